From an optimization exercise on the open Yosys and OpenROAD flow, aimed at small area, a short achievable clock period and few clock cycles; shortcuts taken in it are not production practice.
Where RTL was checked, it was by simulation tests only, not by an equivalence proof against the original.
Order is by start time. A run may have started before the one above it ended, and the first run may already hold edits.
Not every run is shown, and edits may drop behaviour that the tests do not exercise.
For runs 2 to 5, 8, 17, 19, 20, 23 to 25, 31 and 32, only the layout was checked, not whether the RTL still works.
Power and IR drop assume default switching activity.

==> flow/design.v <==
package fft_data_pkg;
  typedef logic signed [8+8-1:0] sample_t;
  typedef struct packed {
    sample_t re;
    sample_t im;
  } cplx_t;
  typedef struct packed {
    cplx_t upper;  
    cplx_t lower;  
  } cplx_pair_t;
endpackage
package fft_ctrl_pkg;
  typedef logic [$clog2(8)-1:0] bin_addr_t;
  typedef struct packed {
    bin_addr_t upper;
    bin_addr_t lower;
  } addr_pair_t;
  typedef logic [$clog2(3)-1:0] stage_t;
  typedef logic [$clog2(8/2)-1:0] twiddle_idx_t;
  typedef struct packed {
    logic       valid;
    addr_pair_t addr;
  } wr_cmd_t;
endpackage
`timescale 1ns/1ps
module fft_delay_line #(
  parameter int width = 1,
  parameter int depth = 1
) (
  input  logic             clk,
  input  logic             reset,
  input  logic [width-1:0] in,
  output logic [width-1:0] out
);
  logic [width-1:0] chain [depth];
  always_ff @(posedge clk) begin
    if (reset) begin
      for (int i = 0; i < depth; i++) begin
        chain[i] <= '0;
      end
    end else begin
      chain[0] <= in;
      for (int i = 1; i < depth; i++) begin
        chain[i] <= chain[i-1];
      end
    end
  end
  assign out = chain[depth-1];
endmodule
`timescale 1ns/1ps
module fft_sequencer (
  input  logic                       clk,
  input  logic                       reset,
  input  logic                       load,
  input  logic                       start,
  output logic                       done,
  output logic                       load_active,
  output fft_ctrl_pkg::wr_cmd_t      load_wr,
  output fft_ctrl_pkg::addr_pair_t   rd_pair,
  output logic                       bank_sel,
  output fft_ctrl_pkg::twiddle_idx_t twiddle_idx,
  output fft_ctrl_pkg::wr_cmd_t      bfly_wr
);
  localparam int cyc_w = $clog2(8);
  localparam int pairs = 8 / 2;
  localparam int pair_w = $clog2(pairs);
  localparam int last_stage = 3 - 1;
  logic                     running;
  logic [cyc_w-1:0]         cyc;
  logic [pair_w-1:0]        pair;
  logic [pair_w-1:0]        load_cnt;
  fft_ctrl_pkg::stage_t     stage;
  fft_ctrl_pkg::bin_addr_t  nat_upper;
  fft_ctrl_pkg::bin_addr_t  nat_lower;
  fft_ctrl_pkg::addr_pair_t wr_pair;
  logic                     slot_end;
  logic                     pair_last;
  logic                     stage_last;
  function automatic logic [2:0] bit_rev(input logic [2:0] a);
    bit_rev = {a[0], a[1], a[2]};
  endfunction
  function automatic logic [2:0] rot_left(input logic [2:0] a, input logic [1:0] s);
    logic [5:0] d;
    d = {a, a} << s;
    rot_left = d[5:3];
  endfunction
  assign slot_end   = (cyc == cyc_w'(8 - 1));
  assign pair_last  = (pair == pair_w'(pairs - 1));
  assign stage_last = (stage == fft_ctrl_pkg::stage_t'(last_stage));
  assign nat_upper = {pair, 1'b0};
  assign nat_lower = {pair, 1'b1};
  assign rd_pair.upper = (stage == '0) ? bit_rev(nat_upper) : rot_left(nat_upper, stage);
  assign rd_pair.lower = (stage == '0) ? bit_rev(nat_lower) : rot_left(nat_lower, stage);
  assign wr_pair.upper = rot_left(nat_upper, stage);  
  assign wr_pair.lower = rot_left(nat_lower, stage);
  assign twiddle_idx = pair &
      ~fft_ctrl_pkg::twiddle_idx_t'((1 << (last_stage - int'(stage))) - 1);
  assign load_active   = ~running;
  assign load_wr.valid = load & ~running;
  assign load_wr.addr  = {load_cnt, 1'b0, load_cnt, 1'b1};
  always_ff @(posedge clk) begin
    if (reset) begin
      running  <= 1'b0;
      cyc      <= '0;
      pair     <= '0;
      stage    <= '0;
      load_cnt <= '0;
      bank_sel <= 1'b0;
      done     <= 1'b0;
      bfly_wr  <= '0;
    end else begin
      bfly_wr <= '0;
      if (load && !running) begin
        load_cnt <= load_cnt + 1'b1;
        done     <= 1'b0;
      end
      if (start && !running) begin
        running  <= 1'b1;
        cyc      <= '0;
        pair     <= '0;
        stage    <= '0;
        load_cnt <= '0;
        bank_sel <= 1'b0;  
      end else if (running) begin
        if (cyc == '0) begin
          bfly_wr.valid <= 1'b1;  
          bfly_wr.addr  <= wr_pair;
        end
        cyc <= slot_end ? '0 : cyc + 1'b1;
        if (slot_end) begin
          pair <= pair + 1'b1;
          if (pair_last) begin
            stage    <= stage + 1'b1;
            bank_sel <= ~bank_sel;
            if (stage_last) begin
              stage   <= '0;
              running <= 1'b0;
              done    <= 1'b1;
            end
          end
        end
      end
    end
  end
endmodule
`timescale 1ns/1ps
module fft_butterfly (
  input  logic                       clk,
  input  logic                       reset,
  input  fft_data_pkg::cplx_pair_t   operands,
  input  fft_ctrl_pkg::twiddle_idx_t twiddle_idx,
  input  fft_ctrl_pkg::wr_cmd_t      bfly_wr,
  output fft_data_pkg::cplx_pair_t   results,
  output fft_ctrl_pkg::wr_cmd_t      res_wr
);
  localparam int w = 8 + 8;
  localparam int f = 8;
  typedef logic signed [2*w-1:0] prod_t;
  fft_ctrl_pkg::twiddle_idx_t idx_q;
  fft_data_pkg::cplx_t        odd_q;
  fft_data_pkg::cplx_t        odd_qq;
  fft_data_pkg::cplx_t        tw_q;
  prod_t                      p_rr, p_ii, p_ri, p_ir;
  fft_data_pkg::sample_t      t_rr, t_ii, t_ri, t_ir;
  fft_data_pkg::cplx_t        prod_q;
  fft_data_pkg::cplx_t        even_d;
  function automatic logic [31:0] twiddle_rom(input logic [1:0] idx);
    logic [31:0] tw;
    case (idx)
      2'd0:    tw = {16'sh0100, 16'sh0000};  
      2'd1:    tw = {16'sh00b5, 16'shff4b};  
      2'd2:    tw = {16'sh0000, 16'shff00};  
      default: tw = {16'shff4b, 16'shff4b};
    endcase
    twiddle_rom = tw;
  endfunction
  function automatic logic [15:0] round_q(input logic [31:0] p);
    logic [31:0] r;
    r = p + (32'd1 << (f - 1));
    round_q = r[w+f-1:f];
  endfunction
  always_ff @(posedge clk) begin
    idx_q  <= twiddle_idx;
    odd_q  <= operands.lower;
    tw_q   <= twiddle_rom(idx_q);  
    odd_qq <= odd_q;
    p_rr   <= $signed(odd_qq.re) * $signed(tw_q.re);
    p_ii   <= $signed(odd_qq.im) * $signed(tw_q.im);
    p_ri   <= $signed(odd_qq.re) * $signed(tw_q.im);
    p_ir   <= $signed(odd_qq.im) * $signed(tw_q.re);
    t_rr   <= round_q(p_rr);
    t_ii   <= round_q(p_ii);
    t_ri   <= round_q(p_ri);
    t_ir   <= round_q(p_ir);
    prod_q.re <= t_rr - t_ii;
    prod_q.im <= t_ri + t_ir;
    results.upper.re <= even_d.re + prod_q.re;  
    results.upper.im <= even_d.im + prod_q.im;
    results.lower.re <= even_d.re - prod_q.re;
    results.lower.im <= even_d.im - prod_q.im;
  end
  fft_delay_line #(
    .width(32),
    .depth(6 - 1)
  ) u_even_delay (
    .clk(clk),
    .reset(reset),
    .in(operands.upper),
    .out(even_d)
  );
  fft_delay_line #(
    .width(7),
    .depth(6)
  ) u_wr_delay (
    .clk(clk),
    .reset(reset),
    .in(bfly_wr),
    .out(res_wr)
  );
endmodule
`timescale 1ns/1ps
module fft_pingpong_mem (
  input  logic                     clk,
  input  logic                     reset,
  input  logic                     load_active,
  input  fft_ctrl_pkg::wr_cmd_t    load_wr,
  input  fft_data_pkg::cplx_pair_t load_data,
  input  fft_ctrl_pkg::addr_pair_t rd_pair,
  input  logic                     bank_sel,
  input  fft_ctrl_pkg::wr_cmd_t    res_wr,
  input  fft_data_pkg::cplx_pair_t results,
  output fft_data_pkg::cplx_pair_t operands,
  input  fft_ctrl_pkg::bin_addr_t  rd_addr,
  output fft_data_pkg::cplx_t      rd_data
);
  logic [31:0]              bank0 [0:8-1];
  logic [31:0]              bank1 [0:8-1];
  logic                     wr_en0, wr_en1;
  fft_ctrl_pkg::addr_pair_t wr_addr0;
  fft_data_pkg::cplx_pair_t wr_data0;
  always_comb begin
    wr_en0   = res_wr.valid && !load_active && (bank_sel != 1'b0);
    wr_addr0 = res_wr.addr;
    wr_data0 = results;
    if (load_active) begin
      wr_en0   = load_wr.valid;  
      wr_addr0 = load_wr.addr;
      wr_data0 = load_data;
    end
  end
  assign wr_en1 = res_wr.valid && !load_active && (bank_sel != 1'b1);
  always_ff @(posedge clk) begin
    if (wr_en0) begin
      bank0[wr_addr0.upper] <= wr_data0.upper;
      bank0[wr_addr0.lower] <= wr_data0.lower;
    end
    if (wr_en1) begin
      bank1[res_wr.addr.upper] <= results.upper;
      bank1[res_wr.addr.lower] <= results.lower;
    end
  end
  always_ff @(posedge clk) begin
    if (reset) begin
      operands <= '0;
      rd_data  <= '0;
    end else begin
      operands.upper <= bank_sel ? bank1[rd_pair.upper] : bank0[rd_pair.upper];
      operands.lower <= bank_sel ? bank1[rd_pair.lower] : bank0[rd_pair.lower];
      rd_data        <= bank1[rd_addr];  
    end
  end
endmodule
`timescale 1ns/1ps
module fft_top (
  input  logic        clk,
  input  logic        reset,
  input  logic        load,
  input  logic [63:0] load_data,  
  input  logic        start,
  output logic        done,
  input  logic [2:0]  rd_addr,
  output logic [31:0] rd_data     
);
  logic                       load_active;
  logic                       bank_sel;
  fft_ctrl_pkg::wr_cmd_t      load_wr;
  fft_ctrl_pkg::wr_cmd_t      bfly_wr;
  fft_ctrl_pkg::wr_cmd_t      res_wr;
  fft_ctrl_pkg::addr_pair_t   rd_pair;
  fft_ctrl_pkg::twiddle_idx_t twiddle_idx;
  fft_data_pkg::cplx_pair_t   operands;
  fft_data_pkg::cplx_pair_t   results;
  fft_sequencer u_sequencer (
    .clk(clk),
    .reset(reset),
    .load(load),
    .start(start),
    .done(done),
    .load_active(load_active),
    .load_wr(load_wr),
    .rd_pair(rd_pair),
    .bank_sel(bank_sel),
    .twiddle_idx(twiddle_idx),
    .bfly_wr(bfly_wr)
  );
  fft_pingpong_mem u_mem (
    .clk(clk),
    .reset(reset),
    .load_active(load_active),
    .load_wr(load_wr),
    .load_data(load_data),
    .rd_pair(rd_pair),
    .bank_sel(bank_sel),
    .res_wr(res_wr),
    .results(results),
    .operands(operands),
    .rd_addr(rd_addr),
    .rd_data(rd_data)
  );
  fft_butterfly u_butterfly (
    .clk(clk),
    .reset(reset),
    .operands(operands),
    .twiddle_idx(twiddle_idx),
    .bfly_wr(bfly_wr),
    .results(results),
    .res_wr(res_wr)
  );
endmodule
==> flow/run.sh <==
#!/bin/bash
# synth_recipe.tcl (not shown) runs the flow's synth.tcl, then flattens the netlist and writes it again
# the make line also repeats each setting of config.mk as NAME=value (left out here)
make -C /OpenROAD-flow-scripts/flow DESIGN_CONFIG=/design/flow/config.mk WORK_HOME=/design/flow/orfs CLKGATE_MAP_FILE= SYNTH_SCRIPT=/design/flow/synth_recipe.tcl finish
==> flow/config.mk <==
export PLATFORM = sky130hd
export DESIGN_NAME = fft_top
export DESIGN_NICKNAME = fft_top
export VERILOG_FILES = /design/flow/design.v
export SDC_FILE = /design/flow/constraint.sdc
export NUM_CORES = 4
export LEC_CHECK = 0
export CAP_MARGIN = 20
export CORE_MARGIN = 2
export CORE_UTILIZATION = 40
export SLEW_MARGIN = 20
==> flow/constraint.sdc <==
create_clock -name core_clock -period 6.5 [get_ports {clk}]
set_input_delay 1.3000 -clock core_clock [delete_from_list [all_inputs] [get_ports {clk}]]
set_output_delay 1.3000 -clock core_clock [all_outputs]
set_load 0.01 [all_outputs]
==> results of run 1 <==
cells by family (layout without fill, tap and decap cells):
family          Yosys count  after routing  share of synthesized area (%)
compound gates          577            577                           4.62
xor+xnor                300            300                           3.55
fa+ha+maj              1037           1037                           23.0
buf+inv                1224           1439                           6.40
flops                  1126           1126                           37.4
mux                     734            734                           16.9
other cells               0              5                              0
simple gates           1218           1218                           8.10
cells in the mapped netlist (5+ instances only):
cell / n / share of area [%]
a211o_1: 5 / 0.059
ha_1: 500 / 8.5
a31oi_1: 17 / 0.14
o21a_1: 18 / 0.18
and2_1: 162 / 1.4
edfxtp_1: 512 / 21
o41ai_1: 7 / 0.083
mux2i_1: 69 / 0.93
nand4_1: 15 / 0.13
buf_6: 10 / 0.15
a21boi_0: 6 / 0.061
o21bai_1: 28 / 0.28
xnor2_1: 221 / 2.6
clkbuf_1: 178 / 0.90
nand3_1: 65 / 0.44
buf_4: 9 / 0.091
buf_2: 20 / 0.14
or3_1: 12 / 0.10
nand2b_1: 30 / 0.25
buf_1: 58 / 0.29
a22oi_1: 5 / 0.051
inv_1: 946 / 4.8
o21ai_1: 7 / 0.047
dfxtp_1: 614 / 17
a21o_1: 39 / 0.40
nor3_1: 37 / 0.25
nor2_1: 444 / 2.3
xor2_1: 79 / 0.94
o21ai_0: 38 / 0.26
a221oi_1: 5 / 0.059
nor2b_1: 230 / 1.9
o31ai_1: 5 / 0.051
a211oi_1: 7 / 0.071
mux2_1: 29 / 0.44
nand2_1: 164 / 0.83
mux2_2: 252 / 3.8
fa_1: 537 / 15
o22ai_1: 12 / 0.10
mux4_2: 384 / 12
and3_1: 36 / 0.30
a21oi_1: 345 / 2.3
or2_2: 7 / 0.059
report_power, final:
group | total, W | internal, W | switching, W
Sequential | 0.00777 | 0.00759 | 0.000176
Combinational | 0.00103 | 0.000457 | 0.000575
Clock | 0.00803 | 0.00486 | 0.00317
through the flow:
step           instances  instance area [um^2]
2_1_floorplan       6216                 73900
3_3_place_gp        8654                 78500
3_5_place_dp        8655                 78500
4_1_cts             8895                 83300
5_1_grt             8895                 83300
6_report            8900                 83300
layer usage:
layer  routed length, um  share of wire, %  track usage (%)
met1               83600                41             28.9
met2               98700                48             36.9
met3               14600               7.1             4.00
met4                8120               4.0             8.32
met5                  13            0.0063                0
area by class of cell:
| class | instances | area share [%] |
|---|---|---|
| Tap cell | 2464 | 3.70 |
| Sequential cell | 1126 | 33.2 |
| Clock buffer | 174 | 4.64 |
| Timing Repair Buffer | 250 | 2.76 |
| Antenna cell | 5 | 0.0150 |
| Inverter | 949 | 4.28 |
| Multi-Input combinational cell | 3866 | 50.3 |
| Clock inverter | 66 | 1.07 |
critical path: stages (launching register included):
cell and delay (ns):
dfxtp_1 0.33, buf_12 0.16, nand2_1 0.16, inv_1 0.12, fa_1 0.57, inv_1 0.06, fa_1 0.45, fa_1 0.55
inv_1 0.06, fa_1 0.48, fa_1 0.49, inv_1 0.05, fa_1 0.48, inv_1 0.05, ha_1 0.32, o21ai_0 0.10
nand2b_1 0.12, nand3_1 0.11, a211oi_1 0.48, o2111ai_2 0.24, nand3_1 0.17, a31oi_2 0.12, o21bai_1 0.19, xnor2_1 0.08
registers in the layout (all words and copies together), names as in the netlist, 32 cells and up:
| signal | count |
|---|---|
| u_mem.rd_data | 32 |
| u_butterfly.prod_q | 32 |
| u_butterfly.odd_q | 32 |
| u_butterfly.u_even_delay.chain | 160 |
| u_butterfly.odd_qq | 32 |
| u_butterfly.results | 62 |
| u_mem.bank1 | 256 |
| u_butterfly.u_wr_delay.chain | 42 |
| u_mem.bank0 | 256 |
| u_mem.operands | 64 |
worst min path at each step:
stage	end	slack (ns)	start	cells after the start
after floorplan	u_butterfly.odd_q[0]	0.31	u_mem.operands[0]	0
after global placement	u_butterfly.odd_qq[30]	0.31	u_butterfly.odd_q[30]	0
after detailed placement	u_butterfly.odd_q[5]	0.31	u_mem.operands[5]	0
after CTS	u_butterfly.odd_qq[25]	0.31	u_butterfly.odd_q[25]	0
after global routing	u_butterfly.odd_qq[25]	0.32	u_butterfly.odd_q[25]	0
final	u_butterfly.odd_qq[25]	0.32	u_butterfly.odd_q[25]	0
==> run notes, run 1 <==
* Flop-to-flop setup slack at 0.41 ns
* Fin util at 45.5%
* Die width at 434 um
* R2R cell count at 23
* Post-synth EDFFs at 512
* Setup TNS at 0 ns
* Max-slew violation count at 0
* Asr flop ratio synth at 0%
* Crit-path max FO at 23
* Setup crit end: u_butterfly.p_ir[23]
* Slew HR at 25.8%
* Sink Count at 1126
* CTS Root Cell: clkbuf_16
* Fillers at 16600
* First drt pass iteration count at 6
* Core ar. at 183000 um^2
* Post-DR vias/cell at 5.32
* Worst path required time at 7.13 ns
* Pwr per Cell Area at 202 nW/um^2
* Largest net degree at the start of global routing at 161
* Number of global-route vias before repair at 49500
* Clock H-tree levels at 4
* Postcts setup bufs at 0
* Worst skew pair latency at 0.79 ns
* Final Setup Violations at 0
* Layout Skew at 0.0372 ns
* Maxcap violations at 0
* Syn_area_per_cell at 11.9 um^2
* Clock Path Buffers at 3
* RSZ-0062 raised after global routing: false
* CTS tree: built
* Worst hold margin at 0.316 ns
* Final Hold Fails at 0
* Arrival time at the worst endpoint at 6.73 ns
* Pre-CTS WS at 0.250 ns
* Synth Flop Type: dfxtp_1
* I/O pins at 104
* GPL Wtd Cong at 0.882
* Worst setup EP type: register
* Measured slew at the worst slew-check pin at 1.11 ns
* Startpoint types: register
* ANT nets after route at 0
* Initial Util at 40.3%
* Status: complete, no violations
* Register area at 27700 um^2
* Row cnt at 157
* Commonest non-fill, non-tap cells in the layout: inv_1 (945), dfxtp_1 (609), fa_1 (537), edfxtp_1 (512), ha_1 (500)
* Yosys warns at 7
* Via count at 47400
* Area of the multi-input gates at 41900 um^2
* Register bit total from synthesis at 1126
* DRC Markers at 0
* Seq/Total Area, Yosys at 37.4%
* Crit path from: u_butterfly.tw_q[23]
* Design Power at 0.0168 W
* Post-Syn Instances at 6216
* R2r startpoint: u_butterfly.tw_q[23]
* Clock transition at path regs at 0.05 ns
* Die height at 434 um
* Mapped cell area at 73900 um^2
* Number of port buffers at 103
* Library cells used by synthesis at 71
* Most common cell after layout, fill and taps aside: inv_1
* Grt total ovfl at 0
* HP Class: reg -> reg
* DRT Wirelength at 205000 um
* GR Util All Layers at 22.2%
* CTS Buf Count at 131
* Peak supply drop at 282 uV
* P_leak at 35.7 nW
* Share of layout cells above drive strength 1 at 16.7%
* DRT iter0 DRCs at 4370
* Resize count post-CTS at 0
* Detailed-route wire length per cell at 23.0 um
* Post-detailed-placement half-perimeter wirelength at 142000 um
* WS Path Type: reg -> reg
* FMAX at 164 MHz
* Number of hold buffers added after CTS at 0
* Area Growth Syn to Fin at 12.7%
* Initial antenna violation count at 16
* Tmin final at 6.09 ns
* Die ar. at 188000 um^2
* First-pass GRT wire length at 311000 um
* Worst R2R End: u_butterfly.p_ir[23]
* Final nets at 7432
* Period utilization at 93.7%
* Setup slack after layout at 0.406 ns
Testbench counts, summed over its fixed seeds: cycles 41,864.
==> inputs of run 2 (changes only) <==
==> flow/design.v (replaced) <==
package fft_data_pkg;
  typedef logic signed [8+8-1:0] sample_t;
  typedef struct packed {
    sample_t re;
    sample_t im;
  } cplx_t;
  typedef struct packed {
    cplx_t upper;  
    cplx_t lower;  
  } cplx_pair_t;
endpackage
package fft_ctrl_pkg;
  typedef logic [$clog2(8)-1:0] bin_addr_t;
  typedef struct packed {
    bin_addr_t upper;
    bin_addr_t lower;
  } addr_pair_t;
  typedef logic [$clog2(3)-1:0] stage_t;
  typedef logic [$clog2(8/2)-1:0] twiddle_idx_t;
  typedef struct packed {
    logic       valid;
    addr_pair_t addr;
  } wr_cmd_t;
endpackage
`timescale 1ns/1ps
module fft_top (
  input  logic        clk,
  input  logic        reset,
  input  logic        load,
  input  logic [63:0] load_data,  
  input  logic        start,
  output logic        done,
  input  logic [2:0]  rd_addr,
  output logic [31:0] rd_data     
);
  logic [31:0] e0, e1, e2, e3, f0, f1, f2, f3;
  logic        tr5, ti5;  
  function automatic logic [15:0] add_ks(input logic [15:0] a, input logic [15:0] b,
                                         input logic cin);
    logic [15:0] p, g, pp, gg;
    p = a ^ b;
    g = a & b;
    g[0] = g[0] | (p[0] & cin);
    pp = p;
    for (int d = 1; d < 16; d = d * 2) begin
      gg = g;
      for (int i = d; i < 16; i++) begin
        gg[i] = g[i] | (pp[i] & g[i-d]);
      end
      for (int i = 15; i >= d; i--) begin
        pp[i] = pp[i] & pp[i-d];
      end
      g = gg;
    end
    add_ks = p ^ {g[14:0], cin};
  endfunction
  function automatic logic [15:0] add_bk(input logic [15:0] a, input logic [15:0] b,
                                         input logic cin);
    logic [15:0] p, g, pp, gg;
    p = a ^ b;
    g = a & b;
    g[0] = g[0] | (p[0] & cin);
    pp = p;
    gg = g;
    for (int d = 1; d < 16; d = d * 2) begin
      for (int i = 2*d - 1; i < 16; i += 2*d) begin
        gg[i] = gg[i] | (pp[i] & gg[i-d]);
        pp[i] = pp[i] & pp[i-d];
      end
    end
    for (int d = 4; d >= 1; d = d / 2) begin
      for (int i = 3*d - 1; i < 16; i += 2*d) begin
        gg[i] = gg[i] | (pp[i] & gg[i-d]);
        pp[i] = pp[i] & pp[i-d];
      end
    end
    add_bk = p ^ {gg[14:0], cin};
  endfunction
  function automatic logic [31:0] macc(input logic [31:0] acc, input logic [31:0] x,
                                       input logic [2:0] c);
    logic [15:0] opr, opi;
    opr = c[2] ? x[15:0] : x[31:16];
    opi = c[2] ? x[31:16] : x[15:0];
    macc = {add_bk(acc[31:16], opr ^ {16{c[1]}}, c[1]),
            add_bk(acc[15:0], opi ^ {16{c[0]}}, c[0])};
  endfunction
  function automatic logic [15:0] mul181(input logic [15:0] v);
    logic [23:0] x, p;
    x = {8'd0, v};
    p = x + (x << 2) + (x << 4) + (x << 5) + (x << 7)
        + (v[15] ? 24'h4b0000 : 24'd0) + 24'd127;
    mul181 = p[23:8];
  endfunction
  logic k0, s13, n23, n12;
  always_ff @(posedge clk) begin
    if (reset) begin
      k0   <= 1'b1;
      s13  <= 1'b0;
      n23  <= 1'b0;
      n12  <= 1'b0;
      done <= 1'b0;
    end else if (load) begin
      k0   <= s13 & n23;
      s13  <= k0 | (n23 & ~s13);
      n23  <= n12;
      n12  <= k0 | (s13 & n12);
      done <= 1'b0;
    end else if (start) begin
      k0   <= 1'b1;
      s13  <= 1'b0;
      n23  <= 1'b0;
      n12  <= 1'b0;
      done <= 1'b1;
    end
  end
  logic [31:0] xh, xl;      
  logic [31:0] keep;
  logic [2:0]  c1, c2, c2f, c3;
  assign xh   = load_data[63:32];
  assign xl   = load_data[31:0];
  assign keep = {32{~k0}};  
  assign c1  = {s13, n23, n12};
  assign c2  = {1'b0, s13, s13};
  assign c2f = {1'b1, s13, ~s13};
  assign c3  = {s13, n12, n23};
  always_ff @(posedge clk) begin
    if (load) begin
      e0 <= macc(e0 & keep, xh, 3'b000);
      e1 <= macc(e1 & keep, xh, c1);
      e2 <= macc(e2 & keep, xh, c2);
      e3 <= macc(e3 & keep, xh, c3);
      f0 <= macc(f0 & keep, xl, 3'b000);
      f1 <= macc(f1 & keep, xl, c1);
      f2 <= macc(f2 & keep, xl, c2f);
      f3 <= macc(f3 & keep, xl, c3);
    end else if (start) begin
      f1  <= {mul181(f1[31:16]), mul181(f1[15:0])};
      f3  <= {mul181(f3[31:16]), mul181(f3[15:0])};
      tr5 <= (f1[23:16] == 8'h80);
      ti5 <= (f1[7:0] == 8'h80);
    end
  end
  logic [31:0] es, fs;
  logic [1:0]  j;
  logic        ng, odd;
  logic        nra, nrb, nia, nib;
  logic [1:0]  dr, di;
  assign j   = rd_addr[1:0];
  assign ng  = rd_addr[2];
  assign odd = rd_addr[0];
  always_comb begin
    case (j)
      2'd0:    begin es = e0; fs = f0; end
      2'd1:    begin es = e1; fs = f1; end
      2'd2:    begin es = e2; fs = f2; end
      default: begin es = e3; fs = f3; end
    endcase
  end
  assign nra = (j == 2'd3) ? ~ng : ng;
  assign nrb = ng;
  assign nia = ~ng;
  assign nib = (j == 2'd3) ? ~ng : ng;
  always_comb begin
    dr = {1'b0, nra} + {1'b0, odd & nrb};
    di = {1'b0, nib} + {1'b0, odd & nia};
    if (j == 2'd1) begin
      dr = ng ? dr - {1'b0, tr5} : dr + {1'b0, tr5};
      di = ng ? di - {1'b0, ti5} : di + {1'b0, ti5};
    end
  end
  logic [15:0] ra, rb, ia, ib;
  logic [15:0] rs, rc, is_, ic;
  assign ra = fs[31:16] ^ {16{nra}};
  assign rb = odd ? fs[15:0] ^ {16{nrb}} : 16'd0;
  assign ia = odd ? fs[31:16] ^ {16{nia}} : 16'd0;
  assign ib = fs[15:0] ^ {16{nib}};
  assign rs  = es[31:16] ^ ra ^ rb;
  assign rc  = {(es[30:16] & ra[14:0]) | (es[30:16] & rb[14:0]) | (ra[14:0] & rb[14:0]),
                dr[1] | dr[0]};
  assign is_ = es[15:0] ^ ia ^ ib;
  assign ic  = {(es[14:0] & ia[14:0]) | (es[14:0] & ib[14:0]) | (ia[14:0] & ib[14:0]),
                di[1] | di[0]};
  always_ff @(posedge clk) begin
    rd_data <= {add_ks(rs, rc, dr[1]), add_ks(is_, ic, di[1])};
  end
endmodule
==> run notes, run 2 <==
* Status: complete, no violations
* Number of port buffers at 103 (unchanged)
* R2R cell count at 17 (-26%)
* Flop-to-flop setup slack at 1.28 ns (+0.87 ns)
* Clock H-tree levels at 2 (-2)
* Die ar. at 89600 um^2 (-52%)
* DRC Markers at 0 (unchanged)
* HP Class: reg -> reg
* CTS Root Cell: clkbuf_16
* Count leader, synth: inv_1
* R2r startpoint: s13
* Register bit total from synthesis at 295 (-74%)
* FMAX at 179 MHz (+8.9%)
* Clock Path Buffers at 3 (unchanged)
* Share of layout cells above drive strength 1 at 5.60% (-11 points)
* Hold Path Stages at 2 (+2)
* Post-detailed-placement half-perimeter wirelength at 71000 um (-50%)
* Period utilization at 86.1% (-7.7 points)
* ANT nets after route at 0 (unchanged)
* Worst setup EP type: register
* Setup TNS at 0 ns (unchanged)
* Commonest cells in the netlist: inv_1 (626), ha_1 (379), fa_1 (318)
* Register area at 8500 um^2 (-69%)
* Max-slew violation count at 0 (unchanged)
* Grt total ovfl at 0 (unchanged)
* Initial Util at 40.3% (-0.058 points)
* Layout Skew at 0.0187 ns (-0.0185 ns)
* CTS tree: built
* Fillers at 8225 (-50%)
* Sink Count at 295 (-74%)
* First drt pass iteration count at 5 (-1)
* Startpoint types: input pin
* Seq/Total Area, Yosys at 24.3% (-13 points)
* DRT iter0 DRCs at 1429 (-67%)
* Post-Syn Instances at 3418 (-45%)
* Clock transition at path regs at 0.05 ns (about the same)
* Most common cell after layout, fill and taps aside: inv_1
* Area Growth Syn to Fin at 10.2%
* Library cells used by synthesis at 79 (+11%)
* Syn_area_per_cell at 10.2 um^2 (-14%)
* Yosys warns at 1 (-6)
* Largest net degree at the start of global routing at 118 (-27%)
* Detailed-route wire length per cell at 19.4 um (-16%)
* Resize count post-CTS at 0 (unchanged)
* Worst path required time at 6.89 ns (-0.24 ns)
* Yosys top cell area share at 22.2% (+1.4 points)
* ANT cells at 0 (-5)
* Top cells by area, synth: edfxtp_1 (22%), fa_1 (18%), ha_1 (14%), xnor2_1 (7.5%), inv_1 (6.7%)
* Top cell type by total area after synthesis: edfxtp_1
* Maxcap violations at 0 (unchanged)
* Number of global-route vias before repair at 24300 (-51%)
* Post-DR vias/cell at 5.13 (-3.7%)
* Worst skew pair latency at 0.59 ns (-0.20 ns)
* Final nets at 4255 (-43%)
* Die width at 299 um (-31%)
* I/O pins at 104 (unchanged)
* Commonest non-fill, non-tap cells in the layout: inv_1 (625), ha_1 (379), fa_1 (318), xnor2_1 (300), edfxtp_1 (258)
* CTS Buf Count at 41 (-69%)
* Slew HR at 39.2% (+13 points)
* Tmin final at 5.60 ns (-0.497 ns)
* DRT Wirelength at 90500 um (-56%)
* Hold Path End: done
* Asr flop ratio synth at 0% (unchanged)
* Arrival time at the worst endpoint at 5.98 ns (-0.75 ns)
* Die height at 299 um (-31%)
* Via count at 24000 (-49%)
* Post-synth EDFFs at 258 (-50%)
* Crit-path max FO at 5 (-78%)
* Row cnt at 108 (-31%)
* Final Hold Fails at 0 (unchanged)
* First-pass GRT wire length at 142000 um (-54%)
* Initial antenna violation count at 3 (-13)
* GPL Wtd Cong at 0.896 (+1.5%)
* Core ar. at 86600 um^2 (-53%)
* Final Setup Violations at 0 (unchanged)
* GR Util All Layers at 20.5% (-1.7 points)
* Mapped cell area at 34900 um^2 (-53%)
* Measured slew at the worst slew-check pin at 0.913 ns (-0.200 ns)
* RSZ-0062 raised after global routing: false
* Postcts setup bufs at 0 (unchanged)
* WS Path Type: in -> reg
* Area of the multi-input gates at 23700 um^2 (-44%)
* Number of hold buffers added after CTS at 0 (unchanged)
* Synth Flop Type: edfxtp_1
* Hold wc startpoint: done
* Worst R2R End: f1[15]
[run 2: cell types whose count changed in the layout (fill, tap and decap cells not counted), sizes merged, moves of 229 or more]
cell    before  now
edfxtp     512  258
nor2       445  120
inv        955  629
dfxtp      614   37
a21oi      345  116
mux2       281    0
mux4       384   64
[run 2: layout make-up]
type                       count  area share [%]
inverter                     627            6.12
sequential                   295            22.1
multi-input combinational   2397            61.6
tap                         1155            3.76
clock inverter                18           0.371
clock buffer                  57            2.89
timing repair buffer         125            3.20
[run 2: kinds of logic after synthesis]
| group | synth area share [%] |
|---|---|
| buf+inv | 7.89 |
| fa+ha+maj | 31.8 |
| simple gates | 9.10 |
| compound gates | 9.22 |
| xor+xnor | 11.3 |
| flops | 24.3 |
| mux | 6.34 |
[run 2: how the worst max path moves through the flow]
stage,to,from,depth (start not counted)
finish,f3[31],load_data[0],18
global route,f3[15],load_data[0],21
CTS,f3[15],load_data[16],21
detailed placement,f1[31],load_data[0],19
global placement,f3[15],load_data[16],21
floorplan,rd_data[14],rd_addr[1],24
[run 2: critical path, cell delays in order]
cell and delay, ns:
clkdlybuf4s50_1 0.57, mux2i_1 0.40, nor2_1 0.14, a22o_1 0.24, fa_1 0.47, a21o_1 0.18, a21o_1 0.22, a21o_1 0.21
a31oi_1 0.27, o21ai_0 0.24, o41ai_2 0.39, nor2_1 0.10, a211oi_1 0.33, fa_1 0.25, xnor2_1 0.08, xnor2_1 0.17
xnor2_1 0.14, a221oi_1 0.28
[run 2: routing by layer]
| layer | vias up | wire (um) | track usage [%] |
|---|---|---|---|
| met2 | 501 | 43000 | 34.5 |
| met1 | 11900 | 41700 | 28.5 |
| met4 | 4 | 1470 | 3.76 |
| met3 | 86 | 4370 | 2.77 |
| li1 | 11500 | - | - |
| met5 | - | 29 | 0 |
[run 2: per-stage QoR]
stage	setup WS [ns]	cells	hold slack (ns)	instance area [um^2]	utilization [%]
2_1_floorplan	0.891	3418	0.508	34900	-
3_3_place_gp	0.334	4599	0.490	37200	42.9
3_5_place_dp	0.286	4599	0.486	37200	42.9
4_1_cts	0.894	4674	0.503	38500	44.4
5_1_grt	0.432	4674	0.543	38500	44.4
6_report	0.904	4674	0.504	38500	44.4
Power of run 2 is not shown: default switching activity piles up to over one toggle a cycle in this logic, so the estimate is an artifact.
==> inputs of run 3 (changes only) <==
--- a/flow/config.mk
+++ b/flow/config.mk
@@ -8,4 +8,5 @@
 export CAP_MARGIN = 20
 export CORE_MARGIN = 2
 export CORE_UTILIZATION = 40
+export SETUP_SLACK_MARGIN = 2.5
 export SLEW_MARGIN = 20
==> run notes, run 3 <==
* Mapped cell area at 34900 um^2 (unchanged)
* Post-Syn Instances at 3418 (unchanged)
* Final Setup Violations at 0 (unchanged)
* Worst path required time at 6.78 ns (-0.11 ns)
* Status: complete, no violations
* Compound-cell area share of the yosys netlist at 9.22% (unchanged)
* Grt total ovfl at 0 (unchanged)
* Share of layout cells above drive strength 1 at 20.5% (+15 points)
* Setup TNS at 0 ns (unchanged)
* DRC Markers at 0 (unchanged)
* Syn_area_per_cell at 10.2 um^2 (unchanged)
* Die height at 299 um (unchanged)
* Seq/Total Area, Yosys at 24.3% (unchanged)
* Row cnt at 108 (unchanged)
* Max-slew violation count at 0 (unchanged)
* Largest net degree at the start of global routing at 152 (+29%)
* DRT Wirelength at 99000 um (+9.4%)
* Synth Flop Type: edfxtp_1
* Count leader, synth: inv_1
* CTS Root Cell: clkbuf_16
* XOR/XNOR Fraction of Synth Area at 11.3% (unchanged)
* First drt pass iteration count at 5 (unchanged)
* Register bit total from synthesis at 295 (unchanged)
* GPL Wtd Cong at 0.868 (-3.1%)
* Post-DR vias/cell at 5.19 (+1.2%)
* First-pass GRT wire length at 152000 um (+6.5%)
* Maxcap violations at 0 (unchanged)
* Combinational family with the most area after synthesis: adder cells
* Final Hold Fails at 0 (unchanged)
* Layout Skew at 0.0355 ns (+0.0168 ns)
* Most common cell after layout, fill and taps aside: inv_1
* Core ar. at 86600 um^2 (unchanged)
* Commonest non-fill, non-tap cells in the layout: inv_1 (574), ha_1 (351), fa_1 (286), xnor2_1 (273), edfxtp_1 (258)
* Startpoint types: input pin
* WS Path Type: in -> reg
* Worst hold margin at 0.512 ns (+0.00752 ns)
* Top cell type by total area after synthesis: edfxtp_1
* Asr flop ratio synth at 0% (unchanged)
* HP Class: reg -> reg
* Worst skew pair latency at 0.60 ns (about the same)
* Initial antenna violation count at 0 (-3)
* DRT iter0 DRCs at 1693 (+18%)
* Tmin final at 4.50 ns (-1.10 ns)
* Number of global-route vias before repair at 25200 (+3.4%)
* Number of hold buffers added after CTS at 0 (unchanged)
* Flop-to-flop setup slack at 2.17 ns (+0.89 ns)
* Area Growth Syn to Fin at 23.2%
* Die width at 299 um (unchanged)
* Library cells used by synthesis at 79 (unchanged)
* Initial Util at 40.3% (unchanged)
* Arrival time at the worst endpoint at 4.78 ns (-1.20 ns)
* Worst setup EP type: register
* Clock transition at path regs at 0.06 ns (about the same)
* FMAX at 222 MHz (+24%)
* ANT nets after route at 0 (unchanged)
* Post-synthesis adder-cell area fraction at 31.8% (unchanged)
* Via count at 25500 (+6.6%)
* Slew HR at 43.4% (+4.3 points)
* Post-synthesis simple-gate area fraction at 9.10% (unchanged)
* Clock Path Buffers at 3 (unchanged)
* Number of port buffers at 103 (unchanged)
* Clock H-tree levels at 2 (unchanged)
* Die ar. at 89600 um^2 (unchanged)
* Post-route insts no fill at 4924 (+5.3%)
* Post-detailed-placement half-perimeter wirelength at 71600 um (+0.85%)
* Commonest cells in the netlist: inv_1 (626), ha_1 (379), fa_1 (318)
* I/O pins at 104 (unchanged)
* Yosys warns at 1 (unchanged)
* Top cells by area, synth: edfxtp_1 (22%), fa_1 (18%), ha_1 (14%), xnor2_1 (7.5%), inv_1 (6.7%)
* Sink Count at 295 (unchanged)
* Measured slew at the worst slew-check pin at 0.849 ns (-0.0638 ns)
* CTS Buf Count at 40 (-2.4%)
* GR Util All Layers at 22.0% (+1.5 points)
* Crit-path max FO at 3 (-2)
* Period utilization at 69.3% (-17 points)
* Yosys top cell area share at 22.2% (unchanged)
* Post-synth EDFFs at 258 (unchanged)
* CTS tree: built
* Final nets at 4505 (+5.9%)
* Mux contribution to synthesized area at 6.34% (unchanged)
* Detailed-route wire length per cell at 20.1 um (+3.8%)
* Placed insts at 4602 (+0.065%)
* RSZ-0062 raised after global routing: true
[run 3: kinds of logic (layout without fill, tap and decap cells)]
logic type / Yosys count / after routing
simple gates: 651 / 651
xor+xnor: 450 / 450
buf+inv: 726 / 1076
other cells: 0 / 1
flops: 295 / 295
fa+ha+maj: 697 / 697
mux: 141 / 141
compound gates: 458 / 458
[run 3: path summary, 6_finish.rpt]
kind | from | end | cells after the start
worst min register to register | done | done | 2
worst max register to register | s13 | f1[15] | 19
worst max-delay path | load_data[0] | f1[15] | 19
worst min-delay path | done | done | 2
[run 3: worst max-delay path, cell delays in order]
cell and delay, ns:
buf_12 0.11, mux2i_4 0.27, nor2_4 0.08, a22o_1 0.21, fa_2 0.36, a21o_1 0.16
a21o_1 0.18, a21o_1 0.18, a31o_1 0.23, a41o_1 0.26, o41ai_4 0.30, nor2_1 0.09
a211oi_2 0.21, fa_2 0.24, xor2_1 0.17, xnor2_1 0.17, xnor2_1 0.10, nand2_1 0.07
o31ai_1 0.08
[run 3: final cells by class]
| class | instances | area (um^2) |
|---|---|---|
| clock buffers | 54 | 1080 |
| inverters | 627 | 2400 |
| repair buffers | 375 | 3630 |
| repair inverters | 1 | 8.76 |
| flip-flops and latches | 295 | 8500 |
| fillers | 7776 | 43600 |
| well taps | 1155 | 1450 |
| diodes | 1 | 2.50 |
| clock inverters | 19 | 211 |
| multi-input cells | 2397 | 25700 |
[run 3: what timing repair did]
action,CTS,global route
gates cloned,6,2
endpoints found under the hold margin,0,0
setup buffers,156,84
pin swaps,126,147
gates resized for setup,336,177
setup endpoints to repair,131,79
[run 3: metrics by stage]
| stage | worst slack, ns | cell area, um^2 | utilization [%] |
|---|---|---|---|
| 2_1_floorplan | 1.48 | 35400 | - |
| 6_report | 2.00 | 43000 | 49.6 |
| 5_1_grt | 1.87 | 43000 | 49.6 |
| 3_5_place_dp | 0.598 | 37600 | 43.5 |
| 4_1_cts | 1.98 | 41500 | 47.9 |
| 3_3_place_gp | 0.642 | 37600 | 43.5 |
[run 3: metal layers]
layer	vias to the layer above	track usage (%)	wire, um
met3	118	2.78	5530
li1	12000	-	-
met1	12800	31.5	45000
met4	0	4.87	2540
met5	-	0	0
met2	647	35.6	46000
Power of run 3 is left out for the same reason.
==> inputs of run 4 (changes only) <==
--- a/flow/design.v
+++ b/flow/design.v
@@ -118,20 +118,28 @@
   logic [2:0]  c1, c2, c2f, c3;
   assign xh   = load_data[63:32];
   assign xl   = load_data[31:0];
-  assign keep = {32{~k0}};  
+  assign keep = {32{~(k0 & load)}};  
   assign c1  = {s13, n23, n12};
   assign c2  = {1'b0, s13, s13};
   assign c2f = {1'b1, s13, ~s13};
   assign c3  = {s13, n12, n23};
+  logic [31:0] xhg, xlg;
+  logic [2:0]  c1g, c2g, c2fg, c3g;
+  assign xhg  = xh & {32{load}};
+  assign xlg  = xl & {32{load}};
+  assign c1g  = c1 & {3{load}};
+  assign c2g  = c2 & {3{load}};
+  assign c2fg = c2f & {3{load}};
+  assign c3g  = c3 & {3{load}};
   always_ff @(posedge clk) begin
+    e0 <= macc(e0 & keep, xhg, 3'b000);
+    e1 <= macc(e1 & keep, xhg, c1g);
+    e2 <= macc(e2 & keep, xhg, c2g);
+    e3 <= macc(e3 & keep, xhg, c3g);
+    f0 <= macc(f0 & keep, xlg, 3'b000);
+    f2 <= macc(f2 & keep, xlg, c2fg);
     if (load) begin
-      e0 <= macc(e0 & keep, xh, 3'b000);
-      e1 <= macc(e1 & keep, xh, c1);
-      e2 <= macc(e2 & keep, xh, c2);
-      e3 <= macc(e3 & keep, xh, c3);
-      f0 <= macc(f0 & keep, xl, 3'b000);
       f1 <= macc(f1 & keep, xl, c1);
-      f2 <= macc(f2 & keep, xl, c2f);
       f3 <= macc(f3 & keep, xl, c3);
     end else if (start) begin
       f1  <= {mul181(f1[31:16]), mul181(f1[15:0])};
==> run notes, run 4 <==
* Status: complete, no violations
* Startpoint types: input pin
* I/O pins at 104 (unchanged)
* Register bit total from synthesis at 295 (unchanged)
* Synth Flop Type: dfxtp_1
* Final nets at 4725 (+4.9%)
* Share of layout cells above drive strength 1 at 21.9% (+1.4 points)
* Most common cell after layout, fill and taps aside: inv_1
* CTS Buf Count at 41 (+2.5%)
* Count leader, synth: inv_1
* Yosys top cell area share at 18.8% (-3.4 points)
* First drt pass iteration count at 5 (unchanged)
* Post-Syn Instances at 3612 (+5.7%)
* Initial antenna violation count at 5 (+5)
* Area Growth Syn to Fin at 26.1%
* DRC Markers at 0 (unchanged)
* Max-slew violation count at 0 (unchanged)
* HP Class: reg -> reg
* Detailed-route wire length per cell at 19.5 um (-3.3%)
* Clock H-tree levels at 2 (unchanged)
* Top cells by area, synth: fa_1 (19%), ha_1 (14%), dfxtp_1 (14%), inv_1 (6.8%), xnor2_1 (6.5%)
* Period utilization at 68.5% (-0.73 points)
* Layout Skew at 0.0272 ns (-0.00838 ns)
* Crit-path max FO at 6 (+3)
* Post-detailed-placement half-perimeter wirelength at 72300 um (+0.94%)
* Number of port buffers at 103 (unchanged)
* Register area at 6580 um^2 (-23%)
* CTS tree: built
* Syn_area_per_cell at 9.35 um^2 (-8.4%)
* Commonest non-fill, non-tap cells in the layout: inv_1 (563), ha_1 (341), fa_1 (273), buf_4 (244), xnor2_1 (228)
* Final Hold Fails at 0 (unchanged)
* Top cell type by total area after synthesis: fa_1
* Largest net degree at the start of global routing at 68 (-55%)
* Library cells used by synthesis at 75 (-5.1%)
* DRT Wirelength at 99500 um (+0.48%)
* Worst path required time at 6.98 ns (+0.20 ns)
* Tmin final at 4.45 ns (-0.0477 ns)
* Number of global-route vias before repair at 26100 (+3.8%)
* Fin util at 50.9% (+1.3 points)
* Clock Path Buffers at 3 (unchanged)
* Via count at 25900 (+1.3%)
* Post-DR vias/cell at 5.06 (-2.5%)
* CTS Root Cell: clkbuf_16
* Commonest cells in the netlist: inv_1 (616), ha_1 (379), fa_1 (318)
* Fillers at 7511 (-3.4%)
* GR Util All Layers at 23.2% (+1.2 points)
* Seq/Total Area, Yosys at 19.4% (-4.9 points)
* Sink Count at 295 (unchanged)
* Mapped cell area at 33800 um^2 (-3.2%)
* Arrival time at the worst endpoint at 4.93 ns (+0.15 ns)
* Post-synth EDFFs at 66 (-74%)
* RSZ-0062 raised after global routing: true
* Die width at 295 um (-1.6%)
* Setup TNS at 0 ns (unchanged)
* DRT iter0 DRCs at 1678 (-0.89%)
* Grt total ovfl at 0 (unchanged)
* FMAX at 225 MHz (+1.1%)
* Worst setup EP type: register
* Measured slew at the worst slew-check pin at 1.06 ns (+0.208 ns)
* Maxcap violations at 0 (unchanged)
* Die ar. at 86800 um^2 (-3.1%)
* Clock transition at path regs at 0.05 ns (about the same)
* Worst skew pair latency at 0.58 ns (-0.02 ns)
* First-pass GRT wire length at 154000 um (+1.5%)
* Asr flop ratio synth at 0% (unchanged)
* ANT cells at 0 (-1)
* Die height at 295 um (-1.6%)
* Row cnt at 106 (-1.9%)
* WS Path Type: in -> reg
* ANT nets after route at 0 (unchanged)
* Core ar. at 83700 um^2 (-3.4%)
* GPL Wtd Cong at 0.866 (-0.25%)
* Initial Util at 40.4% (+0.087 points)
* Number of hold buffers added after CTS at 0 (unchanged)
* Area of the multi-input gates at 26800 um^2 (+4.1%)
* Worst hold margin at 0.503 ns (-0.00886 ns)
* Yosys warns at 1 (unchanged)
* Slew HR at 29.5% (-14 points)
* Final Setup Violations at 0 (unchanged)
==> run 4: cell types whose count changed after synthesis, sizes merged, moves of 50 or more <==
cell    delta
dfxtp    +192
a21oi     +52
nor2b    -132
edfxtp   -192
xnor2     -50
and2     +213
nor2      +70
==> run 4: what timing repair did <==
action,4_1_cts,5_1_grt
resized for setup,357,144
endpoints found under the setup margin,152,109
cloned,13,3
setup buffers,194,83
pin swaps,164,141
==> run 4: final cells by class <==
class / count / area share, %
Multi-Input combinational cell: 2577 / 62.8
Sequential cell: 295 / 15.4
Timing Repair Buffer: 424 / 9.79
Inverter: 617 / 5.62
Tap cell: 1134 / 3.33
Clock buffer: 61 / 2.80
Clock inverter: 7 / 0.182
Timing Repair inverter: 1 / 0.0264
==> run 4: final timing paths <==
path                                 start          end  slack (ns)  cells after the start
worst max-delay path            rd_addr[1]  rd_data[30]        2.05                     16
worst min-delay path                 e2[0]        e2[0]        0.50                      2
worst max register to register      f3[25]       f3[31]        2.07                     17
worst min register to register       e2[0]        e2[0]        0.50                      2
==> run 4: cells by family after synthesis <==
logic type | share of synthesized area [%]
AND/OR/NAND/NOR | 11.9
buffers and inverters | 8.29
adder cells (fa/ha/maj) | 32.9
AO/OA/AOI/OAI | 9.57
XOR/XNOR | 11.4
flip-flops | 19.4
multiplexers | 6.57
==> run 4: layer usage <==
layer	part of all wire [%]	global-route usage [%]	routed length, um
met5	0.021	0	21
met1	45	31.6	45000
met3	5.1	3.42	5080
met4	3.8	7.84	3750
met2	46	37.5	45700
==> run 4: metrics by stage <==
stage / std cells / worst slack (ns) / area [um^2]
floorplan: 3612 / 1.48 / 34900
global placement: 4755 / 0.852 / 36700
detailed placement: 4755 / 0.835 / 36700
CTS: 5030 / 2.08 / 41300
global route: 5116 / 1.90 / 42600
finish: 5116 / 2.05 / 42600
==> run 4: worst max-delay path, stage by stage <==
cell and delay, ns:
buf_16 0.12, buf_4 0.12, buf_6 0.09, buf_12 0.11
mux4_2 0.58, xor2_1 0.20, and2_4 0.17, fa_1 0.52
fa_2 0.36, a21o_1 0.17, a21oi_2 0.16, nor2b_1 0.06
o21a_1 0.21, o311ai_4 0.29, a31oi_4 0.15, o311ai_2 0.28
Power of run 4 is left out for the same reason.
==> inputs of run 5 (changes only) <==
--- a/flow/design.v
+++ b/flow/design.v
@@ -118,28 +118,20 @@
   logic [2:0]  c1, c2, c2f, c3;
   assign xh   = load_data[63:32];
   assign xl   = load_data[31:0];
-  assign keep = {32{~(k0 & load)}};  
+  assign keep = {32{~k0}};  
   assign c1  = {s13, n23, n12};
   assign c2  = {1'b0, s13, s13};
   assign c2f = {1'b1, s13, ~s13};
   assign c3  = {s13, n12, n23};
-  logic [31:0] xhg, xlg;
-  logic [2:0]  c1g, c2g, c2fg, c3g;
-  assign xhg  = xh & {32{load}};
-  assign xlg  = xl & {32{load}};
-  assign c1g  = c1 & {3{load}};
-  assign c2g  = c2 & {3{load}};
-  assign c2fg = c2f & {3{load}};
-  assign c3g  = c3 & {3{load}};
   always_ff @(posedge clk) begin
-    e0 <= macc(e0 & keep, xhg, 3'b000);
-    e1 <= macc(e1 & keep, xhg, c1g);
-    e2 <= macc(e2 & keep, xhg, c2g);
-    e3 <= macc(e3 & keep, xhg, c3g);
-    f0 <= macc(f0 & keep, xlg, 3'b000);
-    f2 <= macc(f2 & keep, xlg, c2fg);
     if (load) begin
+      e0 <= macc(e0 & keep, xh, 3'b000);
+      e1 <= macc(e1 & keep, xh, c1);
+      e2 <= macc(e2 & keep, xh, c2);
+      e3 <= macc(e3 & keep, xh, c3);
+      f0 <= macc(f0 & keep, xl, 3'b000);
       f1 <= macc(f1 & keep, xl, c1);
+      f2 <= macc(f2 & keep, xl, c2f);
       f3 <= macc(f3 & keep, xl, c3);
     end else if (start) begin
       f1  <= {mul181(f1[31:16]), mul181(f1[15:0])};
--- a/flow/config.mk
+++ b/flow/config.mk
@@ -8,5 +8,5 @@
 export CAP_MARGIN = 20
 export CORE_MARGIN = 2
 export CORE_UTILIZATION = 40
-export SETUP_SLACK_MARGIN = 2.5
+export SETUP_SLACK_MARGIN = 3.2
 export SLEW_MARGIN = 20
==> run notes, run 5 <==
* Status: complete, no violations
* Crit-path max FO at 6 (unchanged)
* Row cnt at 108 (+1.9%)
* Initial Util at 40.3% (-0.087 points)
* Die ar. at 89600 um^2 (+3.2%)
* Post-DR vias/cell at 5.15 (+1.9%)
* Measured slew at the worst slew-check pin at 1.02 ns (-0.0385 ns)
* CTS Buf Count at 42 (+2.4%)
* CTS Root Cell: clkbuf_16
* Die width at 299 um (+1.6%)
* Yosys warns at 1 (unchanged)
* Grt total ovfl at 0 (unchanged)
* Final Setup Violations at 0 (unchanged)
* WS Path Type: in -> reg
* I/O pins at 104 (unchanged)
* Post-synth EDFFs at 258 (+290%)
* Share of layout cells above drive strength 1 at 26.8% (+4.9 points)
* Syn_area_per_cell at 10.2 um^2 (+9.1%)
* Worst path required time at 7.02 ns (+0.04 ns)
* Most common cell after layout, fill and taps aside: inv_1
* Synth Flop Type: edfxtp_1
* GPL Wtd Cong at 0.846 (-2.2%)
* HP Class: reg -> reg
* Layout Skew at 0.0651 ns (+0.0379 ns)
* Die height at 299 um (+1.6%)
* Number of port buffers at 103 (unchanged)
* Core ar. at 86600 um^2 (+3.5%)
* Clock transition at path regs at 0.07 ns (+0.02 ns)
* Top cell type by total area after synthesis: edfxtp_1
* Top cells by area, synth: edfxtp_1 (22%), fa_1 (18%), ha_1 (14%), xnor2_1 (7.5%), inv_1 (6.7%)
* FMAX at 222 MHz (-1.3%)
* Arrival time at the worst endpoint at 5.04 ns (+0.11 ns)
* Slew HR at 31.8% (+2.3 points)
* RSZ-0062 raised after global routing: true
* First drt pass iteration count at 5 (unchanged)
* Mapped cell area at 34900 um^2 (+3.3%)
* Post-Syn Instances at 3418 (-5.4%)
* Maxcap violations at 0 (unchanged)
* Flop-to-flop setup slack at 2.08 ns (about the same)
* Seq/Total Area, Yosys at 24.3% (+4.9 points)
* DRT Wirelength at 102000 um (+2.4%)
* Post-detailed-placement half-perimeter wirelength at 71400 um (-1.1%)
* Fillers at 7556 (+0.60%)
* Clock H-tree levels at 2 (unchanged)
* DRC Markers at 0 (unchanged)
* Tmin final at 4.51 ns (+0.0570 ns)
* Register bit total from synthesis at 295 (unchanged)
* Setup TNS at 0 ns (unchanged)
* Area Growth Syn to Fin at 29.7%
* Final nets at 4621 (-2.2%)
* Period utilization at 69.4% (+0.88 points)
* Clock Path Buffers at 3 (unchanged)
* Number of global-route vias before repair at 26500 (+1.4%)
* Library cells used by synthesis at 79 (+5.3%)
* Max-slew violation count at 0 (unchanged)
* Final Hold Fails at 0 (unchanged)
* Startpoint types: input pin
* DRT iter0 DRCs at 1602 (-4.5%)
* Number of hold buffers added after CTS at 0 (unchanged)
* Worst skew pair latency at 0.60 ns (+0.02 ns)
* GR Util All Layers at 22.6% (-0.56 points)
* Yosys top cell area share at 22.2% (+3.4 points)
* Sink Count at 295 (unchanged)
* Initial antenna violation count at 3 (-2)
* Commonest cells in the netlist: inv_1 (626), ha_1 (379), fa_1 (318)
* ANT nets after route at 0 (unchanged)
* Worst setup EP type: register
* Largest net degree at the start of global routing at 115 (+69%)
* Count leader, synth: inv_1
* Detailed-route wire length per cell at 20.2 um (+3.9%)
* CTS tree: built
* Asr flop ratio synth at 0% (unchanged)
* Via count at 26000 (+0.42%)
* First-pass GRT wire length at 156000 um (+1.3%)
* Commonest non-fill, non-tap cells in the layout: inv_1 (553), ha_1 (337), edfxtp_1 (258), xnor2_1 (254)
-- run 5: critical path, stage by stage --
cell and delay (ns):
buf_16 0.13, buf_12 0.13, nand2_8 0.07, xor2_4 0.22, inv_4 0.05, ha_4 0.27
inv_2 0.04, ha_4 0.15, xnor2_2 0.11, nand2_1 0.10, xnor2_2 0.17, a211o_1 0.26
fa_2 0.38, inv_2 0.07, fa_2 0.21, nor2b_1 0.06, o21ai_2 0.14, a21boi_2 0.08
o211ai_1 0.26, a21oi_2 0.10, o41a_1 0.37, nor3b_2 0.18, nor3b_1 0.17
-- run 5: stage by stage --
| step | hold slack [ns] | area (um^2) | setup WS (ns) | instances | utilization [%] |
|---|---|---|---|---|---|
| after global placement | 0.487 | 38300 | 0.732 | 4603 | 44.2 |
| final | 0.502 | 45200 | 1.99 | 5044 | 52.2 |
| after detailed placement | 0.484 | 38300 | 0.660 | 4603 | 44.2 |
| after floorplan | 0.508 | 36000 | 1.48 | 3418 | - |
| after CTS | 0.501 | 43100 | 2.04 | 4915 | 49.8 |
| after global routing | 0.528 | 45200 | 1.92 | 5042 | 52.2 |
-- run 5: worst paths after layout --
| path | endpoint | cells past startpoint | start |
|---|---|---|---|
| setup / recovery | rd_data[14] | 23 | rd_addr[1] |
| hold / removal | done | 2 | done |
| setup reg to reg | f3[27] | 18 | f3[19] |
| hold reg to reg | done | 2 | done |
-- run 5: cell families after synthesis --
| group | count (synthesis) | share of synthesized area, % |
|---|---|---|
| flops | 295 | 24.3 |
| xor+xnor | 450 | 11.3 |
| mux | 141 | 6.34 |
| buf+inv | 726 | 7.89 |
| compound gates | 458 | 9.22 |
| fa+ha+maj | 697 | 31.8 |
| simple gates | 651 | 9.10 |
-- run 5: layout make-up --
| cell class | count | area, um^2 | share of cell area, % |
|---|---|---|---|
| repair inverters | 1 | 5.00 | 0.0111 |
| inverters | 627 | 2420 | 5.34 |
| clock buffers | 58 | 1160 | 2.57 |
| clock inverters | 20 | 158 | 0.348 |
| flip-flops and latches | 295 | 8500 | 18.8 |
| well taps | 1155 | 1450 | 3.19 |
| multi-input cells | 2397 | 26600 | 58.8 |
| diodes | 2 | 5.00 | 0.0111 |
| repair buffers | 489 | 4940 | 10.9 |
-- run 5: what timing repair did --
action / CTS / global route
cloned: 9 / 2
setup buffers: 225 / 125
pin swaps: 171 / 190
resized for setup: 409 / 247
endpoints found under the setup margin: 224 / 198
-- run 5: routing by layer --
metal  track usage (%)  wire length [um]  up-vias
met1              30.6             44500    13000
met2              38.0             49000      643
met5                 0                 0        -
met3              2.86              5430      146
li1                  -                 -    12200
met4              6.42              3010        0
Power of run 5 is left out for the same reason.
==> inputs of run 6 (changes only) <==
==> flow/design.v (replaced) <==
package fft_data_pkg;
  typedef logic signed [8+8-1:0] sample_t;
  typedef struct packed {
    sample_t re;
    sample_t im;
  } cplx_t;
  typedef struct packed {
    cplx_t upper;  
    cplx_t lower;  
  } cplx_pair_t;
endpackage
package fft_ctrl_pkg;
  typedef logic [$clog2(8)-1:0] bin_addr_t;
  typedef struct packed {
    bin_addr_t upper;
    bin_addr_t lower;
  } addr_pair_t;
  typedef logic [$clog2(3)-1:0] stage_t;
  typedef logic [$clog2(8/2)-1:0] twiddle_idx_t;
  typedef struct packed {
    logic       valid;
    addr_pair_t addr;
  } wr_cmd_t;
endpackage
`timescale 1ns/1ps
module fft_top (
  input  logic        clk,
  input  logic        reset,
  input  logic        load,
  input  logic [63:0] load_data,  
  input  logic        start,
  output logic        done,
  input  logic [2:0]  rd_addr,
  output logic [31:0] rd_data     
);
  logic [31:0] e0, e1, e2, e3, f0, f1, f2, f3;
  logic        tr5, ti5;  
  function automatic logic [31:0] cop(input logic [31:0] x, input logic [2:0] c);
    logic [15:0] opr, opi;
    opr = c[2] ? x[15:0] : x[31:16];
    opi = c[2] ? x[31:16] : x[15:0];
    cop = {opr ^ {16{c[1]}}, opi ^ {16{c[0]}}};
  endfunction
  logic k0, s13, n23, n12;
  always_ff @(posedge clk) begin
    if (reset) begin
      k0   <= 1'b1;
      s13  <= 1'b0;
      n23  <= 1'b0;
      n12  <= 1'b0;
      done <= 1'b0;
    end else if (load) begin
      k0   <= s13 & n23;
      s13  <= k0 | (n23 & ~s13);
      n23  <= n12;
      n12  <= k0 | (s13 & n12);
      done <= 1'b0;
    end else if (start) begin
      k0   <= 1'b1;
      s13  <= 1'b0;
      n23  <= 1'b0;
      n12  <= 1'b0;
      done <= 1'b1;
    end
  end
  logic [31:0] xh, xl;      
  logic [31:0] keep;
  logic [2:0]  c1, c2, c2f, c3;
  assign xh   = load_data[63:32];
  assign xl   = load_data[31:0];
  assign keep = {32{~(k0 & load)}};  
  assign c1  = {s13, n23, n12};
  assign c2  = {1'b0, s13, s13};
  assign c2f = {1'b1, s13, ~s13};
  assign c3  = {s13, n12, n23};
  logic [31:0] xhg, xlg;
  logic [2:0]  c1g, c2g, c2fg, c3g;
  assign xhg  = xh & {32{load}};
  assign xlg  = xl & {32{load}};
  assign c1g  = c1 & {3{load}};
  assign c2g  = c2 & {3{load}};
  assign c2fg = c2f & {3{load}};
  assign c3g  = c3 & {3{load}};
  logic [31:0] se0, se1, se2, se3, sf0, sf1, sf2, sf3;
  fft_cadd #(.KS(0)) u_ae0 (.a(e0 & keep), .b(cop(xhg, 3'b000)), .ci(2'b00),   .s(se0));
  fft_cadd #(.KS(0)) u_ae1 (.a(e1 & keep), .b(cop(xhg, c1g)),    .ci(c1g[1:0]), .s(se1));
  fft_cadd #(.KS(0)) u_ae2 (.a(e2 & keep), .b(cop(xhg, c2g)),    .ci(c2g[1:0]), .s(se2));
  fft_cadd #(.KS(0)) u_ae3 (.a(e3 & keep), .b(cop(xhg, c3g)),    .ci(c3g[1:0]), .s(se3));
  fft_cadd #(.KS(0)) u_af0 (.a(f0 & keep), .b(cop(xlg, 3'b000)), .ci(2'b00),   .s(sf0));
  fft_cadd #(.KS(0)) u_af1 (.a(f1 & keep), .b(cop(xl, c1)),      .ci(c1[1:0]),  .s(sf1));
  fft_cadd #(.KS(0)) u_af2 (.a(f2 & keep), .b(cop(xlg, c2fg)),   .ci(c2fg[1:0]), .s(sf2));
  fft_cadd #(.KS(0)) u_af3 (.a(f3 & keep), .b(cop(xl, c3)),      .ci(c3[1:0]),  .s(sf3));
  logic [31:0] t1, t3;
  fft_mul181 u_m1r (.v(f1[31:16]), .y(t1[31:16]));
  fft_mul181 u_m1i (.v(f1[15:0]),  .y(t1[15:0]));
  fft_mul181 u_m3r (.v(f3[31:16]), .y(t3[31:16]));
  fft_mul181 u_m3i (.v(f3[15:0]),  .y(t3[15:0]));
  always_ff @(posedge clk) begin
    e0 <= se0;
    e1 <= se1;
    e2 <= se2;
    e3 <= se3;
    f0 <= sf0;
    f2 <= sf2;
    if (load) begin
      f1 <= sf1;
      f3 <= sf3;
    end else if (start) begin
      f1  <= t1;
      f3  <= t3;
      tr5 <= (f1[23:16] == 8'h80);
      ti5 <= (f1[7:0] == 8'h80);
    end
  end
  logic [31:0] es, fs;
  logic [1:0]  j;
  logic        ng, odd;
  logic        nra, nrb, nia, nib;
  logic [1:0]  dr, di;
  assign j   = rd_addr[1:0];
  assign ng  = rd_addr[2];
  assign odd = rd_addr[0];
  always_comb begin
    case (j)
      2'd0:    begin es = e0; fs = f0; end
      2'd1:    begin es = e1; fs = f1; end
      2'd2:    begin es = e2; fs = f2; end
      default: begin es = e3; fs = f3; end
    endcase
  end
  assign nra = (j == 2'd3) ? ~ng : ng;
  assign nrb = ng;
  assign nia = ~ng;
  assign nib = (j == 2'd3) ? ~ng : ng;
  always_comb begin
    dr = {1'b0, nra} + {1'b0, odd & nrb};
    di = {1'b0, nib} + {1'b0, odd & nia};
    if (j == 2'd1) begin
      dr = ng ? dr - {1'b0, tr5} : dr + {1'b0, tr5};
      di = ng ? di - {1'b0, ti5} : di + {1'b0, ti5};
    end
  end
  logic [15:0] ra, rb, ia, ib;
  logic [15:0] rs, rc, is_, ic;
  assign ra = fs[31:16] ^ {16{nra}};
  assign rb = odd ? fs[15:0] ^ {16{nrb}} : 16'd0;
  assign ia = odd ? fs[31:16] ^ {16{nia}} : 16'd0;
  assign ib = fs[15:0] ^ {16{nib}};
  assign rs  = es[31:16] ^ ra ^ rb;
  assign rc  = {(es[30:16] & ra[14:0]) | (es[30:16] & rb[14:0]) | (ra[14:0] & rb[14:0]),
                dr[1] | dr[0]};
  assign is_ = es[15:0] ^ ia ^ ib;
  assign ic  = {(es[14:0] & ia[14:0]) | (es[14:0] & ib[14:0]) | (ia[14:0] & ib[14:0]),
                di[1] | di[0]};
  logic [31:0] rsum;
  fft_cadd #(.KS(1)) u_rd (.a({rs, is_}), .b({rc, ic}), .ci({dr[1], di[1]}), .s(rsum));
  always_ff @(posedge clk) begin
    rd_data <= rsum;
  end
endmodule
module fft_cadd #(
  parameter int KS = 0
) (
  input  logic [31:0] a,
  input  logic [31:0] b,
  input  logic [1:0]  ci,
  output logic [31:0] s
);
  logic [31:0] p, g, c;
  assign p = a ^ b;
  assign g = a & b;
  fft_carry #(.W(16), .KS(KS)) u_hi (.p(p[31:16]), .g(g[31:16]), .ci(ci[1]), .c(c[31:16]));
  fft_carry #(.W(16), .KS(KS)) u_lo (.p(p[15:0]),  .g(g[15:0]),  .ci(ci[0]), .c(c[15:0]));
  assign s = p ^ c;
endmodule
module fft_mul181 (
  input  logic [15:0] v,
  output logic [15:0] y
);
  logic [23:0] r0, r1, r2, r3, r4, k;
  logic [23:0] s1, c1, s2, c2, s3, c3, s4, c4, p, g, c;
  assign r0 = {8'd0, v};
  assign r1 = {6'd0, v, 2'd0};
  assign r2 = {4'd0, v, 4'd0};
  assign r3 = {3'd0, v, 5'd0};
  assign r4 = {1'd0, v, 7'd0};
  assign k  = (v[15] ? 24'h4b0000 : 24'd0) | 24'd127;
  assign s1 = r0 ^ r1 ^ r2;
  assign c1 = {(r0[22:0] & r1[22:0]) | (r0[22:0] & r2[22:0]) | (r1[22:0] & r2[22:0]), 1'b0};
  assign s2 = r3 ^ r4 ^ k;
  assign c2 = {(r3[22:0] & r4[22:0]) | (r3[22:0] & k[22:0]) | (r4[22:0] & k[22:0]), 1'b0};
  assign s3 = s1 ^ c1 ^ s2;
  assign c3 = {(s1[22:0] & c1[22:0]) | (s1[22:0] & s2[22:0]) | (c1[22:0] & s2[22:0]), 1'b0};
  assign s4 = s3 ^ c3 ^ c2;
  assign c4 = {(s3[22:0] & c3[22:0]) | (s3[22:0] & c2[22:0]) | (c3[22:0] & c2[22:0]), 1'b0};
  assign p = s4 ^ c4;
  assign g = s4 & c4;
  fft_carry #(.W(24), .KS(1)) u_c (.p(p), .g(g), .ci(1'b0), .c(c));
  assign y = p[23:8] ^ c[23:8];
endmodule
module fft_carry #(
  parameter int W  = 16,
  parameter int KS = 0
) (
  input  logic [W-1:0] p,
  input  logic [W-1:0] g,
  input  logic         ci,
  output logic [W-1:0] c
);
  logic [W-1:0] pp, gg, gn;
  always_comb begin
    pp = p;
    gg = g;
    gg[0] = g[0] | (p[0] & ci);
    if (KS != 0) begin
      for (int d = 1; d < W; d = d * 2) begin
        gn = gg;
        for (int i = d; i < W; i++) begin
          gn[i] = gg[i] | (pp[i] & gg[i-d]);
        end
        for (int i = W - 1; i >= d; i--) begin
          pp[i] = pp[i] & pp[i-d];
        end
        gg = gn;
      end
    end else begin
      for (int d = 1; d < W; d = d * 2) begin
        for (int i = 2*d - 1; i < W; i += 2*d) begin
          gg[i] = gg[i] | (pp[i] & gg[i-d]);
          pp[i] = pp[i] & pp[i-d];
        end
      end
      for (int d = W / 4; d >= 1; d = d / 2) begin
        for (int i = 3*d - 1; i < W; i += 2*d) begin
          gg[i] = gg[i] | (pp[i] & gg[i-d]);
          pp[i] = pp[i] & pp[i-d];
        end
      end
    end
    c = {gg[W-2:0], ci};
  end
endmodule
--- a/flow/config.mk
+++ b/flow/config.mk
@@ -8,5 +8,7 @@
 export CAP_MARGIN = 20
 export CORE_MARGIN = 2
 export CORE_UTILIZATION = 40
-export SETUP_SLACK_MARGIN = 3.2
+export SETUP_SLACK_MARGIN = 2.5
 export SLEW_MARGIN = 20
+export SYNTH_HIERARCHICAL = 1
+export SYNTH_MINIMUM_KEEP_SIZE = 0
==> run notes, run 6 <==
* Sink Count at 295 (unchanged)
* Period utilization at 64.9% (-4.5 points)
* Area of the multi-input gates at 28300 um^2 (+6.4%)
* CTS Root Cell: clkbuf_16
* Detailed-route wire length per cell at 20.1 um (-0.31%)
* Layout Skew at 0.0477 ns (-0.0174 ns)
* Via count at 26300 (+1.1%)
* Max-slew violation count at 0 (unchanged)
* Row cnt at 109 (+0.93%)
* Arrival time at the worst endpoint at 4.57 ns (-0.47 ns)
* I/O pins at 104 (unchanged)
* First drt pass iteration count at 6 (+1)
* Flop-to-flop setup slack at 2.28 ns (+0.20 ns)
* Register area at 6580 um^2 (-23%)
* GPL Wtd Cong at 0.879 (+3.9%)
* Die ar. at 90800 um^2 (+1.3%)
* Worst skew pair latency at 0.60 ns (about the same)
* Die height at 301 um (+0.65%)
* Number of global-route vias before repair at 25400 (-4.4%)
* Hold Path End: done
* Number of hold buffers added after CTS at 0 (unchanged)
* CTS tree: built
* Clock transition at path regs at 0.06 ns (about the same)
* Post-detailed-placement half-perimeter wirelength at 74000 um (+3.6%)
* Initial Util at 40.2% (-0.089 points)
* GR Util All Layers at 21.9% (-0.70 points)
* Worst path required time at 6.85 ns (-0.17 ns)
* Share of layout cells above drive strength 1 at 18.7% (-8.1 points)
* Grt total ovfl at 0 (unchanged)
* Fillers at 8181 (+8.3%)
* Post-Syn Instances at 3547 (+3.8%)
* Post-DR vias/cell at 5.23 (+1.5%)
* Clock Path Buffers at 3 (unchanged)
* Worst setup EP type: register
* Largest stage delay, worst path at 0.52 ns (+0.14 ns)
* Core ar. at 88000 um^2 (+1.6%)
* Final nets at 4549 (-1.6%)
* DRC Markers at 0 (unchanged)
* WS Path Type: reg -> reg
* FMAX at 237 MHz (+6.9%)
* ANT nets after route at 0 (unchanged)
* Maxcap violations at 0 (unchanged)
* Status: complete, no violations
* Area Growth Syn to Fin at 19.2%
* Top cell by count, worst path: fa_1
* DRT iter0 DRCs at 1763 (+10%)
* RSZ-0062 raised after global routing: true
* R2R cell count at 16 (-2)
* CP Cell Sequence: buf_6 -> fa_1 -> inv_2 -> fa_1 -> fa_1 -> inv_2 -> ha_4 -> a21o_1 -> a21o_1 -> a21oi_2 -> o21bai_2 -> a221oi_4 -> buf_4 -> inv_1 -> xor2_1 -> mux2_2
* Die width at 301 um (+0.65%)
* Hold wc startpoint: done
* Measured slew at the worst slew-check pin at 0.913 ns (-0.105 ns)
* Clock H-tree levels at 2 (unchanged)
* HP Class: reg -> reg
* Commonest non-fill, non-tap cells in the layout: and2_1 (481), xor2_1 (415), ha_1 (393), inv_1 (258), a21o_1 (246)
* Mapped cell area at 35400 um^2 (+1.3%)
* Setup TNS at 0 ns (unchanged)
* DRT Wirelength at 101000 um (-0.67%)
* Startpoint types: register
* R2r startpoint: f1[9]
* Worst R2R End: f1[13]
* First-pass GRT wire length at 153000 um (-1.9%)
* Worst path slowest cell: fa_1
* CTS Buf Count at 41 (-2.4%)
* Final Setup Violations at 0 (unchanged)
* Most common cell after layout, fill and taps aside: and2_1
* Largest net degree at the start of global routing at 129 (+12%)
* Slew HR at 39.2% (+7.4 points)
* Syn_area_per_cell at 9.97 um^2 (-2.4%)
* Number of port buffers at 103 (unchanged)
* Final Hold Fails at 0 (unchanged)
* Hold Path Stages at 2 (unchanged)
* Initial antenna violation count at 4 (+1)
* Yosys warns at 10 (+9)
* Tmin final at 4.22 ns (-0.291 ns)
* Crit-path max FO at 4 (-2)
## run 6: area by class of cell
cell class | count | area share (%)
Clock buffer | 69 | 2.95
Clock inverter | 6 | 0.140
Sequential cell | 295 | 15.6
Antenna cell | 4 | 0.0237
Timing Repair Buffer | 348 | 8.06
Multi-Input combinational cell | 2849 | 67.2
Inverter | 290 | 2.59
Tap cell | 1165 | 3.46
## run 6: routing by layer
layer	up-vias	wire [um]	global-route usage [%]
met3	134	4720	2.86
met2	529	46800	35.8
met5	-	23	0
met4	4	2700	5.78
met1	12900	47000	30.4
li1	12700	-	-
## run 6: repair_timing
item,in CTS,in global routing
cloned,5,4
setup endpoints to repair,109,88
setup buffers,165,54
pin swaps,96,78
gates resized for setup,156,129
## run 6: through the flow
step           std cells  cell area [um^2]  worst slack, ns  util [%]  hold slack (ns)
2_1_floorplan       3566             35700             2.04         -            0.508
3_3_place_gp        4719             37600             1.39      42.8            0.483
3_5_place_dp        4719             37600             1.36      42.8            0.500
4_1_cts             4964             41100             2.30      46.7            0.511
5_1_grt             5022             42100             2.12      47.9            0.535
6_report            5026             42200             2.28      47.9            0.507
## run 6: worst max-delay path by stage
stage / start / endpoint
after floorplan: rd_addr[0] / rd_data[13]
after global placement: rd_addr[0] / rd_data[13]
after detailed placement: rd_addr[0] / rd_data[13]
after CTS: f3[27] / f3[30]
after global routing: f3[27] / f3[31]
final: f1[9] / f1[13]
## run 6: critical path, delay by kind of cell, from the launching register on
family,cells,cell delay (ns)
buf+inv,5,0.47
fa+ha+maj,4,1.74
mux,1,0.25
compound gates,5,0.93
flops,1,0.45
xor+xnor,1,0.13
Testbench counts for the RTL of run 6, summed over its fixed seeds: cycles 5,000.
Power of run 6 is left out for the same reason.
==> inputs of run 7 (changes only) <==
--- a/flow/config.mk
+++ b/flow/config.mk
@@ -5,6 +5,7 @@
 export SDC_FILE = /design/flow/constraint.sdc
 export NUM_CORES = 4
 export LEC_CHECK = 0
+export ABC_AREA = 1
 export CAP_MARGIN = 20
 export CORE_MARGIN = 2
 export CORE_UTILIZATION = 40
==> run notes, run 7 <==
* Status: complete, no violations
* Slew HR at 43.2% (+4.0 points)
* Final Setup Violations at 0 (unchanged)
* Period utilization at 59.8% (-5.1 points)
* Clock Path Buffers at 3 (unchanged)
* Hold wc startpoint: done
* GRT met3 Usage at 2.58% (-0.28 points)
* Die ar. at 109000 um^2 (+20%)
* CTS tree: built
* R2R cell count at 16 (unchanged)
* Worst path required time at 6.97 ns (+0.12 ns)
* Flop-to-flop setup slack at 2.65 ns (+0.37 ns)
* Yosys warns at 10 (unchanged)
* WS Path Type: in -> reg
* Final nets at 7672 (+69%)
* RSZ-0062 raised after global routing: true
* Grt total ovfl at 0 (unchanged)
* Hold Path Stages at 2 (unchanged)
* Clock H-tree levels at 2 (unchanged)
* Crit-path max FO at 34 (+30)
* Post-DR vias/cell at 4.67 (-11%)
* Syn_area_per_cell at 6.30 um^2 (-37%)
* R2r startpoint: f3[25]
* Fillers at 10900 (+34%)
* Number of port buffers at 103 (unchanged)
* Post-detailed-placement half-perimeter wirelength at 100000 um (+36%)
* Mapped cell area at 42400 um^2 (+20%)
* Met1 Track Usage GR at 30.6% (+0.20 points)
* Final Hold Fails at 0 (unchanged)
* Largest net degree at the start of global routing at 111 (-14%)
* First drt pass iteration count at 8 (+2)
* Clock transition at path regs at 0.06 ns (about the same)
* CTS Buf Count at 41 (unchanged)
* Layout Skew at 0.0360 ns (-0.0117 ns)
* FMAX at 257 MHz (+8.5%)
* Measured slew at the worst slew-check pin at 0.852 ns (-0.0605 ns)
* Post-Syn Instances at 6721 (+89%)
* Met2 global-route usage at 39.2% (+3.5 points)
* Number of global-route vias before repair at 36500 (+44%)
* I/O pins at 104 (unchanged)
* Most common cell after layout, fill and taps aside: nand2_1
* Global routing's busiest layer: met2
* Area Growth Syn to Fin at 13.1%
* Worst R2R End: f3[28]
* ANT nets after route at 0 (unchanged)
* GR Util All Layers at 22.7% (+0.81 points)
* HP Class: reg -> reg
* Sink Count at 295 (unchanged)
* Share of layout cells above drive strength 1 at 13.0% (-5.7 points)
* Maxcap violations at 0 (unchanged)
* Core ar. at 105000 um^2 (+19%)
* Detailed-route wire length per cell at 14.9 um (-26%)
* Arrival time at the worst endpoint at 4.36 ns (-0.21 ns)
* Die width at 329 um (+9.3%)
* Startpoint types: input pin
* Number of hold buffers added after CTS at 0 (unchanged)
* Setup TNS at 0 ns (unchanged)
* GPL Wtd Cong at 0.937 (+6.5%)
* ANT cells at 0 (-4)
* Worst setup EP type: register
* Die height at 329 um (+9.3%)
* Tmin final at 3.89 ns (-0.329 ns)
* Row cnt at 119 (+9.2%)
* Hold Path End: done
* Initial Util at 40.3% (+0.10 points)
* Worst skew pair latency at 0.60 ns (about the same)
* First-pass GRT wire length at 195000 um (+27%)
* CTS Root Cell: clkbuf_16
* DRT Wirelength at 125000 um (+24%)
* Commonest non-fill, non-tap cells in the layout: nand2_1 (2041), inv_1 (1532), nor2_1 (571), ha_1 (422)
* Via count at 39100 (+49%)
* Max-slew violation count at 0 (unchanged)
* Initial antenna violation count at 2 (-2)
* DRT iter0 DRCs at 2675 (+52%)
* DRC Markers at 0 (unchanged)
-- run 7: layout make-up --
type                    count  area, um^2  share of cell area (%)
inverters                1664        6310                    13.2
clock inverters            15         174                   0.363
clock buffers              58        1120                    2.34
multi-input cells        4643       29300                    61.2
flip-flops and latches    295        6570                    13.7
repair inverters            1        7.51                  0.0157
repair buffers            302        2660                    5.55
well taps                1391        1740                    3.63
-- run 7: per-stage QoR --
stage	cells	worst slack [ns]	area [um^2]	hold slack, ns	utilization, %
2_1_floorplan	6744	2.60	42400	0.456	-
3_3_place_gp	8124	1.10	44700	0.476	42.5
3_5_place_dp	8124	1.08	44700	0.476	42.5
4_1_cts	8235	2.51	46400	0.499	44.1
5_1_grt	8369	2.44	47900	0.517	45.6
6_report	8369	2.61	47900	0.497	45.6
-- run 7: worst max path at each step --
stage,start,to,slack (ns),cells past startpoint
final,rd_addr[0],rd_data[15],2.61,23
after global routing,f3[10],f3[14],2.44,17
after CTS,f3[6],f3[6],2.51,15
after floorplan,rd_addr[2],rd_data[11],2.60,22
after detailed placement,rd_addr[1],rd_data[31],1.08,17
after global placement,rd_addr[1],rd_data[15],1.10,19
-- run 7: repair_timing --
item / in CTS / in global routing
setup buffers: 37 / 131
endpoints found under the setup margin: 41 / 89
pin swaps: 4 / 17
resized for setup: 37 / 121
cloned: 1 / 3
-- run 7: metal layers --
| metal | share of wire [%] | vias to the layer above |
|---|---|---|
| met4 | 1.9 | 4 |
| met1 | 46 | 17800 |
| met3 | 5.1 | 131 |
| li1 | - | 20400 |
| met5 | 0.017 | - |
| met2 | 47 | 733 |
-- run 7: worst max-delay path, cell delays in order --
cell      delay, ns
clkbuf_4       0.18
inv_4          0.20
nor2_4         0.07
buf_4          0.17
clkinv_8       0.17
o22ai_1        0.10
a21oi_1        0.23
nand2_1        0.10
o21ai_1        0.10
inv_1          0.11
fa_1           0.46
ha_1           0.32
nand2_1        0.10
nand2_4        0.13
nand2_1        0.07
nand2_2        0.09
nand2_2        0.06
nand2_2        0.10
nand2_1        0.06
nand2_1        0.08
inv_1          0.04
nand2_1        0.05
nand2_1        0.05
Power of run 7 is left out for the same reason.
==> inputs of run 8 (changes only) <==
--- a/flow/design.v
+++ b/flow/design.v
@@ -42,12 +42,14 @@
     cop = {opr ^ {16{c[1]}}, opi ^ {16{c[0]}}};
   endfunction
   logic k0, s13, n23, n12;
+  logic ph;  
   always_ff @(posedge clk) begin
     if (reset) begin
       k0   <= 1'b1;
       s13  <= 1'b0;
       n23  <= 1'b0;
       n12  <= 1'b0;
+      ph   <= 1'b0;
       done <= 1'b0;
     end else if (load) begin
       k0   <= s13 & n23;
@@ -60,6 +62,9 @@
       s13  <= 1'b0;
       n23  <= 1'b0;
       n12  <= 1'b0;
+      ph   <= 1'b1;
+    end else if (ph) begin
+      ph   <= 1'b0;
       done <= 1'b1;
     end
   end
@@ -90,11 +95,10 @@
   fft_cadd #(.KS(0)) u_af1 (.a(f1 & keep), .b(cop(xl, c1)),      .ci(c1[1:0]),  .s(sf1));
   fft_cadd #(.KS(0)) u_af2 (.a(f2 & keep), .b(cop(xlg, c2fg)),   .ci(c2fg[1:0]), .s(sf2));
   fft_cadd #(.KS(0)) u_af3 (.a(f3 & keep), .b(cop(xl, c3)),      .ci(c3[1:0]),  .s(sf3));
-  logic [31:0] t1, t3;
-  fft_mul181 u_m1r (.v(f1[31:16]), .y(t1[31:16]));
-  fft_mul181 u_m1i (.v(f1[15:0]),  .y(t1[15:0]));
-  fft_mul181 u_m3r (.v(f3[31:16]), .y(t3[31:16]));
-  fft_mul181 u_m3i (.v(f3[15:0]),  .y(t3[15:0]));
+  logic [31:0] tin, tw;
+  assign tin = ph ? f3 : f1;
+  fft_mul181 u_mr (.v(tin[31:16]), .y(tw[31:16]));
+  fft_mul181 u_mi (.v(tin[15:0]),  .y(tw[15:0]));
   always_ff @(posedge clk) begin
     e0 <= se0;
     e1 <= se1;
@@ -106,10 +110,11 @@
       f1 <= sf1;
       f3 <= sf3;
     end else if (start) begin
-      f1  <= t1;
-      f3  <= t3;
+      f1  <= tw;
       tr5 <= (f1[23:16] == 8'h80);
       ti5 <= (f1[7:0] == 8'h80);
+    end else if (ph) begin
+      f3  <= tw;
     end
   end
   logic [31:0] es, fs;
--- a/flow/config.mk
+++ b/flow/config.mk
@@ -5,7 +5,6 @@
 export SDC_FILE = /design/flow/constraint.sdc
 export NUM_CORES = 4
 export LEC_CHECK = 0
-export ABC_AREA = 1
 export CAP_MARGIN = 20
 export CORE_MARGIN = 2
 export CORE_UTILIZATION = 40
==> run notes, run 8 <==
* Status: complete, no violations
* DRC Markers at 0 (unchanged)
* Layout Skew at 0.0359 ns (-0.000105 ns)
* Worst R2R End: f3[30]
* DRT iter0 DRCs at 1472 (-45%)
* I/O pins at 104 (unchanged)
* ANT cells at 0 (unchanged)
* R2r startpoint: ph
* Setup TNS at 0 ns (unchanged)
* Final instance area at 37200 um^2 (-22%)
* Register area at 6600 um^2 (+0.51%)
* Placed insts at 4254 (-48%)
* Number of port buffers at 103 (unchanged)
* First drt pass iteration count at 5 (-3)
* Startpoint types: register
* HP Class: reg -> reg
* Initial antenna violation count at 1 (-1)
* CTS tree: built
* Worst skew pair latency at 0.58 ns (-0.02 ns)
* CTS Buf Count at 40 (-2.4%)
* FMAX at 217 MHz (-15%)
* Measured slew at the worst slew-check pin at 0.837 ns (-0.0153 ns)
* Max-slew violation count at 0 (unchanged)
* CTS Root Cell: clkbuf_16
* Post-DR vias/cell at 5.23 (+12%)
* Flop-to-flop setup slack at 1.90 ns (-0.75 ns)
* Commonest non-fill, non-tap cells in the layout: and2_1 (478), xor2_1 (369), ha_1 (322), dfxtp_1 (226), a21o_1 (221)
* Most common cell after layout, fill and taps aside: and2_1
* DRT Wirelength at 87700 um (-30%)
* Hold wc startpoint: done
* Post-route insts no fill at 4433 (-47%)
* Tmin final at 4.60 ns (+0.712 ns)
* Final Hold Fails at 0 (unchanged)
* Final nets at 3922 (-49%)
* GR Util All Layers at 21.4% (-1.3 points)
* First-pass GRT wire length at 136000 um (-30%)
* Share of layout cells above drive strength 1 at 16.8% (+3.9 points)
* Grt total ovfl at 0 (unchanged)
* Initial Util at 40.4% (+0.15 points)
* Via count at 23200 (-41%)
* Die width at 284 um (-14%)
* Slew HR at 44.2% (+1.0 points)
* Arrival time at the worst endpoint at 4.93 ns (+0.57 ns)
* Area of the multi-input gates at 25000 um^2 (-15%)
* Post-detailed-placement half-perimeter wirelength at 65100 um (-35%)
* Worst path required time at 6.83 ns (-0.14 ns)
* Worst setup EP type: register
* Crit-path max FO at 6 (-82%)
* GPL Wtd Cong at 0.900 (-3.9%)
* Final Setup Violations at 0 (unchanged)
* Detailed-route wire length per cell at 19.8 um (+32%)
* Maxcap violations at 0 (unchanged)
* Post-DP Area at 33800 um^2 (-24%)
* Post-Syn Instances at 3215 (-52%)
* Clock transition at path regs at 0.06 ns (about the same)
* Syn_area_per_cell at 9.76 um^2 (+55%)
* Area Growth Syn to Fin at 18.7%
* Hold Path End: done
* Period utilization at 70.8% (+11 points)
* Clock H-tree levels at 2 (unchanged)
* Yosys warns at 10 (unchanged)
* Die height at 284 um (-14%)
* Mapped cell area at 31400 um^2 (-26%)
* Die ar. at 80700 um^2 (-26%)
* WS Path Type: reg -> reg
* Sink Count at 296 (+0.34%)
* Hold Path Stages at 2 (unchanged)
* Clock Path Buffers at 3 (unchanged)
* RSZ-0062 raised after global routing: true
* Fillers at 7286 (-33%)
* Number of global-route vias before repair at 23100 (-37%)
* ANT nets after route at 0 (unchanged)
* R2R cell count at 18 (+2)
* Row cnt at 102 (-14%)
* Core ar. at 77600 um^2 (-26%)
* Largest net degree at the start of global routing at 147 (+32%)
## run 8: changes by cell type in the layout (fill, tap and decap cells not counted), sizes merged, moves of 191 or more
cell / previous run / this run
nand2: 2318 / 178
inv: 1662 / 149
nor2: 610 / 15
and2: 0 / 481
xor2: 160 / 386
xnor2: 2 / 193
## run 8: how the worst max path moves through the flow
stage | to | slack [ns] | start | depth (start not counted)
2_1_floorplan | rd_data[13] | 2.05 | rd_addr[0] | 19
3_3_place_gp | rd_data[29] | 1.33 | rd_addr[0] | 11
3_5_place_dp | rd_data[15] | 1.31 | rd_addr[0] | 12
4_1_cts | f3[31] | 1.92 | ph | 18
5_1_grt | f1[13] | 1.75 | ph | 16
6_report | f3[30] | 1.90 | ph | 18
## run 8: metrics by stage
step | hold WS [ns] | setup slack, ns | util [%]
after floorplan | 0.522 | 2.05 | -
after detailed placement | 0.573 | 1.31 | 43.5
after CTS | 0.591 | 1.92 | 46.9
final | 0.586 | 1.90 | 48.0
after global routing | 0.640 | 1.75 | 48.0
after global placement | 0.587 | 1.33 | 43.5
## run 8: repair_timing
item                       4_1_cts  5_1_grt
pin swaps                       40       87
cloned                           4        0
setup buffers                   59       45
hold buffers                     0        0
setup endpoints to repair       92       81
gates resized for setup        128       99
## run 8: critical path, stage by stage, from the launching register on
cell	delay, ns
dfxtp_4	0.40
buf_12	0.13
buf_12	0.12
mux2_4	0.35
fa_1	0.54
inv_2	0.05
fa_1	0.46
fa_1	0.50
inv_2	0.05
ha_4	0.23
a21o_1	0.15
a21o_1	0.16
a21oi_2	0.16
o21bai_2	0.12
a221oi_4	0.45
o21bai_1	0.14
xor2_1	0.16
nand2b_1	0.12
nand2_1	0.06
## run 8: area by class of cell
cell class / instances / area share (%)
clock buffers: 60 / 3.22
flip-flops and latches: 296 / 17.7
well taps: 1040 / 3.49
inverters: 148 / 1.53
multi-input cells: 2644 / 67.0
repair buffers: 234 / 6.70
clock inverters: 11 / 0.312
## run 8: metal layers
layer / vias up / global-route usage [%] / wire [um] / part of all wire (%)
met5: - / 0 / 0 / 0
met4: 0 / 4.61 / 1630 / 1.9
met3: 85 / 2.09 / 3990 / 4.5
met2: 470 / 33.2 / 38900 / 44
met1: 11300 / 32.0 / 43200 / 49
li1: 11300 / - / - / -
Power of run 8 is left out for the same reason.
==> inputs of run 9 (changes only) <==
--- a/flow/design.v
+++ b/flow/design.v
@@ -42,14 +42,12 @@
     cop = {opr ^ {16{c[1]}}, opi ^ {16{c[0]}}};
   endfunction
   logic k0, s13, n23, n12;
-  logic ph;  
   always_ff @(posedge clk) begin
     if (reset) begin
       k0   <= 1'b1;
       s13  <= 1'b0;
       n23  <= 1'b0;
       n12  <= 1'b0;
-      ph   <= 1'b0;
       done <= 1'b0;
     end else if (load) begin
       k0   <= s13 & n23;
@@ -62,9 +60,6 @@
       s13  <= 1'b0;
       n23  <= 1'b0;
       n12  <= 1'b0;
-      ph   <= 1'b1;
-    end else if (ph) begin
-      ph   <= 1'b0;
       done <= 1'b1;
     end
   end
@@ -95,10 +90,11 @@
   fft_cadd #(.KS(0)) u_af1 (.a(f1 & keep), .b(cop(xl, c1)),      .ci(c1[1:0]),  .s(sf1));
   fft_cadd #(.KS(0)) u_af2 (.a(f2 & keep), .b(cop(xlg, c2fg)),   .ci(c2fg[1:0]), .s(sf2));
   fft_cadd #(.KS(0)) u_af3 (.a(f3 & keep), .b(cop(xl, c3)),      .ci(c3[1:0]),  .s(sf3));
-  logic [31:0] tin, tw;
-  assign tin = ph ? f3 : f1;
-  fft_mul181 u_mr (.v(tin[31:16]), .y(tw[31:16]));
-  fft_mul181 u_mi (.v(tin[15:0]),  .y(tw[15:0]));
+  logic [31:0] t1, t3;
+  fft_mul181 u_m1r (.v(f1[31:16]), .y(t1[31:16]));
+  fft_mul181 u_m1i (.v(f1[15:0]),  .y(t1[15:0]));
+  fft_mul181 u_m3r (.v(f3[31:16]), .y(t3[31:16]));
+  fft_mul181 u_m3i (.v(f3[15:0]),  .y(t3[15:0]));
   always_ff @(posedge clk) begin
     e0 <= se0;
     e1 <= se1;
@@ -110,11 +106,10 @@
       f1 <= sf1;
       f3 <= sf3;
     end else if (start) begin
-      f1  <= tw;
+      f1  <= t1;
+      f3  <= t3;
       tr5 <= (f1[23:16] == 8'h80);
       ti5 <= (f1[7:0] == 8'h80);
-    end else if (ph) begin
-      f3  <= tw;
     end
   end
   logic [31:0] es, fs;
--- a/flow/config.mk
+++ b/flow/config.mk
@@ -7,7 +7,7 @@
 export LEC_CHECK = 0
 export CAP_MARGIN = 20
 export CORE_MARGIN = 2
-export CORE_UTILIZATION = 40
+export CORE_UTILIZATION = 65
 export SETUP_SLACK_MARGIN = 2.5
 export SLEW_MARGIN = 20
 export SYNTH_HIERARCHICAL = 1
==> run notes, run 9 <==
* Status: complete, no violations
* Number of hold buffers added after CTS at 0 (unchanged)
* DRT Wirelength at 106000 um (+21%)
* Flop-to-flop setup slack at 2.13 ns (+0.23 ns)
* R2r startpoint: f1[27]
* Measured slew at the worst slew-check pin at 1.03 ns (+0.197 ns)
* Initial antenna violation count at 10 (+9)
* FMAX at 229 MHz (+5.2%)
* Worst path slowest cell: fa_1
* CTS Buf Count at 37 (-7.5%)
* I/O pins at 104 (unchanged)
* Final nets at 4532 (+16%)
* Crit-path max FO at 4 (-2)
* Uppermost layer routed: met5
* Syn_area_per_cell at 9.97 um^2 (+2.1%)
* Worst path required time at 6.81 ns (-0.02 ns)
* WS Path Type: reg -> reg
* Worst setup EP type: register
* Mapped cell area at 35400 um^2 (+13%)
* Layout Skew at 0.0253 ns (-0.0106 ns)
* Clock Path Buffers at 3 (unchanged)
* Most common cell after layout, fill and taps aside: and2_1
* Clock H-tree levels at 2 (unchanged)
* Die width at 237 um (-17%)
* HP Class: reg -> reg
* Number of port buffers at 103 (unchanged)
* R2R cell count at 14 (-4)
* Clock transition at path regs at 0.06 ns (about the same)
* Worst hold margin at 0.505 ns (-0.0811 ns)
* Final Hold Fails at 0 (unchanged)
* Maxcap violations at 0 (unchanged)
* Setup slack after layout at 2.13 ns (+0.228 ns)
* Commonest non-fill, non-tap cells in the layout: and2_1 (481), xor2_1 (413), ha_1 (391), inv_1 (250), a21o_1 (246)
* DRC Markers at 0 (unchanged)
* Number of global-route vias before repair at 28000 (+22%)
* CP Cell Sequence: buf_6 -> buf_4 -> fa_1 -> fa_1 -> fa_1 -> ha_1 -> a21o_1 -> a21o_1 -> a21oi_2 -> o21bai_1 -> a221oi_2 -> o21ai_1 -> xor2_1 -> mux2_4
* Setup TNS at 0 ns (unchanged)
* Met1 WL at 43500 um (+0.57%)
* First drt pass iteration count at 5 (unchanged)
* Hold Path Stages at 2 (unchanged)
* Final Setup Violations at 0 (unchanged)
* Area Growth Syn to Fin at 16.9%
* Arrival time at the worst endpoint at 4.69 ns (-0.24 ns)
* Slew HR at 31.1% (-13 points)
* Family with the most delay on the worst path: adder cells
* Max-slew violation count at 0 (unchanged)
* Row cnt at 85 (-17%)
* Die height at 237 um (-17%)
* Met3 wire length at 6700 um (+68%)
* GR Util All Layers at 36.4% (+15 points)
* Hold wc startpoint: done
* Top cell by count, worst path: fa_1
* Worst skew pair latency at 0.58 ns (about the same)
* GPL Wtd Cong at 0.949 (+5.4%)
* WL met2 at 51400 um (+32%)
* Worst R2R End: f1[31]
* Largest net degree at the start of global routing at 250 (+70%)
* ANT nets after route at 0 (unchanged)
* Critical path buffer and inverter count at 2 (-2)
* Hold Path End: done
* Yosys warns at 10 (unchanged)
* Sink Count at 295 (-0.34%)
* CTS Root Cell: clkbuf_16
* Initial Util at 65.7% (+25 points)
* Pre-CTS WS at 1.29 ns (-0.0171 ns)
* Startpoint types: register
* Post-detailed-placement half-perimeter wirelength at 75800 um (+16%)
* Core ar. at 53800 um^2 (-31%)
* Final instance area at 41300 um^2 (+11%)
* Grt total ovfl at 0 (unchanged)
* Post-Syn Instances at 3547 (+10%)
* Via count at 27900 (+20%)
* Detailed-route wire length per cell at 23.3 um (+18%)
* RSZ-0062 raised after global routing: true
* Die ar. at 56300 um^2 (-30%)
* First-pass GRT wire length at 159000 um (+17%)
* Tmin final at 4.37 ns (-0.228 ns)
* Share of layout cells above drive strength 1 at 18.7% (+1.9 points)
* Post-DP Area at 37000 um^2 (+9.6%)
* CTS tree: built
* DRT iter0 DRCs at 2081 (+41%)
* Post-DR vias/cell at 6.14 (+17%)
* Largest stage delay, worst path at 0.59 ns (+0.05 ns)
* Period utilization at 67.3% (-3.5 points)
run 9: repair_timing:
item | 4_1_cts | 5_1_grt
endpoints found under the setup margin | 81 | 97
gates resized for setup | 143 | 145
setup buffers | 171 | 41
cloned | 3 | 4
pin swaps | 93 | 66
run 9: how the worst max path moves through the flow:
stage / slack (ns) / endpoint / cells after the start / startpoint
6_report: 2.13 / f1[31] / 14 / f1[27]
5_1_grt: 2.00 / f1[31] / 14 / f1[27]
4_1_cts: 2.23 / f1[13] / 14 / f1[12]
3_5_place_dp: 1.29 / rd_data[13] / 18 / rd_addr[0]
3_3_place_gp: 1.39 / rd_data[13] / 18 / rd_addr[0]
2_1_floorplan: 2.04 / rd_data[13] / 19 / rd_addr[0]
run 9: cell type report:
type / count / area (um^2)
flip-flops and latches: 295 / 6580
clock buffers: 52 / 1070
clock inverters: 16 / 134
repair buffers: 335 / 3210
multi-input cells: 2849 / 28400
well taps: 696 / 871
inverters: 290 / 1090
fillers: 3670 / 12500
diodes: 5 / 12.5
run 9: metrics by stage:
stage	utilization [%]	instances
2_1_floorplan	-	3566
3_3_place_gp	68.8	4246
3_5_place_dp	68.8	4246
4_1_cts	74.9	4488
5_1_grt	76.8	4536
6_report	76.8	4538
run 9: routing by layer:
metal | vias up | track usage, %
li1 | 12700 | -
met1 | 13900 | 47.5
met2 | 1005 | 62.2
met3 | 259 | 4.52
met4 | 10 | 13.5
met5 | - | 0
run 9: worst register-to-register path: stages (launching register included):
cell	delay, ns
edfxtp_1	0.45
buf_6	0.17
buf_4	0.13
fa_1	0.59
fa_1	0.46
fa_1	0.45
ha_1	0.24
a21o_1	0.22
a21o_1	0.19
a21oi_2	0.15
o21bai_1	0.12
a221oi_2	0.37
o21ai_1	0.13
xor2_1	0.18
mux2_4	0.27
Testbench counts for the RTL of run 9, summed over its fixed seeds: cycles 5,000.
Power of run 9 is left out for the same reason.
==> inputs of run 10 (changes only) <==
==> flow/flow/run.sh (new file) <==
#!/bin/bash
# The standard layout, with plain buffers (not delay cells) on the ports.
set -euo pipefail
bash standard.sh BUFFER_PORTS_ARGS="-buffer_cell sky130_fd_sc_hd__buf_2" finish > standard.log 2>&1
==> flow/standard.sh (new file) <==
#!/bin/bash
# synth_recipe.tcl (not shown) runs the flow's synth.tcl, then flattens the netlist and writes it again
# the make line also repeats each setting of config.mk as NAME=value (left out here)
make -C /OpenROAD-flow-scripts/flow DESIGN_CONFIG=/design/flow/config.mk WORK_HOME=/design/flow/orfs CLKGATE_MAP_FILE= SYNTH_SCRIPT=/design/flow/synth_recipe.tcl "${@:-finish}"
--- a/flow/config.mk
+++ b/flow/config.mk
@@ -7,7 +7,7 @@
 export LEC_CHECK = 0
 export CAP_MARGIN = 20
 export CORE_MARGIN = 2
-export CORE_UTILIZATION = 65
+export CORE_UTILIZATION = 40
 export SETUP_SLACK_MARGIN = 2.5
 export SLEW_MARGIN = 20
 export SYNTH_HIERARCHICAL = 1
removed: flow/run.sh
==> run notes, run 10 <==
* WS Path Type: reg -> reg
* Max-slew violation count at 0 (unchanged)
* ANT nets after route at 0 (unchanged)
* Clock Path Buffers at 3 (unchanged)
* DRC Markers at 0 (unchanged)
* Core ar. at 88000 um^2 (+63%)
* Syn_area_per_cell at 9.97 um^2 (unchanged)
* Slew HR at 42.4% (+11 points)
* Share of layout cells above drive strength 1 at 21.5% (+2.8 points)
* Post-Syn Instances at 3547 (unchanged)
* Worst setup EP type: register
* Final Setup Violations at 0 (unchanged)
* Largest net degree at the start of global routing at 130 (-48%)
* DRT iter0 DRCs at 1757 (-16%)
* Grt total ovfl at 0 (unchanged)
* RSZ-0062 raised after global routing: true
* Sink Count at 295 (unchanged)
* GPL Wtd Cong at 0.873 (-8.0%)
* Area Growth Syn to Fin at 17.5%
* Final Hold Fails at 0 (unchanged)
* Period utilization at 65.1% (-2.2 points)
* Maxcap violations at 0 (unchanged)
* CTS Buf Count at 41 (+11%)
* First-pass GRT wire length at 151000 um (-5.2%)
* Number of port buffers at 103 (unchanged)
* CTS tree: built
* FMAX at 236 MHz (+3.3%)
* Final nets at 4550 (+0.40%)
* Die ar. at 90800 um^2 (+61%)
* Initial antenna violation count at 8 (-2)
* Measured slew at the worst slew-check pin at 0.864 ns (-0.170 ns)
* Via count at 26100 (-6.3%)
* Number of global-route vias before repair at 25600 (-8.8%)
* Post-detailed-placement half-perimeter wirelength at 73500 um (-2.9%)
* Worst path required time at 6.82 ns (about the same)
* Yosys warns at 10 (unchanged)
* Commonest non-fill, non-tap cells in the layout: and2_1 (481), xor2_1 (412), ha_1 (390), inv_1 (250), a21o_1 (246)
* Tmin final at 4.23 ns (-0.140 ns)
* GR Util All Layers at 21.7% (-15 points)
* HP Class: reg -> reg
* CTS Root Cell: clkbuf_16
* Detailed-route wire length per cell at 20.1 um (-14%)
* Crit-path max FO at 5 (+1)
* Initial Util at 40.2% (-26 points)
* Arrival time at the worst endpoint at 4.56 ns (-0.13 ns)
* DRT Wirelength at 101000 um (-4.7%)
* Mapped cell area at 35400 um^2 (unchanged)
* Layout Skew at 0.0281 ns (+0.00286 ns)
* First drt pass iteration count at 7 (+2)
* R2R cell count at 15 (+1)
* Die height at 301 um (+27%)
* Row cnt at 109 (+28%)
* Clock H-tree levels at 2 (unchanged)
* Clock transition at path regs at 0.06 ns (about the same)
* Status: complete, no violations
* Die width at 301 um (+27%)
* Hold Path Stages at 2 (unchanged)
* Startpoint types: register
* I/O pins at 104 (unchanged)
* Most common cell after layout, fill and taps aside: and2_1
* Setup TNS at 0 ns (unchanged)
* Worst skew pair latency at 0.57 ns (about the same)
* Post-DR vias/cell at 5.19 (-15%)
-- run 10: cell types whose count changed in the layout (fill, tap and decap cells not counted), moves of 4 or more --
| cell | delta |
|---|---|
| buf_2 | +100 |
| fa_2 | -8 |
| fa_1 | +8 |
| clkdlybuf4s50_1 | -96 |
| mux2_4 | -4 |
| mux2_2 | +4 |
| mux2i_4 | -4 |
| a21oi_2 | +4 |
| mux2i_1 | +10 |
| buf_4 | +21 |
| mux2i_2 | -6 |
| a21oi_1 | -4 |
| buf_6 | -7 |
-- run 10: repair_timing --
item,CTS,global route
endpoints found under the setup margin,80,79
pin swaps,98,81
resized for setup,133,131
gates cloned,3,2
endpoints found under the hold margin,0,0
hold buffers,0,0
setup buffers,171,54
-- run 10: cell type report --
class                   instances  area, um^2
inverters                     290        1090
diodes                          4        10.0
flip-flops and latches        295        6580
clock inverters                19         175
well taps                    1165        1460
repair buffers                349        2760
multi-input cells            2849       28300
fillers                      8239       46400
clock buffers                  55        1150
-- run 10: final timing paths --
check,slack [ns],to,from
max,2.27,f1[30],f1[28]
min,0.50,done,done
max reg2reg,2.27,f1[30],f1[28]
min reg2reg,0.50,done,done
-- run 10: metal layers --
layer | wire [um] | vias up | track usage, %
met2 | 47100 | 540 | 36.4
met5 | 13 | - | 0
li1 | - | 12700 | -
met1 | 44700 | 12700 | 29.1
met3 | 5560 | 148 | 2.92
met4 | 3590 | 2 | 6.60
-- run 10: metrics by stage --
| stage | worst slack (ns) | util [%] | instances | hold WS, ns | cell area [um^2] |
|---|---|---|---|---|---|
| after floorplan | 2.04 | - | 3566 | 0.508 | 35700 |
| after global placement | 1.21 | 42.2 | 4718 | 0.479 | 37100 |
| after detailed placement | 1.18 | 42.2 | 4718 | 0.495 | 37100 |
| after CTS | 2.30 | 46.0 | 4966 | 0.504 | 40500 |
| after global routing | 2.13 | 47.2 | 5023 | 0.550 | 41500 |
| final | 2.27 | 47.2 | 5026 | 0.502 | 41500 |
-- run 10: critical path, stage by stage, from the launching register on --
cell	delay (ns)
edfxtp_1	0.53
buf_6	0.18
fa_1	0.51
inv_2	0.04
fa_1	0.54
inv_1	0.05
fa_1	0.53
ha_4	0.22
a21o_1	0.18
a21oi_2	0.16
o21bai_2	0.10
a221oi_2	0.24
buf_4	0.18
o21bai_1	0.09
xor2_1	0.15
mux2_2	0.26
Power of run 10 is left out for the same reason.
==> inputs of run 11 (changes only) <==
--- a/flow/design.v
+++ b/flow/design.v
@@ -42,12 +42,14 @@
     cop = {opr ^ {16{c[1]}}, opi ^ {16{c[0]}}};
   endfunction
   logic k0, s13, n23, n12;
+  logic ph;  
   always_ff @(posedge clk) begin
     if (reset) begin
       k0   <= 1'b1;
       s13  <= 1'b0;
       n23  <= 1'b0;
       n12  <= 1'b0;
+      ph   <= 1'b0;
       done <= 1'b0;
     end else if (load) begin
       k0   <= s13 & n23;
@@ -60,6 +62,9 @@
       s13  <= 1'b0;
       n23  <= 1'b0;
       n12  <= 1'b0;
+      ph   <= 1'b1;
+    end else if (ph) begin
+      ph   <= 1'b0;
       done <= 1'b1;
     end
   end
@@ -90,11 +95,9 @@
   fft_cadd #(.KS(0)) u_af1 (.a(f1 & keep), .b(cop(xl, c1)),      .ci(c1[1:0]),  .s(sf1));
   fft_cadd #(.KS(0)) u_af2 (.a(f2 & keep), .b(cop(xlg, c2fg)),   .ci(c2fg[1:0]), .s(sf2));
   fft_cadd #(.KS(0)) u_af3 (.a(f3 & keep), .b(cop(xl, c3)),      .ci(c3[1:0]),  .s(sf3));
-  logic [31:0] t1, t3;
-  fft_mul181 u_m1r (.v(f1[31:16]), .y(t1[31:16]));
-  fft_mul181 u_m1i (.v(f1[15:0]),  .y(t1[15:0]));
-  fft_mul181 u_m3r (.v(f3[31:16]), .y(t3[31:16]));
-  fft_mul181 u_m3i (.v(f3[15:0]),  .y(t3[15:0]));
+  logic [31:0] tw;
+  fft_mul181 u_mr (.v(f1[31:16]), .y(tw[31:16]));
+  fft_mul181 u_mi (.v(f1[15:0]),  .y(tw[15:0]));
   always_ff @(posedge clk) begin
     e0 <= se0;
     e1 <= se1;
@@ -106,10 +109,12 @@
       f1 <= sf1;
       f3 <= sf3;
     end else if (start) begin
-      f1  <= t1;
-      f3  <= t3;
+      f3  <= tw;
+      f1  <= f3;
       tr5 <= (f1[23:16] == 8'h80);
       ti5 <= (f1[7:0] == 8'h80);
+    end else if (ph) begin
+      f1  <= tw;
     end
   end
   logic [31:0] es, fs;
@@ -123,9 +128,9 @@
   always_comb begin
     case (j)
       2'd0:    begin es = e0; fs = f0; end
-      2'd1:    begin es = e1; fs = f1; end
+      2'd1:    begin es = e1; fs = f3; end  
       2'd2:    begin es = e2; fs = f2; end
-      default: begin es = e3; fs = f3; end
+      default: begin es = e3; fs = f1; end  
     endcase
   end
   assign nra = (j == 2'd3) ? ~ng : ng;
--- a/flow/config.mk
+++ b/flow/config.mk
@@ -8,7 +8,7 @@
 export CAP_MARGIN = 20
 export CORE_MARGIN = 2
 export CORE_UTILIZATION = 40
-export SETUP_SLACK_MARGIN = 2.5
+export SETUP_SLACK_MARGIN = 3.0
 export SLEW_MARGIN = 20
 export SYNTH_HIERARCHICAL = 1
 export SYNTH_MINIMUM_KEEP_SIZE = 0
==> run notes, run 11 <==
* Die ar. at 80600 um^2 (-11%)
* Area Growth Syn to Fin at 21.1%
* R2R cell count at 15 (unchanged)
* Crit path from: f1[22]
* Area of the multi-input gates at 25200 um^2 (-11%)
* CTS Root Cell: clkbuf_16
* Final Hold Fails at 0 (unchanged)
* HP Class: reg -> reg
* Post-detailed-placement half-perimeter wirelength at 65800 um (-11%)
* Final Setup Violations at 0 (unchanged)
* Core ar. at 77500 um^2 (-12%)
* Worst R2R End: f3[30]
* Worst skew pair latency at 0.60 ns (+0.03 ns)
* Share of layout cells above drive strength 1 at 23.1% (+1.7 points)
* Number of hold buffers added after CTS at 0 (unchanged)
* Maxcap violations at 0 (unchanged)
* Mapped cell area at 31400 um^2 (-11%)
* Layout Skew at 0.0329 ns (+0.00476 ns)
* Post-DR vias/cell at 5.29 (+1.9%)
* Fillers at 7127 (-13%)
* Initial Util at 40.5% (+0.28 points)
* Yosys warns at 10 (unchanged)
* Number of port buffers at 103 (unchanged)
* CTS tree: built
* Detailed-route wire length per cell at 21.2 um (+5.7%)
* Commonest non-fill, non-tap cells in the layout: and2_1 (474), xor2_1 (360), ha_1 (314), dfxtp_1 (226), a21o_1 (220)
* Final nets at 3959 (-13%)
* Setup TNS at 0 ns (unchanged)
* GR Util All Layers at 23.0% (+1.3 points)
* Clock transition at path regs at 0.06 ns (about the same)
* ANT cells at 0 (-4)
* Die height at 284 um (-5.8%)
* First-pass GRT wire length at 144000 um (-4.8%)
* Sink Count at 296 (+0.34%)
* Slew HR at 30.5% (-12 points)
* FMAX at 236 MHz (about the same)
* DRT Wirelength at 94900 um (-6.0%)
* ANT nets after route at 0 (unchanged)
* Tmin final at 4.24 ns (+0.00307 ns)
* Flop-to-flop setup slack at 2.26 ns (about the same)
* CTS Buf Count at 40 (-2.4%)
* Most common cell after layout, fill and taps aside: and2_1
* Measured slew at the worst slew-check pin at 1.04 ns (+0.177 ns)
* Crit-path max FO at 4 (-1)
* First drt pass iteration count at 5 (-2)
* R2r startpoint: f1[22]
* Row cnt at 102 (-6.4%)
* Worst setup EP type: register
* Post-Syn Instances at 3151 (-11%)
* Initial antenna violation count at 4 (-4)
* Grt total ovfl at 0 (unchanged)
* Register area at 6600 um^2 (+0.32%)
* Arrival time at the worst endpoint at 4.58 ns (+0.02 ns)
* RSZ-0062 raised after global routing: true
* Period utilization at 65.2% (about the same)
* Startpoint types: register
* Die width at 284 um (-5.8%)
* Clock H-tree levels at 2 (unchanged)
* DRC Markers at 0 (unchanged)
* Worst path required time at 6.84 ns (+0.02 ns)
* Syn_area_per_cell at 9.95 um^2 (-0.18%)
* Via count at 23700 (-9.3%)
* I/O pins at 104 (unchanged)
* GPL Wtd Cong at 0.879 (+0.66%)
* DRT iter0 DRCs at 1608 (-8.5%)
* Status: complete, no violations
* Largest net degree at the start of global routing at 67 (-48%)
* Max-slew violation count at 0 (unchanged)
* Setup crit end: f3[30]
* Number of global-route vias before repair at 23300 (-8.8%)
* Clock Path Buffers at 3 (unchanged)
* WS Path Type: reg -> reg
run 11: worst max-delay path, stage by stage, from the launching register on:
cell and delay [ns]:
edfxtp_1 0.46, buf_6 0.17, fa_1 0.52, inv_1 0.05
fa_1 0.38, fa_1 0.51, inv_1 0.06, ha_4 0.22
a21oi_1 0.18, o21ai_1 0.13, nor3_2 0.24, a21oi_4 0.13
a221oi_4 0.33, o21bai_1 0.12, xor2_1 0.19, mux2_2 0.28
run 11: area by class of cell:
type	count	area share, %
Sequential cell	296	17.4
Clock buffer	52	2.92
Clock inverter	21	0.574
Timing Repair Buffer	331	7.90
Multi-Input combinational cell	2584	66.3
Inverter	148	1.48
Tap cell	1040	3.43
run 11: per-layer routing:
| layer | share of wire [%] | GRT usage (%) | routed length, um | vias up |
|---|---|---|---|---|
| met5 | 0.012 | 0 | 11 | - |
| met4 | 2.1 | 4.31 | 1950 | 2 |
| met3 | 5.6 | 3.38 | 5340 | 112 |
| met2 | 46 | 37.9 | 44000 | 560 |
| met1 | 46 | 32.0 | 43600 | 11600 |
| li1 | - | - | - | 11400 |
run 11: metrics by stage:
step | cell area (um^2) | util, % | std cells | hold WS (ns) | worst slack (ns)
floorplan | 32100 | - | 3164 | 0.474 | 2.06
global placement | 33400 | 43.1 | 4195 | 0.500 | 1.46
detailed placement | 33400 | 43.1 | 4195 | 0.513 | 1.42
CTS | 37000 | 47.7 | 4426 | 0.526 | 2.23
global route | 38000 | 49.0 | 4472 | 0.577 | 2.09
finish | 38000 | 49.0 | 4472 | 0.520 | 2.26
run 11: timing repair:
item,CTS,global route
setup buffers,144,44
setup endpoints to repair,197,125
pin swaps,110,74
gates cloned,14,2
gates resized for setup,157,116
run 11: how the worst min path moves through the flow:
| stage | from | end | slack [ns] | cells past startpoint |
|---|---|---|---|---|
| after floorplan | ph | ph | 0.47 | 2 |
| after global placement | done | done | 0.50 | 2 |
| after detailed placement | ph | ph | 0.51 | 2 |
| after CTS | ph | ph | 0.53 | 2 |
| after global routing | done | done | 0.58 | 2 |
| final | ph | ph | 0.52 | 2 |
Testbench counts for the RTL of run 11, summed over its fixed seeds: cycles 5,384.
Power of run 11 is left out for the same reason.
==> inputs of run 12 (changes only) <==
--- a/flow/config.mk
+++ b/flow/config.mk
@@ -8,7 +8,7 @@
 export CAP_MARGIN = 20
 export CORE_MARGIN = 2
 export CORE_UTILIZATION = 40
-export SETUP_SLACK_MARGIN = 3.0
+export SETUP_SLACK_MARGIN = 2.5
 export SLEW_MARGIN = 20
 export SYNTH_HIERARCHICAL = 1
 export SYNTH_MINIMUM_KEEP_SIZE = 0
==> run notes, run 12 <==
* Status: complete, no violations
* Share of layout cells above drive strength 1 at 19.5% (-3.6 points)
* Max-slew violation count at 0 (unchanged)
* Largest net degree at the start of global routing at 131 (+96%)
* Die height at 284 um (unchanged)
* Number of hold buffers added after CTS at 0 (unchanged)
* Initial Util at 40.5% (unchanged)
* CTS tree: built
* Die width at 284 um (unchanged)
* Initial antenna violation count at 6 (+2)
* Setup TNS at 0 ns (unchanged)
* DRC Markers at 0 (unchanged)
* Die ar. at 80600 um^2 (unchanged)
* Final Hold Fails at 0 (unchanged)
* Post-detailed-placement half-perimeter wirelength at 66200 um (+0.63%)
* ANT nets after route at 0 (unchanged)
* Maxcap violations at 0 (unchanged)
* Clock Path Buffers at 3 (unchanged)
* DRT iter0 DRCs at 1517 (-5.7%)
* Post-route insts no fill at 4405 (-1.5%)
* Sink Count at 296 (unchanged)
* Layout Skew at 0.0309 ns (-0.00200 ns)
* GPL Wtd Cong at 0.855 (-2.6%)
* Post-Syn Instances at 3151 (unchanged)
* Final Setup Violations at 0 (unchanged)
* ANT cells at 0 (unchanged)
* Number of port buffers at 103 (unchanged)
* Area Growth Syn to Fin at 16.0%
* Slew HR at 41.8% (+11 points)
* Placed insts at 4189 (-0.14%)
* Final nets at 3893 (-1.7%)
* First drt pass iteration count at 5 (unchanged)
* Number of global-route vias before repair at 23200 (-0.62%)
* Worst skew pair latency at 0.58 ns (-0.02 ns)
* GR Util All Layers at 22.0% (-0.99 points)
* R2R cell count at 15 (unchanged)
* Worst path required time at 6.80 ns (-0.04 ns)
* Startpoint types: register
* Most common cell after layout, fill and taps aside: and2_1
* Row cnt at 102 (unchanged)
* DRT Wirelength at 91100 um (-4.0%)
* FMAX at 232 MHz (-1.6%)
* Crit-path max FO at 3 (-1)
* First-pass GRT wire length at 138000 um (-4.0%)
* I/O pins at 104 (unchanged)
* Tmin final at 4.30 ns (+0.0676 ns)
* Mapped cell area at 31400 um^2 (unchanged)
* Via count at 23300 (-1.4%)
* Grt total ovfl at 0 (unchanged)
* Hold Path Stages at 2 (unchanged)
* Detailed-route wire length per cell at 20.7 um (-2.6%)
* Clock transition at path regs at 0.06 ns (about the same)
* HP Class: reg -> reg
* Arrival time at the worst endpoint at 4.61 ns (+0.03 ns)
* Clock H-tree levels at 2 (unchanged)
* Post-DR vias/cell at 5.30 (about the same)
* Core ar. at 77500 um^2 (unchanged)
* RSZ-0062 raised after global routing: true
* Measured slew at the worst slew-check pin at 0.873 ns (-0.167 ns)
* CTS Root Cell: clkbuf_16
* Syn_area_per_cell at 9.95 um^2 (unchanged)
* Worst setup EP type: register
* Commonest non-fill, non-tap cells in the layout: and2_1 (481), xor2_1 (369), ha_1 (331), dfxtp_1 (227), a21o_1 (220)
* WS Path Type: reg -> reg
* CTS Buf Count at 39 (-2.5%)
* Period utilization at 66.2% (+1.0 points)
* Yosys warns at 10 (unchanged)
## run 12: worst max-delay path, cell delays in order (launching register included)
cell	delay, ns
edfxtp_1	0.47
buf_6	0.17
fa_1	0.52
inv_2	0.04
fa_1	0.47
fa_1	0.51
inv_2	0.05
ha_4	0.24
a21o_1	0.17
a21o_1	0.17
a21oi_2	0.18
o21bai_2	0.12
a221oi_4	0.35
o21ai_2	0.12
xor2_2	0.20
mux2_4	0.28
## run 12: through the flow
stage	hold WS, ns	setup WS (ns)	instance area (um^2)	utilization, %
5_1_grt	0.548	2.02	36400	46.9
3_3_place_gp	0.511	1.38	33000	42.5
4_1_cts	0.535	2.20	35500	45.8
3_5_place_dp	0.516	1.39	33000	42.5
2_1_floorplan	0.474	2.06	31600	-
6_report	0.541	2.20	36400	46.9
## run 12: worst paths after layout
path              startpoint  endpoint  slack (ns)
hold reg to reg         done      done        0.54
setup reg to reg      f1[25]    f3[31]        2.20
hold / removal          done      done        0.54
setup / recovery      f1[25]    f3[31]        2.20
## run 12: cell type report
class	count	area, um^2
sequential	296	6600
clock inverter	17	123
tap	1040	1300
multi-input combinational	2580	24500
timing repair buffer	270	2170
inverter	148	561
fill	7353	41100
clock buffer	54	1080
## run 12: layer usage
metal	global-route usage [%]	up-vias	wire, um
li1	-	11300	-
met1	30.2	11400	41900
met5	0	-	25
met2	36.0	543	42100
met3	3.55	118	4900
met4	5.45	4	2150
## run 12: repair_timing
action	in CTS	in global routing
setup buffers	94	44
pin swaps	58	57
endpoints found under the setup margin	78	89
cloned	3	4
resized for setup	119	96
Power of run 12 is left out for the same reason.
==> inputs of run 13 (changes only) <==
--- a/flow/config.mk
+++ b/flow/config.mk
@@ -8,7 +8,7 @@
 export CAP_MARGIN = 20
 export CORE_MARGIN = 2
 export CORE_UTILIZATION = 40
-export SETUP_SLACK_MARGIN = 2.5
+export SETUP_SLACK_MARGIN = 2.0
 export SLEW_MARGIN = 20
 export SYNTH_HIERARCHICAL = 1
 export SYNTH_MINIMUM_KEEP_SIZE = 0
==> run notes, run 13 <==
* Status: complete, no violations
* Largest stage delay, worst path at 0.54 ns (+0.02 ns)
* GPL Wtd Cong at 0.874 (+2.1%)
* Worst path slowest cell: fa_1
* Commonest non-fill, non-tap cells in the layout: and2_1 (481), xor2_1 (384), ha_1 (363), dfxtp_1 (227), a21o_1 (220)
* Post-DR vias/cell at 5.21 (-1.7%)
* First-pass GRT wire length at 131000 um (-4.8%)
* Area Growth Syn to Fin at 10.9%
* Tmin final at 4.35 ns (+0.0498 ns)
* Post-detailed-placement half-perimeter wirelength at 64600 um (-2.5%)
* Arrival time at the worst endpoint at 4.67 ns (+0.06 ns)
* RSZ-0062 raised after global routing: false
* Maxcap violations at 0 (unchanged)
* Clock transition at path regs at 0.06 ns (about the same)
* Family with the most delay on the worst path: adder cells
* Flop-to-flop setup slack at 2.15 ns (-0.05 ns)
* Slew HR at 40.3% (-1.5 points)
* ANT nets after route at 0 (unchanged)
* Via count at 22600 (-3.3%)
* Share of layout cells above drive strength 1 at 14.3% (-5.2 points)
* FMAX at 230 MHz (-1.1%)
* Startpoint types: register
* DRT Wirelength at 85400 um (-6.2%)
* Syn_area_per_cell at 9.95 um^2 (unchanged)
* Worst skew pair latency at 0.57 ns (about the same)
* Worst path required time at 6.81 ns (about the same)
* Top cell by count, worst path: fa_1
* Pre-CTS WS at 1.05 ns (-0.340 ns)
* Crit-path max FO at 4 (+1)
* Final Hold Fails at 0 (unchanged)
* DRC Markers at 0 (unchanged)
* CTS tree: built
* Sink Count at 296 (unchanged)
* Final nets at 3821 (-1.8%)
* R2r startpoint: f1[26]
* HP Class: reg -> reg
* Max-slew violation count at 0 (unchanged)
* WS Path Type: reg -> reg
* Clock Path Buffers at 3 (unchanged)
* Critical path buffer and inverter count at 3 (unchanged)
* Number of port buffers at 103 (unchanged)
* DRT iter0 DRCs at 1528 (+0.73%)
* Most common cell after layout, fill and taps aside: and2_1
* Clock H-tree levels at 2 (unchanged)
* Initial Util at 40.5% (unchanged)
* Layout Skew at 0.0302 ns (-0.000734 ns)
* Initial antenna violation count at 5 (-1)
* GRT met3 Usage at 2.08% (-1.5 points)
* Detailed-route wire length per cell at 19.7 um (-4.7%)
* Crit path from: f1[26]
* Grt total ovfl at 0 (unchanged)
* Stages on the worst setup path at 13 (-2)
* Number of hold buffers added after CTS at 0 (unchanged)
* Global routing's busiest layer: met2
* First drt pass iteration count at 5 (unchanged)
* I/O pins at 104 (unchanged)
* Setup crit end: f3[31]
* Fillers at 7552 (+2.7%)
* CTS Root Cell: clkbuf_16
* Mapped cell area at 31400 um^2 (unchanged)
* CP Cell Sequence: buf_4 -> fa_1 -> inv_1 -> fa_1 -> inv_1 -> fa_1 -> ha_1 -> and3_1 -> and4_1 -> a221oi_4 -> o21ai_2 -> xor2_2 -> mux2_2
* Die width at 284 um (unchanged)
* Setup slack after layout at 2.15 ns (-0.0498 ns)
* Core ar. at 77500 um^2 (unchanged)
* CTS Buf Count at 39 (unchanged)
* Largest net degree at the start of global routing at 191 (+46%)
* Number of global-route vias before repair at 22200 (-4.1%)
* Post-Syn Instances at 3151 (unchanged)
* GR Util All Layers at 20.9% (-1.2 points)
* Row cnt at 102 (unchanged)
* Worst R2R End: f3[31]
* Measured slew at the worst slew-check pin at 0.896 ns (+0.0229 ns)
* Met1 Track Usage GR at 28.3% (-1.9 points)
* Worst setup EP type: register
* Die ar. at 80600 um^2 (unchanged)
* Met2 global-route usage at 35.1% (-0.93 points)
* Yosys warns at 10 (unchanged)
* R2R cell count at 13 (-2)
* Die height at 284 um (unchanged)
* Final Setup Violations at 0 (unchanged)
* Setup TNS at 0 ns (unchanged)
* Period utilization at 67.0% (+0.77 points)
## run 13: changes by cell type in the layout (fill, tap and decap cells not counted), moves of 17 or more
cell	before	now
o21ai_1	26	4
ha_1	331	363
buf_4	126	86
o21ai_0	35	63
buf_6	27	2
ha_4	34	6
inv_1	128	146
a21oi_1	90	107
## run 13: worst min-delay path by stage
stage,from,slack [ns],cells after the start,to
final,done,0.53,2,done
after global routing,done,0.56,2,done
after CTS,done,0.53,2,done
after detailed placement,done,0.51,2,done
after global placement,done,0.50,2,done
after floorplan,ph,0.47,2,ph
## run 13: worst register-to-register path: stages (launching register included)
cell      delay, ns
edfxtp_1       0.49
buf_4          0.22
fa_1           0.54
inv_1          0.05
fa_1           0.53
inv_1          0.05
fa_1           0.44
ha_1           0.34
and3_1         0.27
and4_1         0.26
a221oi_4       0.30
o21ai_2        0.13
xor2_2         0.21
mux2_2         0.28
## run 13: cell type report
cell class | instances | area, um^2 | share of cell area [%]
timing repair buffer | 198 | 1360 | 3.91
multi-input combinational | 2580 | 23700 | 68.2
sequential | 296 | 6600 | 19.0
clock inverter | 9 | 80.1 | 0.230
tap | 1040 | 1300 | 3.74
inverter | 148 | 556 | 1.60
antenna | 2 | 5.00 | 0.0144
clock buffer | 60 | 1160 | 3.33
## run 13: stage by stage
stage               instances  hold WS (ns)  instance area [um^2]  util [%]
finish                   4333         0.528                 34800      44.9
floorplan                3164         0.474                 31400         -
global placement         4188         0.496                 32700      42.2
CTS                      4298         0.529                 34300      44.3
global route             4333         0.558                 34800      44.9
detailed placement       4188         0.513                 32700      42.2
## run 13: metal layers
| metal | vias up | wire [um] |
|---|---|---|
| met5 | - | 7 |
| met4 | 2 | 2180 |
| met3 | 91 | 2960 |
| met2 | 372 | 40300 |
| met1 | 10900 | 39900 |
| li1 | 11200 | - |
## run 13: what timing repair did
action | CTS | global route
resized for setup | 12 | 38
setup endpoints to repair | 39 | 32
setup buffers | 41 | 32
pin swaps | 3 | 11
gates cloned | 0 | 1
Power of run 13 is left out for the same reason.
==> inputs of run 14 (changes only) <==
--- a/flow/config.mk
+++ b/flow/config.mk
@@ -7,8 +7,9 @@
 export LEC_CHECK = 0
 export CAP_MARGIN = 20
 export CORE_MARGIN = 2
-export CORE_UTILIZATION = 40
-export SETUP_SLACK_MARGIN = 2.0
+export CORE_UTILIZATION = 55
+export PLACE_DENSITY = 0.75
+export SETUP_SLACK_MARGIN = 2.5
 export SLEW_MARGIN = 20
 export SYNTH_HIERARCHICAL = 1
 export SYNTH_MINIMUM_KEEP_SIZE = 0
==> run notes, run 14 <==
* Commonest non-fill, non-tap cells in the layout: and2_1 (480), xor2_1 (368), ha_1 (325), dfxtp_1 (227), a21o_1 (220)
* Area Growth Syn to Fin at 15.6%
* Critical path buffer and inverter count at 3 (unchanged)
* Crit-path max FO at 4 (unchanged)
* Clock H-tree levels at 2 (unchanged)
* DRT iter0 DRCs at 2199 (+44%)
* Worst setup EP type: register
* Worst path required time at 6.82 ns (about the same)
* Number of global-route vias before repair at 25100 (+13%)
* Initial antenna violation count at 3 (-2)
* Post-Syn Instances at 3151 (unchanged)
* Layout Skew at 0.0171 ns (-0.0131 ns)
* Setup TNS at 0 ns (unchanged)
* Grt total ovfl at 0 (unchanged)
* Max-slew violation count at 0 (unchanged)
* Top cell by count, worst path: fa_1
* Most common cell after layout, fill and taps aside: and2_1
* Number of port buffers at 103 (unchanged)
* Measured slew at the worst slew-check pin at 1.14 ns (+0.240 ns)
* Status: complete, no violations
* Family with the most delay on the worst path: adder cells
* GR Util All Layers at 30.3% (+9.5 points)
* CTS Buf Count at 39 (unchanged)
* CP Cell Sequence: buf_6 -> fa_1 -> inv_1 -> fa_1 -> fa_1 -> inv_2 -> ha_4 -> a21oi_2 -> o21ai_1 -> a41o_1 -> a31o_1 -> a32oi_2 -> a31oi_1 -> xor2_1 -> mux2_2
* Post-DP Area at 32500 um^2 (-0.54%)
* Post-DR vias/cell at 6.05 (+16%)
* Die ar. at 58900 um^2 (-27%)
* CTS tree: built
* Largest stage delay, worst path at 0.53 ns (about the same)
* HP Class: reg -> reg
* I/O pins at 104 (unchanged)
* WS Path Type: reg -> reg
* Row cnt at 87 (-15%)
* Clock transition at path regs at 0.06 ns (about the same)
* Syn_area_per_cell at 9.95 um^2 (unchanged)
* Final Setup Violations at 0 (unchanged)
* Sink Count at 296 (unchanged)
* First drt pass iteration count at 5 (unchanged)
* Die height at 243 um (-15%)
* Final Hold Fails at 0 (unchanged)
* Core ar. at 56400 um^2 (-27%)
* Final nets at 3897 (+2.0%)
* Final instance area at 36300 um^2 (+4.2%)
* GPL Wtd Cong at 0.953 (+9.1%)
* Initial Util at 55.6% (+15 points)
* Yosys warns at 10 (unchanged)
* Arrival time at the worst endpoint at 4.67 ns (about the same)
* Die width at 243 um (-15%)
* Maxcap violations at 0 (unchanged)
* Clock Path Buffers at 3 (unchanged)
* Worst path slowest cell: edfxtp_1
* Via count at 25000 (+11%)
* First-pass GRT wire length at 140000 um (+6.9%)
* Post-detailed-placement half-perimeter wirelength at 64800 um (+0.32%)
* Period utilization at 67.0% (about the same)
* RSZ-0062 raised after global routing: true
* Share of layout cells above drive strength 1 at 20.2% (+5.9 points)
* Startpoint types: register
* Tmin final at 4.36 ns (+0.00387 ns)
* ANT nets after route at 0 (unchanged)
* DRT Wirelength at 95500 um (+12%)
* DRC Markers at 0 (unchanged)
* Slew HR at 24.3% (-16 points)
* Mapped cell area at 31400 um^2 (unchanged)
* Worst skew pair latency at 0.57 ns (about the same)
* FMAX at 229 MHz (about the same)
* Detailed-route wire length per cell at 23.1 um (+17%)
* Largest net degree at the start of global routing at 247 (+29%)
* CTS Root Cell: clkbuf_16
[run 14: area by class of cell]
type,instances,area [um^2]
Fill cell,4415,20100
Clock inverter,11,87.6
Tap cell,756,946
Timing Repair Buffer,272,2260
Inverter,148,561
Multi-Input combinational cell,2582,24600
Antenna cell,2,5.00
Clock buffer,58,1190
Sequential cell,296,6600
[run 14: worst paths after layout]
| check | start | to | slack (ns) | depth (start not counted) |
|---|---|---|---|---|
| max | f1[4] | f3[10] | 2.14 | 15 |
| min | done | done | 0.51 | 2 |
| max reg2reg | f1[4] | f3[10] | 2.14 | 15 |
| min reg2reg | done | done | 0.51 | 2 |
[run 14: worst min-delay path: cells and delay by family (launching register included)]
family | cells | cell delay (ns)
flops | 1 | 0.31
compound gates | 1 | 0.11
simple gates | 1 | 0.05
[run 14: metal layers]
layer | global-route usage (%) | vias up | share of wire, %
met5 | 0 | - | 0.018
met4 | 12.3 | 2 | 4.8
met3 | 6.04 | 287 | 8.1
met2 | 50.5 | 1044 | 47
met1 | 38.5 | 12400 | 40
li1 | - | 11300 | -
[run 14: metrics by stage]
| step | cells | hold WS (ns) | utilization [%] | worst slack, ns |
|---|---|---|---|---|
| after CTS | 4082 | 0.518 | 62.8 | 2.32 |
| final | 4125 | 0.514 | 64.3 | 2.14 |
| after floorplan | 3164 | 0.474 | - | 2.06 |
| after global placement | 3902 | 0.498 | 57.7 | 1.34 |
| after global routing | 4123 | 0.576 | 64.3 | 2.05 |
| after detailed placement | 3902 | 0.504 | 57.7 | 1.29 |
[run 14: timing repair]
item	CTS	global route
hold buffers	0	0
endpoints found under the setup margin	129	95
setup buffers	106	37
gates resized for setup	136	109
cloned	5	4
pin swaps	44	51
Power of run 14 is left out for the same reason.
==> inputs of run 15 (changes only) <==
--- a/flow/config.mk
+++ b/flow/config.mk
@@ -7,9 +7,8 @@
 export LEC_CHECK = 0
 export CAP_MARGIN = 20
 export CORE_MARGIN = 2
-export CORE_UTILIZATION = 55
-export PLACE_DENSITY = 0.75
-export SETUP_SLACK_MARGIN = 2.5
+export CORE_UTILIZATION = 40
+export SETUP_SLACK_MARGIN = 1.5
 export SLEW_MARGIN = 20
 export SYNTH_HIERARCHICAL = 1
 export SYNTH_MINIMUM_KEEP_SIZE = 0
==> run notes, run 15 <==
* Status: complete, no violations
* ANT nets after route at 0 (unchanged)
* Final Setup Violations at 0 (unchanged)
* FMAX at 209 MHz (-9.1%)
* GPL Wtd Cong at 0.908 (-4.8%)
* Yosys warns at 10 (unchanged)
* HP Class: reg -> reg
* Post-Syn Instances at 3151 (unchanged)
* Row cnt at 102 (+17%)
* Maxcap violations at 0 (unchanged)
* Worst setup EP type: register
* Measured slew at the worst slew-check pin at 0.931 ns (-0.204 ns)
* Setup TNS at 0 ns (unchanged)
* Family with the most delay on the worst path: adder cells
* Clock H-tree levels at 2 (unchanged)
* Global routing's busiest layer: met2
* Worst path required time at 6.81 ns (about the same)
* Final Hold Fails at 0 (unchanged)
* Startpoint types: register
* Fillers at 7587 (+72%)
* Layout Skew at 0.0319 ns (+0.0148 ns)
* CTS tree: built
* Number of global-route vias before repair at 22000 (-12%)
* Initial Util at 40.5% (-15 points)
* DRT Wirelength at 84100 um (-12%)
* Clock Path Buffers at 3 (unchanged)
* Area Growth Syn to Fin at 8.29%
* Detailed-route wire length per cell at 19.7 um (-15%)
* GR Util All Layers at 20.7% (-9.6 points)
* Flop-to-flop setup slack at 1.70 ns (-0.44 ns)
* Max-slew violation count at 0 (unchanged)
* Die ar. at 80600 um^2 (+37%)
* CTS Buf Count at 38 (-2.6%)
* Grt total ovfl at 0 (unchanged)
* Hold wc startpoint: ph
* Tmin final at 4.80 ns (+0.438 ns)
* Clock transition at path regs at 0.06 ns (about the same)
* DRT iter0 DRCs at 1383 (-37%)
* Met1 Track Usage GR at 28.3% (-10 points)
* Largest stage delay, worst path at 0.63 ns (+0.10 ns)
* Slew HR at 37.9% (+14 points)
* Period utilization at 73.8% (+6.7 points)
* Crit-path max FO at 10 (+6)
* Die width at 284 um (+17%)
* First-pass GRT wire length at 130000 um (-7.2%)
* Commonest non-fill, non-tap cells in the layout: and2_1 (481), xor2_1 (386), ha_1 (371), dfxtp_1 (227), a21o_1 (220)
* WS Path Type: reg -> reg
* Most common cell after layout, fill and taps aside: and2_1
* Initial antenna violation count at 5 (+2)
* GRT met3 Usage at 2.03% (-4.0 points)
* Post-detailed-placement half-perimeter wirelength at 64900 um (+0.20%)
* Syn_area_per_cell at 9.95 um^2 (unchanged)
* CTS Root Cell: clkbuf_16
* Worst path slowest cell: edfxtp_1
* Sink Count at 296 (unchanged)
* Met2 global-route usage at 34.9% (-16 points)
* Hold Path Stages at 2 (unchanged)
* Share of layout cells above drive strength 1 at 11.6% (-8.6 points)
* Worst R2R End: f3[31]
* Die height at 284 um (+17%)
* Stages on the worst setup path at 14 (-1)
* Via count at 22400 (-10%)
* R2R cell count at 14 (-1)
* CP Cell Sequence: fa_1 -> inv_1 -> fa_1 -> fa_1 -> inv_1 -> ha_1 -> a21o_1 -> a21o_1 -> a21oi_1 -> o21bai_1 -> a221oi_2 -> o21ai_0 -> xor2_1 -> mux2_2
* Largest net degree at the start of global routing at 181 (-27%)
* Top cell by count, worst path: fa_1
* Mapped cell area at 31400 um^2 (unchanged)
* Hold Path End: ph
* Final nets at 3751 (-3.7%)
* DRC Markers at 0 (unchanged)
* Worst skew pair latency at 0.57 ns (about the same)
* First drt pass iteration count at 5 (unchanged)
* Post-DR vias/cell at 5.26 (-13%)
* Number of port buffers at 103 (unchanged)
* I/O pins at 104 (unchanged)
* R2r startpoint: f1[31]
* Arrival time at the worst endpoint at 5.10 ns (+0.43 ns)
* Core ar. at 77500 um^2 (+37%)
* Critical path buffer and inverter count at 2 (-1)
* RSZ-0062 raised after global routing: false
==> run 15: repair_timing <==
action	CTS	global route
setup buffers	0	7
resized for setup	0	2
hold buffers	0	0
setup endpoints to repair	0	7
==> run 15: final cells by class <==
| class | instances | area [um^2] | share of cell area, % |
|---|---|---|---|
| Sequential cell | 296 | 6600 | 19.4 |
| Timing Repair Buffer | 129 | 791 | 2.33 |
| Tap cell | 1040 | 1300 | 3.83 |
| Inverter | 148 | 556 | 1.64 |
| Multi-Input combinational cell | 2580 | 23500 | 69.3 |
| Clock inverter | 13 | 95.1 | 0.280 |
| Clock buffer | 53 | 1070 | 3.15 |
| Antenna cell | 3 | 7.51 | 0.0221 |
==> run 15: how the worst max path moves through the flow <==
stage / startpoint / end / slack (ns)
finish: f1[31] / f3[31] / 1.70
global route: f1[25] / f1[31] / 1.53
CTS: rd_addr[0] / rd_data[29] / 1.65
detailed placement: rd_addr[0] / rd_data[29] / 1.04
global placement: rd_addr[1] / rd_data[13] / 1.12
floorplan: rd_addr[1] / rd_data[13] / 1.78
==> run 15: stage by stage <==
step	utilization (%)	hold slack, ns	worst slack [ns]	std cells	instance area (um^2)
2_1_floorplan	-	0.474	1.78	3164	31400
3_3_place_gp	42.2	0.500	1.12	4186	32700
3_5_place_dp	42.2	0.504	1.04	4186	32700
4_1_cts	43.7	0.516	1.65	4252	33900
5_1_grt	43.8	0.546	1.53	4261	33900
6_report	43.8	0.513	1.70	4262	34000
==> run 15: per-layer routing <==
metal	vias up	routed length, um
met5	-	41
met4	6	2040
met3	104	3300
met2	433	39400
met1	10800	39300
li1	11000	-
==> run 15: tightest hold or removal path, stage by stage (launching register included) <==
cell and delay (ns):
dfxtp_1 0.34, a21oi_1 0.07, nor2_1 0.08
Power of run 15 is left out for the same reason.
==> inputs of run 16 (changes only) <==
--- a/flow/config.mk
+++ b/flow/config.mk
@@ -8,7 +8,7 @@
 export CAP_MARGIN = 20
 export CORE_MARGIN = 2
 export CORE_UTILIZATION = 40
-export SETUP_SLACK_MARGIN = 1.5
+export SETUP_SLACK_MARGIN = 1.8
 export SLEW_MARGIN = 20
 export SYNTH_HIERARCHICAL = 1
 export SYNTH_MINIMUM_KEEP_SIZE = 0
==> run notes, run 16 <==
* Status: complete, no violations
* Clock transition at path regs at 0.06 ns (about the same)
* Initial antenna violation count at 7 (+2)
* GR Util All Layers at 20.2% (-0.44 points)
* Clock H-tree levels at 2 (unchanged)
* HP Class: reg -> reg
* Die ar. at 80600 um^2 (unchanged)
* Final nets at 3807 (+1.5%)
* Area Growth Syn to Fin at 9.96%
* First-pass GRT wire length at 128000 um (-1.8%)
* Post-detailed-placement half-perimeter wirelength at 63500 um (-2.2%)
* Clock Path Buffers at 3 (unchanged)
* Core ar. at 77500 um^2 (unchanged)
* Worst setup EP type: register
* Number of port buffers at 103 (unchanged)
* Mapped cell area at 31400 um^2 (unchanged)
* Die width at 284 um (unchanged)
* Most common cell after layout, fill and taps aside: and2_1
* R2r startpoint: f1[27]
* Worst hold margin at 0.523 ns (+0.00948 ns)
* Slew HR at 40.9% (+3.0 points)
* I/O pins at 104 (unchanged)
* Final Setup Violations at 0 (unchanged)
* Syn_area_per_cell at 9.95 um^2 (unchanged)
* Yosys warns at 10 (unchanged)
* Initial Util at 40.5% (unchanged)
* Via count at 22500 (+0.44%)
* DRT Wirelength at 83300 um (-0.90%)
* Post-Syn Instances at 3151 (unchanged)
* First drt pass iteration count at 5 (unchanged)
* Measured slew at the worst slew-check pin at 0.886 ns (-0.0456 ns)
* Share of layout cells above drive strength 1 at 13.5% (+1.8 points)
* Hold wc startpoint: ph
* Largest net degree at the start of global routing at 189 (+4.4%)
* Grt total ovfl at 0 (unchanged)
* Fillers at 7557 (-0.40%)
* Arrival time at the worst endpoint at 5.00 ns (-0.10 ns)
* Worst path required time at 6.95 ns (+0.14 ns)
* Number of global-route vias before repair at 22000 (-0.14%)
* CTS tree: built
* Layout Skew at 0.0315 ns (-0.000415 ns)
* Post-DR vias/cell at 5.21 (-0.91%)
* Register area at 6600 um^2 (unchanged)
* ANT nets after route at 0 (unchanged)
* Tmin final at 4.55 ns (-0.245 ns)
* GPL Wtd Cong at 0.887 (-2.3%)
* Maxcap violations at 0 (unchanged)
* Worst skew pair latency at 0.58 ns (about the same)
* Row cnt at 102 (unchanged)
* Commonest non-fill, non-tap cells in the layout: and2_1 (481), xor2_1 (386), ha_1 (371), dfxtp_1 (227), a21o_1 (220)
* Detailed-route wire length per cell at 19.3 um (-2.2%)
* Setup TNS at 0 ns (unchanged)
* Die height at 284 um (unchanged)
* RSZ-0062 raised after global routing: false
* WS Path Type: in -> reg
* Crit path from: rd_addr[0]
* CTS Buf Count at 38 (unchanged)
* CTS Root Cell: clkbuf_16
* Final Hold Fails at 0 (unchanged)
* DRC Markers at 0 (unchanged)
* Area of the multi-input gates at 23600 um^2 (+0.13%)
* Sink Count at 296 (unchanged)
* FMAX at 220 MHz (+5.4%)
* Startpoint types: input pin
* Max-slew violation count at 0 (unchanged)
* Crit-path max FO at 31 (+21)
* Period utilization at 70.0% (-3.8 points)
* DRT iter0 DRCs at 1548 (+12%)
-- run 16: timing repair --
item	in CTS	in global routing
endpoints found under the setup margin	11	32
setup buffers	2	61
pin swaps	1	5
resized for setup	1	15
hold endpoints to repair	0	0
hold buffers	0	0
-- run 16: final cells by class --
type                       count  area share [%]
sequential                   296            19.1
tap                         1040            3.77
multi-input combinational   2580            68.4
clock inverter                15           0.523
timing repair buffer         185            3.47
clock buffer                  53            3.10
antenna                        3          0.0218
inverter                     148            1.61
-- run 16: through the flow --
stage / utilization [%] / instance area (um^2) / std cells / worst slack, ns
after global routing: 44.5 / 34500 / 4320 / 1.77
after CTS: 43.8 / 34000 / 4256 / 1.76
after detailed placement: 42.2 / 32700 / 4186 / 0.984
after floorplan: - / 31400 / 3164 / 1.80
after global placement: 42.2 / 32700 / 4186 / 1.03
final: 44.5 / 34500 / 4320 / 1.95
-- run 16: worst max-delay path: stages --
cell and delay, ns:
buf_4 0.41, mux4_2 0.68, xor2_1 0.18, and2_1 0.20, fa_1 0.48, ha_1 0.37
a21o_1 0.21, a21oi_2 0.19, nand2_2 0.12, a41o_1 0.28, o41a_1 0.39, xor2_1 0.15
-- run 16: routing by layer --
| metal | share of wire, % | track usage (%) |
|---|---|---|
| met1 | 46 | 27.6 |
| met2 | 47 | 34.0 |
| met3 | 4.1 | 2.11 |
| met4 | 2.4 | 5.58 |
| met5 | 0.016 | 0 |
-- run 16: worst paths after layout --
kind                      end  slack, ns  cells past startpoint
setup reg to reg       f3[30]       1.99                     16
hold reg to reg            ph       0.52                      2
hold / removal             ph       0.52                      2
setup / recovery  rd_data[29]       1.95                     12
Power of run 16 is left out for the same reason.
==> inputs of run 17 (changes only) <==
--- a/flow/design.v
+++ b/flow/design.v
@@ -87,14 +87,14 @@
   assign c2fg = c2f & {3{load}};
   assign c3g  = c3 & {3{load}};
   logic [31:0] se0, se1, se2, se3, sf0, sf1, sf2, sf3;
-  fft_cadd #(.KS(0)) u_ae0 (.a(e0 & keep), .b(cop(xhg, 3'b000)), .ci(2'b00),   .s(se0));
-  fft_cadd #(.KS(0)) u_ae1 (.a(e1 & keep), .b(cop(xhg, c1g)),    .ci(c1g[1:0]), .s(se1));
-  fft_cadd #(.KS(0)) u_ae2 (.a(e2 & keep), .b(cop(xhg, c2g)),    .ci(c2g[1:0]), .s(se2));
-  fft_cadd #(.KS(0)) u_ae3 (.a(e3 & keep), .b(cop(xhg, c3g)),    .ci(c3g[1:0]), .s(se3));
-  fft_cadd #(.KS(0)) u_af0 (.a(f0 & keep), .b(cop(xlg, 3'b000)), .ci(2'b00),   .s(sf0));
-  fft_cadd #(.KS(0)) u_af1 (.a(f1 & keep), .b(cop(xl, c1)),      .ci(c1[1:0]),  .s(sf1));
-  fft_cadd #(.KS(0)) u_af2 (.a(f2 & keep), .b(cop(xlg, c2fg)),   .ci(c2fg[1:0]), .s(sf2));
-  fft_cadd #(.KS(0)) u_af3 (.a(f3 & keep), .b(cop(xl, c3)),      .ci(c3[1:0]),  .s(sf3));
+  fft_cadd #(.KS(1)) u_ae0 (.a(e0 & keep), .b(cop(xhg, 3'b000)), .ci(2'b00),   .s(se0));
+  fft_cadd #(.KS(1)) u_ae1 (.a(e1 & keep), .b(cop(xhg, c1g)),    .ci(c1g[1:0]), .s(se1));
+  fft_cadd #(.KS(1)) u_ae2 (.a(e2 & keep), .b(cop(xhg, c2g)),    .ci(c2g[1:0]), .s(se2));
+  fft_cadd #(.KS(1)) u_ae3 (.a(e3 & keep), .b(cop(xhg, c3g)),    .ci(c3g[1:0]), .s(se3));
+  fft_cadd #(.KS(1)) u_af0 (.a(f0 & keep), .b(cop(xlg, 3'b000)), .ci(2'b00),   .s(sf0));
+  fft_cadd #(.KS(1)) u_af1 (.a(f1 & keep), .b(cop(xl, c1)),      .ci(c1[1:0]),  .s(sf1));
+  fft_cadd #(.KS(1)) u_af2 (.a(f2 & keep), .b(cop(xlg, c2fg)),   .ci(c2fg[1:0]), .s(sf2));
+  fft_cadd #(.KS(1)) u_af3 (.a(f3 & keep), .b(cop(xl, c3)),      .ci(c3[1:0]),  .s(sf3));
   logic [31:0] tw;
   fft_mul181 u_mr (.v(f1[31:16]), .y(tw[31:16]));
   fft_mul181 u_mi (.v(f1[15:0]),  .y(tw[15:0]));
--- a/flow/config.mk
+++ b/flow/config.mk
@@ -8,7 +8,7 @@
 export CAP_MARGIN = 20
 export CORE_MARGIN = 2
 export CORE_UTILIZATION = 40
-export SETUP_SLACK_MARGIN = 1.8
+export SETUP_SLACK_MARGIN = 2.0
 export SLEW_MARGIN = 20
 export SYNTH_HIERARCHICAL = 1
 export SYNTH_MINIMUM_KEEP_SIZE = 0
==> run notes, run 17 <==
* Crit-path max FO at 13 (-58%)
* WS Path Type: in -> reg
* Hold Path Stages at 2 (unchanged)
* Worst R2R End: f3[14]
* Via count at 25600 (+14%)
* Period utilization at 66.6% (-3.4 points)
* Area Growth Syn to Fin at 10.6%
* Tmin final at 4.33 ns (-0.220 ns)
* Number of port buffers at 103 (unchanged)
* Final nets at 4151 (+9.0%)
* Final Hold Fails at 0 (unchanged)
* Startpoint types: input pin
* Flop-to-flop setup slack at 2.18 ns (+0.19 ns)
* HP Class: reg -> reg
* Syn_area_per_cell at 9.57 um^2 (-3.9%)
* Die height at 293 um (+3.1%)
* Post-detailed-placement half-perimeter wirelength at 72700 um (+15%)
* Status: complete, no violations
* Initial Util at 40.5% (about the same)
* Worst path required time at 6.95 ns (about the same)
* Share of layout cells above drive strength 1 at 12.4% (-1.0 points)
* Hold Path End: ph
* Initial antenna violation count at 2 (-5)
* Yosys warns at 9 (-1)
* Worst setup EP type: register
* First drt pass iteration count at 5 (unchanged)
* CTS Root Cell: clkbuf_16
* GPL Wtd Cong at 0.912 (+2.8%)
* I/O pins at 104 (unchanged)
* Measured slew at the worst slew-check pin at 0.934 ns (+0.0482 ns)
* Die width at 293 um (+3.1%)
* Post-DR vias/cell at 5.46 (+4.8%)
* CP Cell Sequence: buf_8 -> buf_8 -> mux4_2 -> xor2_1 -> and2_1 -> fa_1 -> ha_1 -> and3_1 -> nand3_1 -> nand3_1 -> a41o_1 -> o41a_1 -> xor2_1
* Number of hold buffers added after CTS at 0 (unchanged)
* Clock transition at path regs at 0.06 ns (about the same)
* R2R cell count at 13 (-3)
* Post-Syn Instances at 3487 (+11%)
* DRT Wirelength at 94600 um (+14%)
* FMAX at 231 MHz (+5.1%)
* Final Setup Violations at 0 (unchanged)
* First-pass GRT wire length at 145000 um (+14%)
* Layout Skew at 0.0250 ns (-0.00652 ns)
* Hold wc startpoint: ph
* R2r startpoint: f1[8]
* GR Util All Layers at 21.6% (+1.4 points)
* Mapped cell area at 33400 um^2 (+6.4%)
* Clock H-tree levels at 2 (unchanged)
* DRT iter0 DRCs at 1757 (+14%)
* Max-slew violation count at 0 (unchanged)
* Core ar. at 82400 um^2 (+6.3%)
* ANT nets after route at 0 (unchanged)
* Worst skew pair latency at 0.58 ns (about the same)
* Slew HR at 37.7% (-3.2 points)
* Arrival time at the worst endpoint at 4.79 ns (-0.21 ns)
* Row cnt at 105 (+2.9%)
* Number of global-route vias before repair at 24800 (+13%)
* CTS Buf Count at 39 (+2.6%)
* Grt total ovfl at 0 (unchanged)
* Setup slack after layout at 2.17 ns (+0.220 ns)
* Pre-CTS WS at 1.20 ns (+0.220 ns)
* DRC Markers at 0 (unchanged)
* Post-DP Area at 34800 um^2 (+6.3%)
* Maxcap violations at 0 (unchanged)
* Final instance area at 36900 um^2 (+7.0%)
* Setup TNS at 0 ns (unchanged)
* ANT cells at 0 (-3)
* RSZ-0062 raised after global routing: false
* Most common cell after layout, fill and taps aside: and2_1
* Fin util at 44.8% (+0.30 points)
* Clock Path Buffers at 3 (unchanged)
* Largest net degree at the start of global routing at 174 (-7.9%)
* Sink Count at 296 (unchanged)
* Die ar. at 85700 um^2 (+6.3%)
* Largest stage delay, worst path at 0.61 ns (-0.07 ns)
* Commonest non-fill, non-tap cells in the layout: and2_1 (481), xor2_1 (383), ha_1 (363), dfxtp_1 (227), xnor2_1 (192)
* Worst path slowest cell: mux4_2
* Detailed-route wire length per cell at 20.1 um (+4.5%)
* CTS tree: built
==> run 17: changes by cell type in the layout (fill, tap and decap cells not counted), moves of 18 or more <==
cell	delta
a21o_2	-32
a41o_1	+32
and4_1	+32
a31oi_1	-18
a21oi_1	+63
o21ai_0	+47
o21a_1	+48
a21o_1	-32
nand2_1	+31
==> run 17: repair_timing <==
item,CTS,global route
setup endpoints to repair,29,41
endpoints found under the hold margin,0,0
gates cloned,2,1
setup buffers,28,39
resized for setup,5,36
pin swaps,1,13
==> run 17: through the flow <==
step,hold WS (ns),cells
2_1_floorplan,0.474,3500
3_3_place_gp,0.500,4552
3_5_place_dp,0.518,4552
4_1_cts,0.530,4654
5_1_grt,0.567,4694
6_report,0.532,4694
==> run 17: worst max path at each step <==
stage / start / to / slack, ns / cells after the start
after global placement: rd_addr[1] / rd_data[13] / 1.22 / 17
final: rd_addr[0] / rd_data[29] / 2.17 / 13
after global routing: f1[25] / f1[29] / 1.97 / 16
after CTS: f1[10] / f3[15] / 2.00 / 14
after detailed placement: rd_addr[1] / rd_data[13] / 1.20 / 17
after floorplan: rd_addr[1] / rd_data[13] / 2.00 / 19
==> run 17: per-layer routing <==
| layer | wire (um) | vias to the layer above | share of wire, % | track usage [%] |
|---|---|---|---|---|
| li1 | - | 12600 | - | - |
| met1 | 45200 | 12300 | 48 | 30.8 |
| met2 | 42400 | 581 | 45 | 34.8 |
| met3 | 4270 | 129 | 4.5 | 2.21 |
| met4 | 2700 | 0 | 2.9 | 5.82 |
| met5 | 0 | - | 0 | 0 |
==> run 17: cell type report <==
class                      instances  area (um^2)
clock buffer                      60         1180
clock inverter                    12          158
fill                            7895        45500
inverter                         164          616
multi-input combinational       2901        25700
sequential                       296         6600
tap                             1070         1340
timing repair buffer             191         1320
==> run 17: worst max-delay path: cells and delay by family <==
kind,cells,cell delay [ns]
fa+ha+maj,2,0.88
compound gates,2,0.64
buf+inv,2,0.40
mux,1,0.61
xor+xnor,2,0.32
simple gates,4,0.60
Power of run 17 is left out for the same reason.
==> inputs of run 18 (changes only) <==
--- a/flow/design.v
+++ b/flow/design.v
@@ -87,14 +87,14 @@
   assign c2fg = c2f & {3{load}};
   assign c3g  = c3 & {3{load}};
   logic [31:0] se0, se1, se2, se3, sf0, sf1, sf2, sf3;
-  fft_cadd #(.KS(1)) u_ae0 (.a(e0 & keep), .b(cop(xhg, 3'b000)), .ci(2'b00),   .s(se0));
-  fft_cadd #(.KS(1)) u_ae1 (.a(e1 & keep), .b(cop(xhg, c1g)),    .ci(c1g[1:0]), .s(se1));
-  fft_cadd #(.KS(1)) u_ae2 (.a(e2 & keep), .b(cop(xhg, c2g)),    .ci(c2g[1:0]), .s(se2));
-  fft_cadd #(.KS(1)) u_ae3 (.a(e3 & keep), .b(cop(xhg, c3g)),    .ci(c3g[1:0]), .s(se3));
-  fft_cadd #(.KS(1)) u_af0 (.a(f0 & keep), .b(cop(xlg, 3'b000)), .ci(2'b00),   .s(sf0));
-  fft_cadd #(.KS(1)) u_af1 (.a(f1 & keep), .b(cop(xl, c1)),      .ci(c1[1:0]),  .s(sf1));
-  fft_cadd #(.KS(1)) u_af2 (.a(f2 & keep), .b(cop(xlg, c2fg)),   .ci(c2fg[1:0]), .s(sf2));
-  fft_cadd #(.KS(1)) u_af3 (.a(f3 & keep), .b(cop(xl, c3)),      .ci(c3[1:0]),  .s(sf3));
+  fft_cadd #(.KS(0)) u_ae0 (.a(e0 & keep), .b(cop(xhg, 3'b000)), .ci(2'b00),   .s(se0));
+  fft_cadd #(.KS(0)) u_ae1 (.a(e1 & keep), .b(cop(xhg, c1g)),    .ci(c1g[1:0]), .s(se1));
+  fft_cadd #(.KS(0)) u_ae2 (.a(e2 & keep), .b(cop(xhg, c2g)),    .ci(c2g[1:0]), .s(se2));
+  fft_cadd #(.KS(0)) u_ae3 (.a(e3 & keep), .b(cop(xhg, c3g)),    .ci(c3g[1:0]), .s(se3));
+  fft_cadd #(.KS(0)) u_af0 (.a(f0 & keep), .b(cop(xlg, 3'b000)), .ci(2'b00),   .s(sf0));
+  fft_cadd #(.KS(0)) u_af1 (.a(f1 & keep), .b(cop(xl, c1)),      .ci(c1[1:0]),  .s(sf1));
+  fft_cadd #(.KS(0)) u_af2 (.a(f2 & keep), .b(cop(xlg, c2fg)),   .ci(c2fg[1:0]), .s(sf2));
+  fft_cadd #(.KS(0)) u_af3 (.a(f3 & keep), .b(cop(xl, c3)),      .ci(c3[1:0]),  .s(sf3));
   logic [31:0] tw;
   fft_mul181 u_mr (.v(f1[31:16]), .y(tw[31:16]));
   fft_mul181 u_mi (.v(f1[15:0]),  .y(tw[15:0]));
--- a/flow/config.mk
+++ b/flow/config.mk
@@ -8,7 +8,7 @@
 export CAP_MARGIN = 20
 export CORE_MARGIN = 2
 export CORE_UTILIZATION = 40
-export SETUP_SLACK_MARGIN = 2.0
+export SETUP_SLACK_MARGIN = 2.2
 export SLEW_MARGIN = 20
 export SYNTH_HIERARCHICAL = 1
 export SYNTH_MINIMUM_KEEP_SIZE = 0
==> run notes, run 18 <==
* HP Class: reg -> reg
* CTS Buf Count at 40 (+2.6%)
* CTS Root Cell: clkbuf_16
* Slew HR at 37.6% (-0.17 points)
* Worst path slowest cell: fa_1
* GR Util All Layers at 21.2% (-0.47 points)
* Maxcap violations at 0 (unchanged)
* Layout Skew at 0.0188 ns (-0.00619 ns)
* Yosys warns at 10 (+1)
* Initial Util at 40.5% (about the same)
* Initial antenna violation count at 5 (+3)
* Mapped cell area at 31400 um^2 (-6.0%)
* Number of global-route vias before repair at 21900 (-12%)
* FMAX at 232 MHz (+0.47%)
* Hold Path Stages at 2 (unchanged)
* Max-slew violation count at 0 (unchanged)
* Area Growth Syn to Fin at 12.9%
* Worst path required time at 6.84 ns (-0.11 ns)
* Hold wc startpoint: ph
* Via count at 22700 (-11%)
* Die ar. at 80600 um^2 (-5.9%)
* R2R cell count at 16 (+3)
* Number of port buffers at 103 (unchanged)
* Commonest non-fill, non-tap cells in the layout: and2_1 (481), xor2_1 (380), ha_1 (346), dfxtp_1 (227), a21o_1 (220)
* Clock transition at path regs at 0.06 ns (about the same)
* Syn_area_per_cell at 9.95 um^2 (+4.0%)
* Clock Path Buffers at 3 (unchanged)
* Most common cell after layout, fill and taps aside: and2_1
* WS Path Type: reg -> reg
* Critical path buffer and inverter count at 5 (+3)
* Final Hold Fails at 0 (unchanged)
* DRC Markers at 0 (unchanged)
* Stages on the worst setup path at 16 (+3)
* Die height at 284 um (-3.0%)
* First-pass GRT wire length at 132000 um (-9.2%)
* Arrival time at the worst endpoint at 4.65 ns (-0.14 ns)
* ANT nets after route at 0 (unchanged)
* Final nets at 3835 (-7.6%)
* Flop-to-flop setup slack at 2.19 ns (about the same)
* Row cnt at 102 (-2.9%)
* Grt total ovfl at 0 (unchanged)
* Fillers at 7389 (-6.4%)
* Post-Syn Instances at 3151 (-9.6%)
* CTS tree: built
* RSZ-0062 raised after global routing: true
* Startpoint types: register
* Worst setup EP type: register
* Status: complete, no violations
* Tmin final at 4.31 ns (-0.0203 ns)
* Detailed-route wire length per cell at 20.0 um (-0.54%)
* DRT Wirelength at 87200 um (-7.8%)
* Period utilization at 66.3% (-0.31 points)
* Number of hold buffers added after CTS at 0 (unchanged)
* Setup TNS at 0 ns (unchanged)
* Post-detailed-placement half-perimeter wirelength at 65000 um (-11%)
* Post-DR vias/cell at 5.22 (-4.5%)
* Largest stage delay, worst path at 0.57 ns (-0.04 ns)
* GPL Wtd Cong at 0.882 (-3.2%)
* First drt pass iteration count at 6 (+1)
* DRT iter0 DRCs at 1494 (-15%)
* Largest net degree at the start of global routing at 129 (-26%)
* Family with the most delay on the worst path: adder cells
* Clock H-tree levels at 2 (unchanged)
* Share of layout cells above drive strength 1 at 16.2% (+3.8 points)
* I/O pins at 104 (unchanged)
* Measured slew at the worst slew-check pin at 0.935 ns (+0.000634 ns)
* Crit-path max FO at 5 (-8)
* CP Cell Sequence: buf_4 -> fa_1 -> inv_2 -> fa_1 -> fa_1 -> inv_2 -> ha_4 -> a21o_1 -> a21o_1 -> a21oi_2 -> o21bai_2 -> a221oi_4 -> buf_4 -> inv_2 -> xor2_2 -> mux2_4
* Core ar. at 77500 um^2 (-6.0%)
* Final Setup Violations at 0 (unchanged)
* Worst skew pair latency at 0.59 ns (about the same)
* R2r startpoint: f1[9]
* Worst R2R End: f3[13]
* Sink Count at 296 (unchanged)
* Hold Path End: ph
* Die width at 284 um (-3.0%)
-- run 18: changes by cell type in the layout (fill, tap and decap cells not counted), sizes merged, moves of 32 or more --
| cell | before | now |
|---|---|---|
| o21a | 58 | 10 |
| o21ai | 117 | 69 |
| a41o | 58 | 26 |
| nand2 | 129 | 81 |
| a21o | 188 | 252 |
| and4 | 40 | 8 |
| a21oi | 196 | 116 |
-- run 18: area by class of cell --
cell class                 count  area [um^2]  share of cell area (%)
multi-input combinational   2580        24100                    68.0
sequential                   296         6600                    18.6
timing repair buffer         211         1520                    4.29
tap                         1040         1300                    3.68
clock buffer                  57         1180                    3.32
inverter                     148          558                    1.58
clock inverter                16          164                   0.463
antenna                        2         5.00                  0.0141
-- run 18: worst max path at each step --
stage,start,end
after floorplan,rd_addr[1],rd_data[13]
after global placement,rd_addr[1],rd_data[15]
after detailed placement,rd_addr[1],rd_data[15]
after CTS,f1[25],f3[30]
after global routing,f1[11],f3[13]
final,f1[9],f3[13]
-- run 18: routing by layer --
layer / routed length [um] / track usage (%) / vias to the layer above
li1: - / - / 11200
met1: 41300 / 29.6 / 10900
met2: 39600 / 34.0 / 442
met3: 4160 / 3.27 / 92
met4: 2080 / 5.46 / 0
met5: 0 / 0 / -
-- run 18: what timing repair did --
item	in CTS	in global routing
resized for setup	32	79
endpoints found under the setup margin	62	48
setup buffers	64	19
pin swaps	18	28
cloned	0	2
-- run 18: worst min-delay path, delay by kind of cell (launching register included) --
family	cells	cell delay, ns
flops	1	0.34
compound gates	1	0.06
simple gates	1	0.08
-- run 18: per-stage QoR --
stage | setup WS (ns) | cell area (um^2) | utilization [%] | std cells | hold slack, ns
after floorplan | 2.06 | 31600 | - | 3164 | 0.474
after global placement | 1.17 | 32900 | 42.4 | 4190 | 0.501
after detailed placement | 1.11 | 32900 | 42.4 | 4190 | 0.507
after CTS | 2.20 | 34900 | 45.0 | 4327 | 0.520
after global routing | 2.03 | 35400 | 45.7 | 4348 | 0.571
final | 2.19 | 35400 | 45.7 | 4350 | 0.515
Testbench counts for the RTL of run 18, summed over its fixed seeds: cycles 5,384.
Power of run 18 is left out for the same reason.
==> inputs of run 19 (changes only) <==
--- a/flow/design.v
+++ b/flow/design.v
@@ -158,7 +158,7 @@
   assign ic  = {(es[14:0] & ia[14:0]) | (es[14:0] & ib[14:0]) | (ia[14:0] & ib[14:0]),
                 di[1] | di[0]};
   logic [31:0] rsum;
-  fft_cadd #(.KS(1)) u_rd (.a({rs, is_}), .b({rc, ic}), .ci({dr[1], di[1]}), .s(rsum));
+  fft_cadd #(.KS(0)) u_rd (.a({rs, is_}), .b({rc, ic}), .ci({dr[1], di[1]}), .s(rsum));
   always_ff @(posedge clk) begin
     rd_data <= rsum;
   end
--- a/flow/config.mk
+++ b/flow/config.mk
@@ -8,7 +8,7 @@
 export CAP_MARGIN = 20
 export CORE_MARGIN = 2
 export CORE_UTILIZATION = 40
-export SETUP_SLACK_MARGIN = 2.2
+export SETUP_SLACK_MARGIN = 2.0
 export SLEW_MARGIN = 20
 export SYNTH_HIERARCHICAL = 1
 export SYNTH_MINIMUM_KEEP_SIZE = 0
==> run notes, run 19 <==
* Row cnt at 102 (unchanged)
* Top cell by count, worst path: fa_1
* Worst path slowest cell: edfxtp_1
* Via count at 22300 (-1.6%)
* Sink Count at 296 (unchanged)
* Worst path required time at 6.80 ns (-0.04 ns)
* Period utilization at 67.0% (+0.67 points)
* Yosys warns at 9 (-1)
* Hold Path End: ph
* WS Path Type: reg -> reg
* Layout Skew at 0.0283 ns (+0.00953 ns)
* Clock H-tree levels at 2 (unchanged)
* Fillers at 7378 (-0.15%)
* Die height at 283 um (-0.39%)
* Grt total ovfl at 0 (unchanged)
* Final instance area at 34600 um^2 (-2.2%)
* Commonest non-fill, non-tap cells in the layout: and2_1 (481), xor2_1 (385), ha_1 (361), dfxtp_1 (227), a21o_1 (224)
* Area Growth Syn to Fin at 11.3%
* Die ar. at 80000 um^2 (-0.79%)
* Flop-to-flop setup slack at 2.15 ns (-0.04 ns)
* Initial Util at 40.3% (-0.19 points)
* Worst setup EP type: register
* Number of port buffers at 103 (unchanged)
* I/O pins at 104 (unchanged)
* Arrival time at the worst endpoint at 4.65 ns (about the same)
* Post-detailed-placement half-perimeter wirelength at 64500 um (-0.77%)
* Measured slew at the worst slew-check pin at 1.03 ns (+0.0914 ns)
* Max-slew violation count at 0 (unchanged)
* Startpoint types: register
* Area of the multi-input gates at 23500 um^2 (-2.3%)
* First drt pass iteration count at 5 (-1)
* Most common cell after layout, fill and taps aside: and2_1
* Post-DP Area at 32500 um^2 (-1.1%)
* Hold wc startpoint: ph
* DRC Markers at 0 (unchanged)
* Core ar. at 77200 um^2 (-0.33%)
* Number of global-route vias before repair at 22200 (+1.2%)
* Final nets at 3780 (-1.4%)
* Die width at 283 um (-0.39%)
* Final Hold Fails at 0 (unchanged)
* Hold Path Stages at 2 (unchanged)
* HP Class: reg -> reg
* Share of layout cells above drive strength 1 at 14.8% (-1.4 points)
* Worst R2R End: f1[25]
* FMAX at 230 MHz (-1.0%)
* ANT nets after route at 0 (unchanged)
* CTS Buf Count at 40 (unchanged)
* First-pass GRT wire length at 131000 um (-0.61%)
* Tmin final at 4.35 ns (+0.0434 ns)
* Largest stage delay, worst path at 0.52 ns (-0.05 ns)
* CTS tree: built
* Clock Path Buffers at 3 (unchanged)
* CTS Root Cell: clkbuf_16
* RSZ-0062 raised after global routing: true
* Maxcap violations at 0 (unchanged)
* Register area at 6600 um^2 (unchanged)
* CP Cell Sequence: buf_4 -> fa_1 -> fa_1 -> fa_1 -> ha_2 -> a21oi_2 -> o21ai_0 -> nor3_1 -> a21oi_2 -> buf_4 -> a21o_1 -> a21o_1 -> xor2_1 -> mux2i_1 -> o21ai_0
* Slew HR at 31.6% (-6.0 points)
* Clock transition at path regs at 0.06 ns (about the same)
* Setup slack after layout at 2.15 ns (-0.0434 ns)
* Post-DR vias/cell at 5.20 (-0.27%)
* DRT Wirelength at 85500 um (-1.9%)
* GPL Wtd Cong at 0.857 (-2.8%)
* Mapped cell area at 31100 um^2 (-0.80%)
* Placed insts at 4144 (-1.1%)
* Post-route insts no fill at 4293 (-1.3%)
* Final Setup Violations at 0 (unchanged)
* Syn_area_per_cell at 10.0 um^2 (+0.54%)
* Worst skew pair latency at 0.58 ns (about the same)
* Number of hold buffers added after CTS at 0 (unchanged)
* Crit-path max FO at 6 (+1)
* R2R cell count at 15 (-1)
* Status: complete, no violations
* Detailed-route wire length per cell at 19.9 um (-0.62%)
* Setup TNS at 0 ns (unchanged)
* Largest net degree at the start of global routing at 159 (+23%)
* GR Util All Layers at 21.5% (+0.29 points)
* Pre-CTS WS at 1.23 ns (+0.118 ns)
* DRT iter0 DRCs at 1256 (-16%)
* Initial antenna violation count at 1 (-4)
* Post-Syn Instances at 3109 (-1.3%)
* R2r startpoint: f1[26]
run 19: repair_timing:
action                                  4_1_cts  5_1_grt
setup buffers                                34       42
cloned                                        0        0
endpoints found under the setup margin       34       41
endpoints found under the hold margin         0        0
pin swaps                                     0       15
resized for setup                             7       44
run 19: metal layers:
layer / vias to the layer above / part of all wire [%] / global-route usage (%)
li1: 11000 / - / -
met1: 10800 / 46 / 29.1
met2: 392 / 46 / 35.3
met3: 114 / 4.0 / 2.95
met4: 0 / 3.5 / 6.92
met5: - / 0 / 0
run 19: critical path, delay by kind of cell (launching register included):
kind	cells	cell delay, ns
and+or+nand+nor	1	0.22
adders and majority gates	4	1.77
AOI/OAI and AO/OA	6	0.82
xor gates and xnor gates	1	0.17
muxes	1	0.19
buffers and inverters	2	0.37
DFF	1	0.52
run 19: final cells by class:
class	instances	share of cell area (%)
diodes	2	0.0145
clock buffers	63	3.53
clock inverters	8	0.282
inverters	146	1.58
multi-input cells	2540	67.9
flip-flops and latches	296	19.1
well taps	1040	3.76
repair buffers	198	3.84
run 19: worst max path at each step:
stage	from	endpoint	slack [ns]	cells after the start
2_1_floorplan	rd_addr[1]	rd_data[15]	2.01	20
3_3_place_gp	rd_addr[0]	rd_data[31]	1.26	12
3_5_place_dp	rd_addr[0]	rd_data[31]	1.23	12
4_1_cts	f1[11]	f3[15]	2.00	15
5_1_grt	f1[25]	f3[30]	1.98	14
6_report	f1[26]	f1[25]	2.15	15
run 19: per-stage QoR:
step / utilization (%) / hold slack [ns]
final: 44.8 / 0.516
after global routing: 44.8 / 0.570
after CTS: 44.1 / 0.516
after detailed placement: 42.1 / 0.503
after global placement: 42.1 / 0.500
after floorplan: - / 0.474
Power of run 19 is left out for the same reason.
==> inputs of run 20 (changes only) <==
--- a/flow/design.v
+++ b/flow/design.v
@@ -79,21 +79,16 @@
   assign c2f = {1'b1, s13, ~s13};
   assign c3  = {s13, n12, n23};
   logic [31:0] xhg, xlg;
-  logic [2:0]  c1g, c2g, c2fg, c3g;
-  assign xhg  = xh & {32{load}};
-  assign xlg  = xl & {32{load}};
-  assign c1g  = c1 & {3{load}};
-  assign c2g  = c2 & {3{load}};
-  assign c2fg = c2f & {3{load}};
-  assign c3g  = c3 & {3{load}};
+  assign xhg = xh & {32{load}};
+  assign xlg = xl & {32{load}};
   logic [31:0] se0, se1, se2, se3, sf0, sf1, sf2, sf3;
-  fft_cadd #(.KS(0)) u_ae0 (.a(e0 & keep), .b(cop(xhg, 3'b000)), .ci(2'b00),   .s(se0));
-  fft_cadd #(.KS(0)) u_ae1 (.a(e1 & keep), .b(cop(xhg, c1g)),    .ci(c1g[1:0]), .s(se1));
-  fft_cadd #(.KS(0)) u_ae2 (.a(e2 & keep), .b(cop(xhg, c2g)),    .ci(c2g[1:0]), .s(se2));
-  fft_cadd #(.KS(0)) u_ae3 (.a(e3 & keep), .b(cop(xhg, c3g)),    .ci(c3g[1:0]), .s(se3));
-  fft_cadd #(.KS(0)) u_af0 (.a(f0 & keep), .b(cop(xlg, 3'b000)), .ci(2'b00),   .s(sf0));
+  fft_cadd #(.KS(0)) u_ae0 (.a(e0 & keep), .b(cop(xhg, 3'b000)), .ci(2'b00),    .s(se0));
+  fft_cadd #(.KS(0)) u_ae1 (.a(e1 & keep), .b(cop(xhg, c1)),     .ci(c1[1:0]),  .s(se1));
+  fft_cadd #(.KS(0)) u_ae2 (.a(e2 & keep), .b(cop(xhg, c2)),     .ci(c2[1:0]),  .s(se2));
+  fft_cadd #(.KS(0)) u_ae3 (.a(e3 & keep), .b(cop(xhg, c3)),     .ci(c3[1:0]),  .s(se3));
+  fft_cadd #(.KS(0)) u_af0 (.a(f0 & keep), .b(cop(xlg, 3'b000)), .ci(2'b00),    .s(sf0));
   fft_cadd #(.KS(0)) u_af1 (.a(f1 & keep), .b(cop(xl, c1)),      .ci(c1[1:0]),  .s(sf1));
-  fft_cadd #(.KS(0)) u_af2 (.a(f2 & keep), .b(cop(xlg, c2fg)),   .ci(c2fg[1:0]), .s(sf2));
+  fft_cadd #(.KS(0)) u_af2 (.a(f2 & keep), .b(cop(xlg, c2f)),    .ci(c2f[1:0]), .s(sf2));
   fft_cadd #(.KS(0)) u_af3 (.a(f3 & keep), .b(cop(xl, c3)),      .ci(c3[1:0]),  .s(sf3));
   logic [31:0] tw;
   fft_mul181 u_mr (.v(f1[31:16]), .y(tw[31:16]));
@@ -158,7 +153,7 @@
   assign ic  = {(es[14:0] & ia[14:0]) | (es[14:0] & ib[14:0]) | (ia[14:0] & ib[14:0]),
                 di[1] | di[0]};
   logic [31:0] rsum;
-  fft_cadd #(.KS(0)) u_rd (.a({rs, is_}), .b({rc, ic}), .ci({dr[1], di[1]}), .s(rsum));
+  fft_cadd #(.KS(1)) u_rd (.a({rs, is_}), .b({rc, ic}), .ci({dr[1], di[1]}), .s(rsum));
   always_ff @(posedge clk) begin
     rd_data <= rsum;
   end
==> run notes, run 20 <==
* Status: complete, no violations
* Share of layout cells above drive strength 1 at 15.9% (+1.0 points)
* Area Growth Syn to Fin at 11.0%
* CTS Buf Count at 39 (-2.5%)
* Row cnt at 101 (-0.98%)
* R2r startpoint: f1[25]
* Measured slew at the worst slew-check pin at 1.05 ns (+0.0244 ns)
* Clock Path Buffers at 3 (unchanged)
* Clock H-tree levels at 2 (unchanged)
* Die ar. at 78900 um^2 (-1.4%)
* CTS Root Cell: clkbuf_16
* DRC Markers at 0 (unchanged)
* GR Util All Layers at 21.2% (-0.22 points)
* Hold wc startpoint: ph
* Die height at 281 um (-0.70%)
* Number of port buffers at 103 (unchanged)
* Die width at 281 um (-0.70%)
* Flop-to-flop setup slack at 2.09 ns (-0.06 ns)
* Mapped cell area at 30700 um^2 (-1.4%)
* Fin util at 44.8% (about the same)
* Initial antenna violation count at 1 (unchanged)
* Worst R2R End: f3[31]
* Sink Count at 296 (unchanged)
* Crit path from: f1[25]
* RSZ-0062 raised after global routing: true
* Post-detailed-placement half-perimeter wirelength at 64800 um (+0.44%)
* Via count at 22100 (-1.1%)
* Maxcap violations at 0 (unchanged)
* Arrival time at the worst endpoint at 4.70 ns (+0.05 ns)
* Startpoint types: register
* Largest net degree at the start of global routing at 94 (-41%)
* Max-slew violation count at 0 (unchanged)
* Final Hold Fails at 0 (unchanged)
* GPL Wtd Cong at 0.907 (+5.8%)
* Clock transition at path regs at 0.06 ns (about the same)
* FMAX at 227 MHz (-1.3%)
* Family with the most delay on the worst path: adder cells
* ANT cells at 0 (-2)
* I/O pins at 104 (unchanged)
* Worst path required time at 6.79 ns (about the same)
* Grt total ovfl at 0 (unchanged)
* Core ar. at 75900 um^2 (-1.6%)
* Crit-path max FO at 6 (unchanged)
* Hold Path Stages at 2 (unchanged)
* Final Setup Violations at 0 (unchanged)
* Commonest non-fill, non-tap cells in the layout: ha_1 (362), and2_1 (350), xor2_1 (335), xnor2_1 (240), dfxtp_1 (227)
* Post-Syn Instances at 3040 (-2.2%)
* Layout Skew at 0.0261 ns (-0.00221 ns)
* Initial Util at 40.4% (+0.090 points)
* CP Cell Sequence: buf_4 -> inv_1 -> fa_1 -> inv_1 -> fa_1 -> fa_1 -> ha_2 -> a21oi_4 -> o21ai_0 -> nor3_2 -> a21oi_4 -> a221oi_4 -> o21ai_1 -> xor2_1 -> mux2_2
* First-pass GRT wire length at 129000 um (-2.1%)
* Fillers at 7273 (-1.4%)
* Most common cell after layout, fill and taps aside: ha_1
* Top cell by count, worst path: fa_1
* Largest stage delay, worst path at 0.53 ns (about the same)
* Detailed-route wire length per cell at 20.0 um (+0.33%)
* R2R cell count at 15 (unchanged)
* CTS tree: built
* DRT iter0 DRCs at 1443 (+15%)
* Hold Path End: ph
* DRT Wirelength at 84200 um (-1.5%)
* Setup TNS at 0 ns (unchanged)
* Yosys warns at 10 (+1)
* Critical path buffer and inverter count at 3 (+1)
* First drt pass iteration count at 7 (+2)
* ANT nets after route at 0 (unchanged)
* Worst setup EP type: register
* HP Class: reg -> reg
* Final nets at 3712 (-1.8%)
* Period utilization at 67.9% (+0.88 points)
* Tmin final at 4.41 ns (+0.0571 ns)
* Number of global-route vias before repair at 21800 (-1.6%)
* Slew HR at 30.0% (-1.6 points)
* Syn_area_per_cell at 10.1 um^2 (+0.82%)
* Post-DR vias/cell at 5.24 (+0.78%)
* Worst path slowest cell: fa_1
* Worst skew pair latency at 0.57 ns (about the same)
* WS Path Type: reg -> reg
## run 20: cell types whose count changed in the layout (fill, tap and decap cells not counted), moves of 32 or more
cell	delta
xnor2_1	+48
and2_1	-131
nand2_1	+37
mux2_2	+32
mux2i_1	-32
xor2_1	-50
## run 20: how the worst max path moves through the flow
stage                              to  slack [ns]  cells past startpoint
final                          f3[31]        2.09                     15
after global routing           f3[31]        1.92                     15
after CTS                      f3[31]        1.97                     15
after detailed placement  rd_data[29]        1.24                     13
after global placement    rd_data[29]        1.26                     13
after floorplan           rd_data[13]        1.99                     19
## run 20: worst register-to-register path: stages, from the launching register on
cell,delay (ns)
edfxtp_1,0.32
buf_4,0.18
inv_1,0.13
fa_1,0.53
inv_1,0.06
fa_1,0.38
fa_1,0.52
ha_2,0.33
a21oi_4,0.18
o21ai_0,0.16
nor3_2,0.28
a21oi_4,0.15
a221oi_4,0.32
o21ai_1,0.15
xor2_1,0.18
mux2_2,0.27
## run 20: final cells by class
cell class / instances / area [um^2] / share of cell area, %
well taps: 1030 / 1290 / 3.79
clock buffers: 57 / 1160 / 3.40
repair buffers: 187 / 1230 / 3.62
multi-input cells: 2482 / 23100 / 67.9
clock inverters: 13 / 95.1 / 0.279
inverters: 148 / 557 / 1.64
flip-flops and latches: 296 / 6600 / 19.4
## run 20: metrics by stage
stage,hold slack (ns),setup slack (ns),cells,area [um^2]
3_5_place_dp,0.501,1.24,4082,32000
2_1_floorplan,0.474,1.99,3053,30700
4_1_cts,0.517,1.97,4189,33600
5_1_grt,0.572,1.92,4213,34000
6_report,0.522,2.09,4213,34000
3_3_place_gp,0.497,1.26,4082,32000
## run 20: routing by layer
metal,vias up,part of all wire [%],GRT usage [%]
li1,10900,-,-
met1,10700,48,30.3
met2,461,45,34.1
met3,76,4.6,2.59
met4,0,2.1,4.99
met5,-,0,0
## run 20: what timing repair did
action	CTS	global route
setup buffers	37	24
setup endpoints to repair	38	54
hold buffers	0	0
pin swaps	1	11
cloned	0	0
gates resized for setup	11	38
Power of run 20 is left out for the same reason.
==> inputs of run 21 (changes only) <==
--- a/flow/design.v
+++ b/flow/design.v
@@ -87,9 +87,9 @@
   fft_cadd #(.KS(0)) u_ae2 (.a(e2 & keep), .b(cop(xhg, c2)),     .ci(c2[1:0]),  .s(se2));
   fft_cadd #(.KS(0)) u_ae3 (.a(e3 & keep), .b(cop(xhg, c3)),     .ci(c3[1:0]),  .s(se3));
   fft_cadd #(.KS(0)) u_af0 (.a(f0 & keep), .b(cop(xlg, 3'b000)), .ci(2'b00),    .s(sf0));
-  fft_cadd #(.KS(0)) u_af1 (.a(f1 & keep), .b(cop(xl, c1)),      .ci(c1[1:0]),  .s(sf1));
+  fft_cadd #(.KS(0)) u_af1 (.a(f1 & keep), .b(cop(xlg, c1)),     .ci(c1[1:0]),  .s(sf1));
   fft_cadd #(.KS(0)) u_af2 (.a(f2 & keep), .b(cop(xlg, c2f)),    .ci(c2f[1:0]), .s(sf2));
-  fft_cadd #(.KS(0)) u_af3 (.a(f3 & keep), .b(cop(xl, c3)),      .ci(c3[1:0]),  .s(sf3));
+  fft_cadd #(.KS(0)) u_af3 (.a(f3 & keep), .b(cop(xlg, c3)),     .ci(c3[1:0]),  .s(sf3));
   logic [31:0] tw;
   fft_mul181 u_mr (.v(f1[31:16]), .y(tw[31:16]));
   fft_mul181 u_mi (.v(f1[15:0]),  .y(tw[15:0]));
@@ -100,16 +100,11 @@
     e3 <= se3;
     f0 <= sf0;
     f2 <= sf2;
-    if (load) begin
-      f1 <= sf1;
-      f3 <= sf3;
-    end else if (start) begin
-      f3  <= tw;
-      f1  <= f3;
+    f1 <= start ? f3 : ph ? tw : sf1;
+    f3 <= start ? tw : sf3;
+    if (start) begin
       tr5 <= (f1[23:16] == 8'h80);
       ti5 <= (f1[7:0] == 8'h80);
-    end else if (ph) begin
-      f1  <= tw;
     end
   end
   logic [31:0] es, fs;
==> run notes, run 21 <==
* Status: complete, no violations
* Row cnt at 100 (-0.99%)
* FMAX at 229 MHz (+1.1%)
* CTS Root Cell: clkbuf_16
* Maxcap violations at 0 (unchanged)
* Clock H-tree levels at 2 (unchanged)
* GPL Wtd Cong at 0.918 (+1.2%)
* Crit-path max FO at 6 (unchanged)
* Via count at 21700 (-1.9%)
* Core ar. at 74400 um^2 (-2.0%)
* Grt total ovfl at 0 (unchanged)
* Met1 Track Usage GR at 28.9% (-1.4 points)
* Syn_area_per_cell at 9.80 um^2 (-2.8%)
* Share of layout cells above drive strength 1 at 15.9% (about the same)
* Largest net degree at the start of global routing at 139 (+48%)
* Area of the multi-input gates at 23100 um^2 (about the same)
* Post-DR vias/cell at 5.24 (about the same)
* Hold Path Stages at 2 (unchanged)
* First drt pass iteration count at 5 (-2)
* DRC Markers at 0 (unchanged)
* GRT met3 Usage at 3.11% (+0.51 points)
* Post-Syn Instances at 3073 (+1.1%)
* CP Cell Sequence: buf_6 -> clkinvlp_4 -> buf_4 -> fa_1 -> fa_1 -> fa_1 -> inv_1 -> ha_1 -> nand4_1 -> a21oi_1 -> o21ai_1 -> nand2b_1 -> a21o_1 -> a21o_1 -> xor2_1 -> mux2i_1 -> o21ai_0
* Tmin final at 4.36 ns (-0.0497 ns)
* CTS Buf Count at 39 (unchanged)
* GR Util All Layers at 21.1% (-0.16 points)
* ANT nets after route at 0 (unchanged)
* Worst path slowest cell: fa_1
* Top cell by count, worst path: fa_1
* Measured slew at the worst slew-check pin at 0.811 ns (-0.239 ns)
* Number of port buffers at 103 (unchanged)
* Die ar. at 77500 um^2 (-1.7%)
* Layout Skew at 0.0277 ns (+0.00162 ns)
* Number of global-route vias before repair at 21600 (-0.87%)
* Initial antenna violation count at 1 (unchanged)
* Yosys warns at 10 (unchanged)
* Setup TNS at 0 ns (unchanged)
* WS Path Type: reg -> reg
* Final nets at 3692 (-0.54%)
* Worst path required time at 6.99 ns (+0.20 ns)
* RSZ-0062 raised after global routing: false
* Max-slew violation count at 0 (unchanged)
* Detailed-route wire length per cell at 19.8 um (-0.99%)
* Sink Count at 296 (unchanged)
* Commonest non-fill, non-tap cells in the layout: ha_1 (368), and2_1 (350), xor2_1 (338), dfxtp_1 (271), xnor2_1 (240)
* Register area at 5990 um^2 (-9.2%)
* I/O pins at 104 (unchanged)
* Clock transition at path regs at 0.06 ns (about the same)
* Met2 global-route usage at 34.3% (+0.23 points)
* Final Hold Fails at 0 (unchanged)
* DRT Wirelength at 81800 um (-2.8%)
* Period utilization at 67.1% (-0.76 points)
* Largest stage delay, worst path at 0.50 ns (-0.03 ns)
* Global routing's busiest layer: met2
* Most common cell after layout, fill and taps aside: ha_1
* Area Growth Syn to Fin at 9.99%
* Flop-to-flop setup slack at 2.14 ns (+0.05 ns)
* Die width at 278 um (-0.86%)
* Clock Path Buffers at 3 (unchanged)
* Arrival time at the worst endpoint at 4.85 ns (+0.15 ns)
* First-pass GRT wire length at 127000 um (-1.4%)
* Worst skew pair latency at 0.58 ns (about the same)
* Worst setup EP type: register
* Final Setup Violations at 0 (unchanged)
* Post-detailed-placement half-perimeter wirelength at 64800 um (about the same)
* Number of hold buffers added after CTS at 0 (unchanged)
* Die height at 278 um (-0.86%)
* Initial Util at 40.5% (+0.099 points)
* DRT iter0 DRCs at 1401 (-2.9%)
* Startpoint types: register
* Slew HR at 45.9% (+16 points)
* HP Class: reg -> reg
* R2R cell count at 17 (+2)
* Fillers at 7170 (-1.4%)
* Mapped cell area at 30100 um^2 (-1.7%)
* CTS tree: built
-- run 21: area by class of cell --
type	count	area share (%)
timing repair buffer	138	2.65
inverter	148	1.71
sequential	296	18.1
antenna	1	0.00755
tap	969	3.66
clock buffer	54	3.49
clock inverter	17	0.608
multi-input combinational	2511	69.8
-- run 21: worst max-delay path, delay by kind of cell, from the launching register on --
| kind | cells | cell delay (ns) |
|---|---|---|
| XOR/XNOR | 1 | 0.43 |
| adder cells (fa/ha/maj) | 4 | 1.73 |
| AND/OR/NAND/NOR | 2 | 0.27 |
| AO/OA/AOI/OAI | 5 | 0.83 |
| buffers and inverters | 4 | 0.54 |
| flip-flops | 1 | 0.32 |
| multiplexers | 1 | 0.13 |
-- run 21: through the flow --
stage                     util, %  instances  area (um^2)  setup WS, ns  hold slack, ns
after global routing         44.5       4134        33100          1.97           0.505
after CTS                    44.2       4126        32900          2.01           0.481
after floorplan                 -       3086        30200          1.98           0.437
after detailed placement     42.3       4053        31500          1.03           0.468
final                        44.5       4134        33100          2.14           0.483
after global placement       42.3       4053        31500          1.08           0.480
-- run 21: final timing paths --
check	startpoint	endpoint
worst min-delay path	f3[13]	f1[13]
worst min register to register	f3[13]	f1[13]
worst max register to register	f1[7]	f1[4]
worst max-delay path	f1[7]	f1[4]
-- run 21: what timing repair did --
item / 4_1_cts / 5_1_grt
resized for setup: 23 / 46
setup buffers: 2 / 7
pin swaps: 1 / 9
endpoints found under the setup margin: 46 / 31
-- run 21: layer usage --
metal / share of wire [%] / wire [um]
met5: 0 / 0
met1: 47 / 38200
met3: 5.2 / 4240
met4: 2.9 / 2380
met2: 45 / 37000
Testbench counts for the RTL of run 21, summed over its fixed seeds: cycles 5,384.
Power of run 21 is left out for the same reason.
==> inputs of run 22 (changes only) <==
--- a/flow/config.mk
+++ b/flow/config.mk
@@ -8,7 +8,7 @@
 export CAP_MARGIN = 20
 export CORE_MARGIN = 2
 export CORE_UTILIZATION = 40
-export SETUP_SLACK_MARGIN = 2.0
+export SETUP_SLACK_MARGIN = 2.3
 export SLEW_MARGIN = 20
 export SYNTH_HIERARCHICAL = 1
 export SYNTH_MINIMUM_KEEP_SIZE = 0
==> run notes, run 22 <==
* Status: complete, no violations
* CTS tree: built
* Maxcap violations at 0 (unchanged)
* Worst skew pair latency at 0.58 ns (about the same)
* Clock H-tree levels at 2 (unchanged)
* Max-slew violation count at 0 (unchanged)
* Mapped cell area at 30100 um^2 (unchanged)
* DRT iter0 DRCs at 1173 (-16%)
* Detailed-route wire length per cell at 20.2 um (+2.1%)
* Slew HR at 45.0% (-0.88 points)
* Clock Path Buffers at 3 (unchanged)
* Largest net degree at the start of global routing at 135 (-2.9%)
* Fillers at 7077 (-1.3%)
* Syn_area_per_cell at 9.80 um^2 (unchanged)
* Setup TNS at 0 ns (unchanged)
* Number of port buffers at 103 (unchanged)
* I/O pins at 104 (unchanged)
* Fin util at 45.3% (+0.76 points)
* Hold wc startpoint: f3[11]
* WS Path Type: reg -> reg
* Period utilization at 64.2% (-2.9 points)
* First drt pass iteration count at 5 (unchanged)
* Hold Path Stages at 2 (unchanged)
* Share of layout cells above drive strength 1 at 17.7% (+1.8 points)
* Number of hold buffers added after CTS at 0 (unchanged)
* CTS Root Cell: clkbuf_16
* Die ar. at 77500 um^2 (unchanged)
* Row cnt at 100 (unchanged)
* Initial Util at 40.5% (unchanged)
* HP Class: reg -> reg
* Post-Syn Instances at 3073 (unchanged)
* DRT Wirelength at 83900 um (+2.6%)
* Measured slew at the worst slew-check pin at 0.825 ns (+0.0133 ns)
* Number of global-route vias before repair at 22300 (+2.9%)
* Die height at 278 um (unchanged)
* ANT cells at 0 (-1)
* Core ar. at 74400 um^2 (unchanged)
* Via count at 22200 (+2.4%)
* Layout Skew at 0.0284 ns (+0.000707 ns)
* Grt total ovfl at 0 (unchanged)
* FMAX at 240 MHz (+4.5%)
* Arrival time at the worst endpoint at 4.64 ns (-0.21 ns)
* Tmin final at 4.17 ns (-0.188 ns)
* R2r startpoint: f1[10]
* Final nets at 3716 (+0.65%)
* Worst path required time at 6.97 ns (-0.02 ns)
* Final Setup Violations at 0 (unchanged)
* Startpoint types: register
* GR Util All Layers at 21.5% (+0.43 points)
* Die width at 278 um (unchanged)
* Worst hold margin at 0.481 ns (-0.00251 ns)
* R2R cell count at 14 (-3)
* Placed insts at 4049 (-0.099%)
* Post-detailed-placement half-perimeter wirelength at 65200 um (+0.62%)
* GPL Wtd Cong at 0.897 (-2.3%)
* Yosys warns at 10 (unchanged)
* First-pass GRT wire length at 130000 um (+2.9%)
* Area Growth Syn to Fin at 11.9%
* Crit-path max FO at 6 (unchanged)
* Hold Path End: f1[11]
* CTS Buf Count at 40 (+2.6%)
* RSZ-0062 raised after global routing: true
* Sink Count at 296 (unchanged)
* Final Hold Fails at 0 (unchanged)
* Commonest non-fill, non-tap cells in the layout: and2_1 (350), ha_1 (346), xor2_1 (334), dfxtp_1 (263), xnor2_1 (240)
* ANT nets after route at 0 (unchanged)
* Worst setup EP type: register
* DRC Markers at 0 (unchanged)
* Most common cell after layout, fill and taps aside: and2_1
* Initial antenna violation count at 0 (-1)
* Clock transition at path regs at 0.05 ns (about the same)
* Post-DR vias/cell at 5.34 (+1.9%)
* Worst R2R End: f3[15]
* Post-route insts no fill at 4154 (+0.48%)
* Flop-to-flop setup slack at 2.33 ns (+0.19 ns)
-- run 22: cell types whose count changed in the layout (fill, tap and decap cells not counted), moves of 5 or more --
cell       before  now
ha_4            0   13
ha_2            3   12
dfxtp_1       271  263
dfxtp_2        16    6
dfxtp_4         7   25
clkbuf_16      41   47
buf_4          28   46
clkinv_2       11    1
o21ai_2         0    5
ha_1          368  346
clkbuf_1        5   15
-- run 22: worst max path at each step --
stage / cells after the start / start / endpoint / slack, ns
finish: 14 / f1[10] / f3[15] / 2.33
global placement: 12 / rd_addr[0] / rd_data[31] / 1.30
CTS: 16 / f1[6] / f1[14] / 2.30
detailed placement: 12 / rd_addr[0] / rd_data[31] / 1.29
global route: 15 / f1[10] / f1[15] / 2.19
floorplan: 19 / rd_addr[0] / rd_data[13] / 2.03
-- run 22: metal layers --
metal | track usage [%] | wire (um)
met2 | 35.0 | 38100
met4 | 4.99 | 1750
met3 | 2.07 | 3220
met1 | 30.7 | 40800
met5 | 0 | 0
-- run 22: cell type report --
class,instances,area [um^2],share of cell area [%]
Multi-Input combinational cell,2511,23400,69.5
Sequential cell,296,6050,17.9
Clock buffer,66,1250,3.72
Tap cell,969,1210,3.60
Timing Repair Buffer,161,1160,3.44
Inverter,148,566,1.68
Clock inverter,3,51.3,0.152
-- run 22: critical path, stage by stage (launching register included) --
cell      delay, ns
dfxtp_4        0.38
buf_4          0.15
fa_1           0.52
inv_1          0.06
fa_1           0.53
inv_1          0.05
fa_1           0.43
ha_1           0.37
and3_2         0.30
and4_1         0.25
a221oi_4       0.32
buf_4          0.17
o21ai_2        0.07
xor2_2         0.19
mux2_2         0.27
-- run 22: repair_timing --
item                                    4_1_cts  5_1_grt
endpoints found under the hold margin         0        0
endpoints found under the setup margin       57       77
gates cloned                                  1        3
pin swaps                                     5       22
setup buffers                                 8       24
gates resized for setup                      59       85
-- run 22: per-stage QoR --
stage	worst slack [ns]	area, um^2
6_report	2.33	33700
5_1_grt	2.19	33700
4_1_cts	2.30	33100
3_5_place_dp	1.29	31500
3_3_place_gp	1.30	31500
2_1_floorplan	2.03	30300
Power of run 22 is left out for the same reason.
==> inputs of run 23 (changes only) <==
--- a/flow/design.v
+++ b/flow/design.v
@@ -22,6 +22,79 @@
     addr_pair_t addr;
   } wr_cmd_t;
 endpackage
+module fft_mul181 (
+  input  logic [15:0] v,
+  output logic [15:0] y
+);
+  logic s1, c2, s3, c4, s5, c6, s7, c8, s9, c10, s11, c12, s13, c14, s15, c16, s17, c18, s19, c20, s21, c22, s23, c24, s25, c26, s27, c28, s29, c30, s31, c32, s33, c34, s35, c36, s37, c38, s39, c40, s41, c42, s43, c44, s45, c46, s47, c48, s49, c50, s51, c52, s53, c54, s55, c56, s57, c58, s59, c60, s61, c62, s63, c64, s65, c66, s67, c68, s69, c70, s71, c72, s73, c74, s75, c76, s77, c78, s79, c80, s81, c82, s83, c84, s85, c86, s87, c88, s89, c90, s91, c92, s93, c94, s95, c96;
+  fft_ha u_s1 (.a(v[5]), .b(v[3]), .s(s1), .co(c2));
+  fft_fa u_s3 (.a(v[6]), .b(v[4]), .c(v[2]), .s(s3), .co(c4));
+  fft_fa u_s5 (.a(v[7]), .b(v[5]), .c(v[3]), .s(s5), .co(c6));
+  fft_fa u_s7 (.a(v[8]), .b(v[6]), .c(v[4]), .s(s7), .co(c8));
+  fft_fa u_s9 (.a(v[9]), .b(v[7]), .c(v[5]), .s(s9), .co(c10));
+  fft_fa u_s11 (.a(v[10]), .b(v[8]), .c(v[6]), .s(s11), .co(c12));
+  fft_fa u_s13 (.a(v[11]), .b(v[9]), .c(v[7]), .s(s13), .co(c14));
+  fft_fa u_s15 (.a(v[12]), .b(v[10]), .c(v[8]), .s(s15), .co(c16));
+  fft_fa u_s17 (.a(v[13]), .b(v[11]), .c(v[9]), .s(s17), .co(c18));
+  fft_fa u_s19 (.a(v[14]), .b(v[12]), .c(v[10]), .s(s19), .co(c20));
+  fft_fa u_s21 (.a(v[15]), .b(v[13]), .c(v[11]), .s(s21), .co(c22));
+  fft_fa u_s23 (.a(v[14]), .b(v[12]), .c(v[11]), .s(s23), .co(c24));
+  fft_fa u_s25 (.a(v[15]), .b(v[13]), .c(v[12]), .s(s25), .co(c26));
+  fft_ha u_s27 (.a(v[4]), .b(v[2]), .s(s27), .co(c28));
+  fft_fa u_s29 (.a(s1), .b(v[1]), .c(v[0]), .s(s29), .co(c30));
+  fft_fa u_s31 (.a(s3), .b(v[1]), .c(c2), .s(s31), .co(c32));
+  fft_fa u_s33 (.a(s5), .b(v[2]), .c(v[0]), .s(s33), .co(c34));
+  fft_fa u_s35 (.a(s7), .b(v[3]), .c(v[1]), .s(s35), .co(c36));
+  fft_fa u_s37 (.a(s9), .b(v[4]), .c(v[2]), .s(s37), .co(c38));
+  fft_fa u_s39 (.a(s11), .b(v[5]), .c(v[3]), .s(s39), .co(c40));
+  fft_fa u_s41 (.a(s13), .b(v[6]), .c(v[4]), .s(s41), .co(c42));
+  fft_fa u_s43 (.a(s15), .b(v[7]), .c(v[5]), .s(s43), .co(c44));
+  fft_fa u_s45 (.a(s17), .b(v[8]), .c(v[6]), .s(s45), .co(c46));
+  fft_fa u_s47 (.a(s19), .b(v[9]), .c(v[7]), .s(s47), .co(c48));
+  fft_fa u_s49 (.a(s21), .b(v[10]), .c(v[8]), .s(s49), .co(c50));
+  fft_fa u_s51 (.a(s23), .b(v[9]), .c(v[15]), .s(s51), .co(c52));
+  fft_fa u_s53 (.a(s25), .b(v[10]), .c(v[15]), .s(s53), .co(c54));
+  fft_fa u_s55 (.a(v[14]), .b(v[13]), .c(v[11]), .s(s55), .co(c56));
+  fft_fa u_s57 (.a(v[15]), .b(v[14]), .c(v[12]), .s(s57), .co(c58));
+  fft_ha u_s59 (.a(v[2]), .b(v[0]), .s(s59), .co(c60));
+  assign s61 = ~(v[3] ^ v[1]);
+  assign c62 = v[3] | v[1];
+  assign s63 = ~(s27 ^ v[0]);
+  assign c64 = s27 | v[0];
+  assign s65 = ~(s29 ^ c28);
+  assign c66 = s29 | c28;
+  assign s67 = ~(s31 ^ c30);
+  assign c68 = s31 | c30;
+  fft_fa u_s69 (.a(s33), .b(c4), .c(c32), .s(s69), .co(c70));
+  fft_fa u_s71 (.a(s35), .b(c6), .c(c34), .s(s71), .co(c72));
+  fft_fa u_s73 (.a(s37), .b(c8), .c(c36), .s(s73), .co(c74));
+  fft_fa u_s75 (.a(s39), .b(c10), .c(c38), .s(s75), .co(c76));
+  fft_fa u_s77 (.a(s41), .b(c12), .c(c40), .s(s77), .co(c78));
+  fft_fa u_s79 (.a(s43), .b(c14), .c(c42), .s(s79), .co(c80));
+  fft_fa u_s81 (.a(s45), .b(c16), .c(c44), .s(s81), .co(c82));
+  fft_fa u_s83 (.a(s47), .b(c18), .c(c46), .s(s83), .co(c84));
+  fft_fa u_s85 (.a(s49), .b(c20), .c(c48), .s(s85), .co(c86));
+  fft_fa u_s87 (.a(s51), .b(c22), .c(c50), .s(s87), .co(c88));
+  fft_fa u_s89 (.a(s53), .b(c24), .c(c52), .s(s89), .co(c90));
+  fft_fa u_s91 (.a(s55), .b(c26), .c(c54), .s(s91), .co(c92));
+  fft_fa u_s93 (.a(s57), .b(v[15]), .c(c56), .s(s93), .co(c94));
+  fft_fa u_s95 (.a(v[15]), .b(v[13]), .c(c58), .s(s95), .co(c96));
+  logic [23:0] ra, rb, p, g, c;
+  assign ra = {1'b0, v[15], v[14], s95, s93, s91, s89, s87, s85, s83, s81, s79, s77, s75, s73, s71, s69, s67, s65, s63, s61, s59, v[1], v[0]};
+  assign rb = {1'b0, v[15], c96, c94, c92, c90, c88, c86, c84, c82, c80, c78, c76, c74, c72, c70, c68, c66, c64, c62, c60, 1'b1, 1'b1, 1'b1};
+  assign p = ra ^ rb;
+  assign g = ra & rb;
+  fft_carry #(.W(24), .KS(1)) u_c (.p(p), .g(g), .ci(1'b0), .c(c));
+  assign y = p[23:8] ^ c[23:8];
+endmodule
+module fft_fa (input logic a, b, c, output logic s, co);
+  assign s  = a ^ b ^ c;
+  assign co = (a & b) | (a & c) | (b & c);
+endmodule
+module fft_ha (input logic a, b, output logic s, co);
+  assign s  = a ^ b;
+  assign co = a & b;
+endmodule
 `timescale 1ns/1ps
 module fft_top (
   input  logic        clk,
@@ -168,31 +241,6 @@
   fft_carry #(.W(16), .KS(KS)) u_lo (.p(p[15:0]),  .g(g[15:0]),  .ci(ci[0]), .c(c[15:0]));
   assign s = p ^ c;
 endmodule
-module fft_mul181 (
-  input  logic [15:0] v,
-  output logic [15:0] y
-);
-  logic [23:0] r0, r1, r2, r3, r4, k;
-  logic [23:0] s1, c1, s2, c2, s3, c3, s4, c4, p, g, c;
-  assign r0 = {8'd0, v};
-  assign r1 = {6'd0, v, 2'd0};
-  assign r2 = {4'd0, v, 4'd0};
-  assign r3 = {3'd0, v, 5'd0};
-  assign r4 = {1'd0, v, 7'd0};
-  assign k  = (v[15] ? 24'h4b0000 : 24'd0) | 24'd127;
-  assign s1 = r0 ^ r1 ^ r2;
-  assign c1 = {(r0[22:0] & r1[22:0]) | (r0[22:0] & r2[22:0]) | (r1[22:0] & r2[22:0]), 1'b0};
-  assign s2 = r3 ^ r4 ^ k;
-  assign c2 = {(r3[22:0] & r4[22:0]) | (r3[22:0] & k[22:0]) | (r4[22:0] & k[22:0]), 1'b0};
-  assign s3 = s1 ^ c1 ^ s2;
-  assign c3 = {(s1[22:0] & c1[22:0]) | (s1[22:0] & s2[22:0]) | (c1[22:0] & s2[22:0]), 1'b0};
-  assign s4 = s3 ^ c3 ^ c2;
-  assign c4 = {(s3[22:0] & c3[22:0]) | (s3[22:0] & c2[22:0]) | (c3[22:0] & c2[22:0]), 1'b0};
-  assign p = s4 ^ c4;
-  assign g = s4 & c4;
-  fft_carry #(.W(24), .KS(1)) u_c (.p(p), .g(g), .ci(1'b0), .c(c));
-  assign y = p[23:8] ^ c[23:8];
-endmodule
 module fft_carry #(
   parameter int W  = 16,
   parameter int KS = 0
==> run notes, run 23 <==
* First drt pass iteration count at 5 (unchanged)
* R2r startpoint: f1[26]
* Measured slew at the worst slew-check pin at 0.953 ns (+0.128 ns)
* DRT iter0 DRCs at 1193 (+1.7%)
* Area of the multi-input gates at 22800 um^2 (-2.8%)
* Die width at 274 um (-1.4%)
* Die height at 274 um (-1.4%)
* Period utilization at 64.0% (-0.23 points)
* GR Util All Layers at 21.5% (about the same)
* Core ar. at 72700 um^2 (-2.3%)
* Initial Util at 40.2% (-0.24 points)
* ANT nets after route at 0 (unchanged)
* First-pass GRT wire length at 124000 um (-4.7%)
* Largest net degree at the start of global routing at 125 (-7.4%)
* Number of port buffers at 103 (unchanged)
* Initial antenna violation count at 1 (+1)
* Via count at 21300 (-4.2%)
* Post-DR vias/cell at 5.30 (-0.72%)
* CTS tree: built
* Row cnt at 99 (-1.0%)
* Worst path required time at 6.96 ns (about the same)
* Final Setup Violations at 0 (unchanged)
* Final Hold Fails at 0 (unchanged)
* Fillers at 6975 (-1.4%)
* Worst setup EP type: register
* Die ar. at 75300 um^2 (-2.9%)
* Number of global-route vias before repair at 20900 (-6.3%)
* DRC Markers at 0 (unchanged)
* Syn_area_per_cell at 9.99 um^2 (+1.9%)
* Area Growth Syn to Fin at 12.5%
* Sink Count at 296 (unchanged)
* Hold wc startpoint: f3[13]
* FMAX at 240 MHz (+0.37%)
* WS Path Type: in -> reg
* Grt total ovfl at 0 (unchanged)
* Crit path from: rd_addr[0]
* Most common cell after layout, fill and taps aside: and2_1
* Clock Path Buffers at 3 (unchanged)
* CTS Root Cell: clkbuf_16
* Setup TNS at 0 ns (unchanged)
* Clock H-tree levels at 2 (unchanged)
* Clock transition at path regs at 0.05 ns (about the same)
* Mapped cell area at 29200 um^2 (-2.9%)
* HP Class: reg -> reg
* Yosys warns at 10 (unchanged)
* Startpoint types: input pin
* Post-detailed-placement half-perimeter wirelength at 61700 um (-5.4%)
* Final nets at 3548 (-4.5%)
* Arrival time at the worst endpoint at 4.62 ns (-0.02 ns)
* Crit-path max FO at 13 (+7)
* Commonest non-fill, non-tap cells in the layout: and2_1 (350), xor2_1 (332), ha_1 (326), dfxtp_1 (263), xnor2_1 (240)
* GPL Wtd Cong at 0.933 (+4.0%)
* Worst skew pair latency at 0.58 ns (about the same)
* Worst hold margin at 0.504 ns (+0.0232 ns)
* ANT cells at 0 (unchanged)
* Post-Syn Instances at 2929 (-4.7%)
* Register area at 6050 um^2 (about the same)
* I/O pins at 104 (unchanged)
* Layout Skew at 0.0227 ns (-0.00571 ns)
* Share of layout cells above drive strength 1 at 18.2% (+0.45 points)
* Maxcap violations at 0 (unchanged)
* Status: complete, no violations
* Detailed-route wire length per cell at 20.2 um (+0.16%)
* Number of hold buffers added after CTS at 0 (unchanged)
* RSZ-0062 raised after global routing: true
* Tmin final at 4.16 ns (-0.0152 ns)
* Slew HR at 36.5% (-8.5 points)
* DRT Wirelength at 81200 um (-3.3%)
* Max-slew violation count at 0 (unchanged)
* CTS Buf Count at 41 (+2.5%)
## run 23: area by class of cell
| cell class | instances | area share, % |
|---|---|---|
| repair buffers | 170 | 4.06 |
| flip-flops and latches | 296 | 18.4 |
| multi-input cells | 2467 | 69.2 |
| inverters | 46 | 0.536 |
| clock inverters | 10 | 0.555 |
| well taps | 959 | 3.65 |
| clock buffers | 62 | 3.63 |
## run 23: metal layers
| metal | routed length, um | global-route usage [%] | part of all wire, % |
|---|---|---|---|
| met1 | 38200 | 29.7 | 47 |
| met2 | 36400 | 34.4 | 45 |
| met3 | 3860 | 3.13 | 4.8 |
| met4 | 2700 | 7.18 | 3.3 |
| met5 | 0 | 0 | 0 |
## run 23: worst paths after layout
check                 to  slack (ns)  cells past startpoint
min reg2reg       f1[13]        0.50                      2
min               f1[13]        0.50                      2
max reg2reg       f3[29]        2.50                     14
max          rd_data[29]        2.34                     15
## run 23: metrics by stage
step | util [%] | std cells | worst slack, ns | instance area, um^2
floorplan | - | 2940 | 2.03 | 29400
global placement | 42.2 | 3892 | 1.18 | 30600
detailed placement | 42.2 | 3892 | 1.14 | 30600
CTS | 44.5 | 3974 | 2.28 | 32400
global route | 45.2 | 4010 | 2.21 | 32900
finish | 45.2 | 4010 | 2.34 | 32900
## run 23: critical path: stages
cell and delay (ns):
buf_16 0.14, buf_4 0.18, bufbuf_16 0.30, a21oi_2 0.33, ha_1 0.23, xor2_1 0.14
nor2_1 0.08, or2_2 0.30, ha_1 0.30, a21o_1 0.24, nand4_1 0.12, nand2_2 0.10
a41o_1 0.29, o41a_1 0.40, xor2_1 0.15
## run 23: what timing repair did
item	4_1_cts	5_1_grt
setup buffers	5	34
cloned	5	2
endpoints found under the hold margin	0	0
setup endpoints to repair	52	39
pin swaps	1	6
gates resized for setup	54	53
Power of run 23 is left out for the same reason.
==> inputs of run 24 (changes only) <==
--- a/flow/design.v
+++ b/flow/design.v
@@ -173,8 +173,8 @@
     e3 <= se3;
     f0 <= sf0;
     f2 <= sf2;
-    f1 <= start ? f3 : ph ? tw : sf1;
-    f3 <= start ? tw : sf3;
+    f1 <= (start | ph) ? f3 : sf1;
+    f3 <= (start | ph) ? tw : sf3;
     if (start) begin
       tr5 <= (f1[23:16] == 8'h80);
       ti5 <= (f1[7:0] == 8'h80);
@@ -191,9 +191,9 @@
   always_comb begin
     case (j)
       2'd0:    begin es = e0; fs = f0; end
-      2'd1:    begin es = e1; fs = f3; end  
+      2'd1:    begin es = e1; fs = f1; end
       2'd2:    begin es = e2; fs = f2; end
-      default: begin es = e3; fs = f1; end  
+      default: begin es = e3; fs = f3; end
     endcase
   end
   assign nra = (j == 2'd3) ? ~ng : ng;
==> run notes, run 24 <==
* RSZ-0062 raised after global routing: true
* Number of hold buffers added after CTS at 0 (unchanged)
* HP Class: reg -> reg
* Post-detailed-placement half-perimeter wirelength at 62600 um (+1.5%)
* Post-DP Area at 30400 um^2 (-0.80%)
* Status: complete, no violations
* Tmin final at 4.16 ns (-0.000280 ns)
* WS Path Type: in -> reg
* Worst path slowest cell: mux4_2
* Via count at 21100 (-0.68%)
* Initial antenna violation count at 15 (+14)
* Yosys warns at 10 (unchanged)
* Final instance area at 31900 um^2 (-3.0%)
* Die width at 273 um (-0.50%)
* DRT Wirelength at 79000 um (-2.6%)
* Worst setup EP type: register
* Most common cell after layout, fill and taps aside: and2_1
* Largest net degree at the start of global routing at 105 (-16%)
* Area of the multi-input gates at 22400 um^2 (-1.3%)
* Maxcap violations at 0 (unchanged)
* CTS Root Cell: clkbuf_16
* Share of layout cells above drive strength 1 at 17.7% (-0.47 points)
* Sink Count at 296 (unchanged)
* Worst skew pair latency at 0.56 ns (-0.02 ns)
* Die ar. at 74600 um^2 (-1.0%)
* Largest stage delay, worst path at 0.58 ns (+0.18 ns)
* Final Setup Violations at 0 (unchanged)
* First drt pass iteration count at 5 (unchanged)
* Number of port buffers at 103 (unchanged)
* CP Cell Sequence: buf_16 -> mux4_2 -> xnor2_1 -> and2_1 -> fa_1 -> ha_1 -> and3_1 -> a22o_1 -> a41o_1 -> a221o_1 -> xor2_1
* Clock Path Buffers at 3 (unchanged)
* R2r startpoint: f1[31]
* Die height at 273 um (-0.50%)
* Slew HR at 32.4% (-4.1 points)
* Final nets at 3436 (-3.2%)
* GPL Wtd Cong at 0.919 (-1.5%)
* Max-slew violation count at 0 (unchanged)
* Measured slew at the worst slew-check pin at 1.01 ns (+0.0594 ns)
* Post-DR vias/cell at 5.43 (+2.4%)
* R2R cell count at 12 (-2)
* Startpoint types: input pin
* Flop-to-flop setup slack at 2.50 ns (about the same)
* Number of global-route vias before repair at 21900 (+5.1%)
* Fillers at 6839 (-1.9%)
* Row cnt at 98 (-1.0%)
* I/O pins at 104 (unchanged)
* Commonest non-fill, non-tap cells in the layout: and2_1 (350), ha_1 (335), xor2_1 (332), dfxtp_1 (263), xnor2_1 (240)
* Setup TNS at 0 ns (unchanged)
* GR Util All Layers at 21.0% (-0.49 points)
* Arrival time at the worst endpoint at 4.58 ns (-0.04 ns)
* Register area at 6030 um^2 (-0.37%)
* Worst R2R End: f3[29]
* Syn_area_per_cell at 10.1 um^2 (+1.5%)
* DRT iter0 DRCs at 1098 (-8.0%)
* Worst path required time at 6.93 ns (-0.03 ns)
* Family with the most delay on the worst path: adder cells
* Area Growth Syn to Fin at 10.1%
* ANT nets after route at 0 (unchanged)
* Setup crit end: rd_data[15]
* Initial Util at 40.4% (+0.21 points)
* DRC Markers at 0 (unchanged)
* Period utilization at 64.0% (about the same)
* Layout Skew at 0.0179 ns (-0.00484 ns)
* First-pass GRT wire length at 122000 um (-1.7%)
* Clock transition at path regs at 0.06 ns (about the same)
* Fin util at 44.5% (-0.70 points)
* Final Hold Fails at 0 (unchanged)
* Stages on the worst setup path at 11 (-4)
* CTS Buf Count at 35 (-15%)
* Detailed-route wire length per cell at 20.3 um (+0.44%)
* Core ar. at 71600 um^2 (-1.5%)
* Clock H-tree levels at 2 (unchanged)
* Grt total ovfl at 0 (unchanged)
* Post-Syn Instances at 2856 (-2.5%)
* Mapped cell area at 29000 um^2 (-1.0%)
* CTS tree: built
* Crit path from: rd_addr[0]
* Crit-path max FO at 11 (-2)
* Critical path buffer and inverter count at 1 (-2)
* FMAX at 241 MHz (about the same)
run 24: worst min path at each step:
stage          startpoint  endpoint  slack [ns]  cells after the start
6_report             done      done        0.52                      2
4_1_cts              done      done        0.51                      2
3_5_place_dp         done      done        0.50                      2
2_1_floorplan       f3[0]     f1[0]        0.47                      1
3_3_place_gp         done      done        0.50                      2
5_1_grt            f3[29]    f1[29]        0.57                      1
run 24: repair_timing:
item / CTS / global route
gates resized for setup: 36 / 37
pin swaps: 0 / 2
endpoints found under the setup margin: 38 / 56
gates cloned: 1 / 1
setup buffers: 0 / 4
run 24: routing by layer:
metal / wire length (um) / global-route usage [%] / vias up
met2: 38900 / 37.1 / 380
li1: - / - / 10200
met5: 107 / 0 / -
met3: 4070 / 3.95 / 119
met4: 1940 / 5.64 / 18
met1: 34100 / 26.2 / 10400
run 24: final cells by class:
| type | count | area share (%) |
|---|---|---|
| Antenna cell | 4 | 0.0314 |
| Inverter | 46 | 0.549 |
| Multi-Input combinational cell | 2403 | 70.4 |
| Sequential cell | 296 | 18.9 |
| Timing Repair Buffer | 128 | 2.68 |
| Clock inverter | 6 | 0.251 |
| Clock buffer | 56 | 3.48 |
| Tap cell | 950 | 3.73 |
run 24: tightest hold or removal path, stage by stage (launching register included):
cell     delay, ns
dfxtp_1       0.31
a21oi_1       0.11
nor3_1        0.05
run 24: stage by stage:
| stage | hold slack (ns) | std cells | setup WS (ns) |
|---|---|---|---|
| after floorplan | 0.467 | 2867 | 2.04 |
| after global placement | 0.497 | 3817 | 1.17 |
| after detailed placement | 0.501 | 3817 | 1.10 |
| final | 0.515 | 3889 | 2.34 |
| after CTS | 0.514 | 3880 | 2.28 |
| after global routing | 0.573 | 3887 | 2.24 |
Power of run 24 is left out for the same reason.
==> inputs of run 25 (changes only) <==
--- a/flow/design.v
+++ b/flow/design.v
@@ -84,7 +84,7 @@
   assign rb = {1'b0, v[15], c96, c94, c92, c90, c88, c86, c84, c82, c80, c78, c76, c74, c72, c70, c68, c66, c64, c62, c60, 1'b1, 1'b1, 1'b1};
   assign p = ra ^ rb;
   assign g = ra & rb;
-  fft_carry #(.W(24), .KS(1)) u_c (.p(p), .g(g), .ci(1'b0), .c(c));
+  fft_carry #(.W(24), .KS(0)) u_c (.p(p), .g(g), .ci(1'b0), .c(c));
   assign y = p[23:8] ^ c[23:8];
 endmodule
 module fft_fa (input logic a, b, c, output logic s, co);
@@ -273,7 +273,7 @@
           pp[i] = pp[i] & pp[i-d];
         end
       end
-      for (int d = W / 4; d >= 1; d = d / 2) begin
+      for (int d = 1 << ($clog2(W) - 2); d >= 1; d = d / 2) begin
         for (int i = 3*d - 1; i < W; i += 2*d) begin
           gg[i] = gg[i] | (pp[i] & gg[i-d]);
           pp[i] = pp[i] & pp[i-d];
==> run notes, run 25 <==
* Number of global-route vias before repair at 21600 (-1.5%)
* Via count at 21200 (+0.24%)
* Status: complete, no violations
* Mapped cell area at 28800 um^2 (-0.41%)
* Number of port buffers at 103 (unchanged)
* Yosys warns at 10 (unchanged)
* DRT iter0 DRCs at 1247 (+14%)
* Post-DR vias/cell at 5.44 (+0.16%)
* Largest net degree at the start of global routing at 95 (-9.5%)
* Die width at 272 um (-0.20%)
* HP Class: reg -> reg
* Core ar. at 71500 um^2 (-0.17%)
* Worst skew pair latency at 0.56 ns (about the same)
* CTS tree: built
* Syn_area_per_cell at 10.1 um^2 (-0.13%)
* Grt total ovfl at 0 (unchanged)
* Initial Util at 40.3% (-0.095 points)
* First drt pass iteration count at 7 (+2)
* ANT nets after route at 0 (unchanged)
* Worst R2R End: e1[31]
* Max-slew violation count at 0 (unchanged)
* Initial antenna violation count at 4 (-11)
* I/O pins at 104 (unchanged)
* Flop-to-flop setup slack at 2.50 ns (about the same)
* RSZ-0062 raised after global routing: true
* Final Hold Fails at 0 (unchanged)
* Share of layout cells above drive strength 1 at 18.2% (+0.51 points)
* Register area at 5980 um^2 (-0.81%)
* Arrival time at the worst endpoint at 4.61 ns (+0.03 ns)
* Clock H-tree levels at 2 (unchanged)
* Worst path required time at 6.94 ns (about the same)
* Period utilization at 64.1% (+0.18 points)
* WS Path Type: in -> reg
* Worst setup EP type: register
* Crit path from: rd_addr[0]
* Setup TNS at 0 ns (unchanged)
* Commonest non-fill, non-tap cells in the layout: and2_1 (350), xor2_1 (332), ha_1 (328), dfxtp_1 (272), xnor2_1 (241)
* Post-route insts no fill at 3892 (+0.077%)
* Fillers at 6701 (-2.0%)
* Final nets at 3442 (+0.17%)
* First-pass GRT wire length at 121000 um (-1.0%)
* CTS Buf Count at 38 (+8.6%)
* Area of the multi-input gates at 22300 um^2 (-0.50%)
* R2R cell count at 12 (unchanged)
* Post-detailed-placement half-perimeter wirelength at 62100 um (-0.68%)
* Placed insts at 3805 (-0.31%)
* Setup crit end: rd_data[15]
* Measured slew at the worst slew-check pin at 0.997 ns (-0.0152 ns)
* R2r startpoint: s13
* Die ar. at 74300 um^2 (-0.40%)
* Die height at 272 um (-0.20%)
* Slew HR at 33.5% (+1.2 points)
* Final Setup Violations at 0 (unchanged)
* Most common cell after layout, fill and taps aside: and2_1
* Startpoint types: input pin
* Row cnt at 98 (unchanged)
* Maxcap violations at 0 (unchanged)
* Post-Syn Instances at 2848 (-0.28%)
* Layout Skew at 0.0281 ns (+0.0102 ns)
* Tmin final at 4.17 ns (+0.0118 ns)
* Crit-path max FO at 19 (+8)
* FMAX at 240 MHz (-0.28%)
* GPL Wtd Cong at 0.916 (-0.35%)
* Detailed-route wire length per cell at 20.3 um (-0.23%)
* Area Growth Syn to Fin at 10.7%
* DRC Markers at 0 (unchanged)
* Clock transition at path regs at 0.06 ns (about the same)
* GR Util All Layers at 21.0% (-0.057 points)
* CTS Root Cell: clkbuf_16
* Sink Count at 296 (unchanged)
* DRT Wirelength at 78900 um (-0.16%)
* Clock Path Buffers at 3 (unchanged)
## run 25: metal layers
layer	global-route usage, %	routed length, um	up-vias
li1	-	-	10100
met1	26.9	34200	10400
met2	36.5	38300	531
met3	2.95	4110	120
met4	6.19	2240	4
met5	0	21	-
## run 25: cell type report
cell class | instances | area share, %
sequential | 296 | 18.7
antenna | 1 | 0.00784
inverter | 42 | 0.502
tap | 950 | 3.72
multi-input combinational | 2397 | 70.0
clock buffer | 61 | 3.51
timing repair buffer | 141 | 3.29
clock inverter | 4 | 0.243
## run 25: worst min path at each step
stage	end	from	depth (start not counted)
floorplan	f1[0]	f3[0]	1
global placement	done	done	2
detailed placement	done	done	2
CTS	done	done	2
global route	f1[20]	f3[20]	1
finish	done	done	2
## run 25: worst max-delay path, cell delays in order
cell and delay, ns:
buf_16 0.16, buf_4 0.14, mux4_2 0.59, xnor2_1 0.26
and2_1 0.21, fa_1 0.47, ha_4 0.29, and3_1 0.22
a22o_1 0.24, a41o_1 0.23, a221o_1 0.32, xor2_1 0.17
## run 25: timing repair
item / CTS / global route
hold endpoints to repair: 0 / 0
hold buffers: 0 / 0
pin swaps: 0 / 3
resized for setup: 31 / 30
cloned: 2 / 2
setup endpoints to repair: 29 / 19
setup buffers: 2 / 15
## run 25: stage by stage
step | instance area (um^2) | util, % | setup slack (ns) | hold slack [ns]
3_5_place_dp | 30300 | 42.4 | 1.02 | 0.504
2_1_floorplan | 29100 | - | 2.04 | 0.467
6_report | 31900 | 44.6 | 2.33 | 0.519
3_3_place_gp | 30300 | 42.4 | 1.05 | 0.501
4_1_cts | 31700 | 44.3 | 2.31 | 0.520
5_1_grt | 31900 | 44.6 | 2.28 | 0.553
Power of run 25 is left out for the same reason.
==> inputs of run 26 (changes only) <==
--- a/flow/design.v
+++ b/flow/design.v
@@ -84,7 +84,7 @@
   assign rb = {1'b0, v[15], c96, c94, c92, c90, c88, c86, c84, c82, c80, c78, c76, c74, c72, c70, c68, c66, c64, c62, c60, 1'b1, 1'b1, 1'b1};
   assign p = ra ^ rb;
   assign g = ra & rb;
-  fft_carry #(.W(24), .KS(0)) u_c (.p(p), .g(g), .ci(1'b0), .c(c));
+  fft_carry #(.W(24), .KS(1)) u_c (.p(p), .g(g), .ci(1'b0), .c(c));
   assign y = p[23:8] ^ c[23:8];
 endmodule
 module fft_fa (input logic a, b, c, output logic s, co);
@@ -221,7 +221,7 @@
   assign ic  = {(es[14:0] & ia[14:0]) | (es[14:0] & ib[14:0]) | (ia[14:0] & ib[14:0]),
                 di[1] | di[0]};
   logic [31:0] rsum;
-  fft_cadd #(.KS(1)) u_rd (.a({rs, is_}), .b({rc, ic}), .ci({dr[1], di[1]}), .s(rsum));
+  fft_cadd #(.KS(0)) u_rd (.a({rs, is_}), .b({rc, ic}), .ci({dr[1], di[1]}), .s(rsum));
   always_ff @(posedge clk) begin
     rd_data <= rsum;
   end
==> run notes, run 26 <==
* First drt pass iteration count at 7 (unchanged)
* Detailed-route wire length per cell at 20.8 um (+2.5%)
* Most common cell after layout, fill and taps aside: and2_1
* Tmin final at 4.07 ns (-0.104 ns)
* Grt total ovfl at 0 (unchanged)
* Syn_area_per_cell at 10.2 um^2 (+0.74%)
* Share of layout cells above drive strength 1 at 18.0% (-0.22 points)
* Status: complete, no violations
* Period utilization at 62.6% (-1.6 points)
* Final nets at 3398 (-1.3%)
* Die ar. at 73900 um^2 (-0.45%)
* Largest net degree at the start of global routing at 93 (-2.1%)
* Worst skew pair latency at 0.56 ns (about the same)
* GPL Wtd Cong at 0.923 (+0.76%)
* Core ar. at 71200 um^2 (-0.34%)
* Clock transition at path regs at 0.06 ns (about the same)
* Die width at 272 um (-0.23%)
* DRT iter0 DRCs at 1181 (-5.3%)
* Initial antenna violation count at 14 (+10)
* Clock H-tree levels at 2 (unchanged)
* ANT nets after route at 0 (unchanged)
* Maxcap violations at 0 (unchanged)
* CTS tree: built
* DRC Markers at 0 (unchanged)
* Final Hold Fails at 0 (unchanged)
* Placed insts at 3773 (-0.84%)
* Yosys warns at 9 (-1)
* Max-slew violation count at 0 (unchanged)
* R2r startpoint: f1[4]
* Sink Count at 296 (unchanged)
* Post-DR vias/cell at 5.47 (+0.53%)
* Startpoint types: input pin
* HP Class: reg -> reg
* WS Path Type: in -> reg
* CTS Buf Count at 36 (-5.3%)
* Crit-path max FO at 15 (-4)
* Post-route insts no fill at 3855 (-0.95%)
* Final Setup Violations at 0 (unchanged)
* Row cnt at 98 (unchanged)
* Number of hold buffers added after CTS at 0 (unchanged)
* Layout Skew at 0.0238 ns (-0.00426 ns)
* Post-Syn Instances at 2814 (-1.2%)
* Worst R2R End: f3[13]
* Flop-to-flop setup slack at 2.50 ns (about the same)
* Post-detailed-placement half-perimeter wirelength at 62600 um (+0.74%)
* R2R cell count at 12 (unchanged)
* Hold Path Stages at 2 (unchanged)
* Measured slew at the worst slew-check pin at 0.986 ns (-0.0112 ns)
* Mapped cell area at 28700 um^2 (-0.46%)
* Slew HR at 34.1% (+0.59 points)
* GR Util All Layers at 21.5% (+0.56 points)
* CTS Root Cell: clkbuf_16
* Worst setup EP type: register
* Via count at 21100 (-0.43%)
* Fillers at 6783 (+1.2%)
* Initial Util at 40.3% (-0.047 points)
* Number of port buffers at 103 (unchanged)
* Area Growth Syn to Fin at 10.2%
* Pre-CTS WS at 1.09 ns (+0.0712 ns)
* FMAX at 246 MHz (+2.6%)
* DRT Wirelength at 80100 um (+1.5%)
* Commonest non-fill, non-tap cells in the layout: and2_1 (350), ha_1 (338), xor2_1 (332), dfxtp_1 (263), xnor2_1 (242)
* First-pass GRT wire length at 124000 um (+2.3%)
* Worst path required time at 6.94 ns (about the same)
* Setup slack after layout at 2.43 ns (+0.104 ns)
* Arrival time at the worst endpoint at 4.51 ns (-0.10 ns)
* I/O pins at 104 (unchanged)
* Setup TNS at 0 ns (unchanged)
* Die height at 272 um (-0.23%)
* Clock Path Buffers at 3 (unchanged)
* Number of global-route vias before repair at 22100 (+2.4%)
* Hold wc startpoint: done
* Hold Path End: done
* RSZ-0062 raised after global routing: true
run 26: changes by cell type in the layout (fill, tap and decap cells not counted), moves of 8 or more:
cell / delta
a21oi_1: -8
dfxtp_2: -8
dfxtp_4: +17
a21o_1: +16
nor2_1: -15
dfxtp_1: -9
ha_1: +10
run 26: worst max-delay path by stage:
stage | slack (ns) | depth (start not counted) | startpoint | endpoint
after floorplan | 2.02 | 20 | rd_addr[0] | rd_data[15]
after global placement | 1.16 | 14 | rd_addr[0] | rd_data[31]
after detailed placement | 1.09 | 14 | rd_addr[0] | rd_data[31]
after CTS | 2.28 | 12 | rd_addr[0] | rd_data[31]
after global routing | 2.25 | 12 | f1[4] | f3[13]
final | 2.43 | 13 | rd_addr[0] | rd_data[31]
run 26: metrics by stage:
| stage | hold slack (ns) | util, % | instance area [um^2] |
|---|---|---|---|
| 5_1_grt | 0.562 | 44.4 | 31600 |
| 3_5_place_dp | 0.503 | 42.2 | 30100 |
| 6_report | 0.514 | 44.4 | 31600 |
| 4_1_cts | 0.518 | 44.0 | 31400 |
| 2_1_floorplan | 0.467 | - | 28900 |
| 3_3_place_gp | 0.500 | 42.2 | 30100 |
run 26: critical path, cell delays in order:
cell,delay (ns)
buf_16,0.16
mux4_2,0.57
xor2_1,0.16
and2_1,0.19
fa_1,0.48
ha_1,0.33
a21o_1,0.24
nand4_2,0.11
a31oi_1,0.10
nand3b_4,0.19
a41o_1,0.26
a31o_1,0.24
xor2_1,0.14
run 26: repair_timing:
action,in CTS,in global routing
setup buffers,3,5
setup endpoints to repair,38,24
pin swaps,0,2
gates resized for setup,30,40
cloned,1,2
run 26: layout make-up:
class                   instances  area [um^2]  area share (%)
clock buffers                  58         1090            3.46
diodes                          6         15.0          0.0475
inverters                      44          168           0.530
clock inverters                 7         67.6           0.214
multi-input cells            2363        22200            70.1
well taps                     950         1190            3.76
flip-flops and latches        296         6030            19.1
repair buffers                131          900            2.84
run 26: metal layers:
layer	vias to the layer above	share of wire (%)	GRT usage, %
met1	10400	44	27.5
met5	-	0.067	0
met2	523	46	35.8
met3	161	6.4	4.49
li1	10000	-	-
met4	10	3.7	8.02
Testbench counts for the RTL of run 26, summed over its fixed seeds: cycles 5,384.
Power of run 26 is left out for the same reason.
==> inputs of run 27 (changes only) <==
--- a/flow/config.mk
+++ b/flow/config.mk
@@ -8,7 +8,7 @@
 export CAP_MARGIN = 20
 export CORE_MARGIN = 2
 export CORE_UTILIZATION = 40
-export SETUP_SLACK_MARGIN = 2.3
+export SETUP_SLACK_MARGIN = 2.5
 export SLEW_MARGIN = 20
 export SYNTH_HIERARCHICAL = 1
 export SYNTH_MINIMUM_KEEP_SIZE = 0
==> run notes, run 27 <==
* Layout Skew at 0.0181 ns (-0.00572 ns)
* Status: complete, no violations
* Worst skew pair latency at 0.57 ns (about the same)
* Maxcap violations at 0 (unchanged)
* Clock Path Buffers at 3 (unchanged)
* FMAX at 248 MHz (+0.70%)
* Post-DP Area at 30100 um^2 (about the same)
* Core ar. at 71200 um^2 (unchanged)
* Clock transition at path regs at 0.06 ns (about the same)
* Via count at 21200 (+0.80%)
* Syn_area_per_cell at 10.2 um^2 (unchanged)
* Hold wc startpoint: done
* Grt total ovfl at 0 (unchanged)
* Final instance area at 32700 um^2 (+3.2%)
* Die ar. at 73900 um^2 (unchanged)
* Worst R2R End: f3[29]
* Worst path required time at 6.98 ns (+0.04 ns)
* Hold Path End: done
* Flop-to-flop setup slack at 2.65 ns (+0.15 ns)
* I/O pins at 104 (unchanged)
* Measured slew at the worst slew-check pin at 1.03 ns (+0.0435 ns)
* Area Growth Syn to Fin at 13.8%
* Period utilization at 62.1% (-0.43 points)
* Hold Path Stages at 2 (unchanged)
* Arrival time at the worst endpoint at 4.52 ns (about the same)
* Placed insts at 3774 (+0.027%)
* CTS tree: built
* Share of layout cells above drive strength 1 at 21.4% (+3.4 points)
* Worst path slowest cell: mux4_2
* Crit-path max FO at 5 (-10)
* GPL Wtd Cong at 0.936 (+1.5%)
* DRT Wirelength at 82400 um (+2.9%)
* ANT nets after route at 0 (unchanged)
* HP Class: reg -> reg
* Most common cell after layout, fill and taps aside: and2_1
* Post-Syn Instances at 2814 (unchanged)
* Initial Util at 40.3% (unchanged)
* First-pass GRT wire length at 124000 um (about the same)
* CTS Buf Count at 37 (+2.8%)
* GR Util All Layers at 21.7% (+0.14 points)
* Row cnt at 98 (unchanged)
* Mapped cell area at 28700 um^2 (unchanged)
* Die width at 272 um (unchanged)
* Initial antenna violation count at 13 (-1)
* Global routing's busiest layer: met2
* First drt pass iteration count at 5 (-2)
* WS Path Type: in -> reg
* Final Hold Fails at 0 (unchanged)
* Final nets at 3458 (+1.8%)
* Final Setup Violations at 0 (unchanged)
* Max-slew violation count at 0 (unchanged)
* Detailed-route wire length per cell at 21.1 um (+1.4%)
* Die height at 272 um (unchanged)
* Family with the most delay on the worst path: adder cells
* Commonest non-fill, non-tap cells in the layout: and2_1 (346), xor2_1 (332), ha_1 (317), dfxtp_1 (263), xnor2_1 (233)
* Worst setup EP type: register
* R2r startpoint: f1[26]
* Clock H-tree levels at 2 (unchanged)
* Startpoint types: input pin
* Yosys warns at 9 (unchanged)
* GRT met3 Usage at 4.64% (+0.15 points)
* CP Cell Sequence: buf_16 -> buf_4 -> mux4_2 -> xnor2_1 -> and2_1 -> fa_1 -> ha_4 -> and3_4 -> nand4_1 -> a31oi_4 -> nand3b_4 -> a41o_1 -> a21o_1 -> xor2_1
* R2R cell count at 13 (+1)
* CTS Root Cell: clkbuf_16
* Post-route insts no fill at 3912 (+1.5%)
* Largest stage delay, worst path at 0.55 ns (-0.02 ns)
* Fillers at 6722 (-0.90%)
* Number of hold buffers added after CTS at 0 (unchanged)
* Post-DR vias/cell at 5.43 (-0.67%)
* Number of port buffers at 103 (unchanged)
* Met1 Track Usage GR at 27.9% (+0.46 points)
* Largest net degree at the start of global routing at 111 (+19%)
* Critical path buffer and inverter count at 2 (+1)
* Tmin final at 4.04 ns (-0.0281 ns)
* Slew HR at 31.2% (-2.9 points)
* Post-detailed-placement half-perimeter wirelength at 63600 um (+1.5%)
* RSZ-0062 raised after global routing: true
* Setup TNS at 0 ns (unchanged)
* DRC Markers at 0 (unchanged)
* Sink Count at 296 (unchanged)
* Number of global-route vias before repair at 21500 (-2.7%)
* Met2 global-route usage at 36.1% (+0.30 points)
* Worst hold margin at 0.512 ns (-0.00258 ns)
* DRT iter0 DRCs at 1166 (-1.3%)
## run 27: final cells by class
type / instances / area, um^2 / area share [%]
Sequential cell: 296 / 6060 / 18.6
Inverter: 44 / 168 / 0.513
Clock buffer: 55 / 1120 / 3.42
Antenna cell: 3 / 7.51 / 0.0230
Clock inverter: 11 / 108 / 0.330
Timing Repair Buffer: 190 / 1420 / 4.35
Tap cell: 950 / 1190 / 3.64
Multi-Input combinational cell: 2363 / 22600 / 69.2
## run 27: metal layers
metal / wire, um / part of all wire [%]
met5: 62 / 0.075
met1: 35800 / 43
met4: 2550 / 3.1
met3: 5480 / 6.6
met2: 38500 / 47
## run 27: worst reg2reg max path: stages (launching register included)
cell	delay, ns
dfxtp_4	0.37
buf_4	0.15
fa_1	0.51
fa_1	0.52
fa_1	0.60
ha_4	0.23
o211ai_1	0.18
a21oi_1	0.09
nor2b_1	0.17
a21oi_2	0.10
a221oi_2	0.33
inv_1	0.09
xor2_1	0.14
mux2_2	0.25
## run 27: how the worst max path moves through the flow
stage | startpoint | end | slack, ns | cells past startpoint
final | rd_addr[0] | rd_data[14] | 2.46 | 14
after CTS | rd_addr[0] | rd_data[15] | 2.46 | 13
after detailed placement | rd_addr[0] | rd_data[15] | 1.18 | 13
after global routing | rd_addr[0] | rd_data[15] | 2.38 | 19
after floorplan | rd_addr[0] | rd_data[15] | 2.02 | 20
after global placement | rd_addr[0] | rd_data[15] | 1.25 | 13
## run 27: timing repair
item | in CTS | in global routing
setup buffers | 12 | 54
resized for setup | 78 | 80
endpoints found under the setup margin | 59 | 54
pin swaps | 2 | 46
gates cloned | 2 | 1
## run 27: metrics by stage
stage	util [%]	setup WS [ns]
final	45.8	2.46
after global routing	45.8	2.38
after CTS	44.6	2.46
after detailed placement	42.2	1.18
after global placement	42.2	1.25
after floorplan	-	2.02
Power of run 27 is left out for the same reason.
==> inputs of run 28 (changes only) <==
--- a/flow/config.mk
+++ b/flow/config.mk
@@ -8,7 +8,7 @@
 export CAP_MARGIN = 20
 export CORE_MARGIN = 2
 export CORE_UTILIZATION = 40
-export SETUP_SLACK_MARGIN = 2.5
+export SETUP_SLACK_MARGIN = 2.1
 export SLEW_MARGIN = 20
 export SYNTH_HIERARCHICAL = 1
 export SYNTH_MINIMUM_KEEP_SIZE = 0
==> run notes, run 28 <==
* First-pass GRT wire length at 125000 um (+0.80%)
* DRT Wirelength at 80500 um (-2.3%)
* GR Util All Layers at 21.6% (-0.056 points)
* Clock Path Buffers at 3 (unchanged)
* Worst path required time at 6.94 ns (-0.04 ns)
* Maxcap violations at 0 (unchanged)
* Detailed-route wire length per cell at 20.9 um (-0.65%)
* Worst path slowest cell: fa_1
* GRT met3 Usage at 4.77% (+0.13 points)
* Family with the most delay on the worst path: adder cells
* CTS Buf Count at 37 (unchanged)
* ANT nets after route at 0 (unchanged)
* Status: complete, no violations
* Post-DR vias/cell at 5.45 (+0.44%)
* Number of hold buffers added after CTS at 0 (unchanged)
* First drt pass iteration count at 7 (+2)
* Largest stage delay, worst path at 0.48 ns (-0.07 ns)
* WS Path Type: in -> reg
* Commonest non-fill, non-tap cells in the layout: and2_1 (350), ha_1 (341), xor2_1 (332), dfxtp_1 (276), xnor2_1 (242)
* Via count at 21000 (-1.2%)
* Period utilization at 65.5% (+3.3 points)
* Tmin final at 4.25 ns (+0.217 ns)
* Final nets at 3393 (-1.9%)
* Max-slew violation count at 0 (unchanged)
* CP Cell Sequence: buf_6 -> buf_4 -> mux4_2 -> xor2_1 -> and2_1 -> fa_1 -> ha_1 -> nand4_2 -> a31oi_1 -> nand3b_4 -> a41o_1 -> a31o_1 -> xor2_1
* Global routing's busiest layer: met2
* FMAX at 235 MHz (-5.1%)
* CTS tree: built
* Mapped cell area at 28700 um^2 (unchanged)
* Initial Util at 40.3% (unchanged)
* Setup TNS at 0 ns (unchanged)
* Grt total ovfl at 0 (unchanged)
* Crit-path max FO at 25 (+20)
* Core ar. at 71200 um^2 (unchanged)
* Number of global-route vias before repair at 22000 (+2.1%)
* DRC Markers at 0 (unchanged)
* Most common cell after layout, fill and taps aside: and2_1
* Startpoint types: input pin
* Flop-to-flop setup slack at 2.26 ns (-0.39 ns)
* HP Class: reg -> reg
* Clock transition at path regs at 0.06 ns (about the same)
* Yosys warns at 9 (unchanged)
* Measured slew at the worst slew-check pin at 1.01 ns (-0.0210 ns)
* Syn_area_per_cell at 10.2 um^2 (unchanged)
* Final Hold Fails at 0 (unchanged)
* Layout Skew at 0.0257 ns (+0.00758 ns)
* Die width at 272 um (unchanged)
* Worst skew pair latency at 0.56 ns (about the same)
* Met1 Track Usage GR at 27.7% (-0.29 points)
* Row cnt at 98 (unchanged)
* Met2 global-route usage at 36.6% (+0.49 points)
* Sink Count at 296 (unchanged)
* Post-Syn Instances at 2814 (unchanged)
* DRT iter0 DRCs at 1216 (+4.3%)
* Largest net degree at the start of global routing at 139 (+25%)
* Worst setup EP type: register
* Final Setup Violations at 0 (unchanged)
* Slew HR at 32.6% (+1.4 points)
* Initial antenna violation count at 10 (-3)
* Die height at 272 um (unchanged)
* Share of layout cells above drive strength 1 at 17.2% (-4.2 points)
* CTS Root Cell: clkbuf_16
* Top cell by count, worst path: xor2_1
* Number of port buffers at 103 (unchanged)
* I/O pins at 104 (unchanged)
* Post-detailed-placement half-perimeter wirelength at 63700 um (+0.24%)
* RSZ-0062 raised after global routing: true
* Area Growth Syn to Fin at 9.64%
* Arrival time at the worst endpoint at 4.70 ns (+0.18 ns)
* Clock H-tree levels at 2 (unchanged)
* GPL Wtd Cong at 0.921 (-1.6%)
* Critical path buffer and inverter count at 2 (unchanged)
* Die ar. at 73900 um^2 (unchanged)
run 28: tightest hold or removal path: cells and delay by family (launching register included):
kind,cells,cell delay (ns)
AO/OA/AOI/OAI,1,0.11
AND/OR/NAND/NOR,1,0.05
flip-flops,1,0.31
run 28: final timing paths:
path,start,endpoint,cells after the start
worst max-delay path,rd_addr[1],rd_data[31],13
worst min-delay path,done,done,2
worst max register to register,f1[21],f3[29],12
worst min register to register,done,done,2
run 28: final cells by class:
class / count / area, um^2
Antenna cell: 3 / 7.51
Clock buffer: 53 / 1060
Clock inverter: 13 / 196
Fill cell: 6742 / 39800
Inverter: 44 / 168
Multi-Input combinational cell: 2363 / 22100
Sequential cell: 296 / 5980
Tap cell: 950 / 1190
Timing Repair Buffer: 125 / 776
run 28: metal layers:
metal / share of wire, % / wire length [um] / vias up
li1: - / - / 9997
met1: 44 / 35700 / 10300
met2: 47 / 37600 / 529
met3: 6.2 / 4980 / 136
met4: 2.7 / 2160 / 14
met5: 0.10 / 83 / -
run 28: per-stage QoR:
step,setup WS (ns),utilization (%),instance area [um^2],hold slack [ns],cells
2_1_floorplan,2.02,-,28800,0.467,2825
3_3_place_gp,1.23,42.2,30100,0.499,3775
3_5_place_dp,1.14,42.2,30100,0.498,3775
4_1_cts,2.10,44.1,31400,0.511,3843
5_1_grt,1.97,44.2,31500,0.563,3846
6_report,2.25,44.2,31500,0.511,3847
run 28: timing repair:
item / in CTS / in global routing
resized for setup: 10 / 18
setup buffers: 2 / 0
setup endpoints to repair: 20 / 21
cloned: 0 / 1
Power of run 28 is left out for the same reason.
==> inputs of run 29 (changes only) <==
--- a/flow/config.mk
+++ b/flow/config.mk
@@ -8,7 +8,8 @@
 export CAP_MARGIN = 20
 export CORE_MARGIN = 2
 export CORE_UTILIZATION = 40
-export SETUP_SLACK_MARGIN = 2.1
+export GPL_ROUTABILITY_DRIVEN = 0
+export SETUP_SLACK_MARGIN = 2.3
 export SLEW_MARGIN = 20
 export SYNTH_HIERARCHICAL = 1
 export SYNTH_MINIMUM_KEEP_SIZE = 0
==> run notes, run 29 <==
* Maxcap violations at 0 (unchanged)
* DRT Wirelength at 80100 um (-0.53%)
* Arrival time at the worst endpoint at 4.54 ns (-0.16 ns)
* Placed insts at 3773 (-0.053%)
* Slew HR at 31.6% (-1.1 points)
* Final Hold Fails at 0 (unchanged)
* Die ar. at 73900 um^2 (unchanged)
* Tmin final at 4.09 ns (-0.168 ns)
* FMAX at 245 MHz (+4.1%)
* CTS tree: built
* CTS Buf Count at 36 (-2.7%)
* Number of global-route vias before repair at 21800 (-0.90%)
* Clock transition at path regs at 0.06 ns (about the same)
* Initial Util at 40.3% (unchanged)
* Die height at 272 um (unchanged)
* Flop-to-flop setup slack at 2.51 ns (+0.25 ns)
* First-pass GRT wire length at 123000 um (-1.1%)
* Initial antenna violation count at 4 (-6)
* Layout Skew at 0.0225 ns (-0.00321 ns)
* Clock H-tree levels at 2 (unchanged)
* Max-slew violation count at 0 (unchanged)
* Period utilization at 62.9% (-2.6 points)
* Final Setup Violations at 0 (unchanged)
* Via count at 20800 (-0.90%)
* Core ar. at 71200 um^2 (unchanged)
* DRT iter0 DRCs at 1291 (+6.2%)
* Worst skew pair latency at 0.58 ns (+0.02 ns)
* Area Growth Syn to Fin at 9.91%
* Fin util at 44.3% (+0.11 points)
* Yosys warns at 9 (unchanged)
* Sink Count at 296 (unchanged)
* GR Util All Layers at 21.5% (-0.13 points)
* Post-DP Area at 30100 um^2 (about the same)
* Number of hold buffers added after CTS at 0 (unchanged)
* Most common cell after layout, fill and taps aside: and2_1
* Hold wc startpoint: f3[16]
* Crit path from: rd_addr[0]
* Startpoint types: input pin
* WS Path Type: in -> reg
* CTS Root Cell: clkbuf_16
* Post-Syn Instances at 2814 (unchanged)
* Post-route insts no fill at 3844 (-0.078%)
* HP Class: reg -> reg
* Largest net degree at the start of global routing at 108 (-22%)
* Post-DR vias/cell at 5.41 (-0.82%)
* Final nets at 3391 (-0.059%)
* Post-detailed-placement half-perimeter wirelength at 62800 um (-1.4%)
* Final instance area at 31500 um^2 (+0.25%)
* Commonest non-fill, non-tap cells in the layout: and2_1 (350), ha_1 (341), xor2_1 (332), dfxtp_1 (263), xnor2_1 (241)
* Setup TNS at 0 ns (unchanged)
* Status: complete, no violations
* RSZ-0062 raised after global routing: true
* DRC Markers at 0 (unchanged)
* ANT nets after route at 0 (unchanged)
* Number of port buffers at 103 (unchanged)
* First drt pass iteration count at 6 (-1)
* I/O pins at 104 (unchanged)
* Row cnt at 98 (unchanged)
* Crit-path max FO at 13 (-48%)
* Detailed-route wire length per cell at 20.8 um (-0.45%)
* Mapped cell area at 28700 um^2 (unchanged)
* Syn_area_per_cell at 10.2 um^2 (unchanged)
* Grt total ovfl at 0 (unchanged)
* Measured slew at the worst slew-check pin at 1.02 ns (+0.0161 ns)
* Share of layout cells above drive strength 1 at 17.9% (+0.67 points)
* Die width at 272 um (unchanged)
* Worst path required time at 6.95 ns (about the same)
* Worst setup EP type: register
* R2r startpoint: f1[3]
* Clock Path Buffers at 3 (unchanged)
## run 29: cell type report
| type | count | area, um^2 |
|---|---|---|
| repair buffers | 124 | 833 |
| multi-input cells | 2363 | 22200 |
| fillers | 6801 | 39700 |
| inverters | 44 | 168 |
| clock buffers | 55 | 1100 |
| clock inverters | 10 | 60.1 |
| diodes | 2 | 5.00 |
| well taps | 950 | 1190 |
| flip-flops and latches | 296 | 6040 |
## run 29: routing by layer
layer | part of all wire [%] | GRT usage [%] | up-vias
met1 | 44 | 27.8 | 10200
met5 | 0.020 | 0 | -
met2 | 46 | 36.0 | 499
met4 | 3.7 | 7.81 | 4
li1 | - | - | 9964
met3 | 5.9 | 3.59 | 153
## run 29: final timing paths
kind | endpoint | cells after the start
setup / recovery | rd_data[31] | 13
hold / removal | f1[16] | 1
setup reg to reg | f3[13] | 12
hold reg to reg | f1[16] | 1
## run 29: worst max-delay path: stages
cell and delay (ns):
buf_16 0.16, mux4_2 0.56, xor2_1 0.18, and2_1 0.20
fa_1 0.48, ha_1 0.36, a21oi_1 0.18, o21ai_0 0.15
nand3_1 0.16, nand3b_4 0.11, a41o_1 0.29, a31o_1 0.24
xor2_1 0.14
## run 29: repair_timing
item | 4_1_cts | 5_1_grt
pin swaps | 1 | 0
resized for setup | 29 | 44
setup buffers | 1 | 0
gates cloned | 1 | 2
endpoints found under the setup margin | 40 | 29
## run 29: per-stage QoR
step,worst slack (ns),hold WS (ns)
final,2.41,0.525
after global routing,2.28,0.564
after CTS,2.27,0.535
after detailed placement,1.01,0.516
after global placement,1.15,0.503
after floorplan,2.02,0.467
Power of run 29 is left out for the same reason.
==> inputs of run 30 (changes only) <==
--- a/flow/config.mk
+++ b/flow/config.mk
@@ -7,8 +7,7 @@
 export LEC_CHECK = 0
 export CAP_MARGIN = 20
 export CORE_MARGIN = 2
-export CORE_UTILIZATION = 40
-export GPL_ROUTABILITY_DRIVEN = 0
+export CORE_UTILIZATION = 50
 export SETUP_SLACK_MARGIN = 2.3
 export SLEW_MARGIN = 20
 export SYNTH_HIERARCHICAL = 1
==> run notes, run 30 <==
* Core ar. at 56600 um^2 (-21%)
* Layout Skew at 0.0253 ns (+0.00280 ns)
* Fillers at 5029 (-26%)
* Most common cell after layout, fill and taps aside: and2_1
* Share of layout cells above drive strength 1 at 17.9% (about the same)
* DRT Wirelength at 79600 um (-0.63%)
* Pre-CTS WS at 1.22 ns (+0.213 ns)
* Grt total ovfl at 0 (unchanged)
* Hold Path Stages at 2 (+1)
* ANT nets after route at 0 (unchanged)
* Worst skew pair latency at 0.56 ns (-0.02 ns)
* Status: complete, no violations
* GRT met3 Usage at 3.89% (+0.30 points)
* Setup TNS at 0 ns (unchanged)
* Placed insts at 3580 (-5.1%)
* Post-Syn Instances at 2814 (unchanged)
* Post-detailed-placement half-perimeter wirelength at 62600 um (-0.28%)
* Yosys warns at 9 (unchanged)
* Maxcap violations at 0 (unchanged)
* First-pass GRT wire length at 123000 um (-0.29%)
* R2R cell count at 12 (unchanged)
* Mapped cell area at 28700 um^2 (unchanged)
* Via count at 20800 (-0.091%)
* Period utilization at 62.1% (-0.75 points)
* Global routing's busiest layer: met2
* DRT iter0 DRCs at 1143 (-11%)
* Clock transition at path regs at 0.06 ns (about the same)
* RSZ-0062 raised after global routing: true
* Flop-to-flop setup slack at 2.53 ns (+0.02 ns)
* Final Setup Violations at 0 (unchanged)
* Commonest non-fill, non-tap cells in the layout: and2_1 (350), ha_1 (341), xor2_1 (332), dfxtp_1 (263), xnor2_1 (241)
* DRC Markers at 0 (unchanged)
* Tmin final at 4.04 ns (-0.0484 ns)
* R2r startpoint: f1[3]
* Number of port buffers at 103 (unchanged)
* Number of hold buffers added after CTS at 0 (unchanged)
* Largest net degree at the start of global routing at 139 (+29%)
* Die height at 244 um (-10%)
* FMAX at 248 MHz (+1.2%)
* Detailed-route wire length per cell at 21.8 um (+4.4%)
* Syn_area_per_cell at 10.2 um^2 (unchanged)
* Worst path required time at 6.96 ns (about the same)
* Slew HR at 32.1% (+0.56 points)
* Met2 global-route usage at 47.6% (+12 points)
* Die ar. at 59300 um^2 (-20%)
* Post-route insts no fill at 3659 (-4.8%)
* WS Path Type: in -> reg
* First drt pass iteration count at 5 (-1)
* Worst hold margin at 0.507 ns (-0.0184 ns)
* Sink Count at 296 (unchanged)
* Post-DR vias/cell at 5.68 (+5.0%)
* Clock H-tree levels at 2 (unchanged)
* CTS tree: built
* Clock Path Buffers at 3 (unchanged)
* Setup slack after layout at 2.46 ns (+0.0484 ns)
* Worst setup EP type: register
* HP Class: reg -> reg
* Die width at 244 um (-10%)
* Area Growth Syn to Fin at 9.32%
* Startpoint types: input pin
* Number of global-route vias before repair at 21600 (-0.62%)
* Row cnt at 87 (-11%)
* Final nets at 3395 (+0.12%)
* GPL Wtd Cong at 0.889
* Initial Util at 50.7% (+10 points)
* CTS Root Cell: clkbuf_16
* Crit-path max FO at 12 (-1)
* Hold Path End: done
* CTS Buf Count at 38 (+5.6%)
* Worst R2R End: f3[13]
* Hold wc startpoint: done
* Arrival time at the worst endpoint at 4.49 ns (-0.05 ns)
* Measured slew at the worst slew-check pin at 1.02 ns (-0.00844 ns)
* Final Hold Fails at 0 (unchanged)
* I/O pins at 104 (unchanged)
* Initial antenna violation count at 7 (+3)
* Max-slew violation count at 0 (unchanged)
* Met1 Track Usage GR at 33.2% (+5.3 points)
* GR Util All Layers at 26.7% (+5.2 points)
==> run 30: cell types whose count changed in the layout (fill, tap and decap cells not counted), sizes merged <==
cell      delta
clkbuf       +1
bufinv       +1
inv          -1
buf          +2
bufbuf       -1
clkinvlp     -1
diode        +5
clkinv       +3
==> run 30: cell type report <==
class                           instances  area, um^2  share of cell area [%]
Multi-Input combinational cell       2363       22100                    70.5
Sequential cell                       296        6030                    19.2
Clock buffer                           55        1130                    3.60
Tap cell                              756         946                    3.01
Timing Repair Buffer                  126         865                    2.76
Inverter                               44         168                   0.534
Clock inverter                         12        88.8                   0.283
Antenna cell                            7        17.5                  0.0558
==> run 30: worst max path at each step <==
stage / startpoint / to / slack, ns / cells after the start
3_5_place_dp: rd_addr[0] / rd_data[31] / 1.22 / 12
4_1_cts: f1[29] / f3[29] / 2.30 / 12
3_3_place_gp: rd_addr[0] / rd_data[31] / 1.26 / 12
5_1_grt: f1[12] / f3[13] / 2.26 / 12
2_1_floorplan: rd_addr[0] / rd_data[15] / 2.02 / 20
6_report: rd_addr[0] / rd_data[31] / 2.46 / 12
==> run 30: through the flow <==
stage | utilization, % | area (um^2)
2_1_floorplan | - | 28900
3_3_place_gp | 52.8 | 29900
3_5_place_dp | 52.8 | 29900
4_1_cts | 55.0 | 31200
5_1_grt | 55.4 | 31400
6_report | 55.4 | 31400
==> run 30: worst max-delay path: stages <==
cell and delay, ns:
buf_16 0.15, buf_6 0.22, mux4_2 0.60, xor2_1 0.17, and2_1 0.19, fa_1 0.48
ha_1 0.37, a21o_1 0.19, a21o_1 0.17, a41o_1 0.25, a31o_1 0.24, xor2_1 0.13
==> run 30: per-layer routing <==
layer  part of all wire (%)  vias up
met5                  0.043        -
met4                    3.1        6
met3                    5.0      138
met2                     49      441
met1                     43    10200
li1                       -    10000
==> run 30: what timing repair did <==
action / in CTS / in global routing
gates cloned: 0 / 3
endpoints found under the setup margin: 34 / 24
setup buffers: 0 / 2
gates resized for setup: 31 / 40
endpoints found under the hold margin: 0 / 0
Power of run 30 is left out for the same reason.
==> inputs of run 31 (changes only) <==
--- a/flow/design.v
+++ b/flow/design.v
@@ -211,8 +211,10 @@
   logic [15:0] ra, rb, ia, ib;
   logic [15:0] rs, rc, is_, ic;
   assign ra = fs[31:16] ^ {16{nra}};
-  assign rb = odd ? fs[15:0] ^ {16{nrb}} : 16'd0;
-  assign ia = odd ? fs[31:16] ^ {16{nia}} : 16'd0;
+  logic [31:0] fo;
+  assign fo = (f1 & {32{j == 2'd1}}) | (f3 & {32{j == 2'd3}});
+  assign rb = fo[15:0] ^ {16{odd & nrb}};
+  assign ia = fo[31:16] ^ {16{odd & nia}};
   assign ib = fs[15:0] ^ {16{nib}};
   assign rs  = es[31:16] ^ ra ^ rb;
   assign rc  = {(es[30:16] & ra[14:0]) | (es[30:16] & rb[14:0]) | (ra[14:0] & rb[14:0]),
--- a/flow/config.mk
+++ b/flow/config.mk
@@ -7,7 +7,7 @@
 export LEC_CHECK = 0
 export CAP_MARGIN = 20
 export CORE_MARGIN = 2
-export CORE_UTILIZATION = 50
+export CORE_UTILIZATION = 40
 export SETUP_SLACK_MARGIN = 2.3
 export SLEW_MARGIN = 20
 export SYNTH_HIERARCHICAL = 1
==> run notes, run 31 <==
* GPL Wtd Cong at 0.906 (+1.9%)
* Most common cell after layout, fill and taps aside: xor2_1
* I/O pins at 104 (unchanged)
* Number of port buffers at 103 (unchanged)
* Share of layout cells above drive strength 1 at 16.3% (-1.6 points)
* Post-DR vias/cell at 5.35 (-5.8%)
* DRC Markers at 0 (unchanged)
* DRT Wirelength at 85000 um (+6.8%)
* CTS Root Cell: clkbuf_16
* Number of global-route vias before repair at 21000 (-2.7%)
* Worst path required time at 6.96 ns (about the same)
* Crit-path max FO at 8 (-4)
* Register area at 6050 um^2 (+0.19%)
* Syn_area_per_cell at 10.0 um^2 (-1.6%)
* Final Setup Violations at 0 (unchanged)
* Tmin final at 4.07 ns (+0.0305 ns)
* CTS tree: built
* Final nets at 3486 (+2.7%)
* Detailed-route wire length per cell at 21.5 um (-0.96%)
* Via count at 21100 (+1.6%)
* Post-detailed-placement half-perimeter wirelength at 66100 um (+5.5%)
* ANT nets after route at 0 (unchanged)
* Maxcap violations at 0 (unchanged)
* Largest net degree at the start of global routing at 129 (-7.2%)
* Measured slew at the worst slew-check pin at 1.02 ns (+0.00294 ns)
* Grt total ovfl at 0 (unchanged)
* Slew HR at 31.9% (-0.20 points)
* Commonest non-fill, non-tap cells in the layout: xor2_1 (359), ha_1 (341), and2_1 (322), dfxtp_1 (264), a21o_1 (224)
* Startpoint types: register
* Status: complete, no violations
* Max-slew violation count at 0 (unchanged)
* CTS Buf Count at 40 (+5.3%)
* Die height at 274 um (+13%)
* RSZ-0062 raised after global routing: true
* Die width at 274 um (+13%)
* Period utilization at 62.6% (+0.47 points)
* Row cnt at 99 (+14%)
* Area Growth Syn to Fin at 9.83%
* Clock Path Buffers at 3 (unchanged)
* Clock transition at path regs at 0.06 ns (about the same)
* Final Hold Fails at 0 (unchanged)
* Area of the multi-input gates at 22300 um^2 (+0.92%)
* DRT iter0 DRCs at 1460 (+28%)
* Layout Skew at 0.0294 ns (+0.00412 ns)
* WS Path Type: reg -> reg
* Yosys warns at 9 (unchanged)
* Worst skew pair latency at 0.58 ns (+0.02 ns)
* Initial antenna violation count at 4 (-3)
* Clock H-tree levels at 2 (unchanged)
* Setup TNS at 0 ns (unchanged)
* First drt pass iteration count at 5 (unchanged)
* Core ar. at 72600 um^2 (+28%)
* ANT cells at 0 (-7)
* Mapped cell area at 29200 um^2 (+1.7%)
* Die ar. at 75200 um^2 (+27%)
* First-pass GRT wire length at 128000 um (+4.4%)
* Post-Syn Instances at 2910 (+3.4%)
* Arrival time at the worst endpoint at 4.53 ns (+0.04 ns)
* Fillers at 7082 (+41%)
* Initial Util at 40.2% (-10 points)
* Worst setup EP type: register
* Sink Count at 296 (unchanged)
* FMAX at 246 MHz (-0.75%)
* HP Class: reg -> reg
* GR Util All Layers at 22.5% (-4.2 points)
## run 31: area by class of cell
type | instances | area share, %
Tap cell | 959 | 3.74
Sequential cell | 296 | 18.9
Clock buffer | 57 | 3.64
Timing Repair Buffer | 129 | 2.79
Inverter | 72 | 0.847
Multi-Input combinational cell | 2421 | 69.6
Clock inverter | 13 | 0.484
## run 31: path summary, 6_finish.rpt
kind,slack [ns],cells past startpoint,start,to
min,0.52,2,f3[14],f1[14]
max,2.43,13,f1[10],f3[13]
max reg2reg,2.43,13,f1[10],f3[13]
min reg2reg,0.52,2,f3[14],f1[14]
## run 31: routing by layer
metal	vias to the layer above	GRT usage, %	wire [um]
met3	123	2.90	3780
met5	-	0	19
li1	10300	-	-
met2	440	36.5	39300
met4	2	8.04	3250
met1	10200	30.7	38700
## run 31: critical path: stages, from the launching register on
cell      delay (ns)
dfxtp_4         0.47
fa_1            0.48
fa_1            0.52
fa_1            0.49
ha_1            0.39
a21oi_2         0.24
o21ai_0         0.12
nor3_1          0.19
a21oi_2         0.16
a221oi_2        0.24
buf_4           0.17
inv_1           0.05
xor2_1          0.15
mux2_2          0.26
## run 31: through the flow
step	cells	instance area (um^2)	setup WS [ns]	utilization, %	hold slack, ns
6_report	3947	32100	2.43	44.2	0.523
5_1_grt	3947	32100	2.20	44.2	0.541
3_3_place_gp	3872	30400	1.28	41.9	0.503
3_5_place_dp	3872	30400	1.25	41.9	0.520
4_1_cts	3943	31800	2.29	43.9	0.528
2_1_floorplan	2921	29300	2.16	-	0.476
## run 31: repair_timing
action / CTS / global route
pin swaps: 1 / 0
gates resized for setup: 35 / 37
setup endpoints to repair: 35 / 37
hold buffers: 0 / 0
cloned: 0 / 3
setup buffers: 1 / 1
Power of run 31 is left out for the same reason.
==> inputs of run 32 (changes only) <==
--- a/flow/config.mk
+++ b/flow/config.mk
@@ -7,7 +7,7 @@
 export LEC_CHECK = 0
 export CAP_MARGIN = 20
 export CORE_MARGIN = 2
-export CORE_UTILIZATION = 40
+export CORE_UTILIZATION = 50
 export SETUP_SLACK_MARGIN = 2.3
 export SLEW_MARGIN = 20
 export SYNTH_HIERARCHICAL = 1
==> run notes, run 32 <==
* Register area at 6040 um^2 (about the same)
* Stages on the worst setup path at 14 (+1)
* Startpoint types: register
* Most common cell after layout, fill and taps aside: xor2_1
* Syn_area_per_cell at 10.0 um^2 (unchanged)
* GR Util All Layers at 28.7% (+6.2 points)
* DRC Markers at 0 (unchanged)
* Hold wc startpoint: done
* First-pass GRT wire length at 132000 um (+2.4%)
* CP Cell Sequence: buf_4 -> fa_1 -> fa_1 -> fa_1 -> ha_1 -> a21o_1 -> a21o_1 -> a21oi_1 -> o21bai_1 -> a221oi_2 -> buf_4 -> inv_1 -> xor2_1 -> mux2_2
* Setup TNS at 0 ns (unchanged)
* Period utilization at 62.8% (+0.21 points)
* Max-slew violation count at 0 (unchanged)
* Share of layout cells above drive strength 1 at 16.8% (+0.48 points)
* WS Path Type: reg -> reg
* Hold Path End: done
* ANT cells at 0 (unchanged)
* Layout Skew at 0.0237 ns (-0.00568 ns)
* GPL Wtd Cong at 0.929 (+2.5%)
* Status: complete, no violations
* Met3 wire length at 3580 um (-5.4%)
* DRT Wirelength at 87100 um (+2.4%)
* Yosys warns at 9 (unchanged)
* ANT nets after route at 0 (unchanged)
* Clock Path Buffers at 3 (unchanged)
* RSZ-0062 raised after global routing: true
* Maxcap violations at 0 (unchanged)
* Largest net degree at the start of global routing at 69 (-47%)
* Clock transition at path regs at 0.06 ns (about the same)
* Family with the most delay on the worst path: adder cells
* Hold Path Stages at 2 (unchanged)
* Number of global-route vias before repair at 21700 (+3.1%)
* Clock H-tree levels at 2 (unchanged)
* CTS Buf Count at 39 (-2.5%)
* Worst R2R End: f3[29]
* Post-detailed-placement half-perimeter wirelength at 68500 um (+3.7%)
* WL met2 at 39400 um (+0.31%)
* Final Hold Fails at 0 (unchanged)
* Die height at 246 um (-10%)
* Number of port buffers at 103 (unchanged)
* Grt total ovfl at 0 (unchanged)
* Post-Syn Instances at 2910 (unchanged)
* Tmin final at 4.08 ns (+0.0135 ns)
* Initial antenna violation count at 3 (-1)
* Row cnt at 88 (-11%)
* Area of the multi-input gates at 22400 um^2 (+0.11%)
* Post-DR vias/cell at 5.76 (+7.6%)
* I/O pins at 104 (unchanged)
* R2R cell count at 14 (+1)
* Worst setup EP type: register
* FMAX at 245 MHz (-0.33%)
* Largest stage delay, worst path at 0.52 ns (about the same)
* Met1 WL at 41200 um (+6.4%)
* Core ar. at 57700 um^2 (-21%)
* Commonest non-fill, non-tap cells in the layout: xor2_1 (358), ha_1 (340), and2_1 (322), dfxtp_1 (265), a21o_1 (224)
* Area Growth Syn to Fin at 9.17%
* Worst skew pair latency at 0.57 ns (about the same)
* CTS tree: built
* Final nets at 3502 (+0.46%)
* Flop-to-flop setup slack at 2.42 ns (about the same)
* Mapped cell area at 29200 um^2 (unchanged)
* Sink Count at 296 (unchanged)
* Detailed-route wire length per cell at 23.1 um (+7.2%)
* Worst path slowest cell: fa_1
* Worst path required time at 6.95 ns (about the same)
* Top cell by count, worst path: fa_1
* HP Class: reg -> reg
* Die ar. at 60300 um^2 (-20%)
* Fillers at 5169 (-27%)
* Slew HR at 33.0% (+1.1 points)
* Die width at 246 um (-10%)
* Via count at 21700 (+2.8%)
* Initial Util at 50.6% (+10 points)
* R2r startpoint: f1[30]
* Uppermost layer routed: met5
* Arrival time at the worst endpoint at 4.53 ns (about the same)
* DRT iter0 DRCs at 1378 (-5.6%)
* First drt pass iteration count at 5 (unchanged)
* Final Setup Violations at 0 (unchanged)
* Measured slew at the worst slew-check pin at 1.00 ns (-0.0140 ns)
* CTS Root Cell: clkbuf_16
* Critical path buffer and inverter count at 3 (+1)
* Crit-path max FO at 8 (unchanged)
run 32: cell types whose count changed in the layout (fill, tap and decap cells not counted), sizes merged:
| cell | previous run | this run |
|---|---|---|
| buf | 126 | 145 |
| clkinv | 11 | 6 |
| inv | 72 | 74 |
run 32: how the worst max path moves through the flow:
stage                    start          end  slack, ns
detailed placement  rd_addr[1]  rd_data[23]       1.37
global route            f1[30]       f3[29]       2.22
finish                  f1[30]       f3[29]       2.42
CTS                     f1[14]        f3[9]       2.30
global placement    rd_addr[0]  rd_data[14]       1.42
floorplan           rd_addr[0]  rd_data[14]       2.16
run 32: what timing repair did:
item / CTS / global route
setup buffers: 1 / 15
resized for setup: 36 / 44
cloned: 0 / 1
setup endpoints to repair: 35 / 37
hold endpoints to repair: 0 / 0
hold buffers: 0 / 0
pin swaps: 1 / 3
run 32: worst register-to-register path, delay by kind of cell, from the launching register on:
family | cells | cell delay, ns
adders and majority gates | 4 | 1.90
xor gates and xnor gates | 1 | 0.13
muxes | 1 | 0.25
buffers and inverters | 3 | 0.41
DFF | 1 | 0.30
AOI/OAI and AO/OA | 5 | 0.96
run 32: final cells by class:
cell class | instances | share of cell area (%)
clock buffers | 59 | 3.65
clock inverters | 10 | 0.373
inverters | 72 | 0.848
multi-input cells | 2421 | 70.1
flip-flops and latches | 296 | 19.0
well taps | 765 | 3.00
repair buffers | 146 | 3.03
run 32: through the flow:
stage	setup WS (ns)	hold WS, ns	util [%]	cells	area [um^2]
final	2.42	0.511	55.3	3769	31900
after global routing	2.22	0.556	55.3	3769	31900
after CTS	2.30	0.525	54.7	3753	31600
after detailed placement	1.37	0.515	52.4	3683	30200
after global placement	1.42	0.493	52.4	3683	30200
after floorplan	2.16	0.476	-	2921	29300
run 32: routing by layer:
metal	up-vias	global-route usage (%)
met4	2	9.36
met2	477	45.7
li1	10300	-
met1	10800	40.6
met3	104	3.01
met5	-	0
Power of run 32 is left out for the same reason.
==> inputs of run 33 (changes only) <==
--- a/flow/design.v
+++ b/flow/design.v
@@ -211,10 +211,8 @@
   logic [15:0] ra, rb, ia, ib;
   logic [15:0] rs, rc, is_, ic;
   assign ra = fs[31:16] ^ {16{nra}};
-  logic [31:0] fo;
-  assign fo = (f1 & {32{j == 2'd1}}) | (f3 & {32{j == 2'd3}});
-  assign rb = fo[15:0] ^ {16{odd & nrb}};
-  assign ia = fo[31:16] ^ {16{odd & nia}};
+  assign rb = odd ? fs[15:0] ^ {16{nrb}} : 16'd0;
+  assign ia = odd ? fs[31:16] ^ {16{nia}} : 16'd0;
   assign ib = fs[15:0] ^ {16{nib}};
   assign rs  = es[31:16] ^ ra ^ rb;
   assign rc  = {(es[30:16] & ra[14:0]) | (es[30:16] & rb[14:0]) | (ra[14:0] & rb[14:0]),
--- a/flow/config.mk
+++ b/flow/config.mk
@@ -8,6 +8,8 @@
 export CAP_MARGIN = 20
 export CORE_MARGIN = 2
 export CORE_UTILIZATION = 50
+export CTS_BUF_LIST = sky130_fd_sc_hd__clkbuf_8
+export CTS_CLUSTER_SIZE = 30
 export SETUP_SLACK_MARGIN = 2.3
 export SLEW_MARGIN = 20
 export SYNTH_HIERARCHICAL = 1
==> run notes, run 33 <==
* Status: complete, no violations
* Core ar. at 56600 um^2 (-1.9%)
* First drt pass iteration count at 5 (unchanged)
* Worst path required time at 7.10 ns (+0.15 ns)
* Clock transition at path regs at 0.06 ns (about the same)
* Fillers at 5073 (-1.9%)
* CTS Buf Count at 56 (+44%)
* Commonest non-fill, non-tap cells in the layout: and2_1 (350), ha_1 (341), xor2_1 (332), dfxtp_1 (263), xnor2_1 (242)
* Number of port buffers at 103 (unchanged)
* HP Class: reg -> reg
* CTS Root Cell: clkbuf_8
* ANT nets after route at 0 (unchanged)
* Period utilization at 62.0% (-0.81 points)
* Measured slew at the worst slew-check pin at 1.01 ns (+0.00119 ns)
* Initial Util at 50.7% (+0.10 points)
* Clock H-tree levels at 2 (unchanged)
* Arrival time at the worst endpoint at 4.63 ns (+0.10 ns)
* RSZ-0062 raised after global routing: true
* Die width at 244 um (-0.83%)
* Final instance area at 31200 um^2 (-2.1%)
* Post-detailed-placement half-perimeter wirelength at 62600 um (-8.6%)
* GR Util All Layers at 26.8% (-1.8 points)
* Startpoint types: input pin
* Via count at 20800 (-4.0%)
* GPL Wtd Cong at 0.889 (-4.3%)
* Crit-path max FO at 39 (+31)
* DRC Markers at 0 (unchanged)
* Most common cell after layout, fill and taps aside: and2_1
* Final Hold Fails at 0 (unchanged)
* Number of global-route vias before repair at 21800 (+0.72%)
* Initial antenna violation count at 11 (+8)
* Area Growth Syn to Fin at 8.69%
* Maxcap violations at 0 (unchanged)
* Final nets at 3409 (-2.7%)
* CTS tree: built
* Post-DR vias/cell at 5.64 (-2.0%)
* Detailed-route wire length per cell at 21.6 um (-6.7%)
* WS Path Type: in -> reg
* Setup TNS at 0 ns (unchanged)
* Crit path from: rd_addr[1]
* I/O pins at 104 (unchanged)
* Syn_area_per_cell at 10.2 um^2 (+1.7%)
* Mapped cell area at 28700 um^2 (-1.7%)
* Share of layout cells above drive strength 1 at 18.4% (+1.6 points)
* Slew HR at 32.8% (-0.24 points)
* First-pass GRT wire length at 123000 um (-6.6%)
* Largest net degree at the start of global routing at 139 (+100%)
* Hold wc startpoint: done
* Row cnt at 87 (-1.1%)
* Yosys warns at 9 (unchanged)
* Die height at 244 um (-0.83%)
* Final Setup Violations at 0 (unchanged)
* FMAX at 248 MHz (+1.3%)
* Clock Path Buffers at 3 (unchanged)
* DRT iter0 DRCs at 1010 (-27%)
* Layout Skew at 0.0212 ns (-0.00253 ns)
* Post-DP Area at 29900 um^2 (-1.2%)
* R2r startpoint: f1[27]
* Post-Syn Instances at 2814 (-3.3%)
* Tmin final at 4.03 ns (-0.0528 ns)
* DRT Wirelength at 79500 um (-8.6%)
* Die ar. at 59300 um^2 (-1.7%)
* Max-slew violation count at 0 (unchanged)
* Grt total ovfl at 0 (unchanged)
* Sink Count at 296 (unchanged)
* Worst skew pair latency at 0.67 ns (+0.10 ns)
* Worst setup EP type: register
run 33: metal layers:
layer	part of all wire (%)	vias up	GRT usage [%]
li1	-	10000	-
met1	42	10100	32.9
met2	48	469	46.2
met3	5.3	177	4.87
met4	4.2	10	11.4
met5	0.080	-	0
run 33: cell type report:
class | instances | area, um^2 | share of cell area, %
Sequential cell | 296 | 6030 | 19.3
Inverter | 44 | 168 | 0.537
Multi-Input combinational cell | 2363 | 22100 | 70.9
Antenna cell | 6 | 15.0 | 0.0481
Timing Repair Buffer | 122 | 779 | 2.50
Tap cell | 756 | 946 | 3.03
Clock buffer | 74 | 1020 | 3.26
Clock inverter | 28 | 121 | 0.389
run 33: timing repair:
action / CTS / global route
setup buffers: 0 / 0
resized for setup: 28 / 36
hold buffers: 0 / 0
cloned: 0 / 1
endpoints found under the setup margin: 32 / 20
run 33: final timing paths:
| kind | endpoint | slack (ns) | cells past startpoint |
|---|---|---|---|
| min | done | 0.51 | 2 |
| max reg2reg | f3[29] | 2.52 | 12 |
| min reg2reg | done | 0.51 | 2 |
| max | rd_data[15] | 2.47 | 14 |
run 33: critical path, cell delays in order:
cell and delay (ns):
buf_12 0.25, buf_8 0.24, mux4_2 0.37, xnor2_1 0.27
and2_1 0.20, fa_1 0.43, ha_1 0.35, and3_1 0.23
nand4_1 0.12, a31oi_1 0.15, nand3b_4 0.16, a41o_1 0.22
a31o_1 0.16, xor2_1 0.13
run 33: metrics by stage:
step / utilization [%] / cells / setup WS (ns) / hold WS [ns]
floorplan: - / 2825 / 2.02 / 0.467
global placement: 52.8 / 3580 / 1.26 / 0.497
detailed placement: 52.8 / 3580 / 1.22 / 0.496
CTS: 54.9 / 3682 / 2.27 / 0.511
global route: 55.1 / 3686 / 2.26 / 0.551
finish: 55.1 / 3689 / 2.47 / 0.508
Testbench counts for the RTL of run 33, summed over its fixed seeds: cycles 5,384.
Power of run 33 is left out for the same reason.
==> inputs of run 34 (changes only) <==
--- a/flow/config.mk
+++ b/flow/config.mk
@@ -8,8 +8,7 @@
 export CAP_MARGIN = 20
 export CORE_MARGIN = 2
 export CORE_UTILIZATION = 50
-export CTS_BUF_LIST = sky130_fd_sc_hd__clkbuf_8
-export CTS_CLUSTER_SIZE = 30
+export CTS_BUF_LIST = sky130_fd_sc_hd__clkbuf_4 sky130_fd_sc_hd__clkbuf_8
 export SETUP_SLACK_MARGIN = 2.3
 export SLEW_MARGIN = 20
 export SYNTH_HIERARCHICAL = 1
==> run notes, run 34 <==
* Commonest non-fill, non-tap cells in the layout: and2_1 (350), ha_1 (341), xor2_1 (332), dfxtp_1 (263), xnor2_1 (242)
* Area Growth Syn to Fin at 8.93%
* DRC Markers at 0 (unchanged)
* DRT Wirelength at 79600 um (about the same)
* Sink Count at 296 (unchanged)
* Detailed-route wire length per cell at 21.6 um (about the same)
* Number of port buffers at 103 (unchanged)
* Worst R2R End: f3[29]
* Grt total ovfl at 0 (unchanged)
* Initial Util at 50.7% (unchanged)
* Startpoint types: input pin
* Post-DP Area at 29900 um^2 (unchanged)
* Clock Path Buffers at 3 (unchanged)
* HP Class: reg -> reg
* I/O pins at 104 (unchanged)
* GPL Wtd Cong at 0.889 (unchanged)
* Setup TNS at 0 ns (unchanged)
* Slew HR at 32.5% (-0.30 points)
* Crit path from: rd_addr[1]
* Tmin final at 4.03 ns (+0.00343 ns)
* R2R cell count at 12 (unchanged)
* Hold wc startpoint: done
* FMAX at 248 MHz (about the same)
* Hold Path End: done
* DRT iter0 DRCs at 1120 (+11%)
* Stages on the worst setup path at 14 (unchanged)
* Worst skew pair latency at 0.68 ns (about the same)
* Final Hold Fails at 0 (unchanged)
* Final instance area at 31300 um^2 (+0.22%)
* Die width at 244 um (unchanged)
* Critical path buffer and inverter count at 2 (unchanged)
* Hold Path Stages at 2 (unchanged)
* RSZ-0062 raised after global routing: true
* Number of hold buffers added after CTS at 0 (unchanged)
* Worst path required time at 7.10 ns (about the same)
* Layout Skew at 0.0255 ns (+0.00435 ns)
* Largest net degree at the start of global routing at 139 (unchanged)
* Core ar. at 56600 um^2 (unchanged)
* Status: complete, no violations
* Max-slew violation count at 0 (unchanged)
* Clock H-tree levels at 2 (unchanged)
* GR Util All Layers at 26.8% (about the same)
* Flop-to-flop setup slack at 2.51 ns (about the same)
* Share of layout cells above drive strength 1 at 19.0% (+0.65 points)
* Post-detailed-placement half-perimeter wirelength at 62600 um (unchanged)
* Post-DR vias/cell at 5.65 (about the same)
* Clock transition at path regs at 0.06 ns (about the same)
* WS Path Type: in -> reg
* CP Cell Sequence: buf_12 -> buf_8 -> mux4_2 -> xnor2_1 -> and2_1 -> fa_1 -> ha_1 -> and3_1 -> nand4_1 -> a31oi_1 -> nand3b_4 -> a41o_1 -> a31o_1 -> xor2_1
* Die ar. at 59300 um^2 (unchanged)
* CTS Root Cell: clkbuf_8
* Largest stage delay, worst path at 0.43 ns (about the same)
* Worst setup EP type: register
* Measured slew at the worst slew-check pin at 1.01 ns (+0.00455 ns)
* Final Setup Violations at 0 (unchanged)
* CTS Buf Count at 56 (unchanged)
* Post-Syn Instances at 2814 (unchanged)
* CTS tree: built
* Crit-path max FO at 39 (unchanged)
* Period utilization at 62.0% (about the same)
* Final nets at 3409 (unchanged)
* Arrival time at the worst endpoint at 4.63 ns (about the same)
* Syn_area_per_cell at 10.2 um^2 (unchanged)
* First drt pass iteration count at 5 (unchanged)
* Most common cell after layout, fill and taps aside: and2_1
* ANT nets after route at 0 (unchanged)
* Yosys warns at 9 (unchanged)
* Row cnt at 87 (unchanged)
* R2r startpoint: f1[27]
* First-pass GRT wire length at 123000 um (about the same)
* Via count at 20800 (+0.024%)
* Number of global-route vias before repair at 21800 (-0.0092%)
* Family with the most delay on the worst path: adder cells
* Die height at 244 um (unchanged)
* Maxcap violations at 0 (unchanged)
* Initial antenna violation count at 11 (unchanged)
* Mapped cell area at 28700 um^2 (unchanged)
* Worst path slowest cell: fa_1
run 34: how the worst max path moves through the flow:
stage	to	slack [ns]
6_report	rd_data[15]	2.47
3_5_place_dp	rd_data[31]	1.22
2_1_floorplan	rd_data[15]	2.02
4_1_cts	rd_data[31]	2.27
3_3_place_gp	rd_data[31]	1.26
5_1_grt	f3[13]	2.26
run 34: tightest hold or removal path, delay by kind of cell, from the launching register on:
family / cells / cell delay, ns
simple gates: 1 / 0.05
flops: 1 / 0.31
compound gates: 1 / 0.11
run 34: repair_timing:
| action | CTS | global route |
|---|---|---|
| resized for setup | 28 | 36 |
| endpoints found under the setup margin | 32 | 20 |
| cloned | 0 | 1 |
| setup buffers | 0 | 0 |
run 34: through the flow:
stage                     cells  hold slack, ns  util (%)  setup WS [ns]
final                      3688           0.510      55.2           2.47
after global routing       3686           0.551      55.2           2.26
after CTS                  3682           0.511      55.0           2.27
after detailed placement   3580           0.496      52.8           1.22
after global placement     3580           0.497      52.8           1.26
after floorplan            2825           0.467         -           2.02
run 34: cell type report:
cell class              instances  area, um^2
clock inverters                 9        50.0
multi-input cells            2363       22100
fillers                      5053       25300
flip-flops and latches        296        6030
repair buffers                122         779
inverters                      44         168
diodes                          5        12.5
clock buffers                  93        1160
well taps                     756         946
run 34: metal layers:
| metal | vias up | track usage [%] | routed length, um |
|---|---|---|---|
| li1 | 10000 | - | - |
| met1 | 10200 | 32.9 | 33600 |
| met2 | 457 | 46.1 | 38300 |
| met3 | 172 | 4.87 | 4250 |
| met4 | 10 | 11.6 | 3390 |
| met5 | - | 0 | 67 |
Power of run 34 is left out for the same reason.
==> inputs of run 35 (changes only) <==
--- a/flow/config.mk
+++ b/flow/config.mk
@@ -8,8 +8,9 @@
 export CAP_MARGIN = 20
 export CORE_MARGIN = 2
 export CORE_UTILIZATION = 50
-export CTS_BUF_LIST = sky130_fd_sc_hd__clkbuf_4 sky130_fd_sc_hd__clkbuf_8
-export SETUP_SLACK_MARGIN = 2.3
+export CTS_BUF_LIST = sky130_fd_sc_hd__clkbuf_8
+export CTS_CLUSTER_SIZE = 30
+export SETUP_SLACK_MARGIN = 2.2
 export SLEW_MARGIN = 20
 export SYNTH_HIERARCHICAL = 1
 export SYNTH_MINIMUM_KEEP_SIZE = 0
==> run notes, run 35 <==
* Status: complete, no violations
* Setup slack after layout at 2.33 ns (-0.135 ns)
* Most common cell after layout, fill and taps aside: and2_1
* CP Cell Sequence: fa_1 -> fa_1 -> fa_1 -> ha_1 -> a21oi_1 -> o21ai_0 -> nor3_1 -> a21oi_2 -> a221oi_2 -> inv_1 -> xor2_1 -> mux2_2
* Initial Util at 50.7% (unchanged)
* Die ar. at 59300 um^2 (unchanged)
* DRC Markers at 0 (unchanged)
* Tmin final at 4.17 ns (+0.135 ns)
* Clock H-tree levels at 2 (unchanged)
* Number of global-route vias before repair at 21700 (-0.74%)
* GPL Wtd Cong at 0.886 (-0.31%)
* Setup TNS at 0 ns (unchanged)
* I/O pins at 104 (unchanged)
* Share of layout cells above drive strength 1 at 18.1% (-0.89 points)
* CTS Buf Count at 57 (+1.8%)
* Grt total ovfl at 0 (unchanged)
* Largest stage delay, worst path at 0.61 ns (+0.18 ns)
* Measured slew at the worst slew-check pin at 1.02 ns (+0.00799 ns)
* DRT Wirelength at 79100 um (-0.62%)
* DRT iter0 DRCs at 1007 (-10%)
* Core ar. at 56600 um^2 (unchanged)
* Post-DR vias/cell at 5.66 (+0.28%)
* Clock transition at path regs at 0.06 ns (about the same)
* Placed insts at 3580 (unchanged)
* Post-detailed-placement half-perimeter wirelength at 62100 um (-0.83%)
* Maxcap violations at 0 (unchanged)
* Hold Path Stages at 2 (unchanged)
* Worst path required time at 7.06 ns (-0.04 ns)
* Pre-CTS WS at 1.09 ns (-0.128 ns)
* Arrival time at the worst endpoint at 4.73 ns (+0.10 ns)
* Syn_area_per_cell at 10.2 um^2 (unchanged)
* Die height at 244 um (unchanged)
* R2R cell count at 12 (unchanged)
* Final Hold Fails at 0 (unchanged)
* Commonest non-fill, non-tap cells in the layout: and2_1 (350), ha_1 (341), xor2_1 (332), dfxtp_1 (268), xnor2_1 (242)
* WS Path Type: reg -> reg
* Largest net degree at the start of global routing at 139 (unchanged)
* RSZ-0062 raised after global routing: true
* Post-Syn Instances at 2814 (unchanged)
* Number of port buffers at 103 (unchanged)
* FMAX at 240 MHz (-3.2%)
* Sink Count at 296 (unchanged)
* Fillers at 5051 (-0.040%)
* Via count at 20800 (+0.086%)
* Period utilization at 64.1% (+2.1 points)
* Die width at 244 um (unchanged)
* GR Util All Layers at 26.6% (-0.19 points)
* Max-slew violation count at 0 (unchanged)
* Top cell by count, worst path: fa_1
* Worst skew pair latency at 0.69 ns (about the same)
* Area of the multi-input gates at 22100 um^2 (unchanged)
* Worst path slowest cell: dfxtp_1
* Clock Path Buffers at 3 (unchanged)
* Slew HR at 31.9% (-0.53 points)
* CTS tree: built
* Area Growth Syn to Fin at 8.24%
* HP Class: reg -> reg
* Register area at 5990 um^2 (-0.77%)
* Row cnt at 87 (unchanged)
* Worst setup EP type: register
* Yosys warns at 9 (unchanged)
* Mapped cell area at 28700 um^2 (unchanged)
* Post-route insts no fill at 3681 (-0.19%)
* CTS Root Cell: clkbuf_8
* Final Setup Violations at 0 (unchanged)
* Postcts setup bufs at 0 (unchanged)
* First-pass GRT wire length at 123000 um (-0.21%)
* Initial antenna violation count at 5 (-6)
* Detailed-route wire length per cell at 21.5 um (-0.43%)
* Startpoint types: register
* Layout Skew at 0.0238 ns (-0.00176 ns)
* Crit-path max FO at 8 (-79%)
* ANT nets after route at 0 (unchanged)
* Final nets at 3410 (+0.029%)
* First drt pass iteration count at 5 (unchanged)
[run 35: per-stage QoR]
step	instance area, um^2	hold WS [ns]	utilization, %
2_1_floorplan	28900	0.467	-
3_3_place_gp	29900	0.496	52.7
3_5_place_dp	29900	0.498	52.7
4_1_cts	31000	0.512	54.8
5_1_grt	31100	0.554	54.9
6_report	31100	0.510	54.9
[run 35: timing repair]
item                                    4_1_cts  5_1_grt
resized for setup                            19       18
pin swaps                                     0        0
cloned                                        0        1
endpoints found under the setup margin       22       15
hold buffers                                  0        0
[run 35: cell type report]
class | instances | share of cell area (%)
multi-input cells | 2363 | 71.2
clock inverters | 24 | 0.354
flip-flops and latches | 296 | 19.3
well taps | 756 | 3.04
clock buffers | 72 | 3.19
repair buffers | 122 | 2.38
inverters | 44 | 0.540
diodes | 4 | 0.0322
[run 35: metal layers]
layer,routed length (um),GRT usage (%),vias to the layer above
met5,41,0,-
met2,39000,47.2,430
met3,3190,3.69,144
li1,-,-,10000
met1,34100,33.0,10200
met4,2670,9.43,6
[run 35: path summary, 6_finish.rpt]
path,startpoint,to,slack [ns]
setup / recovery,f1[3],f3[13],2.33
hold / removal,done,done,0.51
hold reg to reg,done,done,0.51
setup reg to reg,f1[3],f3[13],2.33
[run 35: worst max-delay path, delay by kind of cell, from the launching register on]
| family | cells | cell delay (ns) |
|---|---|---|
| AND/OR/NAND/NOR | 1 | 0.26 |
| flip-flops | 1 | 0.61 |
| AO/OA/AOI/OAI | 4 | 0.77 |
| XOR/XNOR | 1 | 0.14 |
| adder cells (fa/ha/maj) | 4 | 1.93 |
| multiplexers | 1 | 0.25 |
| buffers and inverters | 1 | 0.09 |
Power of run 35 is left out for the same reason.
==> inputs of run 36 (changes only) <==
--- a/flow/config.mk
+++ b/flow/config.mk
@@ -10,7 +10,7 @@
 export CORE_UTILIZATION = 50
 export CTS_BUF_LIST = sky130_fd_sc_hd__clkbuf_8
 export CTS_CLUSTER_SIZE = 30
-export SETUP_SLACK_MARGIN = 2.2
+export SETUP_SLACK_MARGIN = 2.4
 export SLEW_MARGIN = 20
 export SYNTH_HIERARCHICAL = 1
 export SYNTH_MINIMUM_KEEP_SIZE = 0
==> run notes, run 36 <==
* Yosys warns at 9 (unchanged)
* First drt pass iteration count at 5 (unchanged)
* Clock H-tree levels at 2 (unchanged)
* Crit path from: rd_addr[1]
* Row cnt at 87 (unchanged)
* Number of hold buffers added after CTS at 0 (unchanged)
* Largest stage delay, worst path at 0.45 ns (-0.16 ns)
* Initial Util at 50.7% (unchanged)
* Post-DR vias/cell at 5.66 (-0.10%)
* Clock transition at path regs at 0.06 ns (about the same)
* Startpoint types: input pin
* Number of global-route vias before repair at 21800 (+0.56%)
* Via count at 20900 (+0.22%)
* Die height at 244 um (unchanged)
* GPL Wtd Cong at 0.907 (+2.4%)
* Worst skew pair latency at 0.67 ns (-0.02 ns)
* Fillers at 5141 (+1.8%)
* HP Class: reg -> reg
* ANT cells at 0 (-4)
* Critical path buffer and inverter count at 2 (+1)
* Number of port buffers at 103 (unchanged)
* Layout Skew at 0.0200 ns (-0.00378 ns)
* Detailed-route wire length per cell at 21.4 um (-0.18%)
* Syn_area_per_cell at 10.2 um^2 (unchanged)
* Arrival time at the worst endpoint at 4.57 ns (-0.16 ns)
* Setup TNS at 0 ns (unchanged)
* Initial antenna violation count at 3 (-2)
* Worst path slowest cell: mux4_2
* CTS Root Cell: clkbuf_8
* WS Path Type: in -> reg
* Clock Path Buffers at 3 (unchanged)
* Tmin final at 4.02 ns (-0.145 ns)
* Die width at 244 um (unchanged)
* CTS Buf Count at 57 (unchanged)
* Maxcap violations at 0 (unchanged)
* Final Hold Fails at 0 (unchanged)
* Worst path required time at 7.05 ns (about the same)
* Commonest non-fill, non-tap cells in the layout: and2_1 (350), ha_1 (335), xor2_1 (332), dfxtp_1 (263), xnor2_1 (242)
* Final Setup Violations at 0 (unchanged)
* Fin util at 55.4% (+0.51 points)
* Family with the most delay on the worst path: adder cells
* DRT Wirelength at 79200 um (+0.15%)
* Grt total ovfl at 0 (unchanged)
* I/O pins at 104 (unchanged)
* ANT nets after route at 0 (unchanged)
* Top cell by count, worst path: a21o_1
* Slew HR at 33.0% (+1.1 points)
* Post-Syn Instances at 2814 (unchanged)
* RSZ-0062 raised after global routing: true
* Crit-path max FO at 28 (+20)
* Status: complete, no violations
* DRT iter0 DRCs at 1102 (+9.4%)
* GR Util All Layers at 26.7% (about the same)
* Period utilization at 61.9% (-2.2 points)
* Core ar. at 56600 um^2 (unchanged)
* CTS tree: built
* Largest net degree at the start of global routing at 139 (unchanged)
* Most common cell after layout, fill and taps aside: and2_1
* Max-slew violation count at 0 (unchanged)
* Measured slew at the worst slew-check pin at 1.00 ns (-0.0164 ns)
* Post-detailed-placement half-perimeter wirelength at 62100 um (about the same)
* Share of layout cells above drive strength 1 at 18.7% (+0.51 points)
* FMAX at 249 MHz (+3.6%)
* CP Cell Sequence: buf_8 -> buf_6 -> mux4_2 -> xnor2_1 -> and2_1 -> fa_1 -> ha_1 -> a21o_1 -> a21o_1 -> a41o_1 -> a31o_1 -> xor2_1
* Final nets at 3419 (+0.26%)
* First-pass GRT wire length at 123000 um (+0.24%)
* Mapped cell area at 28700 um^2 (unchanged)
* DRC Markers at 0 (unchanged)
* R2r startpoint: f1[8]
* Die ar. at 59300 um^2 (unchanged)
* Area Growth Syn to Fin at 9.24%
* Worst setup EP type: register
* Sink Count at 296 (unchanged)
* Hold wc startpoint: done
-- run 36: cell count changes in the layout (fill, tap and decap cells not counted), sizes merged --
cell	change
clkinv	-8
diode	-4
bufinv	+1
buf	+9
inv	+12
clkinvlp	+2
-- run 36: per-layer routing --
layer | GRT usage, % | vias to the layer above | wire length, um
met3 | 2.99 | 142 | 3020
met2 | 47.7 | 423 | 39200
li1 | - | 10000 | -
met4 | 8.68 | 6 | 2490
met1 | 33.3 | 10300 | 34400
met5 | 0 | - | 36
-- run 36: worst register-to-register path, stage by stage, from the launching register on --
cell and delay [ns]:
dfxtp_4 0.44, fa_1 0.47, fa_1 0.52, fa_1 0.55
ha_2 0.31, a21oi_2 0.19, o21ai_0 0.12, nor3_1 0.23
a21oi_2 0.16, a21o_1 0.24, a21o_1 0.18, xor2_1 0.14
mux2_2 0.26
-- run 36: final cells by class --
cell class	count	area, um^2	area share, %
Clock inverter	31	154	0.491
Sequential cell	296	6060	19.3
Clock buffer	72	991	3.16
Multi-Input combinational cell	2363	22200	70.7
Timing Repair Buffer	131	872	2.78
Inverter	44	168	0.535
Tap cell	756	946	3.02
-- run 36: final timing paths --
path                                     to  slack (ns)  depth (start not counted)
worst max-delay path            rd_data[15]        2.48                         12
worst min-delay path                   done        0.54                          2
worst max register to register        f3[9]        2.58                         12
worst min register to register         done        0.54                          2
-- run 36: stage by stage --
stage                     std cells  hold WS [ns]  setup slack, ns  instance area (um^2)
final                          3693         0.537             2.48                 31400
after global routing           3693         0.571             2.36                 31400
after CTS                      3685         0.540             2.38                 31100
after detailed placement       3580         0.527             1.19                 29900
after global placement         3580         0.501             1.25                 29900
after floorplan                2825         0.467             2.02                 28900
-- run 36: timing repair --
| action | 4_1_cts | 5_1_grt |
|---|---|---|
| resized for setup | 43 | 39 |
| pin swaps | 0 | 8 |
| setup endpoints to repair | 44 | 32 |
| endpoints found under the hold margin | 0 | 0 |
| setup buffers | 2 | 7 |
| cloned | 0 | 1 |
Power of run 36 is left out for the same reason.
==> inputs of run 37 (changes only) <==
--- a/flow/config.mk
+++ b/flow/config.mk
@@ -5,6 +5,7 @@
 export SDC_FILE = /design/flow/constraint.sdc
 export NUM_CORES = 4
 export LEC_CHECK = 0
+export ABC_AREA = 1
 export CAP_MARGIN = 20
 export CORE_MARGIN = 2
 export CORE_UTILIZATION = 50
==> run notes, run 37 <==
* Fillers at 6895 (+34%)
* Setup slack after layout at 2.57 ns (+0.0948 ns)
* WS Path Type: in -> reg
* Register area at 5970 um^2 (-1.5%)
* Clock transition at path regs at 0.06 ns (about the same)
* CTS Buf Count at 60 (+5.3%)
* Via count at 31300 (+50%)
* Die width at 265 um (+9.0%)
* Post-Syn Instances at 5411 (+92%)
* Measured slew at the worst slew-check pin at 0.919 ns (-0.0833 ns)
* First-pass GRT wire length at 160000 um (+31%)
* Arrival time at the worst endpoint at 4.52 ns (-0.05 ns)
* Pre-CTS WS at 1.12 ns (-0.0656 ns)
* Post-detailed-placement half-perimeter wirelength at 83700 um (+35%)
* Post-DR vias/cell at 4.88 (-14%)
* Met1 Track Usage GR at 41.6% (+8.3 points)
* GR Util All Layers at 29.5% (+2.8 points)
* DRT iter0 DRCs at 2289 (+110%)
* Worst path required time at 7.09 ns (+0.04 ns)
* Die ar. at 70500 um^2 (+19%)
* Detailed-route wire length per cell at 16.4 um (-24%)
* Worst setup EP type: register
* Maxcap violations at 0 (unchanged)
* FMAX at 255 MHz (+2.4%)
* Number of global-route vias before repair at 28500 (+31%)
* Status: complete, no violations
* Area of the multi-input gates at 22800 um^2 (+2.9%)
* HP Class: reg -> reg
* Grt total ovfl at 0 (unchanged)
* Final Hold Fails at 0 (unchanged)
* First drt pass iteration count at 6 (+1)
* Sink Count at 296 (unchanged)
* Row cnt at 95 (+9.2%)
* Number of hold buffers added after CTS at 0 (unchanged)
* Initial Util at 50.7% (about the same)
* Startpoint types: input pin
* R2R cell count at 13 (+1)
* Initial antenna violation count at 4 (+1)
* Largest net degree at the start of global routing at 83 (-40%)
* Number of port buffers at 103 (unchanged)
* Clock H-tree levels at 2 (unchanged)
* Hold Path Stages at 2 (unchanged)
* Clock Path Buffers at 3 (unchanged)
* Area Growth Syn to Fin at 7.70%
* Layout Skew at 0.0337 ns (+0.0137 ns)
* Crit-path max FO at 15 (-46%)
* Setup TNS at 0 ns (unchanged)
* DRC Markers at 0 (unchanged)
* Final Setup Violations at 0 (unchanged)
* I/O pins at 104 (unchanged)
* Most common cell after layout, fill and taps aside: nand2_1
* Slew HR at 38.7% (+5.7 points)
* Mapped cell area at 34200 um^2 (+19%)
* Met2 global-route usage at 47.2% (-0.51 points)
* GRT met3 Usage at 3.84% (+0.86 points)
* Final nets at 6015 (+76%)
* Global routing's busiest layer: met2
* Period utilization at 60.4% (-1.5 points)
* Core ar. at 67400 um^2 (+19%)
* Yosys warns at 9 (unchanged)
* ANT nets after route at 0 (unchanged)
* Die height at 265 um (+9.0%)
* Tmin final at 3.93 ns (-0.0948 ns)
* Commonest non-fill, non-tap cells in the layout: nand2_1 (1698), inv_1 (1213), ha_1 (343), nor2_1 (342), dfxtp_1 (280)
* Worst skew pair latency at 0.70 ns (+0.03 ns)
* CTS Root Cell: clkbuf_8
* Max-slew violation count at 0 (unchanged)
* Share of layout cells above drive strength 1 at 12.7% (-6.0 points)
* CTS tree: built
* DRT Wirelength at 105000 um (+32%)
* RSZ-0062 raised after global routing: true
* Syn_area_per_cell at 6.32 um^2 (-38%)
* GPL Wtd Cong at 0.976 (+7.6%)
[run 37: stage by stage]
stage / hold slack (ns) / cell area [um^2] / instances / utilization (%)
4_1_cts: 0.485 / 36500 / 6385 / 54.2
3_3_place_gp: 0.475 / 35300 / 6280 / 52.4
3_5_place_dp: 0.473 / 35300 / 6280 / 52.4
6_report: 0.481 / 36800 / 6405 / 54.6
5_1_grt: 0.509 / 36800 / 6405 / 54.6
2_1_floorplan: 0.447 / 34300 / 5424 / -
[run 37: path summary, 6_finish.rpt]
path / endpoint / startpoint / slack, ns
setup / recovery: rd_data[15] / rd_addr[0] / 2.57
hold / removal: k0 / k0 / 0.48
setup reg to reg: f3[28] / f1[25] / 2.62
hold reg to reg: k0 / k0 / 0.48
[run 37: critical path, cell delays in order]
cell and delay (ns):
buf_16 0.15, o21ai_0 0.51, nand3_1 0.14, o21ai_1 0.24, o21ai_0 0.13, a21oi_1 0.19, fa_1 0.44, ha_1 0.33
nand2_1 0.07, nand2_2 0.09, nand2_2 0.06, nand2_4 0.08, nand2_4 0.05, nand2_4 0.06, nand2_2 0.06, nand2_4 0.09
nand2_2 0.07, nand2_4 0.07, nand2_2 0.05, nand2_2 0.06, nand2_1 0.05, nand2_1 0.07, inv_1 0.04, nand2_1 0.05
nand2_1 0.05
[run 37: what timing repair did]
| item | CTS | global route |
|---|---|---|
| resized for setup | 11 | 34 |
| cloned | 2 | 8 |
| setup buffers | 0 | 10 |
| setup endpoints to repair | 25 | 41 |
| pin swaps | 2 | 5 |
[run 37: area by class of cell]
class                      count  area share [%]
sequential                   296            16.2
antenna                        2          0.0136
timing repair buffer         136            2.53
tap                          873            2.97
clock inverter                30           0.336
timing repair inverter         1          0.0238
inverter                    1287            13.2
clock buffer                  73            2.73
multi-input combinational   3707            62.0
[run 37: routing by layer]
metal / wire (um) / share of wire (%)
met2: 45700 / 44
met5: 35 / 0.033
met4: 2870 / 2.7
met3: 5930 / 5.7
met1: 50300 / 48
Power of run 37 is left out for the same reason.
==> inputs of run 38 (changes only) <==
--- a/flow/config.mk
+++ b/flow/config.mk
@@ -5,10 +5,9 @@
 export SDC_FILE = /design/flow/constraint.sdc
 export NUM_CORES = 4
 export LEC_CHECK = 0
-export ABC_AREA = 1
 export CAP_MARGIN = 20
 export CORE_MARGIN = 2
-export CORE_UTILIZATION = 50
+export CORE_UTILIZATION = 45
 export CTS_BUF_LIST = sky130_fd_sc_hd__clkbuf_8
 export CTS_CLUSTER_SIZE = 30
 export SETUP_SLACK_MARGIN = 2.4
==> run notes, run 38 <==
* Yosys warns at 9 (unchanged)
* Tmin final at 3.98 ns (+0.0562 ns)
* Top cell by count, worst path: xor2_1
* Worst path required time at 7.06 ns (-0.03 ns)
* Crit-path max FO at 13 (-2)
* Mapped cell area at 28700 um^2 (-16%)
* Area of the multi-input gates at 22100 um^2 (-3.0%)
* Max-slew violation count at 0 (unchanged)
* Die ar. at 65800 um^2 (-6.6%)
* DRC Markers at 0 (unchanged)
* Number of global-route vias before repair at 21600 (-24%)
* Post-DR vias/cell at 5.55 (+14%)
* DRT Wirelength at 80300 um (-23%)
* Initial antenna violation count at 13 (+9)
* CTS Buf Count at 54 (-10%)
* Core ar. at 63100 um^2 (-6.4%)
* Arrival time at the worst endpoint at 4.54 ns (+0.02 ns)
* Largest stage delay, worst path at 0.56 ns (+0.05 ns)
* Grt total ovfl at 0 (unchanged)
* Commonest non-fill, non-tap cells in the layout: and2_1 (350), ha_1 (340), xor2_1 (332), dfxtp_1 (263), xnor2_1 (242)
* Most common cell after layout, fill and taps aside: and2_1
* Share of layout cells above drive strength 1 at 18.3% (+5.6 points)
* Measured slew at the worst slew-check pin at 0.988 ns (+0.0690 ns)
* DRT iter0 DRCs at 1265 (-45%)
* Final Setup Violations at 0 (unchanged)
* FMAX at 251 MHz (-1.4%)
* Fillers at 5986 (-13%)
* First drt pass iteration count at 5 (-1)
* Sink Count at 296 (unchanged)
* ANT nets after route at 0 (unchanged)
* GPL Wtd Cong at 0.908 (-7.0%)
* Layout Skew at 0.0408 ns (+0.00714 ns)
* Setup TNS at 0 ns (unchanged)
* Post-detailed-placement half-perimeter wirelength at 63200 um (-25%)
* Die height at 257 um (-3.4%)
* Final nets at 3421 (-43%)
* RSZ-0062 raised after global routing: true
* CTS Root Cell: clkbuf_8
* Die width at 257 um (-3.4%)
* Post-Syn Instances at 2814 (-48%)
* Clock H-tree levels at 2 (unchanged)
* Status: complete, no violations
* Area Growth Syn to Fin at 9.06%
* Startpoint types: input pin
* First-pass GRT wire length at 123000 um (-23%)
* Worst setup EP type: register
* Critical path buffer and inverter count at 1 (-1)
* Row cnt at 92 (-3.2%)
* Final Hold Fails at 0 (unchanged)
* Syn_area_per_cell at 10.2 um^2 (+61%)
* Period utilization at 61.3% (+0.86 points)
* Slew HR at 34.0% (-4.8 points)
* WS Path Type: in -> reg
* Maxcap violations at 0 (unchanged)
* Detailed-route wire length per cell at 21.2 um (+30%)
* Number of hold buffers added after CTS at 0 (unchanged)
* GR Util All Layers at 24.0% (-5.5 points)
* Clock transition at path regs at 0.06 ns (about the same)
* Worst path slowest cell: mux4_2
* Clock Path Buffers at 3 (unchanged)
* CTS tree: built
* Family with the most delay on the worst path: adder cells
* I/O pins at 104 (unchanged)
* Largest net degree at the start of global routing at 105 (+27%)
* Via count at 21000 (-33%)
* Initial Util at 45.5% (-5.2 points)
* CP Cell Sequence: buf_16 -> mux4_2 -> xor2_1 -> and2_1 -> fa_1 -> ha_1 -> a21oi_1 -> o21ai_0 -> nand3_1 -> nand3b_4 -> a41o_1 -> a31o_1 -> xor2_1
* Worst skew pair latency at 0.68 ns (-0.02 ns)
* Register area at 6050 um^2 (+1.5%)
* HP Class: reg -> reg
* Number of port buffers at 103 (unchanged)
[run 38: cell type report]
cell class	count	area share, %
clock inverter	33	0.444
sequential	296	19.3
tap	846	3.38
antenna	3	0.0240
inverter	44	0.536
multi-input combinational	2364	70.7
timing repair buffer	135	2.85
clock buffer	61	2.68
[run 38: worst register-to-register path, stage by stage (launching register included)]
cell and delay (ns):
dfxtp_4 0.46, fa_1 0.48, fa_1 0.52, fa_1 0.50
ha_1 0.37, a21oi_1 0.15, o21ai_0 0.13, nor3_1 0.23
a21oi_2 0.15, a221oi_2 0.33, inv_1 0.09, xor2_1 0.14
mux2_2 0.25
[run 38: path summary, 6_finish.rpt]
path                      end        from  depth (start not counted)  slack [ns]
hold reg to reg          done        done                          2        0.51
setup / recovery  rd_data[31]  rd_addr[0]                         13        2.52
hold / removal           done        done                          2        0.51
setup reg to reg       f3[13]       f1[5]                         12        2.58
[run 38: timing repair]
item | in CTS | in global routing
cloned | 1 | 2
pin swaps | 0 | 3
endpoints found under the setup margin | 58 | 30
resized for setup | 42 | 36
setup buffers | 0 | 8
[run 38: per-layer routing]
layer / up-vias / track usage [%] / routed length, um
met5: - / 0 / 113
met4: 18 / 7.06 / 2290
met3: 138 / 3.69 / 3780
met2: 444 / 42.0 / 39100
met1: 10300 / 30.4 / 34900
li1: 10100 / - / -
[run 38: stage by stage]
step	hold WS, ns	utilization (%)	area [um^2]	setup WS (ns)	std cells
6_report	0.509	49.6	31300	2.52	3782
5_1_grt	0.566	49.6	31300	2.32	3779
4_1_cts	0.514	49.3	31100	2.40	3769
3_5_place_dp	0.499	47.5	30000	1.08	3674
3_3_place_gp	0.498	47.5	30000	1.13	3674
2_1_floorplan	0.467	-	28900	2.02	2825
Power of run 38 is left out for the same reason.
==> inputs of run 39 (changes only) <==
--- a/flow/config.mk
+++ b/flow/config.mk
@@ -7,7 +7,7 @@
 export LEC_CHECK = 0
 export CAP_MARGIN = 20
 export CORE_MARGIN = 2
-export CORE_UTILIZATION = 45
+export CORE_UTILIZATION = 60
 export CTS_BUF_LIST = sky130_fd_sc_hd__clkbuf_8
 export CTS_CLUSTER_SIZE = 30
 export SETUP_SLACK_MARGIN = 2.4
==> run notes, run 39 <==
* CTS tree: built
* Family with the most delay on the worst path: adder cells
* WS Path Type: reg -> reg
* Final Hold Fails at 0 (unchanged)
* Final Setup Violations at 0 (unchanged)
* Number of global-route vias before repair at 21300 (-1.5%)
* Most common cell after layout, fill and taps aside: and2_1
* Startpoint types: register
* Row cnt at 80 (-13%)
* DRT Wirelength at 77800 um (-3.0%)
* Clock Path Buffers at 3 (unchanged)
* Arrival time at the worst endpoint at 4.50 ns (-0.04 ns)
* DRC Markers at 0 (unchanged)
* Core ar. at 47400 um^2 (-25%)
* Detailed-route wire length per cell at 21.9 um (+3.3%)
* First drt pass iteration count at 5 (unchanged)
* Worst path slowest cell: fa_1
* Max-slew violation count at 0 (unchanged)
* Die width at 223 um (-13%)
* CTS Buf Count at 57 (+5.6%)
* DRT iter0 DRCs at 1189 (-6.0%)
* Clock H-tree levels at 2 (unchanged)
* Grt total ovfl at 0 (unchanged)
* Slew HR at 35.1% (+1.1 points)
* Critical path buffer and inverter count at 0 (-1)
* ANT nets after route at 0 (unchanged)
* GPL Wtd Cong at 0.897 (-1.2%)
* Largest stage delay, worst path at 0.54 ns (-0.02 ns)
* Worst setup EP type: register
* HP Class: reg -> reg
* Post-detailed-placement half-perimeter wirelength at 60100 um (-4.8%)
* Via count at 20900 (-0.36%)
* CP Cell Sequence: fa_1 -> fa_1 -> fa_1 -> ha_1 -> a21oi_1 -> o21ai_0 -> nor3_2 -> a21oi_4 -> a21o_1 -> a21o_1 -> xor2_1 -> mux2_2
* Tmin final at 3.97 ns (-0.0113 ns)
* Largest net degree at the start of global routing at 173 (+65%)
* Worst path required time at 7.03 ns (-0.03 ns)
* Post-DR vias/cell at 5.90 (+6.2%)
* Mapped cell area at 28700 um^2 (unchanged)
* Layout Skew at 0.0491 ns (+0.00828 ns)
* Number of hold buffers added after CTS at 0 (unchanged)
* Sink Count at 296 (unchanged)
* Crit-path max FO at 8 (-5)
* Measured slew at the worst slew-check pin at 0.973 ns (-0.0145 ns)
* Status: complete, no violations
* Die ar. at 49600 um^2 (-25%)
* Post-Syn Instances at 2814 (unchanged)
* RSZ-0062 raised after global routing: true
* Clock transition at path regs at 0.06 ns (about the same)
* GR Util All Layers at 31.1% (+7.1 points)
* Syn_area_per_cell at 10.2 um^2 (unchanged)
* CTS Root Cell: clkbuf_8
* Period utilization at 61.1% (-0.17 points)
* Commonest non-fill, non-tap cells in the layout: and2_1 (350), ha_1 (340), xor2_1 (332), dfxtp_1 (263), xnor2_1 (242)
* I/O pins at 104 (unchanged)
* FMAX at 252 MHz (+0.28%)
* Top cell by count, worst path: fa_1
* Number of port buffers at 103 (unchanged)
* Area Growth Syn to Fin at 8.80%
* Setup TNS at 0 ns (unchanged)
* First-pass GRT wire length at 119000 um (-3.3%)
* Worst skew pair latency at 0.68 ns (about the same)
* Final nets at 3416 (-0.15%)
* Maxcap violations at 0 (unchanged)
* Initial Util at 60.5% (+15 points)
* Yosys warns at 9 (unchanged)
* Share of layout cells above drive strength 1 at 18.6% (+0.35 points)
* Initial antenna violation count at 8 (-5)
* Die height at 223 um (-13%)
run 39: per-layer routing:
| metal | GRT usage [%] | part of all wire, % |
|---|---|---|
| met5 | 0 | 0.085 |
| met4 | 9.81 | 3.0 |
| met3 | 4.10 | 4.5 |
| met2 | 56.1 | 50 |
| met1 | 38.5 | 42 |
run 39: layout make-up:
cell class	count	area, um^2
well taps	615	769
clock buffers	71	977
repair buffers	128	928
flip-flops and latches	296	6060
inverters	44	168
fillers	3886	16200
multi-input cells	2363	22200
clock inverters	29	159
diodes	3	7.51
run 39: worst register-to-register path: stages (launching register included):
cell and delay [ns]:
dfxtp_4 0.46, fa_1 0.47, fa_1 0.54, fa_1 0.49, ha_1 0.35, a21oi_1 0.16, o21ai_0 0.16, nor3_2 0.28
a21oi_4 0.14, a21o_1 0.23, a21o_1 0.18, xor2_1 0.14, mux2_2 0.25
run 39: worst paths after layout:
| path | startpoint | end | slack, ns | depth (start not counted) |
|---|---|---|---|---|
| worst min register to register | f3[0] | f1[0] | 0.52 | 1 |
| worst max-delay path | f1[5] | f3[9] | 2.53 | 12 |
| worst max register to register | f1[5] | f3[9] | 2.53 | 12 |
| worst min-delay path | f3[0] | f1[0] | 0.52 | 1 |
run 39: repair_timing:
action                                  in CTS  in global routing
endpoints found under the setup margin      43                 32
setup buffers                                2                  5
gates cloned                                 0                  4
pin swaps                                    0                  5
resized for setup                           46                 40
run 39: stage by stage:
stage               instances  instance area (um^2)  setup slack, ns  util [%]  hold WS (ns)
floorplan                2825                 28900             2.02         -         0.467
global placement         3435                 29700             1.27      62.5         0.514
detailed placement       3435                 29700             1.17      62.5         0.536
CTS                      3537                 30900             2.41      65.2         0.520
global route             3547                 31200             2.33      65.8         0.518
finish                   3549                 31200             2.53      65.8         0.520
Power of run 39 is left out for the same reason.

## re-timing with driven ports
How much do the figures lean on ideal ports? The routed layouts below were timed once more, with nothing changed but the port constraints.
Step 1, drivers: a clkbuf_16 drives clk and a buf_2 each remaining input, both assumed.
Step 2 also shifts input and output timing later by t, the mid clock arrival at the registers, as if the neighbouring blocks saw the same clock.
Slacks: no drivers / after step 1 / after step 2; pairs: no drivers / after step 1.
| run | t (ns) | setup WS [ns] | worst data-port slew with drivers (ns) | cell pins on the clock port's net |
|---|---|---|---|---|
| run 1 | 0.847 | 0.406 / 0.406 / 0.406 | 0.05 | 1 |
| run 2 | 0.643 | 0.904 / 0.890 / 0.247 | 0.17 | 1 |
| run 3 | 0.647 | 1.999 / 1.858 / 1.211 | 0.25 | 1 |
| run 4 | 0.635 | 2.046 / 1.887 / 1.252 | 0.28 | 1 |
| run 5 | 0.639 | 1.989 / 1.843 / 1.204 | 0.28 | 1 |
| run 6 | 0.639 | 2.281 / 2.281 / 1.700 | 0.32 | 1 |
| run 7 | 0.649 | 2.610 / 2.607 / 1.958 | 0.15 | 1 |
| run 8 | 0.627 | 1.898 / 1.898 / 1.668 | 0.24 | 1 |
| run 9 | 0.633 | 2.127 / 2.127 / 1.689 | 0.29 | 1 |
| run 10 | 0.623 | 2.267 / 2.267 / 1.678 | 0.35 | 1 |
| run 11 | 0.651 | 2.264 / 2.264 / 1.645 | 0.49 | 1 |
| run 12 | 0.629 | 2.196 / 2.196 / 1.608 | 0.39 | 1 |
| run 13 | 0.621 | 2.147 / 2.139 / 1.518 | 0.11 | 1 |
| run 14 | 0.629 | 2.143 / 2.143 / 1.754 | 0.22 | 1 |
| run 15 | 0.617 | 1.705 / 1.705 / 1.224 | 0.12 | 1 |
| run 16 | 0.625 | 1.949 / 1.925 / 1.299 | 0.13 | 1 |
| run 17 | 0.629 | 2.170 / 2.132 / 1.503 | 0.13 | 1 |
| run 18 | 0.648 | 2.190 / 2.190 / 1.550 | 0.27 | 1 |
| run 19 | 0.630 | 2.146 / 2.146 / 1.535 | 0.07 | 1 |
| run 20 | 0.617 | 2.089 / 2.089 / 1.523 | 0.10 | 1 |
| run 21 | 0.629 | 2.139 / 2.101 / 1.472 | 0.12 | 1 |
| run 22 | 0.629 | 2.327 / 2.179 / 1.550 | 0.28 | 1 |
| run 23 | 0.629 | 2.342 / 2.229 / 1.600 | 0.21 | 1 |
| run 24 | 0.603 | 2.342 / 2.161 / 1.557 | 0.25 | 1 |
| run 25 | 0.601 | 2.330 / 2.179 / 1.579 | 0.21 | 1 |
| run 26 | 0.613 | 2.434 / 2.270 / 1.658 | 0.23 | 1 |
| run 27 | 0.622 | 2.462 / 2.170 / 1.548 | 0.40 | 1 |
| run 28 | 0.605 | 2.245 / 2.141 / 1.536 | 0.23 | 1 |
| run 29 | 0.625 | 2.413 / 2.223 / 1.598 | 0.26 | 1 |
| run 30 | 0.613 | 2.462 / 2.237 / 1.624 | 0.31 | 1 |
| run 31 | 0.618 | 2.431 / 2.237 / 1.619 | 0.27 | 1 |
| run 32 | 0.625 | 2.418 / 2.398 / 1.772 | 0.23 | 1 |
| run 33 | 0.723 | 2.471 / 2.306 / 1.583 | 0.26 | 1 |
| run 34 | 0.724 | 2.467 / 2.309 / 1.585 | 0.26 | 1 |
| run 35 | 0.736 | 2.332 / 2.332 / 1.609 | 0.10 | 1 |
| run 36 | 0.718 | 2.477 / 2.313 / 1.595 | 0.27 | 1 |
| run 37 | 0.744 | 2.572 / 2.427 / 1.683 | 0.24 | 1 |
| run 38 | 0.716 | 2.516 / 2.307 / 1.591 | 0.28 | 1 |
| run 39 | 0.714 | 2.527 / 2.394 / 1.680 | 0.23 | 1 |
After both steps setup and hold are still met in every run listed. The setup slack of run 38, which loses most, moves by -0.209 ns with the drivers and by -0.925 ns with both steps.
